Source: an optimization exercise on an open RTL-to-GDS flow (aim: small area). Production flows keep margins and buffers that such runs may drop.
At most, simulation tests tie the RTL to the original design; equivalence was not proved.
Runs are listed by start time; runs that overlapped did not see each other's results, and the first one shown may already differ from the original design.
The series may have gaps, and a smaller design here may also do less where the tests do not look.
No functional check of the RTL was part of run 4.
The clock cells of runs 4, 5 and 7 to 13 come from the design's own scripts or RTL, not from TritonCTS.
The clock port is modelled as an ideal driver, which makes a skipped or thinned clock tree look cheaper than it is; a real chip needs a root buffer or a tree.
Power is estimated from default activity; no workload was simulated.

===== design/flow/run.sh =====
#!/bin/bash
# synth_recipe.tcl (not shown) runs the flow's synth.tcl, then flattens the netlist and writes it again
# the make line also repeats each setting of config.mk as NAME=value (left out here)
make -C /OpenROAD-flow-scripts/flow DESIGN_CONFIG=/design/flow/config.mk WORK_HOME=/design/flow/orfs CLKGATE_MAP_FILE= SYNTH_SCRIPT=/design/flow/synth_recipe.tcl finish

===== design/flow/config.mk =====
export PLATFORM = sky130hd
export DESIGN_NAME = banner_scroller
export DESIGN_NICKNAME = banner_scroller
export VERILOG_FILES = /design/flow/design.v
export SDC_FILE = /design/flow/constraint.sdc
export NUM_CORES = 8
export LEC_CHECK = 0
export ABC_AREA = 1
export CAP_MARGIN = 30
export CORE_MARGIN = 2
export CORE_UTILIZATION = 40
export SLEW_MARGIN = 20

===== design/flow/constraint.sdc =====
create_clock -name core_clock -period 7.0 [get_ports {clk}]
set_input_delay 1.4000 -clock core_clock [delete_from_list [all_inputs] [get_ports {clk}]]
set_output_delay 1.4000 -clock core_clock [all_outputs]
set_load 0.01 [all_outputs]

===== design/flow/design.v =====
package banner_scroller_pkg;
    localparam int WORD_W = 71;
    localparam int ROWS   = 15;
    localparam int WIN_W  = 32;
    localparam int GAP    = 8;
    localparam int ADDR_W = 5;
    localparam int OFF_W  = 7;
    localparam logic [OFF_W:0] SPAN_X   = 8'(WORD_W + GAP);
    localparam logic [OFF_W:0] WORD_X   = 8'(WORD_W);
    localparam logic [3:0]     LAST_ROW = 4'(ROWS - 1);
    typedef logic [1:0] state_t;
    localparam state_t IDLE    = 2'd0;
    localparam state_t FETCH   = 2'd1;
    localparam state_t WAIT    = 2'd2;
    localparam state_t PRESENT = 2'd3;
endpackage
import banner_scroller_pkg::*;
module banner_window_extract (
    input  logic [WORD_W-1:0] rom_data,
    input  logic [OFF_W-1:0]  offset,
    output logic [WIN_W-1:0]  window
);
    generate
        for (genvar gi = 0; gi < WIN_W; gi++) begin : g_col
            logic [OFF_W:0]   pos_raw;
            logic [OFF_W:0]   pos;
            logic [OFF_W-1:0] bit_sel;
            assign pos_raw = {1'b0, offset} + (OFF_W+1)'(gi);
            assign pos     = (pos_raw >= SPAN_X) ? pos_raw - SPAN_X : pos_raw;
            assign bit_sel = OFF_W'(WORD_X - 8'd1 - pos);
            assign window[WIN_W-1-gi] = (pos < WORD_X) ? rom_data[bit_sel] : 1'b0;
        end
    endgenerate
endmodule
import banner_scroller_pkg::*;
module banner_scroller (
    input  logic              clk,
    input  logic              rst_n,
    input  logic              enable,
    input  logic              scroll_tick,
    output logic [ADDR_W-1:0] rom_addr,
    input  logic [WORD_W-1:0] rom_data,
    output logic              row_valid,
    input  logic              row_ready,
    output logic [3:0]        row_idx,
    output logic [WIN_W-1:0]  row_pixels,
    output logic              frame_done,
    output logic [OFF_W-1:0]  offset
);
    logic [1:0]        state_q, state_d;
    logic [ADDR_W-1:0] addr_q, addr_d;
    logic [3:0]        idx_q, idx_d;
    logic [WIN_W-1:0]  pix_q, pix_d;
    logic              fd_q, fd_d;
    logic [OFF_W-1:0]  off_q, off_d;
    logic              pend_q, pend_d;
    logic [WIN_W-1:0]  window;
    function automatic logic [OFF_W-1:0] offset_step(input logic [OFF_W-1:0] off);
        offset_step = (off == OFF_W'(WORD_W + GAP - 1)) ? '0 : off + OFF_W'(1);
    endfunction
    banner_window_extract u_extract (
        .rom_data (rom_data),
        .offset   (off_q),
        .window   (window)
    );
    always_comb begin
        state_d = state_q;
        addr_d  = addr_q;
        idx_d   = idx_q;
        pix_d   = pix_q;
        fd_d    = 1'b0;
        off_d   = off_q;
        pend_d  = pend_q | scroll_tick;
        case (state_q)
            IDLE: begin
                if (enable) begin
                    state_d = FETCH;
                    addr_d  = ADDR_W'(idx_q);
                end
            end
            FETCH: state_d = WAIT;
            WAIT: begin
                pix_d   = window;
                state_d = PRESENT;
            end
            PRESENT: begin
                if (row_ready) begin
                    state_d = enable ? FETCH : IDLE;
                    if (idx_q == LAST_ROW) begin
                        idx_d  = '0;
                        addr_d = '0;
                        fd_d   = 1'b1;
                        if (pend_q) off_d = offset_step(off_q);
                        pend_d = scroll_tick;
                    end else begin
                        idx_d  = idx_q + 4'd1;
                        addr_d = addr_q + ADDR_W'(1);
                    end
                end
            end
            default: state_d = IDLE;
        endcase
    end
    always_ff @(posedge clk) begin
        if (!rst_n) begin
            state_q <= IDLE;
            addr_q  <= '0;
            idx_q   <= '0;
            pix_q   <= '0;
            fd_q    <= 1'b0;
            off_q   <= '0;
            pend_q  <= 1'b0;
        end else begin
            state_q <= state_d;
            addr_q  <= addr_d;
            idx_q   <= idx_d;
            pix_q   <= pix_d;
            fd_q    <= fd_d;
            off_q   <= off_d;
            pend_q  <= pend_d;
        end
    end
    assign rom_addr   = addr_q;
    assign row_valid  = (state_q == PRESENT);
    assign row_idx    = idx_q;
    assign row_pixels = pix_q;
    assign frame_done = fd_q;
    assign offset     = off_q;
endmodule

==> impl_metrics.tcl, run 1 <==
set metrics [dict create \
    synth-main-ff-cell "dfxtp_1" \
    synth_comb_area_leader "simple AND/OR/NAND/NOR gates" \
    crit_chain "buf_4 > ha_1 > a21oi_2 > o21ai_0 > xor2_1 > nand2_1 > nand3_1 > nand2_2 > ha_1 > clkinv_1 > nand3_1 > nand2_1 > nand2_1 > nand2_1 > nand2_1 > nand2_1 > nor2_1 > nand2_1 > nand3_1 > nand2_1 > nand2_1 > a21oi_1" \
    power.internal_mw 0.943 \
    worstSetupEndpointType "flop" \
    critPathMaxFanout 36 \
    setup_tns_ns 0 \
    first_global_vias 46700 \
    grt_overflow 0 \
    vias 56000 \
    grt_max_degree 72 \
    fp.coreArea_sq_mm 0.0900 \
    crit_required_ns 7.22 \
    worstHoldPathType "reg2reg" \
    postCtsSetupRepairBufs 0 \
    fin_crit_ns 6.04 \
    p_clk_share_pct 13.5 \
    powerDensity_mw_per_mm2 61.5 \
    cts_made_buffers 5 \
    row_count 110 \
    grt_first_pass_wirelength_microns 343000 \
    muxShareOfSynthArea_pct 0.0275 \
    die_w_microns 305 \
    hold_violations 0 \
    syn-num-nets 7432 \
    maxCapViolCount 0 \
    synthDistinctLibCells 60 \
    dp_hpwl_microns 165000 \
    avgSynthCellArea_sq_um 4.99 \
    die_area_sq_mm 0.0933 \
    htree_levels 2 \
    port_buffers 125 \
    syn_inst 7282 \
    final_max_slew_viol_count 0 \
    nFillCells 10100 \
    place_inst 8181 \
    drt-initial-drc-count 12000 \
    synthSimpleGateAreaFrac_pct 55.1 \
    synth-async-reset-ratio_pct 0 \
    yosysSeqAreaShare_pct 2.86 \
    cts_tree "done" \
    cp-start-kind "flop" \
    wl_per_cell_microns 30.3 \
    setup_viol 0 \
    finalCritPeriodShare_pct 86.2 \
    area_growth_syn_to_layout_pct 5.81 \
    leakagePower_nw 16.9 \
    yosys.area_share.adder_pct 2.55 \
    io-pin-count 126 \
    clock_latency_ns 0.37 \
    synth_xor_area_share_pct 5.52 \
    skew_ns 0.0345 \
    antenna_found_initial 25 \
    swShare_pct 60.1 \
    drive_above_1_share_pct 7.57 \
    fmax_mhz 166 \
    ant_nets 0 \
    power_frac_comb_pct 68.0 \
    power_switching_mw 1.42 \
    crit_type "reg2reg" \
    grt_util_all_layers_pct 50.4 \
    pwr-share-seq_pct 18.5 \
    synth_area_sq_mm 0.0364 \
    max_slew_margin_pct 18.9 \
    nets 7177 \
    chipHeight_microns 305 \
    status "finished clean" \
    wirelength_microns 249000 \
    cts_resized 0 \
    max_stage_delay_ns 0.96 \
    clockBufferDepth 2 \
    worst_path_max_delay_cell "ha_1" \
    synth_edf_count 0 \
    ys_ff_latch 52 \
    cts_sinks 52 \
    instances_no_fill 8237 \
    place_congestion 1.12 \
    drc 0 \
    synth_compound_area_share_pct 21.1 \
    clk_pin_slew_ns 0.11 \
    irDropWorstVdd_mv 0.204 \
    clockRootBuffer "clkbuf_16" \
    grt_setup_unrepaired "false" \
    tightest_slew_ns 1.22 \
    yosysWarnings 1 \
    drt_pass1_iterations 13 \
    initial_core_util_pct 40.4 \
    viasPerCell 6.80 \
    ctsHoldBuffers 0 \
    critPathArrivalTime_ns 6.26 \
    path_common_cell "nand2_1" \
]
-- placed cells by master, fill, tap and decap left out, types with 6 or more instances in the layout --
cell type,count
xor2_2,22
a31oi_1,12
dfxtp_1,50
o21ai_0,333
nor2_1,263
nand3b_1,20
a21oi_2,6
o211ai_1,491
o221ai_1,25
xnor2_1,30
nor3_1,31
nor2_2,13
buf_12,13
nand2_1,2569
inv_2,118
a22oi_1,6
buf_4,190
o22ai_1,18
ha_1,73
o31ai_1,6
o21ai_2,27
o21ai_4,6
clkdlybuf4s50_1,120
nand3_1,1586
buf_8,7
inv_1,365
xor2_1,140
nand3_2,8
o21ai_1,65
a21oi_1,162
clkinv_1,35
nand4_1,48
o21bai_1,6
a211oi_1,9
diode_2,33
nand2_4,9
nand2_2,75
buf_2,8
-- metal layers --
metal	up-vias	GRT usage, %	wire length, microns
met5	-	1.03	319
met4	24	35.1	23200
met2	5354	64.5	88500
met3	1572	28.5	49400
met1	25100	62.1	88000
li1	24000	-	-
-- path summary, 6_finish.rpt --
kind | startpoint | depth (start not counted) | slack [ns] | end
setup / recovery | off_q[4] | 22 | 0.96 | pix_q[4]
hold / removal | pix_q[18] | 2 | 0.47 | pix_q[18]
setup reg to reg | off_q[4] | 22 | 0.96 | pix_q[4]
hold reg to reg | pix_q[18] | 2 | 0.47 | pix_q[18]
-- worst max-delay path, delay by kind of cell (launching register included) --
family | cells | cell delay, ns
adder cells (fa/ha/maj) | 2 | 1.73
AO/OA/AOI/OAI | 3 | 0.42
flip-flops | 1 | 0.57
AND/OR/NAND/NOR | 14 | 1.78
XOR/XNOR | 1 | 0.34
buffers and inverters | 2 | 1.03
-- stage by stage --
step | area, sq um | hold WS, ns | utilization, % | power [mW] | worst slack [ns]
after floorplan | 36400 | 0.448 | - | 1.07 | 2.31
after global placement | 37800 | 0.454 | 42.0 | 1.87 | 1.43
final | 38500 | 0.473 | 42.7 | 2.36 | 0.965
after global routing | 38400 | 0.482 | 42.6 | 2.36 | 0.714
after detailed placement | 38000 | 0.462 | 42.2 | 1.88 | 1.36
after CTS | 38100 | 0.476 | 42.4 | 2.20 | 1.34
-- synth_stat cells, drive strengths merged (3+ instances only) --
library cell  count  area (sq um)
a211oi            9          67.6
a21o              4          30.0
a21oi           169           880
a221oi            3          26.3
a22oi             6          45.0
a31oi            12          75.1
buf             275          1510
clkbuf          329          1230
clkinv           43           161
dfxtp            52          1040
ha               74           926
inv             476          1790
nand2          2653         10200
nand3          1594          8020
nand3b           20           150
nand4            48           300
nor2            278          1090
nor3             31           155
nor4              3          18.8
o211ai          491          3690
o21a              3          22.5
o21ai           431          2320
o21bai            6          45.0
o221ai           25           219
o22ai            18           113
o311ai            3          26.3
o31ai             6          45.0
or2               8          50.1
xnor2            33           312
xor2            166          1690
-- cell type report --
| type | count | area (sq um) | area share, % |
|---|---|---|---|
| antenna | 33 | 82.6 | 0.215 |
| clock buffer | 6 | 129 | 0.335 |
| clock inverter | 2 | 17.5 | 0.0455 |
| inverter | 519 | 1950 | 5.07 |
| multi-input combinational | 6107 | 30600 | 79.7 |
| sequential | 52 | 1050 | 2.72 |
| tap | 1176 | 1470 | 3.83 |
| timing repair buffer | 342 | 3130 | 8.13 |
-- power by group through the flow --
| stage | Sequential (mW) | Combinational [mW] | Clock [mW] |
|---|---|---|---|
| final | 0.438 | 1.61 | 0.319 |
| after global routing | 0.445 | 1.59 | 0.322 |
| after CTS | 0.434 | 1.45 | 0.315 |
| after detailed placement | 0.439 | 1.45 | 0 |
| after global placement | 0.440 | 1.43 | 0 |
| after floorplan | 0.429 | 0.636 | 0 |
-- registers in the layout, summed over array words and instances, names as in the netlist --
name     count
pix_q       32
off_q        7
addr_q       5
idx_q        4
state_q      2
fd_q         1
pend_q       1
-- cell families (layout without fill, tap and decap cells) --
logic type / Yosys count / count (layout)
AND/OR/NAND/NOR: 4640 / 4640
AO/OA/AOI/OAI: 1193 / 1193
other: 0 / 33
buffers and inverters: 1123 / 869
flip-flops: 52 / 52
XOR/XNOR: 199 / 199
multiplexers: 1 / 1
adder cells (fa/ha/maj): 74 / 74
==> run 2: changes to the inputs <==
==> design/flow/design.v (replaced) <==
package banner_scroller_pkg;
    localparam int WORD_W = 71;
    localparam int ROWS   = 15;
    localparam int WIN_W  = 32;
    localparam int GAP    = 8;
    localparam int ADDR_W = 5;
    localparam int OFF_W  = 7;
endpackage
import banner_scroller_pkg::*;
module bw_o22ai (input logic a1, input logic a2, input logic b1, input logic b2, output logic y);
    assign y = ~((a1 | a2) & (b1 | b2));
endmodule
module bw_a22oi (input logic a1, input logic a2, input logic b1, input logic b2, output logic y);
    assign y = ~((a1 & a2) | (b1 & b2));
endmodule
module bw_a222oi (input logic a1, input logic a2, input logic b1, input logic b2,
                  input logic c1, input logic c2, output logic y);
    assign y = ~((a1 & a2) | (b1 & b2) | (c1 & c2));
endmodule
module bw_nand2 (input logic a, input logic b, output logic y);
    assign y = ~(a & b);
endmodule
module bw_nor2 (input logic a, input logic b, output logic y);
    assign y = ~(a | b);
endmodule
module bw_inv (input logic a, output logic y);
    assign y = ~a;
endmodule
module banner_window_extract (
    input  logic [WORD_W-1:0] rom_data,
    input  logic [OFF_W-1:0]  offset,
    input  logic              load,
    input  logic [WIN_W-1:0]  pix_q,
    output logic [WIN_W-1:0]  pix_d
);
    wire o0 = offset[0];
    wire o0_n = ~offset[0];
    wire o1 = offset[1];
    wire o1_n = ~offset[1];
    wire o2 = offset[2];
    wire o2_n = ~offset[2];
    wire o3 = offset[3];
    wire o3_n = ~offset[3];
    wire o4 = offset[4];
    wire o4_n = ~offset[4];
    wire o5 = offset[5];
    wire o5_n = ~offset[5];
    wire o6 = offset[6];
    wire o6_n = ~offset[6];
    wire s65_0 = ~(offset[6] | offset[5]);
    wire s65_1 = offset[5];
    wire s65_2 = offset[6];
    wire s65_0_n = ~s65_0;
    wire s65_1_n = ~offset[5];
    wire s65_2_n = ~offset[6];
    wire ld0  = load & ~offset[0];
    wire ld1  = load & offset[0];
    wire hold = ~load;
    wire [WIN_W-1:0] pix_h = ~pix_q;
    wire w0;
    wire w1;
    wire w2;
    wire w3;
    wire w4;
    wire w5;
    wire w6;
    wire w7;
    wire w8;
    wire w9;
    wire w10;
    wire w11;
    wire w12;
    wire w13;
    wire w14;
    wire w15;
    wire w16;
    wire w17;
    wire w18;
    wire w19;
    wire w20;
    wire w21;
    wire w22;
    wire w23;
    wire w24;
    wire w25;
    wire w26;
    wire w27;
    wire w28;
    wire w29;
    wire w30;
    wire w31;
    wire w32;
    wire w33;
    wire w34;
    wire w35;
    wire w36;
    wire w37;
    wire w38;
    wire w39;
    wire w40;
    wire w41;
    wire w42;
    wire w43;
    wire w44;
    wire w45;
    wire w46;
    wire w47;
    wire w48;
    wire w49;
    wire w50;
    wire w51;
    wire w52;
    wire w53;
    wire w54;
    wire w55;
    wire w56;
    wire w57;
    wire w58;
    wire w59;
    wire w60;
    wire w61;
    wire w63;
    wire w64;
    wire w65;
    wire w66;
    wire w67;
    wire w69;
    wire w70;
    wire w71;
    wire w72;
    wire w73;
    wire w75;
    wire w76;
    wire w77;
    wire w78;
    wire w79;
    wire w81;
    wire w82;
    wire w83;
    wire w84;
    wire w85;
    wire w87;
    wire w88;
    wire w89;
    wire w90;
    wire w91;
    wire w93;
    wire w94;
    wire w95;
    wire w96;
    wire w97;
    wire w99;
    wire w100;
    wire w101;
    wire w102;
    wire w103;
    wire w105;
    wire w106;
    wire w107;
    wire w108;
    wire w109;
    wire w111;
    wire w112;
    wire w113;
    wire w114;
    wire w115;
    wire w117;
    wire w118;
    wire w119;
    wire w120;
    wire w121;
    wire w123;
    wire w124;
    wire w125;
    wire w126;
    wire w127;
    wire w129;
    wire w130;
    wire w131;
    wire w132;
    wire w133;
    wire w135;
    wire w136;
    wire w137;
    wire w138;
    wire w139;
    wire w141;
    wire w142;
    wire w143;
    wire w144;
    wire w145;
    wire w147;
    wire w148;
    wire w149;
    wire w150;
    wire w151;
    wire w153;
    wire w154;
    wire w155;
    wire w156;
    wire w157;
    wire w159;
    wire w160;
    wire w161;
    wire w162;
    wire w163;
    wire w165;
    wire w166;
    wire w167;
    wire w168;
    wire w169;
    wire w171;
    wire w172;
    wire w173;
    wire w174;
    wire w175;
    wire w177;
    wire w178;
    wire w179;
    wire w180;
    wire w181;
    wire w183;
    wire w184;
    wire w185;
    wire w186;
    wire w187;
    wire w189;
    wire w190;
    wire w191;
    wire w192;
    wire w193;
    wire w195;
    wire w196;
    wire w197;
    wire w198;
    wire w199;
    wire w201;
    wire w202;
    wire w203;
    wire w204;
    wire w205;
    wire w207;
    wire w208;
    wire w209;
    wire w210;
    wire w211;
    wire w213;
    wire w214;
    wire w215;
    wire w216;
    wire w217;
    wire w219;
    wire w220;
    wire w221;
    wire w222;
    wire w223;
    wire w225;
    wire w226;
    wire w227;
    wire w228;
    wire w229;
    wire w231;
    wire w232;
    wire w233;
    wire w234;
    wire w235;
    wire w237;
    wire w238;
    wire w239;
    wire w240;
    wire w241;
    wire w243;
    wire w244;
    wire w245;
    wire w246;
    wire w247;
    bw_a222oi u0 (.a1(s65_0), .a2(rom_data[70]), .b1(s65_1), .b2(rom_data[38]), .c1(s65_2), .c2(rom_data[6]), .y(w0));
    bw_a222oi u1 (.a1(s65_0), .a2(rom_data[54]), .b1(s65_1), .b2(rom_data[22]), .c1(s65_2), .c2(rom_data[69]), .y(w1));
    bw_o22ai u2 (.a1(w0), .a2(o4), .b1(w1), .b2(o4_n), .y(w2));
    bw_a22oi u3 (.a1(s65_0), .a2(rom_data[62]), .b1(s65_1), .b2(rom_data[30]), .y(w3));
    bw_a222oi u4 (.a1(s65_0), .a2(rom_data[46]), .b1(s65_1), .b2(rom_data[14]), .c1(s65_2), .c2(rom_data[61]), .y(w4));
    bw_o22ai u5 (.a1(w3), .a2(o4), .b1(w4), .b2(o4_n), .y(w5));
    bw_o22ai u6 (.a1(w2), .a2(o3), .b1(w5), .b2(o3_n), .y(w6));
    bw_a222oi u7 (.a1(s65_0), .a2(rom_data[66]), .b1(s65_1), .b2(rom_data[34]), .c1(s65_2), .c2(rom_data[2]), .y(w7));
    bw_a222oi u8 (.a1(s65_0), .a2(rom_data[50]), .b1(s65_1), .b2(rom_data[18]), .c1(s65_2), .c2(rom_data[65]), .y(w8));
    bw_o22ai u9 (.a1(w7), .a2(o4), .b1(w8), .b2(o4_n), .y(w9));
    bw_a22oi u10 (.a1(s65_0), .a2(rom_data[58]), .b1(s65_1), .b2(rom_data[26]), .y(w10));
    bw_a222oi u11 (.a1(s65_0), .a2(rom_data[42]), .b1(s65_1), .b2(rom_data[10]), .c1(s65_2), .c2(rom_data[57]), .y(w11));
    bw_o22ai u12 (.a1(w10), .a2(o4), .b1(w11), .b2(o4_n), .y(w12));
    bw_o22ai u13 (.a1(w9), .a2(o3), .b1(w12), .b2(o3_n), .y(w13));
    bw_o22ai u14 (.a1(w6), .a2(o2), .b1(w13), .b2(o2_n), .y(w14));
    bw_a222oi u15 (.a1(s65_0), .a2(rom_data[68]), .b1(s65_1), .b2(rom_data[36]), .c1(s65_2), .c2(rom_data[4]), .y(w15));
    bw_a222oi u16 (.a1(s65_0), .a2(rom_data[52]), .b1(s65_1), .b2(rom_data[20]), .c1(s65_2), .c2(rom_data[67]), .y(w16));
    bw_o22ai u17 (.a1(w15), .a2(o4), .b1(w16), .b2(o4_n), .y(w17));
    bw_a22oi u18 (.a1(s65_0), .a2(rom_data[60]), .b1(s65_1), .b2(rom_data[28]), .y(w18));
    bw_a222oi u19 (.a1(s65_0), .a2(rom_data[44]), .b1(s65_1), .b2(rom_data[12]), .c1(s65_2), .c2(rom_data[59]), .y(w19));
    bw_o22ai u20 (.a1(w18), .a2(o4), .b1(w19), .b2(o4_n), .y(w20));
    bw_o22ai u21 (.a1(w17), .a2(o3), .b1(w20), .b2(o3_n), .y(w21));
    bw_a222oi u22 (.a1(s65_0), .a2(rom_data[64]), .b1(s65_1), .b2(rom_data[32]), .c1(s65_2), .c2(rom_data[0]), .y(w22));
    bw_a222oi u23 (.a1(s65_0), .a2(rom_data[48]), .b1(s65_1), .b2(rom_data[16]), .c1(s65_2), .c2(rom_data[63]), .y(w23));
    bw_o22ai u24 (.a1(w22), .a2(o4), .b1(w23), .b2(o4_n), .y(w24));
    bw_a22oi u25 (.a1(s65_0), .a2(rom_data[56]), .b1(s65_1), .b2(rom_data[24]), .y(w25));
    bw_a222oi u26 (.a1(s65_0), .a2(rom_data[40]), .b1(s65_1), .b2(rom_data[8]), .c1(s65_2), .c2(rom_data[55]), .y(w26));
    bw_o22ai u27 (.a1(w25), .a2(o4), .b1(w26), .b2(o4_n), .y(w27));
    bw_o22ai u28 (.a1(w24), .a2(o3), .b1(w27), .b2(o3_n), .y(w28));
    bw_o22ai u29 (.a1(w21), .a2(o2), .b1(w28), .b2(o2_n), .y(w29));
    bw_o22ai u30 (.a1(w14), .a2(o1), .b1(w29), .b2(o1_n), .y(w30));
    bw_a222oi u31 (.a1(s65_0), .a2(rom_data[69]), .b1(s65_1), .b2(rom_data[37]), .c1(s65_2), .c2(rom_data[5]), .y(w31));
    bw_a222oi u32 (.a1(s65_0), .a2(rom_data[53]), .b1(s65_1), .b2(rom_data[21]), .c1(s65_2), .c2(rom_data[68]), .y(w32));
    bw_o22ai u33 (.a1(w31), .a2(o4), .b1(w32), .b2(o4_n), .y(w33));
    bw_a22oi u34 (.a1(s65_0), .a2(rom_data[61]), .b1(s65_1), .b2(rom_data[29]), .y(w34));
    bw_a222oi u35 (.a1(s65_0), .a2(rom_data[45]), .b1(s65_1), .b2(rom_data[13]), .c1(s65_2), .c2(rom_data[60]), .y(w35));
    bw_o22ai u36 (.a1(w34), .a2(o4), .b1(w35), .b2(o4_n), .y(w36));
    bw_o22ai u37 (.a1(w33), .a2(o3), .b1(w36), .b2(o3_n), .y(w37));
    bw_a222oi u38 (.a1(s65_0), .a2(rom_data[65]), .b1(s65_1), .b2(rom_data[33]), .c1(s65_2), .c2(rom_data[1]), .y(w38));
    bw_a222oi u39 (.a1(s65_0), .a2(rom_data[49]), .b1(s65_1), .b2(rom_data[17]), .c1(s65_2), .c2(rom_data[64]), .y(w39));
    bw_o22ai u40 (.a1(w38), .a2(o4), .b1(w39), .b2(o4_n), .y(w40));
    bw_a22oi u41 (.a1(s65_0), .a2(rom_data[57]), .b1(s65_1), .b2(rom_data[25]), .y(w41));
    bw_a222oi u42 (.a1(s65_0), .a2(rom_data[41]), .b1(s65_1), .b2(rom_data[9]), .c1(s65_2), .c2(rom_data[56]), .y(w42));
    bw_o22ai u43 (.a1(w41), .a2(o4), .b1(w42), .b2(o4_n), .y(w43));
    bw_o22ai u44 (.a1(w40), .a2(o3), .b1(w43), .b2(o3_n), .y(w44));
    bw_o22ai u45 (.a1(w37), .a2(o2), .b1(w44), .b2(o2_n), .y(w45));
    bw_a222oi u46 (.a1(s65_0), .a2(rom_data[67]), .b1(s65_1), .b2(rom_data[35]), .c1(s65_2), .c2(rom_data[3]), .y(w46));
    bw_a222oi u47 (.a1(s65_0), .a2(rom_data[51]), .b1(s65_1), .b2(rom_data[19]), .c1(s65_2), .c2(rom_data[66]), .y(w47));
    bw_o22ai u48 (.a1(w46), .a2(o4), .b1(w47), .b2(o4_n), .y(w48));
    bw_a22oi u49 (.a1(s65_0), .a2(rom_data[59]), .b1(s65_1), .b2(rom_data[27]), .y(w49));
    bw_a222oi u50 (.a1(s65_0), .a2(rom_data[43]), .b1(s65_1), .b2(rom_data[11]), .c1(s65_2), .c2(rom_data[58]), .y(w50));
    bw_o22ai u51 (.a1(w49), .a2(o4), .b1(w50), .b2(o4_n), .y(w51));
    bw_o22ai u52 (.a1(w48), .a2(o3), .b1(w51), .b2(o3_n), .y(w52));
    bw_a22oi u53 (.a1(s65_0), .a2(rom_data[63]), .b1(s65_1), .b2(rom_data[31]), .y(w53));
    bw_a222oi u54 (.a1(s65_0), .a2(rom_data[47]), .b1(s65_1), .b2(rom_data[15]), .c1(s65_2), .c2(rom_data[62]), .y(w54));
    bw_o22ai u55 (.a1(w53), .a2(o4), .b1(w54), .b2(o4_n), .y(w55));
    bw_a222oi u56 (.a1(s65_0), .a2(rom_data[55]), .b1(s65_1), .b2(rom_data[23]), .c1(s65_2), .c2(rom_data[70]), .y(w56));
    bw_a222oi u57 (.a1(s65_0), .a2(rom_data[39]), .b1(s65_1), .b2(rom_data[7]), .c1(s65_2), .c2(rom_data[54]), .y(w57));
    bw_o22ai u58 (.a1(w56), .a2(o4), .b1(w57), .b2(o4_n), .y(w58));
    bw_o22ai u59 (.a1(w55), .a2(o3), .b1(w58), .b2(o3_n), .y(w59));
    bw_o22ai u60 (.a1(w52), .a2(o2), .b1(w59), .b2(o2_n), .y(w60));
    bw_o22ai u61 (.a1(w45), .a2(o1), .b1(w60), .b2(o1_n), .y(w61));
    bw_a222oi u62 (.a1(ld0), .a2(w30), .b1(ld1), .b2(w61), .c1(hold), .c2(pix_h[31]), .y(pix_d[31]));
    bw_a222oi u63 (.a1(s65_0), .a2(rom_data[38]), .b1(s65_1), .b2(rom_data[6]), .c1(s65_2), .c2(rom_data[53]), .y(w63));
    bw_o22ai u64 (.a1(w1), .a2(o4), .b1(w63), .b2(o4_n), .y(w64));
    bw_o22ai u65 (.a1(w5), .a2(o3), .b1(w64), .b2(o3_n), .y(w65));
    bw_o22ai u66 (.a1(w13), .a2(o2), .b1(w65), .b2(o2_n), .y(w66));
    bw_o22ai u67 (.a1(w29), .a2(o1), .b1(w66), .b2(o1_n), .y(w67));
    bw_a222oi u68 (.a1(ld0), .a2(w61), .b1(ld1), .b2(w67), .c1(hold), .c2(pix_h[30]), .y(pix_d[30]));
    bw_a222oi u69 (.a1(s65_0), .a2(rom_data[37]), .b1(s65_1), .b2(rom_data[5]), .c1(s65_2), .c2(rom_data[52]), .y(w69));
    bw_o22ai u70 (.a1(w32), .a2(o4), .b1(w69), .b2(o4_n), .y(w70));
    bw_o22ai u71 (.a1(w36), .a2(o3), .b1(w70), .b2(o3_n), .y(w71));
    bw_o22ai u72 (.a1(w44), .a2(o2), .b1(w71), .b2(o2_n), .y(w72));
    bw_o22ai u73 (.a1(w60), .a2(o1), .b1(w72), .b2(o1_n), .y(w73));
    bw_a222oi u74 (.a1(ld0), .a2(w67), .b1(ld1), .b2(w73), .c1(hold), .c2(pix_h[29]), .y(pix_d[29]));
    bw_a222oi u75 (.a1(s65_0), .a2(rom_data[36]), .b1(s65_1), .b2(rom_data[4]), .c1(s65_2), .c2(rom_data[51]), .y(w75));
    bw_o22ai u76 (.a1(w16), .a2(o4), .b1(w75), .b2(o4_n), .y(w76));
    bw_o22ai u77 (.a1(w20), .a2(o3), .b1(w76), .b2(o3_n), .y(w77));
    bw_o22ai u78 (.a1(w28), .a2(o2), .b1(w77), .b2(o2_n), .y(w78));
    bw_o22ai u79 (.a1(w66), .a2(o1), .b1(w78), .b2(o1_n), .y(w79));
    bw_a222oi u80 (.a1(ld0), .a2(w73), .b1(ld1), .b2(w79), .c1(hold), .c2(pix_h[28]), .y(pix_d[28]));
    bw_a222oi u81 (.a1(s65_0), .a2(rom_data[35]), .b1(s65_1), .b2(rom_data[3]), .c1(s65_2), .c2(rom_data[50]), .y(w81));
    bw_o22ai u82 (.a1(w47), .a2(o4), .b1(w81), .b2(o4_n), .y(w82));
    bw_o22ai u83 (.a1(w51), .a2(o3), .b1(w82), .b2(o3_n), .y(w83));
    bw_o22ai u84 (.a1(w59), .a2(o2), .b1(w83), .b2(o2_n), .y(w84));
    bw_o22ai u85 (.a1(w72), .a2(o1), .b1(w84), .b2(o1_n), .y(w85));
    bw_a222oi u86 (.a1(ld0), .a2(w79), .b1(ld1), .b2(w85), .c1(hold), .c2(pix_h[27]), .y(pix_d[27]));
    bw_a222oi u87 (.a1(s65_0), .a2(rom_data[34]), .b1(s65_1), .b2(rom_data[2]), .c1(s65_2), .c2(rom_data[49]), .y(w87));
    bw_o22ai u88 (.a1(w8), .a2(o4), .b1(w87), .b2(o4_n), .y(w88));
    bw_o22ai u89 (.a1(w12), .a2(o3), .b1(w88), .b2(o3_n), .y(w89));
    bw_o22ai u90 (.a1(w65), .a2(o2), .b1(w89), .b2(o2_n), .y(w90));
    bw_o22ai u91 (.a1(w78), .a2(o1), .b1(w90), .b2(o1_n), .y(w91));
    bw_a222oi u92 (.a1(ld0), .a2(w85), .b1(ld1), .b2(w91), .c1(hold), .c2(pix_h[26]), .y(pix_d[26]));
    bw_a222oi u93 (.a1(s65_0), .a2(rom_data[33]), .b1(s65_1), .b2(rom_data[1]), .c1(s65_2), .c2(rom_data[48]), .y(w93));
    bw_o22ai u94 (.a1(w39), .a2(o4), .b1(w93), .b2(o4_n), .y(w94));
    bw_o22ai u95 (.a1(w43), .a2(o3), .b1(w94), .b2(o3_n), .y(w95));
    bw_o22ai u96 (.a1(w71), .a2(o2), .b1(w95), .b2(o2_n), .y(w96));
    bw_o22ai u97 (.a1(w84), .a2(o1), .b1(w96), .b2(o1_n), .y(w97));
    bw_a222oi u98 (.a1(ld0), .a2(w91), .b1(ld1), .b2(w97), .c1(hold), .c2(pix_h[25]), .y(pix_d[25]));
    bw_a222oi u99 (.a1(s65_0), .a2(rom_data[32]), .b1(s65_1), .b2(rom_data[0]), .c1(s65_2), .c2(rom_data[47]), .y(w99));
    bw_o22ai u100 (.a1(w23), .a2(o4), .b1(w99), .b2(o4_n), .y(w100));
    bw_o22ai u101 (.a1(w27), .a2(o3), .b1(w100), .b2(o3_n), .y(w101));
    bw_o22ai u102 (.a1(w77), .a2(o2), .b1(w101), .b2(o2_n), .y(w102));
    bw_o22ai u103 (.a1(w90), .a2(o1), .b1(w102), .b2(o1_n), .y(w103));
    bw_a222oi u104 (.a1(ld0), .a2(w97), .b1(ld1), .b2(w103), .c1(hold), .c2(pix_h[24]), .y(pix_d[24]));
    bw_a22oi u105 (.a1(s65_0), .a2(rom_data[31]), .b1(s65_2), .b2(rom_data[46]), .y(w105));
    bw_o22ai u106 (.a1(w54), .a2(o4), .b1(w105), .b2(o4_n), .y(w106));
    bw_o22ai u107 (.a1(w58), .a2(o3), .b1(w106), .b2(o3_n), .y(w107));
    bw_o22ai u108 (.a1(w83), .a2(o2), .b1(w107), .b2(o2_n), .y(w108));
    bw_o22ai u109 (.a1(w96), .a2(o1), .b1(w108), .b2(o1_n), .y(w109));
    bw_a222oi u110 (.a1(ld0), .a2(w103), .b1(ld1), .b2(w109), .c1(hold), .c2(pix_h[23]), .y(pix_d[23]));
    bw_a22oi u111 (.a1(s65_0), .a2(rom_data[30]), .b1(s65_2), .b2(rom_data[45]), .y(w111));
    bw_o22ai u112 (.a1(w4), .a2(o4), .b1(w111), .b2(o4_n), .y(w112));
    bw_o22ai u113 (.a1(w64), .a2(o3), .b1(w112), .b2(o3_n), .y(w113));
    bw_o22ai u114 (.a1(w89), .a2(o2), .b1(w113), .b2(o2_n), .y(w114));
    bw_o22ai u115 (.a1(w102), .a2(o1), .b1(w114), .b2(o1_n), .y(w115));
    bw_a222oi u116 (.a1(ld0), .a2(w109), .b1(ld1), .b2(w115), .c1(hold), .c2(pix_h[22]), .y(pix_d[22]));
    bw_a22oi u117 (.a1(s65_0), .a2(rom_data[29]), .b1(s65_2), .b2(rom_data[44]), .y(w117));
    bw_o22ai u118 (.a1(w35), .a2(o4), .b1(w117), .b2(o4_n), .y(w118));
    bw_o22ai u119 (.a1(w70), .a2(o3), .b1(w118), .b2(o3_n), .y(w119));
    bw_o22ai u120 (.a1(w95), .a2(o2), .b1(w119), .b2(o2_n), .y(w120));
    bw_o22ai u121 (.a1(w108), .a2(o1), .b1(w120), .b2(o1_n), .y(w121));
    bw_a222oi u122 (.a1(ld0), .a2(w115), .b1(ld1), .b2(w121), .c1(hold), .c2(pix_h[21]), .y(pix_d[21]));
    bw_a22oi u123 (.a1(s65_0), .a2(rom_data[28]), .b1(s65_2), .b2(rom_data[43]), .y(w123));
    bw_o22ai u124 (.a1(w19), .a2(o4), .b1(w123), .b2(o4_n), .y(w124));
    bw_o22ai u125 (.a1(w76), .a2(o3), .b1(w124), .b2(o3_n), .y(w125));
    bw_o22ai u126 (.a1(w101), .a2(o2), .b1(w125), .b2(o2_n), .y(w126));
    bw_o22ai u127 (.a1(w114), .a2(o1), .b1(w126), .b2(o1_n), .y(w127));
    bw_a222oi u128 (.a1(ld0), .a2(w121), .b1(ld1), .b2(w127), .c1(hold), .c2(pix_h[20]), .y(pix_d[20]));
    bw_a22oi u129 (.a1(s65_0), .a2(rom_data[27]), .b1(s65_2), .b2(rom_data[42]), .y(w129));
    bw_o22ai u130 (.a1(w50), .a2(o4), .b1(w129), .b2(o4_n), .y(w130));
    bw_o22ai u131 (.a1(w82), .a2(o3), .b1(w130), .b2(o3_n), .y(w131));
    bw_o22ai u132 (.a1(w107), .a2(o2), .b1(w131), .b2(o2_n), .y(w132));
    bw_o22ai u133 (.a1(w120), .a2(o1), .b1(w132), .b2(o1_n), .y(w133));
    bw_a222oi u134 (.a1(ld0), .a2(w127), .b1(ld1), .b2(w133), .c1(hold), .c2(pix_h[19]), .y(pix_d[19]));
    bw_a22oi u135 (.a1(s65_0), .a2(rom_data[26]), .b1(s65_2), .b2(rom_data[41]), .y(w135));
    bw_o22ai u136 (.a1(w11), .a2(o4), .b1(w135), .b2(o4_n), .y(w136));
    bw_o22ai u137 (.a1(w88), .a2(o3), .b1(w136), .b2(o3_n), .y(w137));
    bw_o22ai u138 (.a1(w113), .a2(o2), .b1(w137), .b2(o2_n), .y(w138));
    bw_o22ai u139 (.a1(w126), .a2(o1), .b1(w138), .b2(o1_n), .y(w139));
    bw_a222oi u140 (.a1(ld0), .a2(w133), .b1(ld1), .b2(w139), .c1(hold), .c2(pix_h[18]), .y(pix_d[18]));
    bw_a22oi u141 (.a1(s65_0), .a2(rom_data[25]), .b1(s65_2), .b2(rom_data[40]), .y(w141));
    bw_o22ai u142 (.a1(w42), .a2(o4), .b1(w141), .b2(o4_n), .y(w142));
    bw_o22ai u143 (.a1(w94), .a2(o3), .b1(w142), .b2(o3_n), .y(w143));
    bw_o22ai u144 (.a1(w119), .a2(o2), .b1(w143), .b2(o2_n), .y(w144));
    bw_o22ai u145 (.a1(w132), .a2(o1), .b1(w144), .b2(o1_n), .y(w145));
    bw_a222oi u146 (.a1(ld0), .a2(w139), .b1(ld1), .b2(w145), .c1(hold), .c2(pix_h[17]), .y(pix_d[17]));
    bw_nand2 u147 (.a(s65_0), .b(rom_data[24]), .y(w147));
    bw_o22ai u148 (.a1(w26), .a2(o4), .b1(w147), .b2(o4_n), .y(w148));
    bw_o22ai u149 (.a1(w100), .a2(o3), .b1(w148), .b2(o3_n), .y(w149));
    bw_o22ai u150 (.a1(w125), .a2(o2), .b1(w149), .b2(o2_n), .y(w150));
    bw_o22ai u151 (.a1(w138), .a2(o1), .b1(w150), .b2(o1_n), .y(w151));
    bw_a222oi u152 (.a1(ld0), .a2(w145), .b1(ld1), .b2(w151), .c1(hold), .c2(pix_h[16]), .y(pix_d[16]));
    bw_a22oi u153 (.a1(s65_0), .a2(rom_data[23]), .b1(s65_1), .b2(rom_data[70]), .y(w153));
    bw_o22ai u154 (.a1(w57), .a2(o4), .b1(w153), .b2(o4_n), .y(w154));
    bw_o22ai u155 (.a1(w106), .a2(o3), .b1(w154), .b2(o3_n), .y(w155));
    bw_o22ai u156 (.a1(w131), .a2(o2), .b1(w155), .b2(o2_n), .y(w156));
    bw_o22ai u157 (.a1(w144), .a2(o1), .b1(w156), .b2(o1_n), .y(w157));
    bw_a222oi u158 (.a1(ld0), .a2(w151), .b1(ld1), .b2(w157), .c1(hold), .c2(pix_h[15]), .y(pix_d[15]));
    bw_a22oi u159 (.a1(s65_0), .a2(rom_data[22]), .b1(s65_1), .b2(rom_data[69]), .y(w159));
    bw_o22ai u160 (.a1(w63), .a2(o4), .b1(w159), .b2(o4_n), .y(w160));
    bw_o22ai u161 (.a1(w112), .a2(o3), .b1(w160), .b2(o3_n), .y(w161));
    bw_o22ai u162 (.a1(w137), .a2(o2), .b1(w161), .b2(o2_n), .y(w162));
    bw_o22ai u163 (.a1(w150), .a2(o1), .b1(w162), .b2(o1_n), .y(w163));
    bw_a222oi u164 (.a1(ld0), .a2(w157), .b1(ld1), .b2(w163), .c1(hold), .c2(pix_h[14]), .y(pix_d[14]));
    bw_a22oi u165 (.a1(s65_0), .a2(rom_data[21]), .b1(s65_1), .b2(rom_data[68]), .y(w165));
    bw_o22ai u166 (.a1(w69), .a2(o4), .b1(w165), .b2(o4_n), .y(w166));
    bw_o22ai u167 (.a1(w118), .a2(o3), .b1(w166), .b2(o3_n), .y(w167));
    bw_o22ai u168 (.a1(w143), .a2(o2), .b1(w167), .b2(o2_n), .y(w168));
    bw_o22ai u169 (.a1(w156), .a2(o1), .b1(w168), .b2(o1_n), .y(w169));
    bw_a222oi u170 (.a1(ld0), .a2(w163), .b1(ld1), .b2(w169), .c1(hold), .c2(pix_h[13]), .y(pix_d[13]));
    bw_a22oi u171 (.a1(s65_0), .a2(rom_data[20]), .b1(s65_1), .b2(rom_data[67]), .y(w171));
    bw_o22ai u172 (.a1(w75), .a2(o4), .b1(w171), .b2(o4_n), .y(w172));
    bw_o22ai u173 (.a1(w124), .a2(o3), .b1(w172), .b2(o3_n), .y(w173));
    bw_o22ai u174 (.a1(w149), .a2(o2), .b1(w173), .b2(o2_n), .y(w174));
    bw_o22ai u175 (.a1(w162), .a2(o1), .b1(w174), .b2(o1_n), .y(w175));
    bw_a222oi u176 (.a1(ld0), .a2(w169), .b1(ld1), .b2(w175), .c1(hold), .c2(pix_h[12]), .y(pix_d[12]));
    bw_a22oi u177 (.a1(s65_0), .a2(rom_data[19]), .b1(s65_1), .b2(rom_data[66]), .y(w177));
    bw_o22ai u178 (.a1(w81), .a2(o4), .b1(w177), .b2(o4_n), .y(w178));
    bw_o22ai u179 (.a1(w130), .a2(o3), .b1(w178), .b2(o3_n), .y(w179));
    bw_o22ai u180 (.a1(w155), .a2(o2), .b1(w179), .b2(o2_n), .y(w180));
    bw_o22ai u181 (.a1(w168), .a2(o1), .b1(w180), .b2(o1_n), .y(w181));
    bw_a222oi u182 (.a1(ld0), .a2(w175), .b1(ld1), .b2(w181), .c1(hold), .c2(pix_h[11]), .y(pix_d[11]));
    bw_a22oi u183 (.a1(s65_0), .a2(rom_data[18]), .b1(s65_1), .b2(rom_data[65]), .y(w183));
    bw_o22ai u184 (.a1(w87), .a2(o4), .b1(w183), .b2(o4_n), .y(w184));
    bw_o22ai u185 (.a1(w136), .a2(o3), .b1(w184), .b2(o3_n), .y(w185));
    bw_o22ai u186 (.a1(w161), .a2(o2), .b1(w185), .b2(o2_n), .y(w186));
    bw_o22ai u187 (.a1(w174), .a2(o1), .b1(w186), .b2(o1_n), .y(w187));
    bw_a222oi u188 (.a1(ld0), .a2(w181), .b1(ld1), .b2(w187), .c1(hold), .c2(pix_h[10]), .y(pix_d[10]));
    bw_a22oi u189 (.a1(s65_0), .a2(rom_data[17]), .b1(s65_1), .b2(rom_data[64]), .y(w189));
    bw_o22ai u190 (.a1(w93), .a2(o4), .b1(w189), .b2(o4_n), .y(w190));
    bw_o22ai u191 (.a1(w142), .a2(o3), .b1(w190), .b2(o3_n), .y(w191));
    bw_o22ai u192 (.a1(w167), .a2(o2), .b1(w191), .b2(o2_n), .y(w192));
    bw_o22ai u193 (.a1(w180), .a2(o1), .b1(w192), .b2(o1_n), .y(w193));
    bw_a222oi u194 (.a1(ld0), .a2(w187), .b1(ld1), .b2(w193), .c1(hold), .c2(pix_h[9]), .y(pix_d[9]));
    bw_a22oi u195 (.a1(s65_0), .a2(rom_data[16]), .b1(s65_1), .b2(rom_data[63]), .y(w195));
    bw_o22ai u196 (.a1(w99), .a2(o4), .b1(w195), .b2(o4_n), .y(w196));
    bw_o22ai u197 (.a1(w148), .a2(o3), .b1(w196), .b2(o3_n), .y(w197));
    bw_o22ai u198 (.a1(w173), .a2(o2), .b1(w197), .b2(o2_n), .y(w198));
    bw_o22ai u199 (.a1(w186), .a2(o1), .b1(w198), .b2(o1_n), .y(w199));
    bw_a222oi u200 (.a1(ld0), .a2(w193), .b1(ld1), .b2(w199), .c1(hold), .c2(pix_h[8]), .y(pix_d[8]));
    bw_a22oi u201 (.a1(s65_0), .a2(rom_data[15]), .b1(s65_1), .b2(rom_data[62]), .y(w201));
    bw_o22ai u202 (.a1(w105), .a2(o4), .b1(w201), .b2(o4_n), .y(w202));
    bw_o22ai u203 (.a1(w154), .a2(o3), .b1(w202), .b2(o3_n), .y(w203));
    bw_o22ai u204 (.a1(w179), .a2(o2), .b1(w203), .b2(o2_n), .y(w204));
    bw_o22ai u205 (.a1(w192), .a2(o1), .b1(w204), .b2(o1_n), .y(w205));
    bw_a222oi u206 (.a1(ld0), .a2(w199), .b1(ld1), .b2(w205), .c1(hold), .c2(pix_h[7]), .y(pix_d[7]));
    bw_a22oi u207 (.a1(s65_0), .a2(rom_data[14]), .b1(s65_1), .b2(rom_data[61]), .y(w207));
    bw_o22ai u208 (.a1(w111), .a2(o4), .b1(w207), .b2(o4_n), .y(w208));
    bw_o22ai u209 (.a1(w160), .a2(o3), .b1(w208), .b2(o3_n), .y(w209));
    bw_o22ai u210 (.a1(w185), .a2(o2), .b1(w209), .b2(o2_n), .y(w210));
    bw_o22ai u211 (.a1(w198), .a2(o1), .b1(w210), .b2(o1_n), .y(w211));
    bw_a222oi u212 (.a1(ld0), .a2(w205), .b1(ld1), .b2(w211), .c1(hold), .c2(pix_h[6]), .y(pix_d[6]));
    bw_a22oi u213 (.a1(s65_0), .a2(rom_data[13]), .b1(s65_1), .b2(rom_data[60]), .y(w213));
    bw_o22ai u214 (.a1(w117), .a2(o4), .b1(w213), .b2(o4_n), .y(w214));
    bw_o22ai u215 (.a1(w166), .a2(o3), .b1(w214), .b2(o3_n), .y(w215));
    bw_o22ai u216 (.a1(w191), .a2(o2), .b1(w215), .b2(o2_n), .y(w216));
    bw_o22ai u217 (.a1(w204), .a2(o1), .b1(w216), .b2(o1_n), .y(w217));
    bw_a222oi u218 (.a1(ld0), .a2(w211), .b1(ld1), .b2(w217), .c1(hold), .c2(pix_h[5]), .y(pix_d[5]));
    bw_a22oi u219 (.a1(s65_0), .a2(rom_data[12]), .b1(s65_1), .b2(rom_data[59]), .y(w219));
    bw_o22ai u220 (.a1(w123), .a2(o4), .b1(w219), .b2(o4_n), .y(w220));
    bw_o22ai u221 (.a1(w172), .a2(o3), .b1(w220), .b2(o3_n), .y(w221));
    bw_o22ai u222 (.a1(w197), .a2(o2), .b1(w221), .b2(o2_n), .y(w222));
    bw_o22ai u223 (.a1(w210), .a2(o1), .b1(w222), .b2(o1_n), .y(w223));
    bw_a222oi u224 (.a1(ld0), .a2(w217), .b1(ld1), .b2(w223), .c1(hold), .c2(pix_h[4]), .y(pix_d[4]));
    bw_a22oi u225 (.a1(s65_0), .a2(rom_data[11]), .b1(s65_1), .b2(rom_data[58]), .y(w225));
    bw_o22ai u226 (.a1(w129), .a2(o4), .b1(w225), .b2(o4_n), .y(w226));
    bw_o22ai u227 (.a1(w178), .a2(o3), .b1(w226), .b2(o3_n), .y(w227));
    bw_o22ai u228 (.a1(w203), .a2(o2), .b1(w227), .b2(o2_n), .y(w228));
    bw_o22ai u229 (.a1(w216), .a2(o1), .b1(w228), .b2(o1_n), .y(w229));
    bw_a222oi u230 (.a1(ld0), .a2(w223), .b1(ld1), .b2(w229), .c1(hold), .c2(pix_h[3]), .y(pix_d[3]));
    bw_a22oi u231 (.a1(s65_0), .a2(rom_data[10]), .b1(s65_1), .b2(rom_data[57]), .y(w231));
    bw_o22ai u232 (.a1(w135), .a2(o4), .b1(w231), .b2(o4_n), .y(w232));
    bw_o22ai u233 (.a1(w184), .a2(o3), .b1(w232), .b2(o3_n), .y(w233));
    bw_o22ai u234 (.a1(w209), .a2(o2), .b1(w233), .b2(o2_n), .y(w234));
    bw_o22ai u235 (.a1(w222), .a2(o1), .b1(w234), .b2(o1_n), .y(w235));
    bw_a222oi u236 (.a1(ld0), .a2(w229), .b1(ld1), .b2(w235), .c1(hold), .c2(pix_h[2]), .y(pix_d[2]));
    bw_a22oi u237 (.a1(s65_0), .a2(rom_data[9]), .b1(s65_1), .b2(rom_data[56]), .y(w237));
    bw_o22ai u238 (.a1(w141), .a2(o4), .b1(w237), .b2(o4_n), .y(w238));
    bw_o22ai u239 (.a1(w190), .a2(o3), .b1(w238), .b2(o3_n), .y(w239));
    bw_o22ai u240 (.a1(w215), .a2(o2), .b1(w239), .b2(o2_n), .y(w240));
    bw_o22ai u241 (.a1(w228), .a2(o1), .b1(w240), .b2(o1_n), .y(w241));
    bw_a222oi u242 (.a1(ld0), .a2(w235), .b1(ld1), .b2(w241), .c1(hold), .c2(pix_h[1]), .y(pix_d[1]));
    bw_a22oi u243 (.a1(s65_0), .a2(rom_data[8]), .b1(s65_1), .b2(rom_data[55]), .y(w243));
    bw_o22ai u244 (.a1(w147), .a2(o4), .b1(w243), .b2(o4_n), .y(w244));
    bw_o22ai u245 (.a1(w196), .a2(o3), .b1(w244), .b2(o3_n), .y(w245));
    bw_o22ai u246 (.a1(w221), .a2(o2), .b1(w245), .b2(o2_n), .y(w246));
    bw_o22ai u247 (.a1(w234), .a2(o1), .b1(w246), .b2(o1_n), .y(w247));
    bw_a222oi u248 (.a1(ld0), .a2(w241), .b1(ld1), .b2(w247), .c1(hold), .c2(pix_h[0]), .y(pix_d[0]));
endmodule
import banner_scroller_pkg::*;
module banner_scroller (
    input  logic              clk,
    input  logic              rst_n,
    input  logic              enable,
    input  logic              scroll_tick,
    output logic [ADDR_W-1:0] rom_addr,
    input  logic [WORD_W-1:0] rom_data,
    output logic              row_valid,
    input  logic              row_ready,
    output logic [3:0]        row_idx,
    output logic [WIN_W-1:0]  row_pixels,
    output logic              frame_done,
    output logic [OFF_W-1:0]  offset
);
    logic             st1_q, st0_q;
    logic [3:0]       idx_q;
    logic [WIN_W-1:0] pix_q;
    logic             fd_q;
    logic [OFF_W-1:0] off_q;
    logic             pend_q;
    logic [WIN_W-1:0] pix_d;
    banner_window_extract u_extract (
        .rom_data (rom_data),
        .offset   (off_q),
        .load     (st1_q & st0_q),
        .pix_q    (pix_q),
        .pix_d    (pix_d)
    );
    wire present = st1_q & ~st0_q;
    wire accept  = present & row_ready;
    wire last    = &idx_q[3:1];
    wire fend    = accept & last;
    wire off_wrap = off_q[6] & off_q[3] & off_q[2] & off_q[1];
    always_ff @(posedge clk) begin
        pix_q <= pix_d;
    end
    always_ff @(posedge clk) begin
        if (!rst_n) begin
            st1_q  <= 1'b0;
            st0_q  <= 1'b0;
            idx_q  <= '0;
            fd_q   <= 1'b0;
            off_q  <= '0;
            pend_q <= 1'b0;
        end else begin
            st1_q  <= st0_q | (st1_q & ~row_ready);
            st0_q  <= st1_q ? (~st0_q & row_ready & enable) : (st0_q | enable);
            fd_q   <= fend;
            pend_q <= scroll_tick | (pend_q & ~fend);
            if (accept) idx_q <= last ? 4'd0 : idx_q + 4'd1;
            if (fend & pend_q) off_q <= off_wrap ? '0 : off_q + 7'd1;
        end
    end
    assign rom_addr   = {1'b0, idx_q};
    assign row_valid  = present;
    assign row_idx    = idx_q;
    assign row_pixels = pix_q;
    assign frame_done = fd_q;
    assign offset     = off_q;
endmodule
==> design/flow/flow/run.sh (new file) <==
#!/bin/bash
# Own layout flow: the standard ORFS flow, with two changes:
#  - ABC maps for area (amap) instead of ORFS's delay-driven "map -B 0.9" area script;
#  - port buffering uses the smallest buffer (buf_1) instead of the default choice.
# Every tool's output goes to ORFS's own per-step logs under orfs/logs, plus standard.log here.
set -euo pipefail
W=$PWD
rm -rf "$W/scripts"
cp -r "$FLOW_HOME/scripts" "$W/scripts"
cp "$W/flow/abc_area.script" "$W/scripts/abc_area.script"
export SCRIPTS_DIR="$W/scripts"
export BUFFER_PORTS_ARGS="-buffer_cell sky130_fd_sc_hd__buf_1"
bash "$W/standard.sh" > "$W/standard.log" 2>&1
==> design/flow/flow/abc_area.script (new file) <==
strash
dch
amap
topo
stime -c
==> design/flow/standard.sh (new file) <==
#!/bin/bash
# synth_recipe.tcl (not shown) runs the flow's synth.tcl, then flattens the netlist and writes it again
# the make line also repeats each setting of config.mk as NAME=value (left out here)
make -C /OpenROAD-flow-scripts/flow DESIGN_CONFIG=/design/flow/config.mk WORK_HOME=/design/flow/orfs CLKGATE_MAP_FILE= SYNTH_SCRIPT=/design/flow/synth_recipe.tcl "${@:-finish}"
--- a/design/flow/config.mk
+++ b/design/flow/config.mk
@@ -11,2 +11,3 @@
 export CORE_UTILIZATION = 40
 export SLEW_MARGIN = 20
+export SYNTH_HIERARCHICAL = 1
removed: design/flow/run.sh
==> run 2 against run 1 <==
Net effect:
- sequential cell count decreased by 5
- maximum frequency increased by 100%
- total power decreased by 66%
- clock-buffer cell count decreased by 1
- final cell count decreased by 92%
- combinational power decreased by 86%
- final area decreased by 89%
- routed wire length decreased by 95%
- critical path depth decreased by 14
- largest cell class unchanged
==> impl_metrics.tcl, run 2 <==
set metrics [dict create \
    antenna_cells 0 \
    reg_top3 "pix_q: 32 flops, off_q: 7 flops, idx_q: 4 flops" \
    largest_reg_flops 32 \
    power_switching_mw 0.268 \
    fp.coreArea_sq_mm 0.00781 \
    met3_length_microns 1030 \
    yosys.area.top_type "o22ai_1" \
    antenna_found_initial 0 \
    final_common_cell "o22ai_1" \
    syn-num-nets 474 \
    route.layer.met1.wl_microns 5580 \
    hold_violations 0 \
    htree_levels 2 \
    pwr-share-seq_pct 45.6 \
    ctsHoldBuffers 0 \
    final_max_slew_viol_count 0 \
    synth_area_leaders "o22ai_1 30%, dfxtp_1 29%, a222oi_1 19%" \
    avgSynthCellArea_sq_um 8.21 \
    cts_sinks 47 \
    chipHeight_microns 94.1 \
    cts_made_buffers 5 \
    crit_required_ns 7.20 \
    crit_chain "buf_4 > clkinv_1 > buf_16 > o22ai_1 > o22ai_1 > o22ai_1 > o22ai_1 > a222oi_1" \
    clockBufferDepth 2 \
    cts_tree "done" \
    power_frac_comb_pct 28.9 \
    drt_pass1_iterations 8 \
    powerDensity_mw_per_mm2 194 \
    skew_ns 0.00763 \
    clock_latency_ns 0.30 \
    drc 0 \
    place_inst 626 \
    yosysSeqAreaShare_pct 29.0 \
    power.internal_mw 0.531 \
    place_congestion 0.951 \
    max_stage_delay_ns 0.59 \
    clockRootBuffer "clkbuf_8" \
    dp_hpwl_microns 8670 \
    power_mw 0.799 \
    syn_inst 396 \
    worstSetupEndpointType "flop" \
    met2WireLength_microns 4770 \
    cp-start-kind "flop" \
    grt_max_degree 61 \
    maxCapViolCount 0 \
    yosysWarnings 7 \
    synth_most_common_cell "o22ai_1" \
    wl_per_cell_microns 18.0 \
    viasPerCell 6.75 \
    ant_nets 0 \
    die_w_microns 94.1 \
    hold_ws_ns 0.451 \
    drt-initial-drc-count 562 \
    regMostFlops "pix_q" \
    synth_edf_count 0 \
    crit_type "reg2reg" \
    critPathTopFamily "buffers and inverters" \
    synth-main-ff-cell "dfxtp_1" \
    max_slew_margin_pct 45.5 \
    worstHoldPathType "reg2reg" \
    setup_viol 0 \
    instances_no_fill 637 \
    clk_pin_slew_ns 0.09 \
    r2r_cells 8 \
    grt_setup_unrepaired "false" \
    crit_cells 8 \
    setup_tns_ns 0 \
    postCtsSetupRepairBufs 0 \
    leakagePower_nw 1.30 \
    worst-path-buf-inv 3 \
    tightest_slew_ns 0.812 \
    area_growth_syn_to_layout_pct 26.5 \
    grt_overflow 0 \
    finalCritPeriodShare_pct 43.1 \
    min_path_cells 2 \
    first_global_vias 3565 \
    p_clk_share_pct 25.5 \
    synthDistinctLibCells 22 \
    irDropWorstVdd_mv 0.162 \
    drive_above_1_share_pct 4.30 \
    fmax_mhz 332 \
    layout_common_cells "156 x o22ai_1, 124 x buf_1, 63 x a222oi_1" \
    nets 612 \
    synthDominantCellAreaShare_pct 30.0 \
    wirelength_microns 11500 \
    path_common_cell "o22ai_1" \
    synth_commonest_cells "156 x o22ai_1, 63 x a222oi_1, 47 x dfxtp_1, 42 x clkinv_1, 31 x a22oi_1" \
    top_layer "met4" \
    port_buffers 124 \
    regToRegSetupSlack_ns 3.98 \
    synth-async-reset-ratio_pct 0 \
    initial_core_util_pct 41.6 \
    swShare_pct 33.5 \
    grt_util_all_layers_pct 24.7 \
    critPathArrivalTime_ns 3.22 \
    critPathMaxFanout 53 \
    ys_ff_latch 47 \
    row_count 32 \
    synth_area_sq_mm 0.00325 \
    die_area_sq_mm 0.00886 \
    worst_path_max_delay_cell "clkinv_1" \
    vias 4299 \
    fin_crit_ns 3.02 \
    grt_first_pass_wirelength_microns 17900 \
    cts_resized 0 \
    status "finished clean" \
    io-pin-count 126 \
]
-- run 2: worst register-to-register path, cell delays in order (launching register included) --
cell      delay, ns
dfxtp_1        0.32
buf_4          0.39
clkinv_1       0.61
buf_16         0.36
o22ai_1        0.31
o22ai_1        0.17
o22ai_1        0.27
o22ai_1        0.15
a222oi_1       0.32
-- run 2: power by group through the flow --
stage,sequential [mW],combinational [mW],clock (mW)
2_1_floorplan,0.396,0.107,0
3_3_place_gp,0.370,0.226,0
3_5_place_dp,0.370,0.228,0
4_1_cts,0.365,0.230,0.211
5_1_grt,0.371,0.259,0.221
6_report,0.365,0.231,0.203
-- run 2: kinds of logic (layout without fill, tap and decap cells) --
family	after synthesis	after routing	share of synthesized area (%)
flops	47	47	29.0
buf+inv	47	186	6.01
compound gates	264	264	59.4
fa+ha+maj	2	2	0.770
other cells	1	1	0.115
simple gates	35	35	4.74
-- run 2: final cells by class --
class | instances | area [sq um]
Inverter | 42 | 158
Clock inverter | 3 | 46.3
Sequential cell | 47 | 942
Tap cell | 102 | 128
Timing Repair Buffer | 136 | 644
Clock buffer | 5 | 68.8
Multi-Input combinational cell | 302 | 2120
Fill cell | 826 | 3700
-- run 2: Yosys stat by module, one instance, submodules excluded --
| module | flops+latches | times used |
|---|---|---|
| banner_scroller | 47 | 1 |
| banner_window_extract | 0 | 1 |
| bw_a222oi | 0 | 63 |
| bw_a22oi | 0 | 31 |
| bw_nand2 | 0 | 1 |
| bw_o22ai | 0 | 154 |
-- run 2: through the flow --
stage / area [sq um] / worst slack, ns / util [%]
floorplan: 3250 / 2.47 / -
global placement: 3860 / 3.66 / 49.5
detailed placement: 3920 / 3.81 / 50.2
CTS: 4040 / 3.80 / 51.7
global route: 4110 / 3.65 / 52.6
finish: 4110 / 3.98 / 52.6
-- run 2: worst paths after layout --
check | from | endpoint
hold / removal | pix_q[23] | pix_q[23]
hold reg to reg | pix_q[23] | pix_q[23]
setup reg to reg | off_q[4] | pix_q[4]
setup / recovery | off_q[4] | pix_q[4]
-- run 2: routing by layer --
metal	up-vias	GRT usage, %
met5	-	0
met4	0	5.07
met3	7	3.77
met2	223	36.1
met1	1968	37.8
li1	2101	-
==> run 3: changes to the inputs <==
==> design/flow/flow/run.sh (replaced) <==
#!/bin/bash
# Own layout flow: the standard ORFS flow, with these changes:
#  - ABC maps for area (amap) instead of ORFS's delay-driven "map -B 0.9" area script;
#  - port buffering uses the smallest buffer (buf_1) instead of the default choice;
#  - clock tree synthesis inserts no dummy loads.
# Every tool's output goes to ORFS's own per-step logs under orfs/logs, plus standard.log here.
set -euo pipefail
W=$PWD
rm -rf "$W/scripts"
cp -r "$FLOW_HOME/scripts" "$W/scripts"
cp "$W/flow/abc_area.script" "$W/scripts/abc_area.script"
export SCRIPTS_DIR="$W/scripts"
export BUFFER_PORTS_ARGS="-buffer_cell sky130_fd_sc_hd__buf_1"
export CTS_ARGS="-sink_clustering_enable -repair_clock_nets -dont_use_dummy_load"
bash "$W/standard.sh" > "$W/standard.log" 2>&1
--- a/design/flow/config.mk
+++ b/design/flow/config.mk
@@ -7,7 +7,7 @@
 export LEC_CHECK = 0
 export ABC_AREA = 1
-export CAP_MARGIN = 30
+export CAP_MARGIN = 5
 export CORE_MARGIN = 2
-export CORE_UTILIZATION = 40
-export SLEW_MARGIN = 20
+export CORE_UTILIZATION = 60
+export SLEW_MARGIN = 5
 export SYNTH_HIERARCHICAL = 1
==> run 3 against run 2 <==
Net effect:
- critical path depth fell by 1
- clock power fell by 27%
- via count rose by 2.5%
==> impl_metrics.tcl, run 3 <==
set metrics [dict create \
    status "finished clean" \
    synth_compound_area_share_pct 59.4 \
    cts_sinks 47 \
    wl_per_cell_microns 18.6 \
    fmax_mhz 285 \
    instances_no_fill 596 \
    synth_area_sq_mm 0.00325 \
    regToRegSetupSlack_ns 3.49 \
    postCtsSetupRepairBufs 0 \
    skew_ns 0.0202 \
    grt_util_all_layers_pct 34.9 \
    dp_hpwl_microns 8100 \
    max_slew_margin_pct 17.9 \
    initial_core_util_pct 62.8 \
    power_frac_comb_pct 31.2 \
    vias 4405 \
    hold_violations 0 \
    place_inst 591 \
    die_area_sq_mm 0.00602 \
    grt_overflow 0 \
    grt_setup_unrepaired "false" \
    port_buffers 124 \
    nets 606 \
    setup_tns_ns 0 \
    synth-main-ff-cell "dfxtp_1" \
    leakagePower_nw 1.22 \
    fp.coreArea_sq_mm 0.00517 \
    synth_area_leaders "o22ai_1 30%, dfxtp_1 29%, a222oi_1 19%" \
    dpl_cell_area_sq_mm 0.00382 \
    place_congestion 0.976 \
    clock_latency_ns 0.31 \
    swShare_pct 35.0 \
    area_growth_syn_to_layout_pct 19.7 \
    irDropWorstVdd_mv 0.218 \
    ctsHoldBuffers 0 \
    cts_made_buffers 5 \
    chipHeight_microns 77.6 \
    rr_startpoint "off_q[5]" \
    syn_inst 396 \
    tightest_slew_ns 1.23 \
    grt_max_degree 64 \
    hold_ws_ns 0.455 \
    dpl_worst_slack_ns 3.66 \
    synthDistinctLibCells 22 \
    critPathMaxFanout 63 \
    muxShareOfSynthArea_pct 0 \
    fin_ws_ns 3.49 \
    final_common_cell "o22ai_1" \
    top_usage_layer "met2" \
    htree_levels 2 \
    drive_above_1_share_pct 2.66 \
    finalCritPeriodShare_pct 50.1 \
    drt-initial-drc-count 872 \
    worstHoldPathType "reg2reg" \
    cts_tree "done" \
    endpoint "pix_q[19]" \
    wirelength_microns 11100 \
    synth_edf_count 0 \
    cts_resized 0 \
    r2r_cells 7 \
    pwr-share-seq_pct 49.0 \
    crit_required_ns 7.15 \
    largest_reg_flops 32 \
    drt_pass1_iterations 12 \
    worstSetupEndpointType "flop" \
    yosys.area.top_type "o22ai_1" \
    synthSimpleGateAreaFrac_pct 4.74 \
    power.internal_mw 0.487 \
    regMostFlops "pix_q" \
    reg2reg_to "pix_q[19]" \
    drc 0 \
    yosysSeqAreaShare_pct 29.0 \
    die_w_microns 77.6 \
    ys_ff_latch 47 \
    worstHoldStart "pix_q[27]" \
    fin_crit_ns 3.51 \
    multi_input_area_sq_mm 0.00212 \
    row_count 26 \
    grt_util_met2_pct 52.3 \
    maxCapViolCount 0 \
    cp-start-kind "flop" \
    critPathArrivalTime_ns 3.66 \
    antenna_found_initial 0 \
    clk_pin_slew_ns 0.09 \
    nFillCells 410 \
    met1_usage_pct 50.1 \
    first_global_vias 3635 \
    synthDominantCellAreaShare_pct 30.0 \
    met3_usage_pct 6.16 \
    register_area_sq_um 942 \
    synth-async-reset-ratio_pct 0 \
    clockRootBuffer "clkbuf_8" \
    critPathLaunch "off_q[5]" \
    synth_comb_area_leader "compound AO/OA/AOI/OAI gates" \
    fin_area_sq_mm 0.00389 \
    clockBufferDepth 2 \
    p_clk_share_pct 19.9 \
    setup_viol 0 \
    synth_commonest_cells "156 x o22ai_1, 63 x a222oi_1, 47 x dfxtp_1, 42 x clkinv_1, 31 x a22oi_1" \
    yosysWarnings 7 \
    synth_xor_area_share_pct 0 \
    power_switching_mw 0.262 \
    ant_nets 0 \
    layout_common_cells "156 x o22ai_1, 124 x buf_1, 63 x a222oi_1" \
    io-pin-count 126 \
    final_max_slew_viol_count 0 \
    reg_top3 "pix_q: 32 flops, off_q: 7 flops, idx_q: 4 flops" \
    powerDensity_mw_per_mm2 193 \
    grt_first_pass_wirelength_microns 17500 \
    synth_most_common_cell "o22ai_1" \
    yosys.area_share.adder_pct 0.770 \
    syn-num-nets 474 \
    crit_type "reg2reg" \
    antenna_cells 0 \
    avgSynthCellArea_sq_um 8.21 \
    viasPerCell 7.39 \
]
==> run 3: power by group through the flow <==
stage,clock (mW),sequential [mW],combinational [mW]
finish,0.149,0.367,0.234
global route,0.159,0.374,0.256
CTS,0.149,0.366,0.231
detailed placement,0,0.371,0.228
global placement,0,0.368,0.223
floorplan,0,0.396,0.107
==> run 3: worst min-delay path by stage <==
| stage | end | slack, ns | depth (start not counted) |
|---|---|---|---|
| 3_5_place_dp | pix_q[3] | 0.44 | 2 |
| 3_3_place_gp | pix_q[1] | 0.44 | 2 |
| 5_1_grt | pix_q[27] | 0.47 | 2 |
| 6_report | pix_q[27] | 0.45 | 2 |
| 4_1_cts | pix_q[3] | 0.45 | 2 |
| 2_1_floorplan | pend_q | 0.44 | 2 |
==> run 3: final cells by class <==
cell class,count,area share (%)
Clock buffer,5,1.77
Inverter,42,4.05
Multi-Input combinational cell,302,54.6
Sequential cell,47,24.2
Tap cell,70,2.25
Timing Repair Buffer,130,13.1
==> run 3: per-module statistics from Yosys (local to each module, per instance) <==
module / cell area [sq um] / times used
bw_nand2: 3.75 / 1
bw_o22ai: 6.26 / 154
banner_window_extract: 153 / 1
bw_a22oi: 7.51 / 31
banner_scroller: 1270 / 1
bw_a222oi: 10.0 / 63
==> run 3: metal layers <==
| layer | share of wire (%) | vias up |
|---|---|---|
| met5 | 0 | - |
| met4 | 2.4 | 0 |
| met3 | 11 | 28 |
| met2 | 44 | 335 |
| met1 | 43 | 1953 |
| li1 | - | 2089 |
==> run 3: cell families (layout without fill, tap and decap cells) <==
kind of cell,after synthesis,count (layout)
fa+ha+maj,2,2
simple gates,35,35
flops,47,47
buf+inv,47,177
compound gates,264,264
other cells,1,1
==> run 3: per-stage QoR <==
stage               total power, mW  utilization (%)
floorplan                     0.503                -
CTS                           0.746             75.2
finish                        0.749             75.2
global placement              0.591             73.9
detailed placement            0.600             73.9
global route                  0.788             75.2
==> run 3: critical path: stages, from the launching register on <==
cell      delay [ns]
dfxtp_2         0.62
nor2_4          1.06
a222oi_1        0.34
o22ai_1         0.33
o22ai_1         0.20
o22ai_1         0.24
o22ai_1         0.16
a222oi_1        0.40
==> run 4: changes to the inputs <==
==> design/flow/design.v (replaced) <==
package banner_scroller_pkg;
    localparam int WORD_W = 71;
    localparam int ROWS   = 15;
    localparam int WIN_W  = 32;
    localparam int GAP    = 8;
    localparam int ADDR_W = 5;
    localparam int OFF_W  = 7;
endpackage
import banner_scroller_pkg::*;
module bw_o22ai (input logic a1, input logic a2, input logic b1, input logic b2, output logic y);
    assign y = ~((a1 | a2) & (b1 | b2));
endmodule
module bw_a22oi (input logic a1, input logic a2, input logic b1, input logic b2, output logic y);
    assign y = ~((a1 & a2) | (b1 & b2));
endmodule
module bw_a222oi (input logic a1, input logic a2, input logic b1, input logic b2,
                  input logic c1, input logic c2, output logic y);
    assign y = ~((a1 & a2) | (b1 & b2) | (c1 & c2));
endmodule
module bw_nand2 (input logic a, input logic b, output logic y);
    assign y = ~(a & b);
endmodule
module bw_nor2 (input logic a, input logic b, output logic y);
    assign y = ~(a | b);
endmodule
module bw_inv (input logic a, output logic y);
    assign y = ~a;
endmodule
module banner_window_extract (
    input  logic [WORD_W-1:0] rom_data,
    input  logic [OFF_W-1:0]  offset,
    input  logic              load,
    input  logic [WIN_W-1:0]  pix_q,
    output logic [WIN_W-1:0]  pix_d
);
    wire s65_1;
    assign s65_1 = o5;
    wire s65_2;
    assign s65_2 = o6;
    wire s65_1_n;
    assign s65_1_n = o5_n;
    wire s65_2_n;
    assign s65_2_n = o6_n;
    wire o1_n;
    wire o1;
    wire o2_n;
    wire o2;
    wire o3_n;
    wire o3;
    wire o4_n;
    wire o4;
    wire o5_n;
    wire o5;
    wire o6_n;
    wire o6;
    wire s65_0_n;
    wire s65_0;
    wire lda_n;
    wire lda;
    wire ldb_n;
    wire ldb;
    wire hold;
    wire self_n0;
    wire self;
    wire self_n;
    wire w0;
    wire w1;
    wire w2;
    wire w3;
    wire w4;
    wire w5;
    wire w6;
    wire w7;
    wire w8;
    wire w9;
    wire w10;
    wire w11;
    wire w12;
    wire w13;
    wire w14;
    wire w15;
    wire w16;
    wire w17;
    wire w18;
    wire w19;
    wire w20;
    wire w21;
    wire w22;
    wire w23;
    wire w24;
    wire w25;
    wire w26;
    wire w27;
    wire w28;
    wire w29;
    wire w30;
    wire w31;
    wire w32;
    wire w33;
    wire w34;
    wire w35;
    wire w36;
    wire w37;
    wire w38;
    wire w39;
    wire w40;
    wire w41;
    wire w42;
    wire w43;
    wire w44;
    wire w45;
    wire w46;
    wire w47;
    wire w48;
    wire w49;
    wire w50;
    wire w51;
    wire w52;
    wire w53;
    wire w54;
    wire w55;
    wire w56;
    wire w57;
    wire w58;
    wire w59;
    wire w60;
    wire w61;
    wire w62;
    wire w63;
    wire w64;
    wire w65;
    wire w66;
    wire w67;
    wire w68;
    wire w69;
    wire w70;
    wire w71;
    wire w72;
    wire w73;
    wire w74;
    wire w75;
    wire w76;
    wire w77;
    wire w78;
    wire w79;
    wire w80;
    wire w81;
    wire w82;
    wire w83;
    wire w84;
    wire w85;
    wire w86;
    wire w87;
    wire w88;
    wire w89;
    wire w90;
    wire w91;
    wire w92;
    wire w93;
    wire w94;
    wire w95;
    wire w96;
    wire w97;
    wire w98;
    wire w99;
    wire w100;
    wire w101;
    wire w102;
    wire w103;
    wire w104;
    wire w105;
    wire w106;
    wire w107;
    wire w108;
    wire w109;
    wire w110;
    wire w111;
    wire w112;
    wire w113;
    wire w114;
    wire w115;
    wire w116;
    wire w117;
    wire w118;
    wire w119;
    wire w120;
    wire w121;
    wire w122;
    wire w123;
    wire w124;
    wire w125;
    wire w126;
    wire w127;
    wire w128;
    wire w129;
    wire w130;
    wire w131;
    wire w132;
    wire w133;
    wire w134;
    wire w135;
    wire w136;
    wire w137;
    wire w138;
    wire w139;
    wire w140;
    wire w141;
    wire w142;
    wire w143;
    wire w144;
    wire w145;
    wire w146;
    wire w147;
    wire w148;
    wire w149;
    wire w150;
    wire w151;
    wire w152;
    wire w153;
    wire w154;
    wire w155;
    wire w156;
    wire w157;
    wire w158;
    wire w159;
    wire w160;
    wire w161;
    wire w162;
    wire w163;
    wire w164;
    wire w165;
    wire w166;
    wire w167;
    wire w168;
    wire w169;
    wire w170;
    wire w171;
    wire w172;
    wire w173;
    wire w174;
    wire w175;
    wire w176;
    wire w177;
    wire w178;
    wire w179;
    wire w180;
    wire w181;
    wire w182;
    wire w183;
    wire w184;
    wire w185;
    wire w186;
    wire w187;
    wire w188;
    wire w189;
    wire w190;
    wire w191;
    wire w192;
    wire w193;
    wire w194;
    wire w195;
    wire w196;
    wire w197;
    wire w198;
    wire w199;
    wire w200;
    wire w201;
    wire w202;
    wire w203;
    wire w204;
    wire w205;
    wire w206;
    wire w207;
    wire w208;
    wire w209;
    wire w210;
    wire w211;
    wire w212;
    wire w213;
    wire w214;
    wire w215;
    wire w216;
    bw_inv u0 (.a(offset[1]), .y(o1_n));
    bw_inv u1 (.a(o1_n), .y(o1));
    bw_inv u2 (.a(offset[2]), .y(o2_n));
    bw_inv u3 (.a(o2_n), .y(o2));
    bw_inv u4 (.a(offset[3]), .y(o3_n));
    bw_inv u5 (.a(o3_n), .y(o3));
    bw_inv u6 (.a(offset[4]), .y(o4_n));
    bw_inv u7 (.a(o4_n), .y(o4));
    bw_inv u8 (.a(offset[5]), .y(o5_n));
    bw_inv u9 (.a(o5_n), .y(o5));
    bw_inv u10 (.a(offset[6]), .y(o6_n));
    bw_inv u11 (.a(o6_n), .y(o6));
    bw_nand2 u12 (.a(o5_n), .b(o6_n), .y(s65_0_n));
    bw_inv u13 (.a(s65_0_n), .y(s65_0));
    bw_nand2 u14 (.a(load), .b(o1_n), .y(lda_n));
    bw_inv u15 (.a(lda_n), .y(lda));
    bw_nand2 u16 (.a(load), .b(offset[1]), .y(ldb_n));
    bw_inv u17 (.a(ldb_n), .y(ldb));
    bw_inv u18 (.a(load), .y(hold));
    bw_nand2 u19 (.a(load), .b(offset[0]), .y(self_n0));
    bw_inv u20 (.a(self_n0), .y(self));
    bw_inv u21 (.a(self), .y(self_n));
    bw_a222oi u22 (.a1(s65_0), .a2(rom_data[70]), .b1(s65_1), .b2(rom_data[38]), .c1(s65_2), .c2(rom_data[6]), .y(w0));
    bw_a222oi u23 (.a1(s65_0), .a2(rom_data[54]), .b1(s65_1), .b2(rom_data[22]), .c1(s65_2), .c2(rom_data[69]), .y(w1));
    bw_o22ai u24 (.a1(w0), .a2(o4), .b1(w1), .b2(o4_n), .y(w2));
    bw_a22oi u25 (.a1(s65_0), .a2(rom_data[62]), .b1(s65_1), .b2(rom_data[30]), .y(w3));
    bw_a222oi u26 (.a1(s65_0), .a2(rom_data[46]), .b1(s65_1), .b2(rom_data[14]), .c1(s65_2), .c2(rom_data[61]), .y(w4));
    bw_o22ai u27 (.a1(w3), .a2(o4), .b1(w4), .b2(o4_n), .y(w5));
    bw_o22ai u28 (.a1(w2), .a2(o3), .b1(w5), .b2(o3_n), .y(w6));
    bw_a222oi u29 (.a1(s65_0), .a2(rom_data[66]), .b1(s65_1), .b2(rom_data[34]), .c1(s65_2), .c2(rom_data[2]), .y(w7));
    bw_a222oi u30 (.a1(s65_0), .a2(rom_data[50]), .b1(s65_1), .b2(rom_data[18]), .c1(s65_2), .c2(rom_data[65]), .y(w8));
    bw_o22ai u31 (.a1(w7), .a2(o4), .b1(w8), .b2(o4_n), .y(w9));
    bw_a22oi u32 (.a1(s65_0), .a2(rom_data[58]), .b1(s65_1), .b2(rom_data[26]), .y(w10));
    bw_a222oi u33 (.a1(s65_0), .a2(rom_data[42]), .b1(s65_1), .b2(rom_data[10]), .c1(s65_2), .c2(rom_data[57]), .y(w11));
    bw_o22ai u34 (.a1(w10), .a2(o4), .b1(w11), .b2(o4_n), .y(w12));
    bw_o22ai u35 (.a1(w9), .a2(o3), .b1(w12), .b2(o3_n), .y(w13));
    bw_o22ai u36 (.a1(w6), .a2(o2), .b1(w13), .b2(o2_n), .y(w14));
    bw_a222oi u37 (.a1(s65_0), .a2(rom_data[68]), .b1(s65_1), .b2(rom_data[36]), .c1(s65_2), .c2(rom_data[4]), .y(w15));
    bw_a222oi u38 (.a1(s65_0), .a2(rom_data[52]), .b1(s65_1), .b2(rom_data[20]), .c1(s65_2), .c2(rom_data[67]), .y(w16));
    bw_o22ai u39 (.a1(w15), .a2(o4), .b1(w16), .b2(o4_n), .y(w17));
    bw_a22oi u40 (.a1(s65_0), .a2(rom_data[60]), .b1(s65_1), .b2(rom_data[28]), .y(w18));
    bw_a222oi u41 (.a1(s65_0), .a2(rom_data[44]), .b1(s65_1), .b2(rom_data[12]), .c1(s65_2), .c2(rom_data[59]), .y(w19));
    bw_o22ai u42 (.a1(w18), .a2(o4), .b1(w19), .b2(o4_n), .y(w20));
    bw_o22ai u43 (.a1(w17), .a2(o3), .b1(w20), .b2(o3_n), .y(w21));
    bw_a222oi u44 (.a1(s65_0), .a2(rom_data[64]), .b1(s65_1), .b2(rom_data[32]), .c1(s65_2), .c2(rom_data[0]), .y(w22));
    bw_a222oi u45 (.a1(s65_0), .a2(rom_data[48]), .b1(s65_1), .b2(rom_data[16]), .c1(s65_2), .c2(rom_data[63]), .y(w23));
    bw_o22ai u46 (.a1(w22), .a2(o4), .b1(w23), .b2(o4_n), .y(w24));
    bw_a22oi u47 (.a1(s65_0), .a2(rom_data[56]), .b1(s65_1), .b2(rom_data[24]), .y(w25));
    bw_a222oi u48 (.a1(s65_0), .a2(rom_data[40]), .b1(s65_1), .b2(rom_data[8]), .c1(s65_2), .c2(rom_data[55]), .y(w26));
    bw_o22ai u49 (.a1(w25), .a2(o4), .b1(w26), .b2(o4_n), .y(w27));
    bw_o22ai u50 (.a1(w24), .a2(o3), .b1(w27), .b2(o3_n), .y(w28));
    bw_o22ai u51 (.a1(w21), .a2(o2), .b1(w28), .b2(o2_n), .y(w29));
    bw_a222oi u52 (.a1(lda), .a2(w14), .b1(ldb), .b2(w29), .c1(hold), .c2(pix_q[31]), .y(w30));
    bw_a222oi u53 (.a1(s65_0), .a2(rom_data[69]), .b1(s65_1), .b2(rom_data[37]), .c1(s65_2), .c2(rom_data[5]), .y(w31));
    bw_a222oi u54 (.a1(s65_0), .a2(rom_data[53]), .b1(s65_1), .b2(rom_data[21]), .c1(s65_2), .c2(rom_data[68]), .y(w32));
    bw_o22ai u55 (.a1(w31), .a2(o4), .b1(w32), .b2(o4_n), .y(w33));
    bw_a22oi u56 (.a1(s65_0), .a2(rom_data[61]), .b1(s65_1), .b2(rom_data[29]), .y(w34));
    bw_a222oi u57 (.a1(s65_0), .a2(rom_data[45]), .b1(s65_1), .b2(rom_data[13]), .c1(s65_2), .c2(rom_data[60]), .y(w35));
    bw_o22ai u58 (.a1(w34), .a2(o4), .b1(w35), .b2(o4_n), .y(w36));
    bw_o22ai u59 (.a1(w33), .a2(o3), .b1(w36), .b2(o3_n), .y(w37));
    bw_a222oi u60 (.a1(s65_0), .a2(rom_data[65]), .b1(s65_1), .b2(rom_data[33]), .c1(s65_2), .c2(rom_data[1]), .y(w38));
    bw_a222oi u61 (.a1(s65_0), .a2(rom_data[49]), .b1(s65_1), .b2(rom_data[17]), .c1(s65_2), .c2(rom_data[64]), .y(w39));
    bw_o22ai u62 (.a1(w38), .a2(o4), .b1(w39), .b2(o4_n), .y(w40));
    bw_a22oi u63 (.a1(s65_0), .a2(rom_data[57]), .b1(s65_1), .b2(rom_data[25]), .y(w41));
    bw_a222oi u64 (.a1(s65_0), .a2(rom_data[41]), .b1(s65_1), .b2(rom_data[9]), .c1(s65_2), .c2(rom_data[56]), .y(w42));
    bw_o22ai u65 (.a1(w41), .a2(o4), .b1(w42), .b2(o4_n), .y(w43));
    bw_o22ai u66 (.a1(w40), .a2(o3), .b1(w43), .b2(o3_n), .y(w44));
    bw_o22ai u67 (.a1(w37), .a2(o2), .b1(w44), .b2(o2_n), .y(w45));
    bw_a222oi u68 (.a1(s65_0), .a2(rom_data[67]), .b1(s65_1), .b2(rom_data[35]), .c1(s65_2), .c2(rom_data[3]), .y(w46));
    bw_a222oi u69 (.a1(s65_0), .a2(rom_data[51]), .b1(s65_1), .b2(rom_data[19]), .c1(s65_2), .c2(rom_data[66]), .y(w47));
    bw_o22ai u70 (.a1(w46), .a2(o4), .b1(w47), .b2(o4_n), .y(w48));
    bw_a22oi u71 (.a1(s65_0), .a2(rom_data[59]), .b1(s65_1), .b2(rom_data[27]), .y(w49));
    bw_a222oi u72 (.a1(s65_0), .a2(rom_data[43]), .b1(s65_1), .b2(rom_data[11]), .c1(s65_2), .c2(rom_data[58]), .y(w50));
    bw_o22ai u73 (.a1(w49), .a2(o4), .b1(w50), .b2(o4_n), .y(w51));
    bw_o22ai u74 (.a1(w48), .a2(o3), .b1(w51), .b2(o3_n), .y(w52));
    bw_a22oi u75 (.a1(s65_0), .a2(rom_data[63]), .b1(s65_1), .b2(rom_data[31]), .y(w53));
    bw_a222oi u76 (.a1(s65_0), .a2(rom_data[47]), .b1(s65_1), .b2(rom_data[15]), .c1(s65_2), .c2(rom_data[62]), .y(w54));
    bw_o22ai u77 (.a1(w53), .a2(o4), .b1(w54), .b2(o4_n), .y(w55));
    bw_a222oi u78 (.a1(s65_0), .a2(rom_data[55]), .b1(s65_1), .b2(rom_data[23]), .c1(s65_2), .c2(rom_data[70]), .y(w56));
    bw_a222oi u79 (.a1(s65_0), .a2(rom_data[39]), .b1(s65_1), .b2(rom_data[7]), .c1(s65_2), .c2(rom_data[54]), .y(w57));
    bw_o22ai u80 (.a1(w56), .a2(o4), .b1(w57), .b2(o4_n), .y(w58));
    bw_o22ai u81 (.a1(w55), .a2(o3), .b1(w58), .b2(o3_n), .y(w59));
    bw_o22ai u82 (.a1(w52), .a2(o2), .b1(w59), .b2(o2_n), .y(w60));
    bw_a222oi u83 (.a1(lda), .a2(w45), .b1(ldb), .b2(w60), .c1(hold), .c2(pix_q[30]), .y(w61));
    bw_a222oi u84 (.a1(s65_0), .a2(rom_data[38]), .b1(s65_1), .b2(rom_data[6]), .c1(s65_2), .c2(rom_data[53]), .y(w62));
    bw_o22ai u85 (.a1(w1), .a2(o4), .b1(w62), .b2(o4_n), .y(w63));
    bw_o22ai u86 (.a1(w5), .a2(o3), .b1(w63), .b2(o3_n), .y(w64));
    bw_o22ai u87 (.a1(w13), .a2(o2), .b1(w64), .b2(o2_n), .y(w65));
    bw_a222oi u88 (.a1(lda), .a2(w29), .b1(ldb), .b2(w65), .c1(hold), .c2(pix_q[29]), .y(w66));
    bw_a222oi u89 (.a1(s65_0), .a2(rom_data[37]), .b1(s65_1), .b2(rom_data[5]), .c1(s65_2), .c2(rom_data[52]), .y(w67));
    bw_o22ai u90 (.a1(w32), .a2(o4), .b1(w67), .b2(o4_n), .y(w68));
    bw_o22ai u91 (.a1(w36), .a2(o3), .b1(w68), .b2(o3_n), .y(w69));
    bw_o22ai u92 (.a1(w44), .a2(o2), .b1(w69), .b2(o2_n), .y(w70));
    bw_a222oi u93 (.a1(lda), .a2(w60), .b1(ldb), .b2(w70), .c1(hold), .c2(pix_q[28]), .y(w71));
    bw_a222oi u94 (.a1(s65_0), .a2(rom_data[36]), .b1(s65_1), .b2(rom_data[4]), .c1(s65_2), .c2(rom_data[51]), .y(w72));
    bw_o22ai u95 (.a1(w16), .a2(o4), .b1(w72), .b2(o4_n), .y(w73));
    bw_o22ai u96 (.a1(w20), .a2(o3), .b1(w73), .b2(o3_n), .y(w74));
    bw_o22ai u97 (.a1(w28), .a2(o2), .b1(w74), .b2(o2_n), .y(w75));
    bw_a222oi u98 (.a1(lda), .a2(w65), .b1(ldb), .b2(w75), .c1(hold), .c2(pix_q[27]), .y(w76));
    bw_a222oi u99 (.a1(s65_0), .a2(rom_data[35]), .b1(s65_1), .b2(rom_data[3]), .c1(s65_2), .c2(rom_data[50]), .y(w77));
    bw_o22ai u100 (.a1(w47), .a2(o4), .b1(w77), .b2(o4_n), .y(w78));
    bw_o22ai u101 (.a1(w51), .a2(o3), .b1(w78), .b2(o3_n), .y(w79));
    bw_o22ai u102 (.a1(w59), .a2(o2), .b1(w79), .b2(o2_n), .y(w80));
    bw_a222oi u103 (.a1(lda), .a2(w70), .b1(ldb), .b2(w80), .c1(hold), .c2(pix_q[26]), .y(w81));
    bw_a222oi u104 (.a1(s65_0), .a2(rom_data[34]), .b1(s65_1), .b2(rom_data[2]), .c1(s65_2), .c2(rom_data[49]), .y(w82));
    bw_o22ai u105 (.a1(w8), .a2(o4), .b1(w82), .b2(o4_n), .y(w83));
    bw_o22ai u106 (.a1(w12), .a2(o3), .b1(w83), .b2(o3_n), .y(w84));
    bw_o22ai u107 (.a1(w64), .a2(o2), .b1(w84), .b2(o2_n), .y(w85));
    bw_a222oi u108 (.a1(lda), .a2(w75), .b1(ldb), .b2(w85), .c1(hold), .c2(pix_q[25]), .y(w86));
    bw_a222oi u109 (.a1(s65_0), .a2(rom_data[33]), .b1(s65_1), .b2(rom_data[1]), .c1(s65_2), .c2(rom_data[48]), .y(w87));
    bw_o22ai u110 (.a1(w39), .a2(o4), .b1(w87), .b2(o4_n), .y(w88));
    bw_o22ai u111 (.a1(w43), .a2(o3), .b1(w88), .b2(o3_n), .y(w89));
    bw_o22ai u112 (.a1(w69), .a2(o2), .b1(w89), .b2(o2_n), .y(w90));
    bw_a222oi u113 (.a1(lda), .a2(w80), .b1(ldb), .b2(w90), .c1(hold), .c2(pix_q[24]), .y(w91));
    bw_a222oi u114 (.a1(s65_0), .a2(rom_data[32]), .b1(s65_1), .b2(rom_data[0]), .c1(s65_2), .c2(rom_data[47]), .y(w92));
    bw_o22ai u115 (.a1(w23), .a2(o4), .b1(w92), .b2(o4_n), .y(w93));
    bw_o22ai u116 (.a1(w27), .a2(o3), .b1(w93), .b2(o3_n), .y(w94));
    bw_o22ai u117 (.a1(w74), .a2(o2), .b1(w94), .b2(o2_n), .y(w95));
    bw_a222oi u118 (.a1(lda), .a2(w85), .b1(ldb), .b2(w95), .c1(hold), .c2(pix_q[23]), .y(w96));
    bw_a22oi u119 (.a1(s65_0), .a2(rom_data[31]), .b1(s65_2), .b2(rom_data[46]), .y(w97));
    bw_o22ai u120 (.a1(w54), .a2(o4), .b1(w97), .b2(o4_n), .y(w98));
    bw_o22ai u121 (.a1(w58), .a2(o3), .b1(w98), .b2(o3_n), .y(w99));
    bw_o22ai u122 (.a1(w79), .a2(o2), .b1(w99), .b2(o2_n), .y(w100));
    bw_a222oi u123 (.a1(lda), .a2(w90), .b1(ldb), .b2(w100), .c1(hold), .c2(pix_q[22]), .y(w101));
    bw_a22oi u124 (.a1(s65_0), .a2(rom_data[30]), .b1(s65_2), .b2(rom_data[45]), .y(w102));
    bw_o22ai u125 (.a1(w4), .a2(o4), .b1(w102), .b2(o4_n), .y(w103));
    bw_o22ai u126 (.a1(w63), .a2(o3), .b1(w103), .b2(o3_n), .y(w104));
    bw_o22ai u127 (.a1(w84), .a2(o2), .b1(w104), .b2(o2_n), .y(w105));
    bw_a222oi u128 (.a1(lda), .a2(w95), .b1(ldb), .b2(w105), .c1(hold), .c2(pix_q[21]), .y(w106));
    bw_a22oi u129 (.a1(s65_0), .a2(rom_data[29]), .b1(s65_2), .b2(rom_data[44]), .y(w107));
    bw_o22ai u130 (.a1(w35), .a2(o4), .b1(w107), .b2(o4_n), .y(w108));
    bw_o22ai u131 (.a1(w68), .a2(o3), .b1(w108), .b2(o3_n), .y(w109));
    bw_o22ai u132 (.a1(w89), .a2(o2), .b1(w109), .b2(o2_n), .y(w110));
    bw_a222oi u133 (.a1(lda), .a2(w100), .b1(ldb), .b2(w110), .c1(hold), .c2(pix_q[20]), .y(w111));
    bw_a22oi u134 (.a1(s65_0), .a2(rom_data[28]), .b1(s65_2), .b2(rom_data[43]), .y(w112));
    bw_o22ai u135 (.a1(w19), .a2(o4), .b1(w112), .b2(o4_n), .y(w113));
    bw_o22ai u136 (.a1(w73), .a2(o3), .b1(w113), .b2(o3_n), .y(w114));
    bw_o22ai u137 (.a1(w94), .a2(o2), .b1(w114), .b2(o2_n), .y(w115));
    bw_a222oi u138 (.a1(lda), .a2(w105), .b1(ldb), .b2(w115), .c1(hold), .c2(pix_q[19]), .y(w116));
    bw_a22oi u139 (.a1(s65_0), .a2(rom_data[27]), .b1(s65_2), .b2(rom_data[42]), .y(w117));
    bw_o22ai u140 (.a1(w50), .a2(o4), .b1(w117), .b2(o4_n), .y(w118));
    bw_o22ai u141 (.a1(w78), .a2(o3), .b1(w118), .b2(o3_n), .y(w119));
    bw_o22ai u142 (.a1(w99), .a2(o2), .b1(w119), .b2(o2_n), .y(w120));
    bw_a222oi u143 (.a1(lda), .a2(w110), .b1(ldb), .b2(w120), .c1(hold), .c2(pix_q[18]), .y(w121));
    bw_a22oi u144 (.a1(s65_0), .a2(rom_data[26]), .b1(s65_2), .b2(rom_data[41]), .y(w122));
    bw_o22ai u145 (.a1(w11), .a2(o4), .b1(w122), .b2(o4_n), .y(w123));
    bw_o22ai u146 (.a1(w83), .a2(o3), .b1(w123), .b2(o3_n), .y(w124));
    bw_o22ai u147 (.a1(w104), .a2(o2), .b1(w124), .b2(o2_n), .y(w125));
    bw_a222oi u148 (.a1(lda), .a2(w115), .b1(ldb), .b2(w125), .c1(hold), .c2(pix_q[17]), .y(w126));
    bw_a22oi u149 (.a1(s65_0), .a2(rom_data[25]), .b1(s65_2), .b2(rom_data[40]), .y(w127));
    bw_o22ai u150 (.a1(w42), .a2(o4), .b1(w127), .b2(o4_n), .y(w128));
    bw_o22ai u151 (.a1(w88), .a2(o3), .b1(w128), .b2(o3_n), .y(w129));
    bw_o22ai u152 (.a1(w109), .a2(o2), .b1(w129), .b2(o2_n), .y(w130));
    bw_a222oi u153 (.a1(lda), .a2(w120), .b1(ldb), .b2(w130), .c1(hold), .c2(pix_q[16]), .y(w131));
    bw_nand2 u154 (.a(s65_0), .b(rom_data[24]), .y(w132));
    bw_o22ai u155 (.a1(w26), .a2(o4), .b1(w132), .b2(o4_n), .y(w133));
    bw_o22ai u156 (.a1(w93), .a2(o3), .b1(w133), .b2(o3_n), .y(w134));
    bw_o22ai u157 (.a1(w114), .a2(o2), .b1(w134), .b2(o2_n), .y(w135));
    bw_a222oi u158 (.a1(lda), .a2(w125), .b1(ldb), .b2(w135), .c1(hold), .c2(pix_q[15]), .y(w136));
    bw_o22ai u159 (.a1(rom_data[23]), .a2(o5), .b1(rom_data[70]), .b2(o5_n), .y(w137));
    bw_o22ai u160 (.a1(w57), .a2(o4), .b1(w137), .b2(o4_n), .y(w138));
    bw_o22ai u161 (.a1(w98), .a2(o3), .b1(w138), .b2(o3_n), .y(w139));
    bw_o22ai u162 (.a1(w119), .a2(o2), .b1(w139), .b2(o2_n), .y(w140));
    bw_a222oi u163 (.a1(lda), .a2(w130), .b1(ldb), .b2(w140), .c1(hold), .c2(pix_q[14]), .y(w141));
    bw_o22ai u164 (.a1(rom_data[22]), .a2(o5), .b1(rom_data[69]), .b2(o5_n), .y(w142));
    bw_o22ai u165 (.a1(w62), .a2(o4), .b1(w142), .b2(o4_n), .y(w143));
    bw_o22ai u166 (.a1(w103), .a2(o3), .b1(w143), .b2(o3_n), .y(w144));
    bw_o22ai u167 (.a1(w124), .a2(o2), .b1(w144), .b2(o2_n), .y(w145));
    bw_a222oi u168 (.a1(lda), .a2(w135), .b1(ldb), .b2(w145), .c1(hold), .c2(pix_q[13]), .y(w146));
    bw_o22ai u169 (.a1(rom_data[21]), .a2(o5), .b1(rom_data[68]), .b2(o5_n), .y(w147));
    bw_o22ai u170 (.a1(w67), .a2(o4), .b1(w147), .b2(o4_n), .y(w148));
    bw_o22ai u171 (.a1(w108), .a2(o3), .b1(w148), .b2(o3_n), .y(w149));
    bw_o22ai u172 (.a1(w129), .a2(o2), .b1(w149), .b2(o2_n), .y(w150));
    bw_a222oi u173 (.a1(lda), .a2(w140), .b1(ldb), .b2(w150), .c1(hold), .c2(pix_q[12]), .y(w151));
    bw_o22ai u174 (.a1(rom_data[20]), .a2(o5), .b1(rom_data[67]), .b2(o5_n), .y(w152));
    bw_o22ai u175 (.a1(w72), .a2(o4), .b1(w152), .b2(o4_n), .y(w153));
    bw_o22ai u176 (.a1(w113), .a2(o3), .b1(w153), .b2(o3_n), .y(w154));
    bw_o22ai u177 (.a1(w134), .a2(o2), .b1(w154), .b2(o2_n), .y(w155));
    bw_a222oi u178 (.a1(lda), .a2(w145), .b1(ldb), .b2(w155), .c1(hold), .c2(pix_q[11]), .y(w156));
    bw_o22ai u179 (.a1(rom_data[19]), .a2(o5), .b1(rom_data[66]), .b2(o5_n), .y(w157));
    bw_o22ai u180 (.a1(w77), .a2(o4), .b1(w157), .b2(o4_n), .y(w158));
    bw_o22ai u181 (.a1(w118), .a2(o3), .b1(w158), .b2(o3_n), .y(w159));
    bw_o22ai u182 (.a1(w139), .a2(o2), .b1(w159), .b2(o2_n), .y(w160));
    bw_a222oi u183 (.a1(lda), .a2(w150), .b1(ldb), .b2(w160), .c1(hold), .c2(pix_q[10]), .y(w161));
    bw_o22ai u184 (.a1(rom_data[18]), .a2(o5), .b1(rom_data[65]), .b2(o5_n), .y(w162));
    bw_o22ai u185 (.a1(w82), .a2(o4), .b1(w162), .b2(o4_n), .y(w163));
    bw_o22ai u186 (.a1(w123), .a2(o3), .b1(w163), .b2(o3_n), .y(w164));
    bw_o22ai u187 (.a1(w144), .a2(o2), .b1(w164), .b2(o2_n), .y(w165));
    bw_a222oi u188 (.a1(lda), .a2(w155), .b1(ldb), .b2(w165), .c1(hold), .c2(pix_q[9]), .y(w166));
    bw_o22ai u189 (.a1(rom_data[17]), .a2(o5), .b1(rom_data[64]), .b2(o5_n), .y(w167));
    bw_o22ai u190 (.a1(w87), .a2(o4), .b1(w167), .b2(o4_n), .y(w168));
    bw_o22ai u191 (.a1(w128), .a2(o3), .b1(w168), .b2(o3_n), .y(w169));
    bw_o22ai u192 (.a1(w149), .a2(o2), .b1(w169), .b2(o2_n), .y(w170));
    bw_a222oi u193 (.a1(lda), .a2(w160), .b1(ldb), .b2(w170), .c1(hold), .c2(pix_q[8]), .y(w171));
    bw_o22ai u194 (.a1(rom_data[16]), .a2(o5), .b1(rom_data[63]), .b2(o5_n), .y(w172));
    bw_o22ai u195 (.a1(w92), .a2(o4), .b1(w172), .b2(o4_n), .y(w173));
    bw_o22ai u196 (.a1(w133), .a2(o3), .b1(w173), .b2(o3_n), .y(w174));
    bw_o22ai u197 (.a1(w154), .a2(o2), .b1(w174), .b2(o2_n), .y(w175));
    bw_a222oi u198 (.a1(lda), .a2(w165), .b1(ldb), .b2(w175), .c1(hold), .c2(pix_q[7]), .y(w176));
    bw_o22ai u199 (.a1(rom_data[15]), .a2(o5), .b1(rom_data[62]), .b2(o5_n), .y(w177));
    bw_o22ai u200 (.a1(w97), .a2(o4), .b1(w177), .b2(o4_n), .y(w178));
    bw_o22ai u201 (.a1(w138), .a2(o3), .b1(w178), .b2(o3_n), .y(w179));
    bw_o22ai u202 (.a1(w159), .a2(o2), .b1(w179), .b2(o2_n), .y(w180));
    bw_a222oi u203 (.a1(lda), .a2(w170), .b1(ldb), .b2(w180), .c1(hold), .c2(pix_q[6]), .y(w181));
    bw_o22ai u204 (.a1(rom_data[14]), .a2(o5), .b1(rom_data[61]), .b2(o5_n), .y(w182));
    bw_o22ai u205 (.a1(w102), .a2(o4), .b1(w182), .b2(o4_n), .y(w183));
    bw_o22ai u206 (.a1(w143), .a2(o3), .b1(w183), .b2(o3_n), .y(w184));
    bw_o22ai u207 (.a1(w164), .a2(o2), .b1(w184), .b2(o2_n), .y(w185));
    bw_a222oi u208 (.a1(lda), .a2(w175), .b1(ldb), .b2(w185), .c1(hold), .c2(pix_q[5]), .y(w186));
    bw_o22ai u209 (.a1(rom_data[13]), .a2(o5), .b1(rom_data[60]), .b2(o5_n), .y(w187));
    bw_o22ai u210 (.a1(w107), .a2(o4), .b1(w187), .b2(o4_n), .y(w188));
    bw_o22ai u211 (.a1(w148), .a2(o3), .b1(w188), .b2(o3_n), .y(w189));
    bw_o22ai u212 (.a1(w169), .a2(o2), .b1(w189), .b2(o2_n), .y(w190));
    bw_a222oi u213 (.a1(lda), .a2(w180), .b1(ldb), .b2(w190), .c1(hold), .c2(pix_q[4]), .y(w191));
    bw_o22ai u214 (.a1(rom_data[12]), .a2(o5), .b1(rom_data[59]), .b2(o5_n), .y(w192));
    bw_o22ai u215 (.a1(w112), .a2(o4), .b1(w192), .b2(o4_n), .y(w193));
    bw_o22ai u216 (.a1(w153), .a2(o3), .b1(w193), .b2(o3_n), .y(w194));
    bw_o22ai u217 (.a1(w174), .a2(o2), .b1(w194), .b2(o2_n), .y(w195));
    bw_a222oi u218 (.a1(lda), .a2(w185), .b1(ldb), .b2(w195), .c1(hold), .c2(pix_q[3]), .y(w196));
    bw_o22ai u219 (.a1(rom_data[11]), .a2(o5), .b1(rom_data[58]), .b2(o5_n), .y(w197));
    bw_o22ai u220 (.a1(w117), .a2(o4), .b1(w197), .b2(o4_n), .y(w198));
    bw_o22ai u221 (.a1(w158), .a2(o3), .b1(w198), .b2(o3_n), .y(w199));
    bw_o22ai u222 (.a1(w179), .a2(o2), .b1(w199), .b2(o2_n), .y(w200));
    bw_a222oi u223 (.a1(lda), .a2(w190), .b1(ldb), .b2(w200), .c1(hold), .c2(pix_q[2]), .y(w201));
    bw_o22ai u224 (.a1(rom_data[10]), .a2(o5), .b1(rom_data[57]), .b2(o5_n), .y(w202));
    bw_o22ai u225 (.a1(w122), .a2(o4), .b1(w202), .b2(o4_n), .y(w203));
    bw_o22ai u226 (.a1(w163), .a2(o3), .b1(w203), .b2(o3_n), .y(w204));
    bw_o22ai u227 (.a1(w184), .a2(o2), .b1(w204), .b2(o2_n), .y(w205));
    bw_a222oi u228 (.a1(lda), .a2(w195), .b1(ldb), .b2(w205), .c1(hold), .c2(pix_q[1]), .y(w206));
    bw_o22ai u229 (.a1(rom_data[9]), .a2(o5), .b1(rom_data[56]), .b2(o5_n), .y(w207));
    bw_o22ai u230 (.a1(w127), .a2(o4), .b1(w207), .b2(o4_n), .y(w208));
    bw_o22ai u231 (.a1(w168), .a2(o3), .b1(w208), .b2(o3_n), .y(w209));
    bw_o22ai u232 (.a1(w189), .a2(o2), .b1(w209), .b2(o2_n), .y(w210));
    bw_a222oi u233 (.a1(lda), .a2(w200), .b1(ldb), .b2(w210), .c1(hold), .c2(pix_q[0]), .y(w211));
    bw_o22ai u234 (.a1(rom_data[8]), .a2(o5), .b1(rom_data[55]), .b2(o5_n), .y(w212));
    bw_o22ai u235 (.a1(w132), .a2(o4), .b1(w212), .b2(o4_n), .y(w213));
    bw_o22ai u236 (.a1(w173), .a2(o3), .b1(w213), .b2(o3_n), .y(w214));
    bw_o22ai u237 (.a1(w194), .a2(o2), .b1(w214), .b2(o2_n), .y(w215));
    bw_o22ai u238 (.a1(w205), .a2(o1), .b1(w215), .b2(o1_n), .y(w216));
    bw_o22ai u239 (.a1(w30), .a2(self), .b1(w61), .b2(self_n), .y(pix_d[31]));
    bw_o22ai u240 (.a1(w61), .a2(self), .b1(w66), .b2(self_n), .y(pix_d[30]));
    bw_o22ai u241 (.a1(w66), .a2(self), .b1(w71), .b2(self_n), .y(pix_d[29]));
    bw_o22ai u242 (.a1(w71), .a2(self), .b1(w76), .b2(self_n), .y(pix_d[28]));
    bw_o22ai u243 (.a1(w76), .a2(self), .b1(w81), .b2(self_n), .y(pix_d[27]));
    bw_o22ai u244 (.a1(w81), .a2(self), .b1(w86), .b2(self_n), .y(pix_d[26]));
    bw_o22ai u245 (.a1(w86), .a2(self), .b1(w91), .b2(self_n), .y(pix_d[25]));
    bw_o22ai u246 (.a1(w91), .a2(self), .b1(w96), .b2(self_n), .y(pix_d[24]));
    bw_o22ai u247 (.a1(w96), .a2(self), .b1(w101), .b2(self_n), .y(pix_d[23]));
    bw_o22ai u248 (.a1(w101), .a2(self), .b1(w106), .b2(self_n), .y(pix_d[22]));
    bw_o22ai u249 (.a1(w106), .a2(self), .b1(w111), .b2(self_n), .y(pix_d[21]));
    bw_o22ai u250 (.a1(w111), .a2(self), .b1(w116), .b2(self_n), .y(pix_d[20]));
    bw_o22ai u251 (.a1(w116), .a2(self), .b1(w121), .b2(self_n), .y(pix_d[19]));
    bw_o22ai u252 (.a1(w121), .a2(self), .b1(w126), .b2(self_n), .y(pix_d[18]));
    bw_o22ai u253 (.a1(w126), .a2(self), .b1(w131), .b2(self_n), .y(pix_d[17]));
    bw_o22ai u254 (.a1(w131), .a2(self), .b1(w136), .b2(self_n), .y(pix_d[16]));
    bw_o22ai u255 (.a1(w136), .a2(self), .b1(w141), .b2(self_n), .y(pix_d[15]));
    bw_o22ai u256 (.a1(w141), .a2(self), .b1(w146), .b2(self_n), .y(pix_d[14]));
    bw_o22ai u257 (.a1(w146), .a2(self), .b1(w151), .b2(self_n), .y(pix_d[13]));
    bw_o22ai u258 (.a1(w151), .a2(self), .b1(w156), .b2(self_n), .y(pix_d[12]));
    bw_o22ai u259 (.a1(w156), .a2(self), .b1(w161), .b2(self_n), .y(pix_d[11]));
    bw_o22ai u260 (.a1(w161), .a2(self), .b1(w166), .b2(self_n), .y(pix_d[10]));
    bw_o22ai u261 (.a1(w166), .a2(self), .b1(w171), .b2(self_n), .y(pix_d[9]));
    bw_o22ai u262 (.a1(w171), .a2(self), .b1(w176), .b2(self_n), .y(pix_d[8]));
    bw_o22ai u263 (.a1(w176), .a2(self), .b1(w181), .b2(self_n), .y(pix_d[7]));
    bw_o22ai u264 (.a1(w181), .a2(self), .b1(w186), .b2(self_n), .y(pix_d[6]));
    bw_o22ai u265 (.a1(w186), .a2(self), .b1(w191), .b2(self_n), .y(pix_d[5]));
    bw_o22ai u266 (.a1(w191), .a2(self), .b1(w196), .b2(self_n), .y(pix_d[4]));
    bw_o22ai u267 (.a1(w196), .a2(self), .b1(w201), .b2(self_n), .y(pix_d[3]));
    bw_o22ai u268 (.a1(w201), .a2(self), .b1(w206), .b2(self_n), .y(pix_d[2]));
    bw_o22ai u269 (.a1(w206), .a2(self), .b1(w211), .b2(self_n), .y(pix_d[1]));
    bw_o22ai u270 (.a1(w211), .a2(self), .b1(w216), .b2(self_n), .y(pix_d[0]));
endmodule
import banner_scroller_pkg::*;
module banner_scroller (
    input  logic              clk,
    input  logic              rst_n,
    input  logic              enable,
    input  logic              scroll_tick,
    output logic [ADDR_W-1:0] rom_addr,
    input  logic [WORD_W-1:0] rom_data,
    output logic              row_valid,
    input  logic              row_ready,
    output logic [3:0]        row_idx,
    output logic [WIN_W-1:0]  row_pixels,
    output logic              frame_done,
    output logic [OFF_W-1:0]  offset
);
    logic             st1_q, st0_q;
    logic [3:0]       idx_q;
    logic [WIN_W-1:0] pix_q;
    logic             fd_q;
    logic [OFF_W-1:0] off_q;
    logic             pend_q;
    logic [WIN_W-1:0] pix_d;
    banner_window_extract u_extract (
        .rom_data (rom_data),
        .offset   (off_q),
        .load     (st1_q & st0_q),
        .pix_q    (pix_q),
        .pix_d    (pix_d)
    );
    wire present = st1_q & ~st0_q;
    wire accept  = present & row_ready;
    wire last    = &idx_q[3:1];
    wire fend    = accept & last;
    wire off_wrap = off_q[6] & off_q[3] & off_q[2] & off_q[1];
    always_ff @(posedge clk) begin
        pix_q <= pix_d;
    end
    always_ff @(posedge clk) begin
        if (!rst_n) begin
            st1_q  <= 1'b0;
            st0_q  <= 1'b0;
            idx_q  <= '0;
            fd_q   <= 1'b0;
            off_q  <= '0;
            pend_q <= 1'b0;
        end else begin
            st1_q  <= st0_q | (st1_q & ~row_ready);
            st0_q  <= st1_q ? (~st0_q & row_ready & enable) : (st0_q | enable);
            fd_q   <= fend;
            pend_q <= scroll_tick | (pend_q & ~fend);
            if (accept) idx_q <= last ? 4'd0 : idx_q + 4'd1;
            if (fend & pend_q) off_q <= off_wrap ? '0 : off_q + 7'd1;
        end
    end
    assign rom_addr   = {1'b0, idx_q};
    assign row_valid  = present;
    assign row_idx    = idx_q;
    assign row_pixels = pix_q;
    assign frame_done = fd_q;
    assign offset     = off_q;
endmodule
==> design/flow/flow/run.sh (replaced) <==
#!/bin/bash
# Own layout flow: the standard ORFS flow (standard.sh) on a copy of ORFS's scripts, with
# these changes:
#  - ABC maps for area (amap) instead of ORFS's delay-driven "map -B 0.9" area script;
#  - port buffering uses the smallest buffer (buf_1) instead of the default choice;
#  - the clock tree is built by flow/mancts.tcl instead of clock_tree_synthesis: the clock
#    port drives a few leaf clock buffers, each driving one cluster of nearby registers.
# Every tool's output goes to ORFS's own per-step logs under orfs/logs, plus standard.log here.
set -euo pipefail
W=$PWD
CTS_LEAVES=3
CTS_BUF=sky130_fd_sc_hd__clkbuf_8
rm -rf "$W/scripts"
cp -r "$FLOW_HOME/scripts" "$W/scripts"
cp "$W/flow/abc_area.script" "$W/scripts/abc_area.script"
python3 - "$W/scripts/cts.tcl" "$W/flow/mancts.tcl" "$CTS_LEAVES" "$CTS_BUF" <<'PY'
import sys
path, man, n, buf = sys.argv[1:]
src = open(path).read()
old = "log_cmd clock_tree_synthesis {*}$cts_args"
assert src.count(old) == 1
src = src.replace(old, f"source {man}\nbench_manual_cts {n} {buf}\nset_propagated_clock [all_clocks]")
open(path, "w").write(src)
PY
export SCRIPTS_DIR="$W/scripts"
export BUFFER_PORTS_ARGS="-buffer_cell sky130_fd_sc_hd__buf_1"
bash "$W/standard.sh" > "$W/standard.log" 2>&1
==> design/flow/flow/mancts.tcl (new file) <==
# Manual clock buffering: the clock port drives N leaf buffers directly, each leaf drives the
# clock pins of one cluster of registers (k-means on register positions).
proc my_manual_cts { nleaf master_name } {
  set block [ord::get_db_block]
  set clknet [$block findNet clk]
  set master [[ord::get_db] findMaster $master_name]
  set sinks {}
  foreach it [$clknet getITerms] {
    set inst [$it getInst]
    lassign [$inst getLocation] x y
    lappend sinks [list $it $x $y]
  }
  set n [llength $sinks]
  # initial centers: spread along sorted x
  set sorted [lsort -integer -index 1 $sinks]
  set centers {}
  for {set k 0} {$k < $nleaf} {incr k} {
    set s [lindex $sorted [expr {int(($k + 0.5) * $n / $nleaf)}]]
    lappend centers [list [lindex $s 1] [lindex $s 2]]
  }
  for {set iter 0} {$iter < 50} {incr iter} {
    set groups {}
    for {set k 0} {$k < $nleaf} {incr k} { lappend groups {} }
    foreach s $sinks {
      set best 0; set bd 1e30
      for {set k 0} {$k < $nleaf} {incr k} {
        lassign [lindex $centers $k] cx cy
        set d [expr {abs([lindex $s 1]-$cx) + abs([lindex $s 2]-$cy)}]
        if {$d < $bd} {set bd $d; set best $k}
      }
      lset groups $best [concat [lindex $groups $best] [list $s]]
    }
    set newc {}
    for {set k 0} {$k < $nleaf} {incr k} {
      set g [lindex $groups $k]
      if {[llength $g] == 0} { lappend newc [lindex $centers $k]; continue }
      set sx 0; set sy 0
      foreach s $g { set sx [expr {$sx + [lindex $s 1]}]; set sy [expr {$sy + [lindex $s 2]}] }
      lappend newc [list [expr {int($sx / [llength $g])}] [expr {int($sy / [llength $g])}]]
    }
    set centers $newc
  }
  for {set k 0} {$k < $nleaf} {incr k} {
    set g [lindex $groups $k]
    if {[llength $g] == 0} continue
    set net [odb::dbNet_create $block "clknet_leaf_$k"]
    $net setSigType CLOCK
    set inst [odb::dbInst_create $block $master "clkbuf_leaf_$k"]
    [$inst findITerm A] connect $clknet
    [$inst findITerm X] connect $net
    foreach s $g { set it [lindex $s 0]; $it disconnect; $it connect $net }
    lassign [lindex $centers $k] cx cy
    $inst setLocation $cx $cy
    $inst setPlacementStatus PLACED
    puts "clock leaf $k: [llength $g] sinks at $cx $cy"
  }
  $clknet setSigType CLOCK
}
==> run 4 against run 3 <==
Net effect:
- still clean
- routed wire length down 0.20%
- worst setup slack worse by 0.83 ns
- total power down 3.8%
- area after synthesis down 2.8%
- maximum frequency down 19%
- global-route usage about the same
- combinational power up 7%
- critical path type unchanged
==> impl_metrics.tcl, run 4 <==
set metrics [dict create \
    yosys.area.top_type "o22ai_1" \
    hold_violations 0 \
    leakagePower_nw 1.13 \
    dpl_cell_area_sq_mm 0.00369 \
    grt_overflow 0 \
    setup_tns_ns 0 \
    cp-start-kind "flop" \
    grt_first_pass_wirelength_microns 17500 \
    ctsHoldBuffers 0 \
    initial_core_util_pct 61.9 \
    synth_area_sq_mm 0.00316 \
    yosys.area_share.adder_pct 0.792 \
    dpl_worst_slack_ns 2.90 \
    fin_area_sq_mm 0.00373 \
    wl_per_cell_microns 19.4 \
    drt-initial-drc-count 737 \
    drt_pass1_iterations 8 \
    worst-path-buf-inv 2 \
    reg_top3 "pix_q: 32 flops, off_q: 7 flops, idx_q: 4 flops" \
    synth_area_leaders "o22ai_1 34%, dfxtp_1 30%, a222oi_1 20%" \
    fmax_mhz 230 \
    io-pin-count 126 \
    nets 582 \
    rr_startpoint "off_q[5]" \
    pwr-share-seq_pct 50.6 \
    synth_commonest_cells "172 x o22ai_1, 63 x a222oi_1, 47 x dfxtp_1, 23 x clkinv_1, 17 x nor2_1" \
    worstSetupEndpointType "flop" \
    row_count 26 \
    vias 4339 \
    skew_ns 0.0178 \
    grt_util_all_layers_pct 34.8 \
    fin_ws_ns 2.66 \
    synth-main-ff-cell "dfxtp_1" \
    tightest_slew_ns 1.15 \
    instances_no_fill 572 \
    final_common_cell "o22ai_1" \
    ys_ff_latch 47 \
    regToRegSetupSlack_ns 2.66 \
    synth_compound_area_share_pct 60.5 \
    path_common_cell "o22ai_1" \
    synth_comb_area_leader "compound AO/OA/AOI/OAI gates" \
    min_to "pend_q" \
    worstHoldStart "pend_q" \
    power_frac_comb_pct 34.8 \
    grt_max_degree 49 \
    area_growth_syn_to_layout_pct 18.1 \
    status "finished clean" \
    muxShareOfSynthArea_pct 0 \
    regMostFlops "pix_q" \
    irDropWorstVdd_mv 0.247 \
    r2r_cells 9 \
    reg2reg_to "pix_q[26]" \
    critPathMaxFanout 47 \
    yosysWarnings 7 \
    chipHeight_microns 76.6 \
    p_clk_share_pct 14.6 \
    final_max_slew_viol_count 0 \
    finalCritPeriodShare_pct 62.0 \
    worstHoldPathType "reg2reg" \
    max_slew_margin_pct 22.8 \
    avgSynthCellArea_sq_um 8.36 \
    synthDominantCellAreaShare_pct 34.1 \
    powerDensity_mw_per_mm2 193 \
    clk_pin_slew_ns 0.10 \
    synth_most_common_cell "o22ai_1" \
    place_congestion 0.992 \
    power_mw 0.721 \
    wirelength_microns 11100 \
    largest_reg_flops 32 \
    maxCapViolCount 0 \
    power_switching_mw 0.255 \
    drive_above_1_share_pct 0.996 \
    critPathArrivalTime_ns 4.35 \
    synth-async-reset-ratio_pct 0 \
    fp.coreArea_sq_mm 0.00511 \
    synth_edf_count 0 \
    synth_xor_area_share_pct 0 \
    die_area_sq_mm 0.00586 \
    worst_path_max_delay_cell "clkinv_1" \
    synthSimpleGateAreaFrac_pct 4.91 \
    cts_resized 0 \
    place_inst 569 \
    syn-num-nets 456 \
    antenna_cells 0 \
    postCtsSetupRepairBufs 0 \
    yosysSeqAreaShare_pct 29.8 \
    ant_nets 0 \
    critPathTopFamily "compound AO/OA/AOI/OAI gates" \
    layout_common_cells "172 x o22ai_1, 124 x buf_1, 63 x a222oi_1" \
    clock_latency_ns 0.16 \
    setup_viol 0 \
    crit_required_ns 7.01 \
    syn_inst 378 \
    port_buffers 124 \
    dp_hpwl_microns 8230 \
    power.internal_mw 0.466 \
    synthDistinctLibCells 22 \
    antenna_found_initial 0 \
    viasPerCell 7.59 \
    die_w_microns 76.6 \
    swShare_pct 35.4 \
    first_global_vias 3639 \
    min_path_cells 2 \
    crit_type "reg2reg" \
    fin_crit_ns 4.34 \
    drc 0 \
    max_stage_delay_ns 0.90 \
    grt_setup_unrepaired "false" \
    crit_chain "clkinv_1 > nand2_1 > clkinv_1 > a222oi_1 > o22ai_1 > o22ai_1 > o22ai_1 > a222oi_1 > o22ai_1" \
]
## run 4: changes by cell type after synthesis
| cell | change |
|---|---|
| clkinv_1 | -19 |
| a22oi_1 | -16 |
| o22ai_1 | +16 |
| nor2b_1 | -1 |
| nor2_1 | -2 |
| nand2_1 | +4 |
## run 4: power groups by stage
stage	sequential, mW	combinational (mW)	clock [mW]
detailed placement	0.369	0.245	0
global route	0.370	0.272	0.113
CTS	0.363	0.246	0.106
global placement	0.368	0.237	0
finish	0.365	0.251	0.105
floorplan	0.392	0.119	0
## run 4: per-layer routing
layer  wire length (microns)  vias to the layer above  GRT usage, %
met3                    1240                       24          1.90
li1                        -                     2036             -
met2                    4950                      338          56.5
met4                     256                        0          7.45
met5                       0                        -             0
met1                    4640                     1941          51.3
## run 4: cells by family after synthesis
group / after synthesis
other: 1
buffers and inverters: 28
AOI/OAI and AO/OA: 264
DFF: 47
and+or+nand+nor: 36
adders and majority gates: 2
## run 4: per-stage QoR
step	hold slack, ns	util, %
after detailed placement	0.464	72.2
after CTS	0.485	73.1
after global placement	0.457	72.2
after global routing	0.548	73.1
after floorplan	0.443	-
final	0.490	73.1
## run 4: modules after synthesis, one instance, submodules excluded, excerpt
module           times used  cells inside
bw_inv                   18             1
bw_a222oi                63             1
bw_o22ai                170             1
bw_nand2                  5             1
bw_a22oi                 15             1
banner_scroller           1           107
## run 4: final cells by class
cell class | instances | area, sq um
Timing Repair Buffer | 126 | 480
Sequential cell | 47 | 941
Multi-Input combinational cell | 303 | 2090
Inverter | 23 | 86.3
Fill cell | 433 | 1380
Tap cell | 70 | 87.6
Buffer | 3 | 41.3
## run 4: worst max path at each step
stage	startpoint	endpoint	depth (start not counted)	slack (ns)
floorplan	off_q[5]	pix_q[22]	9	3.75
global placement	off_q[5]	pix_q[27]	9	2.99
detailed placement	off_q[5]	pix_q[22]	9	2.90
CTS	off_q[5]	pix_q[26]	9	2.87
global route	off_q[5]	pix_q[26]	9	2.34
finish	off_q[5]	pix_q[26]	9	2.66
## run 4: tightest hold or removal path: cells and delay by family (launching register included)
| family | cells | cell delay (ns) |
|---|---|---|
| flip-flops | 1 | 0.33 |
| AND/OR/NAND/NOR | 1 | 0.07 |
| AO/OA/AOI/OAI | 1 | 0.06 |
==> run 5: changes to the inputs <==
--- a/design/flow/design.v
+++ b/design/flow/design.v
@@ -586,4 +586,5 @@
     wire last    = &idx_q[3:1];
     wire fend    = accept & last;
+    wire ostep = fend & pend_q;
     wire off_wrap = off_q[6] & off_q[3] & off_q[2] & off_q[1];
     always_ff @(posedge clk) begin
@@ -603,6 +604,15 @@
             fd_q   <= fend;
             pend_q <= scroll_tick | (pend_q & ~fend);
-            if (accept) idx_q <= last ? 4'd0 : idx_q + 4'd1;
-            if (fend & pend_q) off_q <= off_wrap ? '0 : off_q + 7'd1;
+            idx_q[0] <= idx_q[0] ^ (accept & ~last);
+            idx_q[1] <= ~fend & (idx_q[1] ^ (accept & idx_q[0]));
+            idx_q[2] <= ~fend & (idx_q[2] ^ (accept & idx_q[0] & idx_q[1]));
+            idx_q[3] <= ~fend & (idx_q[3] ^ (accept & idx_q[0] & idx_q[1] & idx_q[2]));
+            off_q[0] <= off_q[0] ^ (ostep & ~off_wrap);
+            off_q[1] <= ~(ostep & off_wrap) & (off_q[1] ^ (ostep & off_q[0]));
+            off_q[2] <= ~(ostep & off_wrap) & (off_q[2] ^ (ostep & (&off_q[1:0])));
+            off_q[3] <= ~(ostep & off_wrap) & (off_q[3] ^ (ostep & (&off_q[2:0])));
+            off_q[4] <= off_q[4] ^ (ostep & (&off_q[3:0]));
+            off_q[5] <= off_q[5] ^ (ostep & (&off_q[4:0]));
+            off_q[6] <= ~(ostep & off_wrap) & (off_q[6] ^ (ostep & (&off_q[5:0])));
         end
     end
==> run 5 against run 4 <==
Net effect:
- global-route usage decreased by 1.3 points
- worst setup slack better by 0.68 ns
- utilization grew 0.76 points
- register-to-register slack improved by 0.68 ns
- maximum frequency up 19%
- sequential power hardly changed
- die area decreased by 0.83%
- critical path depth increased by 1
- via count hardly changed
- routed wire length shrank 3.4%
- sequential cell count stayed put
- synthesized cell count fell by 1.1%
- largest cell class unchanged
==> impl_metrics.tcl, run 5 <==
set metrics [dict create \
    status "finished clean" \
    largest_reg_flops 32 \
    max_slew_margin_pct 25.0 \
    initial_core_util_pct 61.7 \
    tightest_slew_ns 1.12 \
    final_common_cell "o22ai_1" \
    ctsHoldBuffers 0 \
    clk_pin_slew_ns 0.11 \
    synth_most_common_cell "o22ai_1" \
    drive_above_1_share_pct 1.60 \
    rr_startpoint "off_q[5]" \
    synth-main-ff-cell "dfxtp_1" \
    synth_area_sq_mm 0.00313 \
    synth_area_leaders "o22ai_1 34%, dfxtp_1 30%, a222oi_1 20%" \
    fmax_mhz 273 \
    worstHoldStart "idx_q[0]" \
    antenna_cells 0 \
    synth_commonest_cells "170 x o22ai_1, 63 x a222oi_1, 47 x dfxtp_1, 23 x clkinv_1, 17 x nor2_1" \
    avgSynthCellArea_sq_um 8.37 \
    syn-num-nets 452 \
    setup_viol 0 \
    port_buffers 124 \
    min_to "idx_q[0]" \
    crit_type "reg2reg" \
    grt_util_all_layers_pct 33.5 \
    dpl_worst_slack_ns 2.94 \
    worstSetupEndpointType "flop" \
    fin_crit_ns 3.66 \
    viasPerCell 7.60 \
    die_area_sq_mm 0.00581 \
    worstHoldPathType "reg2reg" \
    drt_pass1_iterations 9 \
    crit_required_ns 7.03 \
    wirelength_microns 10700 \
    regMostFlops "pix_q" \
    layout_common_cells "170 x o22ai_1, 124 x buf_1, 63 x a222oi_1" \
    regToRegSetupSlack_ns 3.34 \
    chipHeight_microns 76.2 \
    cts_resized 0 \
    drc 0 \
    hold_violations 0 \
    final_max_slew_viol_count 0 \
    ys_ff_latch 47 \
    ant_nets 0 \
    row_count 26 \
    grt_overflow 0 \
    setup_tns_ns 0 \
    grt_first_pass_wirelength_microns 16900 \
    die_w_microns 76.2 \
    yosys.area.top_type "o22ai_1" \
    dpl_cell_area_sq_mm 0.00368 \
    r2r_cells 10 \
    reg2reg_to "pix_q[5]" \
    fin_ws_ns 3.34 \
    area_growth_syn_to_layout_pct 19.6 \
    reg_top3 "pix_q: 32 flops, off_q: 7 flops, idx_q: 4 flops" \
    nets 581 \
    antenna_found_initial 0 \
    powerDensity_mw_per_mm2 192 \
    nFillCells 437 \
    fp.coreArea_sq_mm 0.00507 \
    fin_area_sq_mm 0.00375 \
    synth-async-reset-ratio_pct 0 \
    postCtsSetupRepairBufs 0 \
    synthDominantCellAreaShare_pct 34.0 \
    vias 4341 \
    critPathMaxFanout 34 \
    irDropWorstVdd_mv 0.252 \
    io-pin-count 126 \
    first_global_vias 3427 \
    drt-initial-drc-count 714 \
    skew_ns 0.0319 \
    power_mw 0.718 \
    cp-start-kind "flop" \
    finalCritPeriodShare_pct 52.3 \
    maxCapViolCount 0 \
    syn_inst 374 \
    yosysWarnings 7 \
    grt_setup_unrepaired "false" \
    wl_per_cell_microns 18.8 \
    synth_edf_count 0 \
    clock_latency_ns 0.16 \
    critPathArrivalTime_ns 3.69 \
    place_congestion 0.926 \
    dp_hpwl_microns 7900 \
    synthDistinctLibCells 22 \
    grt_max_degree 56 \
    yosysSeqAreaShare_pct 30.0 \
    leakagePower_nw 1.15 \
    min_path_cells 2 \
]
## run 5: cell types whose count changed in the layout (fill, tap and decap cells not counted), sizes merged, moves of 2 or more
cell | previous run | this run
a211oi | 5 | 1
and2 | 0 | 2
and3 | 1 | 4
buf | 126 | 129
nand2 | 9 | 7
nor2b | 3 | 1
nor3 | 2 | 4
o22ai | 172 | 170
## run 5: layout make-up
cell class / count / area (sq um) / area share [%]
plain buffers: 3 / 41.3 / 1.10
inverters: 23 / 86.3 / 2.30
multi-input cells: 299 / 2070 / 55.2
flip-flops and latches: 47 / 941 / 25.1
well taps: 70 / 87.6 / 2.34
repair buffers: 129 / 523 / 14.0
## run 5: power breakdown
part / internal [mW] / switching (mW)
clock network: 0.0397 / 0.0659
registers: 0.329 / 0.0370
logic: 0.0964 / 0.150
total: 0.465 / 0.253
## run 5: stage by stage
step | util, % | hold WS (ns) | instances
after floorplan | - | 0.473 | 374
after global placement | 72.5 | 0.472 | 567
after detailed placement | 72.5 | 0.476 | 567
after CTS | 73.3 | 0.495 | 570
after global routing | 73.8 | 0.511 | 571
final | 73.8 | 0.488 | 571
## run 5: worst max path at each step
| stage | start | end | cells past startpoint |
|---|---|---|---|
| detailed placement | off_q[5] | pix_q[5] | 9 |
| global placement | off_q[5] | pix_q[5] | 9 |
| CTS | off_q[5] | pix_q[5] | 9 |
| global route | off_q[5] | pix_q[5] | 10 |
| floorplan | off_q[5] | pix_q[22] | 9 |
| finish | off_q[5] | pix_q[5] | 10 |
## run 5: Yosys stat by module (local to each module, per instance), a selection
| module | cells | times used |
|---|---|---|
| bw_inv | 1 | 18 |
| banner_scroller | 103 | 1 |
| bw_a22oi | 1 | 15 |
| bw_a222oi | 1 | 63 |
| bw_o22ai | 1 | 170 |
| bw_nand2 | 1 | 5 |
## run 5: logic make-up (layout without fill, tap and decap cells)
| family | Yosys count | after routing | synth area share [%] |
|---|---|---|---|
| other | 1 | 1 | 0.120 |
| adder cells (fa/ha/maj) | 2 | 2 | 0.799 |
| AND/OR/NAND/NOR | 40 | 40 | 5.79 |
| flip-flops | 47 | 47 | 30.0 |
| AO/OA/AOI/OAI | 256 | 256 | 59.3 |
| buffers and inverters | 28 | 155 | 3.96 |
## run 5: worst max-delay path, cell delays in order (launching register included)
cell and delay, ns:
dfxtp_1 0.37, clkinv_1 0.43, nand2_1 0.22, clkinv_1 0.38, buf_16 0.32, a222oi_1 0.46, o22ai_1 0.22, o22ai_1 0.32
o22ai_1 0.16, a222oi_1 0.50, o22ai_1 0.18
## run 5: metal layers
metal	wire [microns]	up-vias	global-route usage [%]
met2	4620	333	50.1
met1	4520	1948	51.3
met5	0	-	0
li1	-	2031	-
met4	282	0	8.91
met3	1290	29	3.32
==> run 6: changes to the inputs <==
--- a/design/flow/flow/run.sh
+++ b/design/flow/flow/run.sh
@@ -9,6 +9,6 @@
 set -euo pipefail
 W=$PWD
-CTS_LEAVES=3
-CTS_BUF=sky130_fd_sc_hd__clkbuf_8
+CTS_LEAVES=4
+CTS_BUF=sky130_fd_sc_hd__clkbuf_4
 rm -rf "$W/scripts"
 cp -r "$FLOW_HOME/scripts" "$W/scripts"
--- a/design/flow/config.mk
+++ b/design/flow/config.mk
@@ -9,5 +9,5 @@
 export CAP_MARGIN = 5
 export CORE_MARGIN = 2
-export CORE_UTILIZATION = 60
+export CORE_UTILIZATION = 80
 export SLEW_MARGIN = 5
 export SYNTH_HIERARCHICAL = 1
==> run 6 against run 5 <==
Net effect:
- the flow now stops in 3_1_place_gp_skip_io
- area after synthesis unchanged
- synthesized cell count is the same
==> impl_metrics.tcl, run 6 <==
set metrics [dict create \
    synth_commonest_cells "170 x o22ai_1, 63 x a222oi_1, 47 x dfxtp_1, 23 x clkinv_1, 17 x nor2_1" \
    synth_most_common_cell "o22ai_1" \
    synthSimpleGateAreaFrac_pct 5.79 \
    syn-num-nets 452 \
    synth_compound_area_share_pct 59.3 \
    die_w_microns 66.6 \
    avgSynthCellArea_sq_um 8.37 \
    initial_core_util_pct 84.3 \
    muxShareOfSynthArea_pct 0 \
    synthDominantCellAreaShare_pct 34.0 \
    chipHeight_microns 66.6 \
    yosysSeqAreaShare_pct 30.0 \
    row_count 22 \
    ys_ff_latch 47 \
    synth_comb_area_leader "compound AO/OA/AOI/OAI gates" \
    status "did not finish" \
    synth_area_sq_mm 0.00313 \
    synthDistinctLibCells 22 \
    syn_inst 374 \
    synth_edf_count 0 \
    error "[ERROR GPL-0301] Utilization 102.800 % exceeds 100%." \
    yosysWarnings 7 \
    yosys.area.top_type "o22ai_1" \
    synth_xor_area_share_pct 0 \
    synth-async-reset-ratio_pct 0 \
    synth-main-ff-cell "dfxtp_1" \
    yosys.area_share.adder_pct 0.799 \
    haltStage "3_1_place_gp_skip_io" \
    synth_area_leaders "o22ai_1 34%, dfxtp_1 30%, a222oi_1 20%" \
]
[run 6: cell counts after synthesis]
Identical to the previous run, type by type.
[run 6: cell families after synthesis]
| kind of cell | Yosys count |
|---|---|
| other | 1 |
| AOI/OAI and AO/OA | 256 |
| adders and majority gates | 2 |
| buffers and inverters | 28 |
| and+or+nand+nor | 40 |
| DFF | 47 |
[run 6: per-module statistics from Yosys (local to each module, per instance), a selection]
module	flip-flops and latches	copies in the design	cell area, sq um	cells
bw_a222oi	0	63	10.0	1
bw_o22ai	0	170	6.26	1
bw_inv	0	18	3.75	1
bw_a22oi	0	15	7.51	1
bw_nand2	0	5	3.75	1
banner_scroller	47	1	1240	103
==> run 7: changes to the inputs <==
==> design/flow/flow/run.sh (replaced) <==
#!/bin/bash
# Own layout flow: the standard ORFS flow (standard.sh) on a copy of ORFS's scripts, with
# these changes:
#  - ABC maps for area (amap) instead of ORFS's delay-driven "map -B 0.9" area script;
#  - port buffering uses the smallest buffer (buf_1) instead of the default choice;
#  - after floorplanning, flow/inv2.tcl makes every inverter an inv_2 (same area, more drive).
# Every tool's output goes to ORFS's own per-step logs under orfs/logs, plus standard.log here.
set -euo pipefail
W=$PWD
# worst register clock-pin slew (ns) that the clock tree must reach by estimate
CTS_TARGET=0.115
rm -rf "$W/scripts"
cp -r "$FLOW_HOME/scripts" "$W/scripts"
cp "$W/flow/abc_area.script" "$W/scripts/abc_area.script"
python3 - "$W/scripts/cts.tcl" "$W/flow/mancts.tcl" "$CTS_TARGET" "$W/flow/cts_candidates.txt" <<'PY'
import sys
path, man, target, cands = sys.argv[1:]
src = open(path).read()
old = "log_cmd clock_tree_synthesis {*}$cts_args"
assert src.count(old) == 1
cand = open(cands).read().strip()
src = src.replace(old, f"source {man}\nbench_manual_cts {target} {{{cand}}}\nset_propagated_clock [all_clocks]")
open(path, "w").write(src)
PY
python3 - "$W/scripts/floorplan.tcl" "$W/flow/inv2.tcl" <<'PY'
import sys
path, tcl = sys.argv[1:]
src = open(path).read()
old = "source_step_tcl POST FLOORPLAN"
assert src.count(old) == 1
src = src.replace(old, old + f"\nsource {tcl}")
open(path, "w").write(src)
PY
export SCRIPTS_DIR="$W/scripts"
export BUFFER_PORTS_ARGS="-buffer_cell sky130_fd_sc_hd__buf_1"
bash "$W/standard.sh" > "$W/standard.log" 2>&1
==> design/flow/flow/cts_candidates.txt (new file) <==
{2 sky130_fd_sc_hd__clkbuf_1 0 sky130_fd_sc_hd__clkbuf_1} {2 sky130_fd_sc_hd__clkbuf_2 0 sky130_fd_sc_hd__clkbuf_1} {2 sky130_fd_sc_hd__clkbuf_1 1 sky130_fd_sc_hd__clkbuf_1} {3 sky130_fd_sc_hd__clkbuf_1 0 sky130_fd_sc_hd__clkbuf_1} {2 sky130_fd_sc_hd__clkbuf_1 1 sky130_fd_sc_hd__clkbuf_2} {2 sky130_fd_sc_hd__clkbuf_2 1 sky130_fd_sc_hd__clkbuf_1} {2 sky130_fd_sc_hd__clkbuf_1 1 sky130_fd_sc_hd__clkbuf_4} {2 sky130_fd_sc_hd__clkbuf_4 0 sky130_fd_sc_hd__clkbuf_1} {3 sky130_fd_sc_hd__clkbuf_1 1 sky130_fd_sc_hd__clkbuf_1} {4 sky130_fd_sc_hd__clkbuf_1 0 sky130_fd_sc_hd__clkbuf_1} {2 sky130_fd_sc_hd__clkbuf_2 1 sky130_fd_sc_hd__clkbuf_2} {3 sky130_fd_sc_hd__clkbuf_2 0 sky130_fd_sc_hd__clkbuf_1} {3 sky130_fd_sc_hd__clkbuf_1 1 sky130_fd_sc_hd__clkbuf_2} {2 sky130_fd_sc_hd__clkbuf_2 1 sky130_fd_sc_hd__clkbuf_4} {2 sky130_fd_sc_hd__clkbuf_4 1 sky130_fd_sc_hd__clkbuf_1} {3 sky130_fd_sc_hd__clkbuf_1 1 sky130_fd_sc_hd__clkbuf_4} {3 sky130_fd_sc_hd__clkbuf_1 2 sky130_fd_sc_hd__clkbuf_1} {3 sky130_fd_sc_hd__clkbuf_2 1 sky130_fd_sc_hd__clkbuf_1} {4 sky130_fd_sc_hd__clkbuf_1 1 sky130_fd_sc_hd__clkbuf_1} {2 sky130_fd_sc_hd__clkbuf_4 1 sky130_fd_sc_hd__clkbuf_2} {3 sky130_fd_sc_hd__clkbuf_2 1 sky130_fd_sc_hd__clkbuf_2} {4 sky130_fd_sc_hd__clkbuf_1 1 sky130_fd_sc_hd__clkbuf_2} {4 sky130_fd_sc_hd__clkbuf_2 0 sky130_fd_sc_hd__clkbuf_1} {2 sky130_fd_sc_hd__clkbuf_1 1 sky130_fd_sc_hd__clkbuf_8} {3 sky130_fd_sc_hd__clkbuf_1 2 sky130_fd_sc_hd__clkbuf_2} {2 sky130_fd_sc_hd__clkbuf_4 1 sky130_fd_sc_hd__clkbuf_4} {3 sky130_fd_sc_hd__clkbuf_4 0 sky130_fd_sc_hd__clkbuf_1} {4 sky130_fd_sc_hd__clkbuf_1 1 sky130_fd_sc_hd__clkbuf_4} {4 sky130_fd_sc_hd__clkbuf_1 2 sky130_fd_sc_hd__clkbuf_1} {5 sky130_fd_sc_hd__clkbuf_1 1 sky130_fd_sc_hd__clkbuf_1} {3 sky130_fd_sc_hd__clkbuf_2 1 sky130_fd_sc_hd__clkbuf_4} {3 sky130_fd_sc_hd__clkbuf_2 2 sky130_fd_sc_hd__clkbuf_1} {2 sky130_fd_sc_hd__clkbuf_2 1 sky130_fd_sc_hd__clkbuf_8} {4 sky130_fd_sc_hd__clkbuf_2 1 sky130_fd_sc_hd__clkbuf_1} {5 sky130_fd_sc_hd__clkbuf_1 1 sky130_fd_sc_hd__clkbuf_2} {3 sky130_fd_sc_hd__clkbuf_1 1 sky130_fd_sc_hd__clkbuf_8} {3 sky130_fd_sc_hd__clkbuf_2 2 sky130_fd_sc_hd__clkbuf_2} {4 sky130_fd_sc_hd__clkbuf_1 2 sky130_fd_sc_hd__clkbuf_2} {4 sky130_fd_sc_hd__clkbuf_2 1 sky130_fd_sc_hd__clkbuf_2} {3 sky130_fd_sc_hd__clkbuf_1 2 sky130_fd_sc_hd__clkbuf_4} {3 sky130_fd_sc_hd__clkbuf_4 1 sky130_fd_sc_hd__clkbuf_1} {4 sky130_fd_sc_hd__clkbuf_1 3 sky130_fd_sc_hd__clkbuf_1} {6 sky130_fd_sc_hd__clkbuf_1 1 sky130_fd_sc_hd__clkbuf_1} {5 sky130_fd_sc_hd__clkbuf_1 1 sky130_fd_sc_hd__clkbuf_4} {5 sky130_fd_sc_hd__clkbuf_1 2 sky130_fd_sc_hd__clkbuf_1} {2 sky130_fd_sc_hd__clkbuf_8 0 sky130_fd_sc_hd__clkbuf_1} {3 sky130_fd_sc_hd__clkbuf_4 1 sky130_fd_sc_hd__clkbuf_2} {6 sky130_fd_sc_hd__clkbuf_1 1 sky130_fd_sc_hd__clkbuf_2} {4 sky130_fd_sc_hd__clkbuf_2 1 sky130_fd_sc_hd__clkbuf_4} {4 sky130_fd_sc_hd__clkbuf_2 2 sky130_fd_sc_hd__clkbuf_1} {2 sky130_fd_sc_hd__clkbuf_4 1 sky130_fd_sc_hd__clkbuf_8} {3 sky130_fd_sc_hd__clkbuf_2 1 sky130_fd_sc_hd__clkbuf_8} {4 sky130_fd_sc_hd__clkbuf_1 1 sky130_fd_sc_hd__clkbuf_8} {5 sky130_fd_sc_hd__clkbuf_1 2 sky130_fd_sc_hd__clkbuf_2} {5 sky130_fd_sc_hd__clkbuf_2 1 sky130_fd_sc_hd__clkbuf_1} {3 sky130_fd_sc_hd__clkbuf_4 1 sky130_fd_sc_hd__clkbuf_4} {3 sky130_fd_sc_hd__clkbuf_4 2 sky130_fd_sc_hd__clkbuf_1} {4 sky130_fd_sc_hd__clkbuf_1 2 sky130_fd_sc_hd__clkbuf_4} {4 sky130_fd_sc_hd__clkbuf_4 0 sky130_fd_sc_hd__clkbuf_1} {5 sky130_fd_sc_hd__clkbuf_1 3 sky130_fd_sc_hd__clkbuf_1} {5 sky130_fd_sc_hd__clkbuf_2 1 sky130_fd_sc_hd__clkbuf_2} {6 sky130_fd_sc_hd__clkbuf_1 1 sky130_fd_sc_hd__clkbuf_4} {6 sky130_fd_sc_hd__clkbuf_1 2 sky130_fd_sc_hd__clkbuf_1} {7 sky130_fd_sc_hd__clkbuf_1 1 sky130_fd_sc_hd__clkbuf_1} {3 sky130_fd_sc_hd__clkbuf_2 2 sky130_fd_sc_hd__clkbuf_4} {4 sky130_fd_sc_hd__clkbuf_1 3 sky130_fd_sc_hd__clkbuf_2} {4 sky130_fd_sc_hd__clkbuf_2 2 sky130_fd_sc_hd__clkbuf_2} {2 sky130_fd_sc_hd__clkbuf_8 1 sky130_fd_sc_hd__clkbuf_1} {4 sky130_fd_sc_hd__clkbuf_2 3 sky130_fd_sc_hd__clkbuf_1} {7 sky130_fd_sc_hd__clkbuf_1 1 sky130_fd_sc_hd__clkbuf_2} {2 sky130_fd_sc_hd__clkbuf_1 1 sky130_fd_sc_hd__clkbuf_16} {2 sky130_fd_sc_hd__clkbuf_8 1 sky130_fd_sc_hd__clkbuf_2} {3 sky130_fd_sc_hd__clkbuf_4 2 sky130_fd_sc_hd__clkbuf_2} {5 sky130_fd_sc_hd__clkbuf_1 1 sky130_fd_sc_hd__clkbuf_8} {5 sky130_fd_sc_hd__clkbuf_2 1 sky130_fd_sc_hd__clkbuf_4} {5 sky130_fd_sc_hd__clkbuf_2 2 sky130_fd_sc_hd__clkbuf_1} {6 sky130_fd_sc_hd__clkbuf_1 2 sky130_fd_sc_hd__clkbuf_2} {6 sky130_fd_sc_hd__clkbuf_1 3 sky130_fd_sc_hd__clkbuf_1} {4 sky130_fd_sc_hd__clkbuf_2 1 sky130_fd_sc_hd__clkbuf_8} {4 sky130_fd_sc_hd__clkbuf_4 1 sky130_fd_sc_hd__clkbuf_1} {5 sky130_fd_sc_hd__clkbuf_1 2 sky130_fd_sc_hd__clkbuf_4} {5 sky130_fd_sc_hd__clkbuf_1 3 sky130_fd_sc_hd__clkbuf_2} {5 sky130_fd_sc_hd__clkbuf_1 4 sky130_fd_sc_hd__clkbuf_1} {6 sky130_fd_sc_hd__clkbuf_2 1 sky130_fd_sc_hd__clkbuf_1} {7 sky130_fd_sc_hd__clkbuf_1 1 sky130_fd_sc_hd__clkbuf_4} {7 sky130_fd_sc_hd__clkbuf_1 2 sky130_fd_sc_hd__clkbuf_1} {8 sky130_fd_sc_hd__clkbuf_1 1 sky130_fd_sc_hd__clkbuf_1} {2 sky130_fd_sc_hd__clkbuf_2 1 sky130_fd_sc_hd__clkbuf_16} {2 sky130_fd_sc_hd__clkbuf_8 1 sky130_fd_sc_hd__clkbuf_4} {4 sky130_fd_sc_hd__clkbuf_2 2 sky130_fd_sc_hd__clkbuf_4} {4 sky130_fd_sc_hd__clkbuf_4 1 sky130_fd_sc_hd__clkbuf_2} {5 sky130_fd_sc_hd__clkbuf_2 2 sky130_fd_sc_hd__clkbuf_2} {8 sky130_fd_sc_hd__clkbuf_1 1 sky130_fd_sc_hd__clkbuf_2} {4 sky130_fd_sc_hd__clkbuf_2 3 sky130_fd_sc_hd__clkbuf_2} {6 sky130_fd_sc_hd__clkbuf_2 1 sky130_fd_sc_hd__clkbuf_2} {3 sky130_fd_sc_hd__clkbuf_4 1 sky130_fd_sc_hd__clkbuf_8} {6 sky130_fd_sc_hd__clkbuf_1 1 sky130_fd_sc_hd__clkbuf_8} {3 sky130_fd_sc_hd__clkbuf_1 1 sky130_fd_sc_hd__clkbuf_16} {5 sky130_fd_sc_hd__clkbuf_2 3 sky130_fd_sc_hd__clkbuf_1} {7 sky130_fd_sc_hd__clkbuf_1 2 sky130_fd_sc_hd__clkbuf_2} {3 sky130_fd_sc_hd__clkbuf_4 2 sky130_fd_sc_hd__clkbuf_4} {4 sky130_fd_sc_hd__clkbuf_1 3 sky130_fd_sc_hd__clkbuf_4} {4 sky130_fd_sc_hd__clkbuf_4 1 sky130_fd_sc_hd__clkbuf_4} {4 sky130_fd_sc_hd__clkbuf_4 2 sky130_fd_sc_hd__clkbuf_1} {6 sky130_fd_sc_hd__clkbuf_1 2 sky130_fd_sc_hd__clkbuf_4} {6 sky130_fd_sc_hd__clkbuf_1 3 sky130_fd_sc_hd__clkbuf_2} {6 sky130_fd_sc_hd__clkbuf_1 4 sky130_fd_sc_hd__clkbuf_1} {6 sky130_fd_sc_hd__clkbuf_2 1 sky130_fd_sc_hd__clkbuf_4} {6 sky130_fd_sc_hd__clkbuf_2 2 sky130_fd_sc_hd__clkbuf_1} {7 sky130_fd_sc_hd__clkbuf_1 3 sky130_fd_sc_hd__clkbuf_1} {8 sky130_fd_sc_hd__clkbuf_1 1 sky130_fd_sc_hd__clkbuf_4} {8 sky130_fd_sc_hd__clkbuf_1 2 sky130_fd_sc_hd__clkbuf_1} {9 sky130_fd_sc_hd__clkbuf_1 1 sky130_fd_sc_hd__clkbuf_1} {3 sky130_fd_sc_hd__clkbuf_1 2 sky130_fd_sc_hd__clkbuf_8} {5 sky130_fd_sc_hd__clkbuf_1 4 sky130_fd_sc_hd__clkbuf_2} {5 sky130_fd_sc_hd__clkbuf_2 1 sky130_fd_sc_hd__clkbuf_8} {7 sky130_fd_sc_hd__clkbuf_2 1 sky130_fd_sc_hd__clkbuf_1} {9 sky130_fd_sc_hd__clkbuf_1 1 sky130_fd_sc_hd__clkbuf_2} {2 sky130_fd_sc_hd__clkbuf_4 1 sky130_fd_sc_hd__clkbuf_16} {3 sky130_fd_sc_hd__clkbuf_2 1 sky130_fd_sc_hd__clkbuf_16} {4 sky130_fd_sc_hd__clkbuf_1 1 sky130_fd_sc_hd__clkbuf_16} {4 sky130_fd_sc_hd__clkbuf_4 2 sky130_fd_sc_hd__clkbuf_2} {5 sky130_fd_sc_hd__clkbuf_2 2 sky130_fd_sc_hd__clkbuf_4} {5 sky130_fd_sc_hd__clkbuf_2 3 sky130_fd_sc_hd__clkbuf_2} {5 sky130_fd_sc_hd__clkbuf_2 4 sky130_fd_sc_hd__clkbuf_1} {6 sky130_fd_sc_hd__clkbuf_2 2 sky130_fd_sc_hd__clkbuf_2} {7 sky130_fd_sc_hd__clkbuf_1 1 sky130_fd_sc_hd__clkbuf_8} {7 sky130_fd_sc_hd__clkbuf_2 1 sky130_fd_sc_hd__clkbuf_2} {8 sky130_fd_sc_hd__clkbuf_1 2 sky130_fd_sc_hd__clkbuf_2} {2 sky130_fd_sc_hd__clkbuf_8 1 sky130_fd_sc_hd__clkbuf_8} {3 sky130_fd_sc_hd__clkbuf_8 0 sky130_fd_sc_hd__clkbuf_1} {4 sky130_fd_sc_hd__clkbuf_4 3 sky130_fd_sc_hd__clkbuf_1} {5 sky130_fd_sc_hd__clkbuf_1 3 sky130_fd_sc_hd__clkbuf_4} {5 sky130_fd_sc_hd__clkbuf_4 1 sky130_fd_sc_hd__clkbuf_1} {7 sky130_fd_sc_hd__clkbuf_1 2 sky130_fd_sc_hd__clkbuf_4} {7 sky130_fd_sc_hd__clkbuf_1 4 sky130_fd_sc_hd__clkbuf_1} {8 sky130_fd_sc_hd__clkbuf_1 3 sky130_fd_sc_hd__clkbuf_1} {9 sky130_fd_sc_hd__clkbuf_1 1 sky130_fd_sc_hd__clkbuf_4} {9 sky130_fd_sc_hd__clkbuf_1 2 sky130_fd_sc_hd__clkbuf_1} {10 sky130_fd_sc_hd__clkbuf_1 1 sky130_fd_sc_hd__clkbuf_1} {6 sky130_fd_sc_hd__clkbuf_2 3 sky130_fd_sc_hd__clkbuf_1} {7 sky130_fd_sc_hd__clkbuf_1 3 sky130_fd_sc_hd__clkbuf_2} {4 sky130_fd_sc_hd__clkbuf_1 2 sky130_fd_sc_hd__clkbuf_8} {7 sky130_fd_sc_hd__clkbuf_2 1 sky130_fd_sc_hd__clkbuf_4} {7 sky130_fd_sc_hd__clkbuf_2 2 sky130_fd_sc_hd__clkbuf_1} {3 sky130_fd_sc_hd__clkbuf_2 2 sky130_fd_sc_hd__clkbuf_8} {4 sky130_fd_sc_hd__clkbuf_2 3 sky130_fd_sc_hd__clkbuf_4} {5 sky130_fd_sc_hd__clkbuf_4 1 sky130_fd_sc_hd__clkbuf_2} {6 sky130_fd_sc_hd__clkbuf_1 4 sky130_fd_sc_hd__clkbuf_2} {10 sky130_fd_sc_hd__clkbuf_1 1 sky130_fd_sc_hd__clkbuf_2} {4 sky130_fd_sc_hd__clkbuf_4 1 sky130_fd_sc_hd__clkbuf_8} {5 sky130_fd_sc_hd__clkbuf_1 1 sky130_fd_sc_hd__clkbuf_16} {6 sky130_fd_sc_hd__clkbuf_2 1 sky130_fd_sc_hd__clkbuf_8} {8 sky130_fd_sc_hd__clkbuf_1 1 sky130_fd_sc_hd__clkbuf_8} {8 sky130_fd_sc_hd__clkbuf_2 1 sky130_fd_sc_hd__clkbuf_1} {9 sky130_fd_sc_hd__clkbuf_1 2 sky130_fd_sc_hd__clkbuf_2} {3 sky130_fd_sc_hd__clkbuf_8 1 sky130_fd_sc_hd__clkbuf_1} {4 sky130_fd_sc_hd__clkbuf_2 1 sky130_fd_sc_hd__clkbuf_16} {4 sky130_fd_sc_hd__clkbuf_4 2 sky130_fd_sc_hd__clkbuf_4} {4 sky130_fd_sc_hd__clkbuf_4 3 sky130_fd_sc_hd__clkbuf_2} {5 sky130_fd_sc_hd__clkbuf_2 4 sky130_fd_sc_hd__clkbuf_2} {5 sky130_fd_sc_hd__clkbuf_4 1 sky130_fd_sc_hd__clkbuf_4} {5 sky130_fd_sc_hd__clkbuf_4 2 sky130_fd_sc_hd__clkbuf_1} {6 sky130_fd_sc_hd__clkbuf_1 3 sky130_fd_sc_hd__clkbuf_4} {7 sky130_fd_sc_hd__clkbuf_2 2 sky130_fd_sc_hd__clkbuf_2} {8 sky130_fd_sc_hd__clkbuf_1 2 sky130_fd_sc_hd__clkbuf_4} {8 sky130_fd_sc_hd__clkbuf_1 3 sky130_fd_sc_hd__clkbuf_2} {8 sky130_fd_sc_hd__clkbuf_1 4 sky130_fd_sc_hd__clkbuf_1} {9 sky130_fd_sc_hd__clkbuf_1 3 sky130_fd_sc_hd__clkbuf_1} {10 sky130_fd_sc_hd__clkbuf_1 1 sky130_fd_sc_hd__clkbuf_4} {10 sky130_fd_sc_hd__clkbuf_1 2 sky130_fd_sc_hd__clkbuf_1} {11 sky130_fd_sc_hd__clkbuf_1 1 sky130_fd_sc_hd__clkbuf_1} {6 sky130_fd_sc_hd__clkbuf_2 2 sky130_fd_sc_hd__clkbuf_4} {6 sky130_fd_sc_hd__clkbuf_2 3 sky130_fd_sc_hd__clkbuf_2} {6 sky130_fd_sc_hd__clkbuf_2 4 sky130_fd_sc_hd__clkbuf_1} {8 sky130_fd_sc_hd__clkbuf_2 1 sky130_fd_sc_hd__clkbuf_2} {5 sky130_fd_sc_hd__clkbuf_1 2 sky130_fd_sc_hd__clkbuf_8} {7 sky130_fd_sc_hd__clkbuf_2 3 sky130_fd_sc_hd__clkbuf_1} {3 sky130_fd_sc_hd__clkbuf_8 1 sky130_fd_sc_hd__clkbuf_2} {7 sky130_fd_sc_hd__clkbuf_1 4 sky130_fd_sc_hd__clkbuf_2} {11 sky130_fd_sc_hd__clkbuf_1 1 sky130_fd_sc_hd__clkbuf_2} {3 sky130_fd_sc_hd__clkbuf_4 1 sky130_fd_sc_hd__clkbuf_16} {4 sky130_fd_sc_hd__clkbuf_2 2 sky130_fd_sc_hd__clkbuf_8} {5 sky130_fd_sc_hd__clkbuf_2 3 sky130_fd_sc_hd__clkbuf_4} {5 sky130_fd_sc_hd__clkbuf_4 2 sky130_fd_sc_hd__clkbuf_2} {6 sky130_fd_sc_hd__clkbuf_1 1 sky130_fd_sc_hd__clkbuf_16} {8 sky130_fd_sc_hd__clkbuf_2 1 sky130_fd_sc_hd__clkbuf_4} {8 sky130_fd_sc_hd__clkbuf_2 2 sky130_fd_sc_hd__clkbuf_1} {9 sky130_fd_sc_hd__clkbuf_1 1 sky130_fd_sc_hd__clkbuf_8} {10 sky130_fd_sc_hd__clkbuf_1 2 sky130_fd_sc_hd__clkbuf_2} {3 sky130_fd_sc_hd__clkbuf_8 1 sky130_fd_sc_hd__clkbuf_4} {3 sky130_fd_sc_hd__clkbuf_8 2 sky130_fd_sc_hd__clkbuf_1} {6 sky130_fd_sc_hd__clkbuf_4 1 sky130_fd_sc_hd__clkbuf_1} {7 sky130_fd_sc_hd__clkbuf_2 1 sky130_fd_sc_hd__clkbuf_8} {11 sky130_fd_sc_hd__clkbuf_1 1 sky130_fd_sc_hd__clkbuf_4} {11 sky130_fd_sc_hd__clkbuf_1 2 sky130_fd_sc_hd__clkbuf_1} {12 sky130_fd_sc_hd__clkbuf_1 1 sky130_fd_sc_hd__clkbuf_1} {5 sky130_fd_sc_hd__clkbuf_1 4 sky130_fd_sc_hd__clkbuf_4} {5 sky130_fd_sc_hd__clkbuf_4 3 sky130_fd_sc_hd__clkbuf_1} {7 sky130_fd_sc_hd__clkbuf_1 3 sky130_fd_sc_hd__clkbuf_4} {9 sky130_fd_sc_hd__clkbuf_1 2 sky130_fd_sc_hd__clkbuf_4} {9 sky130_fd_sc_hd__clkbuf_1 3 sky130_fd_sc_hd__clkbuf_2} {9 sky130_fd_sc_hd__clkbuf_1 4 sky130_fd_sc_hd__clkbuf_1} {9 sky130_fd_sc_hd__clkbuf_2 1 sky130_fd_sc_hd__clkbuf_1} {10 sky130_fd_sc_hd__clkbuf_1 3 sky130_fd_sc_hd__clkbuf_1} {2 sky130_fd_sc_hd__clkbuf_16 0 sky130_fd_sc_hd__clkbuf_1} {3 sky130_fd_sc_hd__clkbuf_4 2 sky130_fd_sc_hd__clkbuf_8} {5 sky130_fd_sc_hd__clkbuf_2 1 sky130_fd_sc_hd__clkbuf_16} {6 sky130_fd_sc_hd__clkbuf_1 2 sky130_fd_sc_hd__clkbuf_8} {6 sky130_fd_sc_hd__clkbuf_2 4 sky130_fd_sc_hd__clkbuf_2} {6 sky130_fd_sc_hd__clkbuf_4 1 sky130_fd_sc_hd__clkbuf_2} {7 sky130_fd_sc_hd__clkbuf_2 2 sky130_fd_sc_hd__clkbuf_4} {7 sky130_fd_sc_hd__clkbuf_2 3 sky130_fd_sc_hd__clkbuf_2} {7 sky130_fd_sc_hd__clkbuf_2 4 sky130_fd_sc_hd__clkbuf_1} {8 sky130_fd_sc_hd__clkbuf_1 4 sky130_fd_sc_hd__clkbuf_2} {8 sky130_fd_sc_hd__clkbuf_2 2 sky130_fd_sc_hd__clkbuf_2} {12 sky130_fd_sc_hd__clkbuf_1 1 sky130_fd_sc_hd__clkbuf_2} {9 sky130_fd_sc_hd__clkbuf_2 1 sky130_fd_sc_hd__clkbuf_2} {3 sky130_fd_sc_hd__clkbuf_8 2 sky130_fd_sc_hd__clkbuf_2} {5 sky130_fd_sc_hd__clkbuf_4 1 sky130_fd_sc_hd__clkbuf_8} {7 sky130_fd_sc_hd__clkbuf_1 1 sky130_fd_sc_hd__clkbuf_16} {8 sky130_fd_sc_hd__clkbuf_2 3 sky130_fd_sc_hd__clkbuf_1} {10 sky130_fd_sc_hd__clkbuf_1 1 sky130_fd_sc_hd__clkbuf_8} {11 sky130_fd_sc_hd__clkbuf_1 2 sky130_fd_sc_hd__clkbuf_2} {2 sky130_fd_sc_hd__clkbuf_8 1 sky130_fd_sc_hd__clkbuf_16} {4 sky130_fd_sc_hd__clkbuf_4 3 sky130_fd_sc_hd__clkbuf_4} {5 sky130_fd_sc_hd__clkbuf_2 2 sky130_fd_sc_hd__clkbuf_8} {6 sky130_fd_sc_hd__clkbuf_1 4 sky130_fd_sc_hd__clkbuf_4} {6 sky130_fd_sc_hd__clkbuf_4 1 sky130_fd_sc_hd__clkbuf_4} {6 sky130_fd_sc_hd__clkbuf_4 2 sky130_fd_sc_hd__clkbuf_1} {8 sky130_fd_sc_hd__clkbuf_1 3 sky130_fd_sc_hd__clkbuf_4} {11 sky130_fd_sc_hd__clkbuf_1 3 sky130_fd_sc_hd__clkbuf_1} {12 sky130_fd_sc_hd__clkbuf_1 1 sky130_fd_sc_hd__clkbuf_4} {12 sky130_fd_sc_hd__clkbuf_1 2 sky130_fd_sc_hd__clkbuf_1} {5 sky130_fd_sc_hd__clkbuf_4 2 sky130_fd_sc_hd__clkbuf_4} {5 sky130_fd_sc_hd__clkbuf_4 3 sky130_fd_sc_hd__clkbuf_2} {5 sky130_fd_sc_hd__clkbuf_4 4 sky130_fd_sc_hd__clkbuf_1} {6 sky130_fd_sc_hd__clkbuf_2 3 sky130_fd_sc_hd__clkbuf_4} {9 sky130_fd_sc_hd__clkbuf_2 1 sky130_fd_sc_hd__clkbuf_4} {9 sky130_fd_sc_hd__clkbuf_2 2 sky130_fd_sc_hd__clkbuf_1} {10 sky130_fd_sc_hd__clkbuf_1 2 sky130_fd_sc_hd__clkbuf_4} {10 sky130_fd_sc_hd__clkbuf_1 3 sky130_fd_sc_hd__clkbuf_2} {10 sky130_fd_sc_hd__clkbuf_1 4 sky130_fd_sc_hd__clkbuf_1} {2 sky130_fd_sc_hd__clkbuf_16 1 sky130_fd_sc_hd__clkbuf_1} {7 sky130_fd_sc_hd__clkbuf_1 2 sky130_fd_sc_hd__clkbuf_8} {8 sky130_fd_sc_hd__clkbuf_2 1 sky130_fd_sc_hd__clkbuf_8} {10 sky130_fd_sc_hd__clkbuf_2 1 sky130_fd_sc_hd__clkbuf_1} {9 sky130_fd_sc_hd__clkbuf_1 4 sky130_fd_sc_hd__clkbuf_2} {3 sky130_fd_sc_hd__clkbuf_8 1 sky130_fd_sc_hd__clkbuf_8} {4 sky130_fd_sc_hd__clkbuf_8 0 sky130_fd_sc_hd__clkbuf_1} {6 sky130_fd_sc_hd__clkbuf_4 2 sky130_fd_sc_hd__clkbuf_2} {11 sky130_fd_sc_hd__clkbuf_1 1 sky130_fd_sc_hd__clkbuf_8} {12 sky130_fd_sc_hd__clkbuf_1 2 sky130_fd_sc_hd__clkbuf_2} {2 sky130_fd_sc_hd__clkbuf_16 1 sky130_fd_sc_hd__clkbuf_2} {4 sky130_fd_sc_hd__clkbuf_4 1 sky130_fd_sc_hd__clkbuf_16} {5 sky130_fd_sc_hd__clkbuf_2 4 sky130_fd_sc_hd__clkbuf_4} {6 sky130_fd_sc_hd__clkbuf_2 1 sky130_fd_sc_hd__clkbuf_16} {7 sky130_fd_sc_hd__clkbuf_2 4 sky130_fd_sc_hd__clkbuf_2} {8 sky130_fd_sc_hd__clkbuf_1 1 sky130_fd_sc_hd__clkbuf_16} {8 sky130_fd_sc_hd__clkbuf_2 2 sky130_fd_sc_hd__clkbuf_4} {8 sky130_fd_sc_hd__clkbuf_2 3 sky130_fd_sc_hd__clkbuf_2} {8 sky130_fd_sc_hd__clkbuf_2 4 sky130_fd_sc_hd__clkbuf_1} {9 sky130_fd_sc_hd__clkbuf_2 2 sky130_fd_sc_hd__clkbuf_2} {10 sky130_fd_sc_hd__clkbuf_2 1 sky130_fd_sc_hd__clkbuf_2}
==> design/flow/flow/inv2.tcl (new file) <==
# Every inverter becomes inv_2: it has the same area as inv_1 and clkinv_1 but twice the drive,
# so the select lines of the window shifter need no repair buffers.
set n 0
foreach inst [[ord::get_db_block] getInsts] {
  set m [[$inst getMaster] getName]
  if {$m == "sky130_fd_sc_hd__inv_1" || $m == "sky130_fd_sc_hd__clkinv_1"} {
    replace_cell [$inst getName] sky130_fd_sc_hd__inv_2
    incr n
  }
}
puts "inv2.tcl: $n inverters made inv_2"
--- a/design/flow/flow/mancts.tcl
+++ b/design/flow/flow/mancts.tcl
@@ -1,16 +1,5 @@
-# Manual clock buffering: the clock port drives N leaf buffers directly, each leaf drives the
-# clock pins of one cluster of registers (k-means on register positions).
-proc my_manual_cts { nleaf master_name } {
-  set block [ord::get_db_block]
-  set clknet [$block findNet clk]
-  set master [[ord::get_db] findMaster $master_name]
-  set sinks {}
-  foreach it [$clknet getITerms] {
-    set inst [$it getInst]
-    lassign [$inst getLocation] x y
-    lappend sinks [list $it $x $y]
-  }
+
+proc my_kmeans { sinks nleaf } {
   set n [llength $sinks]
-  # initial centers: spread along sorted x
   set sorted [lsort -integer -index 1 $sinks]
   set centers {}
@@ -41,11 +30,30 @@
     set centers $newc
   }
-  for {set k 0} {$k < $nleaf} {incr k} {
+  return [list $groups $centers]
+}
+
+proc my_clock_slew { } {
+  estimate_parasitics -placement
+  set mx 0
+  foreach pin [get_pins -hierarchical */CLK] {
+    set s [get_property $pin slew_max]
+    if {$s > $mx} {set mx $s}
+  }
+  return $mx
+}
+
+proc my_make_level { block parent_net items nclu master tag } {
+  # items: list of {iterm x y}; makes nclu buffers fed by parent_net, each driving one cluster
+  # of items; returns list of {inst net count} and list of {A-iterm x y} of the new buffers
+  lassign [my_kmeans $items $nclu] groups centers
+  set made {}
+  set feeds {}
+  for {set k 0} {$k < $nclu} {incr k} {
     set g [lindex $groups $k]
     if {[llength $g] == 0} continue
-    set net [odb::dbNet_create $block "clknet_leaf_$k"]
+    set net [odb::dbNet_create $block "clknet_${tag}_$k"]
     $net setSigType CLOCK
-    set inst [odb::dbInst_create $block $master "clkbuf_leaf_$k"]
-    [$inst findITerm A] connect $clknet
+    set inst [odb::dbInst_create $block $master "clkbuf_${tag}_$k"]
+    [$inst findITerm A] connect $parent_net
     [$inst findITerm X] connect $net
     foreach s $g { set it [lindex $s 0]; $it disconnect; $it connect $net }
@@ -53,6 +61,46 @@
     $inst setLocation $cx $cy
     $inst setPlacementStatus PLACED
-    puts "clock leaf $k: [llength $g] sinks at $cx $cy"
+    lappend made [list $inst $net [llength $g]]
+    lappend feeds [list [$inst findITerm A] $cx $cy]
   }
+  return [list $made $feeds]
+}
+
+proc my_manual_cts { target_ns candidates } {
+  # candidates: {nleaf leaf_master nmid mid_master} (nmid 0: leaves fed by the port)
+  set block [ord::get_db_block]
+  set clknet [$block findNet clk]
   $clknet setSigType CLOCK
+  set sinks {}
+  foreach it [$clknet getITerms] {
+    lassign [[$it getInst] getLocation] x y
+    lappend sinks [list $it $x $y]
+  }
+  set_propagated_clock [all_clocks]
+  foreach cand $candidates {
+    lassign $cand nleaf leaf_name nmid mid_name
+    lassign [my_make_level $block $clknet $sinks $nleaf [[ord::get_db] findMaster $leaf_name] leaf] made feeds
+    set made_mid {}
+    if {$nmid > 0} {
+      lassign [my_make_level $block $clknet $feeds $nmid [[ord::get_db] findMaster $mid_name] mid] made_mid feeds2
+    }
+    detailed_placement
+    set slew [my_clock_slew]
+    puts "manual cts: $nleaf x $leaf_name under $nmid x $mid_name: estimated worst clock-pin slew [format %.1f [expr {$slew * 1000}]] ps"
+    if {$slew <= $target_ns} {
+      foreach m [concat $made_mid $made] { puts "  [[lindex $m 0] getName]: drives [lindex $m 2]" }
+      return
+    }
+    foreach m [concat $made_mid $made] {
+      lassign $m inst net cnt
+      foreach it [$net getITerms] {
+        if {[$it getInst] != $inst} { $it disconnect; $it connect $clknet }
+      }
+      [$inst findITerm A] disconnect
+      [$inst findITerm X] disconnect
+      odb::dbInst_destroy $inst
+      odb::dbNet_destroy $net
+    }
+  }
+  error "manual cts: no candidate met the clock slew target"
 }
--- a/design/flow/config.mk
+++ b/design/flow/config.mk
@@ -9,5 +9,6 @@
 export CAP_MARGIN = 5
 export CORE_MARGIN = 2
-export CORE_UTILIZATION = 80
+export CORE_UTILIZATION = 65
+export PLACE_DENSITY = 0.85
 export SLEW_MARGIN = 5
 export SYNTH_HIERARCHICAL = 1
==> run 7 against run 6 <==
Net effect:
- area after synthesis unchanged
- synthesized cell count did not move
- the run now finishes clean
==> impl_metrics.tcl, run 7 <==
set metrics [dict create \
    status "finished clean" \
    fin_crit_ns 3.32 \
    hold_ws_ns 0.512 \
    reg_top3 "pix_q: 32 flops, off_q: 7 flops, idx_q: 4 flops" \
    first_global_vias 3433 \
    drt_pass1_iterations 10 \
    crit_type "in2reg" \
    power.internal_mw 0.465 \
    worstHoldPathType "reg2reg" \
    io-pin-count 126 \
    yosys.area.top_type "o22ai_1" \
    chipHeight_microns 73.4 \
    layout_common_cells "170 x o22ai_1, 124 x buf_1, 63 x a222oi_1" \
    worstSetupEndpointType "flop" \
    place_congestion 0.915 \
    crit_required_ns 7.02 \
    area_growth_syn_to_layout_pct 17.1 \
    synth_commonest_cells "170 x o22ai_1, 63 x a222oi_1, 47 x dfxtp_1, 23 x clkinv_1, 17 x nor2_1" \
    critPathArrivalTime_ns 3.34 \
    drt-initial-drc-count 861 \
    wl_per_cell_microns 20.7 \
    clk_pin_slew_ns 0.10 \
    ctsHoldBuffers 0 \
    row_count 25 \
    port_buffers 124 \
    die_w_microns 73.4 \
    power_switching_mw 0.267 \
    place_inst 547 \
    setup_viol 0 \
    ant_nets 0 \
    max_slew_margin_pct 44.8 \
    maxCapViolCount 0 \
    hold_violations 0 \
    pwr-share-seq_pct 50.4 \
    synth_area_leaders "o22ai_1 34%, dfxtp_1 30%, a222oi_1 20%" \
    power_mw 0.732 \
    largest_reg_flops 32 \
    grt_setup_unrepaired "false" \
    fin_ws_ns 3.68 \
    synthDistinctLibCells 22 \
    cp-start-kind "input pin" \
    powerDensity_mw_per_mm2 200 \
    wirelength_microns 11400 \
    fin_area_sq_mm 0.00367 \
    yosysSeqAreaShare_pct 30.0 \
    critPathMaxFanout 2 \
    syn_inst 374 \
    initial_core_util_pct 66.7 \
    grt_overflow 0 \
    vias 4498 \
    fp.coreArea_sq_mm 0.00469 \
    finalCritPeriodShare_pct 47.5 \
    synthDominantCellAreaShare_pct 34.0 \
    finish.utilization_pct 78.2 \
    drc 0 \
    synth_area_sq_mm 0.00313 \
    viasPerCell 8.18 \
    dp_hpwl_microns 7840 \
    regMostFlops "pix_q" \
    antenna_found_initial 0 \
    tightest_slew_ns 0.827 \
    synth-main-ff-cell "dfxtp_1" \
    dpl_cell_area_sq_mm 0.00363 \
    yosysWarnings 7 \
    die_area_sq_mm 0.00539 \
    synth_most_common_cell "o22ai_1" \
    drive_above_1_share_pct 5.24 \
    grt_util_all_layers_pct 38.2 \
    postCtsSetupRepairBufs 0 \
    avgSynthCellArea_sq_um 8.37 \
    instances_no_fill 550 \
    cts_resized 0 \
    clock_latency_ns 0.16 \
    leakagePower_nw 1.17 \
    nets 576 \
    skew_ns 0.0151 \
    final_common_cell "o22ai_1" \
    grt_first_pass_wirelength_microns 16700 \
    irDropWorstVdd_mv 0.213 \
    swShare_pct 36.5 \
    grt_max_degree 56 \
    setup_tns_ns 0 \
    synth_edf_count 0 \
    p_clk_share_pct 14.3 \
    ys_ff_latch 47 \
    fmax_mhz 301 \
    power_frac_comb_pct 35.3 \
    antenna_cells 0 \
    synth-async-reset-ratio_pct 0 \
    dpl_worst_slack_ns 3.70 \
    syn-num-nets 452 \
    final_max_slew_viol_count 0 \
]
==> run 7: kinds of logic (layout without fill, tap and decap cells) <==
group / after synthesis / in the layout / synth area share (%)
fa+ha+maj: 2 / 2 / 0.799
other cells: 1 / 1 / 0.120
simple gates: 40 / 40 / 5.79
compound gates: 256 / 256 / 59.3
buf+inv: 28 / 150 / 3.96
flops: 47 / 47 / 30.0
==> run 7: final timing paths <==
| path | slack (ns) | start | end | depth (start not counted) |
|---|---|---|---|---|
| worst min-delay path | 0.51 | off_q[0] | off_q[0] | 2 |
| worst max-delay path | 3.68 | rom_data[39] | pix_q[27] | 7 |
| worst min register to register | 0.51 | off_q[0] | off_q[0] | 2 |
| worst max register to register | 3.81 | off_q[5] | pix_q[27] | 8 |
==> run 7: final cells by class <==
type                       count  area [sq um]
multi-input combinational    299          2070
sequential                    47           941
fill                         369          1020
buffer                         3          41.3
timing repair buffer         124           465
inverter                      23          86.3
tap                           54          67.6
==> run 7: per-module statistics from Yosys, one instance, submodules excluded, a selection <==
module	cells	cell area, sq um
banner_scroller	103	1240
bw_a222oi	1	10.0
bw_a22oi	1	7.51
bw_inv	1	3.75
bw_nand2	1	3.75
bw_o22ai	1	6.26
==> run 7: power groups by stage <==
stage	Combinational (mW)	Sequential (mW)	Clock [mW]
after floorplan	0.117	0.392	0
after global placement	0.234	0.367	0
after detailed placement	0.242	0.370	0
after CTS	0.251	0.366	0.104
after global routing	0.276	0.372	0.111
final	0.258	0.369	0.104
==> run 7: layer usage <==
layer  track usage, %  vias to the layer above  share of wire (%)
met4             12.1                        0                3.5
li1                 -                     2019                  -
met2             62.0                      420                 45
met3             3.16                       55                 13
met1             53.9                     2004                 38
met5                0                        -                  0
==> run 7: worst max-delay path, stage by stage <==
cell and delay [ns]:
buf_1 0.07, a222oi_1 0.50, o22ai_1 0.19, o22ai_1 0.28, o22ai_1 0.17, a222oi_1 0.56, o22ai_1 0.17
==> run 8: changes to the inputs <==
--- a/design/flow/config.mk
+++ b/design/flow/config.mk
@@ -9,6 +9,5 @@
 export CAP_MARGIN = 5
 export CORE_MARGIN = 2
-export CORE_UTILIZATION = 65
-export PLACE_DENSITY = 0.85
+export CORE_UTILIZATION = 60
 export SLEW_MARGIN = 5
 export SYNTH_HIERARCHICAL = 1
==> run 8 against run 7 <==
Net effect:
- register-to-register slack gained 0.15 ns
- area after synthesis is the same
- final cell count grew 3.6%
- hold slack gained 0.0088 ns
- sequential power is essentially flat
- worst setup slack gained 0.28 ns
- via count shrank 3.2%
- combinational power shrank 3%
- global-route usage shrank 2.6 points
- routed wire length shrank 1.6%
- clock power grew 16%
- critical path depth grew 1
- critical endpoint is now pix_q[19]
==> impl_metrics.tcl, run 8 <==
set metrics [dict create \
    status "finished clean" \
    crit_chain "inv_2 > inv_2 > a222oi_1 > o22ai_1 > o22ai_1 > o22ai_1 > a222oi_1 > o22ai_1" \
    power_switching_mw 0.274 \
    synthDistinctLibCells 22 \
    synthDominantCellAreaShare_pct 34.0 \
    clock_latency_ns 0.62 \
    ys_ff_latch 47 \
    area_growth_syn_to_layout_pct 18.0 \
    fin_crit_ns 3.04 \
    synth_area_leaders "o22ai_1 34%, dfxtp_1 30%, a222oi_1 20%" \
    crit_type "reg2reg" \
    avgSynthCellArea_sq_um 8.37 \
    synth-async-reset-ratio_pct 0 \
    die_area_sq_mm 0.00581 \
    layout_common_cells "170 x o22ai_1, 124 x buf_1, 63 x a222oi_1" \
    grt_util_all_layers_pct 35.6 \
    antenna_cells 0 \
    first_global_vias 3693 \
    leakagePower_nw 1.18 \
    viasPerCell 7.64 \
    route.layer.met1.wl_microns 4550 \
    final_max_slew_viol_count 0 \
    worstSetupEndpointType "flop" \
    final_common_cell "o22ai_1" \
    setup_tns_ns 0 \
    tightest_slew_ns 0.817 \
    synth_area_sq_mm 0.00313 \
    dpl_cell_area_sq_mm 0.00365 \
    antenna_found_initial 0 \
    synth_most_common_cell "o22ai_1" \
    chipHeight_microns 76.2 \
    syn_inst 374 \
    reg_top3 "pix_q: 32 flops, off_q: 7 flops, idx_q: 4 flops" \
    powerDensity_mw_per_mm2 201 \
    clk_pin_slew_ns 0.10 \
    grt_overflow 0 \
    multi_input_area_sq_mm 0.00207 \
    grt_setup_unrepaired "false" \
    synth_edf_count 0 \
    swShare_pct 37.0 \
    vias 4355 \
    power.internal_mw 0.467 \
    synth_commonest_cells "170 x o22ai_1, 63 x a222oi_1, 47 x dfxtp_1, 23 x clkinv_1, 17 x nor2_1" \
    met2WireLength_microns 4980 \
    hold_ws_ns 0.521 \
    power_frac_comb_pct 33.9 \
    postCtsSetupRepairBufs 0 \
    cts_resized 0 \
    irDropWorstVdd_mv 0.215 \
    row_count 26 \
    pwr-share-seq_pct 49.8 \
    drt-initial-drc-count 716 \
    drive_above_1_share_pct 5.80 \
    fin_area_sq_mm 0.00370 \
    register_area_sq_um 941 \
    syn-num-nets 452 \
    place_congestion 0.926 \
    wl_per_cell_microns 19.7 \
    fmax_mhz 329 \
    regMostFlops "pix_q" \
    nFillCells 454 \
    critPathArrivalTime_ns 3.52 \
    drt_pass1_iterations 6 \
    path_common_cell "o22ai_1" \
    fp.coreArea_sq_mm 0.00507 \
    worst-path-buf-inv 2 \
    nets 580 \
    skew_ns 0.0290 \
    hold_violations 0 \
    crit_required_ns 7.47 \
    finalCritPeriodShare_pct 43.5 \
    top_layer "met4" \
    grt_max_degree 56 \
    yosysSeqAreaShare_pct 30.0 \
    worst_path_max_delay_cell "a222oi_1" \
    grt_first_pass_wirelength_microns 17900 \
    initial_core_util_pct 61.7 \
    wirelength_microns 11200 \
    dp_hpwl_microns 7730 \
    ant_nets 0 \
    worstHoldPathType "reg2reg" \
    yosysWarnings 7 \
    drc 0 \
    maxCapViolCount 0 \
    critPathTopFamily "compound AO/OA/AOI/OAI gates" \
    largest_reg_flops 32 \
    max_slew_margin_pct 45.5 \
    p_clk_share_pct 16.3 \
    critPathMaxFanout 55 \
    io-pin-count 126 \
    synth-main-ff-cell "dfxtp_1" \
    die_w_microns 76.2 \
    port_buffers 124 \
    setup_viol 0 \
    ctsHoldBuffers 0 \
    max_stage_delay_ns 0.51 \
    cp-start-kind "flop" \
    met3_length_microns 1420 \
    yosys.area.top_type "o22ai_1" \
]
[run 8: cell counts after synthesis]
No cell type changed its count.
[run 8: path summary, 6_finish.rpt]
check | from | endpoint | slack, ns | cells after the start
worst max-delay path | off_q[5] | pix_q[19] | 3.96 | 8
worst min register to register | idx_q[0] | idx_q[0] | 0.52 | 2
worst min-delay path | idx_q[0] | idx_q[0] | 0.52 | 2
worst max register to register | off_q[5] | pix_q[19] | 3.96 | 8
[run 8: final cells by class]
class	instances	area share, %
multi-input combinational	299	55.9
sequential	47	25.5
timing repair buffer	124	12.6
tap	70	2.37
inverter	23	2.34
buffer	7	1.32
[run 8: per-module statistics from Yosys (local to each module, per instance), a selection]
module	flip-flops and latches	cells inside	times used	area, sq um
banner_scroller	47	103	1	1240
bw_a222oi	0	1	63	10.0
bw_a22oi	0	1	15	7.51
bw_o22ai	0	1	170	6.26
bw_inv	0	1	18	3.75
bw_nand2	0	1	5	3.75
[run 8: layer usage]
metal	track usage, %	vias up
met1	51.1	1969
met4	9.09	0
li1	-	2023
met3	4.50	28
met5	0	-
met2	56.6	335
[run 8: kinds of logic (layout without fill, tap and decap cells)]
| group | after synthesis | in the layout | share of synthesized area, % |
|---|---|---|---|
| compound gates | 256 | 256 | 59.3 |
| flops | 47 | 47 | 30.0 |
| simple gates | 40 | 40 | 5.79 |
| buf+inv | 28 | 154 | 3.96 |
| fa+ha+maj | 2 | 2 | 0.799 |
| other cells | 1 | 1 | 0.120 |
[run 8: power by group through the flow]
stage / clock [mW] / sequential, mW / combinational, mW
6_report: 0.121 / 0.369 / 0.251
3_5_place_dp: 0 / 0.369 / 0.240
3_3_place_gp: 0 / 0.368 / 0.235
4_1_cts: 0.123 / 0.366 / 0.246
5_1_grt: 0.135 / 0.373 / 0.271
2_1_floorplan: 0 / 0.392 / 0.117
[run 8: worst register-to-register path, stage by stage (launching register included)]
cell and delay [ns]:
dfxtp_1 0.35, inv_2 0.27, inv_2 0.39, a222oi_1 0.53
o22ai_1 0.17, o22ai_1 0.34, o22ai_1 0.17, a222oi_1 0.51
o22ai_1 0.16
[run 8: through the flow]
step,util (%),instances,total power [mW],worst slack (ns)
2_1_floorplan,-,374,0.509,3.78
3_3_place_gp,71.9,563,0.602,3.75
3_5_place_dp,71.9,563,0.609,3.78
4_1_cts,72.8,570,0.735,4.07
5_1_grt,72.8,570,0.779,3.80
6_report,72.8,570,0.741,3.96
==> run 9: changes to the inputs <==
--- a/design/flow/config.mk
+++ b/design/flow/config.mk
@@ -9,5 +9,6 @@
 export CAP_MARGIN = 5
 export CORE_MARGIN = 2
-export CORE_UTILIZATION = 60
+export CORE_UTILIZATION = 65
+export PLACE_DENSITY = 0.85
 export SLEW_MARGIN = 5
 export SYNTH_HIERARCHICAL = 1
==> run 9 against run 8 <==
Net effect:
- critical path type is now in2reg
- area after synthesis did not move
- maximum frequency fell by 8.4%
- sequential cell count is the same
- largest power group unchanged
- still clean
- worst setup slack got worse by 0.28 ns
==> impl_metrics.tcl, run 9 <==
set metrics [dict create \
    hold_violations 0 \
    synth_area_sq_mm 0.00313 \
    worstSetupEndpointType "flop" \
    drt_pass1_iterations 10 \
    met2WireLength_microns 5130 \
    chipHeight_microns 73.4 \
    crit_chain "buf_1 > a222oi_1 > o22ai_1 > o22ai_1 > o22ai_1 > a222oi_1 > o22ai_1" \
    synth_commonest_cells "170 x o22ai_1, 63 x a222oi_1, 47 x dfxtp_1, 23 x clkinv_1, 17 x nor2_1" \
    row_count 25 \
    initial_core_util_pct 66.7 \
    synthDistinctLibCells 22 \
    yosysWarnings 7 \
    yosysSeqAreaShare_pct 30.0 \
    ant_nets 0 \
    syn-num-nets 452 \
    fin_ws_ns 3.68 \
    met3_length_microns 1490 \
    fin_area_sq_mm 0.00367 \
    powerDensity_mw_per_mm2 200 \
    muxShareOfSynthArea_pct 0 \
    maxCapViolCount 0 \
    place_congestion 0.915 \
    viasPerCell 8.18 \
    area_growth_syn_to_layout_pct 17.1 \
    fin_crit_ns 3.32 \
    syn_inst 374 \
    ctsHoldBuffers 0 \
    wirelength_microns 11400 \
    max_slew_margin_pct 44.8 \
    final_common_cell "o22ai_1" \
    yosys.area.top_type "o22ai_1" \
    grt_setup_unrepaired "false" \
    crit_type "in2reg" \
    synth_xor_area_share_pct 0 \
    reg_top3 "pix_q: 32 flops, off_q: 7 flops, idx_q: 4 flops" \
    synth-async-reset-ratio_pct 0 \
    clk_pin_slew_ns 0.10 \
    postCtsSetupRepairBufs 0 \
    register_area_sq_um 941 \
    avgSynthCellArea_sq_um 8.37 \
    grt_first_pass_wirelength_microns 16700 \
    synth_comb_area_leader "compound AO/OA/AOI/OAI gates" \
    regMostFlops "pix_q" \
    grt_overflow 0 \
    layout_common_cells "170 x o22ai_1, 124 x buf_1, 63 x a222oi_1" \
    finalCritPeriodShare_pct 47.5 \
    die_w_microns 73.4 \
    hold_ws_ns 0.512 \
    port_buffers 124 \
    status "finished clean" \
    worst_path_max_delay_cell "a222oi_1" \
    dpl_cell_area_sq_mm 0.00363 \
    crit_required_ns 7.02 \
    multi_input_area_sq_mm 0.00207 \
    synth-main-ff-cell "dfxtp_1" \
    ys_ff_latch 47 \
    synth_compound_area_share_pct 59.3 \
    grt_util_all_layers_pct 38.2 \
    leakagePower_nw 1.17 \
    yosys.area_share.adder_pct 0.799 \
    irDropWorstVdd_mv 0.213 \
    clock_latency_ns 0.16 \
    critPathArrivalTime_ns 3.34 \
    dpl_worst_slack_ns 3.70 \
    max_stage_delay_ns 0.56 \
    final_max_slew_viol_count 0 \
    worstHoldPathType "reg2reg" \
    cts_resized 0 \
    drive_above_1_share_pct 5.24 \
    wl_per_cell_microns 20.7 \
    first_global_vias 3433 \
    io-pin-count 126 \
    nets 576 \
    setup_tns_ns 0 \
    setup_viol 0 \
    critPathMaxFanout 2 \
    dp_hpwl_microns 7840 \
    synth_area_leaders "o22ai_1 34%, dfxtp_1 30%, a222oi_1 20%" \
    drc 0 \
    finish.utilization_pct 78.2 \
    grt_max_degree 56 \
    cp-start-kind "input pin" \
    fp.coreArea_sq_mm 0.00469 \
    drt-initial-drc-count 861 \
    fmax_mhz 301 \
    antenna_cells 0 \
    top_layer "met4" \
    nFillCells 369 \
    path_common_cell "o22ai_1" \
    vias 4498 \
    largest_reg_flops 32 \
    skew_ns 0.0151 \
    synthDominantCellAreaShare_pct 34.0 \
    antenna_found_initial 0 \
    route.layer.met1.wl_microns 4390 \
    synth_edf_count 0 \
    tightest_slew_ns 0.827 \
    synthSimpleGateAreaFrac_pct 5.79 \
    synth_most_common_cell "o22ai_1" \
    die_area_sq_mm 0.00539 \
]
==> run 9: cell families (layout without fill, tap and decap cells) <==
kind of cell    Yosys count  count (layout)
compound gates          256             256
flops                    47              47
simple gates             40              40
buf+inv                  28             150
fa+ha+maj                 2               2
other cells               1               1
==> run 9: worst max-delay path: cells and delay by family <==
family | cells | cell delay (ns)
AOI/OAI and AO/OA | 6 | 1.87
buffers and inverters | 1 | 0.07
==> run 9: power breakdown <==
| group | internal [mW] | switching [mW] |
|---|---|---|
| combinational | 0.0964 | 0.162 |
| clock | 0.0397 | 0.0647 |
| sequential | 0.329 | 0.0404 |
| total | 0.465 | 0.267 |
==> run 9: cell type report <==
cell class | count | area share [%]
Sequential cell | 47 | 25.6
Multi-Input combinational cell | 299 | 56.3
Timing Repair Buffer | 124 | 12.7
Inverter | 23 | 2.35
Buffer | 3 | 1.13
Tap cell | 54 | 1.84
==> run 9: Yosys stat by module (local to each module, per instance), a selection <==
module / flops+latches / cell area (sq um) / cells inside
banner_scroller: 47 / 1240 / 103
bw_inv: 0 / 3.75 / 1
bw_o22ai: 0 / 6.26 / 1
bw_a22oi: 0 / 7.51 / 1
bw_nand2: 0 / 3.75 / 1
bw_a222oi: 0 / 10.0 / 1
==> run 9: path summary, 6_finish.rpt <==
kind | cells after the start | endpoint | startpoint | slack, ns
max reg2reg | 8 | pix_q[27] | off_q[5] | 3.81
min | 2 | off_q[0] | off_q[0] | 0.51
min reg2reg | 2 | off_q[0] | off_q[0] | 0.51
max | 7 | pix_q[27] | rom_data[39] | 3.68
==> run 9: metrics by stage <==
step	total power, mW	cells
final	0.732	550
after CTS	0.720	550
after global routing	0.759	550
after detailed placement	0.612	547
after floorplan	0.509	374
after global placement	0.601	547
==> run 9: metal layers <==
metal	vias up	global-route usage [%]
met1	2004	53.9
li1	2019	-
met4	0	12.1
met2	420	62.0
met3	55	3.16
met5	-	0
==> run 10: changes to the inputs <==
--- a/design/flow/config.mk
+++ b/design/flow/config.mk
@@ -9,6 +9,6 @@
 export CAP_MARGIN = 5
 export CORE_MARGIN = 2
-export CORE_UTILIZATION = 65
-export PLACE_DENSITY = 0.85
+export CORE_UTILIZATION = 70
+export PLACE_DENSITY = 0.9
 export SLEW_MARGIN = 5
 export SYNTH_HIERARCHICAL = 1
==> run 10 against run 9 <==
Net effect:
- routed wire length up 22%
- die area down 6.8%
- still clean on timing, DRC and antenna
- hold slack better by 0.035 ns
- global-route usage up 14 points
- utilization up 6.8 points
- sequential share of layout area about the same
==> impl_metrics.tcl, run 10 <==
set metrics [dict create \
    avgSynthCellArea_sq_um 8.37 \
    fin_crit_ns 3.29 \
    setup_viol 0 \
    cp-start-kind "flop" \
    ant_nets 0 \
    synth-async-reset-ratio_pct 0 \
    max_slew_margin_pct 45.8 \
    synth-main-ff-cell "dfxtp_1" \
    initial_core_util_pct 72.4 \
    reg_top3 "pix_q: 32 flops, off_q: 7 flops, idx_q: 4 flops" \
    crit_type "reg2reg" \
    port_buffers 124 \
    crit_chain "inv_2 > inv_2 > a222oi_1 > o22ai_1 > o22ai_1 > o22ai_1 > a222oi_1 > o22ai_1" \
    viasPerCell 8.73 \
    synth_most_common_cell "o22ai_1" \
    path_common_cell "o22ai_1" \
    antenna_cells 0 \
    row_count 24 \
    skew_ns 0.0314 \
    first_global_vias 4012 \
    drc 0 \
    pwr-share-seq_pct 47.5 \
    final_max_slew_viol_count 0 \
    powerDensity_mw_per_mm2 214 \
    place_congestion 0.934 \
    power_switching_mw 0.320 \
    drive_above_1_share_pct 5.80 \
    syn_inst 374 \
    swShare_pct 40.7 \
    power.internal_mw 0.467 \
    regMostFlops "pix_q" \
    drt-initial-drc-count 1443 \
    synthDominantCellAreaShare_pct 34.0 \
    met1_usage_pct 65.3 \
    yosysWarnings 7 \
    ctsHoldBuffers 0 \
    layout_common_cells "170 x o22ai_1, 124 x buf_1, 63 x a222oi_1" \
    critPathMaxFanout 55 \
    synthDistinctLibCells 22 \
    postCtsSetupRepairBufs 0 \
    setup_tns_ns 0 \
    wirelength_microns 13900 \
    instances_no_fill 552 \
    ys_ff_latch 47 \
    synth_commonest_cells "170 x o22ai_1, 63 x a222oi_1, 47 x dfxtp_1, 23 x clkinv_1, 17 x nor2_1" \
    worstSetupEndpointType "flop" \
    critPathTopFamily "compound AO/OA/AOI/OAI gates" \
    drt_pass1_iterations 13 \
    irDropWorstVdd_mv 0.300 \
    synth_area_sq_mm 0.00313 \
    nets 580 \
    worst-path-buf-inv 2 \
    syn-num-nets 452 \
    p_clk_share_pct 16.1 \
    vias 4817 \
    grt_setup_unrepaired "false" \
    grt_first_pass_wirelength_microns 21200 \
    yosysSeqAreaShare_pct 30.0 \
    critPathArrivalTime_ns 3.74 \
    clock_latency_ns 0.63 \
    hold_violations 0 \
    nFillCells 268 \
    crit_required_ns 7.44 \
    fmax_mhz 304 \
    worstHoldPathType "reg2reg" \
    largest_reg_flops 32 \
    grt_util_met2_pct 79.6 \
    wl_per_cell_microns 25.1 \
    synth_area_leaders "o22ai_1 34%, dfxtp_1 30%, a222oi_1 20%" \
    tightest_slew_ns 0.813 \
    critPathLaunch "off_q[5]" \
    grt_util_all_layers_pct 52.3 \
    grt_overflow 0 \
    chipHeight_microns 70.9 \
    maxCapViolCount 0 \
    final_common_cell "o22ai_1" \
    place_inst 545 \
    synth_edf_count 0 \
    antenna_found_initial 0 \
    leakagePower_nw 1.18 \
    status "finished clean" \
    die_area_sq_mm 0.00502 \
    worstHoldStart "off_q[6]" \
    area_growth_syn_to_layout_pct 17.3 \
    rr_startpoint "off_q[5]" \
    fp.coreArea_sq_mm 0.00432 \
    clk_pin_slew_ns 0.08 \
    power_frac_comb_pct 36.4 \
    worst_path_max_delay_cell "a222oi_1" \
    finalCritPeriodShare_pct 47.0 \
    grt_max_degree 56 \
    cts_resized 0 \
    die_w_microns 70.9 \
    io-pin-count 126 \
    met3_usage_pct 14.8 \
    dp_hpwl_microns 8270 \
    top_usage_layer "met2" \
    yosys.area.top_type "o22ai_1" \
    max_stage_delay_ns 0.67 \
]
==> run 10: worst min-delay path, delay by kind of cell, from the launching register on <==
kind             cells  cell delay (ns)
AND/OR/NAND/NOR      2             0.16
flip-flops           1             0.34
==> run 10: kinds of logic after synthesis <==
group,synth area share [%]
compound gates,59.3
flops,30.0
buf+inv,3.96
other cells,0.120
fa+ha+maj,0.799
simple gates,5.79
==> run 10: metrics by stage <==
step	total power, mW	setup WS (ns)	utilization [%]	instance area (sq um)	hold WS, ns
global route	0.796	3.65	85.0	3670	0.547
detailed placement	0.616	3.73	83.8	3620	0.492
finish	0.787	3.71	85.0	3670	0.547
floorplan	0.509	3.78	-	3130	0.473
global placement	0.599	3.78	83.8	3620	0.472
CTS	0.756	4.01	85.0	3670	0.532
==> run 10: routing by layer <==
layer  wire [microns]  share of wire, %
met1             4450                32
met5                0                 0
met2             5710                41
met4             1400                10
met3             2290                17
==> run 10: area by class of cell <==
| class | instances | area [sq um] | share of cell area (%) |
|---|---|---|---|
| Timing Repair Buffer | 124 | 465 | 12.7 |
| Sequential cell | 47 | 941 | 25.6 |
| Tap cell | 52 | 65.1 | 1.77 |
| Buffer | 7 | 48.8 | 1.33 |
| Inverter | 23 | 86.3 | 2.35 |
| Multi-Input combinational cell | 299 | 2070 | 56.3 |
==> run 10: power groups by stage <==
stage | registers, mW | clock network [mW] | logic, mW
floorplan | 0.392 | 0 | 0.117
global placement | 0.367 | 0 | 0.232
detailed placement | 0.371 | 0 | 0.246
CTS | 0.368 | 0.121 | 0.267
global route | 0.374 | 0.131 | 0.292
finish | 0.374 | 0.127 | 0.287
==> run 10: path summary, 6_finish.rpt <==
check              endpoint  slack (ns)  cells after the start
setup / recovery  pix_q[10]        3.71                      8
hold / removal     off_q[6]        0.55                      2
setup reg to reg  pix_q[10]        3.71                      8
hold reg to reg    off_q[6]        0.55                      2
==> run 10: per-module statistics from Yosys (local to each module, per instance), a selection <==
module | area [sq um] | copies in the design | cells inside
bw_o22ai | 6.26 | 170 | 1
bw_a222oi | 10.0 | 63 | 1
bw_a22oi | 7.51 | 15 | 1
banner_scroller | 1240 | 1 | 103
bw_nand2 | 3.75 | 5 | 1
bw_inv | 3.75 | 18 | 1
==> run 11: changes to the inputs <==
==> design/flow/design.v (replaced) <==
package banner_scroller_pkg;
    localparam int WORD_W = 71;
    localparam int ROWS   = 15;
    localparam int WIN_W  = 32;
    localparam int GAP    = 8;
    localparam int ADDR_W = 5;
    localparam int OFF_W  = 7;
endpackage
import banner_scroller_pkg::*;
module bw_o22ai (input logic a1, input logic a2, input logic b1, input logic b2, output logic y);
    assign y = ~((a1 | a2) & (b1 | b2));
endmodule
module bw_a22oi (input logic a1, input logic a2, input logic b1, input logic b2, output logic y);
    assign y = ~((a1 & a2) | (b1 & b2));
endmodule
module bw_a222oi (input logic a1, input logic a2, input logic b1, input logic b2,
                  input logic c1, input logic c2, output logic y);
    assign y = ~((a1 & a2) | (b1 & b2) | (c1 & c2));
endmodule
module bw_nand2 (input logic a, input logic b, output logic y);
    assign y = ~(a & b);
endmodule
module bw_nor2 (input logic a, input logic b, output logic y);
    assign y = ~(a | b);
endmodule
module bw_inv (input logic a, output logic y);
    assign y = ~a;
endmodule
module banner_window_extract (
    input  logic [WORD_W-1:0] rom_data,
    input  logic [OFF_W-1:0]  offset,
    input  logic              load,
    input  logic [WIN_W-1:0]  pix_q,
    output logic [WIN_W-1:0]  pix_d
);
    wire o1;
    assign o1 = offset[1];
    wire s65_1;
    assign s65_1 = o5;
    wire s65_2;
    assign s65_2 = o6;
    wire s65_1_n;
    assign s65_1_n = o5_n;
    wire s65_2_n;
    assign s65_2_n = o6_n;
    wire o1_n;
    wire o2_n;
    wire o2;
    wire o3_n;
    wire o3;
    wire o4_n;
    wire o4;
    wire o5_n;
    wire o5;
    wire o6_n;
    wire o6;
    wire s65_0_n;
    wire s65_0;
    wire lda_n;
    wire lda;
    wire ldb_n;
    wire ldb;
    wire hold;
    wire self_n0;
    wire self;
    wire self_n;
    wire w0;
    wire w1;
    wire w2;
    wire w3;
    wire w4;
    wire w5;
    wire w6;
    wire w7;
    wire w8;
    wire w9;
    wire w10;
    wire w11;
    wire w12;
    wire w13;
    wire w14;
    wire w15;
    wire w16;
    wire w17;
    wire w18;
    wire w19;
    wire w20;
    wire w21;
    wire w22;
    wire w23;
    wire w24;
    wire w25;
    wire w26;
    wire w27;
    wire w28;
    wire w29;
    wire w30;
    wire w31;
    wire w32;
    wire w33;
    wire w34;
    wire w35;
    wire w36;
    wire w37;
    wire w38;
    wire w39;
    wire w40;
    wire w41;
    wire w42;
    wire w43;
    wire w44;
    wire w45;
    wire w46;
    wire w47;
    wire w48;
    wire w49;
    wire w50;
    wire w51;
    wire w52;
    wire w53;
    wire w54;
    wire w55;
    wire w56;
    wire w57;
    wire w58;
    wire w59;
    wire w60;
    wire w61;
    wire w62;
    wire w63;
    wire w64;
    wire w65;
    wire w66;
    wire w67;
    wire w68;
    wire w69;
    wire w70;
    wire w71;
    wire w72;
    wire w73;
    wire w74;
    wire w75;
    wire w76;
    wire w77;
    wire w78;
    wire w79;
    wire w80;
    wire w81;
    wire w82;
    wire w83;
    wire w84;
    wire w85;
    wire w86;
    wire w87;
    wire w88;
    wire w89;
    wire w90;
    wire w91;
    wire w92;
    wire w93;
    wire w94;
    wire w95;
    wire w96;
    wire w97;
    wire w98;
    wire w99;
    wire w100;
    wire w101;
    wire w102;
    wire w103;
    wire w104;
    wire w105;
    wire w106;
    wire w107;
    wire w108;
    wire w109;
    wire w110;
    wire w111;
    wire w112;
    wire w113;
    wire w114;
    wire w115;
    wire w116;
    wire w117;
    wire w118;
    wire w119;
    wire w120;
    wire w121;
    wire w122;
    wire w123;
    wire w124;
    wire w125;
    wire w126;
    wire w127;
    wire w128;
    wire w129;
    wire w130;
    wire w131;
    wire w132;
    wire w133;
    wire w134;
    wire w135;
    wire w136;
    wire w137;
    wire w138;
    wire w139;
    wire w140;
    wire w141;
    wire w142;
    wire w143;
    wire w144;
    wire w145;
    wire w146;
    wire w147;
    wire w148;
    wire w149;
    wire w150;
    wire w151;
    wire w152;
    wire w153;
    wire w154;
    wire w155;
    wire w156;
    wire w157;
    wire w158;
    wire w159;
    wire w160;
    wire w161;
    wire w162;
    wire w163;
    wire w164;
    wire w165;
    wire w166;
    wire w167;
    wire w168;
    wire w169;
    wire w170;
    wire w171;
    wire w172;
    wire w173;
    wire w174;
    wire w175;
    wire w176;
    wire w177;
    wire w178;
    wire w179;
    wire w180;
    wire w181;
    wire w182;
    wire w183;
    wire w184;
    wire w185;
    wire w186;
    wire w187;
    wire w188;
    wire w189;
    wire w190;
    wire w191;
    wire w192;
    wire w193;
    wire w194;
    wire w195;
    wire w196;
    wire w197;
    wire w198;
    wire w199;
    wire w200;
    wire w201;
    wire w202;
    wire w203;
    wire w204;
    wire w205;
    wire w206;
    wire w207;
    wire w208;
    wire w209;
    wire w210;
    wire w211;
    wire w212;
    wire w213;
    wire w214;
    wire w215;
    wire w216;
    bw_inv u0 (.a(offset[1]), .y(o1_n));
    bw_inv u1 (.a(offset[2]), .y(o2_n));
    bw_inv u2 (.a(o2_n), .y(o2));
    bw_inv u3 (.a(offset[3]), .y(o3_n));
    bw_inv u4 (.a(o3_n), .y(o3));
    bw_inv u5 (.a(offset[4]), .y(o4_n));
    bw_inv u6 (.a(o4_n), .y(o4));
    bw_inv u7 (.a(offset[5]), .y(o5_n));
    bw_inv u8 (.a(o5_n), .y(o5));
    bw_inv u9 (.a(offset[6]), .y(o6_n));
    bw_inv u10 (.a(o6_n), .y(o6));
    bw_nand2 u11 (.a(o5_n), .b(o6_n), .y(s65_0_n));
    bw_inv u12 (.a(s65_0_n), .y(s65_0));
    bw_nand2 u13 (.a(load), .b(o1_n), .y(lda_n));
    bw_inv u14 (.a(lda_n), .y(lda));
    bw_nand2 u15 (.a(load), .b(offset[1]), .y(ldb_n));
    bw_inv u16 (.a(ldb_n), .y(ldb));
    bw_inv u17 (.a(load), .y(hold));
    bw_nand2 u18 (.a(load), .b(offset[0]), .y(self_n0));
    bw_inv u19 (.a(self_n0), .y(self));
    bw_inv u20 (.a(self), .y(self_n));
    bw_a222oi u21 (.a1(s65_0), .a2(rom_data[70]), .b1(s65_1), .b2(rom_data[38]), .c1(s65_2), .c2(rom_data[6]), .y(w0));
    bw_a222oi u22 (.a1(s65_0), .a2(rom_data[54]), .b1(s65_1), .b2(rom_data[22]), .c1(s65_2), .c2(rom_data[69]), .y(w1));
    bw_o22ai u23 (.a1(w0), .a2(o4), .b1(w1), .b2(o4_n), .y(w2));
    bw_a22oi u24 (.a1(s65_0), .a2(rom_data[62]), .b1(s65_1), .b2(rom_data[30]), .y(w3));
    bw_a222oi u25 (.a1(s65_0), .a2(rom_data[46]), .b1(s65_1), .b2(rom_data[14]), .c1(s65_2), .c2(rom_data[61]), .y(w4));
    bw_o22ai u26 (.a1(w3), .a2(o4), .b1(w4), .b2(o4_n), .y(w5));
    bw_o22ai u27 (.a1(w2), .a2(o3), .b1(w5), .b2(o3_n), .y(w6));
    bw_a222oi u28 (.a1(s65_0), .a2(rom_data[66]), .b1(s65_1), .b2(rom_data[34]), .c1(s65_2), .c2(rom_data[2]), .y(w7));
    bw_a222oi u29 (.a1(s65_0), .a2(rom_data[50]), .b1(s65_1), .b2(rom_data[18]), .c1(s65_2), .c2(rom_data[65]), .y(w8));
    bw_o22ai u30 (.a1(w7), .a2(o4), .b1(w8), .b2(o4_n), .y(w9));
    bw_a22oi u31 (.a1(s65_0), .a2(rom_data[58]), .b1(s65_1), .b2(rom_data[26]), .y(w10));
    bw_a222oi u32 (.a1(s65_0), .a2(rom_data[42]), .b1(s65_1), .b2(rom_data[10]), .c1(s65_2), .c2(rom_data[57]), .y(w11));
    bw_o22ai u33 (.a1(w10), .a2(o4), .b1(w11), .b2(o4_n), .y(w12));
    bw_o22ai u34 (.a1(w9), .a2(o3), .b1(w12), .b2(o3_n), .y(w13));
    bw_o22ai u35 (.a1(w6), .a2(o2), .b1(w13), .b2(o2_n), .y(w14));
    bw_a222oi u36 (.a1(s65_0), .a2(rom_data[68]), .b1(s65_1), .b2(rom_data[36]), .c1(s65_2), .c2(rom_data[4]), .y(w15));
    bw_a222oi u37 (.a1(s65_0), .a2(rom_data[52]), .b1(s65_1), .b2(rom_data[20]), .c1(s65_2), .c2(rom_data[67]), .y(w16));
    bw_o22ai u38 (.a1(w15), .a2(o4), .b1(w16), .b2(o4_n), .y(w17));
    bw_a22oi u39 (.a1(s65_0), .a2(rom_data[60]), .b1(s65_1), .b2(rom_data[28]), .y(w18));
    bw_a222oi u40 (.a1(s65_0), .a2(rom_data[44]), .b1(s65_1), .b2(rom_data[12]), .c1(s65_2), .c2(rom_data[59]), .y(w19));
    bw_o22ai u41 (.a1(w18), .a2(o4), .b1(w19), .b2(o4_n), .y(w20));
    bw_o22ai u42 (.a1(w17), .a2(o3), .b1(w20), .b2(o3_n), .y(w21));
    bw_a222oi u43 (.a1(s65_0), .a2(rom_data[64]), .b1(s65_1), .b2(rom_data[32]), .c1(s65_2), .c2(rom_data[0]), .y(w22));
    bw_a222oi u44 (.a1(s65_0), .a2(rom_data[48]), .b1(s65_1), .b2(rom_data[16]), .c1(s65_2), .c2(rom_data[63]), .y(w23));
    bw_o22ai u45 (.a1(w22), .a2(o4), .b1(w23), .b2(o4_n), .y(w24));
    bw_a22oi u46 (.a1(s65_0), .a2(rom_data[56]), .b1(s65_1), .b2(rom_data[24]), .y(w25));
    bw_a222oi u47 (.a1(s65_0), .a2(rom_data[40]), .b1(s65_1), .b2(rom_data[8]), .c1(s65_2), .c2(rom_data[55]), .y(w26));
    bw_o22ai u48 (.a1(w25), .a2(o4), .b1(w26), .b2(o4_n), .y(w27));
    bw_o22ai u49 (.a1(w24), .a2(o3), .b1(w27), .b2(o3_n), .y(w28));
    bw_o22ai u50 (.a1(w21), .a2(o2), .b1(w28), .b2(o2_n), .y(w29));
    bw_a222oi u51 (.a1(lda), .a2(w14), .b1(ldb), .b2(w29), .c1(hold), .c2(pix_q[31]), .y(w30));
    bw_a222oi u52 (.a1(s65_0), .a2(rom_data[69]), .b1(s65_1), .b2(rom_data[37]), .c1(s65_2), .c2(rom_data[5]), .y(w31));
    bw_a222oi u53 (.a1(s65_0), .a2(rom_data[53]), .b1(s65_1), .b2(rom_data[21]), .c1(s65_2), .c2(rom_data[68]), .y(w32));
    bw_o22ai u54 (.a1(w31), .a2(o4), .b1(w32), .b2(o4_n), .y(w33));
    bw_a22oi u55 (.a1(s65_0), .a2(rom_data[61]), .b1(s65_1), .b2(rom_data[29]), .y(w34));
    bw_a222oi u56 (.a1(s65_0), .a2(rom_data[45]), .b1(s65_1), .b2(rom_data[13]), .c1(s65_2), .c2(rom_data[60]), .y(w35));
    bw_o22ai u57 (.a1(w34), .a2(o4), .b1(w35), .b2(o4_n), .y(w36));
    bw_o22ai u58 (.a1(w33), .a2(o3), .b1(w36), .b2(o3_n), .y(w37));
    bw_a222oi u59 (.a1(s65_0), .a2(rom_data[65]), .b1(s65_1), .b2(rom_data[33]), .c1(s65_2), .c2(rom_data[1]), .y(w38));
    bw_a222oi u60 (.a1(s65_0), .a2(rom_data[49]), .b1(s65_1), .b2(rom_data[17]), .c1(s65_2), .c2(rom_data[64]), .y(w39));
    bw_o22ai u61 (.a1(w38), .a2(o4), .b1(w39), .b2(o4_n), .y(w40));
    bw_a22oi u62 (.a1(s65_0), .a2(rom_data[57]), .b1(s65_1), .b2(rom_data[25]), .y(w41));
    bw_a222oi u63 (.a1(s65_0), .a2(rom_data[41]), .b1(s65_1), .b2(rom_data[9]), .c1(s65_2), .c2(rom_data[56]), .y(w42));
    bw_o22ai u64 (.a1(w41), .a2(o4), .b1(w42), .b2(o4_n), .y(w43));
    bw_o22ai u65 (.a1(w40), .a2(o3), .b1(w43), .b2(o3_n), .y(w44));
    bw_o22ai u66 (.a1(w37), .a2(o2), .b1(w44), .b2(o2_n), .y(w45));
    bw_a222oi u67 (.a1(s65_0), .a2(rom_data[67]), .b1(s65_1), .b2(rom_data[35]), .c1(s65_2), .c2(rom_data[3]), .y(w46));
    bw_a222oi u68 (.a1(s65_0), .a2(rom_data[51]), .b1(s65_1), .b2(rom_data[19]), .c1(s65_2), .c2(rom_data[66]), .y(w47));
    bw_o22ai u69 (.a1(w46), .a2(o4), .b1(w47), .b2(o4_n), .y(w48));
    bw_a22oi u70 (.a1(s65_0), .a2(rom_data[59]), .b1(s65_1), .b2(rom_data[27]), .y(w49));
    bw_a222oi u71 (.a1(s65_0), .a2(rom_data[43]), .b1(s65_1), .b2(rom_data[11]), .c1(s65_2), .c2(rom_data[58]), .y(w50));
    bw_o22ai u72 (.a1(w49), .a2(o4), .b1(w50), .b2(o4_n), .y(w51));
    bw_o22ai u73 (.a1(w48), .a2(o3), .b1(w51), .b2(o3_n), .y(w52));
    bw_a22oi u74 (.a1(s65_0), .a2(rom_data[63]), .b1(s65_1), .b2(rom_data[31]), .y(w53));
    bw_a222oi u75 (.a1(s65_0), .a2(rom_data[47]), .b1(s65_1), .b2(rom_data[15]), .c1(s65_2), .c2(rom_data[62]), .y(w54));
    bw_o22ai u76 (.a1(w53), .a2(o4), .b1(w54), .b2(o4_n), .y(w55));
    bw_a222oi u77 (.a1(s65_0), .a2(rom_data[55]), .b1(s65_1), .b2(rom_data[23]), .c1(s65_2), .c2(rom_data[70]), .y(w56));
    bw_a222oi u78 (.a1(s65_0), .a2(rom_data[39]), .b1(s65_1), .b2(rom_data[7]), .c1(s65_2), .c2(rom_data[54]), .y(w57));
    bw_o22ai u79 (.a1(w56), .a2(o4), .b1(w57), .b2(o4_n), .y(w58));
    bw_o22ai u80 (.a1(w55), .a2(o3), .b1(w58), .b2(o3_n), .y(w59));
    bw_o22ai u81 (.a1(w52), .a2(o2), .b1(w59), .b2(o2_n), .y(w60));
    bw_a222oi u82 (.a1(lda), .a2(w45), .b1(ldb), .b2(w60), .c1(hold), .c2(pix_q[30]), .y(w61));
    bw_a222oi u83 (.a1(s65_0), .a2(rom_data[38]), .b1(s65_1), .b2(rom_data[6]), .c1(s65_2), .c2(rom_data[53]), .y(w62));
    bw_o22ai u84 (.a1(w1), .a2(o4), .b1(w62), .b2(o4_n), .y(w63));
    bw_o22ai u85 (.a1(w5), .a2(o3), .b1(w63), .b2(o3_n), .y(w64));
    bw_o22ai u86 (.a1(w13), .a2(o2), .b1(w64), .b2(o2_n), .y(w65));
    bw_a222oi u87 (.a1(lda), .a2(w29), .b1(ldb), .b2(w65), .c1(hold), .c2(pix_q[29]), .y(w66));
    bw_a222oi u88 (.a1(s65_0), .a2(rom_data[37]), .b1(s65_1), .b2(rom_data[5]), .c1(s65_2), .c2(rom_data[52]), .y(w67));
    bw_o22ai u89 (.a1(w32), .a2(o4), .b1(w67), .b2(o4_n), .y(w68));
    bw_o22ai u90 (.a1(w36), .a2(o3), .b1(w68), .b2(o3_n), .y(w69));
    bw_o22ai u91 (.a1(w44), .a2(o2), .b1(w69), .b2(o2_n), .y(w70));
    bw_a222oi u92 (.a1(lda), .a2(w60), .b1(ldb), .b2(w70), .c1(hold), .c2(pix_q[28]), .y(w71));
    bw_a222oi u93 (.a1(s65_0), .a2(rom_data[36]), .b1(s65_1), .b2(rom_data[4]), .c1(s65_2), .c2(rom_data[51]), .y(w72));
    bw_o22ai u94 (.a1(w16), .a2(o4), .b1(w72), .b2(o4_n), .y(w73));
    bw_o22ai u95 (.a1(w20), .a2(o3), .b1(w73), .b2(o3_n), .y(w74));
    bw_o22ai u96 (.a1(w28), .a2(o2), .b1(w74), .b2(o2_n), .y(w75));
    bw_a222oi u97 (.a1(lda), .a2(w65), .b1(ldb), .b2(w75), .c1(hold), .c2(pix_q[27]), .y(w76));
    bw_a222oi u98 (.a1(s65_0), .a2(rom_data[35]), .b1(s65_1), .b2(rom_data[3]), .c1(s65_2), .c2(rom_data[50]), .y(w77));
    bw_o22ai u99 (.a1(w47), .a2(o4), .b1(w77), .b2(o4_n), .y(w78));
    bw_o22ai u100 (.a1(w51), .a2(o3), .b1(w78), .b2(o3_n), .y(w79));
    bw_o22ai u101 (.a1(w59), .a2(o2), .b1(w79), .b2(o2_n), .y(w80));
    bw_a222oi u102 (.a1(lda), .a2(w70), .b1(ldb), .b2(w80), .c1(hold), .c2(pix_q[26]), .y(w81));
    bw_a222oi u103 (.a1(s65_0), .a2(rom_data[34]), .b1(s65_1), .b2(rom_data[2]), .c1(s65_2), .c2(rom_data[49]), .y(w82));
    bw_o22ai u104 (.a1(w8), .a2(o4), .b1(w82), .b2(o4_n), .y(w83));
    bw_o22ai u105 (.a1(w12), .a2(o3), .b1(w83), .b2(o3_n), .y(w84));
    bw_o22ai u106 (.a1(w64), .a2(o2), .b1(w84), .b2(o2_n), .y(w85));
    bw_a222oi u107 (.a1(lda), .a2(w75), .b1(ldb), .b2(w85), .c1(hold), .c2(pix_q[25]), .y(w86));
    bw_a222oi u108 (.a1(s65_0), .a2(rom_data[33]), .b1(s65_1), .b2(rom_data[1]), .c1(s65_2), .c2(rom_data[48]), .y(w87));
    bw_o22ai u109 (.a1(w39), .a2(o4), .b1(w87), .b2(o4_n), .y(w88));
    bw_o22ai u110 (.a1(w43), .a2(o3), .b1(w88), .b2(o3_n), .y(w89));
    bw_o22ai u111 (.a1(w69), .a2(o2), .b1(w89), .b2(o2_n), .y(w90));
    bw_a222oi u112 (.a1(lda), .a2(w80), .b1(ldb), .b2(w90), .c1(hold), .c2(pix_q[24]), .y(w91));
    bw_a222oi u113 (.a1(s65_0), .a2(rom_data[32]), .b1(s65_1), .b2(rom_data[0]), .c1(s65_2), .c2(rom_data[47]), .y(w92));
    bw_o22ai u114 (.a1(w23), .a2(o4), .b1(w92), .b2(o4_n), .y(w93));
    bw_o22ai u115 (.a1(w27), .a2(o3), .b1(w93), .b2(o3_n), .y(w94));
    bw_o22ai u116 (.a1(w74), .a2(o2), .b1(w94), .b2(o2_n), .y(w95));
    bw_a222oi u117 (.a1(lda), .a2(w85), .b1(ldb), .b2(w95), .c1(hold), .c2(pix_q[23]), .y(w96));
    bw_a22oi u118 (.a1(s65_0), .a2(rom_data[31]), .b1(s65_2), .b2(rom_data[46]), .y(w97));
    bw_o22ai u119 (.a1(w54), .a2(o4), .b1(w97), .b2(o4_n), .y(w98));
    bw_o22ai u120 (.a1(w58), .a2(o3), .b1(w98), .b2(o3_n), .y(w99));
    bw_o22ai u121 (.a1(w79), .a2(o2), .b1(w99), .b2(o2_n), .y(w100));
    bw_a222oi u122 (.a1(lda), .a2(w90), .b1(ldb), .b2(w100), .c1(hold), .c2(pix_q[22]), .y(w101));
    bw_a22oi u123 (.a1(s65_0), .a2(rom_data[30]), .b1(s65_2), .b2(rom_data[45]), .y(w102));
    bw_o22ai u124 (.a1(w4), .a2(o4), .b1(w102), .b2(o4_n), .y(w103));
    bw_o22ai u125 (.a1(w63), .a2(o3), .b1(w103), .b2(o3_n), .y(w104));
    bw_o22ai u126 (.a1(w84), .a2(o2), .b1(w104), .b2(o2_n), .y(w105));
    bw_a222oi u127 (.a1(lda), .a2(w95), .b1(ldb), .b2(w105), .c1(hold), .c2(pix_q[21]), .y(w106));
    bw_a22oi u128 (.a1(s65_0), .a2(rom_data[29]), .b1(s65_2), .b2(rom_data[44]), .y(w107));
    bw_o22ai u129 (.a1(w35), .a2(o4), .b1(w107), .b2(o4_n), .y(w108));
    bw_o22ai u130 (.a1(w68), .a2(o3), .b1(w108), .b2(o3_n), .y(w109));
    bw_o22ai u131 (.a1(w89), .a2(o2), .b1(w109), .b2(o2_n), .y(w110));
    bw_a222oi u132 (.a1(lda), .a2(w100), .b1(ldb), .b2(w110), .c1(hold), .c2(pix_q[20]), .y(w111));
    bw_a22oi u133 (.a1(s65_0), .a2(rom_data[28]), .b1(s65_2), .b2(rom_data[43]), .y(w112));
    bw_o22ai u134 (.a1(w19), .a2(o4), .b1(w112), .b2(o4_n), .y(w113));
    bw_o22ai u135 (.a1(w73), .a2(o3), .b1(w113), .b2(o3_n), .y(w114));
    bw_o22ai u136 (.a1(w94), .a2(o2), .b1(w114), .b2(o2_n), .y(w115));
    bw_a222oi u137 (.a1(lda), .a2(w105), .b1(ldb), .b2(w115), .c1(hold), .c2(pix_q[19]), .y(w116));
    bw_a22oi u138 (.a1(s65_0), .a2(rom_data[27]), .b1(s65_2), .b2(rom_data[42]), .y(w117));
    bw_o22ai u139 (.a1(w50), .a2(o4), .b1(w117), .b2(o4_n), .y(w118));
    bw_o22ai u140 (.a1(w78), .a2(o3), .b1(w118), .b2(o3_n), .y(w119));
    bw_o22ai u141 (.a1(w99), .a2(o2), .b1(w119), .b2(o2_n), .y(w120));
    bw_a222oi u142 (.a1(lda), .a2(w110), .b1(ldb), .b2(w120), .c1(hold), .c2(pix_q[18]), .y(w121));
    bw_a22oi u143 (.a1(s65_0), .a2(rom_data[26]), .b1(s65_2), .b2(rom_data[41]), .y(w122));
    bw_o22ai u144 (.a1(w11), .a2(o4), .b1(w122), .b2(o4_n), .y(w123));
    bw_o22ai u145 (.a1(w83), .a2(o3), .b1(w123), .b2(o3_n), .y(w124));
    bw_o22ai u146 (.a1(w104), .a2(o2), .b1(w124), .b2(o2_n), .y(w125));
    bw_a222oi u147 (.a1(lda), .a2(w115), .b1(ldb), .b2(w125), .c1(hold), .c2(pix_q[17]), .y(w126));
    bw_a22oi u148 (.a1(s65_0), .a2(rom_data[25]), .b1(s65_2), .b2(rom_data[40]), .y(w127));
    bw_o22ai u149 (.a1(w42), .a2(o4), .b1(w127), .b2(o4_n), .y(w128));
    bw_o22ai u150 (.a1(w88), .a2(o3), .b1(w128), .b2(o3_n), .y(w129));
    bw_o22ai u151 (.a1(w109), .a2(o2), .b1(w129), .b2(o2_n), .y(w130));
    bw_a222oi u152 (.a1(lda), .a2(w120), .b1(ldb), .b2(w130), .c1(hold), .c2(pix_q[16]), .y(w131));
    bw_nand2 u153 (.a(s65_0), .b(rom_data[24]), .y(w132));
    bw_o22ai u154 (.a1(w26), .a2(o4), .b1(w132), .b2(o4_n), .y(w133));
    bw_o22ai u155 (.a1(w93), .a2(o3), .b1(w133), .b2(o3_n), .y(w134));
    bw_o22ai u156 (.a1(w114), .a2(o2), .b1(w134), .b2(o2_n), .y(w135));
    bw_a222oi u157 (.a1(lda), .a2(w125), .b1(ldb), .b2(w135), .c1(hold), .c2(pix_q[15]), .y(w136));
    bw_o22ai u158 (.a1(rom_data[23]), .a2(o5), .b1(rom_data[70]), .b2(o5_n), .y(w137));
    bw_o22ai u159 (.a1(w57), .a2(o4), .b1(w137), .b2(o4_n), .y(w138));
    bw_o22ai u160 (.a1(w98), .a2(o3), .b1(w138), .b2(o3_n), .y(w139));
    bw_o22ai u161 (.a1(w119), .a2(o2), .b1(w139), .b2(o2_n), .y(w140));
    bw_a222oi u162 (.a1(lda), .a2(w130), .b1(ldb), .b2(w140), .c1(hold), .c2(pix_q[14]), .y(w141));
    bw_o22ai u163 (.a1(rom_data[22]), .a2(o5), .b1(rom_data[69]), .b2(o5_n), .y(w142));
    bw_o22ai u164 (.a1(w62), .a2(o4), .b1(w142), .b2(o4_n), .y(w143));
    bw_o22ai u165 (.a1(w103), .a2(o3), .b1(w143), .b2(o3_n), .y(w144));
    bw_o22ai u166 (.a1(w124), .a2(o2), .b1(w144), .b2(o2_n), .y(w145));
    bw_a222oi u167 (.a1(lda), .a2(w135), .b1(ldb), .b2(w145), .c1(hold), .c2(pix_q[13]), .y(w146));
    bw_o22ai u168 (.a1(rom_data[21]), .a2(o5), .b1(rom_data[68]), .b2(o5_n), .y(w147));
    bw_o22ai u169 (.a1(w67), .a2(o4), .b1(w147), .b2(o4_n), .y(w148));
    bw_o22ai u170 (.a1(w108), .a2(o3), .b1(w148), .b2(o3_n), .y(w149));
    bw_o22ai u171 (.a1(w129), .a2(o2), .b1(w149), .b2(o2_n), .y(w150));
    bw_a222oi u172 (.a1(lda), .a2(w140), .b1(ldb), .b2(w150), .c1(hold), .c2(pix_q[12]), .y(w151));
    bw_o22ai u173 (.a1(rom_data[20]), .a2(o5), .b1(rom_data[67]), .b2(o5_n), .y(w152));
    bw_o22ai u174 (.a1(w72), .a2(o4), .b1(w152), .b2(o4_n), .y(w153));
    bw_o22ai u175 (.a1(w113), .a2(o3), .b1(w153), .b2(o3_n), .y(w154));
    bw_o22ai u176 (.a1(w134), .a2(o2), .b1(w154), .b2(o2_n), .y(w155));
    bw_a222oi u177 (.a1(lda), .a2(w145), .b1(ldb), .b2(w155), .c1(hold), .c2(pix_q[11]), .y(w156));
    bw_o22ai u178 (.a1(rom_data[19]), .a2(o5), .b1(rom_data[66]), .b2(o5_n), .y(w157));
    bw_o22ai u179 (.a1(w77), .a2(o4), .b1(w157), .b2(o4_n), .y(w158));
    bw_o22ai u180 (.a1(w118), .a2(o3), .b1(w158), .b2(o3_n), .y(w159));
    bw_o22ai u181 (.a1(w139), .a2(o2), .b1(w159), .b2(o2_n), .y(w160));
    bw_a222oi u182 (.a1(lda), .a2(w150), .b1(ldb), .b2(w160), .c1(hold), .c2(pix_q[10]), .y(w161));
    bw_o22ai u183 (.a1(rom_data[18]), .a2(o5), .b1(rom_data[65]), .b2(o5_n), .y(w162));
    bw_o22ai u184 (.a1(w82), .a2(o4), .b1(w162), .b2(o4_n), .y(w163));
    bw_o22ai u185 (.a1(w123), .a2(o3), .b1(w163), .b2(o3_n), .y(w164));
    bw_o22ai u186 (.a1(w144), .a2(o2), .b1(w164), .b2(o2_n), .y(w165));
    bw_a222oi u187 (.a1(lda), .a2(w155), .b1(ldb), .b2(w165), .c1(hold), .c2(pix_q[9]), .y(w166));
    bw_o22ai u188 (.a1(rom_data[17]), .a2(o5), .b1(rom_data[64]), .b2(o5_n), .y(w167));
    bw_o22ai u189 (.a1(w87), .a2(o4), .b1(w167), .b2(o4_n), .y(w168));
    bw_o22ai u190 (.a1(w128), .a2(o3), .b1(w168), .b2(o3_n), .y(w169));
    bw_o22ai u191 (.a1(w149), .a2(o2), .b1(w169), .b2(o2_n), .y(w170));
    bw_a222oi u192 (.a1(lda), .a2(w160), .b1(ldb), .b2(w170), .c1(hold), .c2(pix_q[8]), .y(w171));
    bw_o22ai u193 (.a1(rom_data[16]), .a2(o5), .b1(rom_data[63]), .b2(o5_n), .y(w172));
    bw_o22ai u194 (.a1(w92), .a2(o4), .b1(w172), .b2(o4_n), .y(w173));
    bw_o22ai u195 (.a1(w133), .a2(o3), .b1(w173), .b2(o3_n), .y(w174));
    bw_o22ai u196 (.a1(w154), .a2(o2), .b1(w174), .b2(o2_n), .y(w175));
    bw_a222oi u197 (.a1(lda), .a2(w165), .b1(ldb), .b2(w175), .c1(hold), .c2(pix_q[7]), .y(w176));
    bw_o22ai u198 (.a1(rom_data[15]), .a2(o5), .b1(rom_data[62]), .b2(o5_n), .y(w177));
    bw_o22ai u199 (.a1(w97), .a2(o4), .b1(w177), .b2(o4_n), .y(w178));
    bw_o22ai u200 (.a1(w138), .a2(o3), .b1(w178), .b2(o3_n), .y(w179));
    bw_o22ai u201 (.a1(w159), .a2(o2), .b1(w179), .b2(o2_n), .y(w180));
    bw_a222oi u202 (.a1(lda), .a2(w170), .b1(ldb), .b2(w180), .c1(hold), .c2(pix_q[6]), .y(w181));
    bw_o22ai u203 (.a1(rom_data[14]), .a2(o5), .b1(rom_data[61]), .b2(o5_n), .y(w182));
    bw_o22ai u204 (.a1(w102), .a2(o4), .b1(w182), .b2(o4_n), .y(w183));
    bw_o22ai u205 (.a1(w143), .a2(o3), .b1(w183), .b2(o3_n), .y(w184));
    bw_o22ai u206 (.a1(w164), .a2(o2), .b1(w184), .b2(o2_n), .y(w185));
    bw_a222oi u207 (.a1(lda), .a2(w175), .b1(ldb), .b2(w185), .c1(hold), .c2(pix_q[5]), .y(w186));
    bw_o22ai u208 (.a1(rom_data[13]), .a2(o5), .b1(rom_data[60]), .b2(o5_n), .y(w187));
    bw_o22ai u209 (.a1(w107), .a2(o4), .b1(w187), .b2(o4_n), .y(w188));
    bw_o22ai u210 (.a1(w148), .a2(o3), .b1(w188), .b2(o3_n), .y(w189));
    bw_o22ai u211 (.a1(w169), .a2(o2), .b1(w189), .b2(o2_n), .y(w190));
    bw_a222oi u212 (.a1(lda), .a2(w180), .b1(ldb), .b2(w190), .c1(hold), .c2(pix_q[4]), .y(w191));
    bw_o22ai u213 (.a1(rom_data[12]), .a2(o5), .b1(rom_data[59]), .b2(o5_n), .y(w192));
    bw_o22ai u214 (.a1(w112), .a2(o4), .b1(w192), .b2(o4_n), .y(w193));
    bw_o22ai u215 (.a1(w153), .a2(o3), .b1(w193), .b2(o3_n), .y(w194));
    bw_o22ai u216 (.a1(w174), .a2(o2), .b1(w194), .b2(o2_n), .y(w195));
    bw_a222oi u217 (.a1(lda), .a2(w185), .b1(ldb), .b2(w195), .c1(hold), .c2(pix_q[3]), .y(w196));
    bw_o22ai u218 (.a1(rom_data[11]), .a2(o5), .b1(rom_data[58]), .b2(o5_n), .y(w197));
    bw_o22ai u219 (.a1(w117), .a2(o4), .b1(w197), .b2(o4_n), .y(w198));
    bw_o22ai u220 (.a1(w158), .a2(o3), .b1(w198), .b2(o3_n), .y(w199));
    bw_o22ai u221 (.a1(w179), .a2(o2), .b1(w199), .b2(o2_n), .y(w200));
    bw_a222oi u222 (.a1(lda), .a2(w190), .b1(ldb), .b2(w200), .c1(hold), .c2(pix_q[2]), .y(w201));
    bw_o22ai u223 (.a1(rom_data[10]), .a2(o5), .b1(rom_data[57]), .b2(o5_n), .y(w202));
    bw_o22ai u224 (.a1(w122), .a2(o4), .b1(w202), .b2(o4_n), .y(w203));
    bw_o22ai u225 (.a1(w163), .a2(o3), .b1(w203), .b2(o3_n), .y(w204));
    bw_o22ai u226 (.a1(w184), .a2(o2), .b1(w204), .b2(o2_n), .y(w205));
    bw_a222oi u227 (.a1(lda), .a2(w195), .b1(ldb), .b2(w205), .c1(hold), .c2(pix_q[1]), .y(w206));
    bw_o22ai u228 (.a1(rom_data[9]), .a2(o5), .b1(rom_data[56]), .b2(o5_n), .y(w207));
    bw_o22ai u229 (.a1(w127), .a2(o4), .b1(w207), .b2(o4_n), .y(w208));
    bw_o22ai u230 (.a1(w168), .a2(o3), .b1(w208), .b2(o3_n), .y(w209));
    bw_o22ai u231 (.a1(w189), .a2(o2), .b1(w209), .b2(o2_n), .y(w210));
    bw_a222oi u232 (.a1(lda), .a2(w200), .b1(ldb), .b2(w210), .c1(hold), .c2(pix_q[0]), .y(w211));
    bw_o22ai u233 (.a1(rom_data[8]), .a2(o5), .b1(rom_data[55]), .b2(o5_n), .y(w212));
    bw_o22ai u234 (.a1(w132), .a2(o4), .b1(w212), .b2(o4_n), .y(w213));
    bw_o22ai u235 (.a1(w173), .a2(o3), .b1(w213), .b2(o3_n), .y(w214));
    bw_o22ai u236 (.a1(w194), .a2(o2), .b1(w214), .b2(o2_n), .y(w215));
    bw_o22ai u237 (.a1(w205), .a2(o1), .b1(w215), .b2(o1_n), .y(w216));
    bw_o22ai u238 (.a1(w30), .a2(self), .b1(w61), .b2(self_n), .y(pix_d[31]));
    bw_o22ai u239 (.a1(w61), .a2(self), .b1(w66), .b2(self_n), .y(pix_d[30]));
    bw_o22ai u240 (.a1(w66), .a2(self), .b1(w71), .b2(self_n), .y(pix_d[29]));
    bw_o22ai u241 (.a1(w71), .a2(self), .b1(w76), .b2(self_n), .y(pix_d[28]));
    bw_o22ai u242 (.a1(w76), .a2(self), .b1(w81), .b2(self_n), .y(pix_d[27]));
    bw_o22ai u243 (.a1(w81), .a2(self), .b1(w86), .b2(self_n), .y(pix_d[26]));
    bw_o22ai u244 (.a1(w86), .a2(self), .b1(w91), .b2(self_n), .y(pix_d[25]));
    bw_o22ai u245 (.a1(w91), .a2(self), .b1(w96), .b2(self_n), .y(pix_d[24]));
    bw_o22ai u246 (.a1(w96), .a2(self), .b1(w101), .b2(self_n), .y(pix_d[23]));
    bw_o22ai u247 (.a1(w101), .a2(self), .b1(w106), .b2(self_n), .y(pix_d[22]));
    bw_o22ai u248 (.a1(w106), .a2(self), .b1(w111), .b2(self_n), .y(pix_d[21]));
    bw_o22ai u249 (.a1(w111), .a2(self), .b1(w116), .b2(self_n), .y(pix_d[20]));
    bw_o22ai u250 (.a1(w116), .a2(self), .b1(w121), .b2(self_n), .y(pix_d[19]));
    bw_o22ai u251 (.a1(w121), .a2(self), .b1(w126), .b2(self_n), .y(pix_d[18]));
    bw_o22ai u252 (.a1(w126), .a2(self), .b1(w131), .b2(self_n), .y(pix_d[17]));
    bw_o22ai u253 (.a1(w131), .a2(self), .b1(w136), .b2(self_n), .y(pix_d[16]));
    bw_o22ai u254 (.a1(w136), .a2(self), .b1(w141), .b2(self_n), .y(pix_d[15]));
    bw_o22ai u255 (.a1(w141), .a2(self), .b1(w146), .b2(self_n), .y(pix_d[14]));
    bw_o22ai u256 (.a1(w146), .a2(self), .b1(w151), .b2(self_n), .y(pix_d[13]));
    bw_o22ai u257 (.a1(w151), .a2(self), .b1(w156), .b2(self_n), .y(pix_d[12]));
    bw_o22ai u258 (.a1(w156), .a2(self), .b1(w161), .b2(self_n), .y(pix_d[11]));
    bw_o22ai u259 (.a1(w161), .a2(self), .b1(w166), .b2(self_n), .y(pix_d[10]));
    bw_o22ai u260 (.a1(w166), .a2(self), .b1(w171), .b2(self_n), .y(pix_d[9]));
    bw_o22ai u261 (.a1(w171), .a2(self), .b1(w176), .b2(self_n), .y(pix_d[8]));
    bw_o22ai u262 (.a1(w176), .a2(self), .b1(w181), .b2(self_n), .y(pix_d[7]));
    bw_o22ai u263 (.a1(w181), .a2(self), .b1(w186), .b2(self_n), .y(pix_d[6]));
    bw_o22ai u264 (.a1(w186), .a2(self), .b1(w191), .b2(self_n), .y(pix_d[5]));
    bw_o22ai u265 (.a1(w191), .a2(self), .b1(w196), .b2(self_n), .y(pix_d[4]));
    bw_o22ai u266 (.a1(w196), .a2(self), .b1(w201), .b2(self_n), .y(pix_d[3]));
    bw_o22ai u267 (.a1(w201), .a2(self), .b1(w206), .b2(self_n), .y(pix_d[2]));
    bw_o22ai u268 (.a1(w206), .a2(self), .b1(w211), .b2(self_n), .y(pix_d[1]));
    bw_o22ai u269 (.a1(w211), .a2(self), .b1(w216), .b2(self_n), .y(pix_d[0]));
endmodule
import banner_scroller_pkg::*;
module banner_scroller (
    input  logic              clk,
    input  logic              rst_n,
    input  logic              enable,
    input  logic              scroll_tick,
    output logic [ADDR_W-1:0] rom_addr,
    input  logic [WORD_W-1:0] rom_data,
    output logic              row_valid,
    input  logic              row_ready,
    output logic [3:0]        row_idx,
    output logic [WIN_W-1:0]  row_pixels,
    output logic              frame_done,
    output logic [OFF_W-1:0]  offset
);
    logic             st1_q, st0_q;
    logic [3:0]       idx_q;
    logic [WIN_W-1:0] pix_q;
    logic             fd_q;
    logic [OFF_W-1:0] off_q;
    logic             pend_q;
    logic [WIN_W-1:0] pix_d;
    banner_window_extract u_extract (
        .rom_data (rom_data),
        .offset   (off_q),
        .load     (st1_q & st0_q),
        .pix_q    (pix_q),
        .pix_d    (pix_d)
    );
    wire present = st1_q & ~st0_q;
    wire accept  = present & row_ready;
    wire last    = &idx_q[3:1];
    wire fend    = accept & last;
    wire ostep = fend & pend_q;
    wire off_wrap = off_q[6] & off_q[3] & off_q[2] & off_q[1];
    always_ff @(posedge clk) begin
        pix_q <= pix_d;
    end
    always_ff @(posedge clk) begin
        if (!rst_n) begin
            st1_q  <= 1'b0;
            st0_q  <= 1'b0;
            idx_q  <= '0;
            fd_q   <= 1'b0;
            off_q  <= '0;
            pend_q <= 1'b0;
        end else begin
            st1_q  <= st0_q | (st1_q & ~row_ready);
            st0_q  <= st1_q ? (~st0_q & row_ready & enable) : (st0_q | enable);
            fd_q   <= fend;
            pend_q <= scroll_tick | (pend_q & ~fend);
            idx_q[0] <= idx_q[0] ^ (accept & ~last);
            idx_q[1] <= ~fend & (idx_q[1] ^ (accept & idx_q[0]));
            idx_q[2] <= ~fend & (idx_q[2] ^ (accept & idx_q[0] & idx_q[1]));
            idx_q[3] <= ~fend & (idx_q[3] ^ (accept & idx_q[0] & idx_q[1] & idx_q[2]));
            off_q[0] <= off_q[0] ^ (ostep & ~off_wrap);
            off_q[1] <= ~(ostep & off_wrap) & (off_q[1] ^ (ostep & off_q[0]));
            off_q[2] <= ~(ostep & off_wrap) & (off_q[2] ^ (ostep & (&off_q[1:0])));
            off_q[3] <= ~(ostep & off_wrap) & (off_q[3] ^ (ostep & (&off_q[2:0])));
            off_q[4] <= off_q[4] ^ (ostep & (&off_q[3:0]));
            off_q[5] <= off_q[5] ^ (ostep & (&off_q[4:0]));
            off_q[6] <= ~(ostep & off_wrap) & (off_q[6] ^ (ostep & (&off_q[5:0])));
        end
    end
    assign rom_addr   = {1'b0, idx_q};
    assign row_valid  = present;
    assign row_idx    = idx_q;
    assign row_pixels = pix_q;
    assign frame_done = fd_q;
    assign offset     = off_q;
endmodule
--- a/design/flow/config.mk
+++ b/design/flow/config.mk
@@ -9,6 +9,6 @@
 export CAP_MARGIN = 5
 export CORE_MARGIN = 2
-export CORE_UTILIZATION = 70
-export PLACE_DENSITY = 0.9
+export CORE_UTILIZATION = 65
+export PLACE_DENSITY = 0.85
 export SLEW_MARGIN = 5
 export SYNTH_HIERARCHICAL = 1
==> run 11 against run 10 <==
Net effect:
- total power fell by 3.5%
- critical path depth is the same
- maximum frequency increased by 0.27%
- sequential cell count unchanged
- critical endpoint is now pix_q[18]
- highest routed layer unchanged
==> impl_metrics.tcl, run 11 <==
set metrics [dict create \
    avgSynthCellArea_sq_um 8.39 \
    fp.coreArea_sq_mm 0.00469 \
    min_path_cells 2 \
    synth_area_sq_mm 0.00313 \
    postCtsSetupRepairBufs 0 \
    die_w_microns 73.4 \
    regMostFlops "pix_q" \
    tightest_slew_ns 0.834 \
    crit_type "reg2reg" \
    power.internal_mw 0.460 \
    crit_required_ns 7.39 \
    grt_max_degree 56 \
    finalCritPeriodShare_pct 46.9 \
    final_common_cell "o22ai_1" \
    drt-initial-drc-count 953 \
    grt_first_pass_wirelength_microns 18500 \
    antenna_found_initial 0 \
    fin_crit_ns 3.28 \
    drc 0 \
    vias 4598 \
    swShare_pct 39.4 \
    yosysWarnings 7 \
    power_frac_comb_pct 35.3 \
    layout_common_cells "170 x o22ai_1, 124 x buf_1, 63 x a222oi_1" \
    synth-main-ff-cell "dfxtp_1" \
    drt_pass1_iterations 10 \
    clock_latency_ns 0.56 \
    pwr-share-seq_pct 49.4 \
    worstHoldPathType "reg2reg" \
    irDropWorstVdd_mv 0.210 \
    yosysSeqAreaShare_pct 30.1 \
    synth_commonest_cells "170 x o22ai_1, 63 x a222oi_1, 47 x dfxtp_1, 22 x clkinv_1, 17 x nor2_1" \
    critPathMaxFanout 55 \
    syn-num-nets 451 \
    syn_inst 373 \
    largest_reg_flops 32 \
    skew_ns 0.0138 \
    final_max_slew_viol_count 0 \
    setup_viol 0 \
    area_growth_syn_to_layout_pct 17.2 \
    fmax_mhz 305 \
    place_inst 546 \
    cp-start-kind "flop" \
    synth-async-reset-ratio_pct 0 \
    antenna_cells 0 \
    maxCapViolCount 0 \
    hold_violations 0 \
    viasPerCell 8.33 \
    synthDistinctLibCells 22 \
    nets 578 \
    drive_above_1_share_pct 5.42 \
    hold_ws_ns 0.524 \
    chipHeight_microns 73.4 \
    io-pin-count 126 \
    synth_most_common_cell "o22ai_1" \
    wirelength_microns 12600 \
    critPathArrivalTime_ns 3.68 \
    synthDominantCellAreaShare_pct 34.0 \
    wl_per_cell_microns 22.8 \
    row_count 25 \
    port_buffers 124 \
    powerDensity_mw_per_mm2 207 \
    ys_ff_latch 47 \
    leakagePower_nw 1.17 \
    synth_area_leaders "o22ai_1 34%, dfxtp_1 30%, a222oi_1 20%" \
    power_switching_mw 0.300 \
    r2r_cells 8 \
    initial_core_util_pct 66.7 \
    cts_resized 0 \
    grt_setup_unrepaired "false" \
    grt_util_all_layers_pct 43.2 \
    instances_no_fill 552 \
    grt_overflow 0 \
    ant_nets 0 \
    reg_top3 "pix_q: 32 flops, off_q: 7 flops, idx_q: 4 flops" \
    place_congestion 0.943 \
    dp_hpwl_microns 8260 \
    p_clk_share_pct 15.3 \
    ctsHoldBuffers 0 \
    first_global_vias 3685 \
    status "finished clean" \
    synth_edf_count 0 \
    worstSetupEndpointType "flop" \
    max_slew_margin_pct 44.3 \
    die_area_sq_mm 0.00538 \
    yosys.area.top_type "o22ai_1" \
    setup_tns_ns 0 \
    clk_pin_slew_ns 0.11 \
]
## run 11: final cells by class
type                            instances  area (sq um)
Buffer                                  6          41.3
Fill cell                             363          1030
Inverter                               22          82.6
Multi-Input combinational cell        299          2070
Sequential cell                        47           941
Tap cell                               54          67.6
Timing Repair Buffer                  124           465
## run 11: final timing paths
kind,endpoint,start,slack (ns)
worst min-delay path,idx_q[0],idx_q[0],0.52
worst max-delay path,pix_q[18],off_q[5],3.72
worst min register to register,idx_q[0],idx_q[0],0.52
worst max register to register,pix_q[18],off_q[5],3.72
## run 11: metal layers
layer / track usage [%] / vias to the layer above / wire [microns]
li1: - / 2023 / -
met3: 7.54 / 96 / 1710
met2: 69.1 / 487 / 5620
met1: 55.3 / 1992 / 4440
met4: 23.2 / 0 / 831
met5: 0 / - / 0
## run 11: kinds of logic after synthesis
group	synth area share, %
buffers and inverters	3.84
other	0.120
flip-flops	30.1
AO/OA/AOI/OAI	59.4
AND/OR/NAND/NOR	5.80
adder cells (fa/ha/maj)	0.800
## run 11: modules after synthesis, one instance, submodules excluded, excerpt
module	flops+latches	area (sq um)	cells
banner_scroller	47	1240	103
bw_a222oi	0	10.0	1
bw_a22oi	0	7.51	1
bw_o22ai	0	6.26	1
bw_inv	0	3.75	1
bw_nand2	0	3.75	1
## run 11: power groups by stage
| stage | sequential, mW | combinational, mW | clock, mW |
|---|---|---|---|
| final | 0.375 | 0.269 | 0.116 |
| after global placement | 0.367 | 0.235 | 0 |
| after CTS | 0.370 | 0.258 | 0.116 |
| after detailed placement | 0.372 | 0.245 | 0 |
| after global routing | 0.375 | 0.283 | 0.124 |
| after floorplan | 0.392 | 0.117 | 0 |
## run 11: worst max-delay path: stages (launching register included)
cell and delay [ns]:
dfxtp_1 0.35, inv_2 0.28, inv_2 0.40, a222oi_1 0.56, o22ai_1 0.17, o22ai_1 0.27
o22ai_1 0.18, a222oi_1 0.66, o22ai_1 0.21
## run 11: metrics by stage
step | util [%] | power [mW] | area [sq um] | setup WS (ns)
after floorplan | - | 0.509 | 3130 | 3.78
after global placement | 77.2 | 0.602 | 3620 | 3.79
after detailed placement | 77.2 | 0.617 | 3620 | 3.67
after CTS | 78.1 | 0.744 | 3660 | 3.99
after global routing | 78.1 | 0.782 | 3660 | 3.75
final | 78.1 | 0.760 | 3660 | 3.72
==> run 12: changes to the inputs <==
==> design/flow/design.v (replaced) <==
package banner_scroller_pkg;
    localparam int WORD_W = 71;
    localparam int ROWS   = 15;
    localparam int WIN_W  = 32;
    localparam int GAP    = 8;
    localparam int ADDR_W = 5;
    localparam int OFF_W  = 7;
endpackage
import banner_scroller_pkg::*;
module bw_o22ai (input logic a1, input logic a2, input logic b1, input logic b2, output logic y);
    assign y = ~((a1 | a2) & (b1 | b2));
endmodule
module bw_a22oi (input logic a1, input logic a2, input logic b1, input logic b2, output logic y);
    assign y = ~((a1 & a2) | (b1 & b2));
endmodule
module bw_a222oi (input logic a1, input logic a2, input logic b1, input logic b2,
                  input logic c1, input logic c2, output logic y);
    assign y = ~((a1 & a2) | (b1 & b2) | (c1 & c2));
endmodule
module bw_nand2 (input logic a, input logic b, output logic y);
    assign y = ~(a & b);
endmodule
module bw_nor2 (input logic a, input logic b, output logic y);
    assign y = ~(a | b);
endmodule
module bw_inv (input logic a, output logic y);
    assign y = ~a;
endmodule
module banner_window_extract (
    input  logic [WORD_W-1:0] rom_data,
    input  logic [OFF_W-1:0]  offset,
    input  logic              load,
    input  logic [WIN_W-1:0]  pix_q,
    output logic [WIN_W-1:0]  pix_d
);
    wire o1;
    assign o1 = offset[1];
    wire o2;
    assign o2 = offset[2];
    wire o3;
    assign o3 = offset[3];
    wire o4;
    assign o4 = offset[4];
    wire o5;
    assign o5 = offset[5];
    wire o6;
    assign o6 = offset[6];
    wire s65_1;
    assign s65_1 = o5;
    wire s65_2;
    assign s65_2 = o6;
    wire s65_1_n;
    assign s65_1_n = o5_n;
    wire s65_2_n;
    assign s65_2_n = o6_n;
    wire o1_n;
    wire o2_n;
    wire o3_n;
    wire o4_n;
    wire o5_n;
    wire o6_n;
    wire s65_0_n;
    wire s65_0;
    wire lda_n;
    wire lda;
    wire ldb_n;
    wire ldb;
    wire hold;
    wire self_n0;
    wire self;
    wire self_n;
    wire w0;
    wire w1;
    wire w2;
    wire w3;
    wire w4;
    wire w5;
    wire w6;
    wire w7;
    wire w8;
    wire w9;
    wire w10;
    wire w11;
    wire w12;
    wire w13;
    wire w14;
    wire w15;
    wire w16;
    wire w17;
    wire w18;
    wire w19;
    wire w20;
    wire w21;
    wire w22;
    wire w23;
    wire w24;
    wire w25;
    wire w26;
    wire w27;
    wire w28;
    wire w29;
    wire w30;
    wire w31;
    wire w32;
    wire w33;
    wire w34;
    wire w35;
    wire w36;
    wire w37;
    wire w38;
    wire w39;
    wire w40;
    wire w41;
    wire w42;
    wire w43;
    wire w44;
    wire w45;
    wire w46;
    wire w47;
    wire w48;
    wire w49;
    wire w50;
    wire w51;
    wire w52;
    wire w53;
    wire w54;
    wire w55;
    wire w56;
    wire w57;
    wire w58;
    wire w59;
    wire w60;
    wire w61;
    wire w62;
    wire w63;
    wire w64;
    wire w65;
    wire w66;
    wire w67;
    wire w68;
    wire w69;
    wire w70;
    wire w71;
    wire w72;
    wire w73;
    wire w74;
    wire w75;
    wire w76;
    wire w77;
    wire w78;
    wire w79;
    wire w80;
    wire w81;
    wire w82;
    wire w83;
    wire w84;
    wire w85;
    wire w86;
    wire w87;
    wire w88;
    wire w89;
    wire w90;
    wire w91;
    wire w92;
    wire w93;
    wire w94;
    wire w95;
    wire w96;
    wire w97;
    wire w98;
    wire w99;
    wire w100;
    wire w101;
    wire w102;
    wire w103;
    wire w104;
    wire w105;
    wire w106;
    wire w107;
    wire w108;
    wire w109;
    wire w110;
    wire w111;
    wire w112;
    wire w113;
    wire w114;
    wire w115;
    wire w116;
    wire w117;
    wire w118;
    wire w119;
    wire w120;
    wire w121;
    wire w122;
    wire w123;
    wire w124;
    wire w125;
    wire w126;
    wire w127;
    wire w128;
    wire w129;
    wire w130;
    wire w131;
    wire w132;
    wire w133;
    wire w134;
    wire w135;
    wire w136;
    wire w137;
    wire w138;
    wire w139;
    wire w140;
    wire w141;
    wire w142;
    wire w143;
    wire w144;
    wire w145;
    wire w146;
    wire w147;
    wire w148;
    wire w149;
    wire w150;
    wire w151;
    wire w152;
    wire w153;
    wire w154;
    wire w155;
    wire w156;
    wire w157;
    wire w158;
    wire w159;
    wire w160;
    wire w161;
    wire w162;
    wire w163;
    wire w164;
    wire w165;
    wire w166;
    wire w167;
    wire w168;
    wire w169;
    wire w170;
    wire w171;
    wire w172;
    wire w173;
    wire w174;
    wire w175;
    wire w176;
    wire w177;
    wire w178;
    wire w179;
    wire w180;
    wire w181;
    wire w182;
    wire w183;
    wire w184;
    wire w185;
    wire w186;
    wire w187;
    wire w188;
    wire w189;
    wire w190;
    wire w191;
    wire w192;
    wire w193;
    wire w194;
    wire w195;
    wire w196;
    wire w197;
    wire w198;
    wire w199;
    wire w200;
    wire w201;
    wire w202;
    wire w203;
    wire w204;
    wire w205;
    wire w206;
    wire w207;
    wire w208;
    wire w209;
    wire w210;
    wire w211;
    wire w212;
    wire w213;
    wire w214;
    wire w215;
    wire w216;
    bw_inv u0 (.a(offset[1]), .y(o1_n));
    bw_inv u1 (.a(offset[2]), .y(o2_n));
    bw_inv u2 (.a(offset[3]), .y(o3_n));
    bw_inv u3 (.a(offset[4]), .y(o4_n));
    bw_inv u4 (.a(offset[5]), .y(o5_n));
    bw_inv u5 (.a(offset[6]), .y(o6_n));
    bw_nand2 u6 (.a(o5_n), .b(o6_n), .y(s65_0_n));
    bw_inv u7 (.a(s65_0_n), .y(s65_0));
    bw_nand2 u8 (.a(load), .b(o1_n), .y(lda_n));
    bw_inv u9 (.a(lda_n), .y(lda));
    bw_nand2 u10 (.a(load), .b(offset[1]), .y(ldb_n));
    bw_inv u11 (.a(ldb_n), .y(ldb));
    bw_inv u12 (.a(load), .y(hold));
    bw_nand2 u13 (.a(load), .b(offset[0]), .y(self_n0));
    bw_inv u14 (.a(self_n0), .y(self));
    bw_inv u15 (.a(self), .y(self_n));
    bw_a222oi u16 (.a1(s65_0), .a2(rom_data[70]), .b1(s65_1), .b2(rom_data[38]), .c1(s65_2), .c2(rom_data[6]), .y(w0));
    bw_a222oi u17 (.a1(s65_0), .a2(rom_data[54]), .b1(s65_1), .b2(rom_data[22]), .c1(s65_2), .c2(rom_data[69]), .y(w1));
    bw_o22ai u18 (.a1(w0), .a2(o4), .b1(w1), .b2(o4_n), .y(w2));
    bw_a22oi u19 (.a1(s65_0), .a2(rom_data[62]), .b1(s65_1), .b2(rom_data[30]), .y(w3));
    bw_a222oi u20 (.a1(s65_0), .a2(rom_data[46]), .b1(s65_1), .b2(rom_data[14]), .c1(s65_2), .c2(rom_data[61]), .y(w4));
    bw_o22ai u21 (.a1(w3), .a2(o4), .b1(w4), .b2(o4_n), .y(w5));
    bw_o22ai u22 (.a1(w2), .a2(o3), .b1(w5), .b2(o3_n), .y(w6));
    bw_a222oi u23 (.a1(s65_0), .a2(rom_data[66]), .b1(s65_1), .b2(rom_data[34]), .c1(s65_2), .c2(rom_data[2]), .y(w7));
    bw_a222oi u24 (.a1(s65_0), .a2(rom_data[50]), .b1(s65_1), .b2(rom_data[18]), .c1(s65_2), .c2(rom_data[65]), .y(w8));
    bw_o22ai u25 (.a1(w7), .a2(o4), .b1(w8), .b2(o4_n), .y(w9));
    bw_a22oi u26 (.a1(s65_0), .a2(rom_data[58]), .b1(s65_1), .b2(rom_data[26]), .y(w10));
    bw_a222oi u27 (.a1(s65_0), .a2(rom_data[42]), .b1(s65_1), .b2(rom_data[10]), .c1(s65_2), .c2(rom_data[57]), .y(w11));
    bw_o22ai u28 (.a1(w10), .a2(o4), .b1(w11), .b2(o4_n), .y(w12));
    bw_o22ai u29 (.a1(w9), .a2(o3), .b1(w12), .b2(o3_n), .y(w13));
    bw_o22ai u30 (.a1(w6), .a2(o2), .b1(w13), .b2(o2_n), .y(w14));
    bw_a222oi u31 (.a1(s65_0), .a2(rom_data[68]), .b1(s65_1), .b2(rom_data[36]), .c1(s65_2), .c2(rom_data[4]), .y(w15));
    bw_a222oi u32 (.a1(s65_0), .a2(rom_data[52]), .b1(s65_1), .b2(rom_data[20]), .c1(s65_2), .c2(rom_data[67]), .y(w16));
    bw_o22ai u33 (.a1(w15), .a2(o4), .b1(w16), .b2(o4_n), .y(w17));
    bw_a22oi u34 (.a1(s65_0), .a2(rom_data[60]), .b1(s65_1), .b2(rom_data[28]), .y(w18));
    bw_a222oi u35 (.a1(s65_0), .a2(rom_data[44]), .b1(s65_1), .b2(rom_data[12]), .c1(s65_2), .c2(rom_data[59]), .y(w19));
    bw_o22ai u36 (.a1(w18), .a2(o4), .b1(w19), .b2(o4_n), .y(w20));
    bw_o22ai u37 (.a1(w17), .a2(o3), .b1(w20), .b2(o3_n), .y(w21));
    bw_a222oi u38 (.a1(s65_0), .a2(rom_data[64]), .b1(s65_1), .b2(rom_data[32]), .c1(s65_2), .c2(rom_data[0]), .y(w22));
    bw_a222oi u39 (.a1(s65_0), .a2(rom_data[48]), .b1(s65_1), .b2(rom_data[16]), .c1(s65_2), .c2(rom_data[63]), .y(w23));
    bw_o22ai u40 (.a1(w22), .a2(o4), .b1(w23), .b2(o4_n), .y(w24));
    bw_a22oi u41 (.a1(s65_0), .a2(rom_data[56]), .b1(s65_1), .b2(rom_data[24]), .y(w25));
    bw_a222oi u42 (.a1(s65_0), .a2(rom_data[40]), .b1(s65_1), .b2(rom_data[8]), .c1(s65_2), .c2(rom_data[55]), .y(w26));
    bw_o22ai u43 (.a1(w25), .a2(o4), .b1(w26), .b2(o4_n), .y(w27));
    bw_o22ai u44 (.a1(w24), .a2(o3), .b1(w27), .b2(o3_n), .y(w28));
    bw_o22ai u45 (.a1(w21), .a2(o2), .b1(w28), .b2(o2_n), .y(w29));
    bw_a222oi u46 (.a1(lda), .a2(w14), .b1(ldb), .b2(w29), .c1(hold), .c2(pix_q[31]), .y(w30));
    bw_a222oi u47 (.a1(s65_0), .a2(rom_data[69]), .b1(s65_1), .b2(rom_data[37]), .c1(s65_2), .c2(rom_data[5]), .y(w31));
    bw_a222oi u48 (.a1(s65_0), .a2(rom_data[53]), .b1(s65_1), .b2(rom_data[21]), .c1(s65_2), .c2(rom_data[68]), .y(w32));
    bw_o22ai u49 (.a1(w31), .a2(o4), .b1(w32), .b2(o4_n), .y(w33));
    bw_a22oi u50 (.a1(s65_0), .a2(rom_data[61]), .b1(s65_1), .b2(rom_data[29]), .y(w34));
    bw_a222oi u51 (.a1(s65_0), .a2(rom_data[45]), .b1(s65_1), .b2(rom_data[13]), .c1(s65_2), .c2(rom_data[60]), .y(w35));
    bw_o22ai u52 (.a1(w34), .a2(o4), .b1(w35), .b2(o4_n), .y(w36));
    bw_o22ai u53 (.a1(w33), .a2(o3), .b1(w36), .b2(o3_n), .y(w37));
    bw_a222oi u54 (.a1(s65_0), .a2(rom_data[65]), .b1(s65_1), .b2(rom_data[33]), .c1(s65_2), .c2(rom_data[1]), .y(w38));
    bw_a222oi u55 (.a1(s65_0), .a2(rom_data[49]), .b1(s65_1), .b2(rom_data[17]), .c1(s65_2), .c2(rom_data[64]), .y(w39));
    bw_o22ai u56 (.a1(w38), .a2(o4), .b1(w39), .b2(o4_n), .y(w40));
    bw_a22oi u57 (.a1(s65_0), .a2(rom_data[57]), .b1(s65_1), .b2(rom_data[25]), .y(w41));
    bw_a222oi u58 (.a1(s65_0), .a2(rom_data[41]), .b1(s65_1), .b2(rom_data[9]), .c1(s65_2), .c2(rom_data[56]), .y(w42));
    bw_o22ai u59 (.a1(w41), .a2(o4), .b1(w42), .b2(o4_n), .y(w43));
    bw_o22ai u60 (.a1(w40), .a2(o3), .b1(w43), .b2(o3_n), .y(w44));
    bw_o22ai u61 (.a1(w37), .a2(o2), .b1(w44), .b2(o2_n), .y(w45));
    bw_a222oi u62 (.a1(s65_0), .a2(rom_data[67]), .b1(s65_1), .b2(rom_data[35]), .c1(s65_2), .c2(rom_data[3]), .y(w46));
    bw_a222oi u63 (.a1(s65_0), .a2(rom_data[51]), .b1(s65_1), .b2(rom_data[19]), .c1(s65_2), .c2(rom_data[66]), .y(w47));
    bw_o22ai u64 (.a1(w46), .a2(o4), .b1(w47), .b2(o4_n), .y(w48));
    bw_a22oi u65 (.a1(s65_0), .a2(rom_data[59]), .b1(s65_1), .b2(rom_data[27]), .y(w49));
    bw_a222oi u66 (.a1(s65_0), .a2(rom_data[43]), .b1(s65_1), .b2(rom_data[11]), .c1(s65_2), .c2(rom_data[58]), .y(w50));
    bw_o22ai u67 (.a1(w49), .a2(o4), .b1(w50), .b2(o4_n), .y(w51));
    bw_o22ai u68 (.a1(w48), .a2(o3), .b1(w51), .b2(o3_n), .y(w52));
    bw_a22oi u69 (.a1(s65_0), .a2(rom_data[63]), .b1(s65_1), .b2(rom_data[31]), .y(w53));
    bw_a222oi u70 (.a1(s65_0), .a2(rom_data[47]), .b1(s65_1), .b2(rom_data[15]), .c1(s65_2), .c2(rom_data[62]), .y(w54));
    bw_o22ai u71 (.a1(w53), .a2(o4), .b1(w54), .b2(o4_n), .y(w55));
    bw_a222oi u72 (.a1(s65_0), .a2(rom_data[55]), .b1(s65_1), .b2(rom_data[23]), .c1(s65_2), .c2(rom_data[70]), .y(w56));
    bw_a222oi u73 (.a1(s65_0), .a2(rom_data[39]), .b1(s65_1), .b2(rom_data[7]), .c1(s65_2), .c2(rom_data[54]), .y(w57));
    bw_o22ai u74 (.a1(w56), .a2(o4), .b1(w57), .b2(o4_n), .y(w58));
    bw_o22ai u75 (.a1(w55), .a2(o3), .b1(w58), .b2(o3_n), .y(w59));
    bw_o22ai u76 (.a1(w52), .a2(o2), .b1(w59), .b2(o2_n), .y(w60));
    bw_a222oi u77 (.a1(lda), .a2(w45), .b1(ldb), .b2(w60), .c1(hold), .c2(pix_q[30]), .y(w61));
    bw_a222oi u78 (.a1(s65_0), .a2(rom_data[38]), .b1(s65_1), .b2(rom_data[6]), .c1(s65_2), .c2(rom_data[53]), .y(w62));
    bw_o22ai u79 (.a1(w1), .a2(o4), .b1(w62), .b2(o4_n), .y(w63));
    bw_o22ai u80 (.a1(w5), .a2(o3), .b1(w63), .b2(o3_n), .y(w64));
    bw_o22ai u81 (.a1(w13), .a2(o2), .b1(w64), .b2(o2_n), .y(w65));
    bw_a222oi u82 (.a1(lda), .a2(w29), .b1(ldb), .b2(w65), .c1(hold), .c2(pix_q[29]), .y(w66));
    bw_a222oi u83 (.a1(s65_0), .a2(rom_data[37]), .b1(s65_1), .b2(rom_data[5]), .c1(s65_2), .c2(rom_data[52]), .y(w67));
    bw_o22ai u84 (.a1(w32), .a2(o4), .b1(w67), .b2(o4_n), .y(w68));
    bw_o22ai u85 (.a1(w36), .a2(o3), .b1(w68), .b2(o3_n), .y(w69));
    bw_o22ai u86 (.a1(w44), .a2(o2), .b1(w69), .b2(o2_n), .y(w70));
    bw_a222oi u87 (.a1(lda), .a2(w60), .b1(ldb), .b2(w70), .c1(hold), .c2(pix_q[28]), .y(w71));
    bw_a222oi u88 (.a1(s65_0), .a2(rom_data[36]), .b1(s65_1), .b2(rom_data[4]), .c1(s65_2), .c2(rom_data[51]), .y(w72));
    bw_o22ai u89 (.a1(w16), .a2(o4), .b1(w72), .b2(o4_n), .y(w73));
    bw_o22ai u90 (.a1(w20), .a2(o3), .b1(w73), .b2(o3_n), .y(w74));
    bw_o22ai u91 (.a1(w28), .a2(o2), .b1(w74), .b2(o2_n), .y(w75));
    bw_a222oi u92 (.a1(lda), .a2(w65), .b1(ldb), .b2(w75), .c1(hold), .c2(pix_q[27]), .y(w76));
    bw_a222oi u93 (.a1(s65_0), .a2(rom_data[35]), .b1(s65_1), .b2(rom_data[3]), .c1(s65_2), .c2(rom_data[50]), .y(w77));
    bw_o22ai u94 (.a1(w47), .a2(o4), .b1(w77), .b2(o4_n), .y(w78));
    bw_o22ai u95 (.a1(w51), .a2(o3), .b1(w78), .b2(o3_n), .y(w79));
    bw_o22ai u96 (.a1(w59), .a2(o2), .b1(w79), .b2(o2_n), .y(w80));
    bw_a222oi u97 (.a1(lda), .a2(w70), .b1(ldb), .b2(w80), .c1(hold), .c2(pix_q[26]), .y(w81));
    bw_a222oi u98 (.a1(s65_0), .a2(rom_data[34]), .b1(s65_1), .b2(rom_data[2]), .c1(s65_2), .c2(rom_data[49]), .y(w82));
    bw_o22ai u99 (.a1(w8), .a2(o4), .b1(w82), .b2(o4_n), .y(w83));
    bw_o22ai u100 (.a1(w12), .a2(o3), .b1(w83), .b2(o3_n), .y(w84));
    bw_o22ai u101 (.a1(w64), .a2(o2), .b1(w84), .b2(o2_n), .y(w85));
    bw_a222oi u102 (.a1(lda), .a2(w75), .b1(ldb), .b2(w85), .c1(hold), .c2(pix_q[25]), .y(w86));
    bw_a222oi u103 (.a1(s65_0), .a2(rom_data[33]), .b1(s65_1), .b2(rom_data[1]), .c1(s65_2), .c2(rom_data[48]), .y(w87));
    bw_o22ai u104 (.a1(w39), .a2(o4), .b1(w87), .b2(o4_n), .y(w88));
    bw_o22ai u105 (.a1(w43), .a2(o3), .b1(w88), .b2(o3_n), .y(w89));
    bw_o22ai u106 (.a1(w69), .a2(o2), .b1(w89), .b2(o2_n), .y(w90));
    bw_a222oi u107 (.a1(lda), .a2(w80), .b1(ldb), .b2(w90), .c1(hold), .c2(pix_q[24]), .y(w91));
    bw_a222oi u108 (.a1(s65_0), .a2(rom_data[32]), .b1(s65_1), .b2(rom_data[0]), .c1(s65_2), .c2(rom_data[47]), .y(w92));
    bw_o22ai u109 (.a1(w23), .a2(o4), .b1(w92), .b2(o4_n), .y(w93));
    bw_o22ai u110 (.a1(w27), .a2(o3), .b1(w93), .b2(o3_n), .y(w94));
    bw_o22ai u111 (.a1(w74), .a2(o2), .b1(w94), .b2(o2_n), .y(w95));
    bw_a222oi u112 (.a1(lda), .a2(w85), .b1(ldb), .b2(w95), .c1(hold), .c2(pix_q[23]), .y(w96));
    bw_a22oi u113 (.a1(s65_0), .a2(rom_data[31]), .b1(s65_2), .b2(rom_data[46]), .y(w97));
    bw_o22ai u114 (.a1(w54), .a2(o4), .b1(w97), .b2(o4_n), .y(w98));
    bw_o22ai u115 (.a1(w58), .a2(o3), .b1(w98), .b2(o3_n), .y(w99));
    bw_o22ai u116 (.a1(w79), .a2(o2), .b1(w99), .b2(o2_n), .y(w100));
    bw_a222oi u117 (.a1(lda), .a2(w90), .b1(ldb), .b2(w100), .c1(hold), .c2(pix_q[22]), .y(w101));
    bw_a22oi u118 (.a1(s65_0), .a2(rom_data[30]), .b1(s65_2), .b2(rom_data[45]), .y(w102));
    bw_o22ai u119 (.a1(w4), .a2(o4), .b1(w102), .b2(o4_n), .y(w103));
    bw_o22ai u120 (.a1(w63), .a2(o3), .b1(w103), .b2(o3_n), .y(w104));
    bw_o22ai u121 (.a1(w84), .a2(o2), .b1(w104), .b2(o2_n), .y(w105));
    bw_a222oi u122 (.a1(lda), .a2(w95), .b1(ldb), .b2(w105), .c1(hold), .c2(pix_q[21]), .y(w106));
    bw_a22oi u123 (.a1(s65_0), .a2(rom_data[29]), .b1(s65_2), .b2(rom_data[44]), .y(w107));
    bw_o22ai u124 (.a1(w35), .a2(o4), .b1(w107), .b2(o4_n), .y(w108));
    bw_o22ai u125 (.a1(w68), .a2(o3), .b1(w108), .b2(o3_n), .y(w109));
    bw_o22ai u126 (.a1(w89), .a2(o2), .b1(w109), .b2(o2_n), .y(w110));
    bw_a222oi u127 (.a1(lda), .a2(w100), .b1(ldb), .b2(w110), .c1(hold), .c2(pix_q[20]), .y(w111));
    bw_a22oi u128 (.a1(s65_0), .a2(rom_data[28]), .b1(s65_2), .b2(rom_data[43]), .y(w112));
    bw_o22ai u129 (.a1(w19), .a2(o4), .b1(w112), .b2(o4_n), .y(w113));
    bw_o22ai u130 (.a1(w73), .a2(o3), .b1(w113), .b2(o3_n), .y(w114));
    bw_o22ai u131 (.a1(w94), .a2(o2), .b1(w114), .b2(o2_n), .y(w115));
    bw_a222oi u132 (.a1(lda), .a2(w105), .b1(ldb), .b2(w115), .c1(hold), .c2(pix_q[19]), .y(w116));
    bw_a22oi u133 (.a1(s65_0), .a2(rom_data[27]), .b1(s65_2), .b2(rom_data[42]), .y(w117));
    bw_o22ai u134 (.a1(w50), .a2(o4), .b1(w117), .b2(o4_n), .y(w118));
    bw_o22ai u135 (.a1(w78), .a2(o3), .b1(w118), .b2(o3_n), .y(w119));
    bw_o22ai u136 (.a1(w99), .a2(o2), .b1(w119), .b2(o2_n), .y(w120));
    bw_a222oi u137 (.a1(lda), .a2(w110), .b1(ldb), .b2(w120), .c1(hold), .c2(pix_q[18]), .y(w121));
    bw_a22oi u138 (.a1(s65_0), .a2(rom_data[26]), .b1(s65_2), .b2(rom_data[41]), .y(w122));
    bw_o22ai u139 (.a1(w11), .a2(o4), .b1(w122), .b2(o4_n), .y(w123));
    bw_o22ai u140 (.a1(w83), .a2(o3), .b1(w123), .b2(o3_n), .y(w124));
    bw_o22ai u141 (.a1(w104), .a2(o2), .b1(w124), .b2(o2_n), .y(w125));
    bw_a222oi u142 (.a1(lda), .a2(w115), .b1(ldb), .b2(w125), .c1(hold), .c2(pix_q[17]), .y(w126));
    bw_a22oi u143 (.a1(s65_0), .a2(rom_data[25]), .b1(s65_2), .b2(rom_data[40]), .y(w127));
    bw_o22ai u144 (.a1(w42), .a2(o4), .b1(w127), .b2(o4_n), .y(w128));
    bw_o22ai u145 (.a1(w88), .a2(o3), .b1(w128), .b2(o3_n), .y(w129));
    bw_o22ai u146 (.a1(w109), .a2(o2), .b1(w129), .b2(o2_n), .y(w130));
    bw_a222oi u147 (.a1(lda), .a2(w120), .b1(ldb), .b2(w130), .c1(hold), .c2(pix_q[16]), .y(w131));
    bw_nand2 u148 (.a(s65_0), .b(rom_data[24]), .y(w132));
    bw_o22ai u149 (.a1(w26), .a2(o4), .b1(w132), .b2(o4_n), .y(w133));
    bw_o22ai u150 (.a1(w93), .a2(o3), .b1(w133), .b2(o3_n), .y(w134));
    bw_o22ai u151 (.a1(w114), .a2(o2), .b1(w134), .b2(o2_n), .y(w135));
    bw_a222oi u152 (.a1(lda), .a2(w125), .b1(ldb), .b2(w135), .c1(hold), .c2(pix_q[15]), .y(w136));
    bw_o22ai u153 (.a1(rom_data[23]), .a2(o5), .b1(rom_data[70]), .b2(o5_n), .y(w137));
    bw_o22ai u154 (.a1(w57), .a2(o4), .b1(w137), .b2(o4_n), .y(w138));
    bw_o22ai u155 (.a1(w98), .a2(o3), .b1(w138), .b2(o3_n), .y(w139));
    bw_o22ai u156 (.a1(w119), .a2(o2), .b1(w139), .b2(o2_n), .y(w140));
    bw_a222oi u157 (.a1(lda), .a2(w130), .b1(ldb), .b2(w140), .c1(hold), .c2(pix_q[14]), .y(w141));
    bw_o22ai u158 (.a1(rom_data[22]), .a2(o5), .b1(rom_data[69]), .b2(o5_n), .y(w142));
    bw_o22ai u159 (.a1(w62), .a2(o4), .b1(w142), .b2(o4_n), .y(w143));
    bw_o22ai u160 (.a1(w103), .a2(o3), .b1(w143), .b2(o3_n), .y(w144));
    bw_o22ai u161 (.a1(w124), .a2(o2), .b1(w144), .b2(o2_n), .y(w145));
    bw_a222oi u162 (.a1(lda), .a2(w135), .b1(ldb), .b2(w145), .c1(hold), .c2(pix_q[13]), .y(w146));
    bw_o22ai u163 (.a1(rom_data[21]), .a2(o5), .b1(rom_data[68]), .b2(o5_n), .y(w147));
    bw_o22ai u164 (.a1(w67), .a2(o4), .b1(w147), .b2(o4_n), .y(w148));
    bw_o22ai u165 (.a1(w108), .a2(o3), .b1(w148), .b2(o3_n), .y(w149));
    bw_o22ai u166 (.a1(w129), .a2(o2), .b1(w149), .b2(o2_n), .y(w150));
    bw_a222oi u167 (.a1(lda), .a2(w140), .b1(ldb), .b2(w150), .c1(hold), .c2(pix_q[12]), .y(w151));
    bw_o22ai u168 (.a1(rom_data[20]), .a2(o5), .b1(rom_data[67]), .b2(o5_n), .y(w152));
    bw_o22ai u169 (.a1(w72), .a2(o4), .b1(w152), .b2(o4_n), .y(w153));
    bw_o22ai u170 (.a1(w113), .a2(o3), .b1(w153), .b2(o3_n), .y(w154));
    bw_o22ai u171 (.a1(w134), .a2(o2), .b1(w154), .b2(o2_n), .y(w155));
    bw_a222oi u172 (.a1(lda), .a2(w145), .b1(ldb), .b2(w155), .c1(hold), .c2(pix_q[11]), .y(w156));
    bw_o22ai u173 (.a1(rom_data[19]), .a2(o5), .b1(rom_data[66]), .b2(o5_n), .y(w157));
    bw_o22ai u174 (.a1(w77), .a2(o4), .b1(w157), .b2(o4_n), .y(w158));
    bw_o22ai u175 (.a1(w118), .a2(o3), .b1(w158), .b2(o3_n), .y(w159));
    bw_o22ai u176 (.a1(w139), .a2(o2), .b1(w159), .b2(o2_n), .y(w160));
    bw_a222oi u177 (.a1(lda), .a2(w150), .b1(ldb), .b2(w160), .c1(hold), .c2(pix_q[10]), .y(w161));
    bw_o22ai u178 (.a1(rom_data[18]), .a2(o5), .b1(rom_data[65]), .b2(o5_n), .y(w162));
    bw_o22ai u179 (.a1(w82), .a2(o4), .b1(w162), .b2(o4_n), .y(w163));
    bw_o22ai u180 (.a1(w123), .a2(o3), .b1(w163), .b2(o3_n), .y(w164));
    bw_o22ai u181 (.a1(w144), .a2(o2), .b1(w164), .b2(o2_n), .y(w165));
    bw_a222oi u182 (.a1(lda), .a2(w155), .b1(ldb), .b2(w165), .c1(hold), .c2(pix_q[9]), .y(w166));
    bw_o22ai u183 (.a1(rom_data[17]), .a2(o5), .b1(rom_data[64]), .b2(o5_n), .y(w167));
    bw_o22ai u184 (.a1(w87), .a2(o4), .b1(w167), .b2(o4_n), .y(w168));
    bw_o22ai u185 (.a1(w128), .a2(o3), .b1(w168), .b2(o3_n), .y(w169));
    bw_o22ai u186 (.a1(w149), .a2(o2), .b1(w169), .b2(o2_n), .y(w170));
    bw_a222oi u187 (.a1(lda), .a2(w160), .b1(ldb), .b2(w170), .c1(hold), .c2(pix_q[8]), .y(w171));
    bw_o22ai u188 (.a1(rom_data[16]), .a2(o5), .b1(rom_data[63]), .b2(o5_n), .y(w172));
    bw_o22ai u189 (.a1(w92), .a2(o4), .b1(w172), .b2(o4_n), .y(w173));
    bw_o22ai u190 (.a1(w133), .a2(o3), .b1(w173), .b2(o3_n), .y(w174));
    bw_o22ai u191 (.a1(w154), .a2(o2), .b1(w174), .b2(o2_n), .y(w175));
    bw_a222oi u192 (.a1(lda), .a2(w165), .b1(ldb), .b2(w175), .c1(hold), .c2(pix_q[7]), .y(w176));
    bw_o22ai u193 (.a1(rom_data[15]), .a2(o5), .b1(rom_data[62]), .b2(o5_n), .y(w177));
    bw_o22ai u194 (.a1(w97), .a2(o4), .b1(w177), .b2(o4_n), .y(w178));
    bw_o22ai u195 (.a1(w138), .a2(o3), .b1(w178), .b2(o3_n), .y(w179));
    bw_o22ai u196 (.a1(w159), .a2(o2), .b1(w179), .b2(o2_n), .y(w180));
    bw_a222oi u197 (.a1(lda), .a2(w170), .b1(ldb), .b2(w180), .c1(hold), .c2(pix_q[6]), .y(w181));
    bw_o22ai u198 (.a1(rom_data[14]), .a2(o5), .b1(rom_data[61]), .b2(o5_n), .y(w182));
    bw_o22ai u199 (.a1(w102), .a2(o4), .b1(w182), .b2(o4_n), .y(w183));
    bw_o22ai u200 (.a1(w143), .a2(o3), .b1(w183), .b2(o3_n), .y(w184));
    bw_o22ai u201 (.a1(w164), .a2(o2), .b1(w184), .b2(o2_n), .y(w185));
    bw_a222oi u202 (.a1(lda), .a2(w175), .b1(ldb), .b2(w185), .c1(hold), .c2(pix_q[5]), .y(w186));
    bw_o22ai u203 (.a1(rom_data[13]), .a2(o5), .b1(rom_data[60]), .b2(o5_n), .y(w187));
    bw_o22ai u204 (.a1(w107), .a2(o4), .b1(w187), .b2(o4_n), .y(w188));
    bw_o22ai u205 (.a1(w148), .a2(o3), .b1(w188), .b2(o3_n), .y(w189));
    bw_o22ai u206 (.a1(w169), .a2(o2), .b1(w189), .b2(o2_n), .y(w190));
    bw_a222oi u207 (.a1(lda), .a2(w180), .b1(ldb), .b2(w190), .c1(hold), .c2(pix_q[4]), .y(w191));
    bw_o22ai u208 (.a1(rom_data[12]), .a2(o5), .b1(rom_data[59]), .b2(o5_n), .y(w192));
    bw_o22ai u209 (.a1(w112), .a2(o4), .b1(w192), .b2(o4_n), .y(w193));
    bw_o22ai u210 (.a1(w153), .a2(o3), .b1(w193), .b2(o3_n), .y(w194));
    bw_o22ai u211 (.a1(w174), .a2(o2), .b1(w194), .b2(o2_n), .y(w195));
    bw_a222oi u212 (.a1(lda), .a2(w185), .b1(ldb), .b2(w195), .c1(hold), .c2(pix_q[3]), .y(w196));
    bw_o22ai u213 (.a1(rom_data[11]), .a2(o5), .b1(rom_data[58]), .b2(o5_n), .y(w197));
    bw_o22ai u214 (.a1(w117), .a2(o4), .b1(w197), .b2(o4_n), .y(w198));
    bw_o22ai u215 (.a1(w158), .a2(o3), .b1(w198), .b2(o3_n), .y(w199));
    bw_o22ai u216 (.a1(w179), .a2(o2), .b1(w199), .b2(o2_n), .y(w200));
    bw_a222oi u217 (.a1(lda), .a2(w190), .b1(ldb), .b2(w200), .c1(hold), .c2(pix_q[2]), .y(w201));
    bw_o22ai u218 (.a1(rom_data[10]), .a2(o5), .b1(rom_data[57]), .b2(o5_n), .y(w202));
    bw_o22ai u219 (.a1(w122), .a2(o4), .b1(w202), .b2(o4_n), .y(w203));
    bw_o22ai u220 (.a1(w163), .a2(o3), .b1(w203), .b2(o3_n), .y(w204));
    bw_o22ai u221 (.a1(w184), .a2(o2), .b1(w204), .b2(o2_n), .y(w205));
    bw_a222oi u222 (.a1(lda), .a2(w195), .b1(ldb), .b2(w205), .c1(hold), .c2(pix_q[1]), .y(w206));
    bw_o22ai u223 (.a1(rom_data[9]), .a2(o5), .b1(rom_data[56]), .b2(o5_n), .y(w207));
    bw_o22ai u224 (.a1(w127), .a2(o4), .b1(w207), .b2(o4_n), .y(w208));
    bw_o22ai u225 (.a1(w168), .a2(o3), .b1(w208), .b2(o3_n), .y(w209));
    bw_o22ai u226 (.a1(w189), .a2(o2), .b1(w209), .b2(o2_n), .y(w210));
    bw_a222oi u227 (.a1(lda), .a2(w200), .b1(ldb), .b2(w210), .c1(hold), .c2(pix_q[0]), .y(w211));
    bw_o22ai u228 (.a1(rom_data[8]), .a2(o5), .b1(rom_data[55]), .b2(o5_n), .y(w212));
    bw_o22ai u229 (.a1(w132), .a2(o4), .b1(w212), .b2(o4_n), .y(w213));
    bw_o22ai u230 (.a1(w173), .a2(o3), .b1(w213), .b2(o3_n), .y(w214));
    bw_o22ai u231 (.a1(w194), .a2(o2), .b1(w214), .b2(o2_n), .y(w215));
    bw_o22ai u232 (.a1(w205), .a2(o1), .b1(w215), .b2(o1_n), .y(w216));
    bw_o22ai u233 (.a1(w30), .a2(self), .b1(w61), .b2(self_n), .y(pix_d[31]));
    bw_o22ai u234 (.a1(w61), .a2(self), .b1(w66), .b2(self_n), .y(pix_d[30]));
    bw_o22ai u235 (.a1(w66), .a2(self), .b1(w71), .b2(self_n), .y(pix_d[29]));
    bw_o22ai u236 (.a1(w71), .a2(self), .b1(w76), .b2(self_n), .y(pix_d[28]));
    bw_o22ai u237 (.a1(w76), .a2(self), .b1(w81), .b2(self_n), .y(pix_d[27]));
    bw_o22ai u238 (.a1(w81), .a2(self), .b1(w86), .b2(self_n), .y(pix_d[26]));
    bw_o22ai u239 (.a1(w86), .a2(self), .b1(w91), .b2(self_n), .y(pix_d[25]));
    bw_o22ai u240 (.a1(w91), .a2(self), .b1(w96), .b2(self_n), .y(pix_d[24]));
    bw_o22ai u241 (.a1(w96), .a2(self), .b1(w101), .b2(self_n), .y(pix_d[23]));
    bw_o22ai u242 (.a1(w101), .a2(self), .b1(w106), .b2(self_n), .y(pix_d[22]));
    bw_o22ai u243 (.a1(w106), .a2(self), .b1(w111), .b2(self_n), .y(pix_d[21]));
    bw_o22ai u244 (.a1(w111), .a2(self), .b1(w116), .b2(self_n), .y(pix_d[20]));
    bw_o22ai u245 (.a1(w116), .a2(self), .b1(w121), .b2(self_n), .y(pix_d[19]));
    bw_o22ai u246 (.a1(w121), .a2(self), .b1(w126), .b2(self_n), .y(pix_d[18]));
    bw_o22ai u247 (.a1(w126), .a2(self), .b1(w131), .b2(self_n), .y(pix_d[17]));
    bw_o22ai u248 (.a1(w131), .a2(self), .b1(w136), .b2(self_n), .y(pix_d[16]));
    bw_o22ai u249 (.a1(w136), .a2(self), .b1(w141), .b2(self_n), .y(pix_d[15]));
    bw_o22ai u250 (.a1(w141), .a2(self), .b1(w146), .b2(self_n), .y(pix_d[14]));
    bw_o22ai u251 (.a1(w146), .a2(self), .b1(w151), .b2(self_n), .y(pix_d[13]));
    bw_o22ai u252 (.a1(w151), .a2(self), .b1(w156), .b2(self_n), .y(pix_d[12]));
    bw_o22ai u253 (.a1(w156), .a2(self), .b1(w161), .b2(self_n), .y(pix_d[11]));
    bw_o22ai u254 (.a1(w161), .a2(self), .b1(w166), .b2(self_n), .y(pix_d[10]));
    bw_o22ai u255 (.a1(w166), .a2(self), .b1(w171), .b2(self_n), .y(pix_d[9]));
    bw_o22ai u256 (.a1(w171), .a2(self), .b1(w176), .b2(self_n), .y(pix_d[8]));
    bw_o22ai u257 (.a1(w176), .a2(self), .b1(w181), .b2(self_n), .y(pix_d[7]));
    bw_o22ai u258 (.a1(w181), .a2(self), .b1(w186), .b2(self_n), .y(pix_d[6]));
    bw_o22ai u259 (.a1(w186), .a2(self), .b1(w191), .b2(self_n), .y(pix_d[5]));
    bw_o22ai u260 (.a1(w191), .a2(self), .b1(w196), .b2(self_n), .y(pix_d[4]));
    bw_o22ai u261 (.a1(w196), .a2(self), .b1(w201), .b2(self_n), .y(pix_d[3]));
    bw_o22ai u262 (.a1(w201), .a2(self), .b1(w206), .b2(self_n), .y(pix_d[2]));
    bw_o22ai u263 (.a1(w206), .a2(self), .b1(w211), .b2(self_n), .y(pix_d[1]));
    bw_o22ai u264 (.a1(w211), .a2(self), .b1(w216), .b2(self_n), .y(pix_d[0]));
endmodule
import banner_scroller_pkg::*;
module banner_scroller (
    input  logic              clk,
    input  logic              rst_n,
    input  logic              enable,
    input  logic              scroll_tick,
    output logic [ADDR_W-1:0] rom_addr,
    input  logic [WORD_W-1:0] rom_data,
    output logic              row_valid,
    input  logic              row_ready,
    output logic [3:0]        row_idx,
    output logic [WIN_W-1:0]  row_pixels,
    output logic              frame_done,
    output logic [OFF_W-1:0]  offset
);
    logic             st1_q, st0_q;
    logic [3:0]       idx_q;
    logic [WIN_W-1:0] pix_q;
    logic             fd_q;
    logic [OFF_W-1:0] off_q;
    logic             pend_q;
    logic [WIN_W-1:0] pix_d;
    banner_window_extract u_extract (
        .rom_data (rom_data),
        .offset   (off_q),
        .load     (st1_q & st0_q),
        .pix_q    (pix_q),
        .pix_d    (pix_d)
    );
    wire present = st1_q & ~st0_q;
    wire accept  = present & row_ready;
    wire last    = &idx_q[3:1];
    wire fend    = accept & last;
    wire ostep = fend & pend_q;
    wire off_wrap = off_q[6] & off_q[3] & off_q[2] & off_q[1];
    always_ff @(posedge clk) begin
        pix_q <= pix_d;
    end
    always_ff @(posedge clk) begin
        if (!rst_n) begin
            st1_q  <= 1'b0;
            st0_q  <= 1'b0;
            idx_q  <= '0;
            fd_q   <= 1'b0;
            off_q  <= '0;
            pend_q <= 1'b0;
        end else begin
            st1_q  <= st0_q | (st1_q & ~row_ready);
            st0_q  <= st1_q ? (~st0_q & row_ready & enable) : (st0_q | enable);
            fd_q   <= fend;
            pend_q <= scroll_tick | (pend_q & ~fend);
            idx_q[0] <= idx_q[0] ^ (accept & ~last);
            idx_q[1] <= ~fend & (idx_q[1] ^ (accept & idx_q[0]));
            idx_q[2] <= ~fend & (idx_q[2] ^ (accept & idx_q[0] & idx_q[1]));
            idx_q[3] <= ~fend & (idx_q[3] ^ (accept & idx_q[0] & idx_q[1] & idx_q[2]));
            off_q[0] <= off_q[0] ^ (ostep & ~off_wrap);
            off_q[1] <= ~(ostep & off_wrap) & (off_q[1] ^ (ostep & off_q[0]));
            off_q[2] <= ~(ostep & off_wrap) & (off_q[2] ^ (ostep & (&off_q[1:0])));
            off_q[3] <= ~(ostep & off_wrap) & (off_q[3] ^ (ostep & (&off_q[2:0])));
            off_q[4] <= off_q[4] ^ (ostep & (&off_q[3:0]));
            off_q[5] <= off_q[5] ^ (ostep & (&off_q[4:0]));
            off_q[6] <= ~(ostep & off_wrap) & (off_q[6] ^ (ostep & (&off_q[5:0])));
        end
    end
    assign rom_addr   = {1'b0, idx_q};
    assign row_valid  = present;
    assign row_idx    = idx_q;
    assign row_pixels = pix_q;
    assign frame_done = fd_q;
    assign offset     = off_q;
endmodule
--- a/design/flow/flow/run.sh
+++ b/design/flow/flow/run.sh
@@ -4,5 +4,6 @@
 #  - ABC maps for area (amap) instead of ORFS's delay-driven "map -B 0.9" area script;
 #  - port buffering uses the smallest buffer (buf_1) instead of the default choice;
-#  - after floorplanning, flow/inv2.tcl makes every inverter an inv_2 (same area, more drive).
+#  - after floorplanning, flow/inv2.tcl makes every inverter an inv_2 (same area, more drive)
+#    and every flip-flop with many loads a dfxtp_2.
 # Every tool's output goes to ORFS's own per-step logs under orfs/logs, plus standard.log here.
 set -euo pipefail
==> design/flow/flow/inv2.tcl (replaced) <==
# Drive strengths before placement: every inverter becomes inv_2 (same area as inv_1 and
# clkinv_1, twice the drive), and every flip-flop whose output has more than 12 loads becomes
# dfxtp_2, so the window shifter's select lines need no repair buffers.
set n 0
set f 0
foreach inst [[ord::get_db_block] getInsts] {
  set m [[$inst getMaster] getName]
  if {$m == "sky130_fd_sc_hd__inv_1" || $m == "sky130_fd_sc_hd__clkinv_1"} {
    replace_cell [$inst getName] sky130_fd_sc_hd__inv_2
    incr n
  } elseif {$m == "sky130_fd_sc_hd__dfxtp_1"} {
    set q [$inst findITerm Q]
    set net [$q getNet]
    if {$net != "NULL" && [llength [$net getITerms]] > 13} {
      replace_cell [$inst getName] sky130_fd_sc_hd__dfxtp_2
      incr f
    }
  }
}
puts "inv2.tcl: $n inverters made inv_2, $f flip-flops made dfxtp_2"
==> run 12 against run 11 <==
Net effect:
- clock power grew 4%
- critical path depth up 1
- clock skew shrank 0.0078 ns
- largest cell class unchanged
- sequential cell count did not move
- combinational power hardly changed
- worst setup slack got worse by 0.80 ns
- final area decreased by 0.10%
- routed wire length shrank 2.3%
- final cell count is 1.6% lower
- register-to-register slack worse by 0.80 ns
- global-route usage down 1.1 points
- still clean
==> impl_metrics.tcl, run 12 <==
set metrics [dict create \
    initial_core_util_pct 66.7 \
    reg2reg_to "pix_q[10]" \
    synthDominantCellAreaShare_pct 34.2 \
    critPathMaxFanout 59 \
    yosysWarnings 7 \
    nets 569 \
    worstHoldPathType "reg2reg" \
    wl_per_cell_microns 22.7 \
    layout_common_cells "170 x o22ai_1, 124 x buf_1, 63 x a222oi_1" \
    crit_type "reg2reg" \
    cp-start-kind "flop" \
    synth_most_common_cell "o22ai_1" \
    met3_length_microns 1610 \
    syn-num-nets 446 \
    route.layer.met1.wl_microns 4500 \
    ys_ff_latch 47 \
    drt_pass1_iterations 12 \
    fmax_mhz 245 \
    top_layer "met4" \
    chipHeight_microns 73.2 \
    place_congestion 0.898 \
    port_buffers 124 \
    leakagePower_nw 1.13 \
    max_slew_margin_pct 34.2 \
    grt_setup_unrepaired "false" \
    nFillCells 362 \
    regToRegSetupSlack_ns 2.92 \
    syn_inst 368 \
    instances_no_fill 543 \
    critPathArrivalTime_ns 4.09 \
    synth-async-reset-ratio_pct 0 \
    crit_required_ns 7.01 \
    place_inst 541 \
    irDropWorstVdd_mv 0.268 \
    die_w_microns 73.2 \
    yosys.area.top_type "o22ai_1" \
    drc 0 \
    clock_latency_ns 0.16 \
    endpoint "pix_q[10]" \
    vias 4545 \
    reg_top3 "pix_q: 32 flops, off_q: 7 flops, idx_q: 4 flops" \
    setup_viol 0 \
    synthDistinctLibCells 22 \
    synth_edf_count 0 \
    maxCapViolCount 0 \
    area_growth_syn_to_layout_pct 17.7 \
    ctsHoldBuffers 0 \
    viasPerCell 8.37 \
    rr_startpoint "off_q[5]" \
    die_area_sq_mm 0.00535 \
    antenna_found_initial 0 \
    wirelength_microns 12300 \
    ant_nets 0 \
    worstSetupEndpointType "flop" \
    drive_above_1_share_pct 4.91 \
    synth_area_leaders "o22ai_1 34%, dfxtp_1 30%, a222oi_1 20%" \
    grt_overflow 0 \
    critPathLaunch "off_q[5]" \
    clk_pin_slew_ns 0.09 \
    powerDensity_mw_per_mm2 208 \
    drt-initial-drc-count 1027 \
    met2WireLength_microns 5510 \
    final_common_cell "o22ai_1" \
    r2r_cells 9 \
    synth_area_sq_mm 0.00311 \
    regMostFlops "pix_q" \
    row_count 25 \
    postCtsSetupRepairBufs 0 \
    tightest_slew_ns 0.988 \
    first_global_vias 3681 \
    hold_violations 0 \
    grt_max_degree 60 \
    grt_util_all_layers_pct 42.1 \
    dp_hpwl_microns 7960 \
    antenna_cells 0 \
    yosysSeqAreaShare_pct 30.3 \
    status "finished clean" \
    grt_first_pass_wirelength_microns 18100 \
    synth_commonest_cells "170 x o22ai_1, 63 x a222oi_1, 47 x dfxtp_1, 17 x clkinv_1, 17 x nor2_1" \
    io-pin-count 126 \
    finalCritPeriodShare_pct 58.3 \
    synth-main-ff-cell "dfxtp_1" \
    final_max_slew_viol_count 0 \
    largest_reg_flops 32 \
    setup_tns_ns 0 \
    skew_ns 0.00594 \
    cts_resized 0 \
    fin_crit_ns 4.08 \
    fp.coreArea_sq_mm 0.00466 \
    avgSynthCellArea_sq_um 8.45 \
]
==> run 12: cell count changes after synthesis, sizes merged <==
cell    delta
clkinv     -5
==> run 12: cells by family after synthesis <==
group,synth area share (%)
AOI/OAI and AO/OA,59.7
adders and majority gates,0.805
buffers and inverters,3.26
DFF,30.3
other,0.121
and+or+nand+nor,5.84
==> run 12: power by group <==
group	leakage (nW)	total, mW	internal (mW)	switching, mW
Sequential	0.392	0.372	0.329	0.0435
Combinational	0.716	0.268	0.0965	0.172
Clock	0.0246	0.121	0.0524	0.0682
Total	1.13	0.761	0.478	0.283
==> run 12: per-layer routing <==
layer | track usage (%) | vias up
met4 | 20.8 | 0
met1 | 55.1 | 2007
met2 | 68.4 | 462
li1 | - | 1996
met3 | 4.97 | 80
met5 | 0 | -
==> run 12: critical path, stage by stage (launching register included) <==
cell	delay (ns)
dfxtp_2	0.99
inv_2	0.34
nand2_1	0.17
inv_2	0.28
a222oi_1	0.50
o22ai_1	0.17
o22ai_1	0.42
o22ai_1	0.26
a222oi_1	0.61
o22ai_1	0.19
==> run 12: Yosys stat by module (local to each module, per instance), excerpt <==
module	cells inside	copies in the design	area (sq um)
banner_scroller	103	1	1240
bw_a222oi	1	63	10.0
bw_a22oi	1	15	7.51
bw_o22ai	1	170	6.26
bw_inv	1	12	3.75
bw_nand2	1	5	3.75
==> run 12: area by class of cell <==
cell class	instances	area [sq um]	area share [%]
buffer	2	50.0	1.37
inverter	17	63.8	1.74
multi-input combinational	299	2070	56.5
sequential	47	947	25.9
tap	54	67.6	1.85
timing repair buffer	124	465	12.7
==> run 12: per-stage QoR <==
step	area (sq um)	hold slack, ns	worst slack (ns)	total power, mW	util (%)
2_1_floorplan	3110	0.473	2.45	0.509	-
3_3_place_gp	3610	0.473	3.48	0.600	77.5
3_5_place_dp	3610	0.492	3.37	0.611	77.5
4_1_cts	3660	0.516	3.21	0.742	78.6
5_1_grt	3660	0.530	2.87	0.783	78.6
6_report	3660	0.512	2.92	0.761	78.6
==> run 12: how the worst min path moves through the flow <==
stage / start / endpoint / cells after the start
after floorplan: pend_q / pend_q / 2
after global placement: idx_q[0] / idx_q[0] / 2
after detailed placement: idx_q[0] / idx_q[0] / 2
after CTS: idx_q[0] / idx_q[0] / 2
after global routing: idx_q[0] / idx_q[0] / 2
final: idx_q[0] / idx_q[0] / 2
==> run 13: changes to the inputs <==
--- a/design/flow/flow/run.sh
+++ b/design/flow/flow/run.sh
@@ -21,5 +21,6 @@
 assert src.count(old) == 1
 cand = open(cands).read().strip()
-src = src.replace(old, f"source {man}\nbench_manual_cts {target} {{{cand}}}\nset_propagated_clock [all_clocks]")
+sizes = " ".join(f"sky130_fd_sc_hd__clkbuf_{n}" for n in (1, 2, 4, 8, 16))
+src = src.replace(old, f"source {man}\nbench_manual_cts {target} 4 {{{sizes}}} {{{cand}}}\nset_propagated_clock [all_clocks]")
 open(path, "w").write(src)
 PY
--- a/design/flow/flow/mancts.tcl
+++ b/design/flow/flow/mancts.tcl
@@ -33,12 +33,80 @@
 }
 
-proc my_clock_slew { } {
-  estimate_parasitics -placement
+proc my_net_slew { net } {
   set mx 0
-  foreach pin [get_pins -hierarchical */CLK] {
+  foreach it [$net getITerms] {
+    if {[$it isOutputSignal]} continue
+    set pin [get_pins [[$it getInst] getName]/[[$it getMTerm] getName]]
     set s [get_property $pin slew_max]
     if {$s > $mx} {set mx $s}
   }
   return $mx
+}
+
+proc my_cell_area { name } {
+  set m [[ord::get_db] findMaster $name]
+  return [expr {[$m getWidth] * [$m getHeight] / 1e6}]
+}
+
+# Builds the tree for nleaf leaves; returns {area leaves} with leaves a list of {inst net},
+# or {} when some leaf misses the target even as the largest buffer.
+proc my_try_tree { clknet sinks nleaf sizes target_ns } {
+  set block [ord::get_db_block]
+  lassign [my_kmeans $sinks $nleaf] groups centers
+  set leaves {}
+  for {set k 0} {$k < $nleaf} {incr k} {
+    set g [lindex $groups $k]
+    if {[llength $g] == 0} continue
+    set net [odb::dbNet_create $block "clknet_leaf_$k"]
+    $net setSigType CLOCK
+    set inst [odb::dbInst_create $block [[ord::get_db] findMaster [lindex $sizes 0]] "clkbuf_leaf_$k"]
+    [$inst findITerm A] connect $clknet
+    [$inst findITerm X] connect $net
+    foreach s $g { set it [lindex $s 0]; $it disconnect; $it connect $net }
+    lassign [lindex $centers $k] cx cy
+    $inst setLocation $cx $cy
+    $inst setPlacementStatus PLACED
+    lappend leaves [list $inst $net 0]
+  }
+  detailed_placement
+  while {1} {
+    estimate_parasitics -placement
+    set changed 0
+    set failed 0
+    set new {}
+    foreach l $leaves {
+      lassign $l inst net si
+      if {[my_net_slew $net] > $target_ns} {
+        if {$si + 1 >= [llength $sizes]} { set failed 1 } else {
+          incr si
+          replace_cell [$inst getName] [lindex $sizes $si]
+          set changed 1
+        }
+      }
+      lappend new [list $inst $net $si]
+    }
+    set leaves $new
+    if {$failed || !$changed} break
+    detailed_placement
+  }
+  set area 0
+  foreach l $leaves { set area [expr {$area + [my_cell_area [lindex $sizes [lindex $l 2]]]}] }
+  set desc {}
+  foreach l $leaves { lappend desc "[[lindex $l 0] getName]:[lindex $sizes [lindex $l 2]]:[llength [[lindex $l 1] getITerms]]" }
+  puts "manual cts: $nleaf leaves, area [format %.1f $area], [expr {$failed ? {misses the target} : {meets the target}}]: $desc"
+  return [list [expr {$failed ? -1 : $area}] $leaves]
+}
+
+proc my_undo_tree { clknet leaves } {
+  foreach l $leaves {
+    lassign $l inst net si
+    foreach it [$net getITerms] {
+      if {[$it getInst] != $inst} { $it disconnect; $it connect $clknet }
+    }
+    [$inst findITerm A] disconnect
+    [$inst findITerm X] disconnect
+    odb::dbInst_destroy $inst
+    odb::dbNet_destroy $net
+  }
 }
 
@@ -67,6 +135,68 @@
 }
 
-proc my_manual_cts { target_ns candidates } {
-  # candidates: {nleaf leaf_master nmid mid_master} (nmid 0: leaves fed by the port)
+proc my_undo_level { clknet made } {
+  foreach m $made {
+    lassign $m inst net cnt
+    foreach it [$net getITerms] {
+      if {[$it getInst] != $inst} { $it disconnect; $it connect $clknet }
+    }
+    [$inst findITerm A] disconnect
+    [$inst findITerm X] disconnect
+    odb::dbInst_destroy $inst
+    odb::dbNet_destroy $net
+  }
+}
+
+# Tries one list candidate; returns its area if it meets the target (the tree is left in
+# place when keep is 1), else -1.
+proc my_try_list { clknet sinks cand target_ns keep } {
+  set block [ord::get_db_block]
+  lassign $cand nleaf leaf_name nmid mid_name
+  lassign [my_make_level $block $clknet $sinks $nleaf [[ord::get_db] findMaster $leaf_name] leaf] made feeds
+  set made_mid {}
+  if {$nmid > 0} {
+    lassign [my_make_level $block $clknet $feeds $nmid [[ord::get_db] findMaster $mid_name] mid] made_mid feeds2
+  }
+  detailed_placement
+  set slew [my_clock_slew]
+  set area [expr {$nleaf * [my_cell_area $leaf_name] + $nmid * [my_cell_area $mid_name]}]
+  puts "manual cts: $nleaf x $leaf_name under $nmid x $mid_name, area [format %.1f $area]: estimated worst clock-pin slew [format %.1f [expr {$slew * 1000}]] ps"
+  set ok [expr {$slew <= $target_ns}]
+  if {!($ok && $keep)} {
+    my_undo_level $clknet $made_mid
+    my_undo_level $clknet $made
+  }
+  return [expr {$ok ? $area : -1}]
+}
+
+proc my_clock_slew { } {
+  estimate_parasitics -placement
+  set mx 0
+  foreach pin [get_pins -hierarchical */CLK] {
+    set s [get_property $pin slew_max]
+    if {$s > $mx} {set mx $s}
+  }
+  return $mx
+}
+
+proc my_snapshot { } {
+  set snap {}
+  foreach inst [[ord::get_db_block] getInsts] {
+    lappend snap [list $inst [$inst getLocation] [$inst getOrient] [$inst getPlacementStatus]]
+  }
+  return $snap
+}
+
+proc my_restore { snap } {
+  foreach s $snap {
+    lassign $s inst loc orient status
+    if {[$inst getPlacementStatus] == "FIRM" || [$inst getPlacementStatus] == "LOCKED"} continue
+    $inst setOrient $orient
+    $inst setLocation [lindex $loc 0] [lindex $loc 1]
+    $inst setPlacementStatus $status
+  }
+}
+
+proc my_manual_cts { target_ns max_leaves sizes candidates } {
   set block [ord::get_db_block]
   set clknet [$block findNet clk]
@@ -78,29 +208,26 @@
   }
   set_propagated_clock [all_clocks]
+  set snap [my_snapshot]
+  set best_area 1e30
+  set best {}
+  for {set n 1} {$n <= $max_leaves} {incr n} {
+    lassign [my_try_tree $clknet $sinks $n $sizes $target_ns] area leaves
+    if {$area >= 0 && $area < $best_area - 1e-6} { set best_area $area; set best [list tree $n] }
+    my_undo_tree $clknet $leaves
+    my_restore $snap
+  }
   foreach cand $candidates {
-    lassign $cand nleaf leaf_name nmid mid_name
-    lassign [my_make_level $block $clknet $sinks $nleaf [[ord::get_db] findMaster $leaf_name] leaf] made feeds
-    set made_mid {}
-    if {$nmid > 0} {
-      lassign [my_make_level $block $clknet $feeds $nmid [[ord::get_db] findMaster $mid_name] mid] made_mid feeds2
-    }
-    detailed_placement
-    set slew [my_clock_slew]
-    puts "manual cts: $nleaf x $leaf_name under $nmid x $mid_name: estimated worst clock-pin slew [format %.1f [expr {$slew * 1000}]] ps"
-    if {$slew <= $target_ns} {
-      foreach m [concat $made_mid $made] { puts "  [[lindex $m 0] getName]: drives [lindex $m 2]" }
-      return
-    }
-    foreach m [concat $made_mid $made] {
-      lassign $m inst net cnt
-      foreach it [$net getITerms] {
-        if {[$it getInst] != $inst} { $it disconnect; $it connect $clknet }
-      }
-      [$inst findITerm A] disconnect
-      [$inst findITerm X] disconnect
-      odb::dbInst_destroy $inst
-      odb::dbNet_destroy $net
-    }
-  }
-  error "manual cts: no candidate met the clock slew target"
-}
+    set a [expr {[lindex $cand 0] * [my_cell_area [lindex $cand 1]] + [lindex $cand 2] * [my_cell_area [lindex $cand 3]]}]
+    if {$a >= $best_area - 1e-6} break
+    set area [my_try_list $clknet $sinks $cand $target_ns 0]
+    my_restore $snap
+    if {$area >= 0} { set best_area $area; set best [list list $cand]; break }
+  }
+  if {$best == {}} { error "manual cts: no tree met the clock slew target" }
+  if {[lindex $best 0] == "tree"} {
+    my_try_tree $clknet $sinks [lindex $best 1] $sizes $target_ns
+  } else {
+    my_try_list $clknet $sinks [lindex $best 1] $target_ns 1
+  }
+  puts "manual cts: kept $best, area [format %.1f $best_area], estimated worst clock-pin slew after legalizing [format %.1f [expr {[my_clock_slew] * 1000}]] ps"
+}
==> run 13 against run 12 <==
Net effect:
- sequential cell count stayed put
- sequential share of layout area is 0.11 points higher
- hold slack worse by 0.0041 ns
- synthesized cell count stayed put
- clock skew is 0.012 ns higher
- via count is 4.6% lower
- final cell count is 0.18% higher
- critical path type unchanged
- register-to-register slack better by 0.28 ns
- combinational power is 7% lower
- largest cell class unchanged
- final area is 0.41% lower
==> impl_metrics.tcl, run 13 <==
set metrics [dict create \
    power.internal_mw 0.459 \
    clk_pin_slew_ns 0.11 \
    chipHeight_microns 73.2 \
    dp_hpwl_microns 7960 \
    synthDominantCellAreaShare_pct 34.2 \
    hold_violations 0 \
    finish.utilization_pct 78.2 \
    worstSetupEndpointType "flop" \
    die_w_microns 73.2 \
    synth_area_sq_mm 0.00311 \
    synth_commonest_cells "170 x o22ai_1, 63 x a222oi_1, 47 x dfxtp_1, 17 x clkinv_1, 17 x nor2_1" \
    status "finished clean" \
    crit_required_ns 7.01 \
    fmax_mhz 263 \
    area_growth_syn_to_layout_pct 17.3 \
    yosysSeqAreaShare_pct 30.3 \
    crit_type "reg2reg" \
    vias 4334 \
    ant_nets 0 \
    yosys.area.top_type "o22ai_1" \
    synth_edf_count 0 \
    worstHoldPathType "reg2reg" \
    place_congestion 0.898 \
    ys_ff_latch 47 \
    drc 0 \
    irDropWorstVdd_mv 0.258 \
    power_frac_comb_pct 34.9 \
    skew_ns 0.0175 \
    synth-async-reset-ratio_pct 0 \
    synth_comb_area_leader "compound AO/OA/AOI/OAI gates" \
    first_global_vias 3434 \
    p_clk_share_pct 14.1 \
    wl_per_cell_microns 19.9 \
    finalCritPeriodShare_pct 54.3 \
    setup_viol 0 \
    powerDensity_mw_per_mm2 196 \
    reg_top3 "pix_q: 32 flops, off_q: 7 flops, idx_q: 4 flops" \
    largest_reg_flops 32 \
    syn_inst 368 \
    power_mw 0.716 \
    grt_overflow 0 \
    leakagePower_nw 1.13 \
    io-pin-count 126 \
    nets 570 \
    synthSimpleGateAreaFrac_pct 5.84 \
    die_area_sq_mm 0.00535 \
    synth_area_leaders "o22ai_1 34%, dfxtp_1 30%, a222oi_1 20%" \
    max_slew_margin_pct 34.4 \
    syn-num-nets 446 \
    setup_tns_ns 0 \
    antenna_found_initial 0 \
    fin_crit_ns 3.80 \
    fp.coreArea_sq_mm 0.00466 \
    pwr-share-seq_pct 51.0 \
    synth-main-ff-cell "dfxtp_1" \
    grt_util_all_layers_pct 36.8 \
    nFillCells 367 \
    drive_above_1_share_pct 5.10 \
    avgSynthCellArea_sq_um 8.45 \
    swShare_pct 35.9 \
    wirelength_microns 10800 \
    yosys.area_share.adder_pct 0.805 \
    grt_first_pass_wirelength_microns 16200 \
    drt_pass1_iterations 7 \
    initial_core_util_pct 66.7 \
    regMostFlops "pix_q" \
    ctsHoldBuffers 0 \
    final_max_slew_viol_count 0 \
    cp-start-kind "flop" \
    yosysWarnings 7 \
    row_count 25 \
    power_switching_mw 0.257 \
    synth_most_common_cell "o22ai_1" \
    antenna_cells 0 \
    maxCapViolCount 0 \
    critPathArrivalTime_ns 3.82 \
    synth_xor_area_share_pct 0 \
    port_buffers 124 \
    grt_max_degree 60 \
    muxShareOfSynthArea_pct 0 \
    clock_latency_ns 0.17 \
    layout_common_cells "170 x o22ai_1, 124 x buf_1, 63 x a222oi_1" \
    grt_setup_unrepaired "false" \
    final_common_cell "o22ai_1" \
    tightest_slew_ns 0.984 \
    synth_compound_area_share_pct 59.7 \
    critPathMaxFanout 59 \
    cts_resized 0 \
    drt-initial-drc-count 926 \
    synthDistinctLibCells 22 \
    postCtsSetupRepairBufs 0 \
    viasPerCell 7.97 \
]
==> run 13: cell counts after synthesis <==
No cell type changed its count.
==> run 13: area by class of cell <==
class / instances / area, sq um / area share [%]
plain buffers: 3 / 35.0 / 0.961
inverters: 17 / 63.8 / 1.75
multi-input cells: 299 / 2070 / 56.7
flip-flops and latches: 47 / 947 / 26.0
well taps: 54 / 67.6 / 1.85
repair buffers: 124 / 465 / 12.8
==> run 13: cells by family after synthesis <==
group,after synthesis
flip-flops,47
adder cells (fa/ha/maj),2
AND/OR/NAND/NOR,40
other,1
buffers and inverters,22
AO/OA/AOI/OAI,256
==> run 13: through the flow <==
stage,hold WS (ns),cells,setup WS (ns),area [sq um]
global placement,0.473,541,3.48,3610
CTS,0.512,544,3.33,3650
global route,0.530,544,2.90,3650
detailed placement,0.492,541,3.37,3610
floorplan,0.473,368,2.45,3110
finish,0.508,544,3.20,3650
==> run 13: final timing paths <==
path,to,depth (start not counted),slack (ns),from
worst max-delay path,pix_q[23],9,3.20,off_q[5]
worst min-delay path,off_q[0],2,0.51,off_q[0]
worst max register to register,pix_q[23],9,3.20,off_q[5]
worst min register to register,off_q[0],2,0.51,off_q[0]
==> run 13: power groups by stage <==
stage          registers (mW)  logic, mW  clock network [mW]
3_5_place_dp            0.368      0.242                   0
2_1_floorplan           0.392      0.117                   0
5_1_grt                 0.369      0.271               0.109
3_3_place_gp            0.367      0.233                   0
4_1_cts                 0.363      0.244              0.0990
6_report                0.365      0.250               0.101
==> run 13: per-module statistics from Yosys (local to each module, per instance), a selection <==
module | times used | cells | area, sq um
banner_scroller | 1 | 103 | 1240
bw_a222oi | 63 | 1 | 10.0
bw_a22oi | 15 | 1 | 7.51
bw_o22ai | 170 | 1 | 6.26
bw_inv | 12 | 1 | 3.75
bw_nand2 | 5 | 1 | 3.75
==> run 13: worst max-delay path, stage by stage (launching register included) <==
cell      delay [ns]
dfxtp_2         1.00
inv_2           0.33
nand2_1         0.17
inv_2           0.28
a222oi_1        0.52
o22ai_1         0.18
o22ai_1         0.33
o22ai_1         0.17
a222oi_1        0.50
o22ai_1         0.15
==> run 13: metal layers <==
metal  GRT usage, %  vias to the layer above  share of wire, %
li1               -                     2005                 -
met1           53.4                     1950                40
met2           58.2                      346                45
met3           3.04                       33                12
met4           11.1                        0               2.8
met5              0                        -                 0

-- port drivers added, routing unchanged --
The flow's constraints put no driver on any port. The routed layouts listed below were extracted and timed again, unchanged, in two steps.
Step 1 assumes that a clkbuf_16 drives the clock port and a buf_2 every other input.
Step 2 adds t to the input delays and takes it off the output delays; t is the mean of the earliest and latest rising clock arrival at the registers after step 1. Input paths then give back, and output paths get back, about the clock's delay inside the block.
Slacks: ideal ports / drivers / drivers and shift; pairs: ideal ports / drivers.
run | shift t [ns] | slack for setup (ns) | worst setup path after step 2 | clock arrival spread, ns
run 1 | 0.404 | 0.965 / 0.965 / 0.965 | register to register | 0.035 / 0.035
run 2 | 0.329 | 3.985 / 3.985 / 3.799 | input to register | 0.009 / 0.008
run 3 | 0.326 | 3.494 / 3.494 / 3.494 | register to register | 0.020 / 0.021
run 4 | 0.194 | 2.659 / 2.659 / 2.659 | register to register | 0.018 / 0.018
run 5 | 0.193 | 3.338 / 3.338 / 3.338 | register to register | 0.032 / 0.032
run 7 | 0.199 | 3.678 / 3.701 / 3.503 | input to register | 0.015 / 0.015
run 8 | 0.625 | 3.958 / 3.958 / 3.625 | input to register | 0.029 / 0.029
run 9 | 0.199 | 3.678 / 3.701 / 3.503 | input to register | 0.015 / 0.015
run 10 | 0.639 | 3.707 / 3.707 / 3.317 | input to register | 0.032 / 0.031
run 11 | 0.579 | 3.716 / 3.716 / 3.368 | input to register | 0.015 / 0.014
run 12 | 0.202 | 2.919 / 2.919 / 2.919 | register to register | 0.005 / 0.006
run 13 | 0.208 | 3.196 / 3.196 / 3.196 | register to register | 0.018 / 0.018
After both steps setup and hold are still met in every run listed. For run 10, which loses most, drivers alone change the setup slack by 0.000 ns; drivers and shift together by -0.390 ns.
